Context: an optimization exercise on an open-source flow, tuned for small area and a short achievable clock period. The choices shown serve that exercise and are no tape-out recipe. Where RTL was checked, it was by simulation tests only, not by an equivalence proof against the original. The runs stand in the order in which they began. Some may have run side by side, so a run need not build on the results above it, and the first need not be the original design. Not every run is shown, and edits may drop behaviour that the tests do not exercise. For runs 3 to 10, 14, 15, 20 to 23, 30 and 32, only the layout was checked, not whether the RTL still works. Power figures rest on the tool's default switching activity, not on a simulated workload.

## design/flow/run.sh

```bash
#!/bin/bash
# synth_recipe.tcl (not shown) runs the flow's synth.tcl, then flattens the netlist and writes it again
# the make line also repeats each setting of config.mk as NAME=value (left out here)
make -C /OpenROAD-flow-scripts/flow DESIGN_CONFIG=/design/flow/config.mk WORK_HOME=/design/flow/orfs CLKGATE_MAP_FILE= SYNTH_SCRIPT=/design/flow/synth_recipe.tcl finish
```

## design/flow/config.mk

```make
export PLATFORM = sky130hd
export DESIGN_NAME = axi4s2v
export DESIGN_NICKNAME = axi4s2v
export VERILOG_FILES = /design/flow/design.v
export SDC_FILE = /design/flow/constraint.sdc
export NUM_CORES = 4
export LEC_CHECK = 0
export CAP_MARGIN = 20
export CORE_MARGIN = 2
export CORE_UTILIZATION = 40
export SLEW_MARGIN = 20
```

## design/flow/constraint.sdc

```tcl
create_clock -name core_clock -period 3.3 [get_ports {pclk}]
set_input_delay 0.6600 -clock core_clock [delete_from_list [all_inputs] [get_ports {pclk}]]
set_output_delay 0.6600 -clock core_clock [all_outputs]
set_load 0.01 [all_outputs]
```

## design/flow/design.v

```verilog
`default_nettype none
package axis_pkg;
   typedef logic [32-1:0]    axis_word_t;
   typedef logic [5-1:0] fifo_addr_t;
   typedef logic [5:0]   fifo_lvl_t;
endpackage
`default_nettype wire
`default_nettype none
package video_pkg;
   typedef logic [8-1:0]                pixel_t;
   typedef logic [10-1:0]                line_cnt_t;
   typedef logic [$clog2(4)-1:0] px_sel_t;
   typedef logic [4:0]                              vcnv_sts_t;
   typedef enum logic [3:0] {
      VOTM_IDLE,
      VOTM_FSTR,
      VOTM_FVBLK,
      VOTM_HSTR,
      VOTM_HACT,
      VOTM_HEND,
      VOTM_HBLK,
      VOTM_BVBLK,
      VOTM_FEND
   } votm_state_t;
endpackage
`default_nettype wire
`default_nettype none
module stream_fifo (
   input  logic                 pclk,
   input  logic                 prst_n,
   input  logic                 i_push,
   input  axis_pkg::axis_word_t i_wdata,
   output logic                 o_full,
   input  logic                 i_pop,
   output axis_pkg::axis_word_t o_rdata,
   output logic                 o_empty,
   output axis_pkg::fifo_lvl_t  o_level
);
   axis_pkg::axis_word_t mem [2**5];
   axis_pkg::fifo_addr_t wptr;
   axis_pkg::fifo_addr_t rptr;
   axis_pkg::fifo_lvl_t  lvl;
   logic       wr_en;
   logic       rd_en;
   assign o_full   = lvl[5];
   assign o_empty = (lvl == '0);
   assign o_level = lvl;
   assign wr_en = i_push & ~o_full;
   assign rd_en = i_pop & ~o_empty;
   always_ff @(posedge pclk) begin
      if (wr_en) begin
         mem[wptr] <= i_wdata;
      end
      if (rd_en) begin
         o_rdata <= mem[rptr];
      end
   end
   always_ff @(posedge pclk) begin
      if (!prst_n) begin
         wptr <= '0;
         rptr <= '0;
         lvl  <= '0;
      end else begin
         if (wr_en) begin
            wptr <= wptr + 1'b1;
         end
         if (rd_en) begin
            rptr <= rptr + 1'b1;
         end
         case ({wr_en, rd_en})
            2'b10:   lvl <= lvl + 1'b1;
            2'b01:   lvl <= lvl - 1'b1;
            default: lvl <= lvl;
         endcase
      end
   end
endmodule
`default_nettype wire
`default_nettype none
module vin_tracker (
   input  logic pclk,
   input  logic prst_n,
   input  logic i_fstr,
   input  logic i_vstr,
   input  logic i_vend,
   input  logic i_fend,
   output logic o_fblk,
   output logic o_bblk,
   output logic o_sync
);
   always_ff @(posedge pclk) begin
      if (!prst_n) begin
         o_fblk <= 1'b0;
         o_bblk <= 1'b0;
         o_sync <= 1'b0;
      end else begin
         o_fblk <= (o_fblk | i_fstr) & ~i_vstr;
         o_bblk <= (o_bblk | i_vend) & ~i_fend;
         o_sync <= (o_sync | i_fend) & ~i_fstr;
      end
   end
endmodule
`default_nettype wire
`default_nettype none
module vout_timing (
   input  logic                  pclk,
   input  logic                  prst_n,
   input  logic                  i_fstr,
   input  logic                  i_fend,
   input  logic                  i_vstr,
   input  logic                  i_vend,
   input  logic                  i_hstr,
   input  logic                  i_hend,
   input  logic                  i_fblk,
   input  logic                  i_bblk,
   input  logic                  i_sync,
   input  logic                  i_pop_cyc_str,
   input  logic                  i_fifo_empty,
   input  axis_pkg::fifo_lvl_t   i_fifo_level,
   output logic                  o_pop_vld,
   output logic                  o_pop_str,
   output logic                  o_fstr,
   output logic                  o_fend,
   output logic                  o_vstr,
   output logic                  o_vend,
   output logic                  o_hstr,
   output logic                  o_hend,
   output logic                  o_href,
   output video_pkg::vcnv_sts_t  o_vcnv_sts
);
   video_pkg::votm_state_t                state;
   video_pkg::votm_state_t                state_nxt;
   logic [2-1:0] pop_str_q;
   logic [2-1:0] hend_q;
   logic                       pop2vo_sig;
   logic                       hacto_end;
   logic                       pop_vstr;
   logic                       pop_hstr;
   logic                       hend_pend;
   logic                       hend_line;
   logic                       pop_close;
   logic                       pop_cyc_q;
   video_pkg::line_cnt_t                  vo_line;
   logic                       fifo_rdy;
   logic                       sts_nordy;
   logic                       sts_empty;
   logic                       sts_udf;
   logic                       sts_noeof;
   assign pop_vstr  = (state == video_pkg::VOTM_FVBLK) & i_fblk & i_vstr & fifo_rdy;
   assign pop_hstr  = i_hstr & (((state == video_pkg::VOTM_FVBLK) & ~i_fblk) |
                                (state == video_pkg::VOTM_HEND) | (state == video_pkg::VOTM_HBLK));
   assign o_pop_str = pop_vstr | pop_hstr;
   assign hend_line = i_hend | hend_pend;
   assign pop_close = o_pop_vld & hend_line & i_pop_cyc_str;
   assign pop2vo_sig = pop_str_q[2-1];
   assign hacto_end  = hend_q[2-1];
   always_comb begin
      state_nxt = state;
      case (state)
         video_pkg::VOTM_IDLE:  if (i_fstr) state_nxt = video_pkg::VOTM_FSTR;
         video_pkg::VOTM_FSTR:  state_nxt = video_pkg::VOTM_FVBLK;
         video_pkg::VOTM_FVBLK: begin
            if (pop2vo_sig) state_nxt = video_pkg::VOTM_HSTR;
            else if (i_fend) state_nxt = video_pkg::VOTM_FEND;
         end
         video_pkg::VOTM_HSTR:  state_nxt = video_pkg::VOTM_HACT;
         video_pkg::VOTM_HACT:  if (hacto_end) state_nxt = video_pkg::VOTM_HEND;
         video_pkg::VOTM_HEND: begin
            if (i_bblk & ~i_fend) state_nxt = video_pkg::VOTM_BVBLK;
            else if (i_sync | i_fend) state_nxt = video_pkg::VOTM_FEND;
            else state_nxt = video_pkg::VOTM_HBLK;
         end
         video_pkg::VOTM_HBLK: begin
            if (pop2vo_sig) state_nxt = video_pkg::VOTM_HSTR;
            else if (i_fend) state_nxt = video_pkg::VOTM_FEND;
         end
         video_pkg::VOTM_BVBLK: if (i_fend) state_nxt = video_pkg::VOTM_FEND;
         video_pkg::VOTM_FEND:  state_nxt = i_fstr ? video_pkg::VOTM_FSTR : video_pkg::VOTM_IDLE;
         default:    state_nxt = video_pkg::VOTM_IDLE;
      endcase
   end
   assign o_fstr = (state == video_pkg::VOTM_FSTR);
   assign o_fend = (state == video_pkg::VOTM_FEND);
   assign o_hstr = (state == video_pkg::VOTM_HSTR);
   assign o_hend = (state == video_pkg::VOTM_HEND);
   assign o_href = (state == video_pkg::VOTM_HSTR) | (state == video_pkg::VOTM_HACT) | (state == video_pkg::VOTM_HEND);
   assign o_vend = o_hend & (i_bblk | i_sync);
   assign o_vcnv_sts = {sts_noeof, sts_udf, sts_empty, sts_nordy, fifo_rdy};
   always_ff @(posedge pclk) begin
      if (!prst_n) begin
         state     <= video_pkg::VOTM_IDLE;
         o_pop_vld <= 1'b0;
         hend_pend <= 1'b0;
         pop_str_q <= '0;
         hend_q    <= '0;
         pop_cyc_q <= 1'b0;
         vo_line   <= '0;
         o_vstr    <= 1'b0;
         fifo_rdy  <= 1'b0;
         sts_nordy <= 1'b0;
         sts_empty <= 1'b0;
         sts_udf   <= 1'b0;
         sts_noeof <= 1'b0;
      end else begin
         state     <= state_nxt;
         o_pop_vld <= (o_pop_str | o_pop_vld) & ~pop_close;
         hend_pend <= o_pop_vld & hend_line & ~i_pop_cyc_str;
         pop_str_q <= {pop_str_q[2-2:0], o_pop_str};
         hend_q    <= {hend_q[2-2:0], i_hend};
         pop_cyc_q <= i_pop_cyc_str;
         if (o_fstr) begin
            vo_line <= '0;
         end else if (o_hstr && vo_line != '1) begin
            vo_line <= vo_line + 1'b1;
         end
         o_vstr    <= (state_nxt == video_pkg::VOTM_HSTR) & (vo_line == '0);
         fifo_rdy  <= (fifo_rdy |
                       (i_fifo_level > axis_pkg::fifo_lvl_t'(8))) & ~o_vend;
         sts_nordy <= (sts_nordy | (i_hstr & ~fifo_rdy)) & ~i_fend;
         sts_empty <= (sts_empty | (i_hstr & i_fifo_empty)) & ~i_fend;
         sts_udf   <= (sts_udf | (o_pop_vld & pop_cyc_q & i_fifo_empty)) & ~i_fend;
         sts_noeof <= (sts_noeof | (i_fend & ~i_bblk)) & ~i_vend;
      end
   end
endmodule
`default_nettype wire
`default_nettype none
module pixel_unpack (
   input  logic              pclk,
   input  logic              prst_n,
   input  logic              i_pop_vld,
   input  logic              i_pop_str,
   output logic              o_pop,
   input  axis_pkg::axis_word_t i_rdata,
   input  logic              i_empty,
   output logic              o_pop_cyc_str,
   output video_pkg::pixel_t o_pdat
);
   video_pkg::px_sel_t px_cnt;
   video_pkg::px_sel_t px_cnt_nxt;
   video_pkg::px_sel_t px_sel_q;
   video_pkg::pixel_t  px_muxd;
   always_comb begin
      px_cnt_nxt = px_cnt;
      if (i_pop_str) begin
         px_cnt_nxt = '0;
      end else if (i_pop_vld) begin
         px_cnt_nxt = px_cnt + 1'b1;
      end
   end
   assign o_pop_cyc_str = (px_cnt_nxt == '0);
   assign o_pop = i_pop_vld & (px_cnt == '0) & ~i_empty;
   assign px_muxd = i_rdata[px_sel_q * 8 +: 8];
   always_ff @(posedge pclk) begin
      if (!prst_n) begin
         px_cnt   <= '0;
         px_sel_q <= '0;
      end else begin
         px_cnt   <= px_cnt_nxt;
         px_sel_q <= px_cnt;
      end
   end
   always_ff @(posedge pclk) begin
      o_pdat <= px_muxd;
   end
endmodule
`default_nettype wire
`default_nettype none
module axi4s2v (
   input  logic                  pclk,
   input  logic                  prst_n,
   input  axis_pkg::axis_word_t  tdata,
   input  logic                  tvalid,
   input  logic                  tlast,
   output logic                  tready,
   output logic                  tuser,
   input  logic                  i_fstr,
   input  logic                  i_fend,
   input  logic                  i_vstr,
   input  logic                  i_vend,
   input  logic                  i_hstr,
   input  logic                  i_hend,
   input  logic                  i_href,
   output logic                  o_fstr,
   output logic                  o_fend,
   output logic                  o_vstr,
   output logic                  o_vend,
   output logic                  o_hstr,
   output logic                  o_hend,
   output logic                  o_href,
   output video_pkg::pixel_t     o_pdat,
   output video_pkg::vcnv_sts_t  o_vcnv_sts
);
   logic fifo_full;
   logic fifo_push;
   logic in_fblk;
   logic in_bblk;
   logic in_sync;
   logic pop_vld;
   logic pop_str;
   logic pop_cyc_str;
   logic                 fifo_pop;
   axis_pkg::axis_word_t fifo_rdata;
   logic                 fifo_empty;
   axis_pkg::fifo_lvl_t  fifo_level;
   assign tready    = ~fifo_full;
   assign fifo_push = tvalid & tready;
   assign tuser     = o_fstr;
   stream_fifo fifo (
      .pclk    (pclk),
      .prst_n  (prst_n),
      .i_push  (fifo_push),
      .i_wdata (tdata),
      .o_full  (fifo_full),
      .i_pop   (fifo_pop),
      .o_rdata (fifo_rdata),
      .o_empty (fifo_empty),
      .o_level (fifo_level)
   );
   vin_tracker vin_trk (
      .pclk   (pclk),
      .prst_n (prst_n),
      .i_fstr (i_fstr),
      .i_vstr (i_vstr),
      .i_vend (i_vend),
      .i_fend (i_fend),
      .o_fblk (in_fblk),
      .o_bblk (in_bblk),
      .o_sync (in_sync)
   );
   vout_timing vout_tm (
      .pclk          (pclk),
      .prst_n        (prst_n),
      .i_fstr        (i_fstr),
      .i_fend        (i_fend),
      .i_vstr        (i_vstr),
      .i_vend        (i_vend),
      .i_hstr        (i_hstr),
      .i_hend        (i_hend),
      .i_fblk        (in_fblk),
      .i_bblk        (in_bblk),
      .i_sync        (in_sync),
      .i_pop_cyc_str (pop_cyc_str),
      .i_fifo_empty  (fifo_empty),
      .i_fifo_level  (fifo_level),
      .o_pop_vld     (pop_vld),
      .o_pop_str     (pop_str),
      .o_fstr        (o_fstr),
      .o_fend        (o_fend),
      .o_vstr        (o_vstr),
      .o_vend        (o_vend),
      .o_hstr        (o_hstr),
      .o_hend        (o_hend),
      .o_href        (o_href),
      .o_vcnv_sts    (o_vcnv_sts)
   );
   pixel_unpack unpack (
      .pclk          (pclk),
      .prst_n        (prst_n),
      .i_pop_vld     (pop_vld),
      .i_pop_str     (pop_str),
      .o_pop         (fifo_pop),
      .i_rdata       (fifo_rdata),
      .i_empty       (fifo_empty),
      .o_pop_cyc_str (pop_cyc_str),
      .o_pdat        (o_pdat)
   );
endmodule
`default_nettype wire
```

==> summary.txt, run 1 <==
Yosys warning count -> 4
Avg Cell Area, Syn -> 20.7 µm²
Initial DRC Count -> 2287
CP Max Fanout -> 12
Post-route minimum period -> 3120 ps
Worst VDD drop -> 0.489 mV
WL per Instance -> 27.6 µm
DRC -> 0
Vias -> 21500
Worst Path Required -> 2640 ps
Initial antenna violation count -> 6
HP Class -> reg2reg
Final Setup Violations -> 0
Vias/cell -> 5.70
Clock root cell -> clkbuf_16
CP arrival -> 2460 ps
Top post-synthesis cells by area -> edfxtp_1, mux4_2, mux2i_1
Leakage -> 15.3 nW
Final hold slack -> 430 ps
Die W -> 332 µm
# fillers -> 8664
CTS tree -> done
RSZ-0062 raised after global routing -> no
Total global routing overflow -> 0
Register area share after synthesis -> 76.5%
Max_cap viols -> 0
Final wirelength -> 104000 µm
Gr usage total -> 18.8%
Starting density of the core -> 40.2%
First-pass GRT wire length -> 152000 µm
GPL Wtd Cong -> 0.785
Yosys top cell area share -> 73.8%
Setup TNS -> 0 ps
Area leader, netlist -> edfxtp_1
Clock Tree Buf Depth -> 3
Synth top cells by count -> edfxtp_1, mux4_2, mux2i_1
Drt first pass iters -> 9
Post-Syn Area -> 43000 µm²
Rel. slew slack -> 26.4%
Post-synthesis cell type count -> 62
Most frequent cell after synthesis -> edfxtp_1
Placement Rows -> 120
Core Area -> 107000 µm²
CP endpoint kind -> output port
Vias in the first global route -> 21800
I/O pin total -> 65
Setup ws final -> 179 ps
Clock transition at path regs -> 60 ps
Syn Inst Count -> 2075
Main flop type after synthesis -> edfxtp_1
Htree depth -> 3
Number of cells after detailed placement -> 3567
Seq cells post-synth -> 1114
Place WS -> 143 ps
Worst Max-Slew Pin Slew -> 1100 ps
Syn_nets -> 2132
Nets -> 2333
Status -> timing/DRC/antenna clean
Largest net degree at the start of global routing -> 52
Die Span Y -> 332 µm
Type of the worst setup path -> reg2out
PwrDens -> 588 nW/µm²
DP HPWL -> 60900 µm
Worst Setup Start Kind -> flip-flop
Final period util -> 94.6%
IO buf count -> 62
Async S/R FF share, synth -> 0%
CTS buffer count -> 110
Fin cells -> 3770
Die area -> 110000 µm²
Synth-to-Final Area Change -> 17.0%
EDFF count, synth -> 1056
Max Clock Freq -> 0.320 GHz
Share of layout cells above drive strength 1 -> 23.3%
Clock latency on the worst-skew pair -> 690 ps
Antenna Nets Post-Route -> 0
Clock tree sinks -> 1114
Final Hold Vio Count -> 0
Setup Skew -> 34.1 ps
Final slew viol count -> 0
[what timing repair did]
action,4_1_cts,5_1_grt
setup endpoints to repair,2,1
hold buffers,0,0
setup buffers,0,0
hold endpoints to repair,0,0
resized for setup,1,1
[layout by cell type (no fill, tap or decap), types with 17 or more instances in the layout]
master | netlist | final
clkdlybuf4s50_1 | 0 | 56
buf_12 | 3 | 39
clkbuf_16 | 0 | 111
o221ai_1 | 31 | 31
dfxtp_1 | 58 | 54
buf_4 | 22 | 108
clkinv_1 | 1 | 21
a21oi_1 | 75 | 74
nor2_1 | 61 | 30
nand2_1 | 23 | 23
clkinv_2 | 0 | 20
a2111oi_2 | 20 | 20
nor3_1 | 18 | 17
o22ai_1 | 32 | 32
mux4_2 | 166 | 166
mux2i_1 | 131 | 131
a22oi_1 | 42 | 42
inv_1 | 17 | 17
bufinv_16 | 0 | 18
a22o_1 | 27 | 27
clkbuf_1 | 57 | 19
mux4_1 | 34 | 34
edfxtp_1 | 1056 | 1056
nor2_4 | 0 | 31
[logic make-up (layout without fill, tap and decap cells)]
family	count (synthesis)	after routing	share of synthesized area, %
DFF	1114	1114	76.5
xor gates and xnor gates	11	11	0.224
buffers and inverters	139	429	1.83
and+or+nand+nor	187	187	2.32
muxes	331	331	13.8
AOI/OAI and AO/OA	279	279	4.84
other	0	2	0
adders and majority gates	14	14	0.425
[per-stage QoR]
stage	power (mW)	util [%]	cell area [µm²]
floorplan	16.5	-	43000
global placement	16.9	43.6	46500
detailed placement	17.0	43.6	46500
CTS	29.8	47.1	50300
finish	29.6	47.1	50300
global route	30.4	47.1	50300
[power by group]
part | total (mW) | switching, mW | internal, mW | leakage, nW
combinational | 1.01 | 0.592 | 0.414 | 3.49
clock | 12.9 | 5.24 | 7.68 | 1.84
sequential | 15.6 | 0.0582 | 15.6 | 9.99
[final timing paths]
check / depth (start not counted) / slack, ps / from / to
max: 4 / 180 / vout_tm.state[2] / o_vend
min: 1 / 430 / vout_tm.hend_q[0] / vout_tm.hend_q[1]
max reg2reg: 6 / 510 / fifo.rptr[0] / fifo.o_rdata[0]
min reg2reg: 1 / 430 / vout_tm.hend_q[0] / vout_tm.hend_q[1]
[sequential cells by signal (all words and copies together) (netlist names), 2 cells and up]
name,flops
vout_tm.state,4
vout_tm.vo_line,10
vout_tm.hend_q,2
unpack.o_pdat,8
fifo.mem,1024
vout_tm.pop_str_q,2
fifo.o_rdata,32
fifo.wptr,5
fifo.lvl,6
unpack.px_cnt,2
fifo.rptr,5
unpack.px_sel_q,2
[routing by layer]
metal	vias to the layer above	global-route usage, %	wire (µm)
li1	9129	-	-
met1	11400	26.2	43800
met2	807	31.1	51500
met3	122	3.05	6830
met4	0	4.57	1900
met5	-	0	0
[worst max-delay path: stages, from the launching register on]
cell and delay [ps]:
dfxtp_1 600, nand2b_1 170, nor3b_2 260, o21a_1 220
clkdlybuf4s50_1 550
[final cells by class]
| type | instances | area, µm² | area share, % |
|---|---|---|---|
| repair buffers | 209 | 2180 | 4.34 |
| multi-input cells | 822 | 9610 | 19.1 |
| well taps | 1403 | 1760 | 3.49 |
| inverters | 19 | 71.3 | 0.142 |
| clock buffers | 135 | 2920 | 5.81 |
| clock inverters | 66 | 838 | 1.67 |
| flip-flops and latches | 1114 | 32900 | 65.4 |
| diodes | 2 | 5.00 | 0.00996 |
==> inputs of run 2 (changes only) <==
==> design/flow/design.v (replaced) <==
`default_nettype none
package axis_pkg;
   typedef logic [32-1:0]    axis_word_t;
   typedef logic [5-1:0] fifo_addr_t;
   typedef logic [5:0]   fifo_lvl_t;
endpackage
`default_nettype wire
`default_nettype none
package video_pkg;
   typedef logic [8-1:0]                pixel_t;
   typedef logic [10-1:0]                line_cnt_t;
   typedef logic [$clog2(4)-1:0] px_sel_t;
   typedef logic [4:0]                              vcnv_sts_t;
   typedef enum logic [3:0] {
      VOTM_IDLE,
      VOTM_FSTR,
      VOTM_FVBLK,
      VOTM_HSTR,
      VOTM_HACT,
      VOTM_HEND,
      VOTM_HBLK,
      VOTM_BVBLK,
      VOTM_FEND
   } votm_state_t;
endpackage
`default_nettype wire
`default_nettype none
module stream_fifo (
   input  logic                 pclk,
   input  logic                 prst_n,
   input  logic                 i_push,
   input  axis_pkg::axis_word_t i_wdata,
   output logic                 o_full,
   input  logic                 i_pop,
   output axis_pkg::axis_word_t o_rdata,
   output logic                 o_empty,
   output logic                 o_rdy_lvl
);
   localparam int DEPTH = 2**5;
   localparam int DW    = 32;
   logic [DEPTH*DW-1:0]  mem;
   axis_pkg::fifo_addr_t wptr;
   logic [DEPTH-1:0]     rsel;
   axis_pkg::fifo_lvl_t  lvl;
   axis_pkg::fifo_lvl_t  lvl_nxt;
   logic                 tready_q;
   logic                 empty_q;
   logic                 rdy_q;
   logic                 wr_en;
   logic                 rd_en;
   assign o_full    = ~tready_q;
   assign o_empty   = empty_q;
   assign o_rdy_lvl = rdy_q;
   assign wr_en = i_push & tready_q;
   assign rd_en = i_pop;
   always_ff @(posedge pclk) begin
      for (int i = 0; i < DEPTH; i++) begin
         if (wr_en && wptr == axis_pkg::fifo_addr_t'(i)) begin
            mem[i*DW +: DW] <= i_wdata;
         end
      end
   end
   always_comb begin
      o_rdata = '0;
      for (int i = 0; i < DEPTH; i++) begin
         o_rdata = o_rdata | ({DW{rsel[i]}} & mem[i*DW +: DW]);
      end
   end
   always_comb begin
      lvl_nxt = lvl;
      case ({wr_en, rd_en})
         2'b10:   lvl_nxt = lvl + 1'b1;
         2'b01:   lvl_nxt = lvl - 1'b1;
         default: lvl_nxt = lvl;
      endcase
   end
   always_ff @(posedge pclk) begin
      if (!prst_n) begin
         wptr     <= '0;
         rsel     <= DEPTH'(1);
         lvl      <= '0;
         tready_q <= 1'b1;
         empty_q  <= 1'b1;
         rdy_q    <= 1'b0;
      end else begin
         if (wr_en) begin
            wptr <= wptr + 1'b1;
         end
         if (rd_en) begin
            rsel <= {rsel[DEPTH-2:0], rsel[DEPTH-1]};
         end
         lvl      <= lvl_nxt;
         tready_q <= ~lvl_nxt[5];
         empty_q  <= (lvl_nxt == '0);
         rdy_q    <= (lvl_nxt > axis_pkg::fifo_lvl_t'(8));
      end
   end
endmodule
`default_nettype wire
`default_nettype none
module vin_tracker (
   input  logic pclk,
   input  logic prst_n,
   input  logic i_fstr,
   input  logic i_vstr,
   input  logic i_vend,
   input  logic i_fend,
   output logic o_fblk,
   output logic o_bblk,
   output logic o_sync,
   output logic o_bblk_nxt,
   output logic o_sync_nxt
);
   assign o_bblk_nxt = (o_bblk | i_vend) & ~i_fend;
   assign o_sync_nxt = (o_sync | i_fend) & ~i_fstr;
   always_ff @(posedge pclk) begin
      if (!prst_n) begin
         o_fblk <= 1'b0;
         o_bblk <= 1'b0;
         o_sync <= 1'b0;
      end else begin
         o_fblk <= (o_fblk | i_fstr) & ~i_vstr;
         o_bblk <= o_bblk_nxt;
         o_sync <= o_sync_nxt;
      end
   end
endmodule
`default_nettype wire
`default_nettype none
module vout_timing (
   input  logic                  pclk,
   input  logic                  prst_n,
   input  logic                  i_fstr,
   input  logic                  i_fend,
   input  logic                  i_vstr,
   input  logic                  i_vend,
   input  logic                  i_hstr,
   input  logic                  i_hend,
   input  logic                  i_fblk,
   input  logic                  i_bblk,
   input  logic                  i_sync,
   input  logic                  i_bblk_nxt,
   input  logic                  i_sync_nxt,
   input  logic                  i_pop_cyc_str,
   input  logic                  i_pop_cyc_q,
   input  logic                  i_fifo_empty,
   input  logic                  i_fifo_rdy_lvl,
   output logic                  o_pop_vld,
   output logic                  o_pop_str,
   output logic                  o_fstr,
   output logic                  o_fend,
   output logic                  o_vstr,
   output logic                  o_vend,
   output logic                  o_hstr,
   output logic                  o_hend,
   output logic                  o_href,
   output video_pkg::vcnv_sts_t  o_vcnv_sts
);
   logic s_idle, s_fstr, s_fvblk, s_hstr, s_hact, s_hend, s_hblk, s_bvblk, s_fend;
   logic n_idle, n_fstr, n_fvblk, n_hstr, n_hact, n_hend, n_hblk, n_bvblk, n_fend;
   logic [2-1:0] pop_str_q;
   logic [2-1:0] hend_q;
   logic                       pop2vo_sig;
   logic                       hacto_end;
   logic                       pop_vstr;
   logic                       pop_hstr;
   logic                       hend_pend;
   logic                       hend_line;
   logic                       pop_close;
   logic                       first_line;
   logic                       href_q;
   logic                       vend_q;
   logic                       fifo_rdy;
   logic                       sts_nordy;
   logic                       sts_empty;
   logic                       sts_udf;
   logic                       sts_noeof;
   logic                       hend_to_bblk;
   logic                       hend_to_fend;
   assign pop_vstr  = s_fvblk & i_fblk & i_vstr & fifo_rdy;
   assign pop_hstr  = i_hstr & ((s_fvblk & ~i_fblk) | s_hend | s_hblk);
   assign o_pop_str = pop_vstr | pop_hstr;
   assign hend_line = i_hend | hend_pend;
   assign pop_close = o_pop_vld & hend_line & i_pop_cyc_str;
   assign pop2vo_sig = pop_str_q[2-1];
   assign hacto_end  = hend_q[2-1];
   assign hend_to_bblk = i_bblk & ~i_fend;
   assign hend_to_fend = ~hend_to_bblk & (i_sync | i_fend);
   assign n_fstr  = (s_idle | s_fend) & i_fstr;
   assign n_idle  = (s_idle | s_fend) & ~i_fstr;
   assign n_fvblk = s_fstr | (s_fvblk & ~pop2vo_sig & ~i_fend);
   assign n_hstr  = (s_fvblk | s_hblk) & pop2vo_sig;
   assign n_hact  = s_hstr | (s_hact & ~hacto_end);
   assign n_hend  = s_hact & hacto_end;
   assign n_bvblk = (s_hend & hend_to_bblk) | (s_bvblk & ~i_fend);
   assign n_hblk  = (s_hend & ~hend_to_bblk & ~hend_to_fend) |
                    (s_hblk & ~pop2vo_sig & ~i_fend);
   assign n_fend  = ((s_fvblk | s_hblk) & ~pop2vo_sig & i_fend) |
                    (s_hend & hend_to_fend) | (s_bvblk & i_fend);
   assign o_fstr = s_fstr;
   assign o_fend = s_fend;
   assign o_hstr = s_hstr;
   assign o_hend = s_hend;
   assign o_href = href_q;
   assign o_vend = vend_q;
   assign o_vcnv_sts = {sts_noeof, sts_udf, sts_empty, sts_nordy, fifo_rdy};
   always_ff @(posedge pclk) begin
      if (!prst_n) begin
         s_idle     <= 1'b1;
         s_fstr     <= 1'b0;
         s_fvblk    <= 1'b0;
         s_hstr     <= 1'b0;
         s_hact     <= 1'b0;
         s_hend     <= 1'b0;
         s_hblk     <= 1'b0;
         s_bvblk    <= 1'b0;
         s_fend     <= 1'b0;
         href_q     <= 1'b0;
         vend_q     <= 1'b0;
         o_pop_vld  <= 1'b0;
         hend_pend  <= 1'b0;
         pop_str_q  <= '0;
         hend_q     <= '0;
         first_line <= 1'b1;
         o_vstr     <= 1'b0;
         fifo_rdy   <= 1'b0;
         sts_nordy  <= 1'b0;
         sts_empty  <= 1'b0;
         sts_udf    <= 1'b0;
         sts_noeof  <= 1'b0;
      end else begin
         s_idle     <= n_idle;
         s_fstr     <= n_fstr;
         s_fvblk    <= n_fvblk;
         s_hstr     <= n_hstr;
         s_hact     <= n_hact;
         s_hend     <= n_hend;
         s_hblk     <= n_hblk;
         s_bvblk    <= n_bvblk;
         s_fend     <= n_fend;
         href_q     <= n_hstr | n_hact | n_hend;
         vend_q     <= n_hend & (i_bblk_nxt | i_sync_nxt);
         o_pop_vld  <= (o_pop_str | o_pop_vld) & ~pop_close;
         hend_pend  <= o_pop_vld & hend_line & ~i_pop_cyc_str;
         pop_str_q  <= {pop_str_q[2-2:0], o_pop_str};
         hend_q     <= {hend_q[2-2:0], i_hend};
         if (s_fstr) begin
            first_line <= 1'b1;
         end else if (s_hstr) begin
            first_line <= 1'b0;
         end
         o_vstr     <= n_hstr & first_line;
         fifo_rdy   <= (fifo_rdy | i_fifo_rdy_lvl) & ~vend_q;
         sts_nordy  <= (sts_nordy | (i_hstr & ~fifo_rdy)) & ~i_fend;
         sts_empty  <= (sts_empty | (i_hstr & i_fifo_empty)) & ~i_fend;
         sts_udf    <= (sts_udf | (o_pop_vld & i_pop_cyc_q & i_fifo_empty)) & ~i_fend;
         sts_noeof  <= (sts_noeof | (i_fend & ~i_bblk)) & ~i_vend;
      end
   end
endmodule
`default_nettype wire
`default_nettype none
module pixel_unpack (
   input  logic              pclk,
   input  logic              prst_n,
   input  logic              i_pop_vld,
   input  logic              i_pop_str,
   output logic              o_pop,
   input  axis_pkg::axis_word_t i_rdata,
   input  logic              i_empty,
   output logic              o_pop_cyc_str,
   output logic              o_pop_cyc_q,
   output video_pkg::pixel_t o_pdat
);
   localparam int PW = 8;
   localparam int DW = 32;
   video_pkg::px_sel_t   px_cnt;
   video_pkg::px_sel_t   px_cnt_nxt;
   logic                 px0_q;
   axis_pkg::axis_word_t word_sr;
   always_comb begin
      px_cnt_nxt = px_cnt;
      if (i_pop_str) begin
         px_cnt_nxt = '0;
      end else if (i_pop_vld) begin
         px_cnt_nxt = px_cnt + 1'b1;
      end
   end
   assign o_pop_cyc_str = (px_cnt_nxt == '0);
   assign o_pop_cyc_q   = px0_q;
   assign o_pop = i_pop_vld & px0_q & ~i_empty;
   always_ff @(posedge pclk) begin
      if (!prst_n) begin
         px_cnt <= '0;
         px0_q  <= 1'b1;
      end else begin
         px_cnt <= px_cnt_nxt;
         px0_q  <= o_pop_cyc_str;
      end
   end
   always_ff @(posedge pclk) begin
      word_sr[DW-1:DW-PW] <= i_rdata[DW-1:DW-PW];
      if (px0_q) begin
         word_sr[DW-PW-1:0] <= i_rdata[DW-PW-1:0];
      end else begin
         word_sr[DW-PW-1:0] <= word_sr[DW-1:PW];
      end
      o_pdat <= word_sr[PW-1:0];
   end
endmodule
`default_nettype wire
`default_nettype none
module axi4s2v (
   input  logic                  pclk,
   input  logic                  prst_n,
   input  axis_pkg::axis_word_t  tdata,
   input  logic                  tvalid,
   input  logic                  tlast,
   output logic                  tready,
   output logic                  tuser,
   input  logic                  i_fstr,
   input  logic                  i_fend,
   input  logic                  i_vstr,
   input  logic                  i_vend,
   input  logic                  i_hstr,
   input  logic                  i_hend,
   input  logic                  i_href,
   output logic                  o_fstr,
   output logic                  o_fend,
   output logic                  o_vstr,
   output logic                  o_vend,
   output logic                  o_hstr,
   output logic                  o_hend,
   output logic                  o_href,
   output video_pkg::pixel_t     o_pdat,
   output video_pkg::vcnv_sts_t  o_vcnv_sts
);
   logic fifo_full;
   logic fifo_push;
   logic in_fblk;
   logic in_bblk;
   logic in_sync;
   logic in_bblk_nxt;
   logic in_sync_nxt;
   logic pop_vld;
   logic pop_str;
   logic pop_cyc_str;
   logic pop_cyc_q;
   logic                 fifo_pop;
   axis_pkg::axis_word_t fifo_rdata;
   logic                 fifo_empty;
   logic                 fifo_rdy_lvl;
   assign tready    = ~fifo_full;
   assign fifo_push = tvalid;
   assign tuser     = o_fstr;
   stream_fifo fifo (
      .pclk      (pclk),
      .prst_n    (prst_n),
      .i_push    (fifo_push),
      .i_wdata   (tdata),
      .o_full    (fifo_full),
      .i_pop     (fifo_pop),
      .o_rdata   (fifo_rdata),
      .o_empty   (fifo_empty),
      .o_rdy_lvl (fifo_rdy_lvl)
   );
   vin_tracker vin_trk (
      .pclk       (pclk),
      .prst_n     (prst_n),
      .i_fstr     (i_fstr),
      .i_vstr     (i_vstr),
      .i_vend     (i_vend),
      .i_fend     (i_fend),
      .o_fblk     (in_fblk),
      .o_bblk     (in_bblk),
      .o_sync     (in_sync),
      .o_bblk_nxt (in_bblk_nxt),
      .o_sync_nxt (in_sync_nxt)
   );
   vout_timing vout_tm (
      .pclk           (pclk),
      .prst_n         (prst_n),
      .i_fstr         (i_fstr),
      .i_fend         (i_fend),
      .i_vstr         (i_vstr),
      .i_vend         (i_vend),
      .i_hstr         (i_hstr),
      .i_hend         (i_hend),
      .i_fblk         (in_fblk),
      .i_bblk         (in_bblk),
      .i_sync         (in_sync),
      .i_bblk_nxt     (in_bblk_nxt),
      .i_sync_nxt     (in_sync_nxt),
      .i_pop_cyc_str  (pop_cyc_str),
      .i_pop_cyc_q    (pop_cyc_q),
      .i_fifo_empty   (fifo_empty),
      .i_fifo_rdy_lvl (fifo_rdy_lvl),
      .o_pop_vld      (pop_vld),
      .o_pop_str      (pop_str),
      .o_fstr         (o_fstr),
      .o_fend         (o_fend),
      .o_vstr         (o_vstr),
      .o_vend         (o_vend),
      .o_hstr         (o_hstr),
      .o_hend         (o_hend),
      .o_href         (o_href),
      .o_vcnv_sts     (o_vcnv_sts)
   );
   pixel_unpack unpack (
      .pclk          (pclk),
      .prst_n        (prst_n),
      .i_pop_vld     (pop_vld),
      .i_pop_str     (pop_str),
      .o_pop         (fifo_pop),
      .i_rdata       (fifo_rdata),
      .i_empty       (fifo_empty),
      .o_pop_cyc_str (pop_cyc_str),
      .o_pop_cyc_q   (pop_cyc_q),
      .o_pdat        (o_pdat)
   );
endmodule
`default_nettype wire
==> run 2 against run 1 <==
  * Still clean on timing, DRC and antenna
  * Setup slack better by 370 ps
  * Total power down 3.3%
  * Final cell count up 2.5%
  * Global-route usage up 6.2 points
  * Utilization up 0.083 points
  * Worst hold slack worse by 110 ps
  * Critical path depth up 6
  * Maximum frequency up 13%
  * Combinational power down 28%
  * Clock skew up 26 ps
  * Wire length up 26%
  * Via count up 14%
  * Critical endpoint is now fifo.empty_q
  * Highest routed layer unchanged
==> summary.txt, run 2 <==
CP arrival -> 3320 ps (+860 ps)
Place WS -> -7.44 ps (-150 ps)
Initial antenna violation count -> 3 (-3)
Async S/R FF share, synth -> 0% (unchanged)
Placement Rows -> 116 (-3.3%)
Syn Inst Count -> 2310 (+11%)
Post-synthesis cell type count -> 52 (-16%)
Clock tree sinks -> 1140 (+2.3%)
Starting density of the core -> 40.4% (+0.11 points)
I/O pin total -> 65 (unchanged)
Postcts setup bufs -> 0 (unchanged)
Die W -> 322 µm (-3.0%)
DP HPWL -> 72500 µm (+19%)
Worst Max-Slew Pin Slew -> 1250 ps (+143 ps)
Clock root cell -> clkbuf_16
Most common cell after layout, fill and taps aside -> edfxtp_1
Clock latency on the worst-skew pair -> 720 ps (+30 ps)
Die Span Y -> 322 µm (-3.0%)
Status -> timing/DRC/antenna clean
Worst reg2reg path depth -> 10 (+4)
CTS tree -> done
Biggest regs -> fifo.mem x1024, fifo.rsel x32, unpack.word_sr x32
Clock transition at path regs -> 60 ps (about the same)
Seq cells post-synth -> 1140 (+2.3%)
Hold depth -> 0 (-1)
DRC -> 0 (unchanged)
Final Setup Violations -> 0 (unchanged)
Area leader, netlist -> edfxtp_1
Rel. slew slack -> 16.9% (-9.4 points)
HP Class -> reg2reg
Setup ws final -> 545 ps (+366 ps)
Worst Setup Start Kind -> flip-flop
Drt first pass iters -> 6 (-3)
Yosys top cell area share -> 76.1% (+2.3 points)
RSZ-0062 raised after global routing -> no
Max Clock Freq -> 0.363 GHz (+13%)
Die area -> 104000 µm² (-5.9%)
CP Max Fanout -> 8 (-4)
Total global routing overflow -> 0 (unchanged)
GPL Wtd Cong -> 0.894 (+14%)
Resized cells post-CTS -> 0 (-1)
First-pass GRT wire length -> 181000 µm (+19%)
Syn_nets -> 2365 (+11%)
Synth-to-Final Area Change -> 16.9%
EDFF count, synth -> 1024 (-3.0%)
Most frequent cell after synthesis -> edfxtp_1
Vias -> 24400 (+14%)
Setup Skew -> 60.1 ps (+25.9 ps)
Core Area -> 100000 µm² (-6.2%)
CTS buffer count -> 108 (-1.8%)
Post-Syn Area -> 40400 µm² (-5.9%)
Vias in the first global route -> 23900 (+9.3%)
Final slew viol count -> 0 (unchanged)
Largest net degree at the start of global routing -> 50 (-3.8%)
CP endpoint kind -> flip-flop
Leakage -> 14.7 nW (-3.8%)
Initial DRC Count -> 4143 (+81%)
Post-layout util -> 47.2% (+0.083 points)
Gr usage total -> 25.0% (+6.2 points)
Synth top cells by count -> edfxtp_1, a22oi_1, dfxtp_1
Avg Cell Area, Syn -> 17.5 µm² (-15%)
Nets -> 2526 (+8.3%)
Type of the worst setup path -> reg2reg
Clock Tree Buf Depth -> 3 (unchanged)
Vias/cell -> 6.32 (+11%)
Register area share after synthesis -> 81.8% (+5.3 points)
Yosys warning count -> 4 (unchanged)
Main flop type after synthesis -> edfxtp_1
IO buf count -> 62 (unchanged)
Max_cap viols -> 0 (unchanged)
Share of layout cells above drive strength 1 -> 14.5% (-8.9 points)
Worst VDD drop -> 0.388 mV (-21%)
Setup TNS -> 0 ps (unchanged)
Top reg by flops -> fifo.mem
Cts hold-fix bufs -> 0 (unchanged)
Most frequent cells in the layout -> edfxtp_1, a22oi_1, nand4_1, clkbuf_16, nand2_1
WL per Instance -> 33.8 µm (+23%)
Final wirelength -> 131000 µm (+26%)
Final period util -> 83.5% (-11 points)
Antenna Nets Post-Route -> 0 (unchanged)
Worst Path Required -> 3860 ps (+1220 ps)
Post-route minimum period -> 2760 ps (-366 ps)
PwrDens -> 606 nW/µm² (+2.9%)
Final Hold Vio Count -> 0 (unchanged)
Htree depth -> 3 (unchanged)
Number of flip-flops in the largest register -> 1024 (unchanged)
Top post-synthesis cells by area -> edfxtp_1, a22oi_1, dfxtp_1
run 2: worst max-delay path, cell delays in order (launching register included):
cell and delay (ps):
dfxtp_1 460, nand2_1 80, or2_1 240, inv_2 70
ha_1 330, ha_1 380, a211o_1 350, nand3_1 110
o211ai_2 120, xor2_2 190, o41ai_2 320
run 2: cell type report:
type,instances,area (µm²)
Clock buffer,146,2910
Inverter,16,60.1
Sequential cell,1140,33100
Antenna cell,2,5.00
Multi-Input combinational cell,995,6750
Tap cell,1298,1620
Clock inverter,58,490
Fill cell,8326,52900
Timing Repair Buffer,210,2280
run 2: cell families after synthesis:
logic type                 after synthesis  synth area share [%]
adders and majority gates               12                 0.390
xor gates and xnor gates                 8                 0.192
buffers and inverters                  175                  2.01
and+or+nand+nor                        396                  4.89
AOI/OAI and AO/OA                      579                  10.7
DFF                                   1140                  81.8
run 2: metal layers:
layer / up-vias / GRT usage (%) / wire length, µm / share of wire, %
met5: - / 0 / 0 / 0
li1: 9772 / - / - / -
met3: 271 / 6.32 / 16300 / 12
met1: 12500 / 33.2 / 48500 / 37
met4: 0 / 9.73 / 5060 / 3.9
met2: 1854 / 39.7 / 61000 / 47
run 2: report_power, final:
part | internal, mW | switching, mW
combinational | 0.219 | 0.509
sequential | 15.9 | 0.0701
clock | 6.52 | 5.40
run 2: metrics by stage:
stage	hold WS [ps]	instance area, µm²	cells	power, mW
finish	323	47200	3865	28.6
global placement	315	43800	3659	17.0
floorplan	310	40400	2310	16.5
CTS	325	47200	3863	28.7
detailed placement	312	43800	3659	17.0
global route	334	47200	3865	29.3
run 2: final timing paths:
check                                       start               end  slack [ps]
worst max-delay path            vout_tm.o_pop_vld      fifo.empty_q         540
worst min-delay path            unpack.word_sr[2]  unpack.o_pdat[2]         320
worst max register to register  vout_tm.o_pop_vld      fifo.empty_q         540
worst min register to register  unpack.word_sr[2]  unpack.o_pdat[2]         320
==> inputs of run 3 (changes only) <==
--- a/design/flow/design.v
+++ b/design/flow/design.v
@@ -68,9 +68,24 @@
    end
+   logic inc;
+   logic dec;
+   logic lvl_eq1;
+   logic lvl_eq31;
+   logic lvl_ge8;
+   logic lvl_gt8;
+   logic lvl_ge10;
+   assign inc = wr_en & ~rd_en;
+   assign dec = rd_en & ~wr_en;
+   assign lvl_eq1  = (lvl == axis_pkg::fifo_lvl_t'(1));
+   assign lvl_eq31 = (lvl == axis_pkg::fifo_lvl_t'(DEPTH-1));
+   assign lvl_ge8  = (lvl >= axis_pkg::fifo_lvl_t'(8));
+   assign lvl_gt8  = (lvl >  axis_pkg::fifo_lvl_t'(8));
+   assign lvl_ge10 = (lvl >= axis_pkg::fifo_lvl_t'(8+2));
    always_comb begin
-      lvl_nxt = lvl;
-      case ({wr_en, rd_en})
-         2'b10:   lvl_nxt = lvl + 1'b1;
-         2'b01:   lvl_nxt = lvl - 1'b1;
-         default: lvl_nxt = lvl;
-      endcase
+      if (inc) begin
+         lvl_nxt = lvl + 1'b1;
+      end else if (dec) begin
+         lvl_nxt = lvl - 1'b1;
+      end else begin
+         lvl_nxt = lvl;
+      end
    end
@@ -91,6 +106,14 @@
          end
-         lvl      <= lvl_nxt;
-         tready_q <= ~lvl_nxt[5];
-         empty_q  <= (lvl_nxt == '0);
-         rdy_q    <= (lvl_nxt > axis_pkg::fifo_lvl_t'(8));
+         lvl <= lvl_nxt;
+         if (inc) begin
+            tready_q <= ~lvl_eq31;
+            empty_q  <= 1'b0;
+            rdy_q    <= lvl_ge8;
+         end else if (dec) begin
+            tready_q <= 1'b1;
+            empty_q  <= lvl_eq1;
+            rdy_q    <= lvl_ge10;
+         end else begin
+            rdy_q    <= lvl_gt8;
+         end
       end
--- a/design/flow/config.mk
+++ b/design/flow/config.mk
@@ -7,2 +7,3 @@
 export LEC_CHECK = 0
+export ABC_CLOCK_PERIOD_IN_PS = 2000
 export CAP_MARGIN = 20
@@ -10,2 +11,3 @@
 export CORE_UTILIZATION = 40
+export SETUP_SLACK_MARGIN = 1.2
 export SLEW_MARGIN = 20
==> run 3 against run 2 <==
  * Flip-flop and latch count did not move
  * Register-to-register slack improved by 630 ps
  * Worst hold slack got worse by 20 ps
  * Utilization rose by 0.22 points
  * Clock power rose by 3%
  * Largest power group unchanged
  * Global-route usage fell by 0.15 points
  * Total power rose by 1.5%
  * Sequential power barely moved
  * Combinational power fell by 0.8%
  * Maximum frequency rose by 30%
  * Clock skew rose by 16 ps
  * Final area rose by 0.46%
==> summary.txt, run 3 <==
Status -> timing/DRC/antenna clean
Gr usage total -> 24.9% (-0.15 points)
Max Clock Freq -> 0.470 GHz (+30%)
Most common cell after layout, fill and taps aside -> edfxtp_1
Type of the worst setup path -> reg2reg
# fillers -> 8335 (+0.11%)
Final Hold Vio Count -> 0 (unchanged)
Placement Rows -> 116 (unchanged)
Most frequent cells in the layout -> edfxtp_1, a22oi_1, nand2_1, nand4_1, clkbuf_16
HP Class -> reg2reg
Initial antenna violation count -> 3 (unchanged)
CTS buffer count -> 109 (+0.93%)
Setup TNS -> 0 ps (unchanged)
Yosys warning count -> 4 (unchanged)
Total global routing overflow -> 0 (unchanged)
Htree depth -> 3 (unchanged)
Async S/R FF share, synth -> 0% (unchanged)
Nets -> 2532 (+0.24%)
Max_cap viols -> 0 (unchanged)
Worst Setup Start Kind -> flip-flop
Clock root cell -> clkbuf_16
First-pass GRT wire length -> 180000 µm (-0.77%)
CP Max Fanout -> 19 (+11)
Clock tree sinks -> 1140 (unchanged)
Vias/cell -> 6.27 (-0.74%)
Starting density of the core -> 40.4% (+0.051 points)
EDFF count, synth -> 1024 (unchanged)
Worst Max-Slew Pin Slew -> 1130 ps (-112 ps)
Top post-synthesis cells by area -> edfxtp_1, a22oi_1, dfxtp_1
Avg Cell Area, Syn -> 17.4 µm² (-0.52%)
Antenna Nets Post-Route -> 0 (unchanged)
Leakage -> 14.9 nW (+1.3%)
Syn Inst Count -> 2325 (+0.65%)
Final slew viol count -> 0 (unchanged)
Initial DRC Count -> 4120 (-0.56%)
Clock Tree Buf Depth -> 3 (unchanged)
GPL Wtd Cong -> 0.823 (-8.0%)
PwrDens -> 612 nW/µm² (+1.0%)
Setup Skew -> 76.2 ps (+16.1 ps)
I/O pin total -> 65 (unchanged)
Post-route minimum period -> 2130 ps (-629 ps)
Die Span Y -> 322 µm (about the same)
Syn_nets -> 2380 (+0.63%)
CP arrival -> 2660 ps (-660 ps)
Synth top cells by count -> edfxtp_1, a22oi_1, nand2_1
Final hold slack -> 303 ps (-19.7 ps)
Vias in the first global route -> 23600 (-1.1%)
Biggest regs -> fifo.mem x1024, fifo.rsel x32, unpack.word_sr x32
Post-Syn Area -> 40500 µm² (+0.13%)
Share of layout cells above drive strength 1 -> 15.4% (+0.89 points)
Core Area -> 100000 µm² (unchanged)
Final period util -> 64.4% (-19 points)
Vias -> 24300 (-0.59%)
Final wirelength -> 130000 µm (-0.56%)
Register area share after synthesis -> 81.7% (-0.10 points)
Yosys top cell area share -> 76.0% (-0.096 points)
Clock latency on the worst-skew pair -> 720 ps (about the same)
Final Setup Violations -> 0 (unchanged)
Most frequent cell after synthesis -> edfxtp_1
Drt first pass iters -> 6 (unchanged)
RSZ-0062 raised after global routing -> yes
Worst VDD drop -> 0.458 mV (+18%)
Worst Path Required -> 3830 ps (-30 ps)
Largest net degree at the start of global routing -> 38 (-24%)
Die area -> 104000 µm² (+0.12%)
Rel. slew slack -> 24.2% (+7.2 points)
Synth-to-Final Area Change -> 17.3%
Area leader, netlist -> edfxtp_1
Die W -> 322 µm (about the same)
Seq cells post-synth -> 1140 (unchanged)
Top reg by flops -> fifo.mem
CTS tree -> done
Number of flip-flops in the largest register -> 1024 (unchanged)
WL per Instance -> 33.6 µm (-0.71%)
Clock transition at path regs -> 60 ps (about the same)
CP endpoint kind -> flip-flop
DP HPWL -> 70800 µm (-2.3%)
Post-synthesis cell type count -> 51 (-1.9%)
DRC -> 0 (unchanged)
IO buf count -> 62 (unchanged)
N_diodes -> 0 (-2)
Main flop type after synthesis -> edfxtp_1
Cts hold-fix bufs -> 0 (unchanged)
## run 3: where the power goes
| group | internal (mW) | leakage (nW) | total [mW] | switching [mW] |
|---|---|---|---|---|
| clock network | 6.87 | 1.73 | 12.3 | 5.46 |
| logic | 0.223 | 2.99 | 0.723 | 0.500 |
| registers | 15.9 | 10.2 | 16.0 | 0.0874 |
| total | 23.0 | 14.9 | 29.0 | 6.05 |
## run 3: cells by family (layout without fill, tap and decap cells)
group / count (synthesis) / in the layout / share of synthesized area, %
AO/OA/AOI/OAI: 575 / 575 / 10.7
XOR/XNOR: 10 / 10 / 0.216
adder cells (fa/ha/maj): 12 / 12 / 0.371
buffers and inverters: 169 / 416 / 1.81
flip-flops: 1140 / 1140 / 81.7
multiplexers: 1 / 1 / 0.0247
AND/OR/NAND/NOR: 418 / 419 / 5.15
## run 3: critical path, stage by stage, from the launching register on
cell	delay [ps]
dfxtp_2	740
buf_4	480
a22oi_1	120
nand4_1	190
nor4_1	90
a21oi_1	370
## run 3: worst paths after layout
path / from / to / slack (ps) / cells past startpoint
worst max-delay path: fifo.rsel[24] / unpack.word_sr[7] / 1170 / 5
worst min-delay path: unpack.word_sr[7] / unpack.o_pdat[7] / 300 / 0
worst max register to register: fifo.rsel[24] / unpack.word_sr[7] / 1170 / 5
worst min register to register: unpack.word_sr[7] / unpack.o_pdat[7] / 300 / 0
## run 3: stage by stage
stage	power (mW)	area, µm²	setup slack, ps	utilization [%]	std cells
global placement	17.0	43800	332	43.7	3655
finish	29.0	47500	1170	47.4	3871
floorplan	16.5	40600	925	-	2325
CTS	29.1	47400	1190	47.4	3870
detailed placement	17.0	43800	253	43.7	3655
global route	29.7	47500	1160	47.4	3871
## run 3: layer usage
| layer | global-route usage [%] | wire length [µm] |
|---|---|---|
| met5 | 0 | 27 |
| met1 | 35.0 | 50200 |
| met3 | 5.39 | 15900 |
| met2 | 38.9 | 59800 |
| met4 | 7.37 | 4190 |
## run 3: what timing repair did
action,CTS,global route
setup buffers,7,0
hold endpoints to repair,0,0
pin swaps,6,0
setup endpoints to repair,708,587
gates cloned,1,0
resized for setup,36,11
## run 3: final cells by class
type / count / area (µm²) / share of cell area (%)
Sequential cell: 1140 / 33100 / 69.8
Multi-Input combinational cell: 1017 / 6970 / 14.7
Clock buffer: 148 / 2980 / 6.29
Timing Repair Buffer: 199 / 2120 / 4.46
Tap cell: 1298 / 1620 / 3.42
Clock inverter: 59 / 582 / 1.23
Inverter: 10 / 38.8 / 0.0817
==> inputs of run 4 (changes only) <==
--- a/design/flow/config.mk
+++ b/design/flow/config.mk
@@ -7,3 +7,2 @@
 export LEC_CHECK = 0
-export ABC_CLOCK_PERIOD_IN_PS = 2000
 export CAP_MARGIN = 20
@@ -11,3 +10,2 @@
 export CORE_UTILIZATION = 40
-export SETUP_SLACK_MARGIN = 1.2
 export SLEW_MARGIN = 20
==> run 4 against run 3 <==
  * Highest routed layer unchanged
  * Flip-flop and latch count did not move
  * Critical endpoint is now fifo.mem[949]
  * Still clean on timing, DRC and antenna
  * Non-clock buffer count rose by 14
  * Clock-buffer cell count fell by 4
  * Die area did not move
  * Largest cell class unchanged
==> summary.txt, run 4 <==
Core Area -> 100000 µm² (unchanged)
Final period util -> 71.5% (+7.0 points)
First-pass GRT wire length -> 181000 µm (+0.75%)
Leakage -> 15.0 nW (+0.48%)
Post-Syn Area -> 40500 µm² (unchanged)
Synth-to-Final Area Change -> 17.6%
Clock latency on the worst-skew pair -> 680 ps (-40 ps)
Synth top cells by count -> edfxtp_1, a22oi_1, nand2_1
Post-route minimum period -> 2360 ps (+232 ps)
CTS tree -> done
Antenna Nets Post-Route -> 0 (unchanged)
Most frequent cell after synthesis -> edfxtp_1
Max Clock Freq -> 0.424 GHz (-9.8%)
Largest stage delay, worst path -> 520 ps (-220 ps)
Initial antenna violation count -> 2 (-1)
DP HPWL -> 71800 µm (+1.4%)
Worst Path Required -> 3660 ps (-170 ps)
I/O pin total -> 65 (unchanged)
Most common cell after layout, fill and taps aside -> edfxtp_1
Final slew viol count -> 0 (unchanged)
Seq cells post-synth -> 1140 (unchanged)
Reg-to-reg critical path endpoint -> unpack.word_sr[19]
Clock root cell -> clkbuf_16
CP arrival -> 2710 ps (+50 ps)
Largest net degree at the start of global routing -> 50 (+32%)
Resized cells post-CTS -> 0 (-100%)
Worst VDD drop -> 0.528 mV (+15%)
Final Hold Vio Count -> 0 (unchanged)
DRC -> 0 (unchanged)
Crit path from -> tvalid
WL per Instance -> 33.6 µm (about the same)
Avg Cell Area, Syn -> 17.4 µm² (unchanged)
RR Startpoint -> fifo.rsel[11]
PwrDens -> 621 nW/µm² (+1.5%)
CP Depth -> 6 (+1)
Nets -> 2547 (+0.59%)
Starting density of the core -> 40.4% (unchanged)
Htree depth -> 3 (unchanged)
Drt first pass iters -> 6 (unchanged)
Yosys top cell area share -> 76.0% (unchanged)
CTS buffer count -> 111 (+1.8%)
Yosys warning count -> 4 (unchanged)
NetSw -> 6.01 mW (-0.71%)
Number of flip-flops in the largest register -> 1024 (unchanged)
Syn_nets -> 2380 (unchanged)
Worst Max-Slew Pin Slew -> 1190 ps (+59.4 ps)
Post-synthesis cell type count -> 51 (unchanged)
EDFF count, synth -> 1024 (unchanged)
Async S/R FF share, synth -> 0% (unchanged)
Max_cap viols -> 0 (unchanged)
Most frequent cells in the layout -> edfxtp_1, a22oi_1, nand2_1, nand4_1, clkbuf_16
Switching Share -> 20.3% (-0.52 points)
Cts hold-fix bufs -> 0 (unchanged)
Vias in the first global route -> 23800 (+0.83%)
Type of the worst setup path -> in2reg
Worst Setup Start Kind -> primary input
CP Cell Sequence -> clkdlybuf4s50_1 > nand2_1 > nor2_1 > nand2_1 > nor2_4 > buf_12
Crit path to -> fifo.mem[949]
Placement Rows -> 116 (unchanged)
Register area share after synthesis -> 81.7% (unchanged)
GPL Wtd Cong -> 0.833 (+1.3%)
Die Span Y -> 322 µm (unchanged)
R2r setup slk -> 970 ps (-200 ps)
Total global routing overflow -> 0 (unchanged)
Clock transition at path regs -> 60 ps (about the same)
Setup TNS -> 0 ps (unchanged)
Clock Tree Buf Depth -> 3 (unchanged)
Int Pwr -> 23.6 mW (+2.5%)
Fin cells -> 3885 (+0.36%)
Die W -> 322 µm (unchanged)
Share of layout cells above drive strength 1 -> 15.6% (+0.28 points)
Worst reg2reg path depth -> 5 (unchanged)
Number of buffers and inverters on the critical path -> 2 (+1)
Main flop type after synthesis -> edfxtp_1
Top reg by flops -> fifo.mem
Logic pwr share -> 2.5% (about the same)
# fillers -> 8363 (+0.34%)
Rel. slew slack -> 20.4% (-3.7 points)
Top post-synthesis cells by area -> edfxtp_1, a22oi_1, dfxtp_1
IO buf count -> 62 (unchanged)
Critical path's top delay family -> simple AND/OR/NAND/NOR gates
Number of cells after detailed placement -> 3677 (+0.60%)
Flop pwr share -> 54.0% (-1.0 points)
Clock tree sinks -> 1140 (unchanged)
Clk pwr share -> 43.5% (+1.0 points)
Initial DRC Count -> 3836 (-6.9%)
Final Setup Violations -> 0 (unchanged)
Die area -> 104000 µm² (unchanged)
Setup Skew -> 26.6 ps (-49.5 ps)
Biggest regs -> fifo.mem x1024, fifo.rsel x32, unpack.word_sr x32
Final wirelength -> 131000 µm (+0.41%)
Vias/cell -> 6.27 (about the same)
Area leader, netlist -> edfxtp_1
Postcts setup bufs -> 0 (-7)
Syn Inst Count -> 2325 (unchanged)
Critical-path top delay cell -> clkdlybuf4s50_1
Vias -> 24400 (+0.29%)
CP Max Fanout -> 16 (-3)
RSZ-0062 raised after global routing -> no
Most used cell along the critical path -> nand2_1
Gr usage total -> 24.9% (about the same)
Status -> timing/DRC/antenna clean
CP endpoint kind -> flip-flop
HP Class -> reg2reg
==> run 4: cell type report <==
cell class / instances / area (µm²) / area share (%)
Antenna cell: 2 / 5.00 / 0.0105
Clock inverter: 62 / 589 / 1.24
Clock buffer: 144 / 3120 / 6.55
Tap cell: 1298 / 1620 / 3.41
Inverter: 10 / 37.5 / 0.0789
Timing Repair Buffer: 213 / 2220 / 4.66
Multi-Input combinational cell: 1016 / 6890 / 14.5
Sequential cell: 1140 / 33100 / 69.6
==> run 4: cells by family (layout without fill, tap and decap cells) <==
kind of cell / Yosys count / in the layout / synth area share [%]
compound gates: 575 / 575 / 10.7
xor+xnor: 10 / 10 / 0.216
fa+ha+maj: 12 / 12 / 0.371
buf+inv: 169 / 429 / 1.81
flops: 1140 / 1140 / 81.7
mux: 1 / 1 / 0.0247
other cells: 0 / 2 / 0
simple gates: 418 / 418 / 5.15
==> run 4: worst min-delay path by stage <==
| stage | slack, ps | from | cells past startpoint | end |
|---|---|---|---|---|
| after CTS | 330 | unpack.word_sr[5] | 0 | unpack.o_pdat[5] |
| after global routing | 330 | unpack.word_sr[5] | 0 | unpack.o_pdat[5] |
| final | 330 | unpack.word_sr[6] | 0 | unpack.o_pdat[6] |
| after global placement | 310 | unpack.word_sr[1] | 0 | unpack.o_pdat[1] |
| after floorplan | 310 | unpack.word_sr[0] | 0 | unpack.o_pdat[0] |
| after detailed placement | 310 | unpack.word_sr[5] | 0 | unpack.o_pdat[5] |
==> run 4: power groups by stage <==
stage	logic [mW]	registers [mW]	clock network, mW
floorplan	0.252	16.3	0
global placement	0.714	16.3	0
detailed placement	0.732	16.3	0
CTS	0.734	16.0	12.9
global route	0.783	16.0	13.5
finish	0.737	16.0	12.8
==> run 4: through the flow <==
step | worst slack [ps] | hold WS [ps] | power (mW) | utilization (%) | cell area, µm²
3_5_place_dp | 347 | 313 | 17.0 | 43.8 | 43900
5_1_grt | 889 | 332 | 30.2 | 47.5 | 47600
3_3_place_gp | 289 | 314 | 17.0 | 43.8 | 43900
4_1_cts | 941 | 328 | 29.6 | 47.5 | 47600
6_report | 942 | 327 | 29.6 | 47.5 | 47600
2_1_floorplan | 420 | 310 | 16.5 | - | 40500
==> run 4: layer usage <==
layer	GRT usage (%)	wire (µm)	vias up
met2	39.6	60700	1751
met3	5.72	16600	256
li1	-	-	9805
met5	0	13	-
met1	34.1	49200	12500
met4	7.81	4140	2
==> inputs of run 5 (changes only) <==
--- a/design/flow/config.mk
+++ b/design/flow/config.mk
@@ -7,2 +7,3 @@
 export LEC_CHECK = 0
+export ABC_CLOCK_PERIOD_IN_PS = 1500
 export CAP_MARGIN = 20
@@ -10,2 +11,3 @@
 export CORE_UTILIZATION = 40
+export SETUP_SLACK_MARGIN = 1.5
 export SLEW_MARGIN = 20
==> run 5 against run 4 <==
  * Synthesized cell count unchanged
  * Critical path depth increased by 1
  * Sequential share of layout area decreased by 1.9 points
  * Critical endpoint is now fifo.lvl[5]
  * Still clean
  * Area after synthesis unchanged
  * Maximum frequency increased by 22%
==> summary.txt, run 5 <==
Status -> timing/DRC/antenna clean
Clock latency on the worst-skew pair -> 720 ps (+40 ps)
Nets -> 2618 (+2.8%)
CP Max Fanout -> 6 (-10)
IO buf count -> 62 (unchanged)
Top reg by flops -> fifo.mem
Setup ws final -> 1360 ps (+418 ps)
Post-route minimum period -> 1940 ps (-418 ps)
HP Class -> in2reg
Htree depth -> 3 (unchanged)
Post-Syn Area -> 40500 µm² (unchanged)
Setup TNS -> 0 ps (unchanged)
Vias/cell -> 6.29 (+0.36%)
Core Area -> 100000 µm² (unchanged)
Final Hold Vio Count -> 0 (unchanged)
Final slew viol count -> 0 (unchanged)
CTS tree -> done
Avg Cell Area, Syn -> 17.4 µm² (unchanged)
Die area -> 104000 µm² (unchanged)
Number of cells after detailed placement -> 3660 (-0.46%)
DP HPWL -> 71700 µm (about the same)
Async S/R FF share, synth -> 0% (unchanged)
Setup Skew -> 52.8 ps (+26.2 ps)
Final wirelength -> 135000 µm (+3.5%)
Final Setup Violations -> 0 (unchanged)
Antenna Nets Post-Route -> 0 (unchanged)
R2r setup slk -> 1360 ps (+390 ps)
Worst Max-Slew Pin Slew -> 1120 ps (-72.2 ps)
Die Span Y -> 322 µm (unchanged)
CP arrival -> 2550 ps (-160 ps)
Vias -> 24900 (+2.2%)
Rel. slew slack -> 25.0% (+4.6 points)
Yosys warning count -> 4 (unchanged)
Largest stage delay, worst path -> 430 ps (-90 ps)
Number of flip-flops in the largest register -> 1024 (unchanged)
Critical-path top delay cell -> or4_4
Placement Rows -> 116 (unchanged)
Final period util -> 58.8% (-13 points)
Drt first pass iters -> 6 (unchanged)
Syn_nets -> 2380 (unchanged)
I/O pin total -> 65 (unchanged)
Worst reg2reg path depth -> 7 (+2)
First-pass GRT wire length -> 186000 µm (+2.9%)
Starting density of the core -> 40.4% (unchanged)
Synth-to-Final Area Change -> 21.3%
EDFF count, synth -> 1024 (unchanged)
Area leader, netlist -> edfxtp_1
Total power -> 29.7 mW (+0.35%)
WL per Instance -> 34.1 µm (+1.5%)
Total global routing overflow -> 0 (unchanged)
PwrDens -> 604 nW/µm² (-2.7%)
Gr usage total -> 25.8% (+0.85 points)
CP endpoint kind -> flip-flop
Share of layout cells above drive strength 1 -> 21.3% (+5.7 points)
Yosys top cell area share -> 76.0% (unchanged)
Clock transition at path regs -> 60 ps (about the same)
Post-synthesis cell type count -> 51 (unchanged)
Seq cells post-synth -> 1140 (unchanged)
Initial antenna violation count -> 8 (+6)
Clock root cell -> clkbuf_16
Initial DRC Count -> 4376 (+14%)
Fin cells -> 3958 (+1.9%)
Max_cap viols -> 0 (unchanged)
Syn Inst Count -> 2325 (unchanged)
CP Cell Sequence -> nand2_4 > or2_4 > ha_4 > or4_4 > a221oi_2 > xor2_1 > and2_1
Max Clock Freq -> 0.515 GHz (+22%)
Main flop type after synthesis -> edfxtp_1
Cts hold-fix bufs -> 0 (unchanged)
Register area share after synthesis -> 81.7% (unchanged)
GPL Wtd Cong -> 0.829 (-0.48%)
Clock Tree Buf Depth -> 3 (unchanged)
Top post-synthesis cells by area -> edfxtp_1, a22oi_1, dfxtp_1
Die W -> 322 µm (unchanged)
Vias in the first global route -> 24700 (+3.8%)
Most frequent cell after synthesis -> edfxtp_1
Clock tree sinks -> 1140 (unchanged)
Most frequent cells in the layout -> edfxtp_1, a22oi_1, buf_4, nand2_1, nand4_1
Worst Setup Start Kind -> flip-flop
Place WS -> 374 ps (+27.3 ps)
Hold depth -> 2 (+2)
CTS buffer count -> 109 (-1.8%)
Leakage -> 15.7 nW (+4.6%)
RSZ-0062 raised after global routing -> yes
Biggest regs -> fifo.mem x1024, fifo.rsel x32, unpack.word_sr x32
Largest net degree at the start of global routing -> 58 (+16%)
DRC -> 0 (unchanged)
Synth top cells by count -> edfxtp_1, a22oi_1, nand2_1
Worst Path Required -> 3910 ps (+250 ps)
Worst VDD drop -> 0.433 mV (-18%)
Type of the worst setup path -> reg2reg
Most common cell after layout, fill and taps aside -> edfxtp_1
-- run 5: metrics by stage --
step           hold WS (ps)  cell area (µm²)  util (%)
5_1_grt                 300            49100      49.0
3_5_place_dp            312            43900      43.8
2_1_floorplan           310            40900         -
3_3_place_gp            313            43900      43.8
6_report                301            49100      49.0
4_1_cts                 273            48700      48.6
-- run 5: per-layer routing --
| metal | track usage (%) | vias up | part of all wire (%) |
|---|---|---|---|
| met5 | 0 | - | 0.038 |
| met4 | 8.57 | 8 | 3.6 |
| met1 | 35.3 | 12900 | 38 |
| li1 | - | 9959 | - |
| met2 | 41.2 | 1781 | 47 |
| met3 | 5.31 | 294 | 12 |
-- run 5: area by class of cell --
| cell class | instances | area, µm² |
|---|---|---|
| antenna | 1 | 2.50 |
| timing repair buffer | 285 | 3190 |
| multi-input combinational | 1017 | 7240 |
| clock buffer | 148 | 3060 |
| inverter | 10 | 38.8 |
| fill | 8177 | 51100 |
| clock inverter | 59 | 694 |
| tap | 1298 | 1620 |
| sequential | 1140 | 33200 |
-- run 5: worst paths after layout --
path / from / end
hold / removal: prst_n / vout_tm.o_pop_vld
setup / recovery: vout_tm.o_pop_vld / fifo.lvl[5]
setup reg to reg: vout_tm.o_pop_vld / fifo.lvl[5]
hold reg to reg: unpack.word_sr[2] / unpack.o_pdat[2]
-- run 5: logic make-up after synthesis --
kind of cell	count (synthesis)	synth area share (%)
muxes	1	0.0247
AOI/OAI and AO/OA	575	10.7
and+or+nand+nor	418	5.15
adders and majority gates	12	0.371
xor gates and xnor gates	10	0.216
buffers and inverters	169	1.81
DFF	1140	81.7
-- run 5: critical path: cells and delay by family (launching register included) --
kind	cells	cell delay [ps]
xor gates and xnor gates	1	180
DFF	1	360
adders and majority gates	1	190
AOI/OAI and AO/OA	1	290
and+or+nand+nor	4	870
-- run 5: what timing repair did --
item,CTS,global route
pin swaps,19,11
setup buffers,67,19
cloned,3,1
endpoints found under the setup margin,1044,343
resized for setup,192,37
-- run 5: report_power, final --
group          internal [mW]  switching (mW)
clock network           7.46            5.47
logic                  0.256           0.521
registers               15.9          0.0788
total                   23.6            6.07
==> inputs of run 6 (changes only) <==
--- a/design/flow/config.mk
+++ b/design/flow/config.mk
@@ -11,3 +11,3 @@
 export CORE_UTILIZATION = 40
-export SETUP_SLACK_MARGIN = 1.5
+export SETUP_SLACK_MARGIN = 1.7
 export SLEW_MARGIN = 20
==> run 6 against run 5 <==
  * Still clean on timing, DRC and antenna
  * Final cell count grew 9.3%
  * Synthesized cell count is the same
  * Clock skew grew 21 ps
  * Maximum frequency shrank 7.8%
  * Register-to-register slack lost 170 ps
  * Sequential power is essentially flat
  * Flip-flop and latch count is the same
  * Worst hold slack gained 25 ps
  * Wire length grew 42%
  * Largest cell class unchanged
  * Largest power group unchanged
  * Highest routed layer unchanged
==> summary.txt, run 6 <==
Max_cap viols -> 0 (unchanged)
Main flop type after synthesis -> edfxtp_1
Type of the worst setup path -> reg2reg
Initial DRC Count -> 6186 (+41%)
Largest stage delay, worst path -> 390 ps (-40 ps)
Leakage -> 19.1 nW (+22%)
GPL Wtd Cong -> 0.808 (-2.5%)
HP Class -> reg2reg
Avg Cell Area, Syn -> 17.4 µm² (unchanged)
Vias -> 30200 (+21%)
DRC -> 0 (unchanged)
Final hold slack -> 326 ps (+24.9 ps)
CP endpoint kind -> flip-flop
Async S/R FF share, synth -> 0% (unchanged)
Worst Path Required -> 3700 ps (-210 ps)
Clock Tree Buf Depth -> 3 (unchanged)
CTS tree -> done
Nets -> 2985 (+14%)
Die Span Y -> 322 µm (unchanged)
Final period util -> 63.8% (+5.0 points)
Placement Rows -> 116 (unchanged)
Antenna Nets Post-Route -> 0 (unchanged)
Top post-synthesis cells by area -> edfxtp_1, a22oi_1, dfxtp_1
DP HPWL -> 66800 µm (-7.0%)
Area leader, netlist -> edfxtp_1
Setup TNS -> 0 ps (unchanged)
Most used cell along the critical path -> buf_6
Status -> timing/DRC/antenna clean
I/O pin total -> 65 (unchanged)
Rel. slew slack -> 21.2% (-3.8 points)
Worst VDD drop -> 0.459 mV (+6.0%)
Final Hold Vio Count -> 0 (unchanged)
CP Max Fanout -> 7 (+1)
Largest family of logic cells by synthesized area -> compound AO/OA/AOI/OAI gates
Largest net degree at the start of global routing -> 41 (-29%)
Register area share after synthesis -> 81.7% (unchanged)
Max Clock Freq -> 0.475 GHz (-7.8%)
Clock root cell -> clkbuf_16
Critical path's top delay family -> buffers and inverters
Drt first pass iters -> 10 (+4)
Vias/cell -> 6.98 (+11%)
RSZ-0062 raised after global routing -> yes
Biggest regs -> fifo.mem x1024, fifo.rsel x32, unpack.word_sr x32
Die W -> 322 µm (unchanged)
Worst Setup Start Kind -> flip-flop
CTS buffer count -> 107 (-1.8%)
Syn Inst Count -> 2325 (unchanged)
Synth-to-Final Area Change -> 41.0%
Core Area -> 100000 µm² (unchanged)
Post-route minimum period -> 2110 ps (+165 ps)
Synth top cells by count -> edfxtp_1, a22oi_1, nand2_1
Critical-path top delay cell -> dfxtp_4
Yosys top cell area share -> 76.0% (unchanged)
Syn_nets -> 2380 (unchanged)
PwrDens -> 519 nW/µm² (-14%)
Clock tree sinks -> 1140 (unchanged)
CP arrival -> 2510 ps (-40 ps)
Top reg by flops -> fifo.mem
Clock transition at path regs -> 60 ps (about the same)
Number of buffers and inverters on the critical path -> 8 (+8)
Htree depth -> 3 (unchanged)
Cts hold-fix bufs -> 0 (unchanged)
Initial antenna violation count -> 16 (+8)
Setup Skew -> 73.4 ps (+20.6 ps)
WL per Instance -> 44.4 µm (+30%)
Worst Max-Slew Pin Slew -> 1180 ps (+57.4 ps)
CP Cell Sequence -> nand2_8 > buf_12 > nor2_4 > buf_6 > buf_6 > buf_6 > nand2_8 > buf_4 > nor2_4 > buf_12 > buf_6 > buf_12
Most frequent cells in the layout -> edfxtp_1, a22oi_1, buf_4, buf_12, clkbuf_16
EDFF count, synth -> 1024 (unchanged)
Post-Syn Area -> 40500 µm² (unchanged)
Most common cell after layout, fill and taps aside -> edfxtp_1
Simple-gate portion of the synthesized area -> 5.15% (unchanged)
Yosys warning count -> 4 (unchanged)
Clock latency on the worst-skew pair -> 740 ps (+20 ps)
Xor-xnor portion of the synthesized cell area -> 0.216% (unchanged)
Most frequent cell after synthesis -> edfxtp_1
Final Setup Violations -> 0 (unchanged)
IO buf count -> 62 (unchanged)
Adder-Cell Fraction of Synth Area -> 0.371% (unchanged)
Seq cells post-synth -> 1140 (unchanged)
Compound-Gate Fraction of Synth Area -> 10.7% (unchanged)
Post-synthesis cell type count -> 51 (unchanged)
Starting density of the core -> 40.4% (unchanged)
Total global routing overflow -> 0 (unchanged)
Die area -> 104000 µm² (unchanged)
First-pass GRT wire length -> 234000 µm (+26%)
Gr usage total -> 33.7% (+8.0 points)
Final wirelength -> 192000 µm (+42%)
Vias in the first global route -> 27600 (+12%)
Final slew viol count -> 0 (unchanged)
# fillers -> 7030 (-14%)
Multiplexer share of the synthesized area -> 0.0247% (unchanged)
Share of layout cells above drive strength 1 -> 37.1% (+16 points)
Number of flip-flops in the largest register -> 1024 (unchanged)
run 6: kinds of logic (layout without fill, tap and decap cells):
logic type,Yosys count,after routing
simple gates,418,419
fa+ha+maj,12,12
mux,1,1
xor+xnor,10,10
compound gates,575,575
other cells,0,8
flops,1140,1140
buf+inv,169,862
run 6: power by group:
| part | internal [mW] | leakage (nW) | switching (mW) |
|---|---|---|---|
| logic | 0.446 | 7.21 | 0.681 |
| registers | 15.9 | 10.2 | 0.0954 |
| clock network | 6.82 | 1.68 | 5.73 |
run 6: layout make-up:
type                       count  area, µm²  area share [%]
clock inverter                62        588            1.03
clock buffer                 136       2880            5.04
multi-input combinational   1017       8360            14.7
inverter                      10       52.6          0.0921
tap                         1298       1620            2.85
timing repair buffer         654      10300            18.0
sequential                  1140      33200            58.3
antenna                        8       20.0          0.0351
run 6: timing repair:
action,CTS,global route
cloned,90,21
setup buffers,298,71
pin swaps,67,180
setup endpoints to repair,1117,1115
gates resized for setup,488,331
run 6: worst paths after layout:
path / cells past startpoint / start / slack [ps] / endpoint
worst max-delay path: 12 / fifo.tready_q / 1190 / fifo.mem[296]
worst min-delay path: 0 / unpack.word_sr[3] / 330 / unpack.o_pdat[3]
worst max register to register: 12 / fifo.tready_q / 1190 / fifo.mem[296]
worst min register to register: 0 / unpack.word_sr[3] / 330 / unpack.o_pdat[3]
run 6: layer usage:
layer / vias to the layer above / share of wire, % / track usage, %
li1: 10800 / - / -
met1: 14700 / 29 / 39.4
met2: 3538 / 40 / 48.1
met3: 1169 / 20 / 16.8
met4: 38 / 11 / 23.6
met5: - / 0.40 / 2.32
run 6: through the flow:
step	util (%)	total power, mW	instances	instance area, µm²	setup slack (ps)
after detailed placement	43.7	17.0	3639	43700	323
after global placement	43.7	17.0	3639	43700	300
after CTS	54.4	29.1	4225	54500	1320
after global routing	56.9	30.1	4318	57000	1190
final	57.0	29.6	4325	57000	1190
after floorplan	-	16.5	2325	40900	973
==> inputs of run 7 (changes only) <==
--- a/design/flow/config.mk
+++ b/design/flow/config.mk
@@ -11,3 +11,5 @@
 export CORE_UTILIZATION = 40
-export SETUP_SLACK_MARGIN = 1.7
+export CTS_CLUSTER_DIAMETER = 120
+export CTS_CLUSTER_SIZE = 30
+export SETUP_SLACK_MARGIN = 1.5
 export SLEW_MARGIN = 20
==> run 7 against run 6 <==
  * Critical path depth down 5
  * Global-route usage down 8.4 points
  * Maximum frequency up 7.5%
  * Flip-flop and latch count unchanged
  * Sequential power about the same
  * Via count down 18%
  * Utilization down 10 points
  * First-iteration DRC count down 35%
==> summary.txt, run 7 <==
Status -> timing/DRC/antenna clean
Initial DRC Count -> 4012 (-35%)
Synth top cells by count -> edfxtp_1, a22oi_1, nand2_1
Yosys warning count -> 4 (unchanged)
Clock transition at path regs -> 110 ps (+50 ps)
Worst VDD drop -> 0.290 mV (-37%)
Async S/R FF share, synth -> 0% (unchanged)
Most frequent cells in the layout -> edfxtp_1, a22oi_1, buf_4, nand2_1, nand4_1
Hold path startpoint -> prst_n
Starting density of the core -> 40.4% (unchanged)
Final period util -> 59.3% (-4.5 points)
PwrDens -> 503 nW/µm² (-3.1%)
Drt first pass iters -> 5 (-5)
Die area -> 104000 µm² (unchanged)
Share of layout cells above drive strength 1 -> 18.7% (-18 points)
Hold depth -> 2 (+2)
Worst Max-Slew Pin Slew -> 1140 ps (-42.9 ps)
DRC -> 0 (unchanged)
CP Max Fanout -> 6 (-1)
Clock Tree Buf Depth -> 3 (unchanged)
Rel. slew slack -> 24.1% (+2.9 points)
Leakage -> 14.7 nW (-23%)
# fillers -> 8424 (+20%)
Core Area -> 100000 µm² (unchanged)
CTS buffer count -> 44 (-59%)
EDFF count, synth -> 1024 (unchanged)
Antenna Nets Post-Route -> 0 (unchanged)
CP arrival -> 2540 ps (+30 ps)
Nets -> 2582 (-14%)
Type of the worst setup path -> reg2reg
Post-Syn Area -> 40500 µm² (unchanged)
GPL Wtd Cong -> 0.829 (+2.6%)
Final hold slack -> 320 ps (-6.56 ps)
Placement Rows -> 116 (unchanged)
Die Span Y -> 322 µm (unchanged)
Placed Area -> 43900 µm² (+0.35%)
Seq cells post-synth -> 1140 (unchanged)
I/O pin total -> 65 (unchanged)
Setup TNS -> 0 ps (unchanged)
Worst Setup Start Kind -> flip-flop
Htree depth -> 2 (-1)
Die W -> 322 µm (unchanged)
Final slew viol count -> 0 (unchanged)
RR Startpoint -> vout_tm.o_pop_vld
First-pass GRT wire length -> 184000 µm (-22%)
Cts hold-fix bufs -> 0 (unchanged)
Post-route minimum period -> 1960 ps (-148 ps)
Top reg by flops -> fifo.mem
IO buf count -> 62 (unchanged)
Total global routing overflow -> 0 (unchanged)
Worst reg2reg path depth -> 7 (-5)
WL per Instance -> 35.1 µm (-21%)
CP endpoint kind -> flip-flop
Worst Path Required -> 3890 ps (+190 ps)
Register area share after synthesis -> 81.7% (unchanged)
Most frequent cell after synthesis -> edfxtp_1
Clock root cell -> clkbuf_16
CTS tree -> done
R2r setup slk -> 1340 ps (+150 ps)
Max Clock Freq -> 0.511 GHz (+7.5%)
Most common cell after layout, fill and taps aside -> edfxtp_1
Area leader, netlist -> edfxtp_1
Synth-to-Final Area Change -> 16.2%
Final Hold Vio Count -> 0 (unchanged)
Largest stage delay, worst path -> 430 ps (+40 ps)
Max_cap viols -> 0 (unchanged)
Number of flip-flops in the largest register -> 1024 (unchanged)
CP Cell Sequence -> nand2_4 > or2_4 > ha_4 > or4_4 > a221oi_2 > xor2_1 > and2_1
Vias -> 24700 (-18%)
Syn_nets -> 2380 (unchanged)
Reg-to-reg critical path endpoint -> fifo.lvl[5]
Hold Path End -> vout_tm.o_pop_vld
HP Class -> in2reg
Setup Skew -> 25.4 ps (-48.0 ps)
Final Setup Violations -> 0 (unchanged)
Post-synthesis cell type count -> 51 (unchanged)
DP HPWL -> 71700 µm (+7.5%)
Syn Inst Count -> 2325 (unchanged)
Vias in the first global route -> 23900 (-13%)
Clock latency on the worst-skew pair -> 650 ps (-90 ps)
Main flop type after synthesis -> edfxtp_1
Critical-path top delay cell -> or4_4
Biggest regs -> fifo.mem x1024, fifo.rsel x32, unpack.word_sr x32
Post-layout util -> 47.0% (-10 points)
Yosys top cell area share -> 76.0% (unchanged)
Largest net degree at the start of global routing -> 58 (+41%)
RSZ-0062 raised after global routing -> yes
Gr usage total -> 25.4% (-8.4 points)
Vias/cell -> 6.40 (-8.3%)
Fin area -> 47000 µm² (-18%)
Clock tree sinks -> 1140 (unchanged)
Initial antenna violation count -> 10 (-6)
Final wirelength -> 136000 µm (-29%)
Avg Cell Area, Syn -> 17.4 µm² (unchanged)
Top post-synthesis cells by area -> edfxtp_1, a22oi_1, dfxtp_1
==> run 7: cell counts after synthesis <==
No cell type changed its count.
==> run 7: area by class of cell <==
| class | count | area (µm²) | area share, % |
|---|---|---|---|
| diodes | 2 | 5.00 | 0.0106 |
| clock buffers | 77 | 1250 | 2.65 |
| clock inverters | 4 | 58.8 | 0.125 |
| inverters | 10 | 38.8 | 0.0825 |
| multi-input cells | 1017 | 7290 | 15.5 |
| flip-flops and latches | 1140 | 33200 | 70.7 |
| well taps | 1298 | 1620 | 3.45 |
| repair buffers | 314 | 3530 | 7.51 |
==> run 7: timing repair <==
action	in CTS	in global routing
setup buffers	78	34
pin swaps	18	18
setup endpoints to repair	1078	483
gates cloned	3	4
resized for setup	179	57
==> run 7: critical path, delay by kind of cell, from the launching register on <==
kind | cells | cell delay, ps
AND/OR/NAND/NOR | 4 | 860
flip-flops | 1 | 380
AO/OA/AOI/OAI | 1 | 290
adder cells (fa/ha/maj) | 1 | 190
XOR/XNOR | 1 | 180
==> run 7: worst max-delay path by stage <==
stage | start | end | slack, ps | depth (start not counted)
after CTS | vout_tm.o_pop_vld | fifo.lvl[5] | 1340 | 7
after global placement | tvalid | fifo.lvl[5] | 350 | 8
after floorplan | vout_tm.o_pop_vld | fifo.lvl[5] | 970 | 11
final | vout_tm.o_pop_vld | fifo.lvl[5] | 1340 | 7
after detailed placement | tvalid | fifo.lvl[5] | 370 | 8
after global routing | unpack.px0_q | fifo.lvl[5] | 1280 | 7
==> run 7: through the flow <==
stage | total power [mW] | setup WS (ps) | std cells
2_1_floorplan | 16.5 | 973 | 2325
3_3_place_gp | 17.0 | 349 | 3660
3_5_place_dp | 17.0 | 374 | 3660
4_1_cts | 23.7 | 1340 | 3822
5_1_grt | 24.2 | 1280 | 3860
6_report | 23.7 | 1340 | 3862
==> run 7: power breakdown <==
part	internal [mW]	leakage, nW	switching [mW]	total, mW
clock network	2.66	0.619	4.29	6.95
registers	15.8	10.2	0.0763	15.9
logic	0.266	3.84	0.537	0.803
==> run 7: logic make-up (layout without fill, tap and decap cells) <==
family | after synthesis | count (layout) | share of synthesized area, %
adder cells (fa/ha/maj) | 12 | 12 | 0.371
buffers and inverters | 169 | 405 | 1.81
flip-flops | 1140 | 1140 | 81.7
XOR/XNOR | 10 | 10 | 0.216
multiplexers | 1 | 1 | 0.0247
AND/OR/NAND/NOR | 418 | 419 | 5.15
AO/OA/AOI/OAI | 575 | 575 | 10.7
other | 0 | 2 | 0
==> run 7: metal layers <==
| layer | vias to the layer above | GRT usage [%] | wire [µm] |
|---|---|---|---|
| met4 | 12 | 7.93 | 5050 |
| met3 | 263 | 4.70 | 16900 |
| li1 | 9811 | - | - |
| met1 | 12900 | 35.1 | 50200 |
| met2 | 1727 | 40.8 | 63400 |
| met5 | - | 0 | 73 |
==> inputs of run 8 (changes only) <==
--- a/design/flow/design.v
+++ b/design/flow/design.v
@@ -41,3 +41,6 @@
    logic [DEPTH*DW-1:0]  mem;
-   axis_pkg::fifo_addr_t wptr;
+   localparam int WLO = 4;
+   localparam int WHI = DEPTH / WLO;
+   logic [WLO-1:0]       wsel_lo;
+   logic [WHI-1:0]       wsel_hi;
    logic [DEPTH-1:0]     rsel;
@@ -57,3 +60,3 @@
       for (int i = 0; i < DEPTH; i++) begin
-         if (wr_en && wptr == axis_pkg::fifo_addr_t'(i)) begin
+         if (wr_en && wsel_lo[i % WLO] && wsel_hi[i / WLO]) begin
             mem[i*DW +: DW] <= i_wdata;
@@ -82,14 +85,13 @@
    assign lvl_ge10 = (lvl >= axis_pkg::fifo_lvl_t'(8+2));
-   always_comb begin
-      if (inc) begin
-         lvl_nxt = lvl + 1'b1;
-      end else if (dec) begin
-         lvl_nxt = lvl - 1'b1;
-      end else begin
-         lvl_nxt = lvl;
-      end
-   end
+   axis_pkg::fifo_lvl_t lvl_up;
+   axis_pkg::fifo_lvl_t lvl_dn;
+   assign lvl_up  = lvl + 1'b1;
+   assign lvl_dn  = lvl - 1'b1;
+   assign lvl_nxt = ({($bits(lvl)){inc}} & lvl_up) |
+                    ({($bits(lvl)){dec}} & lvl_dn) |
+                    ({($bits(lvl)){~inc & ~dec}} & lvl);
    always_ff @(posedge pclk) begin
       if (!prst_n) begin
-         wptr     <= '0;
+         wsel_lo  <= WLO'(1);
+         wsel_hi  <= WHI'(1);
          rsel     <= DEPTH'(1);
@@ -101,3 +103,6 @@
          if (wr_en) begin
-            wptr <= wptr + 1'b1;
+            wsel_lo <= {wsel_lo[WLO-2:0], wsel_lo[WLO-1]};
+            if (wsel_lo[WLO-1]) begin
+               wsel_hi <= {wsel_hi[WHI-2:0], wsel_hi[WHI-1]};
+            end
          end
@@ -106,14 +111,6 @@
          end
-         lvl <= lvl_nxt;
-         if (inc) begin
-            tready_q <= ~lvl_eq31;
-            empty_q  <= 1'b0;
-            rdy_q    <= lvl_ge8;
-         end else if (dec) begin
-            tready_q <= 1'b1;
-            empty_q  <= lvl_eq1;
-            rdy_q    <= lvl_ge10;
-         end else begin
-            rdy_q    <= lvl_gt8;
-         end
+         lvl      <= lvl_nxt;
+         tready_q <= (inc & ~lvl_eq31) | dec | (~inc & ~dec & tready_q);
+         empty_q  <= (dec & lvl_eq1) | (~inc & ~dec & empty_q);
+         rdy_q    <= (inc & lvl_ge8) | (dec & lvl_ge10) | (~inc & ~dec & lvl_gt8);
       end
==> run 8 against run 7 <==
  * Register-to-register slack improved by 120 ps
  * Critical path depth decreased by 6
  * Final cell count increased by 3.6%
  * Die area increased by 1.2%
  * Utilization decreased by 0.11 points
  * Critical path type is now reg2out
  * Global-route usage increased by 1.5 points
  * Sequential share of layout area decreased by 0.56 points
  * Final area increased by 1.2%
  * Largest cell class unchanged
  * First-iteration DRC count increased by 15%
  * Still clean
  * Total power decreased by 0.50%
==> summary.txt, run 8 <==
Status -> timing/DRC/antenna clean
Clock tree sinks -> 1147 (+0.61%)
Number of flip-flops in the largest register -> 1024 (unchanged)
Seq cells post-synth -> 1147 (+0.61%)
Multi-input logic area -> 6850 µm² (-6.0%)
Yosys warning count -> 4 (unchanged)
WL per Instance -> 35.9 µm (+2.2%)
Placement Rows -> 117 (+0.86%)
Critical-path top delay cell -> dfxtp_4
Worst Path Required -> 2640 ps (-1250 ps)
Clock Tree Buf Depth -> 3 (unchanged)
Most frequent cells in the layout -> edfxtp_1, a22oi_1, buf_4, nand2_1, nand4_1
Vias in the first global route -> 24300 (+1.5%)
CP arrival -> 1190 ps (-1350 ps)
Core Area -> 102000 µm² (+1.4%)
Worst Max-Slew Pin Slew -> 1090 ps (-47.6 ps)
Worst Setup Start Kind -> flip-flop
Leakage -> 15.0 nW (+2.1%)
Avg Cell Area, Syn -> 17.3 µm² (-0.58%)
Final Setup Violations -> 0 (unchanged)
CP Max Fanout -> 8 (+2)
Vias/cell -> 6.36 (-0.70%)
Critical path's top delay family -> flip-flops
Setup TNS -> 0 ps (unchanged)
Most common cell after layout, fill and taps aside -> edfxtp_1
PwrDens -> 495 nW/µm² (-1.7%)
Post-route minimum period -> 1850 ps (-109 ps)
CTS tree -> done
Clock latency on the worst-skew pair -> 680 ps (+30 ps)
R2r setup slk -> 1460 ps (+120 ps)
Top reg by flops -> fifo.mem
Largest net degree at the start of global routing -> 33 (-43%)
Max_cap viols -> 0 (unchanged)
Final Hold Vio Count -> 0 (unchanged)
DP HPWL -> 72100 µm (+0.50%)
Yosys top cell area share -> 75.1% (-0.91 points)
Synth top cells by count -> edfxtp_1, a22oi_1, nand2_1
Final wirelength -> 144000 µm (+5.9%)
CP Cell Sequence -> buf_6
Top post-synthesis cells by area -> edfxtp_1, a22oi_1, dfxtp_1
Final slew viol count -> 0 (unchanged)
RSZ-0062 raised after global routing -> yes
Share of layout cells above drive strength 1 -> 18.3% (-0.46 points)
Initial DRC Count -> 4629 (+15%)
First-pass GRT wire length -> 194000 µm (+5.5%)
Reg area -> 33400 µm² (+0.40%)
EDFF count, synth -> 1024 (unchanged)
Syn_nets -> 2416 (+1.5%)
Vias -> 25400 (+2.9%)
# fillers -> 8570 (+1.7%)
Syn Inst Count -> 2367 (+1.8%)
Post-synthesis cell type count -> 54 (+5.9%)
Die area -> 105000 µm² (+1.2%)
GPL Wtd Cong -> 0.831 (+0.22%)
DRC -> 0 (unchanged)
Total global routing overflow -> 0 (unchanged)
Starting density of the core -> 40.3% (-0.093 points)
Synth-to-Final Area Change -> 16.2% (about the same)
Drt first pass iters -> 6 (+1)
Final period util -> 56.0% (-3.3 points)
Largest stage delay, worst path -> 420 ps (about the same)
Total power -> 23.6 mW (-0.50%)
I/O pin total -> 65 (unchanged)
Area leader, netlist -> edfxtp_1
Async S/R FF share, synth -> 0% (unchanged)
Main flop type after synthesis -> edfxtp_1
Place WS -> 534 ps (+159 ps)
Antenna Nets Post-Route -> 0 (unchanged)
Worst VDD drop -> 0.543 mV (+87%)
Setup ws final -> 1450 ps (+109 ps)
CP endpoint kind -> output port
Biggest regs -> fifo.mem x1024, fifo.rsel x32, unpack.word_sr x32
Die Span Y -> 324 µm (+0.60%)
Type of the worst setup path -> reg2out
Clock root cell -> clkbuf_16
CTS buffer count -> 44 (unchanged)
HP Class -> reg2reg
Initial antenna violation count -> 4 (-6)
Most frequent cell after synthesis -> edfxtp_1
Die W -> 324 µm (+0.60%)
Htree depth -> 2 (unchanged)
Clock transition at path regs -> 120 ps (about the same)
Gr usage total -> 26.9% (+1.5 points)
Register area share after synthesis -> 81.1% (-0.64 points)
Setup Skew -> 32.3 ps (+6.91 ps)
Cts hold-fix bufs -> 0 (unchanged)
Max Clock Freq -> 0.541 GHz (+5.9%)
Nets -> 2645 (+2.4%)
IO buf count -> 62 (unchanged)
Number of buffers and inverters on the critical path -> 1 (+1)
Rel. slew slack -> 27.2% (+3.2 points)
Post-Syn Area -> 41000 µm² (+1.2%)
-- run 8: power by group --
| group | total [mW] | switching (mW) | internal, mW |
|---|---|---|---|
| combinational | 0.670 | 0.456 | 0.214 |
| sequential | 15.9 | 0.0603 | 15.9 |
| clock | 6.95 | 4.32 | 2.62 |
-- run 8: per-stage QoR --
stage | hold WS (ps) | instances | util [%] | area [µm²]
after floorplan | 310 | 2367 | - | 41100
after global placement | 316 | 3757 | 43.2 | 43900
after detailed placement | 313 | 3757 | 43.2 | 43900
after CTS | 320 | 3970 | 46.4 | 47200
after global routing | 316 | 4000 | 46.8 | 47600
final | 318 | 4002 | 46.8 | 47600
-- run 8: metal layers --
metal / GRT usage (%) / wire length (µm)
met1: 35.1 / 50600
met2: 42.6 / 66300
met3: 6.18 / 18700
met4: 13.0 / 7990
met5: 0 / 56
-- run 8: final timing paths --
check	end	startpoint	cells past startpoint
hold reg to reg	unpack.o_pdat[0]	unpack.word_sr[0]	0
setup reg to reg	unpack.word_sr[9]	fifo.rsel[24]	5
hold / removal	unpack.o_pdat[0]	unpack.word_sr[0]	0
setup / recovery	tready	fifo.tready_q	1
-- run 8: what timing repair did --
action | in CTS | in global routing
pin swaps | 8 | 7
gates resized for setup | 175 | 30
setup buffers | 119 | 29
endpoints found under the setup margin | 873 | 591
hold endpoints to repair | 0 | 0
gates cloned | 12 | 1
-- run 8: logic make-up (layout without fill, tap and decap cells) --
group                    count (synthesis)  count (layout)  synth area share (%)
flip-flops                            1147            1147                  81.1
other                                    0               2                     0
AO/OA/AOI/OAI                          596             596                  10.7
AND/OR/NAND/NOR                        430             432                  5.20
XOR/XNOR                                 4               4                0.0856
buffers and inverters                  183             446                  2.69
multiplexers                             1               1                0.0244
adder cells (fa/ha/maj)                  6               6                 0.183
-- run 8: final cells by class --
cell class	count	share of cell area, %
timing repair buffer	344	8.91
antenna	2	0.0105
sequential	1147	70.1
timing repair inverter	1	0.0105
clock buffer	78	2.58
clock inverter	4	0.158
inverter	19	0.231
tap	1368	3.60
multi-input combinational	1039	14.4
==> inputs of run 9 (changes only) <==
--- a/design/flow/config.mk
+++ b/design/flow/config.mk
@@ -11,4 +11,4 @@
 export CORE_UTILIZATION = 40
-export CTS_CLUSTER_DIAMETER = 120
-export CTS_CLUSTER_SIZE = 30
+export CTS_CLUSTER_DIAMETER = 100
+export CTS_CLUSTER_SIZE = 25
 export SETUP_SLACK_MARGIN = 1.5
==> run 9 against run 8 <==
  * Non-clock buffer count fell by 3
  * Sequential share of layout area fell by 0.30 points
  * Worst hold slack improved by 18 ps
  * Register-to-register slack improved by 20 ps
  * Maximum frequency rose by 0.66%
  * Wire length rose by 0.42%
  * Area after synthesis did not move
  * Critical path depth did not move
==> summary.txt, run 9 <==
Status -> timing/DRC/antenna clean
Most frequent cell after synthesis -> edfxtp_1
Starting density of the core -> 40.3% (unchanged)
Htree depth -> 2 (unchanged)
CTS tree -> done
Reg-to-reg critical path endpoint -> unpack.word_sr[16]
Largest family of logic cells by synthesized area -> compound AO/OA/AOI/OAI gates
Critical path's top delay family -> flip-flops
Worst VDD drop -> 0.401 mV (-26%)
Final Setup Violations -> 0 (unchanged)
Setup Skew -> 24.0 ps (-8.30 ps)
Avg Cell Area, Syn -> 17.3 µm² (unchanged)
Cts hold-fix bufs -> 0 (unchanged)
Drt first pass iters -> 9 (+3)
Area leader, netlist -> edfxtp_1
Compound-Gate Fraction of Synth Area -> 10.7% (unchanged)
Yosys warning count -> 4 (unchanged)
CP Cell Sequence -> buf_6
PwrDens -> 505 nW/µm² (+2.1%)
DRC -> 0 (unchanged)
Biggest regs -> fifo.mem x1024, fifo.rsel x32, unpack.word_sr x32
CTS buffer count -> 52 (+18%)
Setup ws final -> 1460 ps (+12.1 ps)
CP endpoint kind -> output port
Number of buffers and inverters on the critical path -> 1 (unchanged)
Seq cells post-synth -> 1147 (unchanged)
Initial antenna violation count -> 3 (-1)
Syn_nets -> 2416 (unchanged)
Max Clock Freq -> 0.544 GHz (+0.66%)
Most frequent cells in the layout -> edfxtp_1, a22oi_1, buf_4, nand2_1, nand4_1
Register area share after synthesis -> 81.1% (unchanged)
Crit path to -> tready
Crit path from -> fifo.tready_q
Final wirelength -> 144000 µm (+0.42%)
Post-route minimum period -> 1840 ps (-12.1 ps)
Clock transition at path regs -> 100 ps (-20 ps)
Clk pwr share -> 31.2% (+1.7 points)
Adder-Cell Fraction of Synth Area -> 0.183% (unchanged)
Clock Tree Buf Depth -> 3 (unchanged)
Type of the worst setup path -> reg2out
Hold depth -> 0 (unchanged)
DP HPWL -> 72100 µm (unchanged)
Leakage -> 15.1 nW (+0.63%)
Syn Inst Count -> 2367 (unchanged)
Gr usage total -> 27.1% (+0.23 points)
Worst Setup Start Kind -> flip-flop
Clock tree sinks -> 1147 (unchanged)
Share of layout cells above drive strength 1 -> 18.4% (+0.14 points)
WL per Instance -> 35.9 µm (about the same)
Simple-gate portion of the synthesized area -> 5.20% (unchanged)
Number of flip-flops in the largest register -> 1024 (unchanged)
Total global routing overflow -> 0 (unchanged)
Top reg by flops -> fifo.mem
Synth top cells by count -> edfxtp_1, a22oi_1, nand2_1
First-pass GRT wire length -> 195000 µm (+0.61%)
RSZ-0062 raised after global routing -> yes
Placement Rows -> 117 (unchanged)
Post-synthesis cell type count -> 54 (unchanged)
Worst reg2reg path depth -> 5 (unchanged)
IO buf count -> 62 (unchanged)
Final period util -> 55.7% (-0.37 points)
Multiplexer share of the synthesized area -> 0.0244% (unchanged)
Main flop type after synthesis -> edfxtp_1
CP arrival -> 1180 ps (about the same)
Vias in the first global route -> 24300 (-0.049%)
Core Area -> 102000 µm² (unchanged)
I/O pin total -> 65 (unchanged)
Logic pwr share -> 2.7% (about the same)
Clock root cell -> clkbuf_16
Flop pwr share -> 66.0% (-1.7 points)
Largest net degree at the start of global routing -> 33 (unchanged)
NetSw -> 5.00 mW (+3.3%)
Int Pwr -> 19.1 mW (+2.3%)
Rel. slew slack -> 25.5% (-1.7 points)
RR Startpoint -> fifo.rsel[9]
Clock latency on the worst-skew pair -> 680 ps (about the same)
Largest stage delay, worst path -> 400 ps (-20 ps)
Die Span Y -> 324 µm (unchanged)
Final slew viol count -> 0 (unchanged)
Synth-to-Final Area Change -> 16.7%
Async S/R FF share, synth -> 0% (unchanged)
Final hold slack -> 336 ps (+18.1 ps)
Switching Share -> 20.7% (+0.16 points)
Vias/cell -> 6.39 (+0.48%)
Worst Path Required -> 2640 ps (about the same)
Hold path startpoint -> unpack.word_sr[3]
Most common cell after layout, fill and taps aside -> edfxtp_1
Yosys top cell area share -> 75.1% (unchanged)
Top post-synthesis cells by area -> edfxtp_1, a22oi_1, dfxtp_1
Xor-xnor portion of the synthesized cell area -> 0.0855% (unchanged)
Worst Max-Slew Pin Slew -> 1110 ps (+25.9 ps)
CP Depth -> 1 (unchanged)
Die W -> 324 µm (unchanged)
EDFF count, synth -> 1024 (unchanged)
HP Class -> reg2reg
Initial DRC Count -> 4600 (-0.63%)
R2r setup slk -> 1480 ps (+20 ps)
Nets -> 2650 (+0.19%)
CP Max Fanout -> 6 (-2)
Die area -> 105000 µm² (unchanged)
Post-Syn Area -> 41000 µm² (unchanged)
Place WS -> 534 ps (unchanged)
Antenna Nets Post-Route -> 0 (unchanged)
Setup TNS -> 0 ps (unchanged)
Max_cap viols -> 0 (unchanged)
Final Hold Vio Count -> 0 (unchanged)
Vias -> 25600 (+0.80%)
Critical-path top delay cell -> dfxtp_4
GPL Wtd Cong -> 0.831 (unchanged)
run 9: power groups by stage:
stage          clock (mW)  combinational [mW]  sequential [mW]
2_1_floorplan           0               0.210             16.3
3_3_place_gp            0               0.590             16.3
3_5_place_dp            0               0.606             16.3
4_1_cts              7.54               0.637             15.9
5_1_grt              8.02               0.692             16.0
6_report             7.54               0.659             15.9
run 9: cell families after synthesis:
group	after synthesis
muxes	1
AOI/OAI and AO/OA	596
adders and majority gates	6
and+or+nand+nor	430
buffers and inverters	183
DFF	1147
xor gates and xnor gates	4
run 9: layout make-up:
| cell class | count | area [µm²] |
|---|---|---|
| multi-input combinational | 1039 | 6840 |
| timing repair buffer | 341 | 4220 |
| timing repair inverter | 1 | 5.00 |
| fill | 8533 | 53800 |
| clock inverter | 6 | 81.3 |
| clock buffer | 91 | 1450 |
| inverter | 19 | 110 |
| tap | 1368 | 1710 |
| antenna | 3 | 7.51 |
| sequential | 1147 | 33400 |
run 9: timing repair:
item | in CTS | in global routing
endpoints found under the setup margin | 835 | 480
cloned | 14 | 0
hold endpoints to repair | 0 | 0
resized for setup | 177 | 31
pin swaps | 10 | 1
setup buffers | 115 | 29
run 9: worst min path at each step:
stage	endpoint	slack [ps]
4_1_cts	unpack.o_pdat[3]	340
3_3_place_gp	unpack.o_pdat[4]	320
3_5_place_dp	unpack.o_pdat[3]	310
5_1_grt	unpack.o_pdat[6]	340
2_1_floorplan	unpack.o_pdat[0]	310
6_report	unpack.o_pdat[3]	340
run 9: metrics by stage:
stage               std cells  util [%]  total power [mW]  area (µm²)
floorplan                2367         -              16.5       41100
global placement         3757      43.2              16.9       43900
detailed placement       3757      43.2              16.9       43900
CTS                      3983      46.6              24.1       47400
global route             4013      47.0              24.7       47800
finish                   4015      47.0              24.1       47800
run 9: routing by layer:
| metal | part of all wire [%] | track usage [%] |
|---|---|---|
| met3 | 13 | 5.53 |
| met2 | 47 | 43.2 |
| met5 | 0.013 | 0 |
| met4 | 4.9 | 11.9 |
| met1 | 36 | 36.1 |
==> inputs of run 10 (changes only) <==
--- a/design/flow/config.mk
+++ b/design/flow/config.mk
@@ -10,3 +10,3 @@
 export CORE_MARGIN = 2
-export CORE_UTILIZATION = 40
+export CORE_UTILIZATION = 65
 export CTS_CLUSTER_DIAMETER = 100
==> run 10 against run 9 <==
  * Maximum frequency shrank 2.3%
  * Clock-buffer cell count decreased by 2
  * Clock skew grew 12 ps
  * Synthesized cell count did not move
  * Global-route usage is 15 points higher
  * Worst hold slack worse by 3.9 ps
  * Area after synthesis unchanged
  * Critical endpoint unchanged
==> summary.txt, run 10 <==
Vias/cell -> 7.36 (+15%)
Gr usage total -> 42.2% (+15 points)
Total power -> 23.9 mW (-1.0%)
Fin cells -> 3472 (-14%)
Yosys warning count -> 4 (unchanged)
CP Cell Sequence -> clkbuf_2
CTS buffer count -> 51 (-1.9%)
Initial antenna violation count -> 3 (unchanged)
Worst Max-Slew Pin Slew -> 1140 ps (+23.5 ps)
Clock tree sinks -> 1147 (unchanged)
Worst VDD drop -> 0.480 mV (+20%)
CP arrival -> 1220 ps (+40 ps)
CP Depth -> 1 (unchanged)
First-pass GRT wire length -> 185000 µm (-5.3%)
HP Class -> reg2reg
Most frequent cells in the layout -> edfxtp_1, a22oi_1, buf_4, nand2_1, nand4_1
GPL Wtd Cong -> 0.858 (+3.2%)
Worst Path Required -> 2640 ps (about the same)
Critical-path top delay cell -> dfxtp_4
Cts hold-fix bufs -> 0 (unchanged)
Leakage -> 14.8 nW (-2.0%)
Max_cap viols -> 0 (unchanged)
Final slew viol count -> 0 (unchanged)
Final Hold Vio Count -> 0 (unchanged)
Register area share after synthesis -> 81.1% (unchanged)
Clock Tree Buf Depth -> 3 (unchanged)
EDFF count, synth -> 1024 (unchanged)
Synth-to-Final Area Change -> 13.3%
CTS tree -> done
Number of buffers and inverters on the critical path -> 1 (unchanged)
Clock latency on the worst-skew pair -> 670 ps (about the same)
Drt first pass iters -> 6 (-3)
CP endpoint kind -> output port
Max Clock Freq -> 0.532 GHz (-2.3%)
Top post-synthesis cells by area -> edfxtp_1, a22oi_1, dfxtp_1
Post-synthesis cell type count -> 54 (unchanged)
Post-Syn Area -> 41000 µm² (unchanged)
Avg Cell Area, Syn -> 17.3 µm² (unchanged)
WL per Instance -> 39.3 µm (+9.4%)
Async S/R FF share, synth -> 0% (unchanged)
Worst reg2reg path depth -> 5 (unchanged)
Final period util -> 57.0% (+1.3 points)
# fillers -> 3803 (-55%)
Synth top cells by count -> edfxtp_1, a22oi_1, nand2_1
CP Max Fanout -> 8 (+2)
Hold path startpoint -> unpack.word_sr[0]
Final Setup Violations -> 0 (unchanged)
Setup ws final -> 1420 ps (-42.6 ps)
Setup TNS -> 0 ps (unchanged)
Seq cells post-synth -> 1147 (unchanged)
Final wirelength -> 136000 µm (-5.4%)
Type of the worst setup path -> reg2out
Die Span Y -> 255 µm (-21%)
Starting density of the core -> 65.3% (+25 points)
PwrDens -> 515 nW/µm² (+2.0%)
RR Startpoint -> fifo.rsel[0]
IO buf count -> 62 (unchanged)
Status -> timing/DRC/antenna clean
Crit path from -> fifo.tready_q
Post-route minimum period -> 1880 ps (+42.6 ps)
Critical path's top delay family -> flip-flops
Htree depth -> 2 (unchanged)
Setup Skew -> 35.5 ps (+11.5 ps)
Most frequent cell after synthesis -> edfxtp_1
Antenna Nets Post-Route -> 0 (unchanged)
Place WS -> 479 ps (-54.8 ps)
Area leader, netlist -> edfxtp_1
Top reg by flops -> fifo.mem
Total global routing overflow -> 0 (unchanged)
Largest stage delay, worst path -> 420 ps (+20 ps)
Clock root cell -> clkbuf_16
Placement Rows -> 92 (-21%)
Main flop type after synthesis -> edfxtp_1
Vias -> 25600 (-0.34%)
I/O pin total -> 65 (unchanged)
Syn_nets -> 2416 (unchanged)
Rel. slew slack -> 23.9% (-1.6 points)
Yosys top cell area share -> 75.1% (unchanged)
Initial DRC Count -> 4847 (+5.4%)
DP HPWL -> 71100 µm (-1.4%)
Die area -> 65000 µm² (-38%)
Hold depth -> 0 (unchanged)
Nets -> 2631 (-0.72%)
Number of cells after detailed placement -> 3248 (-14%)
Vias in the first global route -> 23700 (-2.3%)
Biggest regs -> fifo.mem x1024, fifo.rsel x32, unpack.word_sr x32
DRC -> 0 (unchanged)
Most common cell after layout, fill and taps aside -> edfxtp_1
Share of layout cells above drive strength 1 -> 17.7% (-0.68 points)
Syn Inst Count -> 2367 (unchanged)
Core Area -> 62700 µm² (-38%)
Worst Setup Start Kind -> flip-flop
RSZ-0062 raised after global routing -> yes
Number of flip-flops in the largest register -> 1024 (unchanged)
Largest net degree at the start of global routing -> 50 (+52%)
Die W -> 255 µm (-21%)
Clock transition at path regs -> 100 ps (about the same)
Final hold slack -> 332 ps (-3.88 ps)
==> run 10: cell counts after synthesis <==
No cell type changed its count.
==> run 10: repair_timing <==
item,in CTS,in global routing
setup endpoints to repair,720,282
setup buffers,104,21
pin swaps,10,2
gates resized for setup,157,22
cloned,1,1
==> run 10: area by class of cell <==
type	count	area (µm²)	share of cell area, %
antenna	5	12.5	0.0270
tap	846	1060	2.28
sequential	1147	33400	71.9
inverter	19	106	0.229
multi-input combinational	1037	6830	14.7
timing repair inverter	1	5.00	0.0108
clock inverter	3	30.0	0.0647
clock buffer	89	1440	3.11
timing repair buffer	325	3540	7.64
==> run 10: metrics by stage <==
stage	area (µm²)	utilization, %
5_1_grt	46400	73.9
3_5_place_dp	43200	68.9
6_report	46400	73.9
4_1_cts	46100	73.4
3_3_place_gp	43200	68.9
2_1_floorplan	41100	-
==> run 10: routing by layer <==
| metal | vias up | track usage [%] | part of all wire (%) |
|---|---|---|---|
| met5 | - | 0 | 0.0073 |
| met1 | 12900 | 58.7 | 34 |
| li1 | 9968 | - | - |
| met4 | 2 | 20.7 | 5.9 |
| met2 | 2290 | 63.1 | 45 |
| met3 | 367 | 11.2 | 16 |
==> run 10: cells by family after synthesis <==
family	after synthesis	share of synthesized area, %
buffers and inverters	183	2.69
AND/OR/NAND/NOR	430	5.20
adder cells (fa/ha/maj)	6	0.183
XOR/XNOR	4	0.0856
multiplexers	1	0.0244
flip-flops	1147	81.1
AO/OA/AOI/OAI	596	10.7
==> run 10: worst paths after layout <==
path	slack (ps)	endpoint
max	1420	tready
min	330	unpack.o_pdat[0]
max reg2reg	1450	unpack.word_sr[18]
min reg2reg	330	unpack.o_pdat[0]
==> run 10: where the power goes <==
group          total (mW)  internal [mW]  switching, mW
logic               0.630          0.194          0.437
registers            15.9           15.9         0.0601
clock network        7.32           3.01           4.32
==> inputs of run 11 (changes only) <==
--- a/design/flow/design.v
+++ b/design/flow/design.v
@@ -89,5 +89,5 @@
    assign lvl_dn  = lvl - 1'b1;
-   assign lvl_nxt = ({($bits(lvl)){inc}} & lvl_up) |
-                    ({($bits(lvl)){dec}} & lvl_dn) |
-                    ({($bits(lvl)){~inc & ~dec}} & lvl);
+   assign lvl_nxt = ({(5+1){inc}} & lvl_up) |
+                    ({(5+1){dec}} & lvl_dn) |
+                    ({(5+1){~inc & ~dec}} & lvl);
    always_ff @(posedge pclk) begin
--- a/design/flow/config.mk
+++ b/design/flow/config.mk
@@ -10,3 +10,3 @@
 export CORE_MARGIN = 2
-export CORE_UTILIZATION = 65
+export CORE_UTILIZATION = 40
 export CTS_CLUSTER_DIAMETER = 100
==> run 11 against run 10 <==
  * Final area up 3.1%
  * Register-to-register slack better by 30 ps
  * Synthesized cell count unchanged
  * Combinational power up 4.6%
  * First-iteration DRC count down 5.1%
  * Clock skew down 12 ps
  * Worst hold slack better by 3.9 ps
  * Area after synthesis unchanged
  * Clock power up 3.0%
==> summary.txt, run 11 <==
Share of layout cells above drive strength 1 -> 18.4% (+0.68 points)
Worst Path Required -> 2640 ps (about the same)
Final slew viol count -> 0 (unchanged)
Number of cells after detailed placement -> 3757 (+16%)
Type of the worst setup path -> reg2out
CP Cell Sequence -> buf_6
Biggest regs -> fifo.mem x1024, fifo.rsel x32, unpack.word_sr x32
Most frequent cell after synthesis -> edfxtp_1
Final period util -> 55.7% (-1.3 points)
Total global routing overflow -> 0 (unchanged)
Critical path's top delay family -> flip-flops
Crit path to -> tready
First-pass GRT wire length -> 195000 µm (+5.6%)
CP arrival -> 1180 ps (-40 ps)
Clock transition at path regs -> 100 ps (about the same)
PwrDens -> 505 nW/µm² (-1.9%)
Placement Rows -> 117 (+27%)
Number of flip-flops in the largest register -> 1024 (unchanged)
Critical-path top delay cell -> dfxtp_4
Final wirelength -> 144000 µm (+5.7%)
Area leader, netlist -> edfxtp_1
Reg-to-reg critical path endpoint -> unpack.word_sr[16]
Most frequent cells in the layout -> edfxtp_1, a22oi_1, buf_4, nand2_1, nand4_1
Vias in the first global route -> 24300 (+2.4%)
RR Startpoint -> fifo.rsel[9]
Max Clock Freq -> 0.544 GHz (+2.3%)
Register area share after synthesis -> 81.1% (unchanged)
CP Depth -> 1 (unchanged)
Clock root cell -> clkbuf_16
Worst VDD drop -> 0.401 mV (-17%)
Syn Inst Count -> 2367 (unchanged)
Nets -> 2650 (+0.72%)
GPL Wtd Cong -> 0.831 (-3.1%)
Worst reg2reg path depth -> 5 (unchanged)
Top reg by flops -> fifo.mem
Crit path from -> fifo.tready_q
Total power -> 24.1 mW (+1.1%)
Die Span Y -> 324 µm (+27%)
WL per Instance -> 35.9 µm (-8.6%)
Status -> timing/DRC/antenna clean
Max_cap viols -> 0 (unchanged)
I/O pin total -> 65 (unchanged)
EDFF count, synth -> 1024 (unchanged)
CTS buffer count -> 52 (+2.0%)
Yosys top cell area share -> 75.1% (unchanged)
HP Class -> reg2reg
Setup TNS -> 0 ps (unchanged)
Vias -> 25600 (+0.34%)
IO buf count -> 62 (unchanged)
Post-Syn Area -> 41000 µm² (unchanged)
Post-route minimum period -> 1840 ps (-42.6 ps)
Post-synthesis cell type count -> 54 (unchanged)
R2r setup slk -> 1480 ps (+30 ps)
Setup Skew -> 24.0 ps (-11.5 ps)
Worst Max-Slew Pin Slew -> 1110 ps (-23.5 ps)
Avg Cell Area, Syn -> 17.3 µm² (unchanged)
Fin cells -> 4015 (+16%)
Initial DRC Count -> 4600 (-5.1%)
RSZ-0062 raised after global routing -> yes
Die area -> 105000 µm² (+61%)
Async S/R FF share, synth -> 0% (unchanged)
Final Hold Vio Count -> 0 (unchanged)
Rel. slew slack -> 25.5% (+1.6 points)
Clock tree sinks -> 1147 (unchanged)
Cts hold-fix bufs -> 0 (unchanged)
Most common cell after layout, fill and taps aside -> edfxtp_1
Number of buffers and inverters on the critical path -> 1 (unchanged)
Gr usage total -> 27.1% (-15 points)
CTS tree -> done
CP Max Fanout -> 6 (-2)
Starting density of the core -> 40.3% (-25 points)
Antenna Nets Post-Route -> 0 (unchanged)
Syn_nets -> 2416 (unchanged)
Leakage -> 15.1 nW (+2.0%)
Die W -> 324 µm (+27%)
Synth top cells by count -> edfxtp_1, a22oi_1, nand2_1
Core Area -> 102000 µm² (+62%)
Synth-to-Final Area Change -> 16.7%
Yosys warning count -> 4 (unchanged)
Top post-synthesis cells by area -> edfxtp_1, a22oi_1, dfxtp_1
Drt first pass iters -> 9 (+3)
Clock latency on the worst-skew pair -> 680 ps (about the same)
Largest stage delay, worst path -> 400 ps (-20 ps)
Post-layout util -> 47.0% (-27 points)
Final Setup Violations -> 0 (unchanged)
# fillers -> 8533 (+120%)
Main flop type after synthesis -> edfxtp_1
DRC -> 0 (unchanged)
Largest net degree at the start of global routing -> 33 (-34%)
Worst Setup Start Kind -> flip-flop
Htree depth -> 2 (unchanged)
Vias/cell -> 6.39 (-13%)
Seq cells post-synth -> 1147 (unchanged)
CP endpoint kind -> output port
Clock Tree Buf Depth -> 3 (unchanged)
Initial antenna violation count -> 3 (unchanged)
DP HPWL -> 72100 µm (+1.4%)
[run 11: timing repair]
action                                  in CTS  in global routing
gates cloned                                14                  0
setup buffers                              115                 29
pin swaps                                   10                  1
gates resized for setup                    177                 31
endpoints found under the setup margin     835                480
[run 11: layer usage]
metal / global-route usage, % / wire length (µm) / part of all wire (%)
met1: 36.1 / 51400 / 36
met2: 43.2 / 67300 / 47
met3: 5.53 / 18600 / 13
met4: 11.9 / 7020 / 4.9
met5: 0 / 19 / 0.013
[run 11: how the worst min path moves through the flow]
stage / from / to / slack [ps] / cells past startpoint
after global placement: unpack.word_sr[4] / unpack.o_pdat[4] / 320 / 0
after detailed placement: unpack.word_sr[3] / unpack.o_pdat[3] / 310 / 0
after floorplan: unpack.word_sr[0] / unpack.o_pdat[0] / 310 / 0
after CTS: unpack.word_sr[3] / unpack.o_pdat[3] / 340 / 0
after global routing: unpack.word_sr[6] / unpack.o_pdat[6] / 340 / 0
final: unpack.word_sr[3] / unpack.o_pdat[3] / 340 / 0
[run 11: cell families (layout without fill, tap and decap cells)]
| family | count (synthesis) | after routing | synth area share (%) |
|---|---|---|---|
| compound gates | 596 | 596 | 10.7 |
| xor+xnor | 4 | 4 | 0.0856 |
| fa+ha+maj | 6 | 6 | 0.183 |
| buf+inv | 183 | 458 | 2.69 |
| flops | 1147 | 1147 | 81.1 |
| mux | 1 | 1 | 0.0244 |
| other cells | 0 | 3 | 0 |
| simple gates | 430 | 432 | 5.20 |
[run 11: report_power, final]
part | internal, mW | switching [mW] | total [mW]
sequential | 15.9 | 0.0621 | 15.9
combinational | 0.208 | 0.452 | 0.659
clock | 3.06 | 4.49 | 7.54
[run 11: final cells by class]
type	instances	area, µm²	share of cell area, %
antenna	3	7.51	0.0157
clock buffer	91	1450	3.03
clock inverter	6	81.3	0.170
inverter	19	110	0.230
multi-input combinational	1039	6840	14.3
sequential	1147	33400	69.8
tap	1368	1710	3.58
timing repair buffer	341	4220	8.83
timing repair inverter	1	5.00	0.0105
[run 11: through the flow]
stage,worst slack [ps],hold slack [ps],cell area (µm²)
floorplan,1360,310,41100
global placement,513,316,43900
detailed placement,534,313,43900
CTS,1240,337,47400
global route,1440,342,47800
finish,1460,336,47800
==> inputs of run 12 (changes only) <==
--- a/design/flow/config.mk
+++ b/design/flow/config.mk
@@ -7,2 +7,3 @@
 export LEC_CHECK = 0
+export ABC_AREA = 1
 export ABC_CLOCK_PERIOD_IN_PS = 1500
==> run 12 against run 11 <==
  * Register-to-register slack better by 20 ps
  * Still clean on timing, DRC and antenna
  * First-iteration DRC count is 22% lower
  * Critical path type unchanged
  * Synthesized cell count increased by 50%
  * Largest power group unchanged
==> summary.txt, run 12 <==
Largest stage delay, worst path -> 390 ps (about the same)
EDFF count, synth -> 1024 (unchanged)
Seq cells post-synth -> 1147 (unchanged)
Final slew viol count -> 0 (unchanged)
Clock latency on the worst-skew pair -> 680 ps (about the same)
Worst reg2reg path depth -> 5 (unchanged)
Die W -> 335 µm (+3.4%)
Status -> timing/DRC/antenna clean
Gr usage total -> 23.1% (-4.0 points)
Setup Skew -> 44.2 ps (+20.2 ps)
Post-synthesis cell type count -> 33 (-39%)
Avg Cell Area, Syn -> 12.3 µm² (-29%)
Largest net degree at the start of global routing -> 54 (+64%)
Rel. slew slack -> 29.1% (+3.6 points)
Async S/R FF share, synth -> 0% (unchanged)
Post-Syn Area -> 43800 µm² (+7.0%)
Final wirelength -> 130000 µm (-9.8%)
Syn Inst Count -> 3560 (+50%)
PwrDens -> 512 nW/µm² (+1.3%)
Antenna Nets Post-Route -> 0 (unchanged)
Biggest regs -> fifo.mem x1024, fifo.rsel x32, unpack.word_sr x32
GPL Wtd Cong -> 0.818 (-1.6%)
Number of flip-flops in the largest register -> 1024 (unchanged)
Worst VDD drop -> 0.412 mV (+2.7%)
Core Area -> 109000 µm² (+7.0%)
Starting density of the core -> 40.3% (about the same)
Final Setup Violations -> 0 (unchanged)
Top reg by flops -> fifo.mem
First-pass GRT wire length -> 183000 µm (-6.1%)
Clock transition at path regs -> 100 ps (about the same)
RSZ-0062 raised after global routing -> yes
Final period util -> 56.3% (+0.60 points)
Vias/cell -> 5.18 (-19%)
Clock Tree Buf Depth -> 3 (unchanged)
DRC -> 0 (unchanged)
Nets -> 3715 (+40%)
Setup TNS -> 0 ps (unchanged)
Placement Rows -> 121 (+3.4%)
Die Span Y -> 335 µm (+3.4%)
Final Hold Vio Count -> 0 (unchanged)
Register area share after synthesis -> 75.8% (-5.3 points)
CTS buffer count -> 52 (unchanged)
Drt first pass iters -> 5 (-4)
Worst Setup Start Kind -> flip-flop
Critical-path top delay cell -> dfxtp_4
Max_cap viols -> 0 (unchanged)
CP Max Fanout -> 3 (-3)
I/O pin total -> 65 (unchanged)
Die area -> 112000 µm² (+6.9%)
Synth-to-Final Area Change -> 10.4%
Total global routing overflow -> 0 (unchanged)
Max Clock Freq -> 0.539 GHz (-1.1%)
CP endpoint kind -> output port
Synth top cells by count -> nand2_1, edfxtp_1, nor2_1
Initial antenna violation count -> 4 (+1)
CP Cell Sequence -> clkbuf_2
CP arrival -> 1200 ps (+20 ps)
CTS tree -> done
Type of the worst setup path -> reg2out
Worst Max-Slew Pin Slew -> 1060 ps (-53.4 ps)
Top post-synthesis cells by area -> edfxtp_1, nand2_1, dfxtp_1
Post-layout util -> 44.5% (-2.5 points)
Vias in the first global route -> 25300 (+4.0%)
Critical path's top delay family -> flip-flops
Yosys top cell area share -> 70.2% (-4.9 points)
DP HPWL -> 73000 µm (+1.2%)
Vias -> 26600 (+3.6%)
Most frequent cells in the layout -> nand2_1, edfxtp_1, nor2_1, buf_4, inv_1
Clock tree sinks -> 1147 (unchanged)
Worst Path Required -> 2640 ps (about the same)
WL per Instance -> 25.4 µm (-29%)
Initial DRC Count -> 3606 (-22%)
CP Depth -> 1 (unchanged)
Leakage -> 17.8 nW (+18%)
Main flop type after synthesis -> edfxtp_1
Most common cell after layout, fill and taps aside -> nand2_1
Share of layout cells above drive strength 1 -> 10.1% (-8.4 points)
Yosys warning count -> 4 (unchanged)
Htree depth -> 2 (unchanged)
Clock root cell -> clkbuf_16
Number of buffers and inverters on the critical path -> 1 (unchanged)
Most frequent cell after synthesis -> nand2_1
Syn_nets -> 3609 (+49%)
Post-route minimum period -> 1860 ps (+19.7 ps)
Area leader, netlist -> edfxtp_1
HP Class -> reg2reg
IO buf count -> 62 (unchanged)
# fillers -> 9779 (+15%)
Hold depth -> 0 (unchanged)
[run 12: cell families after synthesis]
logic type / count (synthesis) / share of synthesized area, %
AOI/OAI and AO/OA: 85 / 1.10
buffers and inverters: 248 / 4.15
and+or+nand+nor: 2071 / 18.7
xor gates and xnor gates: 3 / 0.0600
DFF: 1147 / 75.8
adders and majority gates: 6 / 0.171
[run 12: layout make-up]
class                           instances  area, µm²  area share, %
Clock buffer                           89       1460           3.02
Timing Repair Buffer                  207       2260           4.68
Tap cell                             1414       1770           3.66
Sequential cell                      1147      33300           68.9
Antenna cell                            1       2.50        0.00517
Inverter                               93        388          0.802
Multi-Input combinational cell       2165       9080           18.8
Clock inverter                          6       95.1          0.197
[run 12: what timing repair did]
action	in CTS	in global routing
hold buffers	0	0
cloned	2	0
endpoints found under the setup margin	495	255
pin swaps	2	1
setup buffers	8	2
gates resized for setup	154	21
[run 12: path summary, 6_finish.rpt]
path / from / endpoint / slack, ps
hold / removal: unpack.word_sr[5] / unpack.o_pdat[5] / 330
setup / recovery: fifo.tready_q / tready / 1440
setup reg to reg: fifo.rsel[9] / unpack.word_sr[25] / 1500
hold reg to reg: unpack.word_sr[5] / unpack.o_pdat[5] / 330
[run 12: layer usage]
layer / GRT usage, % / vias up / routed length (µm)
li1: - / 12100 / -
met1: 31.0 / 13000 / 52100
met2: 38.1 / 1200 / 61500
met3: 4.06 / 215 / 12100
met4: 7.47 / 0 / 4420
met5: 0 / - / 0
[run 12: metrics by stage]
step | area, µm² | total power, mW | hold WS, ps | instances | setup slack [ps]
6_report | 48400 | 24.8 | 329 | 5122 | 1440
3_3_place_gp | 46500 | 17.5 | 311 | 5014 | 564
4_1_cts | 48300 | 24.9 | 330 | 5119 | 1250
2_1_floorplan | 44100 | 16.9 | 310 | 3560 | 1410
3_5_place_dp | 46500 | 17.5 | 317 | 5014 | 544
5_1_grt | 48400 | 25.5 | 344 | 5122 | 1390
[run 12: power breakdown]
group          switching [mW]  internal, mW  total [mW]
sequential              0.137          15.9        16.1
combinational           0.749         0.327        1.08
clock                    4.47          3.12        7.59
==> inputs of run 13 (changes only) <==
--- a/design/flow/config.mk
+++ b/design/flow/config.mk
@@ -7,3 +7,2 @@
 export LEC_CHECK = 0
-export ABC_AREA = 1
 export ABC_CLOCK_PERIOD_IN_PS = 1500
@@ -14,3 +13,3 @@
 export CTS_CLUSTER_SIZE = 25
-export SETUP_SLACK_MARGIN = 1.5
+export SETUP_SLACK_MARGIN = 1.4
 export SLEW_MARGIN = 20
==> run 13 against run 12 <==
  * Still clean on timing, DRC and antenna
  * Flip-flop and latch count is the same
  * Wire length grew 1.7%
  * Sequential power is essentially flat
  * Area after synthesis shrank 6.6%
  * Largest cell class unchanged
==> summary.txt, run 13 <==
Status -> timing/DRC/antenna clean
Core Area -> 102000 µm² (-6.5%)
Setup Skew -> 29.5 ps (-14.7 ps)
Adder-Cell Fraction of Synth Area -> 0.183% (+0.012 points)
Vias -> 24400 (-8.1%)
Top reg by flops -> fifo.mem
Post-Syn Area -> 41000 µm² (-6.6%)
Area leader, netlist -> edfxtp_1
Die W -> 324 µm (-3.3%)
Syn_nets -> 2416 (-33%)
HP Class -> reg2reg
Yosys top cell area share -> 75.1% (+4.9 points)
Leakage -> 14.0 nW (-21%)
EDFF count, synth -> 1024 (unchanged)
Most frequent cells in the layout -> edfxtp_1, a22oi_1, nand2_1, nand4_1, buf_4
IO buf count -> 62 (unchanged)
RSZ-0062 raised after global routing -> yes
CP Max Fanout -> 23 (+20)
Met2 usage -> 40.3% (+2.2 points)
Biggest regs -> fifo.mem x1024, fifo.rsel x32, unpack.word_sr x32
Post-route minimum period -> 2000 ps (+139 ps)
Worst Setup Start Kind -> flip-flop
Post-synthesis cell type count -> 54 (+64%)
PwrDens -> 523 nW/µm² (+2.3%)
Worst Max-Slew Pin Slew -> 1130 ps (+65.4 ps)
Htree depth -> 2 (unchanged)
Worst VDD drop -> 0.460 mV (+12%)
CTS buffer count -> 51 (-1.9%)
Register area share after synthesis -> 81.1% (+5.3 points)
Async S/R FF share, synth -> 0% (unchanged)
Largest family of logic cells by synthesized area -> compound AO/OA/AOI/OAI gates
Most common cell after layout, fill and taps aside -> edfxtp_1
Nets -> 2517 (-32%)
Antenna Nets Post-Route -> 0 (unchanged)
Largest net degree at the start of global routing -> 53 (-1.9%)
Critical-path top delay cell -> dfxtp_2
Total global routing overflow -> 0 (unchanged)
WL per Instance -> 34.1 µm (+34%)
First-pass GRT wire length -> 180000 µm (-1.5%)
DRC -> 0 (unchanged)
Clock latency on the worst-skew pair -> 670 ps (about the same)
Avg Cell Area, Syn -> 17.3 µm² (+41%)
Clock Tree Buf Depth -> 3 (unchanged)
Clock tree sinks -> 1147 (unchanged)
Starting density of the core -> 40.3% (about the same)
Setup TNS -> 0 ps (unchanged)
Worst Path Required -> 3850 ps (+1210 ps)
Vias in the first global route -> 23200 (-8.3%)
GPL Wtd Cong -> 0.803 (-1.9%)
Final wirelength -> 132000 µm (+1.7%)
Syn Inst Count -> 2367 (-34%)
Initial DRC Count -> 3969 (+10%)
Simple-gate portion of the synthesized area -> 5.20% (-14 points)
DP HPWL -> 69500 µm (-4.8%)
Rel. slew slack -> 24.7% (-4.4 points)
Drt first pass iters -> 6 (+1)
Total power -> 23.9 mW (-3.3%)
Global-route met1 utilization -> 33.5% (+2.5 points)
Xor-xnor portion of the synthesized cell area -> 0.0855% (+0.026 points)
Clock root cell -> clkbuf_16
Max_cap viols -> 0 (unchanged)
Type of the worst setup path -> reg2reg
CP Cell Sequence -> buf_8 > a22oi_1 > nand4_1 > nor4_4 > a21oi_1
Synth top cells by count -> edfxtp_1, a22oi_1, nand2_1
Met3 global-route usage -> 4.45% (+0.39 points)
Placement Rows -> 117 (-3.3%)
Yosys warning count -> 4 (unchanged)
Most frequent cell after synthesis -> edfxtp_1
CTS tree -> done
Cts hold-fix bufs -> 0 (unchanged)
Gr usage total -> 24.7% (+1.6 points)
Setup ws final -> 1300 ps (-139 ps)
Clock transition at path regs -> 100 ps (about the same)
Top post-synthesis cells by area -> edfxtp_1, a22oi_1, dfxtp_1
Largest stage delay, worst path -> 680 ps (+290 ps)
Final slew viol count -> 0 (unchanged)
# fillers -> 8820 (-9.8%)
Final Hold Vio Count -> 0 (unchanged)
R2r setup slk -> 1300 ps (-200 ps)
Multiplexer share of the synthesized area -> 0.0244% (+0.024 points)
Number of flip-flops in the largest register -> 1024 (unchanged)
Synth-to-Final Area Change -> 11.7%
Seq cells post-synth -> 1147 (unchanged)
Reg area -> 33400 µm² (about the same)
CP endpoint kind -> flip-flop
Share of layout cells above drive strength 1 -> 13.5% (+3.5 points)
Compound-Gate Fraction of Synth Area -> 10.7% (+9.6 points)
Die Span Y -> 324 µm (-3.3%)
Final hold slack -> 334 ps (+4.67 ps)
CP arrival -> 2540 ps (+1340 ps)
Initial antenna violation count -> 4 (unchanged)
Final period util -> 60.5% (+4.2 points)
Vias/cell -> 6.29 (+21%)
Most used routing layer -> met2
Final Setup Violations -> 0 (unchanged)
Place WS -> 516 ps (-28.4 ps)
Die area -> 105000 µm² (-6.5%)
Multi-input logic area -> 6780 µm² (-25%)
Post-layout util -> 45.0% (+0.52 points)
Max Clock Freq -> 0.501 GHz (-6.9%)
I/O pin total -> 65 (unchanged)
Main flop type after synthesis -> edfxtp_1
run 13: cell count changes in the layout (fill, tap and decap cells not counted), moves of 33 or more:
cell	change
a22oi_1	+456
a21oi_1	+42
nor2_1	-243
nand3_1	-60
inv_1	-74
nand4_1	+33
nand2_1	-1368
run 13: cell families (layout without fill, tap and decap cells):
kind of cell / count (synthesis) / after routing
multiplexers: 1 / 1
AO/OA/AOI/OAI: 596 / 596
flip-flops: 1147 / 1147
other: 0 / 1
buffers and inverters: 183 / 326
AND/OR/NAND/NOR: 430 / 430
adder cells (fa/ha/maj): 6 / 6
XOR/XNOR: 4 / 4
run 13: repair_timing:
| action | CTS | global route |
|---|---|---|
| endpoints found under the setup margin | 337 | 261 |
| pin swaps | 1 | 2 |
| setup buffers | 18 | 13 |
| gates resized for setup | 133 | 31 |
| gates cloned | 1 | 0 |
run 13: cell type report:
cell class / count / area share (%)
Antenna cell: 1 / 0.00547
Clock buffer: 92 / 3.13
Clock inverter: 3 / 0.0739
Inverter: 19 / 0.243
Multi-Input combinational cell: 1037 / 14.8
Sequential cell: 1147 / 72.9
Tap cell: 1368 / 3.74
Timing Repair Buffer: 211 / 5.06
Timing Repair inverter: 1 / 0.0191
run 13: power breakdown:
part / switching (mW) / leakage (nW) / internal [mW] / total [mW]
clock network: 4.38 / 0.695 / 2.98 / 7.37
logic: 0.431 / 3.08 / 0.184 / 0.615
registers: 0.0627 / 10.3 / 15.9 / 15.9
total: 4.88 / 14.0 / 19.1 / 23.9
run 13: critical path, delay by kind of cell (launching register included):
kind	cells	cell delay [ps]
AO/OA/AOI/OAI	2	470
buffers and inverters	1	380
flip-flops	1	680
AND/OR/NAND/NOR	2	330
run 13: final timing paths:
check | startpoint | endpoint | cells after the start
worst max-delay path | fifo.rsel[16] | unpack.word_sr[19] | 5
worst max register to register | fifo.rsel[16] | unpack.word_sr[19] | 5
worst min register to register | unpack.word_sr[7] | unpack.o_pdat[7] | 0
worst min-delay path | unpack.word_sr[7] | unpack.o_pdat[7] | 0
run 13: metrics by stage:
| step | cell area (µm²) | instances |
|---|---|---|
| finish | 45700 | 3879 |
| global route | 45700 | 3878 |
| CTS | 45600 | 3865 |
| detailed placement | 43800 | 3751 |
| global placement | 43800 | 3751 |
| floorplan | 41000 | 2367 |
run 13: per-layer routing:
metal	up-vias	part of all wire, %	wire length, µm
met5	-	0.027	36
met4	6	3.8	5020
met3	292	11	14600
met2	1643	47	62500
met1	12700	38	50200
li1	9736	-	-
==> inputs of run 14 (changes only) <==
--- a/design/flow/design.v
+++ b/design/flow/design.v
@@ -49,2 +49,4 @@
    logic                 tready_q;
+   logic                 full_q;
+   logic                 rd_q;
    logic                 empty_q;
@@ -56,3 +58,3 @@
    assign o_rdy_lvl = rdy_q;
-   assign wr_en = i_push & tready_q;
+   assign wr_en = i_push & ~full_q;
    assign rd_en = i_pop;
@@ -99,2 +101,4 @@
          tready_q <= 1'b1;
+         full_q   <= 1'b0;
+         rd_q     <= 1'b0;
          empty_q  <= 1'b1;
@@ -108,3 +112,4 @@
          end
-         if (rd_en) begin
+         rd_q <= rd_en;
+         if (rd_q) begin
             rsel <= {rsel[DEPTH-2:0], rsel[DEPTH-1]};
@@ -113,2 +118,3 @@
          tready_q <= (inc & ~lvl_eq31) | dec | (~inc & ~dec & tready_q);
+         full_q   <= (inc & lvl_eq31) | (~inc & ~dec & full_q);
          empty_q  <= (dec & lvl_eq1) | (~inc & ~dec & empty_q);
@@ -299,2 +305,3 @@
    logic                 px0_q;
+   logic                 ld_q;
    axis_pkg::axis_word_t word_sr;
@@ -315,2 +322,3 @@
          px0_q  <= 1'b1;
+         ld_q   <= 1'b1;
       end else begin
@@ -318,2 +326,3 @@
          px0_q  <= o_pop_cyc_str;
+         ld_q   <= px0_q;
       end
@@ -322,3 +331,3 @@
       word_sr[DW-1:DW-PW] <= i_rdata[DW-1:DW-PW];
-      if (px0_q) begin
+      if (ld_q) begin
          word_sr[DW-PW-1:0] <= i_rdata[DW-PW-1:0];
@@ -327,4 +336,4 @@
       end
-      o_pdat <= word_sr[PW-1:0];
    end
+   assign o_pdat = word_sr[PW-1:0];
 endmodule
==> design/flow/flow/run.sh (new file) <==
#!/bin/bash
# Layout flow: the standard flow, with clock tree synthesis told not to add
# dummy balancing loads and the port buffers made with a plain buffer cell
set -o pipefail
bash standard.sh \
  CTS_ARGS="-sink_clustering_enable -repair_clock_nets -sink_clustering_size 25 -sink_clustering_max_diameter 100 -dont_use_dummy_load" \
  BUFFER_PORTS_ARGS="-buffer_cell sky130_fd_sc_hd__buf_2" \
  finish > standard.log 2>&1
==> design/flow/standard.sh (new file) <==
#!/bin/bash
# synth_recipe.tcl (not shown) runs the flow's synth.tcl, then flattens the netlist and writes it again
# the make line also repeats each setting of config.mk as NAME=value (left out here)
make -C /OpenROAD-flow-scripts/flow DESIGN_CONFIG=/design/flow/config.mk WORK_HOME=/design/flow/orfs CLKGATE_MAP_FILE= SYNTH_SCRIPT=/design/flow/synth_recipe.tcl "${@:-finish}"
--- a/design/flow/config.mk
+++ b/design/flow/config.mk
@@ -13,3 +13,3 @@
 export CTS_CLUSTER_SIZE = 25
-export SETUP_SLACK_MARGIN = 1.4
+export SETUP_SLACK_MARGIN = 1.5
 export SLEW_MARGIN = 20
removed: design/flow/run.sh
==> run 14 against run 13 <==
  * Critical path depth stayed put
  * Critical path type unchanged
  * Synthesized cell count down 1.1%
  * Flip-flop and latch count decreased by 5
  * Clock skew rose by 19 ps
  * Wire length up 8.9%
  * Area after synthesis is 0.12% lower
  * Setup slack improved by 110 ps
==> summary.txt, run 14 <==
Share of layout cells above drive strength 1 -> 18.1% (+4.6 points)
First-pass GRT wire length -> 194000 µm (+7.4%)
Largest stage delay, worst path -> 690 ps (about the same)
CP Cell Sequence -> buf_4 > a22oi_1 > nand2_1 > nor3_2 > a31oi_1
Synth top cells by count -> edfxtp_1, a22oi_1, dfxtp_1
Worst Path Required -> 3780 ps (-70 ps)
Gr usage total -> 27.0% (+2.4 points)
Clock transition at path regs -> 100 ps (about the same)
Max Clock Freq -> 0.530 GHz (+5.7%)
Area leader, netlist -> edfxtp_1
Vias/cell -> 6.51 (+3.5%)
Final slew viol count -> 0 (unchanged)
Crit path to -> unpack.word_sr[7]
Worst reg2reg path depth -> 5 (unchanged)
Worst Max-Slew Pin Slew -> 717 ps (-409 ps)
Leakage -> 14.6 nW (+3.9%)
RR Startpoint -> fifo.rsel[16]
Nets -> 2571 (+2.1%)
Final period util -> 57.2% (-3.3 points)
Antenna Nets Post-Route -> 0 (unchanged)
PwrDens -> 500 nW/µm² (-4.5%)
Number of buffers and inverters on the critical path -> 1 (unchanged)
CP arrival -> 2370 ps (-170 ps)
Top reg by flops -> fifo.mem
Placed Area -> 43000 µm² (-1.7%)
CTS tree -> done
Most frequent cells in the layout -> edfxtp_1, a22oi_1, buf_4, nand4_1, nor2_1
Clock tree sinks -> 1142 (-0.44%)
Initial antenna violation count -> 9 (+5)
IO buf count -> 62 (unchanged)
Setup TNS -> 0 ps (unchanged)
Die Span Y -> 324 µm (about the same)
Worst VDD drop -> 0.416 mV (-9.5%)
Syn Inst Count -> 2341 (-1.1%)
Worst Setup Start Kind -> flip-flop
Rel. slew slack -> 52.2% (+28 points)
Most common cell after layout, fill and taps aside -> edfxtp_1
Final wirelength -> 144000 µm (+8.9%)
Seq cells post-synth -> 1142 (-0.44%)
Starting density of the core -> 40.3% (-0.048 points)
Critical path's top delay family -> flip-flops
Clock Tree Buf Depth -> 3 (unchanged)
CP Depth -> 5 (unchanged)
Register area share after synthesis -> 80.9% (-0.15 points)
Drt first pass iters -> 6 (unchanged)
Critical-path top delay cell -> dfxtp_4
Fin cells -> 3892 (+0.34%)
Most frequent cell after synthesis -> edfxtp_1
Post-layout util -> 46.0% (+0.93 points)
Top post-synthesis cells by area -> edfxtp_1, a22oi_1, dfxtp_1
Biggest regs -> fifo.mem x1024, fifo.rsel x32, unpack.word_sr x32
Setup ws final -> 1410 ps (+108 ps)
Number of cells after detailed placement -> 3675 (-2.0%)
Fin area -> 46700 µm² (+2.1%)
I/O pin total -> 65 (unchanged)
Yosys top cell area share -> 75.2% (+0.090 points)
EDFF count, synth -> 1024 (unchanged)
Reg-to-reg critical path endpoint -> unpack.word_sr[7]
Post-synthesis cell type count -> 50 (-7.4%)
CP endpoint kind -> flip-flop
Vias -> 25300 (+3.8%)
Cts hold-fix bufs -> 0 (unchanged)
Post-Syn Area -> 40900 µm² (-0.12%)
Type of the worst setup path -> reg2reg
Core Area -> 102000 µm² (unchanged)
Clock root cell -> clkbuf_16
Number of flip-flops in the largest register -> 1024 (unchanged)
Async S/R FF share, synth -> 0% (unchanged)
Vias in the first global route -> 23700 (+2.4%)
Post-route minimum period -> 1890 ps (-108 ps)
Crit path from -> fifo.rsel[16]
Setup Skew -> 48.7 ps (+19.2 ps)
Final Setup Violations -> 0 (unchanged)
Main flop type after synthesis -> edfxtp_1
CTS buffer count -> 51 (unchanged)
Yosys warning count -> 4 (unchanged)
RSZ-0062 raised after global routing -> yes
Die area -> 105000 µm² (-0.12%)
R2r setup slk -> 1410 ps (+110 ps)
Syn_nets -> 2390 (-1.1%)
Avg Cell Area, Syn -> 17.5 µm² (+0.99%)
Placement Rows -> 117 (unchanged)
Max_cap viols -> 0 (unchanged)
Synth-to-Final Area Change -> 14.2%
Clock latency on the worst-skew pair -> 670 ps (about the same)
HP Class -> in2reg
Initial DRC Count -> 4502 (+13%)
Htree depth -> 2 (unchanged)
WL per Instance -> 37.0 µm (+8.5%)
Place WS -> 760 ps (+244 ps)
GPL Wtd Cong -> 0.818 (+1.9%)
Die W -> 324 µm (about the same)
Largest net degree at the start of global routing -> 55 (+3.8%)
DP HPWL -> 65900 µm (-5.2%)
Status -> timing/DRC/antenna clean
CP Max Fanout -> 16 (-30%)
Total global routing overflow -> 0 (unchanged)
Final Hold Vio Count -> 0 (unchanged)
DRC -> 0 (unchanged)
## run 14: cell count changes in the layout (fill, tap and decap cells not counted), moves of 7 or more
| cell | before | now |
|---|---|---|
| and2_2 | 18 | 0 |
| buf_12 | 45 | 79 |
| and3_4 | 0 | 29 |
| buf_4 | 92 | 127 |
| mux2i_1 | 1 | 33 |
| buf_16 | 2 | 14 |
| a21oi_1 | 59 | 29 |
| nor2_1 | 65 | 99 |
| buf_2 | 16 | 58 |
| clkbuf_1 | 41 | 0 |
| nand2_1 | 156 | 91 |
| a22oi_1 | 456 | 463 |
| clkdlybuf4s50_1 | 37 | 0 |
## run 14: cells by family after synthesis
group           share of synthesized area (%)
flops                                    80.9
compound gates                           10.3
buf+inv                                  2.76
simple gates                             4.91
mux                                     0.808
xor+xnor                               0.0857
fa+ha+maj                               0.184
## run 14: per-layer routing
metal	wire length (µm)	up-vias	track usage, %
met4	7060	8	11.5
met1	51100	13000	36.3
li1	-	9826	-
met2	65300	2109	42.1
met3	20600	369	6.66
met5	47	-	0
## run 14: worst min-delay path by stage
| stage | from | endpoint | slack [ps] | depth (start not counted) |
|---|---|---|---|---|
| finish | i_vstr | vin_trk.o_fblk | 190 | 2 |
| global route | i_vstr | vin_trk.o_fblk | 180 | 2 |
| CTS | i_vstr | vin_trk.o_fblk | 170 | 2 |
| detailed placement | vout_tm.vend_q | vout_tm.fifo_rdy | 410 | 1 |
| global placement | vout_tm.vend_q | vout_tm.fifo_rdy | 410 | 1 |
| floorplan | vout_tm.hend_q[0] | vout_tm.hend_q[1] | 410 | 1 |
## run 14: cell type report
| cell class | count | area, µm² |
|---|---|---|
| well taps | 1368 | 1710 |
| multi-input cells | 1016 | 6940 |
| inverters | 19 | 97.6 |
| flip-flops and latches | 1142 | 33300 |
| fillers | 8560 | 54900 |
| diodes | 4 | 10.0 |
| clock buffers | 51 | 1280 |
| repair buffers | 292 | 3400 |
## run 14: stage by stage
stage	total power [mW]	hold slack (ps)
detailed placement	16.6	410
global placement	16.6	409
floorplan	16.4	412
CTS	23.3	171
global route	23.8	181
finish	23.3	195
## run 14: what timing repair did
item | CTS | global route
setup buffers | 122 | 32
pin swaps | 16 | 1
cloned | 7 | 1
endpoints found under the setup margin | 781 | 359
resized for setup | 62 | 26
## run 14: power by group
group	internal (mW)	switching [mW]
sequential	15.8	0.0663
clock	2.77	4.22
combinational	0.136	0.366
==> inputs of run 15 (changes only) <==
==> design/flow/flow/run.sh (replaced) <==
#!/bin/bash
# Layout flow: the standard flow, with clock tree synthesis told not to add
# dummy balancing loads and the port buffers made with a plain buffer cell
set -o pipefail
bash standard.sh \
  CTS_ARGS="-sink_clustering_enable -repair_clock_nets -sink_clustering_size 25 -sink_clustering_max_diameter 100 -dont_use_dummy_load -buf_list {sky130_fd_sc_hd__clkbuf_8 sky130_fd_sc_hd__clkbuf_16}" \
  BUFFER_PORTS_ARGS="-buffer_cell sky130_fd_sc_hd__buf_2" \
  finish > standard.log 2>&1
==> run 15 against run 14 <==
  * Still clean
  * Clock-buffer cell count is the same
  * Die area unchanged
  * Worst hold slack stayed put
  * Combinational power about the same
  * Final cell count unchanged
  * Area after synthesis unchanged
==> summary.txt, run 15 <==
Status -> timing/DRC/antenna clean
Cts hold-fix bufs -> 0 (unchanged)
Main flop type after synthesis -> edfxtp_1
Setup TNS -> 0 ps (unchanged)
DP HPWL -> 65900 µm (unchanged)
Logic pwr share -> 2.2% (about the same)
Clk pwr share -> 29.9% (about the same)
Total global routing overflow -> 0 (unchanged)
Clock Tree Buf Depth -> 3 (unchanged)
Clock tree sinks -> 1142 (unchanged)
First-pass GRT wire length -> 194000 µm (unchanged)
Post-Syn Area -> 40900 µm² (unchanged)
Yosys top cell area share -> 75.2% (unchanged)
HP Class -> in2reg
WL per Instance -> 37.0 µm (unchanged)
Fin cells -> 3892 (unchanged)
Synth-to-Final Area Change -> 14.2% (unchanged)
Most frequent cells in the layout -> edfxtp_1, a22oi_1, buf_4, nand4_1, nor2_1
Post-synthesis cell type count -> 50 (unchanged)
Vias/cell -> 6.51 (unchanged)
Number of buffers and inverters on the critical path -> 1 (unchanged)
Placement Rows -> 117 (unchanged)
Syn Inst Count -> 2341 (unchanged)
Final Hold Vio Count -> 0 (unchanged)
Setup ws final -> 1410 ps (unchanged)
Met3 global-route usage -> 6.66% (unchanged)
Critical path's top delay family -> flip-flops
Worst Setup Start Kind -> flip-flop
Vias -> 25300 (unchanged)
Largest net degree at the start of global routing -> 55 (unchanged)
CP Max Fanout -> 16 (unchanged)
Post-layout util -> 46.0% (unchanged)
Clock latency on the worst-skew pair -> 670 ps (about the same)
Drt first pass iters -> 6 (unchanged)
Die area -> 105000 µm² (unchanged)
Initial antenna violation count -> 9 (unchanged)
Final Setup Violations -> 0 (unchanged)
Worst VDD drop -> 0.416 mV (unchanged)
IO buf count -> 62 (unchanged)
Clock transition at path regs -> 100 ps (about the same)
Most frequent cell after synthesis -> edfxtp_1
NetSw -> 4.65 mW (unchanged)
Final period util -> 57.2% (unchanged)
Yosys warning count -> 4 (unchanged)
Rel. slew slack -> 52.2% (unchanged)
Largest stage delay, worst path -> 690 ps (about the same)
Most common cell after layout, fill and taps aside -> edfxtp_1
Vias in the first global route -> 23700 (unchanged)
Max Clock Freq -> 0.530 GHz (unchanged)
Setup Skew -> 48.7 ps (unchanged)
CP arrival -> 2370 ps (about the same)
Place WS -> 760 ps (unchanged)
Final slew viol count -> 0 (unchanged)
Multi-input logic area -> 6940 µm² (unchanged)
Seq cells post-synth -> 1142 (unchanged)
PwrDens -> 500 nW/µm² (unchanged)
Top post-synthesis cells by area -> edfxtp_1, a22oi_1, dfxtp_1
Reg area -> 33300 µm² (unchanged)
Number of cells after detailed placement -> 3675 (unchanged)
Avg Cell Area, Syn -> 17.5 µm² (unchanged)
Global-route met1 utilization -> 36.3% (unchanged)
Initial DRC Count -> 4502 (unchanged)
Die Span Y -> 324 µm (unchanged)
Area leader, netlist -> edfxtp_1
Biggest regs -> fifo.mem x1024, fifo.rsel x32, unpack.word_sr x32
Die W -> 324 µm (unchanged)
Number of flip-flops in the largest register -> 1024 (unchanged)
Nets -> 2571 (unchanged)
CTS tree -> done
Max_cap viols -> 0 (unchanged)
Leakage -> 14.6 nW (unchanged)
Critical-path top delay cell -> dfxtp_4
EDFF count, synth -> 1024 (unchanged)
Final hold slack -> 195 ps (unchanged)
Top reg by flops -> fifo.mem
Fin area -> 46700 µm² (unchanged)
Synth top cells by count -> edfxtp_1, a22oi_1, dfxtp_1
GPL Wtd Cong -> 0.818 (unchanged)
Antenna Nets Post-Route -> 0 (unchanged)
Core Area -> 102000 µm² (unchanged)
Met2 usage -> 42.1% (unchanged)
Starting density of the core -> 40.3% (unchanged)
RSZ-0062 raised after global routing -> yes
# fillers -> 8560 (unchanged)
Htree depth -> 2 (unchanged)
Int Pwr -> 18.7 mW (unchanged)
Worst Max-Slew Pin Slew -> 717 ps (unchanged)
DRC -> 0 (unchanged)
I/O pin total -> 65 (unchanged)
Async S/R FF share, synth -> 0% (unchanged)
Most used routing layer -> met2
CP Cell Sequence -> buf_4 > a22oi_1 > nand2_1 > nor3_2 > a31oi_1
CP endpoint kind -> flip-flop
Flop pwr share -> 67.9% (about the same)
Post-route minimum period -> 1890 ps (unchanged)
CTS buffer count -> 51 (unchanged)
Share of layout cells above drive strength 1 -> 18.1% (unchanged)
Register area share after synthesis -> 80.9% (unchanged)
Switching Share -> 19.9% (unchanged)
Total power -> 23.3 mW (unchanged)
Final wirelength -> 144000 µm (unchanged)
Worst Path Required -> 3780 ps (about the same)
Placed Area -> 43000 µm² (unchanged)
Gr usage total -> 27.0% (unchanged)
Type of the worst setup path -> reg2reg
Clock root cell -> clkbuf_16
Syn_nets -> 2390 (unchanged)
[run 15: worst paths after layout]
path | start | to | slack (ps) | depth (start not counted)
max | fifo.rsel[16] | unpack.word_sr[7] | 1410 | 5
min | i_vstr | vin_trk.o_fblk | 190 | 2
max reg2reg | fifo.rsel[16] | unpack.word_sr[7] | 1410 | 5
min reg2reg | vout_tm.vend_q | vout_tm.fifo_rdy | 430 | 1
[run 15: layout make-up]
cell class	instances	area share (%)
diodes	4	0.0214
clock buffers	51	2.73
inverters	19	0.209
multi-input cells	1016	14.9
flip-flops and latches	1142	71.2
well taps	1368	3.67
repair buffers	292	7.28
[run 15: repair_timing]
item | 4_1_cts | 5_1_grt
endpoints found under the setup margin | 781 | 359
pin swaps | 16 | 1
setup buffers | 122 | 32
resized for setup | 62 | 26
gates cloned | 7 | 1
[run 15: cells by family (layout without fill, tap and decap cells)]
group / Yosys count / in the layout / share of synthesized area, %
adders and majority gates: 6 / 6 / 0.184
buffers and inverters: 189 / 362 / 2.76
xor gates and xnor gates: 4 / 4 / 0.0857
AOI/OAI and AO/OA: 566 / 566 / 10.3
other: 0 / 4 / 0
muxes: 33 / 33 / 0.808
DFF: 1142 / 1142 / 80.9
and+or+nand+nor: 401 / 407 / 4.91
[run 15: per-layer routing]
layer / part of all wire, % / up-vias
met1: 35 / 13000
met2: 45 / 2109
li1: - / 9826
met5: 0.033 / -
met3: 14 / 369
met4: 4.9 / 8
[run 15: worst register-to-register path: stages, from the launching register on]
cell     delay (ps)
dfxtp_4         690
buf_4           310
a22oi_1          90
nand2_1         100
nor3_2           80
a31oi_1         430
[run 15: power by group through the flow]
stage	logic [mW]	clock network (mW)	registers (mW)
after floorplan	0.182	0	16.2
after global placement	0.428	0	16.2
after detailed placement	0.446	0	16.2
after CTS	0.481	6.99	15.8
after global routing	0.535	7.44	15.9
final	0.502	6.98	15.8
==> inputs of run 16 (changes only) <==
--- a/design/flow/design.v
+++ b/design/flow/design.v
@@ -49,4 +49,2 @@
    logic                 tready_q;
-   logic                 full_q;
-   logic                 rd_q;
    logic                 empty_q;
@@ -58,3 +56,3 @@
    assign o_rdy_lvl = rdy_q;
-   assign wr_en = i_push & ~full_q;
+   assign wr_en = i_push & tready_q;
    assign rd_en = i_pop;
@@ -101,4 +99,2 @@
          tready_q <= 1'b1;
-         full_q   <= 1'b0;
-         rd_q     <= 1'b0;
          empty_q  <= 1'b1;
@@ -112,4 +108,3 @@
          end
-         rd_q <= rd_en;
-         if (rd_q) begin
+         if (rd_en) begin
             rsel <= {rsel[DEPTH-2:0], rsel[DEPTH-1]};
@@ -118,3 +113,2 @@
          tready_q <= (inc & ~lvl_eq31) | dec | (~inc & ~dec & tready_q);
-         full_q   <= (inc & lvl_eq31) | (~inc & ~dec & full_q);
          empty_q  <= (dec & lvl_eq1) | (~inc & ~dec & empty_q);
@@ -305,3 +299,2 @@
    logic                 px0_q;
-   logic                 ld_q;
    axis_pkg::axis_word_t word_sr;
@@ -322,3 +315,2 @@
          px0_q  <= 1'b1;
-         ld_q   <= 1'b1;
       end else begin
@@ -326,3 +318,2 @@
          px0_q  <= o_pop_cyc_str;
-         ld_q   <= px0_q;
       end
@@ -331,3 +322,3 @@
       word_sr[DW-1:DW-PW] <= i_rdata[DW-1:DW-PW];
-      if (ld_q) begin
+      if (px0_q) begin
          word_sr[DW-PW-1:0] <= i_rdata[DW-PW-1:0];
@@ -336,4 +327,4 @@
       end
+      o_pdat <= word_sr[PW-1:0];
    end
-   assign o_pdat = word_sr[PW-1:0];
 endmodule
==> design/flow/flow/run.sh (replaced) <==
#!/bin/bash
# Layout flow: the standard flow, with clock tree synthesis told not to add
# dummy balancing loads and the port buffers made with a plain buffer cell
set -o pipefail
bash standard.sh \
  CTS_ARGS="-sink_clustering_enable -repair_clock_nets -sink_clustering_size 25 -sink_clustering_max_diameter 100 -dont_use_dummy_load" \
  BUFFER_PORTS_ARGS="-buffer_cell sky130_fd_sc_hd__buf_2" \
  finish > standard.log 2>&1
==> run 16 against run 15 <==
  * Still clean
  * Critical path depth shrank 4
  * Sequential share of layout area up 0.70 points
  * Maximum frequency is 2.8% higher
  * Area after synthesis grew 0.12%
  * Critical path type is now reg2out
  * Largest cell class unchanged
==> summary.txt, run 16 <==
Multiplexer share of the synthesized area -> 0.0244% (-0.78 points)
Final wirelength -> 141000 µm (-2.3%)
Die W -> 324 µm (about the same)
IO buf count -> 62 (unchanged)
Seq cells post-synth -> 1147 (+0.44%)
Syn_nets -> 2416 (+1.1%)
Worst Path Required -> 2640 ps (-1140 ps)
Yosys warning count -> 4 (unchanged)
Starting density of the core -> 40.3% (+0.048 points)
Final slew viol count -> 0 (unchanged)
Area leader, netlist -> edfxtp_1
Critical path's top delay family -> flip-flops
Nets -> 2573 (+0.078%)
Setup TNS -> 0 ps (unchanged)
Simple-gate portion of the synthesized area -> 5.20% (+0.29 points)
Largest net degree at the start of global routing -> 35 (-36%)
Async S/R FF share, synth -> 0% (unchanged)
Final Hold Vio Count -> 0 (unchanged)
Most frequent cells in the layout -> edfxtp_1, a22oi_1, nand2_1, nand4_1, buf_4
Main flop type after synthesis -> edfxtp_1
GPL Wtd Cong -> 0.814 (-0.54%)
Total global routing overflow -> 0 (unchanged)
Top reg by flops -> fifo.mem
Antenna Nets Post-Route -> 0 (unchanged)
Vias -> 25100 (-0.94%)
Htree depth -> 2 (unchanged)
Biggest regs -> fifo.mem x1024, fifo.rsel x32, unpack.word_sr x32
Gr usage total -> 26.4% (-0.65 points)
Worst VDD drop -> 0.527 mV (+27%)
Final Setup Violations -> 0 (unchanged)
Post-layout util -> 45.6% (-0.32 points)
WL per Instance -> 36.1 µm (-2.4%)
Avg Cell Area, Syn -> 17.3 µm² (-0.98%)
CP Cell Sequence -> buf_6
Final period util -> 55.6% (-1.6 points)
Initial antenna violation count -> 8 (-1)
First-pass GRT wire length -> 190000 µm (-1.8%)
EDFF count, synth -> 1024 (unchanged)
Largest family of logic cells by synthesized area -> compound AO/OA/AOI/OAI gates
Post-synthesis cell type count -> 54 (+8.0%)
Max Clock Freq -> 0.545 GHz (+2.8%)
Number of flip-flops in the largest register -> 1024 (unchanged)
Setup Skew -> 85.7 ps (+37.0 ps)
RR Startpoint -> fifo.tready_q
Largest stage delay, worst path -> 400 ps (-290 ps)
Clock latency on the worst-skew pair -> 690 ps (+20 ps)
R2r setup slk -> 1470 ps (+50 ps)
DRT met1 WL -> 51100 µm (+0.14%)
Type of the worst setup path -> reg2out
Worst reg2reg path depth -> 4 (-1)
Compound-Gate Fraction of Synth Area -> 10.7% (+0.41 points)
Placement Rows -> 117 (unchanged)
Initial DRC Count -> 4754 (+5.6%)
Synth top cells by count -> edfxtp_1, a22oi_1, nand2_1
Most frequent cell after synthesis -> edfxtp_1
CP Max Fanout -> 8 (-8)
Clock Tree Buf Depth -> 3 (unchanged)
Die Span Y -> 324 µm (about the same)
# fillers -> 8665 (+1.2%)
Clock transition at path regs -> 100 ps (about the same)
Hold Path End -> vout_tm.sts_noeof
Post-route minimum period -> 1830 ps (-52.1 ps)
Vias/cell -> 6.45 (-0.99%)
Most common cell after layout, fill and taps aside -> edfxtp_1
Adder-Cell Fraction of Synth Area -> 0.183% (-0.00022 points)
Uppermost layer routed -> met5
CTS buffer count -> 51 (unchanged)
Status -> timing/DRC/antenna clean
Total power -> 23.6 mW (+1.0%)
Hold depth -> 2 (unchanged)
Vias in the first global route -> 23600 (-0.62%)
DRC -> 0 (unchanged)
Leakage -> 14.4 nW (-0.99%)
Final hold slack -> 166 ps (-28.5 ps)
Share of layout cells above drive strength 1 -> 17.2% (-0.93 points)
HP Class -> in2reg
Drt first pass iters -> 6 (unchanged)
Clock tree sinks -> 1147 (+0.44%)
CTS tree -> done
Syn Inst Count -> 2367 (+1.1%)
RSZ-0062 raised after global routing -> yes
Xor-xnor portion of the synthesized cell area -> 0.0855% (-0.00010 points)
Worst Setup Start Kind -> flip-flop
PwrDens -> 508 nW/µm² (+1.7%)
Register area share after synthesis -> 81.1% (+0.15 points)
Number of buffers and inverters on the critical path -> 1 (unchanged)
DP HPWL -> 68100 µm (+3.4%)
Rel. slew slack -> 55.4% (+3.2 points)
CP arrival -> 1170 ps (-1200 ps)
I/O pin total -> 65 (unchanged)
DR WL met2 -> 65100 µm (-0.23%)
CP endpoint kind -> output port
Fin cells -> 3894 (+0.051%)
Critical-path top delay cell -> dfxtp_4
Die area -> 105000 µm² (+0.12%)
Hold path startpoint -> i_vend
Synth-to-Final Area Change -> 13.2%
Number of cells after detailed placement -> 3713 (+1.0%)
Met3 WL post-DR -> 17300 µm (-16%)
Post-Syn Area -> 41000 µm² (+0.12%)
Clock root cell -> clkbuf_16
Top post-synthesis cells by area -> edfxtp_1, a22oi_1, dfxtp_1
Core Area -> 102000 µm² (unchanged)
Yosys top cell area share -> 75.1% (-0.090 points)
Reg-to-reg critical path endpoint -> fifo.mem[757]
Max_cap viols -> 0 (unchanged)
Worst Max-Slew Pin Slew -> 664 ps (-52.3 ps)
==> run 16: how the worst max path moves through the flow <==
| stage | slack [ps] | start | depth (start not counted) | to |
|---|---|---|---|---|
| floorplan | 1360 | tvalid | 3 | fifo.mem[768] |
| CTS | 1380 | fifo.empty_q | 8 | fifo.rdy_q |
| global placement | 840 | tvalid | 5 | fifo.mem[499] |
| global route | 1430 | fifo.tready_q | 1 | tready |
| detailed placement | 780 | tvalid | 5 | fifo.mem[883] |
| finish | 1470 | fifo.tready_q | 1 | tready |
==> run 16: cell type report <==
cell class	instances	area (µm²)	share of cell area, %
sequential	1147	33400	71.9
multi-input combinational	1045	6880	14.8
timing repair buffer	259	3000	6.47
tap	1368	1710	3.69
clock buffer	51	1280	2.75
inverter	19	124	0.267
timing repair inverter	1	11.3	0.0243
antenna	4	10.0	0.0216
==> run 16: through the flow <==
step	area [µm²]	worst slack, ps
2_1_floorplan	41100	1360
3_3_place_gp	43100	839
3_5_place_dp	43100	776
4_1_cts	45900	1380
5_1_grt	46400	1430
6_report	46400	1470
==> run 16: kinds of logic (layout without fill, tap and decap cells) <==
| logic type | after synthesis | after routing |
|---|---|---|
| xor+xnor | 4 | 4 |
| buf+inv | 183 | 330 |
| fa+ha+maj | 6 | 6 |
| flops | 1147 | 1147 |
| mux | 1 | 1 |
| simple gates | 430 | 438 |
| compound gates | 596 | 596 |
| other cells | 0 | 4 |
==> run 16: routing by layer <==
layer	global-route usage, %	vias up
met5	0	-
met4	11.3	4
met3	5.29	369
met2	41.6	1915
met1	35.7	13000
li1	-	9817
==> run 16: timing repair <==
action                                  CTS  global route
endpoints found under the setup margin  840            72
gates resized for setup                  90            18
pin swaps                                12             1
setup buffers                            83            32
hold buffers                              0             0
hold endpoints to repair                  0             0
gates cloned                              9             2
==> run 16: report_power, final <==
group | internal [mW] | switching [mW]
sequential | 15.9 | 0.0596
combinational | 0.165 | 0.431
clock | 2.77 | 4.27
==> inputs of run 17 (changes only) <==
--- a/design/flow/config.mk
+++ b/design/flow/config.mk
@@ -13,2 +13,3 @@
 export CTS_CLUSTER_SIZE = 25
+export PLACE_DENSITY = 0.8
 export SETUP_SLACK_MARGIN = 1.5
==> run 17 against run 16 <==
  * Final area down 0.62%
  * Synthesized cell count unchanged
  * Clock skew down 14 ps
  * Wire length down 1.7%
  * Worst hold slack better by 43 ps
  * Die area unchanged
  * Highest routed layer unchanged
  * Global-route usage down 2.2 points
  * Setup slack worse by 99 ps
  * Largest power group unchanged
  * Flip-flop and latch count unchanged
  * Register-to-register slack worse by 99 ps
  * Critical path type is now reg2reg
  * Still clean
==> summary.txt, run 17 <==
Number of buffers and inverters on the critical path -> 1 (unchanged)
CTS buffer count -> 51 (unchanged)
Clock tree sinks -> 1147 (unchanged)
Clock root cell -> clkbuf_16
Type of the worst setup path -> reg2reg
Largest net degree at the start of global routing -> 52 (+49%)
Number of flip-flops in the largest register -> 1024 (unchanged)
Yosys top cell area share -> 75.1% (unchanged)
CP Max Fanout -> 20 (+12)
Largest stage delay, worst path -> 500 ps (+100 ps)
HP Class -> in2reg
Clock transition at path regs -> 100 ps (about the same)
Post-layout util -> 45.4% (-0.28 points)
Most frequent cell after synthesis -> edfxtp_1
Vias -> 26400 (+5.2%)
Worst VDD drop -> 0.386 mV (-27%)
Total global routing overflow -> 0 (unchanged)
Multiplexer share of the synthesized area -> 0.0244% (unchanged)
Gr usage total -> 24.2% (-2.2 points)
EDFF count, synth -> 1024 (unchanged)
CP endpoint kind -> flip-flop
Synth-to-Final Area Change -> 12.5%
Syn_nets -> 2416 (unchanged)
Final Hold Vio Count -> 0 (unchanged)
WL per Instance -> 35.5 µm (-1.8%)
Clock Tree Buf Depth -> 3 (unchanged)
Register area share after synthesis -> 81.1% (unchanged)
Post-synthesis cell type count -> 54 (unchanged)
Most common cell after layout, fill and taps aside -> edfxtp_1
Vias in the first global route -> 24500 (+4.0%)
CP arrival -> 2390 ps (+1220 ps)
Compound-Gate Fraction of Synth Area -> 10.7% (unchanged)
Final period util -> 58.6% (+3.0 points)
R2r setup slk -> 1370 ps (-100 ps)
Placement Rows -> 117 (unchanged)
Adder-Cell Fraction of Synth Area -> 0.183% (unchanged)
Nets -> 2565 (-0.31%)
Setup TNS -> 0 ps (unchanged)
Initial antenna violation count -> 21 (+13)
Rel. slew slack -> 46.6% (-8.8 points)
Yosys warning count -> 4 (unchanged)
Final slew viol count -> 0 (unchanged)
Worst Max-Slew Pin Slew -> 799 ps (+135 ps)
Initial DRC Count -> 5903 (+24%)
Syn Inst Count -> 2367 (unchanged)
Synth top cells by count -> edfxtp_1, a22oi_1, nand2_1
Worst Path Required -> 3750 ps (+1110 ps)
Most frequent cells in the layout -> edfxtp_1, a22oi_1, nand2_1, nand4_1, buf_4
Simple-gate portion of the synthesized area -> 5.20% (unchanged)
DRC -> 0 (unchanged)
PwrDens -> 510 nW/µm² (+0.27%)
GPL Wtd Cong -> 0.818 (+0.58%)
Main flop type after synthesis -> edfxtp_1
Post-route minimum period -> 1930 ps (+98.5 ps)
RR Startpoint -> fifo.rsel[20]
Worst reg2reg path depth -> 5 (+1)
Starting density of the core -> 40.3% (unchanged)
RSZ-0062 raised after global routing -> yes
Critical path's top delay family -> compound AO/OA/AOI/OAI gates
IO buf count -> 62 (unchanged)
Clock latency on the worst-skew pair -> 690 ps (about the same)
Async S/R FF share, synth -> 0% (unchanged)
Crit path from -> fifo.rsel[20]
Die Span Y -> 324 µm (unchanged)
Max Clock Freq -> 0.517 GHz (-5.1%)
CTS tree -> done
DP HPWL -> 63200 µm (-7.1%)
Total power -> 23.5 mW (-0.35%)
Drt first pass iters -> 9 (+3)
Final Setup Violations -> 0 (unchanged)
Seq cells post-synth -> 1147 (unchanged)
Xor-xnor portion of the synthesized cell area -> 0.0855% (unchanged)
Reg-to-reg critical path endpoint -> unpack.word_sr[1]
Place WS -> 785 ps (+8.78 ps)
Core Area -> 102000 µm² (unchanged)
Fin area -> 46100 µm² (-0.62%)
Top post-synthesis cells by area -> edfxtp_1, a22oi_1, dfxtp_1
Area leader, netlist -> edfxtp_1
Setup ws final -> 1370 ps (-98.5 ps)
Antenna Nets Post-Route -> 0 (unchanged)
Critical-path top delay cell -> dfxtp_4
I/O pin total -> 65 (unchanged)
Avg Cell Area, Syn -> 17.3 µm² (unchanged)
Vias/cell -> 6.78 (+5.1%)
Placed Area -> 43000 µm² (-0.30%)
Status -> timing/DRC/antenna clean
CP Depth -> 5 (+4)
Share of layout cells above drive strength 1 -> 16.4% (-0.78 points)
Cts hold-fix bufs -> 0 (unchanged)
CP Cell Sequence -> buf_4 > a22oi_1 > nand4_1 > nor3_1 > a31oi_1
Max_cap viols -> 0 (unchanged)
Setup Skew -> 71.4 ps (-14.3 ps)
Top reg by flops -> fifo.mem
Worst Setup Start Kind -> flip-flop
Leakage -> 14.3 nW (-0.79%)
First-pass GRT wire length -> 179000 µm (-5.9%)
Htree depth -> 2 (unchanged)
Final wirelength -> 138000 µm (-1.7%)
Biggest regs -> fifo.mem x1024, fifo.rsel x32, unpack.word_sr x32
Crit path to -> unpack.word_sr[1]
Largest family of logic cells by synthesized area -> compound AO/OA/AOI/OAI gates
Die area -> 105000 µm² (unchanged)
Die W -> 324 µm (unchanged)
Post-Syn Area -> 41000 µm² (unchanged)
-- run 17: layout make-up --
cell class	count	area, µm²
diodes	15	37.5
clock buffers	51	1280
fillers	8202	55500
inverters	19	110
multi-input cells	1054	6930
flip-flops and latches	1147	33400
well taps	1368	1710
repair buffers	242	2660
repair inverters	1	5.00
-- run 17: kinds of logic (layout without fill, tap and decap cells) --
| family | count (synthesis) | after routing |
|---|---|---|
| buffers and inverters | 183 | 313 |
| other | 0 | 15 |
| XOR/XNOR | 4 | 4 |
| AND/OR/NAND/NOR | 430 | 447 |
| AO/OA/AOI/OAI | 596 | 596 |
| adder cells (fa/ha/maj) | 6 | 6 |
| flip-flops | 1147 | 1147 |
| multiplexers | 1 | 1 |
-- run 17: metal layers --
| metal | track usage [%] | routed length, µm | vias to the layer above |
|---|---|---|---|
| met4 | 13.0 | 11000 | 27 |
| met5 | 0.185 | 336 | - |
| met3 | 8.38 | 27500 | 799 |
| li1 | - | - | 9818 |
| met1 | 30.7 | 40900 | 12500 |
| met2 | 36.4 | 58700 | 3273 |
-- run 17: worst min-delay path by stage --
stage	end	startpoint	depth (start not counted)	slack [ps]
5_1_grt	vout_tm.sts_noeof	i_vend	2	210
3_3_place_gp	unpack.o_pdat[0]	unpack.word_sr[0]	0	310
4_1_cts	vin_trk.o_fblk	i_vstr	2	200
6_report	vin_trk.o_fblk	i_vstr	2	210
2_1_floorplan	unpack.o_pdat[0]	unpack.word_sr[0]	0	310
3_5_place_dp	unpack.o_pdat[1]	unpack.word_sr[1]	0	310
-- run 17: power by group --
group | internal [mW] | switching, mW
sequential | 15.9 | 0.0654
combinational | 0.143 | 0.427
clock | 2.77 | 4.21
-- run 17: through the flow --
stage	hold WS, ps	instances
3_5_place_dp	312	3715
2_1_floorplan	310	2367
4_1_cts	203	3824
6_report	209	3897
3_3_place_gp	314	3715
5_1_grt	209	3886
-- run 17: worst register-to-register path: cells and delay by family, from the launching register on --
family          cells  cell delay (ps)
simple gates        2              450
buf+inv             1              270
compound gates      2              530
flops               1              500
-- run 17: timing repair --
action                                  4_1_cts  5_1_grt
cloned                                        7       11
setup buffers                                51       47
hold endpoints to repair                      0        0
resized for setup                            55       28
endpoints found under the setup margin      969      436
pin swaps                                    11        7
==> inputs of run 18 (changes only) <==
--- a/design/flow/config.mk
+++ b/design/flow/config.mk
@@ -8,3 +8,3 @@
 export ABC_CLOCK_PERIOD_IN_PS = 1500
-export CAP_MARGIN = 20
+export CAP_MARGIN = 5
 export CORE_MARGIN = 2
@@ -13,4 +13,3 @@
 export CTS_CLUSTER_SIZE = 25
-export PLACE_DENSITY = 0.8
-export SETUP_SLACK_MARGIN = 1.5
-export SLEW_MARGIN = 20
+export SETUP_SLACK_MARGIN = 1.6
+export SLEW_MARGIN = 5
==> run 18 against run 17 <==
  * Still clean
  * Clock-buffer cell count stayed put
  * Critical path depth is 4 lower
  * Final cell count rose by 1.3%
  * Utilization increased by 1.1 points
  * Highest routed layer unchanged
==> summary.txt, run 18 <==
Clock tree sinks -> 1147 (unchanged)
Starting density of the core -> 40.3% (unchanged)
Worst VDD drop -> 0.493 mV (+28%)
Hold depth -> 2 (unchanged)
Flop pwr share -> 67.6% (-0.3 points)
Yosys top cell area share -> 75.1% (unchanged)
Die area -> 105000 µm² (unchanged)
Post-synthesis cell type count -> 54 (unchanged)
Initial DRC Count -> 4213 (-29%)
Post-route minimum period -> 1790 ps (-141 ps)
Worst Path Required -> 2640 ps (-1110 ps)
R2r setup slk -> 1520 ps (+150 ps)
Clock latency on the worst-skew pair -> 660 ps (-30 ps)
Switching Share -> 20.1% (+0.11 points)
Rel. slew slack -> 59.8% (+13 points)
Clock root cell -> clkbuf_16
Number of buffers and inverters on the critical path -> 1 (unchanged)
Clock transition at path regs -> 100 ps (about the same)
Multi-input logic area -> 7010 µm² (+1.1%)
Reg area -> 33400 µm² (about the same)
WL per Instance -> 36.3 µm (+2.3%)
CP Max Fanout -> 4 (-80%)
Fin area -> 47200 µm² (+2.5%)
Drt first pass iters -> 8 (-1)
Most common cell after layout, fill and taps aside -> edfxtp_1
Nets -> 2628 (+2.5%)
Syn_nets -> 2416 (unchanged)
Final Setup Violations -> 0 (unchanged)
Post-Syn Area -> 41000 µm² (unchanged)
HP Class -> in2reg
Biggest regs -> fifo.mem x1024, fifo.rsel x32, unpack.word_sr x32
Top reg by flops -> fifo.mem
Worst Max-Slew Pin Slew -> 603 ps (-196 ps)
Int Pwr -> 18.8 mW (+0.24%)
GPL Wtd Cong -> 0.812 (-0.72%)
CP endpoint kind -> output port
Area leader, netlist -> edfxtp_1
PwrDens -> 499 nW/µm² (-2.1%)
NetSw -> 4.74 mW (+0.93%)
Number of flip-flops in the largest register -> 1024 (unchanged)
Core Area -> 102000 µm² (unchanged)
Final period util -> 54.3% (-4.3 points)
Htree depth -> 2 (unchanged)
Vias in the first global route -> 23800 (-2.8%)
Top post-synthesis cells by area -> edfxtp_1, a22oi_1, dfxtp_1
Placed Area -> 43300 µm² (+0.82%)
Final wirelength -> 143000 µm (+3.6%)
Leakage -> 14.9 nW (+4.2%)
Synth top cells by count -> edfxtp_1, a22oi_1, nand2_1
Number of cells after detailed placement -> 3729 (+0.38%)
Clock Tree Buf Depth -> 3 (unchanged)
# fillers -> 8560 (+4.4%)
Worst Setup Start Kind -> flip-flop
Die W -> 324 µm (unchanged)
CP Depth -> 1 (-4)
RSZ-0062 raised after global routing -> yes
DRC -> 0 (unchanged)
I/O pin total -> 65 (unchanged)
Seq cells post-synth -> 1147 (unchanged)
Clk pwr share -> 29.7% (about the same)
Vias -> 25300 (-4.1%)
Most frequent cell after synthesis -> edfxtp_1
Critical-path top delay cell -> dfxtp_4
Setup Skew -> 30.9 ps (-40.5 ps)
Worst reg2reg path depth -> 5 (unchanged)
Initial antenna violation count -> 12 (-43%)
Max_cap viols -> 0 (unchanged)
Fin cells -> 3946 (+1.3%)
Avg Cell Area, Syn -> 17.3 µm² (unchanged)
Setup TNS -> 0 ps (unchanged)
Most frequent cells in the layout -> edfxtp_1, a22oi_1, nand2_1, buf_4, nand4_1
Vias/cell -> 6.41 (-5.3%)
Share of layout cells above drive strength 1 -> 20.2% (+3.8 points)
First-pass GRT wire length -> 192000 µm (+7.3%)
DP HPWL -> 69100 µm (+9.3%)
Antenna Nets Post-Route -> 0 (unchanged)
Largest net degree at the start of global routing -> 50 (-3.8%)
Cts hold-fix bufs -> 0 (unchanged)
Max Clock Freq -> 0.558 GHz (+7.9%)
CP arrival -> 1130 ps (-1260 ps)
EDFF count, synth -> 1024 (unchanged)
IO buf count -> 62 (unchanged)
Logic pwr share -> 2.7% (+0.3 points)
Total global routing overflow -> 0 (unchanged)
Synth-to-Final Area Change -> 15.4%
CP Cell Sequence -> buf_6
Gr usage total -> 26.7% (+2.6 points)
CTS tree -> done
Status -> timing/DRC/antenna clean
Type of the worst setup path -> reg2out
Yosys warning count -> 4 (unchanged)
Placement Rows -> 117 (unchanged)
Syn Inst Count -> 2367 (unchanged)
Critical path's top delay family -> flip-flops
CTS buffer count -> 51 (unchanged)
Register area share after synthesis -> 81.1% (unchanged)
Largest stage delay, worst path -> 370 ps (-130 ps)
Final slew viol count -> 0 (unchanged)
Final Hold Vio Count -> 0 (unchanged)
Main flop type after synthesis -> edfxtp_1
Async S/R FF share, synth -> 0% (unchanged)
Die Span Y -> 324 µm (unchanged)
## run 18: cell types whose count changed in the layout (fill, tap and decap cells not counted), sizes merged
cell      delta
buf         +73
clkinv       -1
diode       -14
clkbuf       +2
clkinvlp     +1
and2        -16
bufbuf       +4
## run 18: cell type report
class / count / share of cell area (%)
antenna: 1 / 0.00530
clock buffer: 51 / 2.70
inverter: 19 / 0.241
multi-input combinational: 1038 / 14.8
sequential: 1147 / 70.6
tap: 1368 / 3.62
timing repair buffer: 321 / 7.97
timing repair inverter: 1 / 0.0106
## run 18: power groups by stage
stage          Clock [mW]  Combinational, mW  Sequential (mW)
4_1_cts              7.03              0.597             15.9
3_5_place_dp            0              0.542             16.3
2_1_floorplan           0              0.213             16.3
6_report             7.00              0.645             15.9
3_3_place_gp            0              0.520             16.3
5_1_grt              7.48              0.678             15.9
## run 18: worst paths after layout
| check | from | end |
|---|---|---|
| max reg2reg | fifo.rsel[12] | unpack.word_sr[22] |
| max | vout_tm.s_fstr | o_fstr |
| min | i_vstr | vin_trk.o_fblk |
| min reg2reg | unpack.word_sr[2] | unpack.o_pdat[2] |
## run 18: routing by layer
metal / GRT usage [%] / share of wire, %
met5: 0 / 0.085
met1: 35.0 / 35
met2: 42.9 / 46
met3: 5.44 / 12
met4: 12.5 / 6.0
## run 18: logic make-up after synthesis
family,after synthesis,share of synthesized area (%)
flops,1147,81.1
fa+ha+maj,6,0.183
mux,1,0.0244
xor+xnor,4,0.0856
buf+inv,183,2.69
compound gates,596,10.7
simple gates,430,5.20
## run 18: stage by stage
| stage | setup slack [ps] | hold slack, ps | total power, mW | util, % |
|---|---|---|---|---|
| detailed placement | 641 | 316 | 16.8 | 42.6 |
| finish | 1510 | 187 | 23.6 | 46.5 |
| global placement | 703 | 317 | 16.8 | 42.6 |
| global route | 1490 | 190 | 24.1 | 46.5 |
| floorplan | 1430 | 310 | 16.5 | - |
| CTS | 1350 | 163 | 23.6 | 45.9 |
## run 18: repair_timing
item | in CTS | in global routing
cloned | 7 | 3
gates resized for setup | 96 | 49
setup buffers | 123 | 32
pin swaps | 6 | 16
endpoints found under the setup margin | 973 | 176
==> inputs of run 19 (changes only) <==
--- a/design/flow/config.mk
+++ b/design/flow/config.mk
@@ -7,4 +7,4 @@
 export LEC_CHECK = 0
-export ABC_CLOCK_PERIOD_IN_PS = 1500
-export CAP_MARGIN = 5
+export ABC_CLOCK_PERIOD_IN_PS = 1000
+export CAP_MARGIN = 20
 export CORE_MARGIN = 2
@@ -14,2 +14,2 @@
 export SETUP_SLACK_MARGIN = 1.6
-export SLEW_MARGIN = 5
+export SLEW_MARGIN = 20
==> run 19 against run 18 <==
  * Still clean on timing, DRC and antenna
  * Register-to-register slack about the same
  * Clock-buffer cell count unchanged
  * Global-route usage unchanged
  * Non-clock buffer count stayed put
  * Critical path type unchanged
==> summary.txt, run 19 <==
Die area -> 105000 µm² (unchanged)
Die Span Y -> 324 µm (unchanged)
Worst Setup Start Kind -> flip-flop
Rel. slew slack -> 59.8% (unchanged)
Initial DRC Count -> 4213 (unchanged)
Htree depth -> 2 (unchanged)
# fillers -> 8560 (unchanged)
Largest stage delay, worst path -> 370 ps (about the same)
Setup TNS -> 0 ps (unchanged)
DP HPWL -> 69100 µm (unchanged)
Critical-path top delay cell -> dfxtp_4
Yosys warning count -> 4 (unchanged)
CP endpoint kind -> output port
Die W -> 324 µm (unchanged)
CP Cell Sequence -> buf_6
Most common cell after layout, fill and taps aside -> edfxtp_1
I/O pin total -> 65 (unchanged)
R2r setup slk -> 1520 ps (about the same)
Nets -> 2628 (unchanged)
Fin area -> 47200 µm² (unchanged)
Clock root cell -> clkbuf_16
Max_cap viols -> 0 (unchanged)
Worst Max-Slew Pin Slew -> 603 ps (unchanged)
Top post-synthesis cells by area -> edfxtp_1, a22oi_1, dfxtp_1
Critical path's top delay family -> flip-flops
Final slew viol count -> 0 (unchanged)
Setup Skew -> 30.9 ps (unchanged)
Largest net degree at the start of global routing -> 50 (unchanged)
Initial antenna violation count -> 12 (unchanged)
Number of flip-flops in the largest register -> 1024 (unchanged)
Final Setup Violations -> 0 (unchanged)
PwrDens -> 499 nW/µm² (unchanged)
HP Class -> in2reg
Gr usage total -> 26.7% (unchanged)
Worst Path Required -> 2640 ps (about the same)
Share of layout cells above drive strength 1 -> 20.2% (unchanged)
Clock transition at path regs -> 100 ps (about the same)
Post-route minimum period -> 1790 ps (unchanged)
Avg Cell Area, Syn -> 17.3 µm² (unchanged)
Drt first pass iters -> 8 (unchanged)
CP Max Fanout -> 4 (unchanged)
First-pass GRT wire length -> 192000 µm (unchanged)
Vias -> 25300 (unchanged)
Post-synthesis cell type count -> 54 (unchanged)
Syn_nets -> 2416 (unchanged)
Top reg by flops -> fifo.mem
Yosys top cell area share -> 75.1% (unchanged)
Biggest regs -> fifo.mem x1024, fifo.rsel x32, unpack.word_sr x32
Reg area -> 33400 µm² (unchanged)
WL per Instance -> 36.3 µm (unchanged)
IO buf count -> 62 (unchanged)
Placement Rows -> 117 (unchanged)
Clock tree sinks -> 1147 (unchanged)
Seq cells post-synth -> 1147 (unchanged)
Final Hold Vio Count -> 0 (unchanged)
Main flop type after synthesis -> edfxtp_1
CTS tree -> done
Starting density of the core -> 40.3% (unchanged)
Register area share after synthesis -> 81.1% (unchanged)
Async S/R FF share, synth -> 0% (unchanged)
Final hold slack -> 187 ps (unchanged)
DRC -> 0 (unchanged)
Vias in the first global route -> 23800 (unchanged)
Final wirelength -> 143000 µm (unchanged)
Core Area -> 102000 µm² (unchanged)
Type of the worst setup path -> reg2out
RSZ-0062 raised after global routing -> yes
Clock Tree Buf Depth -> 3 (unchanged)
Most frequent cells in the layout -> edfxtp_1, a22oi_1, nand2_1, buf_4, nand4_1
Most frequent cell after synthesis -> edfxtp_1
Total global routing overflow -> 0 (unchanged)
Area leader, netlist -> edfxtp_1
GPL Wtd Cong -> 0.812 (unchanged)
Worst VDD drop -> 0.493 mV (unchanged)
Antenna Nets Post-Route -> 0 (unchanged)
CP arrival -> 1130 ps (about the same)
Post-Syn Area -> 41000 µm² (unchanged)
Leakage -> 14.9 nW (unchanged)
Placed Area -> 43300 µm² (unchanged)
Clock latency on the worst-skew pair -> 660 ps (about the same)
Number of buffers and inverters on the critical path -> 1 (unchanged)
Final period util -> 54.3% (unchanged)
Vias/cell -> 6.41 (unchanged)
Max Clock Freq -> 0.558 GHz (unchanged)
Status -> timing/DRC/antenna clean
EDFF count, synth -> 1024 (unchanged)
Synth top cells by count -> edfxtp_1, a22oi_1, nand2_1
Synth-to-Final Area Change -> 15.4% (unchanged)
Multi-input logic area -> 7010 µm² (unchanged)
CTS buffer count -> 51 (unchanged)
Syn Inst Count -> 2367 (unchanged)
run 19: area by class of cell:
cell class                 count  share of cell area, %
tap                         1368                   3.62
timing repair inverter         1                 0.0106
antenna                        1                0.00530
clock buffer                  51                   2.70
timing repair buffer         321                   7.97
sequential                  1147                   70.6
multi-input combinational   1038                   14.8
inverter                      19                  0.241
run 19: cells by family (layout without fill, tap and decap cells):
kind of cell / count (synthesis) / in the layout / share of synthesized area (%)
AO/OA/AOI/OAI: 596 / 596 / 10.7
XOR/XNOR: 4 / 4 / 0.0856
adder cells (fa/ha/maj): 6 / 6 / 0.183
buffers and inverters: 183 / 392 / 2.69
flip-flops: 1147 / 1147 / 81.1
multiplexers: 1 / 1 / 0.0244
other: 0 / 1 / 0
AND/OR/NAND/NOR: 430 / 431 / 5.20
run 19: worst paths after layout:
check                     from            endpoint  cells after the start
max             vout_tm.s_fstr              o_fstr                      1
min                     i_vstr      vin_trk.o_fblk                      2
max reg2reg      fifo.rsel[12]  unpack.word_sr[22]                      5
min reg2reg  unpack.word_sr[2]    unpack.o_pdat[2]                      0
run 19: power by group:
| part | internal [mW] | leakage (nW) | switching (mW) | total [mW] |
|---|---|---|---|---|
| sequential | 15.9 | 10.3 | 0.0587 | 15.9 |
| clock | 2.77 | 0.628 | 4.23 | 7.00 |
| combinational | 0.190 | 4.03 | 0.455 | 0.645 |
run 19: through the flow:
stage / utilization [%] / setup slack [ps] / power [mW] / cells
2_1_floorplan: - / 1430 / 16.5 / 2367
3_3_place_gp: 42.6 / 703 / 16.8 / 3729
3_5_place_dp: 42.6 / 641 / 16.8 / 3729
4_1_cts: 45.9 / 1350 / 23.6 / 3910
5_1_grt: 46.5 / 1490 / 24.1 / 3946
6_report: 46.5 / 1510 / 23.6 / 3946
run 19: repair_timing:
action	in CTS	in global routing
endpoints found under the hold margin	0	0
hold buffers	0	0
gates cloned	7	3
pin swaps	6	16
resized for setup	96	49
setup endpoints to repair	973	176
setup buffers	123	32
run 19: routing by layer:
layer / track usage, % / up-vias / share of wire (%)
met4: 12.5 / 20 / 6.0
met2: 42.9 / 1931 / 46
met5: 0 / - / 0.085
met1: 35.0 / 13000 / 35
li1: - / 9931 / -
met3: 5.44 / 429 / 12
==> inputs of run 20 (changes only) <==
--- a/design/flow/design.v
+++ b/design/flow/design.v
@@ -49,2 +49,3 @@
    logic                 tready_q;
+   logic                 full_q;
    logic                 empty_q;
@@ -56,3 +57,3 @@
    assign o_rdy_lvl = rdy_q;
-   assign wr_en = i_push & tready_q;
+   assign wr_en = i_push & ~full_q;
    assign rd_en = i_pop;
@@ -99,2 +100,3 @@
          tready_q <= 1'b1;
+         full_q   <= 1'b0;
          empty_q  <= 1'b1;
@@ -113,2 +115,3 @@
          tready_q <= (inc & ~lvl_eq31) | dec | (~inc & ~dec & tready_q);
+         full_q   <= (inc & lvl_eq31) | (~inc & ~dec & full_q);
          empty_q  <= (dec & lvl_eq1) | (~inc & ~dec & empty_q);
@@ -191,2 +194,7 @@
    logic                       href_q;
+   logic                       fstr_q;
+   logic                       fend_q;
+   logic                       hstr_q;
+   logic                       hend_q_o;
+   logic                       s_fstr_n, s_fend_n, s_hstr_n, s_hend_n;
    logic                       vend_q;
@@ -199,2 +207,6 @@
    logic                       hend_to_fend;
+   assign s_fstr = ~s_fstr_n;
+   assign s_fend = ~s_fend_n;
+   assign s_hstr = ~s_hstr_n;
+   assign s_hend = ~s_hend_n;
    assign pop_vstr  = s_fvblk & i_fblk & i_vstr & fifo_rdy;
@@ -219,6 +231,6 @@
                     (s_hend & hend_to_fend) | (s_bvblk & i_fend);
-   assign o_fstr = s_fstr;
-   assign o_fend = s_fend;
-   assign o_hstr = s_hstr;
-   assign o_hend = s_hend;
+   assign o_fstr = fstr_q;
+   assign o_fend = fend_q;
+   assign o_hstr = hstr_q;
+   assign o_hend = hend_q_o;
    assign o_href = href_q;
@@ -229,11 +241,15 @@
          s_idle     <= 1'b1;
-         s_fstr     <= 1'b0;
+         s_fstr_n     <= 1'b1;
          s_fvblk    <= 1'b0;
-         s_hstr     <= 1'b0;
+         s_hstr_n     <= 1'b1;
          s_hact     <= 1'b0;
-         s_hend     <= 1'b0;
+         s_hend_n     <= 1'b1;
          s_hblk     <= 1'b0;
          s_bvblk    <= 1'b0;
-         s_fend     <= 1'b0;
+         s_fend_n     <= 1'b1;
          href_q     <= 1'b0;
+         fstr_q     <= 1'b0;
+         fend_q     <= 1'b0;
+         hstr_q     <= 1'b0;
+         hend_q_o   <= 1'b0;
          vend_q     <= 1'b0;
@@ -252,11 +268,15 @@
          s_idle     <= n_idle;
-         s_fstr     <= n_fstr;
+         s_fstr_n     <= ~n_fstr;
          s_fvblk    <= n_fvblk;
-         s_hstr     <= n_hstr;
+         s_hstr_n     <= ~n_hstr;
          s_hact     <= n_hact;
-         s_hend     <= n_hend;
+         s_hend_n     <= ~n_hend;
          s_hblk     <= n_hblk;
          s_bvblk    <= n_bvblk;
-         s_fend     <= n_fend;
+         s_fend_n     <= ~n_fend;
          href_q     <= n_hstr | n_hact | n_hend;
+         fstr_q     <= n_fstr;
+         fend_q     <= n_fend;
+         hstr_q     <= n_hstr;
+         hend_q_o   <= n_hend;
          vend_q     <= n_hend & (i_bblk_nxt | i_sync_nxt);
--- a/design/flow/config.mk
+++ b/design/flow/config.mk
@@ -7,3 +7,3 @@
 export LEC_CHECK = 0
-export ABC_CLOCK_PERIOD_IN_PS = 1000
+export ABC_CLOCK_PERIOD_IN_PS = 1500
 export CAP_MARGIN = 20
@@ -13,3 +13,3 @@
 export CTS_CLUSTER_SIZE = 25
-export SETUP_SLACK_MARGIN = 1.6
+export SETUP_SLACK_MARGIN = 1.5
 export SLEW_MARGIN = 20
==> run 20 against run 19 <==
  * Utilization down 0.33 points
  * Clock power up 1%
  * Die area up 0.19%
  * Clock skew up 17 ps
  * Wire length down 0.16%
  * Highest routed layer unchanged
  * Sequential share of layout area up 0.59 points
  * Non-clock buffer count down 21
  * Final area down 0.57%
  * Synthesized cell count up 0.46%
  * Via count up 0.69%
  * Critical path type is now reg2reg
  * Final cell count about the same
==> summary.txt, run 20 <==
Top reg by flops -> fifo.mem
Avg Cell Area, Syn -> 17.3 µm² (-0.27%)
Hold depth -> 2 (unchanged)
HP Class -> in2reg
Async S/R FF share, synth -> 0% (unchanged)
Starting density of the core -> 40.3% (about the same)
DRC -> 0 (unchanged)
Synth-to-Final Area Change -> 14.5%
Worst Max-Slew Pin Slew -> 731 ps (+128 ps)
PwrDens -> 503 nW/µm² (+0.70%)
Die area -> 105000 µm² (+0.19%)
Vias/cell -> 6.45 (+0.61%)
Register area share after synthesis -> 81.2% (+0.088 points)
First-pass GRT wire length -> 193000 µm (+0.49%)
Seq cells post-synth -> 1152 (+0.44%)
Number of flip-flops in the largest register -> 1024 (unchanged)
Logic pwr share -> 2.3% (-0.4 points)
Initial DRC Count -> 5165 (+23%)
Flop pwr share -> 67.7% (about the same)
CTS tree -> done
Total global routing overflow -> 0 (unchanged)
Int Pwr -> 18.9 mW (+0.30%)
Main flop type after synthesis -> edfxtp_1
Yosys top cell area share -> 74.9% (-0.14 points)
Post-synthesis cell type count -> 53 (-1.9%)
Die W -> 324 µm (about the same)
Crit path from -> vout_tm.o_pop_vld
Final Hold Vio Count -> 0 (unchanged)
Die Span Y -> 324 µm (about the same)
NetSw -> 4.72 mW (-0.56%)
Max_cap viols -> 0 (unchanged)
GPL Wtd Cong -> 0.796 (-2.1%)
Area leader, netlist -> edfxtp_1
Largest net degree at the start of global routing -> 50 (unchanged)
Vias -> 25500 (+0.69%)
Max Clock Freq -> 0.538 GHz (-3.5%)
CP arrival -> 2350 ps (+1220 ps)
DP HPWL -> 66400 µm (-3.9%)
Syn Inst Count -> 2378 (+0.46%)
Worst VDD drop -> 0.398 mV (-19%)
CP endpoint kind -> flip-flop
Final Setup Violations -> 0 (unchanged)
Post-route minimum period -> 1860 ps (+65.3 ps)
Final period util -> 56.3% (+2.0 points)
RSZ-0062 raised after global routing -> yes
I/O pin total -> 65 (unchanged)
IO buf count -> 62 (unchanged)
Share of layout cells above drive strength 1 -> 18.5% (-1.7 points)
Most frequent cells in the layout -> edfxtp_1, a22oi_1, nand2_1, buf_4, nand4_1
Reg-to-reg critical path endpoint -> fifo.rdy_q
Worst reg2reg path depth -> 8 (+3)
Gr usage total -> 26.8% (+0.053 points)
Setup TNS -> 0 ps (unchanged)
Final wirelength -> 143000 µm (-0.16%)
R2r setup slk -> 1440 ps (-80 ps)
Yosys warning count -> 4 (unchanged)
Syn_nets -> 2427 (+0.46%)
# fillers -> 8504 (-0.65%)
Clock transition at path regs -> 90 ps (about the same)
Placement Rows -> 117 (unchanged)
Biggest regs -> fifo.mem x1024, fifo.rsel x32, unpack.word_sr x32
Clock latency on the worst-skew pair -> 660 ps (about the same)
Critical-path top delay cell -> dfxtp_4
Clock Tree Buf Depth -> 3 (unchanged)
CP Max Fanout -> 33 (+29)
Clock root cell -> clkbuf_16
Most used cell along the critical path -> nand2_1
EDFF count, synth -> 1024 (unchanged)
Nets -> 2627 (-0.038%)
Clock tree sinks -> 1152 (+0.44%)
CP Cell Sequence -> nand2_1 > or2_4 > buf_12 > clkinv_16 > ha_4 > a221o_1 > nand2_1 > a31oi_1
Worst Setup Start Kind -> flip-flop
Worst Path Required -> 3790 ps (+1150 ps)
Crit path to -> fifo.rdy_q
Most frequent cell after synthesis -> edfxtp_1
Top post-synthesis cells by area -> edfxtp_1, a22oi_1, dfxtp_1
Final hold slack -> 194 ps (+7.40 ps)
Largest stage delay, worst path -> 390 ps (+20 ps)
CTS buffer count -> 52 (+2.0%)
Cts hold-fix bufs -> 0 (unchanged)
WL per Instance -> 36.2 µm (-0.24%)
Htree depth -> 2 (unchanged)
Type of the worst setup path -> reg2reg
Switching Share -> 20.0% (-0.14 points)
Rel. slew slack -> 51.2% (-8.6 points)
Post-Syn Area -> 41000 µm² (+0.19%)
Most common cell after layout, fill and taps aside -> edfxtp_1
Initial antenna violation count -> 11 (-1)
Status -> timing/DRC/antenna clean
Vias in the first global route -> 23800 (+0.021%)
Core Area -> 102000 µm² (+0.14%)
RR Startpoint -> vout_tm.o_pop_vld
Antenna Nets Post-Route -> 0 (unchanged)
Synth top cells by count -> edfxtp_1, a22oi_1, nand2_1
Leakage -> 14.7 nW (-1.3%)
Post-layout util -> 46.2% (-0.33 points)
Setup Skew -> 47.8 ps (+16.9 ps)
Final slew viol count -> 0 (unchanged)
Drt first pass iters -> 6 (-2)
Clk pwr share -> 29.9% (+0.2 points)
==> run 20: cell types whose count changed after synthesis, sizes merged, moves of 3 or more <==
cell,change
nand4,+3
clkbuf,-3
inv,+4
nor2,-4
and2,-23
dfxtp,+5
and3,+22
nand2,+3
buf,+4
o21ai,-3
==> run 20: worst max-delay path, delay by kind of cell (launching register included) <==
kind	cells	cell delay, ps
flip-flops	1	390
AND/OR/NAND/NOR	3	400
AO/OA/AOI/OAI	2	400
adder cells (fa/ha/maj)	1	250
buffers and inverters	2	240
==> run 20: kinds of logic after synthesis <==
| logic type | Yosys count | synth area share, % |
|---|---|---|
| multiplexers | 1 | 0.0244 |
| XOR/XNOR | 4 | 0.0854 |
| AND/OR/NAND/NOR | 433 | 5.22 |
| buffers and inverters | 187 | 2.60 |
| flip-flops | 1152 | 81.2 |
| AO/OA/AOI/OAI | 595 | 10.7 |
| adder cells (fa/ha/maj) | 6 | 0.183 |
==> run 20: routing by layer <==
metal | part of all wire (%) | global-route usage (%) | up-vias
met2 | 45 | 40.9 | 2076
met5 | 0.034 | 0 | -
met3 | 15 | 6.28 | 316
met1 | 36 | 37.7 | 13100
li1 | - | - | 9980
met4 | 4.1 | 9.42 | 8
==> run 20: final cells by class <==
| class | instances | area, µm² | share of cell area (%) |
|---|---|---|---|
| multi-input cells | 1050 | 7010 | 14.9 |
| diodes | 5 | 12.5 | 0.0266 |
| flip-flops and latches | 1152 | 33400 | 71.2 |
| inverters | 22 | 143 | 0.304 |
| repair buffers | 300 | 3350 | 7.13 |
| clock buffers | 52 | 1300 | 2.77 |
| well taps | 1368 | 1710 | 3.64 |
==> run 20: timing repair <==
action | 4_1_cts | 5_1_grt
cloned | 13 | 3
setup endpoints to repair | 841 | 446
hold endpoints to repair | 0 | 0
pin swaps | 12 | 4
setup buffers | 115 | 32
gates resized for setup | 68 | 26
==> run 20: worst min path at each step <==
| stage | endpoint | from | slack (ps) |
|---|---|---|---|
| finish | vin_trk.o_fblk | i_vstr | 190 |
| global placement | unpack.o_pdat[2] | unpack.word_sr[2] | 320 |
| floorplan | unpack.o_pdat[0] | unpack.word_sr[0] | 310 |
| detailed placement | unpack.o_pdat[0] | unpack.word_sr[0] | 310 |
| global route | vin_trk.o_fblk | i_vstr | 190 |
| CTS | vin_trk.o_fblk | i_vstr | 170 |
==> run 20: per-stage QoR <==
step	instance area, µm²	power (mW)	setup slack, ps	std cells
2_1_floorplan	41300	16.5	1310	2378
3_3_place_gp	43300	16.8	661	3729
3_5_place_dp	43300	16.8	638	3729
4_1_cts	46400	23.6	1230	3909
5_1_grt	47000	24.1	1380	3945
6_report	47000	23.6	1440	3949
==> run 20: power groups by stage <==
stage / clock network, mW / registers, mW / logic (mW)
5_1_grt: 7.54 / 16.0 / 0.590
3_5_place_dp: 0 / 16.3 / 0.487
3_3_place_gp: 0 / 16.3 / 0.471
6_report: 7.07 / 16.0 / 0.553
2_1_floorplan: 0 / 16.3 / 0.189
4_1_cts: 7.08 / 16.0 / 0.530
==> inputs of run 21 (changes only) <==
--- a/design/flow/config.mk
+++ b/design/flow/config.mk
@@ -13,3 +13,3 @@
 export CTS_CLUSTER_SIZE = 25
-export SETUP_SLACK_MARGIN = 1.5
+export SETUP_SLACK_MARGIN = 1.6
 export SLEW_MARGIN = 20
==> run 21 against run 20 <==
  * Clock skew rose by 15 ps
  * Clock power rose by 1%
  * Die area did not move
  * Wire length rose by 7.8%
==> summary.txt, run 21 <==
Most frequent cell after synthesis -> edfxtp_1
CP endpoint kind -> flip-flop
Die W -> 324 µm (unchanged)
Worst VDD drop -> 0.337 mV (-15%)
Async S/R FF share, synth -> 0% (unchanged)
Final hold slack -> 180 ps (-14.4 ps)
Die area -> 105000 µm² (unchanged)
Clock root cell -> clkbuf_16
Most used cell along the critical path -> buf_6
Critical-path top delay cell -> dfxtp_2
Worst Path Required -> 3650 ps (-140 ps)
Initial antenna violation count -> 7 (-4)
Core Area -> 102000 µm² (unchanged)
Top post-synthesis cells by area -> edfxtp_1, a22oi_1, dfxtp_1
Total global routing overflow -> 0 (unchanged)
Number of buffers and inverters on the critical path -> 6 (+4)
CP Depth -> 9 (+1)
WL per Instance -> 38.3 µm (+5.7%)
Yosys warning count -> 4 (unchanged)
# fillers -> 8335 (-2.0%)
I/O pin total -> 65 (unchanged)
R2r setup slk -> 1480 ps (+40 ps)
Most common cell after layout, fill and taps aside -> edfxtp_1
Largest stage delay, worst path -> 330 ps (-60 ps)
Syn Inst Count -> 2378 (unchanged)
Drt first pass iters -> 8 (+2)
Final period util -> 55.2% (-1.1 points)
Place WS -> 728 ps (+89.8 ps)
Starting density of the core -> 40.3% (unchanged)
RSZ-0062 raised after global routing -> yes
Final Setup Violations -> 0 (unchanged)
Worst reg2reg path depth -> 9 (+1)
Post-synthesis cell type count -> 53 (unchanged)
Multi-input logic area -> 7090 µm² (+1.2%)
CP Max Fanout -> 8 (-76%)
Hold depth -> 2 (unchanged)
Clock latency on the worst-skew pair -> 650 ps (about the same)
HP Class -> in2reg
CTS tree -> done
PwrDens -> 486 nW/µm² (-3.4%)
Status -> timing/DRC/antenna clean
Fin area -> 49000 µm² (+4.3%)
Final slew viol count -> 0 (unchanged)
Clock Tree Buf Depth -> 3 (unchanged)
Cts hold-fix bufs -> 0 (unchanged)
Rel. slew slack -> 46.4% (-4.9 points)
Final Hold Vio Count -> 0 (unchanged)
Number of cells after detailed placement -> 3731 (+0.054%)
Setup TNS -> 0 ps (unchanged)
CTS buffer count -> 52 (unchanged)
Avg Cell Area, Syn -> 17.3 µm² (unchanged)
Reg area -> 33500 µm² (about the same)
DRC -> 0 (unchanged)
IO buf count -> 62 (unchanged)
Fin cells -> 4029 (+2.0%)
Post-Syn Area -> 41000 µm² (unchanged)
Seq cells post-synth -> 1152 (unchanged)
CP Cell Sequence -> nand2b_4 > inv_12 > and2_4 > buf_6 > nand2_4 > clkinvlp_4 > buf_12 > buf_6 > buf_16
Gr usage total -> 28.1% (+1.3 points)
Setup Skew -> 62.5 ps (+14.7 ps)
Leakage -> 15.6 nW (+5.9%)
Most frequent cells in the layout -> edfxtp_1, a22oi_1, nand2_1, buf_4, nand4_1
Type of the worst setup path -> reg2reg
Worst Setup Start Kind -> flip-flop
Nets -> 2708 (+3.1%)
Synth top cells by count -> edfxtp_1, a22oi_1, nand2_1
Critical path's top delay family -> buffers and inverters
Synth-to-Final Area Change -> 19.4%
Share of layout cells above drive strength 1 -> 22.2% (+3.7 points)
Vias -> 26400 (+3.7%)
Register area share after synthesis -> 81.2% (unchanged)
EDFF count, synth -> 1024 (unchanged)
Worst Max-Slew Pin Slew -> 804 ps (+72.8 ps)
Syn_nets -> 2427 (unchanged)
Clock transition at path regs -> 100 ps (about the same)
Clock tree sinks -> 1152 (unchanged)
Top reg by flops -> fifo.mem
Yosys top cell area share -> 74.9% (unchanged)
Largest net degree at the start of global routing -> 40 (-20%)
Die Span Y -> 324 µm (unchanged)
Area leader, netlist -> edfxtp_1
Vias/cell -> 6.56 (+1.6%)
Setup ws final -> 1480 ps (+36.7 ps)
Initial DRC Count -> 4720 (-8.6%)
Number of flip-flops in the largest register -> 1024 (unchanged)
Final wirelength -> 154000 µm (+7.8%)
DP HPWL -> 69200 µm (+4.3%)
GPL Wtd Cong -> 0.810 (+1.8%)
Main flop type after synthesis -> edfxtp_1
Post-route minimum period -> 1820 ps (-36.7 ps)
Max Clock Freq -> 0.549 GHz (+2.0%)
Biggest regs -> fifo.mem x1024, fifo.rsel x32, unpack.word_sr x32
CP arrival -> 2170 ps (-180 ps)
Vias in the first global route -> 24500 (+2.7%)
Max_cap viols -> 0 (unchanged)
Htree depth -> 2 (unchanged)
First-pass GRT wire length -> 201000 µm (+4.1%)
Placement Rows -> 117 (unchanged)
Antenna Nets Post-Route -> 0 (unchanged)
Placed Area -> 43500 µm² (+0.51%)
==> run 21: cell counts after synthesis <==
No cell type changed its count.
==> run 21: cell type report <==
type / instances / share of cell area, %
Antenna cell: 4 / 0.0204
Multi-Input combinational cell: 1041 / 14.5
Tap cell: 1368 / 3.49
Timing Repair inverter: 3 / 0.0843
Timing Repair Buffer: 387 / 10.7
Inverter: 22 / 0.301
Clock buffer: 52 / 2.66
Sequential cell: 1152 / 68.3
==> run 21: metal layers <==
layer,GRT usage (%),part of all wire (%)
met1,37.0,35
met3,7.09,15
met4,13.2,6.4
met2,43.9,44
met5,0,0.018
==> run 21: worst paths after layout <==
check	startpoint	to
setup / recovery	fifo.full_q	fifo.mem[869]
hold / removal	i_vend	vout_tm.sts_noeof
setup reg to reg	fifo.full_q	fifo.mem[869]
hold reg to reg	unpack.word_sr[0]	unpack.o_pdat[0]
==> run 21: timing repair <==
item | CTS | global route
endpoints found under the setup margin | 1077 | 468
hold endpoints to repair | 0 | 0
pin swaps | 12 | 18
setup buffers | 168 | 34
resized for setup | 130 | 68
cloned | 27 | 13
==> run 21: kinds of logic (layout without fill, tap and decap cells) <==
group | count (synthesis) | in the layout | share of synthesized area [%]
DFF | 1152 | 1152 | 81.2
other | 0 | 4 | 0
xor gates and xnor gates | 4 | 4 | 0.0854
and+or+nand+nor | 433 | 435 | 5.22
AOI/OAI and AO/OA | 595 | 595 | 10.7
adders and majority gates | 6 | 6 | 0.183
buffers and inverters | 187 | 464 | 2.60
muxes | 1 | 1 | 0.0244
==> run 21: where the power goes <==
group          internal (mW)  switching [mW]  total [mW]
Combinational          0.213           0.448       0.662
Sequential              15.9          0.0647        16.0
Clock                   2.82            4.32        7.14
==> run 21: worst reg2reg max path, delay by kind of cell (launching register included) <==
kind	cells	cell delay (ps)
buffers and inverters	6	750
AND/OR/NAND/NOR	3	440
flip-flops	1	330
==> run 21: stage by stage <==
step	total power, mW	util (%)
global route	24.3	48.1
global placement	16.8	42.8
floorplan	16.5	-
finish	23.8	48.2
CTS	23.7	47.1
detailed placement	16.8	42.8
==> inputs of run 22 (changes only) <==
--- a/design/flow/design.v
+++ b/design/flow/design.v
@@ -50,2 +50,3 @@
    logic                 full_q;
+   logic                 rd_q;
    logic                 empty_q;
@@ -101,2 +102,3 @@
          full_q   <= 1'b0;
+         rd_q     <= 1'b0;
          empty_q  <= 1'b1;
@@ -110,3 +112,4 @@
          end
-         if (rd_en) begin
+         rd_q <= rd_en;
+         if (rd_q) begin
             rsel <= {rsel[DEPTH-2:0], rsel[DEPTH-1]};
@@ -194,7 +197,2 @@
    logic                       href_q;
-   logic                       fstr_q;
-   logic                       fend_q;
-   logic                       hstr_q;
-   logic                       hend_q_o;
-   logic                       s_fstr_n, s_fend_n, s_hstr_n, s_hend_n;
    logic                       vend_q;
@@ -207,6 +205,2 @@
    logic                       hend_to_fend;
-   assign s_fstr = ~s_fstr_n;
-   assign s_fend = ~s_fend_n;
-   assign s_hstr = ~s_hstr_n;
-   assign s_hend = ~s_hend_n;
    assign pop_vstr  = s_fvblk & i_fblk & i_vstr & fifo_rdy;
@@ -231,6 +225,6 @@
                     (s_hend & hend_to_fend) | (s_bvblk & i_fend);
-   assign o_fstr = fstr_q;
-   assign o_fend = fend_q;
-   assign o_hstr = hstr_q;
-   assign o_hend = hend_q_o;
+   assign o_fstr = s_fstr;
+   assign o_fend = s_fend;
+   assign o_hstr = s_hstr;
+   assign o_hend = s_hend;
    assign o_href = href_q;
@@ -241,15 +235,11 @@
          s_idle     <= 1'b1;
-         s_fstr_n     <= 1'b1;
+         s_fstr     <= 1'b0;
          s_fvblk    <= 1'b0;
-         s_hstr_n     <= 1'b1;
+         s_hstr     <= 1'b0;
          s_hact     <= 1'b0;
-         s_hend_n     <= 1'b1;
+         s_hend     <= 1'b0;
          s_hblk     <= 1'b0;
          s_bvblk    <= 1'b0;
-         s_fend_n     <= 1'b1;
+         s_fend     <= 1'b0;
          href_q     <= 1'b0;
-         fstr_q     <= 1'b0;
-         fend_q     <= 1'b0;
-         hstr_q     <= 1'b0;
-         hend_q_o   <= 1'b0;
          vend_q     <= 1'b0;
@@ -268,15 +258,11 @@
          s_idle     <= n_idle;
-         s_fstr_n     <= ~n_fstr;
+         s_fstr     <= n_fstr;
          s_fvblk    <= n_fvblk;
-         s_hstr_n     <= ~n_hstr;
+         s_hstr     <= n_hstr;
          s_hact     <= n_hact;
-         s_hend_n     <= ~n_hend;
+         s_hend     <= n_hend;
          s_hblk     <= n_hblk;
          s_bvblk    <= n_bvblk;
-         s_fend_n     <= ~n_fend;
+         s_fend     <= n_fend;
          href_q     <= n_hstr | n_hact | n_hend;
-         fstr_q     <= n_fstr;
-         fend_q     <= n_fend;
-         hstr_q     <= n_hstr;
-         hend_q_o   <= n_hend;
          vend_q     <= n_hend & (i_bblk_nxt | i_sync_nxt);
--- a/design/flow/config.mk
+++ b/design/flow/config.mk
@@ -13,3 +13,3 @@
 export CTS_CLUSTER_SIZE = 25
-export SETUP_SLACK_MARGIN = 1.6
+export SETUP_SLACK_MARGIN = 1.5
 export SLEW_MARGIN = 20
==> run 22 against run 21 <==
  * Still clean
  * Die area is essentially flat
  * Clock skew is 33 ps higher
  * Worst hold slack better by 48 ps
  * Via count is 5.3% lower
  * Utilization fell by 1.9 points
  * Non-clock buffer count fell by 95
  * Largest cell class unchanged
==> summary.txt, run 22 <==
Status -> timing/DRC/antenna clean
I/O pin total -> 65 (unchanged)
NetSw -> 4.72 mW (-2.5%)
Die W -> 324 µm (about the same)
Hold Path End -> vin_trk.o_fblk
Final period util -> 55.7% (+0.48 points)
Initial antenna violation count -> 7 (unchanged)
Antenna Nets Post-Route -> 0 (unchanged)
Most frequent cell after synthesis -> edfxtp_1
R2r setup slk -> 1460 ps (-20 ps)
Leakage -> 14.7 nW (-6.0%)
# fillers -> 8474 (+1.7%)
CP Cell Sequence -> buf_4 > buf_12 > a22oi_1 > nand2_1 > nor3_1 > a31oi_1
Post-synthesis cell type count -> 52 (-1.9%)
Yosys warning count -> 4 (unchanged)
WL per Instance -> 36.9 µm (-3.6%)
Worst VDD drop -> 0.379 mV (+12%)
CP arrival -> 2320 ps (+150 ps)
Hold path startpoint -> i_vstr
DP HPWL -> 69100 µm (-0.20%)
Clk pwr share -> 30.0% (about the same)
Setup ws final -> 1460 ps (-15.8 ps)
Number of flip-flops in the largest register -> 1024 (unchanged)
Post-layout util -> 46.2% (-1.9 points)
CP endpoint kind -> flip-flop
Register area share after synthesis -> 81.1% (about the same)
Setup Skew -> 96.0 ps (+33.5 ps)
Critical path's top delay family -> buffers and inverters
Vias in the first global route -> 23700 (-3.4%)
Clock root cell -> clkbuf_16
Clock Tree Buf Depth -> 3 (unchanged)
Die area -> 105000 µm² (about the same)
EDFF count, synth -> 1024 (unchanged)
Clock tree sinks -> 1149 (-0.26%)
Final slew viol count -> 0 (unchanged)
Synth top cells by count -> edfxtp_1, a22oi_1, dfxtp_1
Reg-to-reg critical path endpoint -> unpack.word_sr[18]
Hold depth -> 2 (unchanged)
Htree depth -> 2 (unchanged)
Rel. slew slack -> 28.0% (-18 points)
Worst Setup Start Kind -> flip-flop
Top post-synthesis cells by area -> edfxtp_1, a22oi_1, dfxtp_1
Max_cap viols -> 0 (unchanged)
Syn_nets -> 2381 (-1.9%)
Final hold slack -> 227 ps (+47.5 ps)
Flop pwr share -> 67.7% (+0.5 points)
Drt first pass iters -> 6 (-2)
CTS tree -> done
GPL Wtd Cong -> 0.804 (-0.77%)
Most common cell after layout, fill and taps aside -> edfxtp_1
Largest net degree at the start of global routing -> 50 (+25%)
Place WS -> 767 ps (+39.7 ps)
First-pass GRT wire length -> 190000 µm (-5.3%)
Async S/R FF share, synth -> 0% (unchanged)
Number of buffers and inverters on the critical path -> 2 (-4)
Worst Path Required -> 3790 ps (+140 ps)
HP Class -> in2reg
DRC -> 0 (unchanged)
Core Area -> 102000 µm² (unchanged)
Switching Share -> 20.0% (-0.31 points)
Most frequent cells in the layout -> edfxtp_1, a22oi_1, buf_4, nand4_1, nor2_1
Placement Rows -> 117 (unchanged)
Total global routing overflow -> 0 (unchanged)
Vias/cell -> 6.43 (-1.9%)
Multi-input logic area -> 7010 µm² (-1.2%)
Int Pwr -> 18.8 mW (-0.59%)
Main flop type after synthesis -> edfxtp_1
Starting density of the core -> 40.3% (about the same)
Setup TNS -> 0 ps (unchanged)
RSZ-0062 raised after global routing -> yes
Reg area -> 33400 µm² (-0.21%)
Synth-to-Final Area Change -> 14.7%
Cts hold-fix bufs -> 0 (unchanged)
Max Clock Freq -> 0.544 GHz (-0.86%)
Critical-path top delay cell -> dfxtp_4
Avg Cell Area, Syn -> 17.6 µm² (+1.9%)
Seq cells post-synth -> 1149 (-0.26%)
Yosys top cell area share -> 75.0% (about the same)
Final Setup Violations -> 0 (unchanged)
Worst Max-Slew Pin Slew -> 1080 ps (+277 ps)
Area leader, netlist -> edfxtp_1
Clock latency on the worst-skew pair -> 700 ps (+50 ps)
RR Startpoint -> fifo.rsel[7]
Final Hold Vio Count -> 0 (unchanged)
Nets -> 2570 (-5.1%)
CP Max Fanout -> 13 (+5)
Largest stage delay, worst path -> 390 ps (+60 ps)
Die Span Y -> 324 µm (about the same)
Post-Syn Area -> 41000 µm² (about the same)
Clock transition at path regs -> 100 ps (about the same)
Syn Inst Count -> 2332 (-1.9%)
Top reg by flops -> fifo.mem
Logic pwr share -> 2.3% (-0.5 points)
Share of layout cells above drive strength 1 -> 18.5% (-3.8 points)
Worst reg2reg path depth -> 6 (-3)
Biggest regs -> fifo.mem x1024, fifo.rsel x32, unpack.word_sr x32
Type of the worst setup path -> reg2reg
Vias -> 25000 (-5.3%)
IO buf count -> 62 (unchanged)
Post-route minimum period -> 1840 ps (+15.8 ps)
Initial DRC Count -> 4500 (-4.7%)
PwrDens -> 501 nW/µm² (+3.2%)
CTS buffer count -> 52 (unchanged)
Final wirelength -> 144000 µm (-6.9%)
Gr usage total -> 26.4% (-1.7 points)
[run 22: kinds of logic after synthesis]
family	share of synthesized area (%)
buffers and inverters	2.61
xor gates and xnor gates	0.0855
and+or+nand+nor	4.86
DFF	81.1
AOI/OAI and AO/OA	10.3
muxes	0.806
adders and majority gates	0.183
[run 22: worst register-to-register path: cells and delay by family (launching register included)]
kind                   cells  cell delay (ps)
AND/OR/NAND/NOR            2              280
flip-flops                 1              390
buffers and inverters      2              480
AO/OA/AOI/OAI              2              480
[run 22: power by group through the flow]
| stage | logic (mW) | registers (mW) | clock network [mW] |
|---|---|---|---|
| global placement | 0.474 | 16.3 | 0 |
| detailed placement | 0.493 | 16.3 | 0 |
| CTS | 0.524 | 15.9 | 7.13 |
| finish | 0.544 | 15.9 | 7.07 |
| floorplan | 0.180 | 16.3 | 0 |
| global route | 0.576 | 16.0 | 7.55 |
[run 22: final cells by class]
| cell class | count | area share [%] |
|---|---|---|
| diodes | 4 | 0.0213 |
| clock buffers | 52 | 2.77 |
| inverters | 19 | 0.218 |
| multi-input cells | 1007 | 14.9 |
| flip-flops and latches | 1149 | 71.0 |
| well taps | 1368 | 3.64 |
| repair buffers | 292 | 7.43 |
[run 22: worst max path at each step]
stage / start / end / slack (ps) / cells after the start
finish: fifo.rsel[7] / unpack.word_sr[18] / 1460 / 6
detailed placement: tvalid / fifo.mem[726] / 770 / 5
CTS: fifo.rsel[8] / unpack.word_sr[9] / 1420 / 5
global placement: tvalid / fifo.mem[54] / 760 / 5
floorplan: tvalid / fifo.mem[224] / 1310 / 6
global route: fifo.full_q / fifo.mem[362] / 1470 / 7
[run 22: per-layer routing]
metal  vias up  part of all wire, %  global-route usage [%]
met3       336                   14                    5.72
met4         6                  4.8                    10.3
met5         -                0.029                       0
li1       9833                    -                       -
met1     12900                   35                    35.7
met2      1983                   46                    41.7
[run 22: what timing repair did]
item	4_1_cts	5_1_grt
pin swaps	17	2
endpoints found under the hold margin	0	0
gates resized for setup	66	22
setup buffers	99	33
endpoints found under the setup margin	693	154
gates cloned	7	8
[run 22: metrics by stage]
step / cells / cell area, µm² / power, mW
global route: 3887 / 47000 / 24.1
detailed placement: 3688 / 43400 / 16.8
floorplan: 2332 / 41200 / 16.5
global placement: 3688 / 43400 / 16.8
CTS: 3846 / 46300 / 23.6
finish: 3891 / 47000 / 23.6
==> inputs of run 23 (changes only) <==
--- a/design/flow/config.mk
+++ b/design/flow/config.mk
@@ -13,3 +13,3 @@
 export CTS_CLUSTER_SIZE = 25
-export SETUP_SLACK_MARGIN = 1.5
+export SETUP_SLACK_MARGIN = 1.6
 export SLEW_MARGIN = 20
==> run 23 against run 22 <==
  * Global-route usage grew 1.9 points
  * Wire length grew 8.9%
  * Total power grew 0.51%
  * Flip-flop and latch count did not move
  * Die area did not move
  * Clock power rose by 0.8%
  * Critical path type unchanged
  * Largest power group unchanged
  * Highest routed layer unchanged
==> summary.txt, run 23 <==
Worst Path Required -> 3570 ps (-220 ps)
I/O pin total -> 65 (unchanged)
R2r setup slk -> 1340 ps (-120 ps)
Die area -> 105000 µm² (unchanged)
Clock latency on the worst-skew pair -> 720 ps (+20 ps)
WL per Instance -> 39.0 µm (+5.6%)
Most frequent cell after synthesis -> edfxtp_1
Register area share after synthesis -> 81.1% (unchanged)
Clk pwr share -> 30.1% (about the same)
DP HPWL -> 66800 µm (-3.3%)
CP Cell Sequence -> and3_4
Critical-path top delay cell -> and3_4
CP Max Fanout -> 32 (+19)
Reg area -> 33400 µm² (about the same)
CP arrival -> 2230 ps (-90 ps)
Antenna Nets Post-Route -> 0 (unchanged)
DRC -> 0 (unchanged)
Initial DRC Count -> 5092 (+13%)
Initial antenna violation count -> 9 (+2)
Starting density of the core -> 40.3% (unchanged)
CTS buffer count -> 52 (unchanged)
Status -> timing/DRC/antenna clean
Logic pwr share -> 2.5% (+0.2 points)
Die W -> 324 µm (unchanged)
CTS tree -> done
Clock Tree Buf Depth -> 3 (unchanged)
Final slew viol count -> 0 (unchanged)
Largest stage delay, worst path -> 850 ps (+460 ps)
EDFF count, synth -> 1024 (unchanged)
Largest net degree at the start of global routing -> 41 (-18%)
Clock tree sinks -> 1149 (unchanged)
Gr usage total -> 28.3% (+1.9 points)
Final period util -> 59.4% (+3.7 points)
Synth-to-Final Area Change -> 21.1%
Number of flip-flops in the largest register -> 1024 (unchanged)
Top reg by flops -> fifo.mem
Max_cap viols -> 0 (unchanged)
Final Hold Vio Count -> 0 (unchanged)
Final Setup Violations -> 0 (unchanged)
Flop pwr share -> 67.4% (-0.3 points)
CP Depth -> 1 (-5)
Top post-synthesis cells by area -> edfxtp_1, a22oi_1, dfxtp_1
Final hold slack -> 210 ps (-17.7 ps)
CP endpoint kind -> flip-flop
Setup TNS -> 0 ps (unchanged)
Most common cell after layout, fill and taps aside -> edfxtp_1
Multi-input logic area -> 7150 µm² (+2.1%)
Syn Inst Count -> 2332 (unchanged)
Placement Rows -> 117 (unchanged)
Total global routing overflow -> 0 (unchanged)
Avg Cell Area, Syn -> 17.6 µm² (unchanged)
Final wirelength -> 156000 µm (+8.9%)
PwrDens -> 477 nW/µm² (-4.8%)
Leakage -> 15.8 nW (+7.8%)
Die Span Y -> 324 µm (unchanged)
Post-route minimum period -> 1960 ps (+123 ps)
Number of buffers and inverters on the critical path -> 0 (-2)
Worst VDD drop -> 0.388 mV (+2.5%)
Yosys top cell area share -> 75.0% (unchanged)
Max Clock Freq -> 0.510 GHz (-6.3%)
Area leader, netlist -> edfxtp_1
Most frequent cells in the layout -> edfxtp_1, a22oi_1, buf_4, nand4_1, buf_12
Post-layout util -> 48.8% (+2.6 points)
Synth top cells by count -> edfxtp_1, a22oi_1, dfxtp_1
Int Pwr -> 18.9 mW (+0.26%)
Core Area -> 102000 µm² (unchanged)
Cts hold-fix bufs -> 0 (unchanged)
Syn_nets -> 2381 (unchanged)
Post-synthesis cell type count -> 52 (unchanged)
Worst Setup Start Kind -> flip-flop
Vias in the first global route -> 24400 (+3.0%)
Async S/R FF share, synth -> 0% (unchanged)
Hold depth -> 2 (unchanged)
Yosys warning count -> 4 (unchanged)
GPL Wtd Cong -> 0.820 (+2.0%)
Vias/cell -> 6.59 (+2.5%)
Post-Syn Area -> 41000 µm² (unchanged)
Biggest regs -> fifo.mem x1024, fifo.rsel x32, unpack.word_sr x32
Setup Skew -> 88.1 ps (-7.89 ps)
Switching Share -> 20.2% (+0.20 points)
Worst Max-Slew Pin Slew -> 1160 ps (+84.4 ps)
Clock transition at path regs -> 100 ps (about the same)
Vias -> 26500 (+5.7%)
Critical path's top delay family -> simple AND/OR/NAND/NOR gates
HP Class -> in2reg
Type of the worst setup path -> reg2reg
Seq cells post-synth -> 1149 (unchanged)
Clock root cell -> clkbuf_16
Rel. slew slack -> 22.4% (-5.6 points)
# fillers -> 8075 (-4.7%)
Drt first pass iters -> 8 (+2)
First-pass GRT wire length -> 202000 µm (+6.0%)
Share of layout cells above drive strength 1 -> 23.7% (+5.2 points)
Main flop type after synthesis -> edfxtp_1
RSZ-0062 raised after global routing -> yes
Nets -> 2694 (+4.8%)
NetSw -> 4.79 mW (+1.5%)
IO buf count -> 62 (unchanged)
Worst reg2reg path depth -> 1 (-5)
Htree depth -> 2 (unchanged)
run 23: cell counts after synthesis:
Identical to the previous run, type by type.
run 23: routing by layer:
layer / track usage (%) / up-vias / share of wire [%]
met1: 37.2 / 13400 / 34
met3: 7.67 / 501 / 16
met4: 14.8 / 8 / 6.7
met5: 0 / - / 0.036
met2: 42.9 / 2474 / 44
li1: - / 10100 / -
run 23: cell families after synthesis:
group           after synthesis  synth area share, %
fa+ha+maj                     6                0.183
flops                      1149                 81.1
mux                          33                0.806
simple gates                393                 4.86
buf+inv                     181                 2.61
compound gates              566                 10.3
xor+xnor                      4               0.0855
run 23: timing repair:
action | CTS | global route
setup buffers | 167 | 51
pin swaps | 7 | 10
gates resized for setup | 165 | 105
cloned | 33 | 29
setup endpoints to repair | 1006 | 668
run 23: cell type report:
cell class / count / area share (%)
sequential: 1149 / 67.3
multi-input combinational: 1005 / 14.4
timing repair buffer: 415 / 12.0
tap: 1368 / 3.45
clock buffer: 52 / 2.62
inverter: 19 / 0.222
timing repair inverter: 3 / 0.0756
antenna: 2 / 0.0101
run 23: path summary, 6_finish.rpt:
| kind | to | from |
|---|---|---|
| setup / recovery | fifo.mem[602] | fifo.wsel_hi[4] |
| hold / removal | vout_tm.sts_noeof | i_vend |
| setup reg to reg | fifo.mem[602] | fifo.wsel_hi[4] |
| hold reg to reg | unpack.o_pdat[0] | unpack.word_sr[0] |
run 23: through the flow:
step	total power, mW	setup WS (ps)	instance area [µm²]	std cells
2_1_floorplan	16.5	1330	41200	2332
3_3_place_gp	16.7	667	43300	3679
3_5_place_dp	16.8	650	43300	3679
4_1_cts	23.6	1430	48000	3931
5_1_grt	24.2	1370	49700	4011
6_report	23.7	1340	49700	4013
run 23: power groups by stage:
stage	sequential [mW]	combinational, mW	clock, mW
after global placement	16.3	0.451	0
after floorplan	16.3	0.178	0
after CTS	15.9	0.553	7.12
final	15.9	0.600	7.13
after detailed placement	16.3	0.473	0
after global routing	16.0	0.634	7.57
==> inputs of run 24 (changes only) <==
--- a/design/flow/design.v
+++ b/design/flow/design.v
@@ -49,4 +49,2 @@
    logic                 tready_q;
-   logic                 full_q;
-   logic                 rd_q;
    logic                 empty_q;
@@ -58,3 +56,3 @@
    assign o_rdy_lvl = rdy_q;
-   assign wr_en = i_push & ~full_q;
+   assign wr_en = i_push & tready_q;
    assign rd_en = i_pop;
@@ -101,4 +99,2 @@
          tready_q <= 1'b1;
-         full_q   <= 1'b0;
-         rd_q     <= 1'b0;
          empty_q  <= 1'b1;
@@ -112,4 +108,3 @@
          end
-         rd_q <= rd_en;
-         if (rd_q) begin
+         if (rd_en) begin
             rsel <= {rsel[DEPTH-2:0], rsel[DEPTH-1]};
@@ -118,3 +113,2 @@
          tready_q <= (inc & ~lvl_eq31) | dec | (~inc & ~dec & tready_q);
-         full_q   <= (inc & lvl_eq31) | (~inc & ~dec & full_q);
          empty_q  <= (dec & lvl_eq1) | (~inc & ~dec & empty_q);
--- a/design/flow/config.mk
+++ b/design/flow/config.mk
@@ -13,3 +13,4 @@
 export CTS_CLUSTER_SIZE = 25
-export SETUP_SLACK_MARGIN = 1.6
+export GPL_TIMING_DRIVEN = 0
+export SETUP_SLACK_MARGIN = 1.5
 export SLEW_MARGIN = 20
==> run 24 against run 23 <==
  * Critical path type unchanged
  * Critical endpoint is now fifo.rdy_q
  * Maximum frequency up 5.1%
  * Worst hold slack lost 25 ps
  * Global-route usage up 0.89 points
  * Total power is 0.11% higher
  * Still clean
==> summary.txt, run 24 <==
Clock tree sinks -> 1147 (-0.17%)
CP Cell Sequence -> buf_6 > nand2_2 > or2_1 > buf_6 > clkinv_8 > buf_8 > ha_4 > buf_8 > a221o_1 > nand2_1 > a31oi_1
First-pass GRT wire length -> 205000 µm (+1.7%)
Hold Path End -> vout_tm.sts_noeof
Biggest regs -> fifo.mem x1024, fifo.rsel x32, unpack.word_sr x32
Worst reg2reg path depth -> 11 (+10)
Most frequent cells in the layout -> edfxtp_1, a22oi_1, nand2_1, nand4_1, dfxtp_1
Largest net degree at the start of global routing -> 33 (-20%)
DRC -> 0 (unchanged)
Clock root cell -> clkbuf_16
Leakage -> 15.3 nW (-3.2%)
CTS buffer count -> 51 (-1.9%)
Area leader, netlist -> edfxtp_1
Post-Syn Area -> 41000 µm² (-0.11%)
Initial DRC Count -> 5540 (+8.8%)
Top post-synthesis cells by area -> edfxtp_1, a22oi_1, dfxtp_1
Post-route minimum period -> 1860 ps (-95.8 ps)
Number of flip-flops in the largest register -> 1024 (unchanged)
CP Max Fanout -> 5 (-84%)
Vias -> 26200 (-0.93%)
Share of layout cells above drive strength 1 -> 21.0% (-2.6 points)
EDFF count, synth -> 1024 (unchanged)
Largest stage delay, worst path -> 330 ps (-520 ps)
Number of buffers and inverters on the critical path -> 5 (+5)
Most frequent cell after synthesis -> edfxtp_1
CP arrival -> 2370 ps (+140 ps)
Worst Max-Slew Pin Slew -> 674 ps (-491 ps)
Clock latency on the worst-skew pair -> 690 ps (-30 ps)
Die Span Y -> 324 µm (about the same)
PwrDens -> 491 nW/µm² (+3.0%)
CTS tree -> done
Clock Tree Buf Depth -> 3 (unchanged)
I/O pin total -> 65 (unchanged)
Rel. slew slack -> 55.0% (+33 points)
R2r setup slk -> 1440 ps (+100 ps)
Core Area -> 102000 µm² (-0.14%)
CP endpoint kind -> flip-flop
Register area share after synthesis -> 81.1% (about the same)
Syn Inst Count -> 2367 (+1.5%)
Drt first pass iters -> 6 (-2)
Avg Cell Area, Syn -> 17.3 µm² (-1.6%)
Htree depth -> 2 (unchanged)
Initial antenna violation count -> 6 (-3)
Post-synthesis cell type count -> 54 (+3.8%)
RSZ-0062 raised after global routing -> yes
Total global routing overflow -> 0 (unchanged)
Max Clock Freq -> 0.536 GHz (+5.1%)
Seq cells post-synth -> 1147 (-0.17%)
WL per Instance -> 38.4 µm (-1.5%)
Hold path startpoint -> i_vend
GPL Wtd Cong -> 0.861 (+4.9%)
Synth-to-Final Area Change -> 17.9%
HP Class -> in2reg
Final period util -> 56.5% (-2.9 points)
Placement Rows -> 117 (unchanged)
Final hold slack -> 184 ps (-25.4 ps)
RR Startpoint -> vout_tm.o_pop_vld
Final wirelength -> 154000 µm (-1.2%)
Max_cap viols -> 0 (unchanged)
DP HPWL -> 83700 µm (+25%)
Final Hold Vio Count -> 0 (unchanged)
Main flop type after synthesis -> edfxtp_1
Die area -> 105000 µm² (-0.11%)
Top reg by flops -> fifo.mem
Hold depth -> 2 (unchanged)
Async S/R FF share, synth -> 0% (unchanged)
Critical-path top delay cell -> dfxtp_2
Antenna Nets Post-Route -> 0 (unchanged)
Syn_nets -> 2416 (+1.5%)
Nets -> 2703 (+0.33%)
Vias in the first global route -> 24300 (-0.29%)
Setup TNS -> 0 ps (unchanged)
IO buf count -> 62 (unchanged)
Status -> timing/DRC/antenna clean
Clock transition at path regs -> 100 ps (about the same)
Type of the worst setup path -> reg2reg
Worst VDD drop -> 0.428 mV (+10%)
Critical path's top delay family -> buffers and inverters
Final slew viol count -> 0 (unchanged)
Synth top cells by count -> edfxtp_1, a22oi_1, nand2_1
Worst Path Required -> 3800 ps (+230 ps)
Cts hold-fix bufs -> 0 (unchanged)
Die W -> 324 µm (about the same)
Vias/cell -> 6.51 (-1.2%)
Final Setup Violations -> 0 (unchanged)
Worst Setup Start Kind -> flip-flop
Yosys top cell area share -> 75.1% (+0.082 points)
Gr usage total -> 29.1% (+0.89 points)
Most common cell after layout, fill and taps aside -> edfxtp_1
Starting density of the core -> 40.3% (about the same)
Yosys warning count -> 4 (unchanged)
Reg-to-reg critical path endpoint -> fifo.rdy_q
Setup Skew -> 61.9 ps (-26.2 ps)
run 24: cell count changes after synthesis, sizes merged, moves of 3 or more:
cell    delta
a21oi     +27
buf        -6
mux2i     -32
nand2     +64
a31oi      +3
nand4      -3
nor2      -28
nor4       -3
and2      +24
clkbuf     +8
and3      -21
run 24: routing by layer:
layer	wire length, µm	global-route usage [%]	share of wire [%]	vias to the layer above
met5	7	0	0.0045	-
met4	10200	16.1	6.6	2
met3	23100	8.05	15	467
met2	68500	44.1	44	2385
met1	52700	38.1	34	13300
li1	-	-	-	10100
run 24: how the worst max path moves through the flow:
stage,startpoint,to,slack [ps],cells past startpoint
final,vout_tm.o_pop_vld,fifo.rdy_q,1440,11
after global routing,vout_tm.o_pop_vld,fifo.rdy_q,1380,11
after CTS,unpack.px0_q,unpack.word_sr[21],1370,6
after detailed placement,tvalid,fifo.mem[32],690,4
after global placement,tvalid,fifo.mem[490],140,5
after floorplan,tvalid,fifo.mem[768],1360,3
run 24: cell type report:
class / instances / area (µm²)
Fill cell: 8394 / 53300
Antenna cell: 3 / 7.51
Clock buffer: 51 / 1280
Timing Repair Buffer: 214 / 2760
Tap cell: 1368 / 1710
Multi-Input combinational cell: 1057 / 7210
Buffer: 164 / 1950
Sequential cell: 1147 / 33200
Inverter: 19 / 110
run 24: stage by stage:
step | setup slack (ps) | instance area [µm²] | util [%] | cells | power (mW)
global route | 1380 | 48300 | 47.5 | 4021 | 24.2
CTS | 1370 | 47800 | 47.1 | 4009 | 23.6
floorplan | 1360 | 41100 | - | 2367 | 16.5
finish | 1440 | 48300 | 47.5 | 4023 | 23.7
detailed placement | 685 | 43700 | 43.0 | 3817 | 16.9
global placement | 137 | 43100 | 42.5 | 3797 | 16.8
run 24: what timing repair did:
| item | 4_1_cts | 5_1_grt |
|---|---|---|
| setup buffers | 119 | 11 |
| cloned | 22 | 0 |
| endpoints found under the setup margin | 1022 | 64 |
| gates resized for setup | 268 | 105 |
| pin swaps | 33 | 34 |
run 24: cell families after synthesis:
family                     Yosys count  synth area share, %
DFF                               1147                 81.1
buffers and inverters              183                 2.69
adders and majority gates            6                0.183
muxes                                1               0.0244
AOI/OAI and AO/OA                  596                 10.7
xor gates and xnor gates             4               0.0856
and+or+nand+nor                    430                 5.20
run 24: report_power, final:
part	switching [mW]	total [mW]	internal [mW]
registers	0.0618	16.0	15.9
logic	0.492	0.707	0.215
clock network	4.27	7.03	2.77
==> inputs of run 25 (changes only) <==
--- a/design/flow/config.mk
+++ b/design/flow/config.mk
@@ -13,3 +13,3 @@
 export CTS_CLUSTER_SIZE = 25
-export GPL_TIMING_DRIVEN = 0
+export GPL_ROUTABILITY_DRIVEN = 0
 export SETUP_SLACK_MARGIN = 1.5
==> run 25 against run 24 <==
  * Via count fell by 4.2%
  * Critical path depth fell by 10
  * Clock power barely moved
  * Synthesized cell count did not move
  * Largest cell class unchanged
  * Utilization fell by 1.9 points
  * Clock skew rose by 24 ps
  * Final cell count fell by 3.2%
  * Non-clock buffer count fell by 119
  * Still clean on timing, DRC and antenna
  * Die area did not move
  * Area after synthesis did not move
==> summary.txt, run 25 <==
Final wirelength -> 141000 µm (-8.9%)
Simple-gate portion of the synthesized area -> 5.20% (unchanged)
Placement Rows -> 117 (unchanged)
Area leader, netlist -> edfxtp_1
Clock tree sinks -> 1147 (unchanged)
Status -> timing/DRC/antenna clean
Clock Tree Buf Depth -> 3 (unchanged)
Vias/cell -> 6.45 (-1.0%)
Most common cell after layout, fill and taps aside -> edfxtp_1
CP arrival -> 1170 ps (-1200 ps)
Multiplexer share of the synthesized area -> 0.0244% (unchanged)
Die area -> 105000 µm² (unchanged)
Cts hold-fix bufs -> 0 (unchanged)
Clock root cell -> clkbuf_16
Adder-Cell Fraction of Synth Area -> 0.183% (unchanged)
Top post-synthesis cells by area -> edfxtp_1, a22oi_1, dfxtp_1
Largest net degree at the start of global routing -> 35 (+6.1%)
Largest family of logic cells by synthesized area -> compound AO/OA/AOI/OAI gates
Antenna Nets Post-Route -> 0 (unchanged)
WL per Instance -> 36.1 µm (-5.9%)
Final period util -> 55.6% (-0.88 points)
Critical path's top delay family -> flip-flops
Yosys top cell area share -> 75.1% (unchanged)
Total power -> 23.6 mW (-0.56%)
Fin area -> 46400 µm² (-3.9%)
Gr usage total -> 26.4% (-2.8 points)
Clock latency on the worst-skew pair -> 690 ps (about the same)
CTS buffer count -> 51 (unchanged)
Initial antenna violation count -> 8 (+2)
Number of cells after detailed placement -> 3713 (-2.7%)
Post-layout util -> 45.6% (-1.9 points)
Avg Cell Area, Syn -> 17.3 µm² (unchanged)
Type of the worst setup path -> reg2out
Number of flip-flops in the largest register -> 1024 (unchanged)
Async S/R FF share, synth -> 0% (unchanged)
I/O pin total -> 65 (unchanged)
Xor-xnor portion of the synthesized cell area -> 0.0855% (unchanged)
CP Cell Sequence -> buf_6
# fillers -> 8665 (+3.2%)
Most frequent cell after synthesis -> edfxtp_1
Worst Max-Slew Pin Slew -> 664 ps (-9.61 ps)
Max Clock Freq -> 0.545 GHz (+1.6%)
Initial DRC Count -> 4754 (-14%)
Critical-path top delay cell -> dfxtp_4
Setup Skew -> 85.7 ps (+23.8 ps)
Drt first pass iters -> 6 (unchanged)
PwrDens -> 508 nW/µm² (+3.5%)
Syn Inst Count -> 2367 (unchanged)
Nets -> 2573 (-4.8%)
Clock transition at path regs -> 100 ps (about the same)
Share of layout cells above drive strength 1 -> 17.2% (-3.8 points)
RSZ-0062 raised after global routing -> yes
Largest stage delay, worst path -> 400 ps (+70 ps)
CP endpoint kind -> output port
Vias -> 25100 (-4.2%)
Leakage -> 14.4 nW (-5.6%)
Worst VDD drop -> 0.527 mV (+23%)
HP Class -> in2reg
Setup ws final -> 1470 ps (+29.0 ps)
Compound-Gate Fraction of Synth Area -> 10.7% (unchanged)
Final hold slack -> 166 ps (-18.1 ps)
Vias in the first global route -> 23600 (-3.0%)
Final slew viol count -> 0 (unchanged)
DP HPWL -> 68100 µm (-19%)
Setup TNS -> 0 ps (unchanged)
Main flop type after synthesis -> edfxtp_1
Core Area -> 102000 µm² (unchanged)
Worst Path Required -> 2640 ps (-1160 ps)
Die W -> 324 µm (unchanged)
Total global routing overflow -> 0 (unchanged)
EDFF count, synth -> 1024 (unchanged)
Register area share after synthesis -> 81.1% (unchanged)
Post-route minimum period -> 1830 ps (-29.0 ps)
CP Max Fanout -> 8 (+3)
Post-synthesis cell type count -> 54 (unchanged)
Worst Setup Start Kind -> flip-flop
Yosys warning count -> 4 (unchanged)
Top reg by flops -> fifo.mem
Htree depth -> 2 (unchanged)
Number of buffers and inverters on the critical path -> 1 (-4)
Starting density of the core -> 40.3% (unchanged)
Final Hold Vio Count -> 0 (unchanged)
Placed Area -> 43100 µm² (-1.3%)
Rel. slew slack -> 55.4% (+0.43 points)
Syn_nets -> 2416 (unchanged)
Biggest regs -> fifo.mem x1024, fifo.rsel x32, unpack.word_sr x32
CTS tree -> done
Most frequent cells in the layout -> edfxtp_1, a22oi_1, nand2_1, nand4_1, buf_4
Final Setup Violations -> 0 (unchanged)
Synth-to-Final Area Change -> 13.2%
IO buf count -> 62 (unchanged)
First-pass GRT wire length -> 190000 µm (-7.3%)
Max_cap viols -> 0 (unchanged)
Fin cells -> 3894 (-3.2%)
Place WS -> 776 ps (+91.3 ps)
DRC -> 0 (unchanged)
Synth top cells by count -> edfxtp_1, a22oi_1, nand2_1
Seq cells post-synth -> 1147 (unchanged)
Post-Syn Area -> 41000 µm² (unchanged)
Die Span Y -> 324 µm (unchanged)
-- run 25: changes by cell type in the layout (fill, tap and decap cells not counted), moves of 17 or more --
cell	previous run	this run
buf_12	96	78
dfxtp_1	104	76
dfxtp_4	3	34
buf_6	65	22
a22oi_2	27	7
and2_4	45	28
clkbuf_4	18	0
a22oi_1	437	457
-- run 25: kinds of logic (layout without fill, tap and decap cells) --
| kind of cell | Yosys count | after routing |
|---|---|---|
| flip-flops | 1147 | 1147 |
| AO/OA/AOI/OAI | 596 | 596 |
| AND/OR/NAND/NOR | 430 | 438 |
| buffers and inverters | 183 | 330 |
| adder cells (fa/ha/maj) | 6 | 6 |
| XOR/XNOR | 4 | 4 |
| multiplexers | 1 | 1 |
| other | 0 | 4 |
-- run 25: path summary, 6_finish.rpt --
| kind | cells after the start | to | startpoint | slack, ps |
|---|---|---|---|---|
| worst max register to register | 4 | fifo.mem[757] | fifo.tready_q | 1470 |
| worst min register to register | 0 | unpack.o_pdat[4] | unpack.word_sr[4] | 330 |
| worst min-delay path | 2 | vout_tm.sts_noeof | i_vend | 170 |
| worst max-delay path | 1 | tready | fifo.tready_q | 1470 |
-- run 25: area by class of cell --
| class | count | area [µm²] | share of cell area [%] |
|---|---|---|---|
| clock buffers | 51 | 1280 | 2.75 |
| well taps | 1368 | 1710 | 3.69 |
| diodes | 4 | 10.0 | 0.0216 |
| flip-flops and latches | 1147 | 33400 | 71.9 |
| multi-input cells | 1045 | 6880 | 14.8 |
| repair inverters | 1 | 11.3 | 0.0243 |
| inverters | 19 | 124 | 0.267 |
| repair buffers | 259 | 3000 | 6.47 |
-- run 25: routing by layer --
layer	up-vias	GRT usage (%)	wire length, µm
li1	9817	-	-
met1	13000	35.7	51100
met2	1915	41.6	65100
met3	369	5.29	17300
met4	4	11.3	7040
met5	-	0	24
-- run 25: what timing repair did --
item                                    CTS  global route
pin swaps                                12             1
endpoints found under the setup margin  840            72
setup buffers                            83            32
cloned                                    9             2
resized for setup                        90            18
-- run 25: where the power goes --
group / internal [mW] / switching, mW / total, mW
sequential: 15.9 / 0.0596 / 15.9
clock: 2.77 / 4.27 / 7.04
combinational: 0.165 / 0.431 / 0.596
total: 18.8 / 4.76 / 23.6
==> inputs of run 26 (changes only) <==
--- a/design/flow/flow/run.sh
+++ b/design/flow/flow/run.sh
@@ -7,2 +7,3 @@
   BUFFER_PORTS_ARGS="-buffer_cell sky130_fd_sc_hd__buf_2" \
+  RECOVER_POWER=100 \
   finish > standard.log 2>&1
--- a/design/flow/config.mk
+++ b/design/flow/config.mk
@@ -13,3 +13,2 @@
 export CTS_CLUSTER_SIZE = 25
-export GPL_ROUTABILITY_DRIVEN = 0
 export SETUP_SLACK_MARGIN = 1.5
==> run 26 against run 25 <==
  * The layout now fails its checks (max-capacitance violations, max-slew violations)
  * Global-route usage is the same
  * Maximum frequency shrank 31%
  * Clock skew grew 5.6 ps
  * Setup slack lost 830 ps
  * Clock-buffer cell count is the same
  * Area after synthesis is the same
  * Via count grew 0.27%
==> summary.txt, run 26 <==
Register area share after synthesis -> 81.1% (unchanged)
Seq cells post-synth -> 1147 (unchanged)
Main flop type after synthesis -> edfxtp_1
Htree depth -> 2 (unchanged)
Yosys top cell area share -> 75.1% (unchanged)
Initial antenna violation count -> 10 (+2)
Setup TNS -> 0 ps (unchanged)
Post-route minimum period -> 2670 ps (+832 ps)
Initial DRC Count -> 4654 (-2.1%)
Async S/R FF share, synth -> 0% (unchanged)
Final period util -> 80.8% (+25 points)
Worst Max-Slew Pin Slew -> 1780 ps (+1110 ps)
Yosys warning count -> 4 (unchanged)
Syn Inst Count -> 2367 (unchanged)
Largest stage delay, worst path -> 1530 ps (+1130 ps)
DP HPWL -> 68100 µm (unchanged)
Vias in the first global route -> 23600 (unchanged)
Syn_nets -> 2416 (unchanged)
RSZ-0062 raised after global routing -> yes
CP Cell Sequence -> buf_6 > a22oi_1 > nand4_1 > nor2_1 > a31oi_1
Fin area -> 45900 µm² (-0.97%)
Clock Tree Buf Depth -> 3 (unchanged)
Starting density of the core -> 40.3% (unchanged)
CTS tree -> done
Total global routing overflow -> 0 (unchanged)
# fillers -> 8761 (+1.1%)
Clock transition at path regs -> 100 ps (about the same)
Worst Path Required -> 3870 ps (+1230 ps)
Area leader, netlist -> edfxtp_1
Most common cell after layout, fill and taps aside -> edfxtp_1
First-pass GRT wire length -> 190000 µm (unchanged)
Vias/cell -> 6.46 (+0.25%)
CP Max Fanout -> 19 (+11)
WL per Instance -> 36.1 µm (about the same)
Post-Syn Area -> 41000 µm² (unchanged)
Share of layout cells above drive strength 1 -> 12.5% (-4.7 points)
Die area -> 105000 µm² (unchanged)
Largest net degree at the start of global routing -> 35 (unchanged)
Nets -> 2573 (unchanged)
Reg area -> 33300 µm² (about the same)
Number of flip-flops in the largest register -> 1024 (unchanged)
Synth-to-Final Area Change -> 12.1%
Rel. slew slack -> -18.7% (-74 points)
Critical-path top delay cell -> dfxtp_1
Clock latency on the worst-skew pair -> 700 ps (about the same)
Gr usage total -> 26.4% (unchanged)
Clock tree sinks -> 1147 (unchanged)
Leakage -> 14.1 nW (-2.3%)
Vias -> 25200 (+0.27%)
Max Clock Freq -> 0.375 GHz (-31%)
Top post-synthesis cells by area -> edfxtp_1, a22oi_1, dfxtp_1
Most frequent cells in the layout -> edfxtp_1, a22oi_1, nand2_1, nand4_1, dfxtp_1
Antenna Nets Post-Route -> 0 (unchanged)
IO buf count -> 62 (unchanged)
Type of the worst setup path -> reg2reg
Worst VDD drop -> 0.530 mV (+0.60%)
CP endpoint kind -> flip-flop
PwrDens -> 513 nW/µm² (+0.94%)
EDFF count, synth -> 1024 (unchanged)
Max_cap viols -> 2 (+2)
Multi-input logic area -> 6780 µm² (-1.5%)
Final Setup Violations -> 0 (unchanged)
Core Area -> 102000 µm² (unchanged)
Placement Rows -> 117 (unchanged)
Clock root cell -> clkbuf_16
HP Class -> in2reg
Final Hold Vio Count -> 0 (unchanged)
I/O pin total -> 65 (unchanged)
Worst Setup Start Kind -> flip-flop
Avg Cell Area, Syn -> 17.3 µm² (unchanged)
Die Span Y -> 324 µm (unchanged)
Synth top cells by count -> edfxtp_1, a22oi_1, nand2_1
Die W -> 324 µm (unchanged)
Worst reg2reg path depth -> 5 (+1)
DRC -> 0 (unchanged)
Post-synthesis cell type count -> 54 (unchanged)
Cts hold-fix bufs -> 0 (unchanged)
SO Viols -> max-capacitance violations, max-slew violations
GPL Wtd Cong -> 0.814
Most frequent cell after synthesis -> edfxtp_1
Final wirelength -> 141000 µm (about the same)
Placed Area -> 43100 µm² (unchanged)
Status -> finished with violations
Drt first pass iters -> 7 (+1)
CTS buffer count -> 51 (unchanged)
CP arrival -> 3240 ps (+2070 ps)
Biggest regs -> fifo.mem x1024, fifo.rsel x32, unpack.word_sr x32
Setup Skew -> 91.3 ps (+5.59 ps)
Final slew viol count -> 55 (+55)
Hold depth -> 2 (unchanged)
Top reg by flops -> fifo.mem
## run 26: cell types whose count changed in the layout (fill, tap and decap cells not counted), sizes merged
cell / previous run / this run
buf: 256 / 181
clkbuf: 53 / 128
diode: 4 / 5
## run 26: logic make-up (layout without fill, tap and decap cells)
group           Yosys count  after routing  synth area share [%]
flops                  1147           1147                  81.1
compound gates          596            596                  10.7
simple gates            430            438                  5.20
buf+inv                 183            330                  2.69
fa+ha+maj                 6              6                 0.183
xor+xnor                  4              4                0.0856
mux                       1              1                0.0244
other cells               0              5                     0
## run 26: area by class of cell
type                            count  share of cell area [%]
Inverter                           19                   0.237
Tap cell                         1368                    3.73
Timing Repair Buffer              259                    5.88
Clock buffer                       51                    2.78
Multi-Input combinational cell   1045                    14.8
Sequential cell                  1147                    72.6
Timing Repair inverter              1                  0.0245
Antenna cell                        5                  0.0272
## run 26: path summary, 6_finish.rpt
path	slack (ps)	start	endpoint
worst max register to register	630	fifo.rsel[6]	unpack.word_sr[23]
worst min register to register	330	unpack.word_sr[4]	unpack.o_pdat[4]
worst max-delay path	630	fifo.rsel[6]	unpack.word_sr[23]
worst min-delay path	170	i_vstr	vin_trk.o_fblk
## run 26: repair_timing
item | 4_1_cts | 5_1_grt
setup buffers | 83 | 32
resized for setup | 90 | 18
gates cloned | 9 | 2
pin swaps | 12 | 1
setup endpoints to repair | 840 | 72
## run 26: metrics by stage
step                utilization [%]  worst slack (ps)  total power [mW]  std cells  hold slack [ps]
floorplan                         -              1360              16.5       2367              310
global placement               42.4               839              16.8       3713              317
detailed placement             42.4               776              16.8       3713              314
CTS                            45.2              1380              23.5       3856              147
global route                   45.2               741              24.1       3893              168
finish                         45.2               633              23.6       3895              166
## run 26: where the power goes
part | switching, mW | internal [mW] | leakage (nW)
registers | 0.0583 | 15.9 | 10.3
logic | 0.430 | 0.140 | 3.22
clock network | 4.28 | 2.77 | 0.629
total | 4.77 | 18.8 | 14.1
## run 26: routing by layer
layer	track usage [%]	wire length (µm)	share of wire (%)
met2	41.6	64800	46
met1	35.7	50900	36
met3	5.29	17700	13
met5	0	62	0.044
met4	11.3	7360	5.2
## run 26: critical path: cells and delay by family (launching register included)
family / cells / cell delay [ps]
and+or+nand+nor: 2 / 250
DFF: 1 / 1530
AOI/OAI and AO/OA: 2 / 360
buffers and inverters: 1 / 420
==> inputs of run 27 (changes only) <==
--- a/design/flow/flow/run.sh
+++ b/design/flow/flow/run.sh
@@ -7,3 +7,2 @@
   BUFFER_PORTS_ARGS="-buffer_cell sky130_fd_sc_hd__buf_2" \
-  RECOVER_POWER=100 \
   finish > standard.log 2>&1
--- a/design/flow/config.mk
+++ b/design/flow/config.mk
@@ -10,3 +10,3 @@
 export CORE_MARGIN = 2
-export CORE_UTILIZATION = 40
+export CORE_UTILIZATION = 50
 export CTS_CLUSTER_DIAMETER = 100
==> run 27 against run 26 <==
  * The run now finishes clean
  * Sequential power barely moved
  * Sequential share of layout area rose by 0.33 points
  * Clock-buffer cell count did not move
  * Total power fell by 0.16%
  * First-iteration DRC count fell by 9.8%
  * Via count fell by 0.75%
  * Highest routed layer unchanged
  * Setup slack improved by 840 ps
  * Clock skew fell by 35 ps
  * Combinational power rose by 2%
  * Clock power fell by 0.6%
  * Critical path type unchanged
  * Synthesized cell count did not move
==> summary.txt, run 27 <==
Synth-to-Final Area Change -> 11.7%
Number of flip-flops in the largest register -> 1024 (unchanged)
Clock transition at path regs -> 100 ps (about the same)
HP Class -> in2reg
EDFF count, synth -> 1024 (unchanged)
Vias/cell -> 6.94 (+7.4%)
Yosys warning count -> 4 (unchanged)
Placed Area -> 42900 µm² (-0.50%)
Syn_nets -> 2416 (unchanged)
WL per Instance -> 38.7 µm (+7.1%)
Status -> timing/DRC/antenna clean
Share of layout cells above drive strength 1 -> 17.7% (+5.2 points)
Xor-xnor portion of the synthesized cell area -> 0.0855% (unchanged)
Die area -> 84200 µm² (-20%)
Syn Inst Count -> 2367 (unchanged)
PwrDens -> 514 nW/µm² (+0.20%)
I/O pin total -> 65 (unchanged)
Most frequent cell after synthesis -> edfxtp_1
CP endpoint kind -> flip-flop
Clock Tree Buf Depth -> 3 (unchanged)
Setup Skew -> 56.1 ps (-35.2 ps)
Largest family of logic cells by synthesized area -> compound AO/OA/AOI/OAI gates
DRC -> 0 (unchanged)
Main flop type after synthesis -> edfxtp_1
Clock root cell -> clkbuf_16
Worst Setup Start Kind -> flip-flop
Clock tree sinks -> 1147 (unchanged)
CP arrival -> 2370 ps (-870 ps)
Register area share after synthesis -> 81.1% (unchanged)
Final slew viol count -> 0 (-100%)
DP HPWL -> 70000 µm (+2.9%)
Nets -> 2587 (+0.54%)
Type of the worst setup path -> reg2reg
Antenna Nets Post-Route -> 0 (unchanged)
Fin area -> 45800 µm² (-0.36%)
Place WS -> 690 ps (-86.2 ps)
CP Max Fanout -> 6 (-13)
Compound-Gate Fraction of Synth Area -> 10.7% (unchanged)
Top post-synthesis cells by area -> edfxtp_1, a22oi_1, dfxtp_1
Top reg by flops -> fifo.mem
# fillers -> 6145 (-30%)
Initial antenna violation count -> 5 (-5)
IO buf count -> 62 (unchanged)
Seq cells post-synth -> 1147 (unchanged)
Synth top cells by count -> edfxtp_1, a22oi_1, nand2_1
Placement Rows -> 104 (-11%)
Post-synthesis cell type count -> 54 (unchanged)
Simple-gate portion of the synthesized area -> 5.20% (unchanged)
Post-route minimum period -> 1830 ps (-837 ps)
Vias in the first global route -> 23300 (-1.4%)
CTS tree -> done
Htree depth -> 2 (unchanged)
Reg-to-reg critical path endpoint -> unpack.word_sr[10]
CTS buffer count -> 51 (unchanged)
Multiplexer share of the synthesized area -> 0.0244% (unchanged)
Starting density of the core -> 50.7% (+10 points)
First-pass GRT wire length -> 188000 µm (-0.98%)
Vias -> 25000 (-0.75%)
Hold path startpoint -> i_vend
Setup ws final -> 1470 ps (+837 ps)
Yosys top cell area share -> 75.1% (unchanged)
Most frequent cells in the layout -> edfxtp_1, a22oi_1, nand2_1, buf_4, nand4_1
Rel. slew slack -> 53.3% (+72 points)
Post-Syn Area -> 41000 µm² (unchanged)
Worst VDD drop -> 0.465 mV (-12%)
Final Hold Vio Count -> 0 (unchanged)
Hold depth -> 2 (unchanged)
Most common cell after layout, fill and taps aside -> edfxtp_1
Die Span Y -> 290 µm (-10%)
Total global routing overflow -> 0 (unchanged)
Gr usage total -> 32.4% (+6.0 points)
Setup TNS -> 0 ps (unchanged)
Avg Cell Area, Syn -> 17.3 µm² (unchanged)
Max_cap viols -> 0 (-2)
Die W -> 290 µm (-10%)
Worst Path Required -> 3840 ps (-30 ps)
Worst Max-Slew Pin Slew -> 697 ps (-1080 ps)
Largest net degree at the start of global routing -> 50 (+43%)
Final wirelength -> 139000 µm (-1.0%)
Adder-Cell Fraction of Synth Area -> 0.183% (unchanged)
Async S/R FF share, synth -> 0% (unchanged)
Area leader, netlist -> edfxtp_1
RSZ-0062 raised after global routing -> yes
Final period util -> 55.5% (-25 points)
Hold Path End -> vout_tm.sts_noeof
GPL Wtd Cong -> 0.822 (+1.0%)
Clock latency on the worst-skew pair -> 660 ps (-40 ps)
Leakage -> 14.4 nW (+2.3%)
Max Clock Freq -> 0.546 GHz (+46%)
Initial DRC Count -> 4200 (-9.8%)
Core Area -> 80800 µm² (-20%)
RR Startpoint -> fifo.rsel[13]
Drt first pass iters -> 8 (+1)
R2r setup slk -> 1470 ps (+840 ps)
Worst reg2reg path depth -> 6 (+1)
Biggest regs -> fifo.mem x1024, fifo.rsel x32, unpack.word_sr x32
Final Setup Violations -> 0 (unchanged)
run 27: cell types whose count changed in the layout (fill, tap and decap cells not counted), sizes merged:
| cell | delta |
|---|---|
| clkbuf | -77 |
| clkinv | +1 |
| inv | -1 |
| diode | -1 |
| and2 | +2 |
| buf | +89 |
run 27: worst max-delay path by stage:
stage	slack, ps	endpoint	start
2_1_floorplan	1360	fifo.mem[768]	tvalid
6_report	1470	unpack.word_sr[10]	fifo.rsel[13]
4_1_cts	1330	fifo.mem[25]	fifo.tready_q
3_5_place_dp	690	fifo.mem[752]	tvalid
5_1_grt	1430	tready	fifo.tready_q
3_3_place_gp	740	fifo.mem[751]	tvalid
run 27: per-layer routing:
metal | vias up | wire, µm | track usage (%)
met2 | 1887 | 65200 | 50.8
met5 | - | 31 | 0
met1 | 13000 | 50600 | 44.7
met4 | 4 | 6240 | 13.1
met3 | 296 | 17200 | 6.83
li1 | 9844 | - | -
run 27: through the flow:
stage	util (%)	hold slack, ps	power [mW]	instances
final	56.6	167	23.5	3600
after global routing	56.6	156	24.0	3598
after CTS	56.2	141	23.5	3570
after detailed placement	53.1	313	16.8	3423
after global placement	53.1	312	16.8	3423
after floorplan	-	310	16.5	2367
run 27: power breakdown:
part / leakage (nW) / internal, mW / switching, mW / total (mW)
registers: 10.3 / 15.9 / 0.0620 / 15.9
logic: 3.54 / 0.157 / 0.426 / 0.583
clock network: 0.628 / 2.77 / 4.24 / 7.01
run 27: cell families after synthesis:
logic type,after synthesis
flip-flops,1147
buffers and inverters,183
XOR/XNOR,4
multiplexers,1
AND/OR/NAND/NOR,430
adder cells (fa/ha/maj),6
AO/OA/AOI/OAI,596
run 27: worst max-delay path, stage by stage (launching register included):
cell     delay (ps)
dfxtp_4         420
buf_4           200
buf_4           170
a22oi_1         300
nand4_1         150
nor3_1          340
a31oi_1         130
run 27: cell type report:
type,instances,area [µm²],share of cell area (%)
diodes,4,10.0,0.0219
clock buffers,51,1280,2.79
inverters,19,103,0.224
multi-input cells,1047,6920,15.1
flip-flops and latches,1147,33400,72.9
well taps,1060,1330,2.90
repair buffers,271,2760,6.03
repair inverters,1,5.00,0.0109
run 27: repair_timing:
action / 4_1_cts / 5_1_grt
setup endpoints to repair: 934 / 121
resized for setup: 76 / 24
pin swaps: 11 / 11
gates cloned: 9 / 3
setup buffers: 87 / 23
hold buffers: 0 / 0
==> inputs of run 28 (changes only) <==
--- a/design/flow/config.mk
+++ b/design/flow/config.mk
@@ -10,3 +10,3 @@
 export CORE_MARGIN = 2
-export CORE_UTILIZATION = 50
+export CORE_UTILIZATION = 60
 export CTS_CLUSTER_DIAMETER = 100
==> run 28 against run 27 <==
  * Sequential power about the same
  * Die area down 16%
  * Combinational power down 2%
  * Flip-flop and latch count unchanged
  * Total power down 0.23%
  * Critical path type unchanged
==> summary.txt, run 28 <==
Setup Skew -> 24.0 ps (-32.1 ps)
Antenna Nets Post-Route -> 0 (unchanged)
Post-synthesis cell type count -> 54 (unchanged)
Top post-synthesis cells by area -> edfxtp_1, a22oi_1, dfxtp_1
Syn Inst Count -> 2367 (unchanged)
Final slew viol count -> 0 (unchanged)
Worst Max-Slew Pin Slew -> 648 ps (-49.8 ps)
Largest net degree at the start of global routing -> 52 (+4.0%)
Placed Area -> 42400 µm² (-1.0%)
Total global routing overflow -> 0 (unchanged)
Cts hold-fix bufs -> 0 (unchanged)
Yosys top cell area share -> 75.1% (unchanged)
NetSw -> 4.68 mW (-0.87%)
CTS tree -> done
Gr usage total -> 39.7% (+7.3 points)
Seq cells post-synth -> 1147 (unchanged)
Fin area -> 45500 µm² (-0.54%)
Final Hold Vio Count -> 0 (unchanged)
Top reg by flops -> fifo.mem
CP Max Fanout -> 13 (+7)
Placement Rows -> 95 (-8.7%)
Place WS -> 634 ps (-55.9 ps)
Biggest regs -> fifo.mem x1024, fifo.rsel x32, unpack.word_sr x32
Final Setup Violations -> 0 (unchanged)
DRC -> 0 (unchanged)
Final wirelength -> 140000 µm (+0.51%)
First-pass GRT wire length -> 188000 µm (about the same)
GPL Wtd Cong -> 0.812 (-1.2%)
IO buf count -> 62 (unchanged)
Clock root cell -> clkbuf_16
Setup TNS -> 0 ps (unchanged)
CP endpoint kind -> flip-flop
HP Class -> in2reg
Syn_nets -> 2416 (unchanged)
EDFF count, synth -> 1024 (unchanged)
Most common cell after layout, fill and taps aside -> edfxtp_1
Switching Share -> 20.0% (-0.13 points)
Synth top cells by count -> edfxtp_1, a22oi_1, nand2_1
Starting density of the core -> 60.8% (+10 points)
Int Pwr -> 18.8 mW (about the same)
Status -> timing/DRC/antenna clean
Yosys warning count -> 4 (unchanged)
RR Startpoint -> fifo.rsel[12]
Clock tree sinks -> 1147 (unchanged)
Drt first pass iters -> 6 (-2)
RSZ-0062 raised after global routing -> yes
Post-Syn Area -> 41000 µm² (unchanged)
Total power -> 23.5 mW (-0.23%)
PwrDens -> 516 nW/µm² (+0.31%)
Worst VDD drop -> 0.506 mV (+8.8%)
Hold Path End -> vout_tm.sts_noeof
CP arrival -> 2370 ps (about the same)
CTS buffer count -> 51 (unchanged)
Logic pwr share -> 2.4% (about the same)
Clk pwr share -> 29.7% (about the same)
R2r setup slk -> 1450 ps (-20 ps)
Initial DRC Count -> 4544 (+8.2%)
Worst reg2reg path depth -> 4 (-2)
Number of cells after detailed placement -> 3228 (-5.7%)
Worst Setup Start Kind -> flip-flop
Clock transition at path regs -> 100 ps (about the same)
Register area share after synthesis -> 81.1% (unchanged)
Die W -> 265 µm (-8.6%)
DP HPWL -> 67400 µm (-3.8%)
Worst Path Required -> 3830 ps (about the same)
Initial antenna violation count -> 10 (+5)
Vias/cell -> 7.33 (+5.7%)
Most frequent cells in the layout -> edfxtp_1, a22oi_1, nand2_1, buf_4, nand4_1
WL per Instance -> 41.0 µm (+6.0%)
Vias in the first global route -> 23500 (+1.1%)
Main flop type after synthesis -> edfxtp_1
Rel. slew slack -> 56.8% (+3.5 points)
Max_cap viols -> 0 (unchanged)
Final period util -> 56.0% (+0.58 points)
Most frequent cell after synthesis -> edfxtp_1
Avg Cell Area, Syn -> 17.3 µm² (unchanged)
Hold path startpoint -> i_vend
Hold depth -> 2 (unchanged)
I/O pin total -> 65 (unchanged)
Number of flip-flops in the largest register -> 1024 (unchanged)
Async S/R FF share, synth -> 0% (unchanged)
Clock Tree Buf Depth -> 3 (unchanged)
Fin cells -> 3415 (-5.1%)
Core Area -> 67400 µm² (-17%)
Flop pwr share -> 67.9% (+0.2 points)
Post-route minimum period -> 1850 ps (+19.2 ps)
Die Span Y -> 265 µm (-8.6%)
Clock latency on the worst-skew pair -> 650 ps (about the same)
Htree depth -> 2 (unchanged)
Vias -> 25000 (+0.24%)
Die area -> 70400 µm² (-16%)
Reg-to-reg critical path endpoint -> unpack.word_sr[28]
Synth-to-Final Area Change -> 11.1%
Max Clock Freq -> 0.541 GHz (-1.0%)
Setup ws final -> 1450 ps (-19.2 ps)
Nets -> 2589 (+0.077%)
Type of the worst setup path -> reg2reg
Area leader, netlist -> edfxtp_1
Share of layout cells above drive strength 1 -> 17.5% (-0.25 points)
Leakage -> 14.4 nW (about the same)
[run 28: cell counts after synthesis]
Identical to the previous run, type by type.
[run 28: critical path: stages (launching register included)]
cell     delay, ps
dfxtp_4        490
buf_16         240
a22oi_1        260
nand4_1        180
or4_1          550
[run 28: what timing repair did]
| item | CTS | global route |
|---|---|---|
| gates resized for setup | 77 | 15 |
| gates cloned | 13 | 0 |
| setup endpoints to repair | 1028 | 55 |
| setup buffers | 99 | 20 |
| pin swaps | 17 | 2 |
[run 28: cell families (layout without fill, tap and decap cells)]
logic type                 count (synthesis)  after routing  share of synthesized area [%]
xor gates and xnor gates                   4              4                         0.0856
muxes                                      1              1                         0.0244
and+or+nand+nor                          430            442                           5.20
adders and majority gates                  6              6                          0.183
DFF                                     1147           1147                           81.1
other                                      0              4                              0
AOI/OAI and AO/OA                        596            596                           10.7
buffers and inverters                    183            342                           2.69
[run 28: area by class of cell]
cell class	instances	area (µm²)
tap	873	1090
timing repair inverter	1	8.76
antenna	4	10.0
inverter	19	110
sequential	1147	33400
fill	4526	21900
timing repair buffer	271	2750
multi-input combinational	1049	6910
clock buffer	51	1280
[run 28: power groups by stage]
stage                     combinational (mW)  clock (mW)  sequential, mW
after floorplan                        0.210           0            16.3
after global placement                 0.512           0            16.3
after detailed placement               0.528           0            16.3
after CTS                              0.551        6.96            15.9
after global routing                   0.606        7.40            15.9
final                                  0.572        6.96            15.9
[run 28: how the worst max path moves through the flow]
stage                             start                  to  slack (ps)
after floorplan                  tvalid       fifo.mem[768]        1360
after global placement           tvalid       fifo.mem[866]         700
after detailed placement         tvalid       fifo.mem[866]         630
after CTS                 fifo.tready_q              tready        1450
after global routing      fifo.tready_q              tready        1440
final                     fifo.rsel[12]  unpack.word_sr[28]        1450
[run 28: layer usage]
layer | part of all wire [%] | wire [µm] | up-vias | global-route usage [%]
met2 | 46 | 63900 | 1996 | 61.5
met5 | 0.063 | 88 | - | 0
li1 | - | - | 9845 | -
met3 | 14 | 19800 | 374 | 9.75
met1 | 35 | 48700 | 12800 | 54.4
met4 | 5.4 | 7550 | 14 | 17.3
[run 28: per-stage QoR]
stage               hold WS, ps  utilization (%)
global route                195             67.5
global placement            312             63.0
finish                      185             67.5
detailed placement          312             63.0
floorplan                   310                -
CTS                         166             67.1
==> inputs of run 29 (changes only) <==
==> design/flow/flow/run.sh (replaced) <==
#!/bin/bash
# Layout flow: the standard flow, with clock tree synthesis told not to add
# dummy balancing loads and the port buffers made with a plain buffer cell
set -o pipefail
bash standard.sh \
  CTS_ARGS="-sink_clustering_enable -repair_clock_nets -sink_clustering_size 15 -sink_clustering_max_diameter 60 -dont_use_dummy_load" \
  BUFFER_PORTS_ARGS="-buffer_cell sky130_fd_sc_hd__buf_2" \
  finish > standard.log 2>&1
--- a/design/flow/config.mk
+++ b/design/flow/config.mk
@@ -10,5 +10,5 @@
 export CORE_MARGIN = 2
-export CORE_UTILIZATION = 60
-export CTS_CLUSTER_DIAMETER = 100
-export CTS_CLUSTER_SIZE = 25
+export CORE_UTILIZATION = 40
+export CTS_CLUSTER_DIAMETER = 60
+export CTS_CLUSTER_SIZE = 15
 export SETUP_SLACK_MARGIN = 1.5
==> run 29 against run 28 <==
  * Clock power up 37%
  * Highest routed layer unchanged
  * Global-route usage down 13 points
  * Synthesized cell count unchanged
  * First-iteration DRC count up 4.9%
  * Combinational power up 4.4%
  * Sequential share of layout area down 2.6 points
  * Largest cell class unchanged
  * Utilization down 21 points
  * Wire length up 0.88%
==> summary.txt, run 29 <==
Worst Max-Slew Pin Slew -> 683 ps (+35.0 ps)
Most common cell after layout, fill and taps aside -> edfxtp_1
Gr usage total -> 26.4% (-13 points)
Vias/cell -> 6.50 (-11%)
Xor-xnor portion of the synthesized cell area -> 0.0855% (unchanged)
Seq cells post-synth -> 1147 (unchanged)
Initial antenna violation count -> 8 (-2)
Clock transition at path regs -> 70 ps (-30 ps)
Setup TNS -> 0 ps (unchanged)
Register area share after synthesis -> 81.1% (unchanged)
Biggest regs -> fifo.mem x1024, fifo.rsel x32, unpack.word_sr x32
Final Setup Violations -> 0 (unchanged)
Largest family of logic cells by synthesized area -> compound AO/OA/AOI/OAI gates
CTS buffer count -> 91 (+78%)
Setup Skew -> 77.0 ps (+53.0 ps)
Total global routing overflow -> 0 (unchanged)
Die W -> 324 µm (+22%)
DP HPWL -> 68100 µm (+1.0%)
Worst Path Required -> 3790 ps (-40 ps)
Status -> timing/DRC/antenna clean
Most frequent cell after synthesis -> edfxtp_1
Initial DRC Count -> 4767 (+4.9%)
HP Class -> in2reg
Int Pwr -> 20.9 mW (+11%)
Syn_nets -> 2416 (unchanged)
Main flop type after synthesis -> edfxtp_1
Adder-Cell Fraction of Synth Area -> 0.183% (unchanged)
RR Startpoint -> fifo.rsel[16]
Clock latency on the worst-skew pair -> 670 ps (+20 ps)
Logic pwr share -> 2.3% (about the same)
Clock Tree Buf Depth -> 3 (unchanged)
Post-Syn Area -> 41000 µm² (unchanged)
Top post-synthesis cells by area -> edfxtp_1, a22oi_1, dfxtp_1
Avg Cell Area, Syn -> 17.3 µm² (unchanged)
WL per Instance -> 36.0 µm (-12%)
Final Hold Vio Count -> 0 (unchanged)
Nets -> 2601 (+0.46%)
Vias -> 25500 (+1.8%)
Yosys top cell area share -> 75.1% (unchanged)
Simple-gate portion of the synthesized area -> 5.20% (unchanged)
Clock root cell -> clkbuf_16
Hold path startpoint -> i_vstr
Starting density of the core -> 40.3% (-20 points)
Die Span Y -> 324 µm (+22%)
Worst Setup Start Kind -> flip-flop
Antenna Nets Post-Route -> 0 (unchanged)
CTS tree -> done
Final slew viol count -> 0 (unchanged)
Total power -> 26.1 mW (+11%)
Drt first pass iters -> 7 (+1)
Synth-to-Final Area Change -> 15.1%
Most frequent cells in the layout -> edfxtp_1, a22oi_1, nand2_1, nand4_1, buf_4
Top reg by flops -> fifo.mem
R2r setup slk -> 1480 ps (+30 ps)
Syn Inst Count -> 2367 (unchanged)
Synth top cells by count -> edfxtp_1, a22oi_1, nand2_1
I/O pin total -> 65 (unchanged)
Yosys warning count -> 4 (unchanged)
Die area -> 105000 µm² (+49%)
Hold depth -> 2 (unchanged)
RSZ-0062 raised after global routing -> yes
Fin cells -> 3922 (+15%)
Type of the worst setup path -> reg2reg
PwrDens -> 553 nW/µm² (+7.2%)
Reg-to-reg critical path endpoint -> unpack.word_sr[19]
Final hold slack -> 193 ps (+8.04 ps)
Placement Rows -> 117 (+23%)
Multiplexer share of the synthesized area -> 0.0244% (unchanged)
Async S/R FF share, synth -> 0% (unchanged)
Compound-Gate Fraction of Synth Area -> 10.7% (unchanged)
EDFF count, synth -> 1024 (unchanged)
Max Clock Freq -> 0.549 GHz (+1.6%)
Leakage -> 14.8 nW (+2.8%)
Flop pwr share -> 61.2% (-6.7 points)
Post-synthesis cell type count -> 54 (unchanged)
Largest net degree at the start of global routing -> 35 (-33%)
Switching Share -> 19.8% (-0.11 points)
GPL Wtd Cong -> 0.814 (+0.22%)
Final wirelength -> 141000 µm (+0.88%)
Core Area -> 102000 µm² (+51%)
CP endpoint kind -> flip-flop
Final period util -> 55.2% (-0.88 points)
Post-route minimum period -> 1820 ps (-29.1 ps)
Worst VDD drop -> 0.517 mV (+2.2%)
First-pass GRT wire length -> 190000 µm (+0.71%)
DRC -> 0 (unchanged)
Vias in the first global route -> 23900 (+1.5%)
Number of cells after detailed placement -> 3713 (+15%)
Cts hold-fix bufs -> 0 (unchanged)
Htree depth -> 3 (+1)
Max_cap viols -> 0 (unchanged)
Share of layout cells above drive strength 1 -> 18.1% (+0.66 points)
Area leader, netlist -> edfxtp_1
Rel. slew slack -> 54.2% (-2.6 points)
Clock tree sinks -> 1147 (unchanged)
Number of flip-flops in the largest register -> 1024 (unchanged)
NetSw -> 5.17 mW (+10%)
CP arrival -> 2310 ps (-60 ps)
IO buf count -> 62 (unchanged)
Worst reg2reg path depth -> 5 (+1)
CP Max Fanout -> 24 (+11)
Clk pwr share -> 36.5% (+6.8 points)
Hold Path End -> vin_trk.o_fblk
==> run 29: cell count changes in the layout (fill, tap and decap cells not counted), moves of 3 or more <==
cell | previous run | this run
buf_4 | 141 | 96
a21oi_1 | 59 | 55
and2_4 | 34 | 28
nor3_1 | 25 | 22
buf_12 | 52 | 68
buf_6 | 10 | 15
a21oi_2 | 0 | 4
buf_16 | 7 | 3
clkbuf_16 | 52 | 91
nor3_2 | 1 | 4
buf_8 | 1 | 6
==> run 29: timing repair <==
| action | in CTS | in global routing |
|---|---|---|
| setup buffers | 67 | 37 |
| pin swaps | 10 | 6 |
| endpoints found under the setup margin | 789 | 165 |
| gates resized for setup | 82 | 22 |
| gates cloned | 6 | 4 |
==> run 29: metal layers <==
layer | up-vias | GRT usage [%] | part of all wire, %
met3 | 387 | 4.98 | 13
met5 | - | 0 | 0.026
li1 | 9887 | - | -
met1 | 13100 | 36.0 | 36
met4 | 6 | 11.2 | 4.5
met2 | 2083 | 41.6 | 46
==> run 29: kinds of logic after synthesis <==
group / after synthesis
compound gates: 596
xor+xnor: 4
fa+ha+maj: 6
buf+inv: 183
flops: 1147
mux: 1
simple gates: 430
==> run 29: how the worst max path moves through the flow <==
stage | slack, ps | from | to | cells past startpoint
floorplan | 1360 | tvalid | fifo.mem[768] | 3
global placement | 840 | tvalid | fifo.mem[499] | 5
detailed placement | 780 | tvalid | fifo.mem[883] | 5
CTS | 1350 | fifo.tready_q | fifo.mem[339] | 2
global route | 1450 | fifo.rsel[16] | unpack.word_sr[19] | 5
finish | 1480 | fifo.rsel[16] | unpack.word_sr[19] | 5
==> run 29: per-stage QoR <==
stage / util (%) / instance area, µm² / worst slack [ps]
floorplan: - / 41100 / 1360
CTS: 45.8 / 46600 / 1350
detailed placement: 42.4 / 43100 / 776
finish: 46.4 / 47100 / 1480
global route: 46.4 / 47100 / 1450
global placement: 42.4 / 43100 / 839
==> run 29: cell type report <==
class | instances | area (µm²)
fillers | 8578 | 54500
flip-flops and latches | 1147 | 33300
multi-input cells | 1045 | 6910
repair buffers | 247 | 2750
clock buffers | 91 | 2280
well taps | 1368 | 1710
inverters | 19 | 124
repair inverters | 1 | 16.3
diodes | 4 | 10.0
==> run 29: power by group through the flow <==
stage	sequential, mW	combinational, mW	clock [mW]
floorplan	16.3	0.210	0
global placement	16.3	0.505	0
detailed placement	16.3	0.525	0
CTS	16.0	0.552	9.56
global route	16.0	0.635	10.1
finish	16.0	0.597	9.51
==> run 29: worst max-delay path: stages (launching register included) <==
cell and delay (ps):
dfxtp_4 440, buf_12 250, a22oi_2 190, nand4_1 230, nor4_4 360, a21oi_2 140
==> inputs of run 30 (changes only) <==
--- a/design/flow/design.v
+++ b/design/flow/design.v
@@ -46,2 +46,3 @@
    logic [DEPTH-1:0]     rsel;
+   logic [DEPTH-1:0]     rsel_r;
    axis_pkg::fifo_lvl_t  lvl;
@@ -49,2 +50,4 @@
    logic                 tready_q;
+   logic                 full_q;
+   logic                 rd_q;
    logic                 empty_q;
@@ -56,3 +59,3 @@
    assign o_rdy_lvl = rdy_q;
-   assign wr_en = i_push & tready_q;
+   assign wr_en = i_push & ~full_q;
    assign rd_en = i_pop;
@@ -68,3 +71,6 @@
       for (int i = 0; i < DEPTH; i++) begin
-         o_rdata = o_rdata | ({DW{rsel[i]}} & mem[i*DW +: DW]);
+         o_rdata[DW/2-1:0] = o_rdata[DW/2-1:0] |
+                             ({(DW/2){rsel[i]}} & mem[i*DW +: DW/2]);
+         o_rdata[DW-1:DW/2] = o_rdata[DW-1:DW/2] |
+                              ({(DW/2){rsel_r[DEPTH-1-i]}} & mem[i*DW+DW/2 +: DW/2]);
       end
@@ -97,4 +103,7 @@
          rsel     <= DEPTH'(1);
+         rsel_r   <= {1'b1, {(DEPTH-1){1'b0}}};
          lvl      <= '0;
          tready_q <= 1'b1;
+         full_q   <= 1'b0;
+         rd_q     <= 1'b0;
          empty_q  <= 1'b1;
@@ -108,4 +117,6 @@
          end
-         if (rd_en) begin
-            rsel <= {rsel[DEPTH-2:0], rsel[DEPTH-1]};
+         rd_q <= rd_en;
+         if (rd_q) begin
+            rsel   <= {rsel[DEPTH-2:0], rsel[DEPTH-1]};
+            rsel_r <= {rsel_r[0], rsel_r[DEPTH-1:1]};
          end
@@ -113,2 +124,3 @@
          tready_q <= (inc & ~lvl_eq31) | dec | (~inc & ~dec & tready_q);
+         full_q   <= (inc & lvl_eq31) | (~inc & ~dec & full_q);
          empty_q  <= (dec & lvl_eq1) | (~inc & ~dec & empty_q);
==> design/flow/flow/run.sh (replaced) <==
#!/bin/bash
# Layout flow: the standard flow, with clock tree synthesis told not to add
# dummy balancing loads and the port buffers made with a plain buffer cell
set -o pipefail
bash standard.sh \
  CTS_ARGS="-sink_clustering_enable -repair_clock_nets -sink_clustering_size 25 -sink_clustering_max_diameter 100 -dont_use_dummy_load" \
  BUFFER_PORTS_ARGS="-buffer_cell sky130_fd_sc_hd__buf_2" \
  finish > standard.log 2>&1
--- a/design/flow/config.mk
+++ b/design/flow/config.mk
@@ -11,4 +11,4 @@
 export CORE_UTILIZATION = 40
-export CTS_CLUSTER_DIAMETER = 60
-export CTS_CLUSTER_SIZE = 15
+export CTS_CLUSTER_DIAMETER = 100
+export CTS_CLUSTER_SIZE = 25
 export SETUP_SLACK_MARGIN = 1.5
==> run 30 against run 29 <==
  * Still clean
  * Worst hold slack got worse by 30 ps
  * Die area is 2.1% higher
  * Synthesized cell count rose by 3.0%
  * Non-clock buffer count rose by 6
  * Utilization down 0.98 points
  * Final cell count increased by 0.94%
  * Total power is 7.4% lower
  * Clock skew is 31 ps lower
  * Critical endpoint is now unpack.word_sr[2]
  * Largest power group unchanged
==> summary.txt, run 30 <==
Status -> timing/DRC/antenna clean
Antenna Nets Post-Route -> 0 (unchanged)
I/O pin total -> 65 (unchanged)
Int Pwr -> 19.3 mW (-7.6%)
Type of the worst setup path -> reg2reg
Htree depth -> 2 (-1)
Top post-synthesis cells by area -> edfxtp_1, a22oi_1, dfxtp_1
Post-route minimum period -> 1840 ps (+24.6 ps)
Fin area -> 47100 µm² (-0.13%)
Post-Syn Area -> 41800 µm² (+2.1%)
CP endpoint kind -> flip-flop
Clk pwr share -> 30.0% (-6.5 points)
Syn Inst Count -> 2439 (+3.0%)
Clock root cell -> clkbuf_16
Cts hold-fix bufs -> 0 (unchanged)
PwrDens -> 513 nW/µm² (-7.2%)
Placed Area -> 44600 µm² (+3.6%)
CTS tree -> done
Vias in the first global route -> 24100 (+1.1%)
Syn_nets -> 2488 (+3.0%)
Placement Rows -> 118 (+0.85%)
WL per Instance -> 34.4 µm (-4.6%)
Place WS -> 649 ps (-127 ps)
Setup TNS -> 0 ps (unchanged)
Final wirelength -> 136000 µm (-3.7%)
Setup ws final -> 1460 ps (-24.6 ps)
NetSw -> 4.84 mW (-6.4%)
Max Clock Freq -> 0.542 GHz (-1.3%)
Starting density of the core -> 40.4% (+0.049 points)
RSZ-0062 raised after global routing -> yes
Clock transition at path regs -> 100 ps (+30 ps)
Top reg by flops -> fifo.mem
Synth top cells by count -> edfxtp_1, a22oi_1, dfxtp_1
Initial antenna violation count -> 6 (-2)
EDFF count, synth -> 1024 (unchanged)
Worst Setup Start Kind -> flip-flop
GPL Wtd Cong -> 0.833 (+2.4%)
# fillers -> 8859 (+3.3%)
Avg Cell Area, Syn -> 17.2 µm² (-0.87%)
Most frequent cells in the layout -> edfxtp_1, a22oi_1, nor2_1, buf_4, nand4_1
DRC -> 0 (unchanged)
IO buf count -> 62 (unchanged)
Number of cells after detailed placement -> 3843 (+3.5%)
Post-synthesis cell type count -> 49 (-9.3%)
Clock tree sinks -> 1181 (+3.0%)
Leakage -> 14.6 nW (-1.4%)
Gr usage total -> 24.8% (-1.5 points)
Rel. slew slack -> 54.8% (+0.56 points)
Drt first pass iters -> 6 (-1)
Die Span Y -> 327 µm (+1.1%)
CTS buffer count -> 53 (-42%)
Final slew viol count -> 0 (unchanged)
First-pass GRT wire length -> 187000 µm (-1.5%)
Async S/R FF share, synth -> 0% (unchanged)
Most common cell after layout, fill and taps aside -> edfxtp_1
Worst Max-Slew Pin Slew -> 678 ps (-4.24 ps)
Area leader, netlist -> edfxtp_1
Die area -> 107000 µm² (+2.1%)
Logic pwr share -> 2.3% (about the same)
Flop pwr share -> 67.7% (+6.5 points)
Clock Tree Buf Depth -> 3 (unchanged)
Final period util -> 55.9% (+0.75 points)
Largest net degree at the start of global routing -> 45 (+29%)
Final Hold Vio Count -> 0 (unchanged)
HP Class -> in2reg
Initial DRC Count -> 4310 (-9.6%)
Fin cells -> 3959 (+0.94%)
Switching Share -> 20.1% (+0.22 points)
CP Max Fanout -> 11 (-54%)
DP HPWL -> 77200 µm (+13%)
Vias/cell -> 6.32 (-2.7%)
Number of flip-flops in the largest register -> 1024 (unchanged)
CP arrival -> 2380 ps (+70 ps)
Most frequent cell after synthesis -> edfxtp_1
Die W -> 327 µm (+1.1%)
Clock latency on the worst-skew pair -> 680 ps (about the same)
Seq cells post-synth -> 1181 (+3.0%)
Total global routing overflow -> 0 (unchanged)
Nets -> 2629 (+1.1%)
Register area share after synthesis -> 81.0% (about the same)
Core Area -> 104000 µm² (+2.0%)
Main flop type after synthesis -> edfxtp_1
Worst VDD drop -> 0.397 mV (-23%)
Vias -> 25000 (-1.8%)
Max_cap viols -> 0 (unchanged)
Share of layout cells above drive strength 1 -> 16.6% (-1.5 points)
Yosys top cell area share -> 73.5% (-1.6 points)
Final Setup Violations -> 0 (unchanged)
Synth-to-Final Area Change -> 12.6%
Yosys warning count -> 4 (unchanged)
Setup Skew -> 46.3 ps (-30.7 ps)
Worst Path Required -> 3840 ps (+50 ps)
==> run 30: timing repair <==
item,CTS,global route
setup buffers,45,10
setup endpoints to repair,840,154
pin swaps,1,0
gates cloned,6,1
resized for setup,86,28
==> run 30: cell type report <==
cell class / count / area, µm² / share of cell area [%]
Antenna cell: 1 / 2.50 / 0.00532
Clock buffer: 53 / 1330 / 2.82
Inverter: 19 / 105 / 0.223
Multi-Input combinational cell: 1072 / 7320 / 15.6
Sequential cell: 1181 / 34000 / 72.2
Tap cell: 1380 / 1730 / 3.67
Timing Repair Buffer: 253 / 2600 / 5.52
==> run 30: cell families (layout without fill, tap and decap cells) <==
| logic type | count (synthesis) | count (layout) | share of synthesized area, % |
|---|---|---|---|
| simple gates | 429 | 431 | 5.06 |
| buf+inv | 188 | 325 | 2.03 |
| xor+xnor | 4 | 4 | 0.0838 |
| fa+ha+maj | 6 | 6 | 0.179 |
| mux | 65 | 65 | 1.56 |
| other cells | 0 | 1 | 0 |
| compound gates | 566 | 566 | 10.1 |
| flops | 1181 | 1181 | 81.0 |
==> run 30: path summary, 6_finish.rpt <==
check | from | slack [ps] | cells after the start | endpoint
setup / recovery | fifo.rsel[12] | 1460 | 5 | unpack.word_sr[2]
setup reg to reg | fifo.rsel[12] | 1460 | 5 | unpack.word_sr[2]
hold reg to reg | unpack.word_sr[4] | 330 | 0 | unpack.o_pdat[4]
hold / removal | i_vstr | 160 | 2 | vin_trk.o_fblk
==> run 30: power groups by stage <==
stage | sequential, mW | clock [mW] | combinational, mW
after floorplan | 16.7 | 0 | 0.185
after global placement | 16.7 | 0 | 0.485
after detailed placement | 16.7 | 0 | 0.502
after CTS | 16.3 | 7.30 | 0.534
after global routing | 16.4 | 7.76 | 0.588
final | 16.3 | 7.25 | 0.551
==> run 30: metal layers <==
metal | wire length [µm] | global-route usage, %
met1 | 50900 | 33.4
met2 | 64500 | 40.5
met3 | 15200 | 4.80
met4 | 5490 | 8.69
met5 | 43 | 0
==> run 30: metrics by stage <==
| stage | hold slack, ps | total power, mW | utilization (%) |
|---|---|---|---|
| after CTS | 139 | 24.2 | 45.2 |
| after floorplan | 310 | 16.9 | - |
| final | 163 | 24.1 | 45.4 |
| after detailed placement | 316 | 17.2 | 43.1 |
| after global placement | 315 | 17.2 | 43.1 |
| after global routing | 169 | 24.7 | 45.4 |
==> run 30: worst max-delay path, cell delays in order, from the launching register on <==
cell,delay (ps)
dfxtp_1,720
buf_4,390
a22oi_1,160
nand4_1,110
nor2_1,50
a31oi_1,300
==> inputs of run 31 (changes only) <==
--- a/design/flow/design.v
+++ b/design/flow/design.v
@@ -46,3 +46,2 @@
    logic [DEPTH-1:0]     rsel;
-   logic [DEPTH-1:0]     rsel_r;
    axis_pkg::fifo_lvl_t  lvl;
@@ -50,4 +49,2 @@
    logic                 tready_q;
-   logic                 full_q;
-   logic                 rd_q;
    logic                 empty_q;
@@ -59,3 +56,3 @@
    assign o_rdy_lvl = rdy_q;
-   assign wr_en = i_push & ~full_q;
+   assign wr_en = i_push & tready_q;
    assign rd_en = i_pop;
@@ -71,6 +68,3 @@
       for (int i = 0; i < DEPTH; i++) begin
-         o_rdata[DW/2-1:0] = o_rdata[DW/2-1:0] |
-                             ({(DW/2){rsel[i]}} & mem[i*DW +: DW/2]);
-         o_rdata[DW-1:DW/2] = o_rdata[DW-1:DW/2] |
-                              ({(DW/2){rsel_r[DEPTH-1-i]}} & mem[i*DW+DW/2 +: DW/2]);
+         o_rdata = o_rdata | ({DW{rsel[i]}} & mem[i*DW +: DW]);
       end
@@ -103,7 +97,4 @@
          rsel     <= DEPTH'(1);
-         rsel_r   <= {1'b1, {(DEPTH-1){1'b0}}};
          lvl      <= '0;
          tready_q <= 1'b1;
-         full_q   <= 1'b0;
-         rd_q     <= 1'b0;
          empty_q  <= 1'b1;
@@ -117,6 +108,4 @@
          end
-         rd_q <= rd_en;
-         if (rd_q) begin
-            rsel   <= {rsel[DEPTH-2:0], rsel[DEPTH-1]};
-            rsel_r <= {rsel_r[0], rsel_r[DEPTH-1:1]};
+         if (rd_en) begin
+            rsel <= {rsel[DEPTH-2:0], rsel[DEPTH-1]};
          end
@@ -124,3 +113,2 @@
          tready_q <= (inc & ~lvl_eq31) | dec | (~inc & ~dec & tready_q);
-         full_q   <= (inc & lvl_eq31) | (~inc & ~dec & full_q);
          empty_q  <= (dec & lvl_eq1) | (~inc & ~dec & empty_q);
--- a/design/flow/config.mk
+++ b/design/flow/config.mk
@@ -13,3 +13,3 @@
 export CTS_CLUSTER_SIZE = 25
-export SETUP_SLACK_MARGIN = 1.5
+export SETUP_SLACK_MARGIN = 1.6
 export SLEW_MARGIN = 20
==> run 31 against run 30 <==
  * Still clean on timing, DRC and antenna
  * Synthesized cell count decreased by 3.0%
  * First-iteration DRC count down 2.3%
  * Final area grew 0.35%
  * Register-to-register slack better by 60 ps
  * Critical path type is now reg2out
  * Largest power group unchanged
==> summary.txt, run 31 <==
Antenna Nets Post-Route -> 0 (unchanged)
Setup Skew -> 30.9 ps (-15.4 ps)
Largest stage delay, worst path -> 370 ps (-350 ps)
WL per Instance -> 36.3 µm (+5.6%)
GPL Wtd Cong -> 0.812 (-2.4%)
Htree depth -> 2 (unchanged)
Async S/R FF share, synth -> 0% (unchanged)
Total global routing overflow -> 0 (unchanged)
RSZ-0062 raised after global routing -> yes
CTS tree -> done
Critical-path top delay cell -> dfxtp_4
Largest net degree at the start of global routing -> 50 (+11%)
Syn_nets -> 2416 (-2.9%)
Vias/cell -> 6.41 (+1.4%)
Most common cell after layout, fill and taps aside -> edfxtp_1
HP Class -> in2reg
Yosys warning count -> 4 (unchanged)
Status -> timing/DRC/antenna clean
Clock Tree Buf Depth -> 3 (unchanged)
DRC -> 0 (unchanged)
Core Area -> 102000 µm² (-2.0%)
CP arrival -> 1130 ps (-1250 ps)
DRT met1 WL -> 50700 µm (-0.28%)
Die Span Y -> 324 µm (-1.0%)
Vias -> 25300 (+1.1%)
Fin area -> 47200 µm² (+0.35%)
PwrDens -> 499 nW/µm² (-2.7%)
CP endpoint kind -> output port
Register area share after synthesis -> 81.1% (about the same)
Clk pwr share -> 29.7% (-0.3 points)
Clock transition at path regs -> 100 ps (about the same)
Critical path's top delay family -> flip-flops
First-pass GRT wire length -> 192000 µm (+2.8%)
Flop pwr share -> 67.6% (about the same)
Final period util -> 54.3% (-1.6 points)
IO buf count -> 62 (unchanged)
Int Pwr -> 18.8 mW (-2.4%)
Cts hold-fix bufs -> 0 (unchanged)
Worst Setup Start Kind -> flip-flop
Placement Rows -> 117 (-0.85%)
Max Clock Freq -> 0.558 GHz (+2.9%)
EDFF count, synth -> 1024 (unchanged)
Top post-synthesis cells by area -> edfxtp_1, a22oi_1, dfxtp_1
Area leader, netlist -> edfxtp_1
Post-layout util -> 46.5% (+1.1 points)
Leakage -> 14.9 nW (+1.9%)
Final Setup Violations -> 0 (unchanged)
Most frequent cells in the layout -> edfxtp_1, a22oi_1, nand2_1, buf_4, nand4_1
Rel. slew slack -> 59.8% (+5.0 points)
Number of buffers and inverters on the critical path -> 1 (unchanged)
Synth-to-Final Area Change -> 15.4%
DR WL met2 -> 66300 µm (+2.9%)
Initial antenna violation count -> 12 (+6)
Seq cells post-synth -> 1147 (-2.9%)
Logic pwr share -> 2.7% (+0.4 points)
CP Max Fanout -> 4 (-7)
Worst Path Required -> 2640 ps (-1200 ps)
Total power -> 23.6 mW (-2.4%)
Main flop type after synthesis -> edfxtp_1
Worst VDD drop -> 0.493 mV (+24%)
Post-route minimum period -> 1790 ps (-52.6 ps)
Clock latency on the worst-skew pair -> 660 ps (-20 ps)
Clock root cell -> clkbuf_16
Avg Cell Area, Syn -> 17.3 µm² (+0.88%)
Nets -> 2628 (-0.038%)
Die W -> 324 µm (-1.0%)
Starting density of the core -> 40.3% (-0.049 points)
Switching Share -> 20.1% (+0.064 points)
Yosys top cell area share -> 75.1% (+1.6 points)
Type of the worst setup path -> reg2out
I/O pin total -> 65 (unchanged)
DP HPWL -> 69100 µm (-10%)
Vias in the first global route -> 23800 (-1.3%)
Met3 WL post-DR -> 17500 µm (+15%)
Drt first pass iters -> 8 (+2)
NetSw -> 4.74 mW (-2.0%)
Most frequent cell after synthesis -> edfxtp_1
Syn Inst Count -> 2367 (-3.0%)
Max_cap viols -> 0 (unchanged)
Clock tree sinks -> 1147 (-2.9%)
Synth top cells by count -> edfxtp_1, a22oi_1, nand2_1
Die area -> 105000 µm² (-2.1%)
Final Hold Vio Count -> 0 (unchanged)
Uppermost layer routed -> met5
Number of flip-flops in the largest register -> 1024 (unchanged)
Initial DRC Count -> 4213 (-2.3%)
CP Cell Sequence -> buf_6
Gr usage total -> 26.7% (+1.9 points)
Post-synthesis cell type count -> 54 (+10%)
Share of layout cells above drive strength 1 -> 20.2% (+3.6 points)
Final slew viol count -> 0 (unchanged)
CTS buffer count -> 51 (-3.8%)
Final wirelength -> 143000 µm (+5.3%)
Post-Syn Area -> 41000 µm² (-2.1%)
Worst Max-Slew Pin Slew -> 603 ps (-75.2 ps)
Setup TNS -> 0 ps (unchanged)
Placed Area -> 43300 µm² (-3.0%)
Top reg by flops -> fifo.mem
Biggest regs -> fifo.mem x1024, fifo.rsel x32, unpack.word_sr x32
==> run 31: worst paths after layout <==
path	from	to	slack (ps)	cells past startpoint
worst max-delay path	vout_tm.s_fstr	o_fstr	1510	1
worst max register to register	fifo.rsel[12]	unpack.word_sr[22]	1520	5
worst min register to register	unpack.word_sr[2]	unpack.o_pdat[2]	340	0
worst min-delay path	i_vstr	vin_trk.o_fblk	190	2
==> run 31: area by class of cell <==
class | count | area, µm²
multi-input combinational | 1038 | 7010
fill | 8560 | 54400
clock buffer | 51 | 1280
antenna | 1 | 2.50
sequential | 1147 | 33400
inverter | 19 | 114
timing repair inverter | 1 | 5.00
tap | 1368 | 1710
timing repair buffer | 321 | 3760
==> run 31: cell families (layout without fill, tap and decap cells) <==
kind of cell | Yosys count | count (layout) | share of synthesized area, %
DFF | 1147 | 1147 | 81.1
AOI/OAI and AO/OA | 596 | 596 | 10.7
and+or+nand+nor | 430 | 431 | 5.20
buffers and inverters | 183 | 392 | 2.69
adders and majority gates | 6 | 6 | 0.183
xor gates and xnor gates | 4 | 4 | 0.0856
muxes | 1 | 1 | 0.0244
other | 0 | 1 | 0
==> run 31: metrics by stage <==
stage / worst slack, ps / hold slack (ps) / cells
global route: 1490 / 190 / 3946
finish: 1510 / 187 / 3946
global placement: 703 / 317 / 3729
detailed placement: 641 / 316 / 3729
CTS: 1350 / 163 / 3910
floorplan: 1430 / 310 / 2367
==> run 31: per-layer routing <==
layer,GRT usage [%],vias to the layer above
li1,-,9931
met1,35.0,13000
met2,42.9,1931
met3,5.44,429
met4,12.5,20
met5,0,-
==> run 31: power groups by stage <==
| stage | registers (mW) | clock network [mW] | logic [mW] |
|---|---|---|---|
| after detailed placement | 16.3 | 0 | 0.542 |
| after floorplan | 16.3 | 0 | 0.213 |
| final | 15.9 | 7.00 | 0.645 |
| after CTS | 15.9 | 7.03 | 0.597 |
| after global placement | 16.3 | 0 | 0.520 |
| after global routing | 15.9 | 7.48 | 0.678 |
==> run 31: what timing repair did <==
item | in CTS | in global routing
resized for setup | 96 | 49
setup endpoints to repair | 973 | 176
setup buffers | 123 | 32
gates cloned | 7 | 3
pin swaps | 6 | 16
==> inputs of run 32 (changes only) <==
--- a/design/flow/design.v
+++ b/design/flow/design.v
@@ -49,2 +49,4 @@
    logic                 tready_q;
+   logic                 full_q;
+   logic                 rd_q;
    logic                 empty_q;
@@ -56,3 +58,3 @@
    assign o_rdy_lvl = rdy_q;
-   assign wr_en = i_push & tready_q;
+   assign wr_en = i_push & ~full_q;
    assign rd_en = i_pop;
@@ -99,2 +101,4 @@
          tready_q <= 1'b1;
+         full_q   <= 1'b0;
+         rd_q     <= 1'b0;
          empty_q  <= 1'b1;
@@ -108,3 +112,4 @@
          end
-         if (rd_en) begin
+         rd_q <= rd_en;
+         if (rd_q) begin
             rsel <= {rsel[DEPTH-2:0], rsel[DEPTH-1]};
@@ -113,2 +118,3 @@
          tready_q <= (inc & ~lvl_eq31) | dec | (~inc & ~dec & tready_q);
+         full_q   <= (inc & lvl_eq31) | (~inc & ~dec & full_q);
          empty_q  <= (dec & lvl_eq1) | (~inc & ~dec & empty_q);
--- a/design/flow/config.mk
+++ b/design/flow/config.mk
@@ -10,6 +10,6 @@
 export CORE_MARGIN = 2
-export CORE_UTILIZATION = 40
+export CORE_UTILIZATION = 50
 export CTS_CLUSTER_DIAMETER = 100
 export CTS_CLUSTER_SIZE = 25
-export SETUP_SLACK_MARGIN = 1.6
+export SETUP_SLACK_MARGIN = 1.5
 export SLEW_MARGIN = 20
==> run 32 against run 31 <==
  * Sequential power barely moved
  * Critical path depth rose by 1
  * Clock power rose by 0.9%
  * Final cell count fell by 8.5%
  * Register-to-register slack got worse by 60 ps
  * Die area fell by 20%
  * Non-clock buffer count fell by 7
  * Global-route usage rose by 6.2 points
  * Final area fell by 0.91%
  * Largest cell class unchanged
  * Highest routed layer unchanged
==> summary.txt, run 32 <==
Clock tree sinks -> 1149 (+0.17%)
CTS tree -> done
DR WL met2 -> 64700 µm (-2.5%)
Async S/R FF share, synth -> 0% (unchanged)
Vias in the first global route -> 23800 (+0.034%)
First-pass GRT wire length -> 191000 µm (-0.30%)
Die area -> 84300 µm² (-20%)
RSZ-0062 raised after global routing -> yes
Total power -> 23.5 mW (-0.18%)
IO buf count -> 62 (unchanged)
Synth top cells by count -> edfxtp_1, a22oi_1, dfxtp_1
NetSw -> 4.69 mW (-1.2%)
Place WS -> 835 ps (+194 ps)
Clock transition at path regs -> 100 ps (about the same)
Syn_nets -> 2381 (-1.4%)
PwrDens -> 503 nW/µm² (+0.74%)
Worst Max-Slew Pin Slew -> 1110 ps (+503 ps)
Initial antenna violation count -> 8 (-4)
Final Hold Vio Count -> 0 (unchanged)
Reg area -> 33400 µm² (+0.11%)
CTS buffer count -> 52 (+2.0%)
Clock latency on the worst-skew pair -> 650 ps (about the same)
Setup ws final -> 1460 ps (-46.9 ps)
Antenna Nets Post-Route -> 0 (unchanged)
Final wirelength -> 142000 µm (-1.1%)
Max Clock Freq -> 0.544 GHz (-2.5%)
Number of flip-flops in the largest register -> 1024 (unchanged)
Uppermost layer routed -> met5
Nets -> 2588 (-1.5%)
# fillers -> 6058 (-29%)
Total global routing overflow -> 0 (unchanged)
Top reg by flops -> fifo.mem
Placement Rows -> 105 (-10%)
Switching Share -> 19.9% (-0.20 points)
Gr usage total -> 32.9% (+6.2 points)
CP arrival -> 2180 ps (+1050 ps)
Setup Skew -> 51.8 ps (+20.9 ps)
Yosys warning count -> 4 (unchanged)
Share of layout cells above drive strength 1 -> 19.2% (-0.94 points)
Area leader, netlist -> edfxtp_1
DP HPWL -> 68200 µm (-1.3%)
Worst VDD drop -> 0.369 mV (-25%)
Core Area -> 81600 µm² (-20%)
Register area share after synthesis -> 81.1% (about the same)
Main flop type after synthesis -> edfxtp_1
Post-route minimum period -> 1840 ps (+46.9 ps)
Top post-synthesis cells by area -> edfxtp_1, a22oi_1, dfxtp_1
Syn Inst Count -> 2332 (-1.5%)
Setup TNS -> 0 ps (unchanged)
Seq cells post-synth -> 1149 (+0.17%)
Type of the worst setup path -> reg2reg
DRT met1 WL -> 51100 µm (+0.70%)
HP Class -> in2reg
Vias/cell -> 7.02 (+9.5%)
Status -> timing/DRC/antenna clean
Die Span Y -> 290 µm (-10%)
Most common cell after layout, fill and taps aside -> edfxtp_1
EDFF count, synth -> 1024 (unchanged)
Post-Syn Area -> 41000 µm² (+0.11%)
Met3 WL post-DR -> 18800 µm (+7.2%)
Initial DRC Count -> 4704 (+12%)
Clk pwr share -> 30.0% (+0.3 points)
Vias -> 25400 (+0.16%)
Int Pwr -> 18.8 mW (about the same)
WL per Instance -> 39.3 µm (+8.1%)
Largest net degree at the start of global routing -> 50 (unchanged)
Yosys top cell area share -> 75.0% (-0.082 points)
Biggest regs -> fifo.mem x1024, fifo.rsel x32, unpack.word_sr x32
Synth-to-Final Area Change -> 14.2%
Post-layout util -> 57.4% (+11 points)
Worst Setup Start Kind -> flip-flop
Rel. slew slack -> 26.3% (-34 points)
Drt first pass iters -> 6 (-2)
Leakage -> 14.8 nW (-0.86%)
CP endpoint kind -> flip-flop
Htree depth -> 2 (unchanged)
Clock Tree Buf Depth -> 3 (unchanged)
DRC -> 0 (unchanged)
Final slew viol count -> 0 (unchanged)
Avg Cell Area, Syn -> 17.6 µm² (+1.6%)
Clock root cell -> clkbuf_16
I/O pin total -> 65 (unchanged)
Post-synthesis cell type count -> 52 (-3.7%)
Die W -> 290 µm (-10%)
Flop pwr share -> 67.7% (about the same)
Max_cap viols -> 0 (unchanged)
Worst Path Required -> 3640 ps (+1000 ps)
Final period util -> 55.7% (+1.4 points)
Most frequent cells in the layout -> edfxtp_1, a22oi_1, buf_4, nand4_1, nor2_1
Multi-input logic area -> 6940 µm² (-0.95%)
Starting density of the core -> 50.3% (+9.9 points)
GPL Wtd Cong -> 0.804 (-1.1%)
Final Setup Violations -> 0 (unchanged)
Most frequent cell after synthesis -> edfxtp_1
CP Max Fanout -> 20 (+16)
Logic pwr share -> 2.3% (-0.4 points)
==> run 32: repair_timing <==
| action | 4_1_cts | 5_1_grt |
|---|---|---|
| gates resized for setup | 66 | 20 |
| setup buffers | 93 | 65 |
| pin swaps | 1 | 3 |
| setup endpoints to repair | 840 | 261 |
| gates cloned | 6 | 4 |
| hold buffers | 0 | 0 |
==> run 32: logic make-up after synthesis <==
logic type | share of synthesized area, %
AO/OA/AOI/OAI | 10.3
XOR/XNOR | 0.0855
adder cells (fa/ha/maj) | 0.183
buffers and inverters | 2.61
flip-flops | 81.1
multiplexers | 0.806
AND/OR/NAND/NOR | 4.86
==> run 32: worst max-delay path, cell delays in order, from the launching register on <==
cell and delay [ps]:
dfxtp_1 570, and3_4 680, buf_12 240
==> run 32: final cells by class <==
class / instances / share of cell area (%)
well taps: 1070 / 2.86
multi-input cells: 1002 / 14.8
repair buffers: 314 / 7.92
clock buffers: 52 / 2.78
inverters: 19 / 0.241
diodes: 2 / 0.0107
flip-flops and latches: 1149 / 71.3
repair inverters: 1 / 0.0187
==> run 32: worst paths after layout <==
| path | startpoint | to | slack, ps | cells past startpoint |
|---|---|---|---|---|
| worst min-delay path | i_vend | vout_tm.sts_noeof | 180 | 2 |
| worst min register to register | unpack.word_sr[5] | unpack.o_pdat[5] | 330 | 0 |
| worst max register to register | fifo.wsel_lo[2] | fifo.mem[839] | 1460 | 2 |
| worst max-delay path | fifo.wsel_lo[2] | fifo.mem[839] | 1460 | 2 |
==> run 32: metrics by stage <==
| step | instances | hold WS [ps] | cell area (µm²) |
|---|---|---|---|
| after global placement | 3387 | 314 | 43000 |
| after global routing | 3608 | 170 | 46800 |
| final | 3609 | 179 | 46800 |
| after floorplan | 2332 | 310 | 41200 |
| after CTS | 3538 | 161 | 46000 |
| after detailed placement | 3387 | 314 | 43000 |
==> run 32: power by group through the flow <==
stage,Sequential (mW),Clock [mW],Combinational [mW]
finish,15.9,7.06,0.531
global route,16.0,7.56,0.567
CTS,15.9,7.09,0.503
detailed placement,16.3,0,0.484
global placement,16.3,0,0.466
floorplan,16.3,0,0.180
==> run 32: routing by layer <==
metal	GRT usage [%]	up-vias
li1	-	9856
met1	46.4	13100
met2	50.9	2036
met3	6.60	353
met4	12.7	4
met5	0	-
==> inputs of run 33 (changes only) <==
--- a/design/flow/design.v
+++ b/design/flow/design.v
@@ -49,4 +49,2 @@
    logic                 tready_q;
-   logic                 full_q;
-   logic                 rd_q;
    logic                 empty_q;
@@ -58,3 +56,3 @@
    assign o_rdy_lvl = rdy_q;
-   assign wr_en = i_push & ~full_q;
+   assign wr_en = i_push & tready_q;
    assign rd_en = i_pop;
@@ -101,4 +99,2 @@
          tready_q <= 1'b1;
-         full_q   <= 1'b0;
-         rd_q     <= 1'b0;
          empty_q  <= 1'b1;
@@ -112,4 +108,3 @@
          end
-         rd_q <= rd_en;
-         if (rd_q) begin
+         if (rd_en) begin
             rsel <= {rsel[DEPTH-2:0], rsel[DEPTH-1]};
@@ -118,3 +113,2 @@
          tready_q <= (inc & ~lvl_eq31) | dec | (~inc & ~dec & tready_q);
-         full_q   <= (inc & lvl_eq31) | (~inc & ~dec & full_q);
          empty_q  <= (dec & lvl_eq1) | (~inc & ~dec & empty_q);
--- a/design/flow/config.mk
+++ b/design/flow/config.mk
@@ -13,3 +13,3 @@
 export CTS_CLUSTER_SIZE = 25
-export SETUP_SLACK_MARGIN = 1.5
+export SETUP_SLACK_MARGIN = 1.6
 export SLEW_MARGIN = 20
==> run 33 against run 32 <==
  * Maximum frequency increased by 0.39%
  * Total power decreased by 0.10%
  * Largest cell class unchanged
  * Setup slack improved by 7.2 ps
  * Utilization increased by 1.0 points
  * Critical path depth decreased by 1
  * Still clean on timing, DRC and antenna
  * Synthesized cell count increased by 1.5%
  * Largest power group unchanged
  * First-iteration DRC count decreased by 6.7%
  * Final cell count increased by 2.3%
  * Sequential power about the same
  * Clock-buffer cell count decreased by 1
  * Register-to-register slack improved by 99 ps
==> summary.txt, run 33 <==
Status -> timing/DRC/antenna clean
Reg-to-reg critical path endpoint -> unpack.word_sr[26]
Post-synthesis cell type count -> 54 (+3.8%)
Number of flip-flops in the largest register -> 1024 (unchanged)
Vias -> 25500 (+0.40%)
Placement Rows -> 104 (-0.95%)
Max_cap viols -> 0 (unchanged)
Total power -> 23.5 mW (-0.10%)
Most used routing layer -> met2
Syn_nets -> 2416 (+1.5%)
Placed Area -> 43000 µm² (about the same)
Largest net degree at the start of global routing -> 41 (-18%)
Worst Path Required -> 2640 ps (-1000 ps)
Type of the worst setup path -> reg2out
Max Clock Freq -> 0.546 GHz (+0.39%)
Hold depth -> 2 (unchanged)
Drt first pass iters -> 6 (unchanged)
Critical path's top delay family -> flip-flops
Hold Path End -> vout_tm.sts_noeof
Avg Cell Area, Syn -> 17.3 µm² (-1.6%)
Final Setup Violations -> 0 (unchanged)
Final wirelength -> 142000 µm (about the same)
Total global routing overflow -> 0 (unchanged)
Clock tree sinks -> 1147 (-0.17%)
Biggest regs -> fifo.mem x1024, fifo.rsel x32, unpack.word_sr x32
Clock latency on the worst-skew pair -> 640 ps (about the same)
PwrDens -> 498 nW/µm² (-0.93%)
Yosys warning count -> 4 (unchanged)
Area leader, netlist -> edfxtp_1
Async S/R FF share, synth -> 0% (unchanged)
Final period util -> 55.5% (-0.22 points)
Yosys top cell area share -> 75.1% (+0.082 points)
EDFF count, synth -> 1024 (unchanged)
DRC -> 0 (unchanged)
Final Hold Vio Count -> 0 (unchanged)
Post-route minimum period -> 1830 ps (-7.20 ps)
Most common cell after layout, fill and taps aside -> edfxtp_1
Initial DRC Count -> 4387 (-6.7%)
Htree depth -> 2 (unchanged)
Top post-synthesis cells by area -> edfxtp_1, a22oi_1, dfxtp_1
Hold path startpoint -> i_vend
HP Class -> in2reg
Vias in the first global route -> 23900 (+0.41%)
Worst Setup Start Kind -> flip-flop
Antenna Nets Post-Route -> 0 (unchanged)
Top reg by flops -> fifo.mem
Worst VDD drop -> 0.391 mV (+5.8%)
DP HPWL -> 70300 µm (+3.0%)
Most frequent cell after synthesis -> edfxtp_1
Die Span Y -> 290 µm (about the same)
Met3 global-route usage -> 6.94% (+0.34 points)
CP arrival -> 1170 ps (-1010 ps)
Largest stage delay, worst path -> 410 ps (-270 ps)
Starting density of the core -> 50.7% (+0.43 points)
Leakage -> 15.2 nW (+2.6%)
Initial antenna violation count -> 5 (-3)
RSZ-0062 raised after global routing -> yes
Rel. slew slack -> 55.5% (+29 points)
Critical-path top delay cell -> dfxtp_4
Gr usage total -> 33.0% (+0.090 points)
Die area -> 84200 µm² (-0.11%)
Share of layout cells above drive strength 1 -> 23.3% (+4.0 points)
CP endpoint kind -> output port
Core Area -> 80800 µm² (-0.95%)
RR Startpoint -> fifo.rsel[25]
Synth-to-Final Area Change -> 15.3%
Most frequent cells in the layout -> edfxtp_1, a22oi_1, buf_4, nand2_1, nand4_1
CP Max Fanout -> 8 (-60%)
Final slew viol count -> 0 (unchanged)
Worst reg2reg path depth -> 4 (+2)
Setup Skew -> 25.2 ps (-26.6 ps)
CTS tree -> done
Nets -> 2680 (+3.6%)
Clock transition at path regs -> 100 ps (about the same)
# fillers -> 5939 (-2.0%)
Setup TNS -> 0 ps (unchanged)
Setup ws final -> 1470 ps (+7.20 ps)
WL per Instance -> 38.4 µm (-2.3%)
IO buf count -> 62 (unchanged)
Met2 usage -> 51.7% (+0.74 points)
GPL Wtd Cong -> 0.818 (+1.8%)
Register area share after synthesis -> 81.1% (about the same)
I/O pin total -> 65 (unchanged)
Clock Tree Buf Depth -> 3 (unchanged)
CTS buffer count -> 51 (-1.9%)
Vias/cell -> 6.90 (-1.8%)
Place WS -> 790 ps (-44.9 ps)
Syn Inst Count -> 2367 (+1.5%)
Fin area -> 47200 µm² (+0.84%)
First-pass GRT wire length -> 192000 µm (+0.24%)
Main flop type after synthesis -> edfxtp_1
Post-Syn Area -> 41000 µm² (-0.11%)
Number of buffers and inverters on the critical path -> 1 (unchanged)
Global-route met1 utilization -> 45.3% (-1.0 points)
Worst Max-Slew Pin Slew -> 664 ps (-442 ps)
R2r setup slk -> 1560 ps (+100 ps)
Synth top cells by count -> edfxtp_1, a22oi_1, nand2_1
Clock root cell -> clkbuf_16
Seq cells post-synth -> 1147 (-0.17%)
Die W -> 290 µm (about the same)
CP Cell Sequence -> buf_6
==> run 33: cell count changes after synthesis, moves of 3 or more <==
cell and change:
a21oi_1 +27, a31oi_1 +3, and2_1 +24, and3_1 -21
buf_1 -3, buf_2 -9, buf_4 +3, buf_6 +3
clkbuf_1 +7, mux2i_1 -32, nand2_1 +65, nand4_1 -3
nor2_1 -28, nor4_1 -3
==> run 33: worst max path at each step <==
stage	slack, ps	to	start	cells after the start
global placement	810	fifo.mem[754]	tvalid	5
CTS	1470	tready	fifo.tready_q	1
floorplan	1430	fifo.mem[0]	tvalid	3
detailed placement	790	fifo.mem[754]	tvalid	5
global route	1440	tready	fifo.tready_q	1
finish	1470	tready	fifo.tready_q	1
==> run 33: final cells by class <==
| type | count | area (µm²) | share of cell area, % |
|---|---|---|---|
| flip-flops and latches | 1147 | 33400 | 70.7 |
| multi-input cells | 1038 | 7200 | 15.2 |
| repair buffers | 373 | 3920 | 8.31 |
| well taps | 1060 | 1330 | 2.81 |
| clock buffers | 51 | 1280 | 2.70 |
| inverters | 19 | 110 | 0.233 |
| repair inverters | 1 | 5.00 | 0.0106 |
| diodes | 2 | 5.00 | 0.0106 |
==> run 33: timing repair <==
item | CTS | global route
setup buffers | 155 | 40
endpoints found under the setup margin | 1031 | 176
pin swaps | 21 | 40
gates cloned | 5 | 2
resized for setup | 123 | 83
hold buffers | 0 | 0
==> run 33: metal layers <==
metal  up-vias  routed length [µm]  part of all wire (%)
met4         2                6880                   4.9
li1      10000                   -                     -
met1     13200               50900                    36
met5         -                  12                0.0085
met2      1931               65400                    46
met3       331               18400                    13
==> run 33: kinds of logic after synthesis <==
family | Yosys count | share of synthesized area, %
muxes | 1 | 0.0244
adders and majority gates | 6 | 0.183
DFF | 1147 | 81.1
buffers and inverters | 183 | 2.69
xor gates and xnor gates | 4 | 0.0856
AOI/OAI and AO/OA | 596 | 10.7
and+or+nand+nor | 430 | 5.20
==> run 33: through the flow <==
step                hold WS, ps  utilization (%)  instances
floorplan                   310                -       2367
global placement            310             53.2       3436
detailed placement          314             53.2       3436
CTS                         167             57.5       3647
global route                186             58.4       3690
finish                      183             58.4       3691
==> run 33: power breakdown <==
group          leakage, nW  switching [mW]  internal, mW
combinational         4.29           0.436         0.177
clock                0.628            4.19          2.77
sequential            10.3          0.0577          15.9
total                 15.2            4.69          18.8

-- afterwards: timing with drivers on the ports --
The flow's constraints put no driver on any port. The routed layouts listed below were extracted and timed again, unchanged, in two steps. Step 1 sets driving cells, clkbuf_16 on the clock port and buf_2 on the other inputs (assumed; they add their load-dependent delay and slew). Step 2 times the ports against the registers' clock, not the clock port: input delays grow and output delays shrink by t, the midpoint of the rising clock arrivals with the driver on. a / b / c = ideal ports / drivers / drivers and shift; a / b = the first two.
run	shift t [ns]	setup WS [ns]	latest minus earliest clock arrival (ns)	slew at the worst register clock pin (ns)
run 1	0.750	0.179 / 0.104 / 0.130	0.037 / 0.037	0.07 / 0.07
run 2	0.756	0.545 / 0.545 / -0.163	0.061 / 0.061	0.07 / 0.07
run 3	0.750	1.174 / 1.174 / 0.608	0.077 / 0.077	0.07 / 0.07
run 4	0.740	0.942 / 0.896 / 0.231	0.029 / 0.029	0.07 / 0.07
run 5	0.762	1.359 / 1.359 / 0.709	0.055 / 0.055	0.07 / 0.07
run 6	0.772	1.194 / 1.194 / 0.487	0.076 / 0.075	0.08 / 0.08
run 7	0.710	1.341 / 1.341 / 0.734	0.031 / 0.032	0.12 / 0.12
run 8	0.731	1.451 / 1.381 / 0.916	0.035 / 0.034	0.12 / 0.12
run 9	0.741	1.463 / 1.391 / 0.897	0.026 / 0.026	0.11 / 0.11
run 10	0.724	1.420 / 1.350 / 0.681	0.043 / 0.043	0.11 / 0.11
run 11	0.741	1.463 / 1.391 / 0.897	0.026 / 0.026	0.11 / 0.11
run 12	0.728	1.443 / 1.375 / 0.984	0.045 / 0.045	0.11 / 0.11
run 13	0.726	1.305 / 1.305 / 0.728	0.031 / 0.030	0.11 / 0.11
run 14	0.711	1.413 / 1.413 / 1.104	0.056 / 0.056	0.10 / 0.10
run 15	0.711	1.413 / 1.413 / 1.104	0.056 / 0.056	0.10 / 0.10
run 16	0.720	1.465 / 1.394 / 0.961	0.089 / 0.089	0.10 / 0.10
run 17	0.710	1.367 / 1.367 / 0.947	0.079 / 0.079	0.11 / 0.11
run 18	0.710	1.508 / 1.442 / 1.133	0.041 / 0.041	0.10 / 0.10
run 19	0.710	1.508 / 1.442 / 1.133	0.041 / 0.041	0.10 / 0.10
run 20	0.712	1.443 / 1.443 / 1.102	0.048 / 0.048	0.10 / 0.10
run 21	0.693	1.479 / 1.445 / 1.138	0.070 / 0.069	0.10 / 0.10
run 22	0.714	1.463 / 1.428 / 1.085	0.117 / 0.117	0.10 / 0.10
run 23	0.734	1.340 / 1.340 / 0.953	0.114 / 0.113	0.11 / 0.11
run 24	0.728	1.436 / 1.362 / 0.993	0.071 / 0.071	0.11 / 0.11
run 25	0.720	1.465 / 1.394 / 0.961	0.089 / 0.089	0.10 / 0.10
run 26	0.722	0.633 / 0.633 / 0.346	0.095 / 0.095	0.11 / 0.11
run 27	0.705	1.470 / 1.401 / 1.071	0.060 / 0.059	0.10 / 0.10
run 28	0.713	1.451 / 1.394 / 1.037	0.029 / 0.030	0.10 / 0.10
run 29	0.710	1.480 / 1.436 / 0.959	0.089 / 0.088	0.07 / 0.07
run 30	0.720	1.455 / 1.453 / 1.178	0.069 / 0.069	0.10 / 0.10
run 31	0.710	1.508 / 1.442 / 1.133	0.041 / 0.041	0.10 / 0.10
run 32	0.697	1.461 / 1.437 / 1.101	0.053 / 0.053	0.10 / 0.10
run 33	0.706	1.468 / 1.394 / 1.031	0.034 / 0.034	0.10 / 0.10
With both steps, setup timing fails in run 2, where it was met with ideal ports. For run 10, which loses most, drivers alone change the setup slack by -0.070 ns; drivers and shift together by -0.739 ns.
